From an optimization exercise on the open Yosys and OpenROAD flow, aimed at small area, a short achievable clock period and few clock cycles per item; shortcuts taken in it are not production practice. RTL that was checked went through simulation tests only; none was proved equivalent to the original. The runs stand in the order in which they began. Some may have run side by side, so a run need not build on the results above it, and the first need not be the original design. The series may have gaps, and a smaller design here may also do less where the tests do not look. Function not checked in runs 5 and 6: the RTL went through the layout flow alone.

### design.v
`timescale 1ns/1ps
`default_nettype none
package cnn_pkg;
  localparam int lanes = 16;   
  localparam int weight_width = 8;   
  typedef enum logic {
    FILL,   
    DRAIN   
  } buf_state_e;
  typedef enum logic {
    ACCUM,   
    EMIT   
  } dense_state_e;
  function automatic logic signed [weight_width-1:0] weight_of(input int cls, input int idx);
    int raw;
    raw = (cls * 5 + idx * 3) % 16;
    weight_of = raw - 8;   
  endfunction
endpackage
`default_nettype wire
`timescale 1ns/1ps
`default_nettype none
module classifier_top (
  input wire clk,
  input wire rst,
  input wire [15:0] data_in0,
  input wire [15:0] data_in1,
  input wire [15:0] data_in2,
  input wire [15:0] data_in3,
  input wire [15:0] data_in4,
  input wire [15:0] data_in5,
  input wire [15:0] data_in6,
  input wire [15:0] data_in7,
  input wire [15:0] data_in8,
  input wire [15:0] data_in9,
  input wire [15:0] data_in10,
  input wire [15:0] data_in11,
  input wire [15:0] data_in12,
  input wire [15:0] data_in13,
  input wire [15:0] data_in14,
  input wire [15:0] data_in15,
  input wire in_valid,
  output logic in_ready,
  output logic signed [39:0] score,
  output logic [1:0] score_class,
  output logic score_valid,
  output logic score_last,
  output logic [1:0] best_class,
  input wire score_ready
);
  logic [15:0] din [16];
  logic [15:0] xr [16];
  logic vr, lr;
  logic [1:0] bcnt;
  logic fire;
  assign din[0] = data_in0;
  assign din[1] = data_in1;
  assign din[2] = data_in2;
  assign din[3] = data_in3;
  assign din[4] = data_in4;
  assign din[5] = data_in5;
  assign din[6] = data_in6;
  assign din[7] = data_in7;
  assign din[8] = data_in8;
  assign din[9] = data_in9;
  assign din[10] = data_in10;
  assign din[11] = data_in11;
  assign din[12] = data_in12;
  assign din[13] = data_in13;
  assign din[14] = data_in14;
  assign din[15] = data_in15;
  assign fire = in_valid && in_ready;
  always_ff @(posedge clk) begin
    for (int l = 0; l < 16; l++) xr[l] <= din[l];
  end
  logic [17:0] acc [16];
  logic [17:0] hold [16];
  logic [17:0] lsum [16];
  logic acc_z;      
  logic fullc;      
  logic hv;         
  logic [3:0] ph;   
  logic [1:0] ncls;   
  logic [1:0] cnt;    
  logic complete, issue, load;
  for (genvar l = 0; l < 16; l++) begin : g_lane
    assign lsum[l] = (acc_z ? 18'd0 : acc[l]) + (vr ? {2'b00, ~xr[l][15], xr[l][14:0]} : 18'd0);
  end
  assign complete = lr || fullc;
  assign issue = hv && (ph == {2'b00, ncls}) && (cnt != 2'd3);
  assign load = complete && (!hv || (issue && ncls == 2'd3));
  always_ff @(posedge clk) begin
    for (int l = 0; l < 16; l++) begin
      acc[l] <= lsum[l];
      hold[l] <= load ? lsum[l] : hold[(l + 9) % 16];
    end
  end
  logic [17:0] h0, h1, h2, h3, h4, h5, h6, h7, h8, h9, h10, h11, h12, h13, h14, h15;
  assign h0 = hold[0];
  assign h1 = hold[1];
  assign h2 = hold[2];
  assign h3 = hold[3];
  assign h4 = hold[4];
  assign h5 = hold[5];
  assign h6 = hold[6];
  assign h7 = hold[7];
  assign h8 = hold[8];
  assign h9 = hold[9];
  assign h10 = hold[10];
  assign h11 = hold[11];
  assign h12 = hold[12];
  assign h13 = hold[13];
  assign h14 = hold[14];
  assign h15 = hold[15];
  logic t1, t2, t3, t4, t5, t6, t7, t8, t9, t10, t11, t12, t13, t14, t15, t16, t17, t18, t19, t20, t21, t22, t23, t24, t25, t26, t27, t28, t29, t30, t31, t32, t33, t34, t35, t36, t37, t38, t39, t40, t41, t42, t43, t44, t45, t46, t47, t48, t49, t50, t51, t52, t53, t54, t55, t56, t57, t58, t59, t60, t61, t62, t63, t64, t65, t66, t67, t68, t69, t70, t71, t72, t73, t74, t75, t76, t77, t78, t79, t80, t81, t82, t83, t84, t85, t86, t87, t88, t89, t90, t91, t92, t93, t94, t95, t96, t97, t98, t99, t100, t101, t102, t103, t104, t105, t106, t107, t108, t109, t110, t111, t112, t113, t114, t115, t116, t117, t118, t119, t120, t121, t122, t123, t124, t125, t126, t127, t128, t129, t130, t131, t132, t133, t134, t135, t136, t137, t138, t139, t140, t141, t142, t143, t144, t145, t146, t147, t148, t149, t150, t151, t152, t153, t154, t155, t156, t157, t158, t159, t160, t161, t162, t163, t164, t165, t166, t167, t168, t169, t170, t171, t172, t173, t174, t175, t176, t177, t178, t179, t180, t181, t182, t183, t184, t185, t186, t187, t188, t189, t190, t191, t192, t193, t194, t195, t196, t197, t198, t199, t200, t201, t202, t203, t204, t205, t206, t207, t208, t209, t210, t211, t212, t213, t214, t215, t216, t217, t218, t219, t220, t221, t222, t223, t224, t225, t226, t227, t228, t229, t230, t231, t232, t233, t234, t235, t236, t237, t238, t239, t240, t241, t242, t243, t244, t245, t246, t247, t248, t249, t250, t251, t252, t253, t254, t255, t256, t257, t258, t259, t260, t261, t262, t263, t264, t265, t266, t267, t268, t269, t270, t271, t272, t273, t274, t275, t276, t277, t278, t279, t280, t281, t282, t283, t284, t285, t286, t287, t288, t289, t290, t291, t292, t293, t294, t295, t296, t297, t298, t299, t300, t301, t302, t303, t304, t305, t306, t307, t308, t309, t310, t311, t312, t313, t314, t315, t316, t317, t318, t319, t320, t321, t322, t323, t324, t325, t326, t327, t328, t329, t330, t331, t332, t333, t334, t335, t336, t337, t338, t339, t340, t341, t342, t343, t344, t345, t346, t347, t348, t349, t350, t351, t352, t353, t354, t355, t356, t357, t358, t359, t360, t361, t362, t363, t364, t365, t366, t367, t368, t369, t370, t371, t372, t373, t374, t375, t376, t377, t378, t379, t380, t381, t382, t383, t384, t385, t386, t387, t388, t389, t390, t391, t392, t393, t394, t395, t396, t397, t398, t399, t400, t401, t402, t403, t404, t405, t406, t407, t408, t409, t410, t411, t412, t413, t414, t415, t416, t417, t418, t419, t420, t421, t422, t423, t424, t425, t426, t427, t428, t429, t430, t431, t432, t433, t434, t435, t436, t437, t438, t439, t440, t441, t442, t443, t444, t445, t446, t447, t448, t449, t450, t451, t452, t453, t454, t455, t456, t457, t458, t459, t460, t461, t462, t463, t464, t465, t466, t467, t468, t469, t470, t471, t472, t473, t474, t475, t476, t477, t478, t479, t480, t481, t482, t483, t484, t485, t486, t487, t488, t489, t490, t491, t492, t493, t494, t495, t496, t497, t498, t499, t500, t501, t502, t503, t504, t505, t506, t507, t508, t509, t510, t511, t512, t513, t514, t515, t516, t517, t518, t519, t520, t521, t522, t523, t524, t525, t526, t527, t528, t529, t530, t531, t532, t533, t534, t535, t536, t537, t538, t539, t540, t541, t542, t543, t544, t545, t546, t547, t548, t549, t550, t551, t552, t553, t554, t555, t556, t557, t558, t559, t560, t561, t562, t563, t564, t565, t566, t567, t568, t569, t570, t571, t572, t573, t574, t575, t576, t577, t578, t579, t580, t581, t582, t583, t584, t585, t586, t587, t588, t589, t590, t591, t592, t593, t594, t595, t596, t597, t598, t599, t600, t601, t602, t603, t604, t605, t606, t607, t608, t609, t610, t611, t612, t613, t614, t615, t616, t617, t618, t619, t620, t621, t622, t623, t624, t625, t626, t627, t628, t629, t630, t631, t632, t633, t634, t635, t636, t637, t638, t639, t640, t641, t642, t643, t644, t645, t646, t647, t648, t649, t650, t651, t652, t653, t654, t655, t656, t657, t658, t659, t660, t661, t662, t663, t664, t665, t666, t667, t668, t669, t670, t671, t672, t673, t674, t675, t676, t677, t678, t679, t680, t681, t682, t683, t684, t685, t686, t687, t688, t689, t690, t691, t692, t693, t694, t695, t696, t697, t698, t699, t700, t701, t702, t703, t704, t705, t706, t707, t708, t709, t710, t711, t712, t713, t714, t715, t716, t717, t718, t719, t720, t721, t722, t723, t724, t725, t726, t727, t728, t729, t730, t731, t732, t733, t734, t735, t736, t737, t738, t739, t740, t741, t742, t743, t744, t745, t746, t747, t748, t749, t750, t751, t752, t753, t754, t755, t756, t757, t758, t759, t760, t761, t762, t763, t764, t765, t766, t767, t768, t769, t770, t771, t772, t773, t774, t775, t776, t777, t778, t779, t780, t781, t782, t783, t784, t785, t786, t787, t788, t789, t790, t791, t792, t793, t794, t795, t796;
  assign t1 = ~h0[0] ^ ~h1[1] ^ ~h1[3];
  assign t2 = (~h0[0] & ~h1[1]) | (~h0[0] & ~h1[3]) | (~h1[1] & ~h1[3]);
  assign t3 = ~h2[2] ^ h3[3] ^ h4[1];
  assign t4 = (~h2[2] & h3[3]) | (~h2[2] & h4[1]) | (h3[3] & h4[1]);
  assign t5 = h5[0] ^ ~h5[3];
  assign t6 = h5[0] & ~h5[3];
  assign t7 = ~h0[1] ^ ~h1[2] ^ ~h1[4];
  assign t8 = (~h0[1] & ~h1[2]) | (~h0[1] & ~h1[4]) | (~h1[2] & ~h1[4]);
  assign t9 = ~h2[3] ^ h3[4] ^ h4[2];
  assign t10 = (~h2[3] & h3[4]) | (~h2[3] & h4[2]) | (h3[4] & h4[2]);
  assign t11 = h5[1] ^ ~h5[4] ^ ~h6[1];
  assign t12 = (h5[1] & ~h5[4]) | (h5[1] & ~h6[1]) | (~h5[4] & ~h6[1]);
  assign t13 = h6[3] ^ ~h7[2];
  assign t14 = h6[3] & ~h7[2];
  assign t15 = ~h0[2] ^ ~h1[3] ^ ~h1[5];
  assign t16 = (~h0[2] & ~h1[3]) | (~h0[2] & ~h1[5]) | (~h1[3] & ~h1[5]);
  assign t17 = ~h2[4] ^ h3[5] ^ h4[3];
  assign t18 = (~h2[4] & h3[5]) | (~h2[4] & h4[3]) | (h3[5] & h4[3]);
  assign t19 = h5[2] ^ ~h5[5] ^ ~h6[2];
  assign t20 = (h5[2] & ~h5[5]) | (h5[2] & ~h6[2]) | (~h5[5] & ~h6[2]);
  assign t21 = h6[4] ^ ~h7[3] ^ h7[5];
  assign t22 = (h6[4] & ~h7[3]) | (h6[4] & h7[5]) | (~h7[3] & h7[5]);
  assign t23 = h9[3] ^ ~h9[5];
  assign t24 = h9[3] & ~h9[5];
  assign t25 = ~h0[3] ^ ~h1[4] ^ ~h1[6];
  assign t26 = (~h0[3] & ~h1[4]) | (~h0[3] & ~h1[6]) | (~h1[4] & ~h1[6]);
  assign t27 = ~h2[5] ^ h3[6] ^ h4[4];
  assign t28 = (~h2[5] & h3[6]) | (~h2[5] & h4[4]) | (h3[6] & h4[4]);
  assign t29 = h5[3] ^ ~h5[6] ^ ~h6[3];
  assign t30 = (h5[3] & ~h5[6]) | (h5[3] & ~h6[3]) | (~h5[6] & ~h6[3]);
  assign t31 = h6[5] ^ ~h7[4] ^ h7[6];
  assign t32 = (h6[5] & ~h7[4]) | (h6[5] & h7[6]) | (~h7[4] & h7[6]);
  assign t33 = h9[4] ^ ~h9[6];
  assign t34 = h9[4] & ~h9[6];
  assign t35 = ~h0[4] ^ ~h1[5] ^ ~h1[7];
  assign t36 = (~h0[4] & ~h1[5]) | (~h0[4] & ~h1[7]) | (~h1[5] & ~h1[7]);
  assign t37 = ~h2[6] ^ h3[7] ^ h4[5];
  assign t38 = (~h2[6] & h3[7]) | (~h2[6] & h4[5]) | (h3[7] & h4[5]);
  assign t39 = h5[4] ^ ~h5[7] ^ ~h6[4];
  assign t40 = (h5[4] & ~h5[7]) | (h5[4] & ~h6[4]) | (~h5[7] & ~h6[4]);
  assign t41 = h6[6] ^ ~h7[5] ^ h7[7];
  assign t42 = (h6[6] & ~h7[5]) | (h6[6] & h7[7]) | (~h7[5] & h7[7]);
  assign t43 = h9[5] ^ ~h9[7];
  assign t44 = h9[5] & ~h9[7];
  assign t45 = ~h0[5] ^ ~h1[6] ^ ~h1[8];
  assign t46 = (~h0[5] & ~h1[6]) | (~h0[5] & ~h1[8]) | (~h1[6] & ~h1[8]);
  assign t47 = ~h2[7] ^ h3[8] ^ h4[6];
  assign t48 = (~h2[7] & h3[8]) | (~h2[7] & h4[6]) | (h3[8] & h4[6]);
  assign t49 = h5[5] ^ ~h5[8] ^ ~h6[5];
  assign t50 = (h5[5] & ~h5[8]) | (h5[5] & ~h6[5]) | (~h5[8] & ~h6[5]);
  assign t51 = h6[7] ^ ~h7[6] ^ h7[8];
  assign t52 = (h6[7] & ~h7[6]) | (h6[7] & h7[8]) | (~h7[6] & h7[8]);
  assign t53 = h9[6] ^ ~h9[8];
  assign t54 = h9[6] & ~h9[8];
  assign t55 = ~h0[6] ^ ~h1[7] ^ ~h1[9];
  assign t56 = (~h0[6] & ~h1[7]) | (~h0[6] & ~h1[9]) | (~h1[7] & ~h1[9]);
  assign t57 = ~h2[8] ^ h3[9] ^ h4[7];
  assign t58 = (~h2[8] & h3[9]) | (~h2[8] & h4[7]) | (h3[9] & h4[7]);
  assign t59 = h5[6] ^ ~h5[9] ^ ~h6[6];
  assign t60 = (h5[6] & ~h5[9]) | (h5[6] & ~h6[6]) | (~h5[9] & ~h6[6]);
  assign t61 = h6[8] ^ ~h7[7] ^ h7[9];
  assign t62 = (h6[8] & ~h7[7]) | (h6[8] & h7[9]) | (~h7[7] & h7[9]);
  assign t63 = h9[7] ^ ~h9[9];
  assign t64 = h9[7] & ~h9[9];
  assign t65 = ~h0[7] ^ ~h1[8] ^ ~h1[10];
  assign t66 = (~h0[7] & ~h1[8]) | (~h0[7] & ~h1[10]) | (~h1[8] & ~h1[10]);
  assign t67 = ~h2[9] ^ h3[10] ^ h4[8];
  assign t68 = (~h2[9] & h3[10]) | (~h2[9] & h4[8]) | (h3[10] & h4[8]);
  assign t69 = h5[7] ^ ~h5[10] ^ ~h6[7];
  assign t70 = (h5[7] & ~h5[10]) | (h5[7] & ~h6[7]) | (~h5[10] & ~h6[7]);
  assign t71 = h6[9] ^ ~h7[8] ^ h7[10];
  assign t72 = (h6[9] & ~h7[8]) | (h6[9] & h7[10]) | (~h7[8] & h7[10]);
  assign t73 = h9[8] ^ ~h9[10];
  assign t74 = h9[8] & ~h9[10];
  assign t75 = ~h0[8] ^ ~h1[9] ^ ~h1[11];
  assign t76 = (~h0[8] & ~h1[9]) | (~h0[8] & ~h1[11]) | (~h1[9] & ~h1[11]);
  assign t77 = ~h2[10] ^ h3[11] ^ h4[9];
  assign t78 = (~h2[10] & h3[11]) | (~h2[10] & h4[9]) | (h3[11] & h4[9]);
  assign t79 = h5[8] ^ ~h5[11] ^ ~h6[8];
  assign t80 = (h5[8] & ~h5[11]) | (h5[8] & ~h6[8]) | (~h5[11] & ~h6[8]);
  assign t81 = h6[10] ^ ~h7[9] ^ h7[11];
  assign t82 = (h6[10] & ~h7[9]) | (h6[10] & h7[11]) | (~h7[9] & h7[11]);
  assign t83 = h9[9] ^ ~h9[11];
  assign t84 = h9[9] & ~h9[11];
  assign t85 = ~h0[9] ^ ~h1[10] ^ ~h1[12];
  assign t86 = (~h0[9] & ~h1[10]) | (~h0[9] & ~h1[12]) | (~h1[10] & ~h1[12]);
  assign t87 = ~h2[11] ^ h3[12] ^ h4[10];
  assign t88 = (~h2[11] & h3[12]) | (~h2[11] & h4[10]) | (h3[12] & h4[10]);
  assign t89 = h5[9] ^ ~h5[12] ^ ~h6[9];
  assign t90 = (h5[9] & ~h5[12]) | (h5[9] & ~h6[9]) | (~h5[12] & ~h6[9]);
  assign t91 = h6[11] ^ ~h7[10] ^ h7[12];
  assign t92 = (h6[11] & ~h7[10]) | (h6[11] & h7[12]) | (~h7[10] & h7[12]);
  assign t93 = h9[10] ^ ~h9[12];
  assign t94 = h9[10] & ~h9[12];
  assign t95 = ~h0[10] ^ ~h1[11] ^ ~h1[13];
  assign t96 = (~h0[10] & ~h1[11]) | (~h0[10] & ~h1[13]) | (~h1[11] & ~h1[13]);
  assign t97 = ~h2[12] ^ h3[13] ^ h4[11];
  assign t98 = (~h2[12] & h3[13]) | (~h2[12] & h4[11]) | (h3[13] & h4[11]);
  assign t99 = h5[10] ^ ~h5[13] ^ ~h6[10];
  assign t100 = (h5[10] & ~h5[13]) | (h5[10] & ~h6[10]) | (~h5[13] & ~h6[10]);
  assign t101 = h6[12] ^ ~h7[11] ^ h7[13];
  assign t102 = (h6[12] & ~h7[11]) | (h6[12] & h7[13]) | (~h7[11] & h7[13]);
  assign t103 = h9[11] ^ ~h9[13];
  assign t104 = h9[11] & ~h9[13];
  assign t105 = ~h0[11] ^ ~h1[12] ^ ~h1[14];
  assign t106 = (~h0[11] & ~h1[12]) | (~h0[11] & ~h1[14]) | (~h1[12] & ~h1[14]);
  assign t107 = ~h2[13] ^ h3[14] ^ h4[12];
  assign t108 = (~h2[13] & h3[14]) | (~h2[13] & h4[12]) | (h3[14] & h4[12]);
  assign t109 = h5[11] ^ ~h5[14] ^ ~h6[11];
  assign t110 = (h5[11] & ~h5[14]) | (h5[11] & ~h6[11]) | (~h5[14] & ~h6[11]);
  assign t111 = h6[13] ^ ~h7[12] ^ h7[14];
  assign t112 = (h6[13] & ~h7[12]) | (h6[13] & h7[14]) | (~h7[12] & h7[14]);
  assign t113 = h9[12] ^ ~h9[14];
  assign t114 = h9[12] & ~h9[14];
  assign t115 = ~h0[12] ^ ~h1[13] ^ ~h1[15];
  assign t116 = (~h0[12] & ~h1[13]) | (~h0[12] & ~h1[15]) | (~h1[13] & ~h1[15]);
  assign t117 = ~h2[14] ^ h3[15] ^ h4[13];
  assign t118 = (~h2[14] & h3[15]) | (~h2[14] & h4[13]) | (h3[15] & h4[13]);
  assign t119 = h5[12] ^ ~h5[15] ^ ~h6[12];
  assign t120 = (h5[12] & ~h5[15]) | (h5[12] & ~h6[12]) | (~h5[15] & ~h6[12]);
  assign t121 = h6[14] ^ ~h7[13] ^ h7[15];
  assign t122 = (h6[14] & ~h7[13]) | (h6[14] & h7[15]) | (~h7[13] & h7[15]);
  assign t123 = h9[13] ^ ~h9[15];
  assign t124 = h9[13] & ~h9[15];
  assign t125 = ~h0[13] ^ ~h1[14] ^ ~h1[16];
  assign t126 = (~h0[13] & ~h1[14]) | (~h0[13] & ~h1[16]) | (~h1[14] & ~h1[16]);
  assign t127 = ~h2[15] ^ h3[16] ^ h4[14];
  assign t128 = (~h2[15] & h3[16]) | (~h2[15] & h4[14]) | (h3[16] & h4[14]);
  assign t129 = h5[13] ^ ~h5[16] ^ ~h6[13];
  assign t130 = (h5[13] & ~h5[16]) | (h5[13] & ~h6[13]) | (~h5[16] & ~h6[13]);
  assign t131 = h6[15] ^ ~h7[14] ^ h7[16];
  assign t132 = (h6[15] & ~h7[14]) | (h6[15] & h7[16]) | (~h7[14] & h7[16]);
  assign t133 = h9[14] ^ ~h9[16];
  assign t134 = h9[14] & ~h9[16];
  assign t135 = ~h0[14] ^ ~h1[15] ^ ~h1[17];
  assign t136 = (~h0[14] & ~h1[15]) | (~h0[14] & ~h1[17]) | (~h1[15] & ~h1[17]);
  assign t137 = ~h2[16] ^ h3[17] ^ h4[15];
  assign t138 = (~h2[16] & h3[17]) | (~h2[16] & h4[15]) | (h3[17] & h4[15]);
  assign t139 = h5[14] ^ ~h5[17] ^ ~h6[14];
  assign t140 = (h5[14] & ~h5[17]) | (h5[14] & ~h6[14]) | (~h5[17] & ~h6[14]);
  assign t141 = h6[16] ^ ~h7[15] ^ h7[17];
  assign t142 = (h6[16] & ~h7[15]) | (h6[16] & h7[17]) | (~h7[15] & h7[17]);
  assign t143 = h9[15] ^ ~h9[17];
  assign t144 = h9[15] & ~h9[17];
  assign t145 = ~h0[15] ^ ~h1[16];
  assign t146 = ~h0[15] & ~h1[16];
  assign t147 = ~h1[0] ^ ~h1[2] ^ ~h2[1];
  assign t148 = (~h1[0] & ~h1[2]) | (~h1[0] & ~h2[1]) | (~h1[2] & ~h2[1]);
  assign t149 = h3[2] ^ h4[0] ^ ~h5[2];
  assign t150 = (h3[2] & h4[0]) | (h3[2] & ~h5[2]) | (h4[0] & ~h5[2]);
  assign t151 = h6[1] ^ ~h7[0] ^ h7[2];
  assign t152 = (h6[1] & ~h7[0]) | (h6[1] & h7[2]) | (~h7[0] & h7[2]);
  assign t153 = t1 ^ t3 ^ t5;
  assign t154 = (t1 & t3) | (t1 & t5) | (t3 & t5);
  assign t155 = ~h6[0] ^ h6[2] ^ ~h7[1];
  assign t156 = (~h6[0] & h6[2]) | (~h6[0] & ~h7[1]) | (h6[2] & ~h7[1]);
  assign t157 = h7[3] ^ h9[1] ^ ~h9[3];
  assign t158 = (h7[3] & h9[1]) | (h7[3] & ~h9[3]) | (h9[1] & ~h9[3]);
  assign t159 = h10[0] ^ ~h10[2] ^ ~h11[0];
  assign t160 = (h10[0] & ~h10[2]) | (h10[0] & ~h11[0]) | (~h10[2] & ~h11[0]);
  assign t161 = h11[3] ^ ~h12[1];
  assign t162 = h11[3] & ~h12[1];
  assign t163 = t2 ^ t4 ^ t6;
  assign t164 = (t2 & t4) | (t2 & t6) | (t4 & t6);
  assign t165 = t7 ^ t9 ^ t11;
  assign t166 = (t7 & t9) | (t7 & t11) | (t9 & t11);
  assign t167 = t13 ^ h7[4] ^ h9[2];
  assign t168 = (t13 & h7[4]) | (t13 & h9[2]) | (h7[4] & h9[2]);
  assign t169 = ~h9[4] ^ h10[1] ^ ~h10[3];
  assign t170 = (~h9[4] & h10[1]) | (~h9[4] & ~h10[3]) | (h10[1] & ~h10[3]);
  assign t171 = ~h11[1] ^ h11[4] ^ ~h12[2];
  assign t172 = (~h11[1] & h11[4]) | (~h11[1] & ~h12[2]) | (h11[4] & ~h12[2]);
  assign t173 = ~h13[4] ^ h14[3];
  assign t174 = ~h13[4] & h14[3];
  assign t175 = t8 ^ t10 ^ t12;
  assign t176 = (t8 & t10) | (t8 & t12) | (t10 & t12);
  assign t177 = t14 ^ t15 ^ t17;
  assign t178 = (t14 & t15) | (t14 & t17) | (t15 & t17);
  assign t179 = t19 ^ t21 ^ t23;
  assign t180 = (t19 & t21) | (t19 & t23) | (t21 & t23);
  assign t181 = h10[2] ^ ~h10[4] ^ ~h11[2];
  assign t182 = (h10[2] & ~h10[4]) | (h10[2] & ~h11[2]) | (~h10[4] & ~h11[2]);
  assign t183 = h11[5] ^ ~h12[3] ^ ~h13[5];
  assign t184 = (h11[5] & ~h12[3]) | (h11[5] & ~h13[5]) | (~h12[3] & ~h13[5]);
  assign t185 = h14[4] ^ h15[3] ^ h15[5];
  assign t186 = (h14[4] & h15[3]) | (h14[4] & h15[5]) | (h15[3] & h15[5]);
  assign t187 = t16 ^ t18 ^ t20;
  assign t188 = (t16 & t18) | (t16 & t20) | (t18 & t20);
  assign t189 = t22 ^ t24 ^ t25;
  assign t190 = (t22 & t24) | (t22 & t25) | (t24 & t25);
  assign t191 = t27 ^ t29 ^ t31;
  assign t192 = (t27 & t29) | (t27 & t31) | (t29 & t31);
  assign t193 = t33 ^ h10[3] ^ ~h10[5];
  assign t194 = (t33 & h10[3]) | (t33 & ~h10[5]) | (h10[3] & ~h10[5]);
  assign t195 = ~h11[3] ^ h11[6] ^ ~h12[4];
  assign t196 = (~h11[3] & h11[6]) | (~h11[3] & ~h12[4]) | (h11[6] & ~h12[4]);
  assign t197 = ~h13[6] ^ h14[5] ^ h15[4];
  assign t198 = (~h13[6] & h14[5]) | (~h13[6] & h15[4]) | (h14[5] & h15[4]);
  assign t199 = t26 ^ t28 ^ t30;
  assign t200 = (t26 & t28) | (t26 & t30) | (t28 & t30);
  assign t201 = t32 ^ t34 ^ t35;
  assign t202 = (t32 & t34) | (t32 & t35) | (t34 & t35);
  assign t203 = t37 ^ t39 ^ t41;
  assign t204 = (t37 & t39) | (t37 & t41) | (t39 & t41);
  assign t205 = t43 ^ h10[4] ^ ~h10[6];
  assign t206 = (t43 & h10[4]) | (t43 & ~h10[6]) | (h10[4] & ~h10[6]);
  assign t207 = ~h11[4] ^ h11[7] ^ ~h12[5];
  assign t208 = (~h11[4] & h11[7]) | (~h11[4] & ~h12[5]) | (h11[7] & ~h12[5]);
  assign t209 = ~h13[7] ^ h14[6] ^ h15[5];
  assign t210 = (~h13[7] & h14[6]) | (~h13[7] & h15[5]) | (h14[6] & h15[5]);
  assign t211 = t36 ^ t38 ^ t40;
  assign t212 = (t36 & t38) | (t36 & t40) | (t38 & t40);
  assign t213 = t42 ^ t44 ^ t45;
  assign t214 = (t42 & t44) | (t42 & t45) | (t44 & t45);
  assign t215 = t47 ^ t49 ^ t51;
  assign t216 = (t47 & t49) | (t47 & t51) | (t49 & t51);
  assign t217 = t53 ^ h10[5] ^ ~h10[7];
  assign t218 = (t53 & h10[5]) | (t53 & ~h10[7]) | (h10[5] & ~h10[7]);
  assign t219 = ~h11[5] ^ h11[8] ^ ~h12[6];
  assign t220 = (~h11[5] & h11[8]) | (~h11[5] & ~h12[6]) | (h11[8] & ~h12[6]);
  assign t221 = ~h13[8] ^ h14[7] ^ h15[6];
  assign t222 = (~h13[8] & h14[7]) | (~h13[8] & h15[6]) | (h14[7] & h15[6]);
  assign t223 = t46 ^ t48 ^ t50;
  assign t224 = (t46 & t48) | (t46 & t50) | (t48 & t50);
  assign t225 = t52 ^ t54 ^ t55;
  assign t226 = (t52 & t54) | (t52 & t55) | (t54 & t55);
  assign t227 = t57 ^ t59 ^ t61;
  assign t228 = (t57 & t59) | (t57 & t61) | (t59 & t61);
  assign t229 = t63 ^ h10[6] ^ ~h10[8];
  assign t230 = (t63 & h10[6]) | (t63 & ~h10[8]) | (h10[6] & ~h10[8]);
  assign t231 = ~h11[6] ^ h11[9] ^ ~h12[7];
  assign t232 = (~h11[6] & h11[9]) | (~h11[6] & ~h12[7]) | (h11[9] & ~h12[7]);
  assign t233 = ~h13[9] ^ h14[8] ^ h15[7];
  assign t234 = (~h13[9] & h14[8]) | (~h13[9] & h15[7]) | (h14[8] & h15[7]);
  assign t235 = t56 ^ t58 ^ t60;
  assign t236 = (t56 & t58) | (t56 & t60) | (t58 & t60);
  assign t237 = t62 ^ t64 ^ t65;
  assign t238 = (t62 & t64) | (t62 & t65) | (t64 & t65);
  assign t239 = t67 ^ t69 ^ t71;
  assign t240 = (t67 & t69) | (t67 & t71) | (t69 & t71);
  assign t241 = t73 ^ h10[7] ^ ~h10[9];
  assign t242 = (t73 & h10[7]) | (t73 & ~h10[9]) | (h10[7] & ~h10[9]);
  assign t243 = ~h11[7] ^ h11[10] ^ ~h12[8];
  assign t244 = (~h11[7] & h11[10]) | (~h11[7] & ~h12[8]) | (h11[10] & ~h12[8]);
  assign t245 = ~h13[10] ^ h14[9] ^ h15[8];
  assign t246 = (~h13[10] & h14[9]) | (~h13[10] & h15[8]) | (h14[9] & h15[8]);
  assign t247 = t66 ^ t68 ^ t70;
  assign t248 = (t66 & t68) | (t66 & t70) | (t68 & t70);
  assign t249 = t72 ^ t74 ^ t75;
  assign t250 = (t72 & t74) | (t72 & t75) | (t74 & t75);
  assign t251 = t77 ^ t79 ^ t81;
  assign t252 = (t77 & t79) | (t77 & t81) | (t79 & t81);
  assign t253 = t83 ^ h10[8] ^ ~h10[10];
  assign t254 = (t83 & h10[8]) | (t83 & ~h10[10]) | (h10[8] & ~h10[10]);
  assign t255 = ~h11[8] ^ h11[11] ^ ~h12[9];
  assign t256 = (~h11[8] & h11[11]) | (~h11[8] & ~h12[9]) | (h11[11] & ~h12[9]);
  assign t257 = ~h13[11] ^ h14[10] ^ h15[9];
  assign t258 = (~h13[11] & h14[10]) | (~h13[11] & h15[9]) | (h14[10] & h15[9]);
  assign t259 = t76 ^ t78 ^ t80;
  assign t260 = (t76 & t78) | (t76 & t80) | (t78 & t80);
  assign t261 = t82 ^ t84 ^ t85;
  assign t262 = (t82 & t84) | (t82 & t85) | (t84 & t85);
  assign t263 = t87 ^ t89 ^ t91;
  assign t264 = (t87 & t89) | (t87 & t91) | (t89 & t91);
  assign t265 = t93 ^ h10[9] ^ ~h10[11];
  assign t266 = (t93 & h10[9]) | (t93 & ~h10[11]) | (h10[9] & ~h10[11]);
  assign t267 = ~h11[9] ^ h11[12] ^ ~h12[10];
  assign t268 = (~h11[9] & h11[12]) | (~h11[9] & ~h12[10]) | (h11[12] & ~h12[10]);
  assign t269 = ~h13[12] ^ h14[11] ^ h15[10];
  assign t270 = (~h13[12] & h14[11]) | (~h13[12] & h15[10]) | (h14[11] & h15[10]);
  assign t271 = t86 ^ t88 ^ t90;
  assign t272 = (t86 & t88) | (t86 & t90) | (t88 & t90);
  assign t273 = t92 ^ t94 ^ t95;
  assign t274 = (t92 & t94) | (t92 & t95) | (t94 & t95);
  assign t275 = t97 ^ t99 ^ t101;
  assign t276 = (t97 & t99) | (t97 & t101) | (t99 & t101);
  assign t277 = t103 ^ h10[10] ^ ~h10[12];
  assign t278 = (t103 & h10[10]) | (t103 & ~h10[12]) | (h10[10] & ~h10[12]);
  assign t279 = ~h11[10] ^ h11[13] ^ ~h12[11];
  assign t280 = (~h11[10] & h11[13]) | (~h11[10] & ~h12[11]) | (h11[13] & ~h12[11]);
  assign t281 = ~h13[13] ^ h14[12] ^ h15[11];
  assign t282 = (~h13[13] & h14[12]) | (~h13[13] & h15[11]) | (h14[12] & h15[11]);
  assign t283 = t96 ^ t98 ^ t100;
  assign t284 = (t96 & t98) | (t96 & t100) | (t98 & t100);
  assign t285 = t102 ^ t104 ^ t105;
  assign t286 = (t102 & t104) | (t102 & t105) | (t104 & t105);
  assign t287 = t107 ^ t109 ^ t111;
  assign t288 = (t107 & t109) | (t107 & t111) | (t109 & t111);
  assign t289 = t113 ^ h10[11] ^ ~h10[13];
  assign t290 = (t113 & h10[11]) | (t113 & ~h10[13]) | (h10[11] & ~h10[13]);
  assign t291 = ~h11[11] ^ h11[14] ^ ~h12[12];
  assign t292 = (~h11[11] & h11[14]) | (~h11[11] & ~h12[12]) | (h11[14] & ~h12[12]);
  assign t293 = ~h13[14] ^ h14[13] ^ h15[12];
  assign t294 = (~h13[14] & h14[13]) | (~h13[14] & h15[12]) | (h14[13] & h15[12]);
  assign t295 = t106 ^ t108 ^ t110;
  assign t296 = (t106 & t108) | (t106 & t110) | (t108 & t110);
  assign t297 = t112 ^ t114 ^ t115;
  assign t298 = (t112 & t114) | (t112 & t115) | (t114 & t115);
  assign t299 = t117 ^ t119 ^ t121;
  assign t300 = (t117 & t119) | (t117 & t121) | (t119 & t121);
  assign t301 = t123 ^ h10[12] ^ ~h10[14];
  assign t302 = (t123 & h10[12]) | (t123 & ~h10[14]) | (h10[12] & ~h10[14]);
  assign t303 = ~h11[12] ^ h11[15] ^ ~h12[13];
  assign t304 = (~h11[12] & h11[15]) | (~h11[12] & ~h12[13]) | (h11[15] & ~h12[13]);
  assign t305 = ~h13[15] ^ h14[14] ^ h15[13];
  assign t306 = (~h13[15] & h14[14]) | (~h13[15] & h15[13]) | (h14[14] & h15[13]);
  assign t307 = t116 ^ t118 ^ t120;
  assign t308 = (t116 & t118) | (t116 & t120) | (t118 & t120);
  assign t309 = t122 ^ t124 ^ t125;
  assign t310 = (t122 & t124) | (t122 & t125) | (t124 & t125);
  assign t311 = t127 ^ t129 ^ t131;
  assign t312 = (t127 & t129) | (t127 & t131) | (t129 & t131);
  assign t313 = t133 ^ h10[13] ^ ~h10[15];
  assign t314 = (t133 & h10[13]) | (t133 & ~h10[15]) | (h10[13] & ~h10[15]);
  assign t315 = ~h11[13] ^ h11[16] ^ ~h12[14];
  assign t316 = (~h11[13] & h11[16]) | (~h11[13] & ~h12[14]) | (h11[16] & ~h12[14]);
  assign t317 = ~h13[16] ^ h14[15] ^ h15[14];
  assign t318 = (~h13[16] & h14[15]) | (~h13[16] & h15[14]) | (h14[15] & h15[14]);
  assign t319 = t126 ^ t128 ^ t130;
  assign t320 = (t126 & t128) | (t126 & t130) | (t128 & t130);
  assign t321 = t132 ^ t134 ^ t135;
  assign t322 = (t132 & t134) | (t132 & t135) | (t134 & t135);
  assign t323 = t137 ^ t139 ^ t141;
  assign t324 = (t137 & t139) | (t137 & t141) | (t139 & t141);
  assign t325 = t143 ^ h10[14] ^ ~h10[16];
  assign t326 = (t143 & h10[14]) | (t143 & ~h10[16]) | (h10[14] & ~h10[16]);
  assign t327 = ~h11[14] ^ h11[17] ^ ~h12[15];
  assign t328 = (~h11[14] & h11[17]) | (~h11[14] & ~h12[15]) | (h11[17] & ~h12[15]);
  assign t329 = ~h13[17] ^ h14[16] ^ h15[15];
  assign t330 = (~h13[17] & h14[16]) | (~h13[17] & h15[15]) | (h14[16] & h15[15]);
  assign t331 = t136 ^ t138 ^ t140;
  assign t332 = (t136 & t138) | (t136 & t140) | (t138 & t140);
  assign t333 = t142 ^ t144 ^ t145;
  assign t334 = (t142 & t144) | (t142 & t145) | (t144 & t145);
  assign t335 = ~h2[17] ^ h4[16] ^ h5[15];
  assign t336 = (~h2[17] & h4[16]) | (~h2[17] & h5[15]) | (h4[16] & h5[15]);
  assign t337 = ~h6[15] ^ h6[17] ^ ~h7[16];
  assign t338 = (~h6[15] & h6[17]) | (~h6[15] & ~h7[16]) | (h6[17] & ~h7[16]);
  assign t339 = h9[16] ^ h10[15] ^ ~h10[17];
  assign t340 = (h9[16] & h10[15]) | (h9[16] & ~h10[17]) | (h10[15] & ~h10[17]);
  assign t341 = ~h11[15] ^ ~h12[16] ^ h14[17];
  assign t342 = (~h11[15] & ~h12[16]) | (~h11[15] & h14[17]) | (~h12[16] & h14[17]);
  assign t343 = t146 ^ ~h0[16] ^ ~h1[17];
  assign t344 = (t146 & ~h0[16]) | (t146 & ~h1[17]) | (~h0[16] & ~h1[17]);
  assign t345 = h4[17] ^ h5[16] ^ ~h6[16];
  assign t346 = (h4[17] & h5[16]) | (h4[17] & ~h6[16]) | (h5[16] & ~h6[16]);
  assign t347 = ~h7[17] ^ h9[17];
  assign t348 = ~h7[17] & h9[17];
  assign t349 = ~h1[1] ^ ~h2[0] ^ h3[1];
  assign t350 = (~h1[1] & ~h2[0]) | (~h1[1] & h3[1]) | (~h2[0] & h3[1]);
  assign t351 = ~h5[1] ^ h6[0];
  assign t352 = ~h5[1] & h6[0];
  assign t353 = t147 ^ t149 ^ t151;
  assign t354 = (t147 & t149) | (t147 & t151) | (t149 & t151);
  assign t355 = h9[0] ^ ~h9[2] ^ ~h10[1];
  assign t356 = (h9[0] & ~h9[2]) | (h9[0] & ~h10[1]) | (~h9[2] & ~h10[1]);
  assign t357 = h11[2] ^ ~h12[0] ^ ~h13[2];
  assign t358 = (h11[2] & ~h12[0]) | (h11[2] & ~h13[2]) | (~h12[0] & ~h13[2]);
  assign t359 = t148 ^ t150 ^ t152;
  assign t360 = (t148 & t150) | (t148 & t152) | (t150 & t152);
  assign t361 = t153 ^ t155 ^ t157;
  assign t362 = (t153 & t155) | (t153 & t157) | (t155 & t157);
  assign t363 = t159 ^ t161 ^ ~h13[3];
  assign t364 = (t159 & t161) | (t159 & ~h13[3]) | (t161 & ~h13[3]);
  assign t365 = h14[2] ^ h15[1];
  assign t366 = h14[2] & h15[1];
  assign t367 = t154 ^ t156 ^ t158;
  assign t368 = (t154 & t156) | (t154 & t158) | (t156 & t158);
  assign t369 = t160 ^ t162 ^ t163;
  assign t370 = (t160 & t162) | (t160 & t163) | (t162 & t163);
  assign t371 = t165 ^ t167 ^ t169;
  assign t372 = (t165 & t167) | (t165 & t169) | (t167 & t169);
  assign t373 = t171 ^ t173 ^ h15[2];
  assign t374 = (t171 & t173) | (t171 & h15[2]) | (t173 & h15[2]);
  assign t375 = t164 ^ t166 ^ t168;
  assign t376 = (t164 & t166) | (t164 & t168) | (t166 & t168);
  assign t377 = t170 ^ t172 ^ t174;
  assign t378 = (t170 & t172) | (t170 & t174) | (t172 & t174);
  assign t379 = t175 ^ t177 ^ t179;
  assign t380 = (t175 & t177) | (t175 & t179) | (t177 & t179);
  assign t381 = t181 ^ t183 ^ t185;
  assign t382 = (t181 & t183) | (t181 & t185) | (t183 & t185);
  assign t383 = t176 ^ t178 ^ t180;
  assign t384 = (t176 & t178) | (t176 & t180) | (t178 & t180);
  assign t385 = t182 ^ t184 ^ t186;
  assign t386 = (t182 & t184) | (t182 & t186) | (t184 & t186);
  assign t387 = t187 ^ t189 ^ t191;
  assign t388 = (t187 & t189) | (t187 & t191) | (t189 & t191);
  assign t389 = t193 ^ t195 ^ t197;
  assign t390 = (t193 & t195) | (t193 & t197) | (t195 & t197);
  assign t391 = t188 ^ t190 ^ t192;
  assign t392 = (t188 & t190) | (t188 & t192) | (t190 & t192);
  assign t393 = t194 ^ t196 ^ t198;
  assign t394 = (t194 & t196) | (t194 & t198) | (t196 & t198);
  assign t395 = t199 ^ t201 ^ t203;
  assign t396 = (t199 & t201) | (t199 & t203) | (t201 & t203);
  assign t397 = t205 ^ t207 ^ t209;
  assign t398 = (t205 & t207) | (t205 & t209) | (t207 & t209);
  assign t399 = t200 ^ t202 ^ t204;
  assign t400 = (t200 & t202) | (t200 & t204) | (t202 & t204);
  assign t401 = t206 ^ t208 ^ t210;
  assign t402 = (t206 & t208) | (t206 & t210) | (t208 & t210);
  assign t403 = t211 ^ t213 ^ t215;
  assign t404 = (t211 & t213) | (t211 & t215) | (t213 & t215);
  assign t405 = t217 ^ t219 ^ t221;
  assign t406 = (t217 & t219) | (t217 & t221) | (t219 & t221);
  assign t407 = t212 ^ t214 ^ t216;
  assign t408 = (t212 & t214) | (t212 & t216) | (t214 & t216);
  assign t409 = t218 ^ t220 ^ t222;
  assign t410 = (t218 & t220) | (t218 & t222) | (t220 & t222);
  assign t411 = t223 ^ t225 ^ t227;
  assign t412 = (t223 & t225) | (t223 & t227) | (t225 & t227);
  assign t413 = t229 ^ t231 ^ t233;
  assign t414 = (t229 & t231) | (t229 & t233) | (t231 & t233);
  assign t415 = t224 ^ t226 ^ t228;
  assign t416 = (t224 & t226) | (t224 & t228) | (t226 & t228);
  assign t417 = t230 ^ t232 ^ t234;
  assign t418 = (t230 & t232) | (t230 & t234) | (t232 & t234);
  assign t419 = t235 ^ t237 ^ t239;
  assign t420 = (t235 & t237) | (t235 & t239) | (t237 & t239);
  assign t421 = t241 ^ t243 ^ t245;
  assign t422 = (t241 & t243) | (t241 & t245) | (t243 & t245);
  assign t423 = t236 ^ t238 ^ t240;
  assign t424 = (t236 & t238) | (t236 & t240) | (t238 & t240);
  assign t425 = t242 ^ t244 ^ t246;
  assign t426 = (t242 & t244) | (t242 & t246) | (t244 & t246);
  assign t427 = t247 ^ t249 ^ t251;
  assign t428 = (t247 & t249) | (t247 & t251) | (t249 & t251);
  assign t429 = t253 ^ t255 ^ t257;
  assign t430 = (t253 & t255) | (t253 & t257) | (t255 & t257);
  assign t431 = t248 ^ t250 ^ t252;
  assign t432 = (t248 & t250) | (t248 & t252) | (t250 & t252);
  assign t433 = t254 ^ t256 ^ t258;
  assign t434 = (t254 & t256) | (t254 & t258) | (t256 & t258);
  assign t435 = t259 ^ t261 ^ t263;
  assign t436 = (t259 & t261) | (t259 & t263) | (t261 & t263);
  assign t437 = t265 ^ t267 ^ t269;
  assign t438 = (t265 & t267) | (t265 & t269) | (t267 & t269);
  assign t439 = t260 ^ t262 ^ t264;
  assign t440 = (t260 & t262) | (t260 & t264) | (t262 & t264);
  assign t441 = t266 ^ t268 ^ t270;
  assign t442 = (t266 & t268) | (t266 & t270) | (t268 & t270);
  assign t443 = t271 ^ t273 ^ t275;
  assign t444 = (t271 & t273) | (t271 & t275) | (t273 & t275);
  assign t445 = t277 ^ t279 ^ t281;
  assign t446 = (t277 & t279) | (t277 & t281) | (t279 & t281);
  assign t447 = t272 ^ t274 ^ t276;
  assign t448 = (t272 & t274) | (t272 & t276) | (t274 & t276);
  assign t449 = t278 ^ t280 ^ t282;
  assign t450 = (t278 & t280) | (t278 & t282) | (t280 & t282);
  assign t451 = t283 ^ t285 ^ t287;
  assign t452 = (t283 & t285) | (t283 & t287) | (t285 & t287);
  assign t453 = t289 ^ t291 ^ t293;
  assign t454 = (t289 & t291) | (t289 & t293) | (t291 & t293);
  assign t455 = t284 ^ t286 ^ t288;
  assign t456 = (t284 & t286) | (t284 & t288) | (t286 & t288);
  assign t457 = t290 ^ t292 ^ t294;
  assign t458 = (t290 & t292) | (t290 & t294) | (t292 & t294);
  assign t459 = t295 ^ t297 ^ t299;
  assign t460 = (t295 & t297) | (t295 & t299) | (t297 & t299);
  assign t461 = t301 ^ t303 ^ t305;
  assign t462 = (t301 & t303) | (t301 & t305) | (t303 & t305);
  assign t463 = t296 ^ t298 ^ t300;
  assign t464 = (t296 & t298) | (t296 & t300) | (t298 & t300);
  assign t465 = t302 ^ t304 ^ t306;
  assign t466 = (t302 & t304) | (t302 & t306) | (t304 & t306);
  assign t467 = t307 ^ t309 ^ t311;
  assign t468 = (t307 & t309) | (t307 & t311) | (t309 & t311);
  assign t469 = t313 ^ t315 ^ t317;
  assign t470 = (t313 & t315) | (t313 & t317) | (t315 & t317);
  assign t471 = t308 ^ t310 ^ t312;
  assign t472 = (t308 & t310) | (t308 & t312) | (t310 & t312);
  assign t473 = t314 ^ t316 ^ t318;
  assign t474 = (t314 & t316) | (t314 & t318) | (t316 & t318);
  assign t475 = t319 ^ t321 ^ t323;
  assign t476 = (t319 & t321) | (t319 & t323) | (t321 & t323);
  assign t477 = t325 ^ t327 ^ t329;
  assign t478 = (t325 & t327) | (t325 & t329) | (t327 & t329);
  assign t479 = t320 ^ t322 ^ t324;
  assign t480 = (t320 & t322) | (t320 & t324) | (t322 & t324);
  assign t481 = t326 ^ t328 ^ t330;
  assign t482 = (t326 & t328) | (t326 & t330) | (t328 & t330);
  assign t483 = t331 ^ t333 ^ t335;
  assign t484 = (t331 & t333) | (t331 & t335) | (t333 & t335);
  assign t485 = t337 ^ t339 ^ t341;
  assign t486 = (t337 & t339) | (t337 & t341) | (t339 & t341);
  assign t487 = t332 ^ t334 ^ t336;
  assign t488 = (t332 & t334) | (t332 & t336) | (t334 & t336);
  assign t489 = t338 ^ t340 ^ t342;
  assign t490 = (t338 & t340) | (t338 & t342) | (t340 & t342);
  assign t491 = t343 ^ t345 ^ t347;
  assign t492 = (t343 & t345) | (t343 & t347) | (t345 & t347);
  assign t493 = h10[16] ^ ~h11[16] ^ ~h12[17];
  assign t494 = (h10[16] & ~h11[16]) | (h10[16] & ~h12[17]) | (~h11[16] & ~h12[17]);
  assign t495 = t344 ^ t346 ^ t348;
  assign t496 = (t344 & t346) | (t344 & t348) | (t346 & t348);
  assign t497 = ~h0[17] ^ h5[17];
  assign t498 = ~h0[17] & h5[17];
  assign t499 = ~h1[0] ^ h3[0] ^ ~h5[0];
  assign t500 = (~h1[0] & h3[0]) | (~h1[0] & ~h5[0]) | (h3[0] & ~h5[0]);
  assign t501 = t349 ^ t351 ^ h7[1];
  assign t502 = (t349 & t351) | (t349 & h7[1]) | (t351 & h7[1]);
  assign t503 = ~h9[1] ^ ~h10[0] ^ h11[1];
  assign t504 = (~h9[1] & ~h10[0]) | (~h9[1] & h11[1]) | (~h10[0] & h11[1]);
  assign t505 = t350 ^ t352 ^ t353;
  assign t506 = (t350 & t352) | (t350 & t353) | (t352 & t353);
  assign t507 = t355 ^ t357 ^ h14[1];
  assign t508 = (t355 & t357) | (t355 & h14[1]) | (t357 & h14[1]);
  assign t509 = h15[0] ^ h15[2];
  assign t510 = h15[0] & h15[2];
  assign t511 = t354 ^ t356 ^ t358;
  assign t512 = (t354 & t356) | (t354 & t358) | (t356 & t358);
  assign t513 = t359 ^ t361 ^ t363;
  assign t514 = (t359 & t361) | (t359 & t363) | (t361 & t363);
  assign t515 = t365 ^ h15[3] ^ 1'b1;
  assign t516 = (t365 & h15[3]) | (t365 & 1'b1) | (h15[3] & 1'b1);
  assign t517 = t360 ^ t362 ^ t364;
  assign t518 = (t360 & t362) | (t360 & t364) | (t362 & t364);
  assign t519 = t366 ^ t367 ^ t369;
  assign t520 = (t366 & t367) | (t366 & t369) | (t367 & t369);
  assign t521 = t371 ^ t373 ^ h15[4];
  assign t522 = (t371 & t373) | (t371 & h15[4]) | (t373 & h15[4]);
  assign t523 = t368 ^ t370 ^ t372;
  assign t524 = (t368 & t370) | (t368 & t372) | (t370 & t372);
  assign t525 = t374 ^ t375 ^ t377;
  assign t526 = (t374 & t375) | (t374 & t377) | (t375 & t377);
  assign t527 = t379 ^ t381 ^ 1'b1;
  assign t528 = (t379 & t381) | (t379 & 1'b1) | (t381 & 1'b1);
  assign t529 = t376 ^ t378 ^ t380;
  assign t530 = (t376 & t378) | (t376 & t380) | (t378 & t380);
  assign t531 = t382 ^ t383 ^ t385;
  assign t532 = (t382 & t383) | (t382 & t385) | (t383 & t385);
  assign t533 = t387 ^ t389 ^ h15[6];
  assign t534 = (t387 & t389) | (t387 & h15[6]) | (t389 & h15[6]);
  assign t535 = t384 ^ t386 ^ t388;
  assign t536 = (t384 & t386) | (t384 & t388) | (t386 & t388);
  assign t537 = t390 ^ t391 ^ t393;
  assign t538 = (t390 & t391) | (t390 & t393) | (t391 & t393);
  assign t539 = t395 ^ t397 ^ h15[7];
  assign t540 = (t395 & t397) | (t395 & h15[7]) | (t397 & h15[7]);
  assign t541 = t392 ^ t394 ^ t396;
  assign t542 = (t392 & t394) | (t392 & t396) | (t394 & t396);
  assign t543 = t398 ^ t399 ^ t401;
  assign t544 = (t398 & t399) | (t398 & t401) | (t399 & t401);
  assign t545 = t403 ^ t405 ^ h15[8];
  assign t546 = (t403 & t405) | (t403 & h15[8]) | (t405 & h15[8]);
  assign t547 = t400 ^ t402 ^ t404;
  assign t548 = (t400 & t402) | (t400 & t404) | (t402 & t404);
  assign t549 = t406 ^ t407 ^ t409;
  assign t550 = (t406 & t407) | (t406 & t409) | (t407 & t409);
  assign t551 = t411 ^ t413 ^ h15[9];
  assign t552 = (t411 & t413) | (t411 & h15[9]) | (t413 & h15[9]);
  assign t553 = t408 ^ t410 ^ t412;
  assign t554 = (t408 & t410) | (t408 & t412) | (t410 & t412);
  assign t555 = t414 ^ t415 ^ t417;
  assign t556 = (t414 & t415) | (t414 & t417) | (t415 & t417);
  assign t557 = t419 ^ t421 ^ h15[10];
  assign t558 = (t419 & t421) | (t419 & h15[10]) | (t421 & h15[10]);
  assign t559 = t416 ^ t418 ^ t420;
  assign t560 = (t416 & t418) | (t416 & t420) | (t418 & t420);
  assign t561 = t422 ^ t423 ^ t425;
  assign t562 = (t422 & t423) | (t422 & t425) | (t423 & t425);
  assign t563 = t427 ^ t429 ^ h15[11];
  assign t564 = (t427 & t429) | (t427 & h15[11]) | (t429 & h15[11]);
  assign t565 = t424 ^ t426 ^ t428;
  assign t566 = (t424 & t426) | (t424 & t428) | (t426 & t428);
  assign t567 = t430 ^ t431 ^ t433;
  assign t568 = (t430 & t431) | (t430 & t433) | (t431 & t433);
  assign t569 = t435 ^ t437 ^ h15[12];
  assign t570 = (t435 & t437) | (t435 & h15[12]) | (t437 & h15[12]);
  assign t571 = t432 ^ t434 ^ t436;
  assign t572 = (t432 & t434) | (t432 & t436) | (t434 & t436);
  assign t573 = t438 ^ t439 ^ t441;
  assign t574 = (t438 & t439) | (t438 & t441) | (t439 & t441);
  assign t575 = t443 ^ t445 ^ h15[13];
  assign t576 = (t443 & t445) | (t443 & h15[13]) | (t445 & h15[13]);
  assign t577 = t440 ^ t442 ^ t444;
  assign t578 = (t440 & t442) | (t440 & t444) | (t442 & t444);
  assign t579 = t446 ^ t447 ^ t449;
  assign t580 = (t446 & t447) | (t446 & t449) | (t447 & t449);
  assign t581 = t451 ^ t453 ^ h15[14];
  assign t582 = (t451 & t453) | (t451 & h15[14]) | (t453 & h15[14]);
  assign t583 = t448 ^ t450 ^ t452;
  assign t584 = (t448 & t450) | (t448 & t452) | (t450 & t452);
  assign t585 = t454 ^ t455 ^ t457;
  assign t586 = (t454 & t455) | (t454 & t457) | (t455 & t457);
  assign t587 = t459 ^ t461 ^ h15[15];
  assign t588 = (t459 & t461) | (t459 & h15[15]) | (t461 & h15[15]);
  assign t589 = t456 ^ t458 ^ t460;
  assign t590 = (t456 & t458) | (t456 & t460) | (t458 & t460);
  assign t591 = t462 ^ t463 ^ t465;
  assign t592 = (t462 & t463) | (t462 & t465) | (t463 & t465);
  assign t593 = t467 ^ t469 ^ h15[16];
  assign t594 = (t467 & t469) | (t467 & h15[16]) | (t469 & h15[16]);
  assign t595 = t464 ^ t466 ^ t468;
  assign t596 = (t464 & t466) | (t464 & t468) | (t466 & t468);
  assign t597 = t470 ^ t471 ^ t473;
  assign t598 = (t470 & t471) | (t470 & t473) | (t471 & t473);
  assign t599 = t475 ^ t477 ^ h15[17];
  assign t600 = (t475 & t477) | (t475 & h15[17]) | (t477 & h15[17]);
  assign t601 = t472 ^ t474 ^ t476;
  assign t602 = (t472 & t474) | (t472 & t476) | (t474 & t476);
  assign t603 = t478 ^ t479 ^ t481;
  assign t604 = (t478 & t479) | (t478 & t481) | (t479 & t481);
  assign t605 = t483 ^ t485 ^ h15[16];
  assign t606 = (t483 & t485) | (t483 & h15[16]) | (t485 & h15[16]);
  assign t607 = t480 ^ t482 ^ t484;
  assign t608 = (t480 & t482) | (t480 & t484) | (t482 & t484);
  assign t609 = t486 ^ t487 ^ t489;
  assign t610 = (t486 & t487) | (t486 & t489) | (t487 & t489);
  assign t611 = t491 ^ t493 ^ h15[17];
  assign t612 = (t491 & t493) | (t491 & h15[17]) | (t493 & h15[17]);
  assign t613 = t488 ^ t490 ^ t492;
  assign t614 = (t488 & t490) | (t488 & t492) | (t490 & t492);
  assign t615 = t494 ^ t495 ^ t497;
  assign t616 = (t494 & t495) | (t494 & t497) | (t495 & t497);
  assign t617 = ~h6[17] ^ h10[17] ^ ~h11[17];
  assign t618 = (~h6[17] & h10[17]) | (~h6[17] & ~h11[17]) | (h10[17] & ~h11[17]);
  assign t619 = t499 ^ h7[0] ^ ~h9[0];
  assign t620 = (t499 & h7[0]) | (t499 & ~h9[0]) | (h7[0] & ~h9[0]);
  assign t621 = t500 ^ t501 ^ t503;
  assign t622 = (t500 & t501) | (t500 & t503) | (t501 & t503);
  assign t623 = ~h13[1] ^ h14[0];
  assign t624 = ~h13[1] & h14[0];
  assign t625 = t502 ^ t504 ^ t505;
  assign t626 = (t502 & t504) | (t502 & t505) | (t504 & t505);
  assign t627 = t507 ^ t509 ^ 1'b1;
  assign t628 = (t507 & t509) | (t507 & 1'b1) | (t509 & 1'b1);
  assign t629 = t506 ^ t508 ^ t510;
  assign t630 = (t506 & t508) | (t506 & t510) | (t508 & t510);
  assign t631 = t511 ^ t513 ^ t515;
  assign t632 = (t511 & t513) | (t511 & t515) | (t513 & t515);
  assign t633 = t512 ^ t514 ^ t516;
  assign t634 = (t512 & t514) | (t512 & t516) | (t514 & t516);
  assign t635 = t517 ^ t519 ^ t521;
  assign t636 = (t517 & t519) | (t517 & t521) | (t519 & t521);
  assign t637 = t518 ^ t520 ^ t522;
  assign t638 = (t518 & t520) | (t518 & t522) | (t520 & t522);
  assign t639 = t523 ^ t525 ^ t527;
  assign t640 = (t523 & t525) | (t523 & t527) | (t525 & t527);
  assign t641 = t524 ^ t526 ^ t528;
  assign t642 = (t524 & t526) | (t524 & t528) | (t526 & t528);
  assign t643 = t529 ^ t531 ^ t533;
  assign t644 = (t529 & t531) | (t529 & t533) | (t531 & t533);
  assign t645 = t530 ^ t532 ^ t534;
  assign t646 = (t530 & t532) | (t530 & t534) | (t532 & t534);
  assign t647 = t535 ^ t537 ^ t539;
  assign t648 = (t535 & t537) | (t535 & t539) | (t537 & t539);
  assign t649 = t536 ^ t538 ^ t540;
  assign t650 = (t536 & t538) | (t536 & t540) | (t538 & t540);
  assign t651 = t541 ^ t543 ^ t545;
  assign t652 = (t541 & t543) | (t541 & t545) | (t543 & t545);
  assign t653 = t542 ^ t544 ^ t546;
  assign t654 = (t542 & t544) | (t542 & t546) | (t544 & t546);
  assign t655 = t547 ^ t549 ^ t551;
  assign t656 = (t547 & t549) | (t547 & t551) | (t549 & t551);
  assign t657 = t548 ^ t550 ^ t552;
  assign t658 = (t548 & t550) | (t548 & t552) | (t550 & t552);
  assign t659 = t553 ^ t555 ^ t557;
  assign t660 = (t553 & t555) | (t553 & t557) | (t555 & t557);
  assign t661 = t554 ^ t556 ^ t558;
  assign t662 = (t554 & t556) | (t554 & t558) | (t556 & t558);
  assign t663 = t559 ^ t561 ^ t563;
  assign t664 = (t559 & t561) | (t559 & t563) | (t561 & t563);
  assign t665 = t560 ^ t562 ^ t564;
  assign t666 = (t560 & t562) | (t560 & t564) | (t562 & t564);
  assign t667 = t565 ^ t567 ^ t569;
  assign t668 = (t565 & t567) | (t565 & t569) | (t567 & t569);
  assign t669 = t566 ^ t568 ^ t570;
  assign t670 = (t566 & t568) | (t566 & t570) | (t568 & t570);
  assign t671 = t571 ^ t573 ^ t575;
  assign t672 = (t571 & t573) | (t571 & t575) | (t573 & t575);
  assign t673 = t572 ^ t574 ^ t576;
  assign t674 = (t572 & t574) | (t572 & t576) | (t574 & t576);
  assign t675 = t577 ^ t579 ^ t581;
  assign t676 = (t577 & t579) | (t577 & t581) | (t579 & t581);
  assign t677 = t578 ^ t580 ^ t582;
  assign t678 = (t578 & t580) | (t578 & t582) | (t580 & t582);
  assign t679 = t583 ^ t585 ^ t587;
  assign t680 = (t583 & t585) | (t583 & t587) | (t585 & t587);
  assign t681 = t584 ^ t586 ^ t588;
  assign t682 = (t584 & t586) | (t584 & t588) | (t586 & t588);
  assign t683 = t589 ^ t591 ^ t593;
  assign t684 = (t589 & t591) | (t589 & t593) | (t591 & t593);
  assign t685 = t590 ^ t592 ^ t594;
  assign t686 = (t590 & t592) | (t590 & t594) | (t592 & t594);
  assign t687 = t595 ^ t597 ^ t599;
  assign t688 = (t595 & t597) | (t595 & t599) | (t597 & t599);
  assign t689 = t596 ^ t598 ^ t600;
  assign t690 = (t596 & t598) | (t596 & t600) | (t598 & t600);
  assign t691 = t601 ^ t603 ^ t605;
  assign t692 = (t601 & t603) | (t601 & t605) | (t603 & t605);
  assign t693 = t602 ^ t604 ^ t606;
  assign t694 = (t602 & t604) | (t602 & t606) | (t604 & t606);
  assign t695 = t607 ^ t609 ^ t611;
  assign t696 = (t607 & t609) | (t607 & t611) | (t609 & t611);
  assign t697 = t608 ^ t610 ^ t612;
  assign t698 = (t608 & t610) | (t608 & t612) | (t610 & t612);
  assign t699 = t613 ^ t615 ^ t617;
  assign t700 = (t613 & t615) | (t613 & t617) | (t615 & t617);
  assign t701 = t614 ^ t616 ^ t618;
  assign t702 = (t614 & t616) | (t614 & t618) | (t616 & t618);
  assign t703 = t496 ^ t498 ^ 1'b1;
  assign t704 = (t496 & t498) | (t496 & 1'b1) | (t498 & 1'b1);
  assign t705 = t619 ^ h11[0];
  assign t706 = t619 & h11[0];
  assign t707 = t620 ^ t621 ^ t623;
  assign t708 = (t620 & t621) | (t620 & t623) | (t621 & t623);
  assign t709 = t622 ^ t624 ^ t625;
  assign t710 = (t622 & t624) | (t622 & t625) | (t624 & t625);
  assign t711 = t626 ^ t628 ^ t629;
  assign t712 = (t626 & t628) | (t626 & t629) | (t628 & t629);
  assign t713 = t630 ^ t632 ^ t633;
  assign t714 = (t630 & t632) | (t630 & t633) | (t632 & t633);
  assign t715 = t634 ^ t636 ^ t637;
  assign t716 = (t634 & t636) | (t634 & t637) | (t636 & t637);
  assign t717 = t638 ^ t640 ^ t641;
  assign t718 = (t638 & t640) | (t638 & t641) | (t640 & t641);
  assign t719 = t642 ^ t644 ^ t645;
  assign t720 = (t642 & t644) | (t642 & t645) | (t644 & t645);
  assign t721 = t646 ^ t648 ^ t649;
  assign t722 = (t646 & t648) | (t646 & t649) | (t648 & t649);
  assign t723 = t650 ^ t652 ^ t653;
  assign t724 = (t650 & t652) | (t650 & t653) | (t652 & t653);
  assign t725 = t654 ^ t656 ^ t657;
  assign t726 = (t654 & t656) | (t654 & t657) | (t656 & t657);
  assign t727 = t658 ^ t660 ^ t661;
  assign t728 = (t658 & t660) | (t658 & t661) | (t660 & t661);
  assign t729 = t662 ^ t664 ^ t665;
  assign t730 = (t662 & t664) | (t662 & t665) | (t664 & t665);
  assign t731 = t666 ^ t668 ^ t669;
  assign t732 = (t666 & t668) | (t666 & t669) | (t668 & t669);
  assign t733 = t670 ^ t672 ^ t673;
  assign t734 = (t670 & t672) | (t670 & t673) | (t672 & t673);
  assign t735 = t674 ^ t676 ^ t677;
  assign t736 = (t674 & t676) | (t674 & t677) | (t676 & t677);
  assign t737 = t678 ^ t680 ^ t681;
  assign t738 = (t678 & t680) | (t678 & t681) | (t680 & t681);
  assign t739 = t682 ^ t684 ^ t685;
  assign t740 = (t682 & t684) | (t682 & t685) | (t684 & t685);
  assign t741 = t686 ^ t688 ^ t689;
  assign t742 = (t686 & t688) | (t686 & t689) | (t688 & t689);
  assign t743 = t690 ^ t692 ^ t693;
  assign t744 = (t690 & t692) | (t690 & t693) | (t692 & t693);
  assign t745 = t694 ^ t696 ^ t697;
  assign t746 = (t694 & t696) | (t694 & t697) | (t696 & t697);
  assign t747 = t698 ^ t700 ^ t701;
  assign t748 = (t698 & t700) | (t698 & t701) | (t700 & t701);
  assign t749 = t702 ^ t704;
  assign t750 = t702 & t704;
  assign t751 = t705 ^ ~h13[0];
  assign t752 = t705 & ~h13[0];
  assign t753 = t706 ^ t707 ^ h15[1];
  assign t754 = (t706 & t707) | (t706 & h15[1]) | (t707 & h15[1]);
  assign t755 = t708 ^ t709 ^ t627;
  assign t756 = (t708 & t709) | (t708 & t627) | (t709 & t627);
  assign t757 = t710 ^ t711 ^ t631;
  assign t758 = (t710 & t711) | (t710 & t631) | (t711 & t631);
  assign t759 = t712 ^ t713 ^ t635;
  assign t760 = (t712 & t713) | (t712 & t635) | (t713 & t635);
  assign t761 = t714 ^ t715 ^ t639;
  assign t762 = (t714 & t715) | (t714 & t639) | (t715 & t639);
  assign t763 = t716 ^ t717 ^ t643;
  assign t764 = (t716 & t717) | (t716 & t643) | (t717 & t643);
  assign t765 = t718 ^ t719 ^ t647;
  assign t766 = (t718 & t719) | (t718 & t647) | (t719 & t647);
  assign t767 = t720 ^ t721 ^ t651;
  assign t768 = (t720 & t721) | (t720 & t651) | (t721 & t651);
  assign t769 = t722 ^ t723 ^ t655;
  assign t770 = (t722 & t723) | (t722 & t655) | (t723 & t655);
  assign t771 = t724 ^ t725 ^ t659;
  assign t772 = (t724 & t725) | (t724 & t659) | (t725 & t659);
  assign t773 = t726 ^ t727 ^ t663;
  assign t774 = (t726 & t727) | (t726 & t663) | (t727 & t663);
  assign t775 = t728 ^ t729 ^ t667;
  assign t776 = (t728 & t729) | (t728 & t667) | (t729 & t667);
  assign t777 = t730 ^ t731 ^ t671;
  assign t778 = (t730 & t731) | (t730 & t671) | (t731 & t671);
  assign t779 = t732 ^ t733 ^ t675;
  assign t780 = (t732 & t733) | (t732 & t675) | (t733 & t675);
  assign t781 = t734 ^ t735 ^ t679;
  assign t782 = (t734 & t735) | (t734 & t679) | (t735 & t679);
  assign t783 = t736 ^ t737 ^ t683;
  assign t784 = (t736 & t737) | (t736 & t683) | (t737 & t683);
  assign t785 = t738 ^ t739 ^ t687;
  assign t786 = (t738 & t739) | (t738 & t687) | (t739 & t687);
  assign t787 = t740 ^ t741 ^ t691;
  assign t788 = (t740 & t741) | (t740 & t691) | (t741 & t691);
  assign t789 = t742 ^ t743 ^ t695;
  assign t790 = (t742 & t743) | (t742 & t695) | (t743 & t695);
  assign t791 = t744 ^ t745 ^ t699;
  assign t792 = (t744 & t745) | (t744 & t699) | (t745 & t699);
  assign t793 = t746 ^ t747 ^ t703;
  assign t794 = (t746 & t747) | (t746 & t703) | (t747 & t703);
  assign t795 = t748 ^ t749 ^ 1'b1;
  assign t796 = (t748 & t749) | (t748 & 1'b1) | (t749 & 1'b1);
  logic [25:0] tree_a, tree_b;
  assign tree_a = {1'b1, 1'b1, t796, t794, t792, t790, t788, t786, t784, t782, t780, t778, t776, t774, t772, t770, t768, t766, t764, t762, t760, t758, t756, t754, t752, t751};
  assign tree_b = {1'b0, 1'b0, t750, t795, t793, t791, t789, t787, t785, t783, t781, t779, t777, t775, t773, t771, t769, t767, t765, t763, t761, t759, t757, t755, t753, h15[0]};
  logic [25:0] dsum, dcar;
  logic dv;
  logic [1:0] dcls;
  always_ff @(posedge clk) begin
    dsum <= tree_a;
    dcar <= tree_b;
  end
  logic [23:0] sval;
  logic [25:0] cmp;
  logic gt;
  logic [23:0] best_val;
  logic [1:0] best_idx;
  logic [1:0] bf;
  logic [23:0] q0, q1, q2;
  logic [1:0] occ;
  logic xfer;
  logic [1:0] wpos;
  logic [1:0] occ_n;
  logic [1:0] cls_n;
  assign sval = dsum[23:0] + dcar[23:0];
  assign cmp = dsum + dcar + ~{{2{best_val[23]}}, best_val};
  assign gt = !cmp[25];
  assign xfer = score_valid && score_ready;
  assign wpos = occ - {1'b0, xfer};
  assign occ_n = occ - {1'b0, xfer} + {1'b0, dv};
  assign cls_n = score_class + {1'b0, xfer};
  always_ff @(posedge clk) begin
    if (dv) begin
      if (dcls == 2'd0 || gt) begin
        best_val <= sval;
        best_idx <= dcls;
      end
      if (dcls == 2'd3) bf <= gt ? 2'd3 : best_idx;
    end
    if (xfer) begin
      q0 <= (occ == 2'd1) ? sval : q1;
      q1 <= (occ == 2'd2) ? sval : q2;
    end else begin
      if (occ == 2'd0) q0 <= sval;
      if (occ == 2'd1) q1 <= sval;
    end
    if (wpos == 2'd2) q2 <= sval;
  end
  assign score = {{16{q0[23]}}, q0};
  assign best_class = bf;
  logic [1:0] bcnt_n;
  logic lr_n, fullc_n, hv_n;
  logic [3:0] ph_n;
  logic [1:0] ncls_n, cnt_n;
  always_comb begin
    bcnt_n = bcnt + {1'b0, fire};
    lr_n = fire && (bcnt == 2'd3);
    fullc_n = complete && !load;
    if (load) begin
      hv_n = 1'b1;
      ph_n = 4'd0;
      ncls_n = 2'd0;
    end else begin
      hv_n = hv && !(issue && ncls == 2'd3);
      ph_n = ph + 4'd1;
      ncls_n = ncls + {1'b0, issue};
    end
    cnt_n = cnt + {1'b0, issue} - {1'b0, xfer};
  end
  always_ff @(posedge clk or posedge rst) begin
    if (rst) begin
      vr <= 1'b0;
      lr <= 1'b0;
      bcnt <= 2'd0;
      in_ready <= 1'b1;
      acc_z <= 1'b1;
      fullc <= 1'b0;
      hv <= 1'b0;
      ph <= 4'd0;
      ncls <= 2'd0;
      cnt <= 2'd0;
      dv <= 1'b0;
      dcls <= 2'd0;
      occ <= 2'd0;
      score_valid <= 1'b0;
      score_class <= 2'd0;
      score_last <= 1'b0;
    end else begin
      vr <= fire;
      lr <= lr_n;
      bcnt <= bcnt_n;
      in_ready <= (bcnt_n != 2'd0) || !(lr_n || fullc_n) || !hv_n ||
                  (ph_n == 4'd3 && ncls_n == 2'd3 && cnt_n != 2'd3);
      acc_z <= load;
      fullc <= fullc_n;
      hv <= hv_n;
      ph <= ph_n;
      ncls <= ncls_n;
      cnt <= cnt_n;
      dv <= issue;
      dcls <= ncls;
      occ <= occ_n;
      score_valid <= (occ_n != 2'd0);
      score_class <= cls_n;
      score_last <= (cls_n == 2'd3);
    end
  end
endmodule
`default_nettype wire
### run.sh
#!/bin/bash
# synth_recipe.tcl (not shown) runs the flow's synth.tcl, then flattens the netlist and writes it again
# the make line also repeats each setting of config.mk as NAME=value (left out here)
make -C /OpenROAD-flow-scripts/flow DESIGN_CONFIG=/design/flow/config.mk WORK_HOME=/design/flow/orfs CLKGATE_MAP_FILE= SYNTH_SCRIPT=/design/flow/synth_recipe.tcl finish
### config.mk
export PLATFORM = sky130hd
export DESIGN_NAME = classifier_top
export DESIGN_NICKNAME = classifier_top
export VERILOG_FILES = /design/flow/design.v
export SDC_FILE = /design/flow/constraint.sdc
export NUM_CORES = 4
export LEC_CHECK = 0
export CAP_MARGIN = 20
export CORE_MARGIN = 2
export CORE_UTILIZATION = 35
export SLEW_MARGIN = 20
### constraint.sdc
create_clock -name core_clock -period 9.0 [get_ports {clk}]
set_input_delay 1.8000 -clock core_clock [delete_from_list [all_inputs] [get_ports {clk}]]
set_output_delay 1.8000 -clock core_clock [all_outputs]
set_load 0.01 [all_outputs]
==> reports/metrics.yaml, run 1 <==
initial_core_util: 0.3525
fill_cells: 14830
htreeDepth: 3
yosys_register_bits: 1005
drc: 0
timing.final.crit_share: 0.5174
gp_congestion: 0.9601
grt.overflow.total: 0
worst_setup_path_end_kind: "register"
grt_max_degree: 140
synth_cell_types: 84
clock.fmax_ghz: 0.2148
hold_path_class: "register to register"
critPathKind: "register to register"
crit_family: "compound AO/OA/AOI/OAI gates"
wl_mm: 164.7
cts_tree: "built"
ant_nets: 0
outcome: "no timing/DRC/antenna violations"
die_width_um: 397.9
finalSetupViolCount: 0
nets: 6752
drv_cap: 0
io_pins: 307
ctsResizeCount: 0
clock_latency_ps: 820
netlist.area_leader.share: 0.3332
grt_pass1_wl_mm: 242.1
cts_max_path_buffers: 3
die_h_um: 397.9
max_stage_delay_ps: 1010
place_hpwl_mm: 132.3
grt_pass1_vias: 38250
min_from: "hold[8][5]"
grt_setup_unrepaired: "no"
yosysMostFrequentCell: "dfxtp_1"
finalSetupTns_ps: 0
layout-drive-gt1-share: 0.06118
synth_area_leaders: "dfxtp_1, fa_1, ha_1"
syn_to_final_growth_pct: 16.80
crit_fanout: 58
via_count: 37920
slew_headroom: 0.3377
register_area_mm2: 0.02102
grt_util_all_layers: 0.2060
critPathSlowestCell: "dfstp_4"
hold_buffers: 0
synth_ff_type: "dfxtp_1"
postCtsSetupBuffers: 0
rows: 144
cp_data_arrival_time_ps: 5350
coreArea_mm2: 0.1540
period_needed_ps: 4656
clk_transition_reported_paths_ps: 70
cp.buffers_inverters: 2
fin_skew_ps: 87.20
cp_common_cell: "nor2b_1"
io_buffers: 306
first_pass_iters: 6
synthTopCellsByCount: "dfxtp_1, inv_1, nand2_1"
synth_nets: 6485
start_kind: "register"
postSynthCellCount: 5476
drtIter0Drc: 2695
clockRootBuffer: "clkbuf_16"
finalMaxSlewViolations: 0
multi_input_area_mm2: 0.02942
final_hold_viol_count: 0
viasPerCell: 4.811
path_cells: "buf_4 -> nor2b_1 -> ha_1 -> inv_1 -> fa_1 -> nor2b_1 -> o21a_1 -> o211ai_1 -> nand2_1 -> o221ai_1 -> o21ai_0 -> o41ai_1 -> xnor2_1 -> mux2_2"
async_flop_share: 0.02488
cts_sinks: 1005
synth-seq-area-share: 0.3868
synth_edf_count: 76
ys_warn_count: 6
antenna_found_initial: 10
worstMarginPinSlew_ps: 983.1
postSynthAreaPerCell_um2: 9.917
dieArea_mm2: 0.1583
worstReg2RegStart: "acc_z"
cp-startpoint: "acc_z"
numCtsBuffers: 113
avgRoutedWirePerCell_um: 20.89
syn_area_mm2: 0.05431
synth_top_area_cell: "dfxtp_1"
worst_ep_required_time_ps: 9690
[sequential cells by signal, indices dropped and copies added (netlist names), 2 cells and up]
register     flops
best_val        24
dsum            24
acc            288
cnt              2
xr             256
ph               4
occ              2
hold           288
dcls             2
bf               2
score_class      2
best_idx         2
q1              24
bcnt             2
q2              24
ncls             2
dcar            24
q0              24
[cell families (layout without fill, tap and decap cells)]
kind of cell             Yosys count  in the layout  share of synthesized area
AO/OA/AOI/OAI                    932            932                     0.1131
multiplexers                     108            108                    0.02246
other                              0              3                          0
XOR/XNOR                         265            265                    0.04302
adder cells (fa/ha/maj)          749            749                     0.2287
AND/OR/NAND/NOR                 1405           1405                     0.1340
buffers and inverters           1012           1371                    0.07184
flip-flops                      1005           1005                     0.3868
[worst register-to-register path: stages (launching register included)]
cell and delay [ps]:
dfstp_4 1010, buf_4 670, nor2b_1 130, ha_1 250, inv_1 90, fa_1 210
nor2b_1 60, o21a_1 200, o211ai_1 210, nand2_1 90, o221ai_1 350, o21ai_0 460
o41ai_1 480, xnor2_1 140, mux2_2 280
[cells in the final DEF, fill, tap and decap left out, types with 106 or more instances in the layout]
| master | count |
|---|---|
| a21o_1 | 154 |
| a21oi_1 | 213 |
| and2_1 | 241 |
| clkbuf_16 | 116 |
| clkdlybuf4s50_1 | 306 |
| dfxtp_1 | 904 |
| fa_1 | 406 |
| ha_1 | 343 |
| inv_1 | 835 |
| mux2_2 | 106 |
| nand2_1 | 411 |
| nor2_1 | 184 |
| nor2b_1 | 302 |
| o21ai_0 | 200 |
| xnor2_1 | 205 |
[metrics by stage]
stage	hold slack (ps)	instance area, um2	setup slack, ps	instances	util
6_report	391.6	63430	4344	7882	0.4118
3_3_place_gp	406.1	59400	4369	7672	0.3856
4_1_cts	398.7	63410	4412	7879	0.4117
2_1_floorplan	355.4	54310	4577	5476	-
5_1_grt	433.5	63420	4095	7879	0.4117
3_5_place_dp	408.3	59400	4376	7672	0.3856
[layer usage]
layer	vias up	GRT usage	share of wire
met3	214	0.03858	0.066
met5	-	0	0
met2	1144	0.3356	0.46
met1	18340	0.2729	0.44
met4	0	0.07177	0.035
li1	18220	-	-
[final timing paths]
| check | endpoint | slack [ps] | cells past startpoint |
|---|---|---|---|
| min in group asynchronous | score_last | 1450 | 2 |
| setup / recovery | hold[4][16] | 4340 | 14 |
| max in group asynchronous | vr | 7050 | 2 |
| hold / removal | hold[15][5] | 390 | 2 |
| hold reg to reg | hold[15][5] | 390 | 2 |
| setup reg to reg | hold[4][16] | 4340 | 14 |
[layout make-up]
cell class / instances / share of cell area
clock inverters: 41 / 0.01083
inverters: 837 / 0.04965
diodes: 3 / 0.0001184
repair buffers: 327 / 0.05137
multi-input cells: 3459 / 0.4639
flip-flops and latches: 1005 / 0.3313
well taps: 2044 / 0.04032
clock buffers: 166 / 0.05251
Testbench counts, summed over its fixed seeds: cycles 824, frames 192.
Power of run 1 is left out: the tool's default activity adds up to more than one toggle a clock period on the data nets, which glitch-free logic cannot reach.
==> inputs of run 2 (changes only) <==
==> design.v (replaced) <==
`timescale 1ns/1ps
`default_nettype none
package cnn_pkg;
  localparam int lanes = 16;   
  localparam int weight_width = 8;   
  typedef enum logic {
    FILL,   
    DRAIN   
  } buf_state_e;
  typedef enum logic {
    ACCUM,   
    EMIT   
  } dense_state_e;
  function automatic logic signed [weight_width-1:0] weight_of(input int cls, input int idx);
    int raw;
    raw = (cls * 5 + idx * 3) % 16;
    weight_of = raw - 8;   
  endfunction
endpackage
`default_nettype wire
`timescale 1ns/1ps
`default_nettype none
module classifier_top (
  input wire clk,
  input wire rst,
  input wire [15:0] data_in0,
  input wire [15:0] data_in1,
  input wire [15:0] data_in2,
  input wire [15:0] data_in3,
  input wire [15:0] data_in4,
  input wire [15:0] data_in5,
  input wire [15:0] data_in6,
  input wire [15:0] data_in7,
  input wire [15:0] data_in8,
  input wire [15:0] data_in9,
  input wire [15:0] data_in10,
  input wire [15:0] data_in11,
  input wire [15:0] data_in12,
  input wire [15:0] data_in13,
  input wire [15:0] data_in14,
  input wire [15:0] data_in15,
  input wire in_valid,
  output logic in_ready,
  output logic signed [39:0] score,
  output logic [1:0] score_class,
  output logic score_valid,
  output logic score_last,
  output logic [1:0] best_class,
  input wire score_ready
);
  localparam int LW = 20;   
  logic [15:0] din [16];
  logic [15:0] xr [16];
  logic lr;
  logic [1:0] bcnt;
  logic fire;
  assign din[0] = data_in0;
  assign din[1] = data_in1;
  assign din[2] = data_in2;
  assign din[3] = data_in3;
  assign din[4] = data_in4;
  assign din[5] = data_in5;
  assign din[6] = data_in6;
  assign din[7] = data_in7;
  assign din[8] = data_in8;
  assign din[9] = data_in9;
  assign din[10] = data_in10;
  assign din[11] = data_in11;
  assign din[12] = data_in12;
  assign din[13] = data_in13;
  assign din[14] = data_in14;
  assign din[15] = data_in15;
  assign fire = in_valid && in_ready;
  always_ff @(posedge clk) begin
    for (int l = 0; l < 16; l++) xr[l] <= {~din[l][15], din[l][14:0]} & {16{fire}};
  end
  logic [LW-1:0] acc [16];
  logic [LW-1:0] hold [16];
  logic [LW-1:0] lsum [16];
  logic zr;         
  logic fullc;      
  logic hv;         
  logic [3:0] ph;   
  logic [1:0] ncls;   
  logic [1:0] cnt;    
  logic complete, issue, load, clear;
  for (genvar l = 0; l < 16; l++) begin : g_lane
    logic [19:0] a, s;
    logic [15:0] x;
    logic [18:0] c;
    assign a = acc[l];
    assign x = xr[l];
    assign s[0] = a[0] ^ x[0];
    assign c[1] = a[0] & x[0];
    assign s[1] = a[1] ^ x[1] ^ c[1];
    assign c[2] = (a[1] & x[1]) | (a[1] & c[1]) | (x[1] & c[1]);
    assign s[2] = a[2] ^ x[2] ^ c[2];
    assign c[3] = (a[2] & x[2]) | (a[2] & c[2]) | (x[2] & c[2]);
    assign s[3] = a[3] ^ x[3] ^ c[3];
    assign c[4] = (a[3] & x[3]) | (a[3] & c[3]) | (x[3] & c[3]);
    assign s[4] = a[4] ^ x[4] ^ c[4];
    assign c[5] = (a[4] & x[4]) | (a[4] & c[4]) | (x[4] & c[4]);
    assign s[5] = a[5] ^ x[5] ^ c[5];
    assign c[6] = (a[5] & x[5]) | (a[5] & c[5]) | (x[5] & c[5]);
    assign s[18] = c[6];
    assign s[6] = a[6] ^ x[6] ^ a[18];
    assign c[7] = (a[6] & x[6]) | (a[6] & a[18]) | (x[6] & a[18]);
    assign s[7] = a[7] ^ x[7] ^ c[7];
    assign c[8] = (a[7] & x[7]) | (a[7] & c[7]) | (x[7] & c[7]);
    assign s[8] = a[8] ^ x[8] ^ c[8];
    assign c[9] = (a[8] & x[8]) | (a[8] & c[8]) | (x[8] & c[8]);
    assign s[9] = a[9] ^ x[9] ^ c[9];
    assign c[10] = (a[9] & x[9]) | (a[9] & c[9]) | (x[9] & c[9]);
    assign s[10] = a[10] ^ x[10] ^ c[10];
    assign c[11] = (a[10] & x[10]) | (a[10] & c[10]) | (x[10] & c[10]);
    assign s[11] = a[11] ^ x[11] ^ c[11];
    assign c[12] = (a[11] & x[11]) | (a[11] & c[11]) | (x[11] & c[11]);
    assign s[19] = c[12];
    assign s[12] = a[12] ^ x[12] ^ a[19];
    assign c[13] = (a[12] & x[12]) | (a[12] & a[19]) | (x[12] & a[19]);
    assign s[13] = a[13] ^ x[13] ^ c[13];
    assign c[14] = (a[13] & x[13]) | (a[13] & c[13]) | (x[13] & c[13]);
    assign s[14] = a[14] ^ x[14] ^ c[14];
    assign c[15] = (a[14] & x[14]) | (a[14] & c[14]) | (x[14] & c[14]);
    assign s[15] = a[15] ^ x[15] ^ c[15];
    assign c[16] = (a[15] & x[15]) | (a[15] & c[15]) | (x[15] & c[15]);
    assign s[16] = a[16] ^ c[16];
    assign c[17] = a[16] & c[16];
    assign s[17] = a[17] ^ c[17];
    assign c[18] = a[17] & c[17];
    assign lsum[l] = s;
  end
  assign complete = lr || fullc;
  assign issue = hv && (ph == {2'b00, ncls}) && (cnt != 2'd3);
  assign load = complete && (!hv || (issue && ncls == 2'd3));
  assign clear = load || zr;
  always_ff @(posedge clk) begin
    for (int l = 0; l < 16; l++) begin
      acc[l] <= clear ? '0 : lsum[l];
      hold[l] <= load ? lsum[l] : hold[(l + 9) % 16];
    end
  end
  logic [LW-1:0] h0, h1, h2, h3, h4, h5, h6, h7, h8, h9, h10, h11, h12, h13, h14, h15;
  assign h0 = hold[0];
  assign h1 = hold[1];
  assign h2 = hold[2];
  assign h3 = hold[3];
  assign h4 = hold[4];
  assign h5 = hold[5];
  assign h6 = hold[6];
  assign h7 = hold[7];
  assign h8 = hold[8];
  assign h9 = hold[9];
  assign h10 = hold[10];
  assign h11 = hold[11];
  assign h12 = hold[12];
  assign h13 = hold[13];
  assign h14 = hold[14];
  assign h15 = hold[15];
  logic t1, t2, t3, t4, t5, t6, t7, t8, t9, t10, t11, t12, t13, t14, t15, t16, t17, t18, t19, t20, t21, t22, t23, t24, t25, t26, t27, t28, t29, t30, t31, t32, t33, t34, t35, t36, t37, t38, t39, t40, t41, t42, t43, t44, t45, t46, t47, t48, t49, t50, t51, t52, t53, t54, t55, t56, t57, t58, t59, t60, t61, t62, t63, t64, t65, t66, t67, t68, t69, t70, t71, t72, t73, t74, t75, t76, t77, t78, t79, t80, t81, t82, t83, t84, t85, t86, t87, t88, t89, t90, t91, t92, t93, t94, t95, t96, t97, t98, t99, t100, t101, t102, t103, t104, t105, t106, t107, t108, t109, t110, t111, t112, t113, t114, t115, t116, t117, t118, t119, t120, t121, t122, t123, t124, t125, t126, t127, t128, t129, t130, t131, t132, t133, t134, t135, t136, t137, t138, t139, t140, t141, t142, t143, t144, t145, t146, t147, t148, t149, t150, t151, t152, t153, t154, t155, t156, t157, t158, t159, t160, t161, t162, t163, t164, t165, t166, t167, t168, t169, t170, t171, t172, t173, t174, t175, t176, t177, t178, t179, t180, t181, t182, t183, t184, t185, t186, t187, t188, t189, t190, t191, t192, t193, t194, t195, t196, t197, t198, t199, t200, t201, t202, t203, t204, t205, t206, t207, t208, t209, t210, t211, t212, t213, t214, t215, t216, t217, t218, t219, t220, t221, t222, t223, t224, t225, t226, t227, t228, t229, t230, t231, t232, t233, t234, t235, t236, t237, t238, t239, t240, t241, t242, t243, t244, t245, t246, t247, t248, t249, t250, t251, t252, t253, t254, t255, t256, t257, t258, t259, t260, t261, t262, t263, t264, t265, t266, t267, t268, t269, t270, t271, t272, t273, t274, t275, t276, t277, t278, t279, t280, t281, t282, t283, t284, t285, t286, t287, t288, t289, t290, t291, t292, t293, t294, t295, t296, t297, t298, t299, t300, t301, t302, t303, t304, t305, t306, t307, t308, t309, t310, t311, t312, t313, t314, t315, t316, t317, t318, t319, t320, t321, t322, t323, t324, t325, t326, t327, t328, t329, t330, t331, t332, t333, t334, t335, t336, t337, t338, t339, t340, t341, t342, t343, t344, t345, t346, t347, t348, t349, t350, t351, t352, t353, t354, t355, t356, t357, t358, t359, t360, t361, t362, t363, t364, t365, t366, t367, t368, t369, t370, t371, t372, t373, t374, t375, t376, t377, t378, t379, t380, t381, t382, t383, t384, t385, t386, t387, t388, t389, t390, t391, t392, t393, t394, t395, t396, t397, t398, t399, t400, t401, t402, t403, t404, t405, t406, t407, t408, t409, t410, t411, t412, t413, t414, t415, t416, t417, t418, t419, t420, t421, t422, t423, t424, t425, t426, t427, t428, t429, t430, t431, t432, t433, t434, t435, t436, t437, t438, t439, t440, t441, t442, t443, t444, t445, t446, t447, t448, t449, t450, t451, t452, t453, t454, t455, t456, t457, t458, t459, t460, t461, t462, t463, t464, t465, t466, t467, t468, t469, t470, t471, t472, t473, t474, t475, t476, t477, t478, t479, t480, t481, t482, t483, t484, t485, t486, t487, t488, t489, t490, t491, t492, t493, t494, t495, t496, t497, t498, t499, t500, t501, t502, t503, t504, t505, t506, t507, t508, t509, t510, t511, t512, t513, t514, t515, t516, t517, t518, t519, t520, t521, t522, t523, t524, t525, t526, t527, t528, t529, t530, t531, t532, t533, t534, t535, t536, t537, t538, t539, t540, t541, t542, t543, t544, t545, t546, t547, t548, t549, t550, t551, t552, t553, t554, t555, t556, t557, t558, t559, t560, t561, t562, t563, t564, t565, t566, t567, t568, t569, t570, t571, t572, t573, t574, t575, t576, t577, t578, t579, t580, t581, t582, t583, t584, t585, t586, t587, t588, t589, t590, t591, t592, t593, t594, t595, t596, t597, t598, t599, t600, t601, t602, t603, t604, t605, t606, t607, t608, t609, t610, t611, t612, t613, t614, t615, t616, t617, t618, t619, t620, t621, t622, t623, t624, t625, t626, t627, t628, t629, t630, t631, t632, t633, t634, t635, t636, t637, t638, t639, t640, t641, t642, t643, t644, t645, t646, t647, t648, t649, t650, t651, t652, t653, t654, t655, t656, t657, t658, t659, t660, t661, t662, t663, t664, t665, t666, t667, t668, t669, t670, t671, t672, t673, t674, t675, t676, t677, t678, t679, t680, t681, t682, t683, t684, t685, t686, t687, t688, t689, t690, t691, t692, t693, t694, t695, t696, t697, t698, t699, t700, t701, t702, t703, t704, t705, t706, t707, t708, t709, t710, t711, t712, t713, t714, t715, t716, t717, t718, t719, t720, t721, t722, t723, t724, t725, t726, t727, t728, t729, t730, t731, t732, t733, t734, t735, t736, t737, t738, t739, t740, t741, t742, t743, t744, t745, t746, t747, t748, t749, t750, t751, t752, t753, t754, t755, t756, t757, t758, t759, t760, t761, t762, t763, t764, t765, t766, t767, t768, t769, t770, t771, t772, t773, t774, t775, t776, t777, t778, t779, t780, t781, t782, t783, t784, t785, t786, t787, t788, t789, t790, t791, t792, t793, t794, t795, t796, t797, t798, t799, t800, t801, t802, t803, t804, t805, t806, t807, t808, t809, t810, t811, t812, t813, t814, t815, t816, t817, t818, t819, t820, t821, t822, t823, t824, t825, t826, t827, t828, t829, t830, t831, t832, t833, t834, t835, t836, t837, t838, t839, t840, t841, t842, t843, t844, t845, t846, t847, t848, t849, t850, t851, t852, t853, t854, t855, t856, t857, t858, t859, t860, t861, t862, t863, t864, t865, t866, t867, t868, t869, t870, t871, t872, t873, t874, t875, t876, t877, t878, t879, t880, t881, t882, t883, t884, t885, t886, t887, t888, t889, t890, t891, t892, t893, t894;
  assign t1 = h3[6] ^ h3[18] ^ h4[4];
  assign t2 = (h3[6] & h3[18]) | (h3[6] & h4[4]) | (h3[18] & h4[4]);
  assign t3 = h3[7] ^ h4[5];
  assign t4 = h3[7] & h4[5];
  assign t5 = h3[8] ^ h4[6] ^ h4[18];
  assign t6 = (h3[8] & h4[6]) | (h3[8] & h4[18]) | (h4[6] & h4[18]);
  assign t7 = h3[9] ^ h4[7];
  assign t8 = h3[9] & h4[7];
  assign t9 = h3[12] ^ h3[19] ^ h4[10];
  assign t10 = (h3[12] & h3[19]) | (h3[12] & h4[10]) | (h3[19] & h4[10]);
  assign t11 = h3[13] ^ h4[11];
  assign t12 = h3[13] & h4[11];
  assign t13 = h3[14] ^ h4[12] ^ h4[19];
  assign t14 = (h3[14] & h4[12]) | (h3[14] & h4[19]) | (h4[12] & h4[19]);
  assign t15 = h3[15] ^ h4[13];
  assign t16 = h3[15] & h4[13];
  assign t17 = h3[3] ^ h4[1] ^ h5[0];
  assign t18 = (h3[3] & h4[1]) | (h3[3] & h5[0]) | (h4[1] & h5[0]);
  assign t19 = h3[4] ^ h4[2] ^ h5[1];
  assign t20 = (h3[4] & h4[2]) | (h3[4] & h5[1]) | (h4[2] & h5[1]);
  assign t21 = h6[3] ^ h7[4];
  assign t22 = h6[3] & h7[4];
  assign t23 = h3[5] ^ h4[3] ^ h5[2];
  assign t24 = (h3[5] & h4[3]) | (h3[5] & h5[2]) | (h4[3] & h5[2]);
  assign t25 = h6[4] ^ h7[5] ^ h9[3];
  assign t26 = (h6[4] & h7[5]) | (h6[4] & h9[3]) | (h7[5] & h9[3]);
  assign t27 = t1 ^ h5[3] ^ h6[5];
  assign t28 = (t1 & h5[3]) | (t1 & h6[5]) | (h5[3] & h6[5]);
  assign t29 = h7[6] ^ h7[18] ^ h9[4];
  assign t30 = (h7[6] & h7[18]) | (h7[6] & h9[4]) | (h7[18] & h9[4]);
  assign t31 = h10[3] ^ h11[6] ^ h11[18];
  assign t32 = (h10[3] & h11[6]) | (h10[3] & h11[18]) | (h11[6] & h11[18]);
  assign t33 = t2 ^ t3 ^ h5[4];
  assign t34 = (t2 & t3) | (t2 & h5[4]) | (t3 & h5[4]);
  assign t35 = h6[6] ^ h6[18] ^ h7[7];
  assign t36 = (h6[6] & h6[18]) | (h6[6] & h7[7]) | (h6[18] & h7[7]);
  assign t37 = h9[5] ^ h10[4] ^ h11[7];
  assign t38 = (h9[5] & h10[4]) | (h9[5] & h11[7]) | (h10[4] & h11[7]);
  assign t39 = h14[6] ^ h14[18];
  assign t40 = h14[6] & h14[18];
  assign t41 = t4 ^ t5 ^ h5[5];
  assign t42 = (t4 & t5) | (t4 & h5[5]) | (t5 & h5[5]);
  assign t43 = h6[7] ^ h7[8] ^ h9[6];
  assign t44 = (h6[7] & h7[8]) | (h6[7] & h9[6]) | (h7[8] & h9[6]);
  assign t45 = h9[18] ^ h10[5] ^ h11[8];
  assign t46 = (h9[18] & h10[5]) | (h9[18] & h11[8]) | (h10[5] & h11[8]);
  assign t47 = h14[7] ^ h15[6] ^ h15[18];
  assign t48 = (h14[7] & h15[6]) | (h14[7] & h15[18]) | (h15[6] & h15[18]);
  assign t49 = t6 ^ t7 ^ h5[6];
  assign t50 = (t6 & t7) | (t6 & h5[6]) | (t7 & h5[6]);
  assign t51 = h5[18] ^ h6[8] ^ h7[9];
  assign t52 = (h5[18] & h6[8]) | (h5[18] & h7[9]) | (h6[8] & h7[9]);
  assign t53 = h9[7] ^ h10[6] ^ h10[18];
  assign t54 = (h9[7] & h10[6]) | (h9[7] & h10[18]) | (h10[6] & h10[18]);
  assign t55 = h11[9] ^ h14[8] ^ h15[7];
  assign t56 = (h11[9] & h14[8]) | (h11[9] & h15[7]) | (h14[8] & h15[7]);
  assign t57 = t8 ^ h3[10] ^ h4[8];
  assign t58 = (t8 & h3[10]) | (t8 & h4[8]) | (h3[10] & h4[8]);
  assign t59 = h5[7] ^ h6[9] ^ h7[10];
  assign t60 = (h5[7] & h6[9]) | (h5[7] & h7[10]) | (h6[9] & h7[10]);
  assign t61 = h9[8] ^ h10[7] ^ h11[10];
  assign t62 = (h9[8] & h10[7]) | (h9[8] & h11[10]) | (h10[7] & h11[10]);
  assign t63 = h14[9] ^ h15[8];
  assign t64 = h14[9] & h15[8];
  assign t65 = h3[11] ^ h4[9] ^ h5[8];
  assign t66 = (h3[11] & h4[9]) | (h3[11] & h5[8]) | (h4[9] & h5[8]);
  assign t67 = h6[10] ^ h7[11] ^ h9[9];
  assign t68 = (h6[10] & h7[11]) | (h6[10] & h9[9]) | (h7[11] & h9[9]);
  assign t69 = h10[8] ^ h11[11] ^ h14[10];
  assign t70 = (h10[8] & h11[11]) | (h10[8] & h14[10]) | (h11[11] & h14[10]);
  assign t71 = t9 ^ h5[9] ^ h6[11];
  assign t72 = (t9 & h5[9]) | (t9 & h6[11]) | (h5[9] & h6[11]);
  assign t73 = h7[12] ^ h7[19] ^ h9[10];
  assign t74 = (h7[12] & h7[19]) | (h7[12] & h9[10]) | (h7[19] & h9[10]);
  assign t75 = h10[9] ^ h11[12] ^ h11[19];
  assign t76 = (h10[9] & h11[12]) | (h10[9] & h11[19]) | (h11[12] & h11[19]);
  assign t77 = h14[11] ^ h15[10];
  assign t78 = h14[11] & h15[10];
  assign t79 = t10 ^ t11 ^ h5[10];
  assign t80 = (t10 & t11) | (t10 & h5[10]) | (t11 & h5[10]);
  assign t81 = h6[12] ^ h6[19] ^ h7[13];
  assign t82 = (h6[12] & h6[19]) | (h6[12] & h7[13]) | (h6[19] & h7[13]);
  assign t83 = h9[11] ^ h10[10] ^ h11[13];
  assign t84 = (h9[11] & h10[10]) | (h9[11] & h11[13]) | (h10[10] & h11[13]);
  assign t85 = h14[12] ^ h14[19] ^ h15[11];
  assign t86 = (h14[12] & h14[19]) | (h14[12] & h15[11]) | (h14[19] & h15[11]);
  assign t87 = t12 ^ t13 ^ h5[11];
  assign t88 = (t12 & t13) | (t12 & h5[11]) | (t13 & h5[11]);
  assign t89 = h6[13] ^ h7[14] ^ h9[12];
  assign t90 = (h6[13] & h7[14]) | (h6[13] & h9[12]) | (h7[14] & h9[12]);
  assign t91 = h9[19] ^ h10[11] ^ h11[14];
  assign t92 = (h9[19] & h10[11]) | (h9[19] & h11[14]) | (h10[11] & h11[14]);
  assign t93 = h14[13] ^ h15[12] ^ h15[19];
  assign t94 = (h14[13] & h15[12]) | (h14[13] & h15[19]) | (h15[12] & h15[19]);
  assign t95 = t14 ^ t15 ^ h5[12];
  assign t96 = (t14 & t15) | (t14 & h5[12]) | (t15 & h5[12]);
  assign t97 = h5[19] ^ h6[14] ^ h7[15];
  assign t98 = (h5[19] & h6[14]) | (h5[19] & h7[15]) | (h6[14] & h7[15]);
  assign t99 = h9[13] ^ h10[12] ^ h10[19];
  assign t100 = (h9[13] & h10[12]) | (h9[13] & h10[19]) | (h10[12] & h10[19]);
  assign t101 = h11[15] ^ h14[14] ^ h15[13];
  assign t102 = (h11[15] & h14[14]) | (h11[15] & h15[13]) | (h14[14] & h15[13]);
  assign t103 = t16 ^ h3[16] ^ h4[14];
  assign t104 = (t16 & h3[16]) | (t16 & h4[14]) | (h3[16] & h4[14]);
  assign t105 = h5[13] ^ h6[15] ^ h7[16];
  assign t106 = (h5[13] & h6[15]) | (h5[13] & h7[16]) | (h6[15] & h7[16]);
  assign t107 = h9[14] ^ h10[13] ^ h11[16];
  assign t108 = (h9[14] & h10[13]) | (h9[14] & h11[16]) | (h10[13] & h11[16]);
  assign t109 = h14[15] ^ h15[14];
  assign t110 = h14[15] & h15[14];
  assign t111 = h3[17] ^ h4[15] ^ h5[14];
  assign t112 = (h3[17] & h4[15]) | (h3[17] & h5[14]) | (h4[15] & h5[14]);
  assign t113 = h6[16] ^ h7[17] ^ h9[15];
  assign t114 = (h6[16] & h7[17]) | (h6[16] & h9[15]) | (h7[17] & h9[15]);
  assign t115 = h10[14] ^ h11[17] ^ h14[16];
  assign t116 = (h10[14] & h11[17]) | (h10[14] & h14[16]) | (h11[17] & h14[16]);
  assign t117 = h4[16] ^ h5[15];
  assign t118 = h4[16] & h5[15];
  assign t119 = h3[2] ^ h4[0] ^ h6[1];
  assign t120 = (h3[2] & h4[0]) | (h3[2] & h6[1]) | (h4[0] & h6[1]);
  assign t121 = h7[2] ^ h9[0];
  assign t122 = h7[2] & h9[0];
  assign t123 = t17 ^ h6[2] ^ h7[3];
  assign t124 = (t17 & h6[2]) | (t17 & h7[3]) | (h6[2] & h7[3]);
  assign t125 = h9[1] ^ h10[0] ^ h11[3];
  assign t126 = (h9[1] & h10[0]) | (h9[1] & h11[3]) | (h10[0] & h11[3]);
  assign t127 = h14[2] ^ h15[1];
  assign t128 = h14[2] & h15[1];
  assign t129 = t18 ^ t19 ^ t21;
  assign t130 = (t18 & t19) | (t18 & t21) | (t19 & t21);
  assign t131 = h9[2] ^ h10[1] ^ h11[4];
  assign t132 = (h9[2] & h10[1]) | (h9[2] & h11[4]) | (h10[1] & h11[4]);
  assign t133 = h14[3] ^ h15[2] ^ h15[4];
  assign t134 = (h14[3] & h15[2]) | (h14[3] & h15[4]) | (h15[2] & h15[4]);
  assign t135 = t20 ^ t22 ^ t23;
  assign t136 = (t20 & t22) | (t20 & t23) | (t22 & t23);
  assign t137 = t25 ^ h10[2] ^ h11[5];
  assign t138 = (t25 & h10[2]) | (t25 & h11[5]) | (h10[2] & h11[5]);
  assign t139 = h14[4] ^ h15[3] ^ h15[5];
  assign t140 = (h14[4] & h15[3]) | (h14[4] & h15[5]) | (h15[3] & h15[5]);
  assign t141 = t24 ^ t26 ^ t27;
  assign t142 = (t24 & t26) | (t24 & t27) | (t26 & t27);
  assign t143 = t29 ^ t31 ^ h14[5];
  assign t144 = (t29 & t31) | (t29 & h14[5]) | (t31 & h14[5]);
  assign t145 = h15[4] ^ h15[6] ^ h15[18];
  assign t146 = (h15[4] & h15[6]) | (h15[4] & h15[18]) | (h15[6] & h15[18]);
  assign t147 = t28 ^ t30 ^ t32;
  assign t148 = (t28 & t30) | (t28 & t32) | (t30 & t32);
  assign t149 = t33 ^ t35 ^ t37;
  assign t150 = (t33 & t35) | (t33 & t37) | (t35 & t37);
  assign t151 = t39 ^ h15[5] ^ h15[7];
  assign t152 = (t39 & h15[5]) | (t39 & h15[7]) | (h15[5] & h15[7]);
  assign t153 = t34 ^ t36 ^ t38;
  assign t154 = (t34 & t36) | (t34 & t38) | (t36 & t38);
  assign t155 = t40 ^ t41 ^ t43;
  assign t156 = (t40 & t41) | (t40 & t43) | (t41 & t43);
  assign t157 = t45 ^ t47 ^ h15[8];
  assign t158 = (t45 & t47) | (t45 & h15[8]) | (t47 & h15[8]);
  assign t159 = t42 ^ t44 ^ t46;
  assign t160 = (t42 & t44) | (t42 & t46) | (t44 & t46);
  assign t161 = t48 ^ t49 ^ t51;
  assign t162 = (t48 & t49) | (t48 & t51) | (t49 & t51);
  assign t163 = t53 ^ t55 ^ h15[9];
  assign t164 = (t53 & t55) | (t53 & h15[9]) | (t55 & h15[9]);
  assign t165 = t50 ^ t52 ^ t54;
  assign t166 = (t50 & t52) | (t50 & t54) | (t52 & t54);
  assign t167 = t56 ^ t57 ^ t59;
  assign t168 = (t56 & t57) | (t56 & t59) | (t57 & t59);
  assign t169 = t61 ^ t63 ^ h15[10];
  assign t170 = (t61 & t63) | (t61 & h15[10]) | (t63 & h15[10]);
  assign t171 = t58 ^ t60 ^ t62;
  assign t172 = (t58 & t60) | (t58 & t62) | (t60 & t62);
  assign t173 = t64 ^ t65 ^ t67;
  assign t174 = (t64 & t65) | (t64 & t67) | (t65 & t67);
  assign t175 = t69 ^ h15[9] ^ h15[11];
  assign t176 = (t69 & h15[9]) | (t69 & h15[11]) | (h15[9] & h15[11]);
  assign t177 = t66 ^ t68 ^ t70;
  assign t178 = (t66 & t68) | (t66 & t70) | (t68 & t70);
  assign t179 = t71 ^ t73 ^ t75;
  assign t180 = (t71 & t73) | (t71 & t75) | (t73 & t75);
  assign t181 = t77 ^ h15[12] ^ h15[19];
  assign t182 = (t77 & h15[12]) | (t77 & h15[19]) | (h15[12] & h15[19]);
  assign t183 = t72 ^ t74 ^ t76;
  assign t184 = (t72 & t74) | (t72 & t76) | (t74 & t76);
  assign t185 = t78 ^ t79 ^ t81;
  assign t186 = (t78 & t79) | (t78 & t81) | (t79 & t81);
  assign t187 = t83 ^ t85 ^ h15[13];
  assign t188 = (t83 & t85) | (t83 & h15[13]) | (t85 & h15[13]);
  assign t189 = t80 ^ t82 ^ t84;
  assign t190 = (t80 & t82) | (t80 & t84) | (t82 & t84);
  assign t191 = t86 ^ t87 ^ t89;
  assign t192 = (t86 & t87) | (t86 & t89) | (t87 & t89);
  assign t193 = t91 ^ t93 ^ h15[14];
  assign t194 = (t91 & t93) | (t91 & h15[14]) | (t93 & h15[14]);
  assign t195 = t88 ^ t90 ^ t92;
  assign t196 = (t88 & t90) | (t88 & t92) | (t90 & t92);
  assign t197 = t94 ^ t95 ^ t97;
  assign t198 = (t94 & t95) | (t94 & t97) | (t95 & t97);
  assign t199 = t99 ^ t101 ^ h15[15];
  assign t200 = (t99 & t101) | (t99 & h15[15]) | (t101 & h15[15]);
  assign t201 = t96 ^ t98 ^ t100;
  assign t202 = (t96 & t98) | (t96 & t100) | (t98 & t100);
  assign t203 = t102 ^ t103 ^ t105;
  assign t204 = (t102 & t103) | (t102 & t105) | (t103 & t105);
  assign t205 = t107 ^ t109 ^ h15[16];
  assign t206 = (t107 & t109) | (t107 & h15[16]) | (t109 & h15[16]);
  assign t207 = t104 ^ t106 ^ t108;
  assign t208 = (t104 & t106) | (t104 & t108) | (t106 & t108);
  assign t209 = t110 ^ t111 ^ t113;
  assign t210 = (t110 & t111) | (t110 & t113) | (t111 & t113);
  assign t211 = t115 ^ h15[15] ^ h15[17];
  assign t212 = (t115 & h15[15]) | (t115 & h15[17]) | (h15[15] & h15[17]);
  assign t213 = t112 ^ t114 ^ t116;
  assign t214 = (t112 & t114) | (t112 & t116) | (t114 & t116);
  assign t215 = t117 ^ h6[17] ^ h9[16];
  assign t216 = (t117 & h6[17]) | (t117 & h9[16]) | (h6[17] & h9[16]);
  assign t217 = h10[15] ^ h14[17] ^ h15[16];
  assign t218 = (h10[15] & h14[17]) | (h10[15] & h15[16]) | (h14[17] & h15[16]);
  assign t219 = t118 ^ h4[17] ^ h5[16];
  assign t220 = (t118 & h4[17]) | (t118 & h5[16]) | (h4[17] & h5[16]);
  assign t221 = h9[17] ^ h10[16];
  assign t222 = h9[17] & h10[16];
  assign t223 = h3[1] ^ h6[0] ^ h7[1];
  assign t224 = (h3[1] & h6[0]) | (h3[1] & h7[1]) | (h6[0] & h7[1]);
  assign t225 = t119 ^ t121 ^ h11[2];
  assign t226 = (t119 & t121) | (t119 & h11[2]) | (t121 & h11[2]);
  assign t227 = h14[1] ^ h15[0];
  assign t228 = h14[1] & h15[0];
  assign t229 = t120 ^ t122 ^ t123;
  assign t230 = (t120 & t122) | (t120 & t123) | (t122 & t123);
  assign t231 = t125 ^ t127 ^ h15[3];
  assign t232 = (t125 & t127) | (t125 & h15[3]) | (t127 & h15[3]);
  assign t233 = t124 ^ t126 ^ t128;
  assign t234 = (t124 & t126) | (t124 & t128) | (t126 & t128);
  assign t235 = t129 ^ t131 ^ t133;
  assign t236 = (t129 & t131) | (t129 & t133) | (t131 & t133);
  assign t237 = t130 ^ t132 ^ t134;
  assign t238 = (t130 & t132) | (t130 & t134) | (t132 & t134);
  assign t239 = t135 ^ t137 ^ t139;
  assign t240 = (t135 & t137) | (t135 & t139) | (t137 & t139);
  assign t241 = t136 ^ t138 ^ t140;
  assign t242 = (t136 & t138) | (t136 & t140) | (t138 & t140);
  assign t243 = t141 ^ t143 ^ t145;
  assign t244 = (t141 & t143) | (t141 & t145) | (t143 & t145);
  assign t245 = t142 ^ t144 ^ t146;
  assign t246 = (t142 & t144) | (t142 & t146) | (t144 & t146);
  assign t247 = t147 ^ t149 ^ t151;
  assign t248 = (t147 & t149) | (t147 & t151) | (t149 & t151);
  assign t249 = t148 ^ t150 ^ t152;
  assign t250 = (t148 & t150) | (t148 & t152) | (t150 & t152);
  assign t251 = t153 ^ t155 ^ t157;
  assign t252 = (t153 & t155) | (t153 & t157) | (t155 & t157);
  assign t253 = t154 ^ t156 ^ t158;
  assign t254 = (t154 & t156) | (t154 & t158) | (t156 & t158);
  assign t255 = t159 ^ t161 ^ t163;
  assign t256 = (t159 & t161) | (t159 & t163) | (t161 & t163);
  assign t257 = t160 ^ t162 ^ t164;
  assign t258 = (t160 & t162) | (t160 & t164) | (t162 & t164);
  assign t259 = t165 ^ t167 ^ t169;
  assign t260 = (t165 & t167) | (t165 & t169) | (t167 & t169);
  assign t261 = t166 ^ t168 ^ t170;
  assign t262 = (t166 & t168) | (t166 & t170) | (t168 & t170);
  assign t263 = t171 ^ t173 ^ t175;
  assign t264 = (t171 & t173) | (t171 & t175) | (t173 & t175);
  assign t265 = t172 ^ t174 ^ t176;
  assign t266 = (t172 & t174) | (t172 & t176) | (t174 & t176);
  assign t267 = t177 ^ t179 ^ t181;
  assign t268 = (t177 & t179) | (t177 & t181) | (t179 & t181);
  assign t269 = t178 ^ t180 ^ t182;
  assign t270 = (t178 & t180) | (t178 & t182) | (t180 & t182);
  assign t271 = t183 ^ t185 ^ t187;
  assign t272 = (t183 & t185) | (t183 & t187) | (t185 & t187);
  assign t273 = t184 ^ t186 ^ t188;
  assign t274 = (t184 & t186) | (t184 & t188) | (t186 & t188);
  assign t275 = t189 ^ t191 ^ t193;
  assign t276 = (t189 & t191) | (t189 & t193) | (t191 & t193);
  assign t277 = t190 ^ t192 ^ t194;
  assign t278 = (t190 & t192) | (t190 & t194) | (t192 & t194);
  assign t279 = t195 ^ t197 ^ t199;
  assign t280 = (t195 & t197) | (t195 & t199) | (t197 & t199);
  assign t281 = t196 ^ t198 ^ t200;
  assign t282 = (t196 & t198) | (t196 & t200) | (t198 & t200);
  assign t283 = t201 ^ t203 ^ t205;
  assign t284 = (t201 & t203) | (t201 & t205) | (t203 & t205);
  assign t285 = t202 ^ t204 ^ t206;
  assign t286 = (t202 & t204) | (t202 & t206) | (t204 & t206);
  assign t287 = t207 ^ t209 ^ t211;
  assign t288 = (t207 & t209) | (t207 & t211) | (t209 & t211);
  assign t289 = t208 ^ t210 ^ t212;
  assign t290 = (t208 & t210) | (t208 & t212) | (t210 & t212);
  assign t291 = t213 ^ t215 ^ t217;
  assign t292 = (t213 & t215) | (t213 & t217) | (t215 & t217);
  assign t293 = t214 ^ t216 ^ t218;
  assign t294 = (t214 & t216) | (t214 & t218) | (t216 & t218);
  assign t295 = t219 ^ t221 ^ h15[17];
  assign t296 = (t219 & t221) | (t219 & h15[17]) | (t221 & h15[17]);
  assign t297 = t220 ^ t222 ^ h5[17];
  assign t298 = (t220 & t222) | (t220 & h5[17]) | (t222 & h5[17]);
  assign t299 = h3[0] ^ h7[0];
  assign t300 = h3[0] & h7[0];
  assign t301 = t223 ^ h11[1] ^ h14[0];
  assign t302 = (t223 & h11[1]) | (t223 & h14[0]) | (h11[1] & h14[0]);
  assign t303 = t224 ^ t225 ^ t227;
  assign t304 = (t224 & t225) | (t224 & t227) | (t225 & t227);
  assign t305 = t226 ^ t228 ^ t229;
  assign t306 = (t226 & t228) | (t226 & t229) | (t228 & t229);
  assign t307 = t230 ^ t232 ^ t233;
  assign t308 = (t230 & t232) | (t230 & t233) | (t232 & t233);
  assign t309 = t234 ^ t236 ^ t237;
  assign t310 = (t234 & t236) | (t234 & t237) | (t236 & t237);
  assign t311 = t238 ^ t240 ^ t241;
  assign t312 = (t238 & t240) | (t238 & t241) | (t240 & t241);
  assign t313 = t242 ^ t244 ^ t245;
  assign t314 = (t242 & t244) | (t242 & t245) | (t244 & t245);
  assign t315 = t246 ^ t248 ^ t249;
  assign t316 = (t246 & t248) | (t246 & t249) | (t248 & t249);
  assign t317 = t250 ^ t252 ^ t253;
  assign t318 = (t250 & t252) | (t250 & t253) | (t252 & t253);
  assign t319 = t254 ^ t256 ^ t257;
  assign t320 = (t254 & t256) | (t254 & t257) | (t256 & t257);
  assign t321 = t258 ^ t260 ^ t261;
  assign t322 = (t258 & t260) | (t258 & t261) | (t260 & t261);
  assign t323 = t262 ^ t264 ^ t265;
  assign t324 = (t262 & t264) | (t262 & t265) | (t264 & t265);
  assign t325 = t266 ^ t268 ^ t269;
  assign t326 = (t266 & t268) | (t266 & t269) | (t268 & t269);
  assign t327 = t270 ^ t272 ^ t273;
  assign t328 = (t270 & t272) | (t270 & t273) | (t272 & t273);
  assign t329 = t274 ^ t276 ^ t277;
  assign t330 = (t274 & t276) | (t274 & t277) | (t276 & t277);
  assign t331 = t278 ^ t280 ^ t281;
  assign t332 = (t278 & t280) | (t278 & t281) | (t280 & t281);
  assign t333 = t282 ^ t284 ^ t285;
  assign t334 = (t282 & t284) | (t282 & t285) | (t284 & t285);
  assign t335 = t286 ^ t288 ^ t289;
  assign t336 = (t286 & t288) | (t286 & t289) | (t288 & t289);
  assign t337 = t290 ^ t292 ^ t293;
  assign t338 = (t290 & t292) | (t290 & t293) | (t292 & t293);
  assign t339 = t294 ^ t296 ^ t297;
  assign t340 = (t294 & t296) | (t294 & t297) | (t296 & t297);
  assign t341 = t299 ^ h11[0];
  assign t342 = t299 & h11[0];
  assign t343 = t300 ^ t301 ^ h15[1];
  assign t344 = (t300 & t301) | (t300 & h15[1]) | (t301 & h15[1]);
  assign t345 = t302 ^ t303 ^ h15[2];
  assign t346 = (t302 & t303) | (t302 & h15[2]) | (t303 & h15[2]);
  assign t347 = t304 ^ t305 ^ t231;
  assign t348 = (t304 & t305) | (t304 & t231) | (t305 & t231);
  assign t349 = t306 ^ t307 ^ t235;
  assign t350 = (t306 & t307) | (t306 & t235) | (t307 & t235);
  assign t351 = t308 ^ t309 ^ t239;
  assign t352 = (t308 & t309) | (t308 & t239) | (t309 & t239);
  assign t353 = t310 ^ t311 ^ t243;
  assign t354 = (t310 & t311) | (t310 & t243) | (t311 & t243);
  assign t355 = t312 ^ t313 ^ t247;
  assign t356 = (t312 & t313) | (t312 & t247) | (t313 & t247);
  assign t357 = t314 ^ t315 ^ t251;
  assign t358 = (t314 & t315) | (t314 & t251) | (t315 & t251);
  assign t359 = t316 ^ t317 ^ t255;
  assign t360 = (t316 & t317) | (t316 & t255) | (t317 & t255);
  assign t361 = t318 ^ t319 ^ t259;
  assign t362 = (t318 & t319) | (t318 & t259) | (t319 & t259);
  assign t363 = t320 ^ t321 ^ t263;
  assign t364 = (t320 & t321) | (t320 & t263) | (t321 & t263);
  assign t365 = t322 ^ t323 ^ t267;
  assign t366 = (t322 & t323) | (t322 & t267) | (t323 & t267);
  assign t367 = t324 ^ t325 ^ t271;
  assign t368 = (t324 & t325) | (t324 & t271) | (t325 & t271);
  assign t369 = t326 ^ t327 ^ t275;
  assign t370 = (t326 & t327) | (t326 & t275) | (t327 & t275);
  assign t371 = t328 ^ t329 ^ t279;
  assign t372 = (t328 & t329) | (t328 & t279) | (t329 & t279);
  assign t373 = t330 ^ t331 ^ t283;
  assign t374 = (t330 & t331) | (t330 & t283) | (t331 & t283);
  assign t375 = t332 ^ t333 ^ t287;
  assign t376 = (t332 & t333) | (t332 & t287) | (t333 & t287);
  assign t377 = t334 ^ t335 ^ t291;
  assign t378 = (t334 & t335) | (t334 & t291) | (t335 & t291);
  assign t379 = t336 ^ t337 ^ t295;
  assign t380 = (t336 & t337) | (t336 & t295) | (t337 & t295);
  assign t381 = t338 ^ t339 ^ h10[17];
  assign t382 = (t338 & t339) | (t338 & h10[17]) | (t339 & h10[17]);
  assign t383 = t340 ^ t298;
  assign t384 = t340 & t298;
  assign t385 = h0[3] ^ h1[4] ^ h1[6];
  assign t386 = (h0[3] & h1[4]) | (h0[3] & h1[6]) | (h1[4] & h1[6]);
  assign t387 = h1[18] ^ h2[5];
  assign t388 = h1[18] & h2[5];
  assign t389 = h0[4] ^ h1[5] ^ h1[7];
  assign t390 = (h0[4] & h1[5]) | (h0[4] & h1[7]) | (h1[5] & h1[7]);
  assign t391 = h2[6] ^ h2[18];
  assign t392 = h2[6] & h2[18];
  assign t393 = h0[5] ^ h1[6] ^ h1[18];
  assign t394 = (h0[5] & h1[6]) | (h0[5] & h1[18]) | (h1[6] & h1[18]);
  assign t395 = h1[8] ^ h2[7] ^ h5[8];
  assign t396 = (h1[8] & h2[7]) | (h1[8] & h5[8]) | (h2[7] & h5[8]);
  assign t397 = h0[6] ^ h0[18] ^ h1[7];
  assign t398 = (h0[6] & h0[18]) | (h0[6] & h1[7]) | (h0[18] & h1[7]);
  assign t399 = h1[9] ^ h2[8] ^ h5[9];
  assign t400 = (h1[9] & h2[8]) | (h1[9] & h5[9]) | (h2[8] & h5[9]);
  assign t401 = h0[7] ^ h1[8];
  assign t402 = h0[7] & h1[8];
  assign t403 = h0[9] ^ h1[10] ^ h1[12];
  assign t404 = (h0[9] & h1[10]) | (h0[9] & h1[12]) | (h1[10] & h1[12]);
  assign t405 = h1[19] ^ h2[11];
  assign t406 = h1[19] & h2[11];
  assign t407 = h0[10] ^ h1[11] ^ h1[13];
  assign t408 = (h0[10] & h1[11]) | (h0[10] & h1[13]) | (h1[11] & h1[13]);
  assign t409 = h2[12] ^ h2[19];
  assign t410 = h2[12] & h2[19];
  assign t411 = h0[11] ^ h1[12] ^ h1[19];
  assign t412 = (h0[11] & h1[12]) | (h0[11] & h1[19]) | (h1[12] & h1[19]);
  assign t413 = h1[14] ^ h2[13] ^ h5[14];
  assign t414 = (h1[14] & h2[13]) | (h1[14] & h5[14]) | (h2[13] & h5[14]);
  assign t415 = h0[12] ^ h0[19] ^ h1[13];
  assign t416 = (h0[12] & h0[19]) | (h0[12] & h1[13]) | (h0[19] & h1[13]);
  assign t417 = h1[15] ^ h2[14] ^ h5[15];
  assign t418 = (h1[15] & h2[14]) | (h1[15] & h5[15]) | (h2[14] & h5[15]);
  assign t419 = h0[13] ^ h1[14];
  assign t420 = h0[13] & h1[14];
  assign t421 = h0[0] ^ h1[1] ^ h1[3];
  assign t422 = (h0[0] & h1[1]) | (h0[0] & h1[3]) | (h1[1] & h1[3]);
  assign t423 = h2[2] ^ h5[3];
  assign t424 = h2[2] & h5[3];
  assign t425 = h0[1] ^ h1[2] ^ h1[4];
  assign t426 = (h0[1] & h1[2]) | (h0[1] & h1[4]) | (h1[2] & h1[4]);
  assign t427 = h2[3] ^ h5[4] ^ h6[1];
  assign t428 = (h2[3] & h5[4]) | (h2[3] & h6[1]) | (h5[4] & h6[1]);
  assign t429 = h7[2] ^ h9[4];
  assign t430 = h7[2] & h9[4];
  assign t431 = h0[2] ^ h1[3] ^ h1[5];
  assign t432 = (h0[2] & h1[3]) | (h0[2] & h1[5]) | (h1[3] & h1[5]);
  assign t433 = h2[4] ^ h5[5] ^ h6[2];
  assign t434 = (h2[4] & h5[5]) | (h2[4] & h6[2]) | (h5[5] & h6[2]);
  assign t435 = h7[3] ^ h9[5] ^ h10[4];
  assign t436 = (h7[3] & h9[5]) | (h7[3] & h10[4]) | (h9[5] & h10[4]);
  assign t437 = t385 ^ t387 ^ h5[6];
  assign t438 = (t385 & t387) | (t385 & h5[6]) | (t387 & h5[6]);
  assign t439 = h5[18] ^ h6[3] ^ h7[4];
  assign t440 = (h5[18] & h6[3]) | (h5[18] & h7[4]) | (h6[3] & h7[4]);
  assign t441 = h9[6] ^ h9[18] ^ h10[5];
  assign t442 = (h9[6] & h9[18]) | (h9[6] & h10[5]) | (h9[18] & h10[5]);
  assign t443 = h11[3] ^ h12[4];
  assign t444 = h11[3] & h12[4];
  assign t445 = t386 ^ t388 ^ t389;
  assign t446 = (t386 & t388) | (t386 & t389) | (t388 & t389);
  assign t447 = t391 ^ h5[7] ^ h6[4];
  assign t448 = (t391 & h5[7]) | (t391 & h6[4]) | (h5[7] & h6[4]);
  assign t449 = h7[5] ^ h9[7] ^ h10[6];
  assign t450 = (h7[5] & h9[7]) | (h7[5] & h10[6]) | (h9[7] & h10[6]);
  assign t451 = h10[18] ^ h11[4] ^ h12[5];
  assign t452 = (h10[18] & h11[4]) | (h10[18] & h12[5]) | (h11[4] & h12[5]);
  assign t453 = t390 ^ t392 ^ t393;
  assign t454 = (t390 & t392) | (t390 & t393) | (t392 & t393);
  assign t455 = t395 ^ h6[5] ^ h7[6];
  assign t456 = (t395 & h6[5]) | (t395 & h7[6]) | (h6[5] & h7[6]);
  assign t457 = h7[18] ^ h9[8] ^ h10[7];
  assign t458 = (h7[18] & h9[8]) | (h7[18] & h10[7]) | (h9[8] & h10[7]);
  assign t459 = h11[5] ^ h12[6] ^ h12[18];
  assign t460 = (h11[5] & h12[6]) | (h11[5] & h12[18]) | (h12[6] & h12[18]);
  assign t461 = t394 ^ t396 ^ t397;
  assign t462 = (t394 & t396) | (t394 & t397) | (t396 & t397);
  assign t463 = t399 ^ h6[6] ^ h6[18];
  assign t464 = (t399 & h6[6]) | (t399 & h6[18]) | (h6[6] & h6[18]);
  assign t465 = h7[7] ^ h9[9] ^ h10[8];
  assign t466 = (h7[7] & h9[9]) | (h7[7] & h10[8]) | (h9[9] & h10[8]);
  assign t467 = h11[6] ^ h11[18] ^ h12[7];
  assign t468 = (h11[6] & h11[18]) | (h11[6] & h12[7]) | (h11[18] & h12[7]);
  assign t469 = t398 ^ t400 ^ t401;
  assign t470 = (t398 & t400) | (t398 & t401) | (t400 & t401);
  assign t471 = h1[10] ^ h2[9] ^ h5[10];
  assign t472 = (h1[10] & h2[9]) | (h1[10] & h5[10]) | (h2[9] & h5[10]);
  assign t473 = h6[7] ^ h7[8] ^ h9[10];
  assign t474 = (h6[7] & h7[8]) | (h6[7] & h9[10]) | (h7[8] & h9[10]);
  assign t475 = h10[9] ^ h11[7] ^ h12[8];
  assign t476 = (h10[9] & h11[7]) | (h10[9] & h12[8]) | (h11[7] & h12[8]);
  assign t477 = t402 ^ h0[8] ^ h1[9];
  assign t478 = (t402 & h0[8]) | (t402 & h1[9]) | (h0[8] & h1[9]);
  assign t479 = h1[11] ^ h2[10] ^ h5[11];
  assign t480 = (h1[11] & h2[10]) | (h1[11] & h5[11]) | (h2[10] & h5[11]);
  assign t481 = h6[8] ^ h7[9] ^ h9[11];
  assign t482 = (h6[8] & h7[9]) | (h6[8] & h9[11]) | (h7[9] & h9[11]);
  assign t483 = h10[10] ^ h11[8] ^ h12[9];
  assign t484 = (h10[10] & h11[8]) | (h10[10] & h12[9]) | (h11[8] & h12[9]);
  assign t485 = t403 ^ t405 ^ h5[12];
  assign t486 = (t403 & t405) | (t403 & h5[12]) | (t405 & h5[12]);
  assign t487 = h5[19] ^ h6[9] ^ h7[10];
  assign t488 = (h5[19] & h6[9]) | (h5[19] & h7[10]) | (h6[9] & h7[10]);
  assign t489 = h9[12] ^ h9[19] ^ h10[11];
  assign t490 = (h9[12] & h9[19]) | (h9[12] & h10[11]) | (h9[19] & h10[11]);
  assign t491 = h11[9] ^ h12[10] ^ h13[12];
  assign t492 = (h11[9] & h12[10]) | (h11[9] & h13[12]) | (h12[10] & h13[12]);
  assign t493 = t404 ^ t406 ^ t407;
  assign t494 = (t404 & t406) | (t404 & t407) | (t406 & t407);
  assign t495 = t409 ^ h5[13] ^ h6[10];
  assign t496 = (t409 & h5[13]) | (t409 & h6[10]) | (h5[13] & h6[10]);
  assign t497 = h7[11] ^ h9[13] ^ h10[12];
  assign t498 = (h7[11] & h9[13]) | (h7[11] & h10[12]) | (h9[13] & h10[12]);
  assign t499 = h10[19] ^ h11[10] ^ h12[11];
  assign t500 = (h10[19] & h11[10]) | (h10[19] & h12[11]) | (h11[10] & h12[11]);
  assign t501 = t408 ^ t410 ^ t411;
  assign t502 = (t408 & t410) | (t408 & t411) | (t410 & t411);
  assign t503 = t413 ^ h6[11] ^ h7[12];
  assign t504 = (t413 & h6[11]) | (t413 & h7[12]) | (h6[11] & h7[12]);
  assign t505 = h7[19] ^ h9[14] ^ h10[13];
  assign t506 = (h7[19] & h9[14]) | (h7[19] & h10[13]) | (h9[14] & h10[13]);
  assign t507 = h11[11] ^ h12[12] ^ h12[19];
  assign t508 = (h11[11] & h12[12]) | (h11[11] & h12[19]) | (h12[12] & h12[19]);
  assign t509 = t412 ^ t414 ^ t415;
  assign t510 = (t412 & t414) | (t412 & t415) | (t414 & t415);
  assign t511 = t417 ^ h6[12] ^ h6[19];
  assign t512 = (t417 & h6[12]) | (t417 & h6[19]) | (h6[12] & h6[19]);
  assign t513 = h7[13] ^ h9[15] ^ h10[14];
  assign t514 = (h7[13] & h9[15]) | (h7[13] & h10[14]) | (h9[15] & h10[14]);
  assign t515 = h11[12] ^ h11[19] ^ h12[13];
  assign t516 = (h11[12] & h11[19]) | (h11[12] & h12[13]) | (h11[19] & h12[13]);
  assign t517 = t416 ^ t418 ^ t419;
  assign t518 = (t416 & t418) | (t416 & t419) | (t418 & t419);
  assign t519 = h1[16] ^ h2[15] ^ h5[16];
  assign t520 = (h1[16] & h2[15]) | (h1[16] & h5[16]) | (h2[15] & h5[16]);
  assign t521 = h6[13] ^ h7[14] ^ h9[16];
  assign t522 = (h6[13] & h7[14]) | (h6[13] & h9[16]) | (h7[14] & h9[16]);
  assign t523 = h10[15] ^ h11[13] ^ h12[14];
  assign t524 = (h10[15] & h11[13]) | (h10[15] & h12[14]) | (h11[13] & h12[14]);
  assign t525 = t420 ^ h0[14] ^ h1[15];
  assign t526 = (t420 & h0[14]) | (t420 & h1[15]) | (h0[14] & h1[15]);
  assign t527 = h1[17] ^ h2[16] ^ h5[17];
  assign t528 = (h1[17] & h2[16]) | (h1[17] & h5[17]) | (h2[16] & h5[17]);
  assign t529 = h6[14] ^ h7[15] ^ h9[17];
  assign t530 = (h6[14] & h7[15]) | (h6[14] & h9[17]) | (h7[15] & h9[17]);
  assign t531 = h10[16] ^ h11[14] ^ h12[15];
  assign t532 = (h10[16] & h11[14]) | (h10[16] & h12[15]) | (h11[14] & h12[15]);
  assign t533 = h0[15] ^ h1[16] ^ h2[17];
  assign t534 = (h0[15] & h1[16]) | (h0[15] & h2[17]) | (h1[16] & h2[17]);
  assign t535 = h6[15] ^ h7[16];
  assign t536 = h6[15] & h7[16];
  assign t537 = h1[0] ^ h1[2] ^ h2[1];
  assign t538 = (h1[0] & h1[2]) | (h1[0] & h2[1]) | (h1[2] & h2[1]);
  assign t539 = h5[2] ^ h7[0];
  assign t540 = h5[2] & h7[0];
  assign t541 = t421 ^ t423 ^ h6[0];
  assign t542 = (t421 & t423) | (t421 & h6[0]) | (t423 & h6[0]);
  assign t543 = h7[1] ^ h9[3] ^ h10[2];
  assign t544 = (h7[1] & h9[3]) | (h7[1] & h10[2]) | (h9[3] & h10[2]);
  assign t545 = h11[0] ^ h12[1];
  assign t546 = h11[0] & h12[1];
  assign t547 = t422 ^ t424 ^ t425;
  assign t548 = (t422 & t424) | (t422 & t425) | (t424 & t425);
  assign t549 = t427 ^ t429 ^ h10[3];
  assign t550 = (t427 & t429) | (t427 & h10[3]) | (t429 & h10[3]);
  assign t551 = h11[1] ^ h12[2] ^ h13[4];
  assign t552 = (h11[1] & h12[2]) | (h11[1] & h13[4]) | (h12[2] & h13[4]);
  assign t553 = t426 ^ t428 ^ t430;
  assign t554 = (t426 & t428) | (t426 & t430) | (t428 & t430);
  assign t555 = t431 ^ t433 ^ t435;
  assign t556 = (t431 & t433) | (t431 & t435) | (t433 & t435);
  assign t557 = h11[2] ^ h12[3] ^ h13[5];
  assign t558 = (h11[2] & h12[3]) | (h11[2] & h13[5]) | (h12[3] & h13[5]);
  assign t559 = t432 ^ t434 ^ t436;
  assign t560 = (t432 & t434) | (t432 & t436) | (t434 & t436);
  assign t561 = t437 ^ t439 ^ t441;
  assign t562 = (t437 & t439) | (t437 & t441) | (t439 & t441);
  assign t563 = t443 ^ h13[6] ^ h13[18];
  assign t564 = (t443 & h13[6]) | (t443 & h13[18]) | (h13[6] & h13[18]);
  assign t565 = t438 ^ t440 ^ t442;
  assign t566 = (t438 & t440) | (t438 & t442) | (t440 & t442);
  assign t567 = t444 ^ t445 ^ t447;
  assign t568 = (t444 & t445) | (t444 & t447) | (t445 & t447);
  assign t569 = t449 ^ t451 ^ h13[7];
  assign t570 = (t449 & t451) | (t449 & h13[7]) | (t451 & h13[7]);
  assign t571 = t446 ^ t448 ^ t450;
  assign t572 = (t446 & t448) | (t446 & t450) | (t448 & t450);
  assign t573 = t452 ^ t453 ^ t455;
  assign t574 = (t452 & t453) | (t452 & t455) | (t453 & t455);
  assign t575 = t457 ^ t459 ^ h13[8];
  assign t576 = (t457 & t459) | (t457 & h13[8]) | (t459 & h13[8]);
  assign t577 = t454 ^ t456 ^ t458;
  assign t578 = (t454 & t456) | (t454 & t458) | (t456 & t458);
  assign t579 = t460 ^ t461 ^ t463;
  assign t580 = (t460 & t461) | (t460 & t463) | (t461 & t463);
  assign t581 = t465 ^ t467 ^ h13[9];
  assign t582 = (t465 & t467) | (t465 & h13[9]) | (t467 & h13[9]);
  assign t583 = t462 ^ t464 ^ t466;
  assign t584 = (t462 & t464) | (t462 & t466) | (t464 & t466);
  assign t585 = t468 ^ t469 ^ t471;
  assign t586 = (t468 & t469) | (t468 & t471) | (t469 & t471);
  assign t587 = t473 ^ t475 ^ h13[10];
  assign t588 = (t473 & t475) | (t473 & h13[10]) | (t475 & h13[10]);
  assign t589 = t470 ^ t472 ^ t474;
  assign t590 = (t470 & t472) | (t470 & t474) | (t472 & t474);
  assign t591 = t476 ^ t477 ^ t479;
  assign t592 = (t476 & t477) | (t476 & t479) | (t477 & t479);
  assign t593 = t481 ^ t483 ^ h13[11];
  assign t594 = (t481 & t483) | (t481 & h13[11]) | (t483 & h13[11]);
  assign t595 = t478 ^ t480 ^ t482;
  assign t596 = (t478 & t480) | (t478 & t482) | (t480 & t482);
  assign t597 = t484 ^ t485 ^ t487;
  assign t598 = (t484 & t485) | (t484 & t487) | (t485 & t487);
  assign t599 = t489 ^ t491 ^ h13[19];
  assign t600 = (t489 & t491) | (t489 & h13[19]) | (t491 & h13[19]);
  assign t601 = t486 ^ t488 ^ t490;
  assign t602 = (t486 & t488) | (t486 & t490) | (t488 & t490);
  assign t603 = t492 ^ t493 ^ t495;
  assign t604 = (t492 & t493) | (t492 & t495) | (t493 & t495);
  assign t605 = t497 ^ t499 ^ h13[13];
  assign t606 = (t497 & t499) | (t497 & h13[13]) | (t499 & h13[13]);
  assign t607 = t494 ^ t496 ^ t498;
  assign t608 = (t494 & t496) | (t494 & t498) | (t496 & t498);
  assign t609 = t500 ^ t501 ^ t503;
  assign t610 = (t500 & t501) | (t500 & t503) | (t501 & t503);
  assign t611 = t505 ^ t507 ^ h13[14];
  assign t612 = (t505 & t507) | (t505 & h13[14]) | (t507 & h13[14]);
  assign t613 = t502 ^ t504 ^ t506;
  assign t614 = (t502 & t504) | (t502 & t506) | (t504 & t506);
  assign t615 = t508 ^ t509 ^ t511;
  assign t616 = (t508 & t509) | (t508 & t511) | (t509 & t511);
  assign t617 = t513 ^ t515 ^ h13[15];
  assign t618 = (t513 & t515) | (t513 & h13[15]) | (t515 & h13[15]);
  assign t619 = t510 ^ t512 ^ t514;
  assign t620 = (t510 & t512) | (t510 & t514) | (t512 & t514);
  assign t621 = t516 ^ t517 ^ t519;
  assign t622 = (t516 & t517) | (t516 & t519) | (t517 & t519);
  assign t623 = t521 ^ t523 ^ h13[16];
  assign t624 = (t521 & t523) | (t521 & h13[16]) | (t523 & h13[16]);
  assign t625 = t518 ^ t520 ^ t522;
  assign t626 = (t518 & t520) | (t518 & t522) | (t520 & t522);
  assign t627 = t524 ^ t525 ^ t527;
  assign t628 = (t524 & t525) | (t524 & t527) | (t525 & t527);
  assign t629 = t529 ^ t531 ^ h13[17];
  assign t630 = (t529 & t531) | (t529 & h13[17]) | (t531 & h13[17]);
  assign t631 = t526 ^ t528 ^ t530;
  assign t632 = (t526 & t528) | (t526 & t530) | (t528 & t530);
  assign t633 = t532 ^ t533 ^ t535;
  assign t634 = (t532 & t533) | (t532 & t535) | (t533 & t535);
  assign t635 = h10[17] ^ h11[15] ^ h12[16];
  assign t636 = (h10[17] & h11[15]) | (h10[17] & h12[16]) | (h11[15] & h12[16]);
  assign t637 = t534 ^ t536 ^ h0[16];
  assign t638 = (t534 & t536) | (t534 & h0[16]) | (t536 & h0[16]);
  assign t639 = h1[17] ^ h6[16] ^ h7[17];
  assign t640 = (h1[17] & h6[16]) | (h1[17] & h7[17]) | (h6[16] & h7[17]);
  assign t641 = h11[16] ^ h12[17];
  assign t642 = h11[16] & h12[17];
  assign t643 = h1[1] ^ h2[0] ^ h5[1];
  assign t644 = (h1[1] & h2[0]) | (h1[1] & h5[1]) | (h2[0] & h5[1]);
  assign t645 = t537 ^ t539 ^ h9[2];
  assign t646 = (t537 & t539) | (t537 & h9[2]) | (t539 & h9[2]);
  assign t647 = h10[1] ^ h12[0];
  assign t648 = h10[1] & h12[0];
  assign t649 = t538 ^ t540 ^ t541;
  assign t650 = (t538 & t540) | (t538 & t541) | (t540 & t541);
  assign t651 = t543 ^ t545 ^ h13[3];
  assign t652 = (t543 & t545) | (t543 & h13[3]) | (t545 & h13[3]);
  assign t653 = t542 ^ t544 ^ t546;
  assign t654 = (t542 & t544) | (t542 & t546) | (t544 & t546);
  assign t655 = t547 ^ t549 ^ t551;
  assign t656 = (t547 & t549) | (t547 & t551) | (t549 & t551);
  assign t657 = t548 ^ t550 ^ t552;
  assign t658 = (t548 & t550) | (t548 & t552) | (t550 & t552);
  assign t659 = t553 ^ t555 ^ t557;
  assign t660 = (t553 & t555) | (t553 & t557) | (t555 & t557);
  assign t661 = t554 ^ t556 ^ t558;
  assign t662 = (t554 & t556) | (t554 & t558) | (t556 & t558);
  assign t663 = t559 ^ t561 ^ t563;
  assign t664 = (t559 & t561) | (t559 & t563) | (t561 & t563);
  assign t665 = t560 ^ t562 ^ t564;
  assign t666 = (t560 & t562) | (t560 & t564) | (t562 & t564);
  assign t667 = t565 ^ t567 ^ t569;
  assign t668 = (t565 & t567) | (t565 & t569) | (t567 & t569);
  assign t669 = t566 ^ t568 ^ t570;
  assign t670 = (t566 & t568) | (t566 & t570) | (t568 & t570);
  assign t671 = t571 ^ t573 ^ t575;
  assign t672 = (t571 & t573) | (t571 & t575) | (t573 & t575);
  assign t673 = t572 ^ t574 ^ t576;
  assign t674 = (t572 & t574) | (t572 & t576) | (t574 & t576);
  assign t675 = t577 ^ t579 ^ t581;
  assign t676 = (t577 & t579) | (t577 & t581) | (t579 & t581);
  assign t677 = t578 ^ t580 ^ t582;
  assign t678 = (t578 & t580) | (t578 & t582) | (t580 & t582);
  assign t679 = t583 ^ t585 ^ t587;
  assign t680 = (t583 & t585) | (t583 & t587) | (t585 & t587);
  assign t681 = t584 ^ t586 ^ t588;
  assign t682 = (t584 & t586) | (t584 & t588) | (t586 & t588);
  assign t683 = t589 ^ t591 ^ t593;
  assign t684 = (t589 & t591) | (t589 & t593) | (t591 & t593);
  assign t685 = t590 ^ t592 ^ t594;
  assign t686 = (t590 & t592) | (t590 & t594) | (t592 & t594);
  assign t687 = t595 ^ t597 ^ t599;
  assign t688 = (t595 & t597) | (t595 & t599) | (t597 & t599);
  assign t689 = t596 ^ t598 ^ t600;
  assign t690 = (t596 & t598) | (t596 & t600) | (t598 & t600);
  assign t691 = t601 ^ t603 ^ t605;
  assign t692 = (t601 & t603) | (t601 & t605) | (t603 & t605);
  assign t693 = t602 ^ t604 ^ t606;
  assign t694 = (t602 & t604) | (t602 & t606) | (t604 & t606);
  assign t695 = t607 ^ t609 ^ t611;
  assign t696 = (t607 & t609) | (t607 & t611) | (t609 & t611);
  assign t697 = t608 ^ t610 ^ t612;
  assign t698 = (t608 & t610) | (t608 & t612) | (t610 & t612);
  assign t699 = t613 ^ t615 ^ t617;
  assign t700 = (t613 & t615) | (t613 & t617) | (t615 & t617);
  assign t701 = t614 ^ t616 ^ t618;
  assign t702 = (t614 & t616) | (t614 & t618) | (t616 & t618);
  assign t703 = t619 ^ t621 ^ t623;
  assign t704 = (t619 & t621) | (t619 & t623) | (t621 & t623);
  assign t705 = t620 ^ t622 ^ t624;
  assign t706 = (t620 & t622) | (t620 & t624) | (t622 & t624);
  assign t707 = t625 ^ t627 ^ t629;
  assign t708 = (t625 & t627) | (t625 & t629) | (t627 & t629);
  assign t709 = t626 ^ t628 ^ t630;
  assign t710 = (t626 & t628) | (t626 & t630) | (t628 & t630);
  assign t711 = t631 ^ t633 ^ t635;
  assign t712 = (t631 & t633) | (t631 & t635) | (t633 & t635);
  assign t713 = t632 ^ t634 ^ t636;
  assign t714 = (t632 & t634) | (t632 & t636) | (t634 & t636);
  assign t715 = t637 ^ t639 ^ t641;
  assign t716 = (t637 & t639) | (t637 & t641) | (t639 & t641);
  assign t717 = t638 ^ t640 ^ t642;
  assign t718 = (t638 & t640) | (t638 & t642) | (t640 & t642);
  assign t719 = h0[17] ^ h6[17] ^ h11[17];
  assign t720 = (h0[17] & h6[17]) | (h0[17] & h11[17]) | (h6[17] & h11[17]);
  assign t721 = h1[0] ^ h5[0];
  assign t722 = h1[0] & h5[0];
  assign t723 = t643 ^ h9[1] ^ h10[0];
  assign t724 = (t643 & h9[1]) | (t643 & h10[0]) | (h9[1] & h10[0]);
  assign t725 = t644 ^ t645 ^ t647;
  assign t726 = (t644 & t645) | (t644 & t647) | (t645 & t647);
  assign t727 = t646 ^ t648 ^ t649;
  assign t728 = (t646 & t648) | (t646 & t649) | (t648 & t649);
  assign t729 = t650 ^ t652 ^ t653;
  assign t730 = (t650 & t652) | (t650 & t653) | (t652 & t653);
  assign t731 = t654 ^ t656 ^ t657;
  assign t732 = (t654 & t656) | (t654 & t657) | (t656 & t657);
  assign t733 = t658 ^ t660 ^ t661;
  assign t734 = (t658 & t660) | (t658 & t661) | (t660 & t661);
  assign t735 = t662 ^ t664 ^ t665;
  assign t736 = (t662 & t664) | (t662 & t665) | (t664 & t665);
  assign t737 = t666 ^ t668 ^ t669;
  assign t738 = (t666 & t668) | (t666 & t669) | (t668 & t669);
  assign t739 = t670 ^ t672 ^ t673;
  assign t740 = (t670 & t672) | (t670 & t673) | (t672 & t673);
  assign t741 = t674 ^ t676 ^ t677;
  assign t742 = (t674 & t676) | (t674 & t677) | (t676 & t677);
  assign t743 = t678 ^ t680 ^ t681;
  assign t744 = (t678 & t680) | (t678 & t681) | (t680 & t681);
  assign t745 = t682 ^ t684 ^ t685;
  assign t746 = (t682 & t684) | (t682 & t685) | (t684 & t685);
  assign t747 = t686 ^ t688 ^ t689;
  assign t748 = (t686 & t688) | (t686 & t689) | (t688 & t689);
  assign t749 = t690 ^ t692 ^ t693;
  assign t750 = (t690 & t692) | (t690 & t693) | (t692 & t693);
  assign t751 = t694 ^ t696 ^ t697;
  assign t752 = (t694 & t696) | (t694 & t697) | (t696 & t697);
  assign t753 = t698 ^ t700 ^ t701;
  assign t754 = (t698 & t700) | (t698 & t701) | (t700 & t701);
  assign t755 = t702 ^ t704 ^ t705;
  assign t756 = (t702 & t704) | (t702 & t705) | (t704 & t705);
  assign t757 = t706 ^ t708 ^ t709;
  assign t758 = (t706 & t708) | (t706 & t709) | (t708 & t709);
  assign t759 = t710 ^ t712 ^ t713;
  assign t760 = (t710 & t712) | (t710 & t713) | (t712 & t713);
  assign t761 = t714 ^ t716 ^ t717;
  assign t762 = (t714 & t716) | (t714 & t717) | (t716 & t717);
  assign t763 = t721 ^ h9[0];
  assign t764 = t721 & h9[0];
  assign t765 = t722 ^ t723 ^ h13[1];
  assign t766 = (t722 & t723) | (t722 & h13[1]) | (t723 & h13[1]);
  assign t767 = t724 ^ t725 ^ h13[2];
  assign t768 = (t724 & t725) | (t724 & h13[2]) | (t725 & h13[2]);
  assign t769 = t726 ^ t727 ^ t651;
  assign t770 = (t726 & t727) | (t726 & t651) | (t727 & t651);
  assign t771 = t728 ^ t729 ^ t655;
  assign t772 = (t728 & t729) | (t728 & t655) | (t729 & t655);
  assign t773 = t730 ^ t731 ^ t659;
  assign t774 = (t730 & t731) | (t730 & t659) | (t731 & t659);
  assign t775 = t732 ^ t733 ^ t663;
  assign t776 = (t732 & t733) | (t732 & t663) | (t733 & t663);
  assign t777 = t734 ^ t735 ^ t667;
  assign t778 = (t734 & t735) | (t734 & t667) | (t735 & t667);
  assign t779 = t736 ^ t737 ^ t671;
  assign t780 = (t736 & t737) | (t736 & t671) | (t737 & t671);
  assign t781 = t738 ^ t739 ^ t675;
  assign t782 = (t738 & t739) | (t738 & t675) | (t739 & t675);
  assign t783 = t740 ^ t741 ^ t679;
  assign t784 = (t740 & t741) | (t740 & t679) | (t741 & t679);
  assign t785 = t742 ^ t743 ^ t683;
  assign t786 = (t742 & t743) | (t742 & t683) | (t743 & t683);
  assign t787 = t744 ^ t745 ^ t687;
  assign t788 = (t744 & t745) | (t744 & t687) | (t745 & t687);
  assign t789 = t746 ^ t747 ^ t691;
  assign t790 = (t746 & t747) | (t746 & t691) | (t747 & t691);
  assign t791 = t748 ^ t749 ^ t695;
  assign t792 = (t748 & t749) | (t748 & t695) | (t749 & t695);
  assign t793 = t750 ^ t751 ^ t699;
  assign t794 = (t750 & t751) | (t750 & t699) | (t751 & t699);
  assign t795 = t752 ^ t753 ^ t703;
  assign t796 = (t752 & t753) | (t752 & t703) | (t753 & t703);
  assign t797 = t754 ^ t755 ^ t707;
  assign t798 = (t754 & t755) | (t754 & t707) | (t755 & t707);
  assign t799 = t756 ^ t757 ^ t711;
  assign t800 = (t756 & t757) | (t756 & t711) | (t757 & t711);
  assign t801 = t758 ^ t759 ^ t715;
  assign t802 = (t758 & t759) | (t758 & t715) | (t759 & t715);
  assign t803 = t760 ^ t761 ^ t719;
  assign t804 = (t760 & t761) | (t760 & t719) | (t761 & t719);
  assign t805 = t762 ^ t718 ^ t720;
  assign t806 = (t762 & t718) | (t762 & t720) | (t718 & t720);
  assign t807 = t342 ^ t343;
  assign t808 = t342 & t343;
  assign t809 = t344 ^ t345;
  assign t810 = t344 & t345;
  assign t811 = t346 ^ t347;
  assign t812 = t346 & t347;
  assign t813 = t348 ^ t349;
  assign t814 = t348 & t349;
  assign t815 = t350 ^ t351;
  assign t816 = t350 & t351;
  assign t817 = t352 ^ t353;
  assign t818 = t352 & t353;
  assign t819 = t354 ^ t355;
  assign t820 = t354 & t355;
  assign t821 = t356 ^ t357;
  assign t822 = t356 & t357;
  assign t823 = t358 ^ t359;
  assign t824 = t358 & t359;
  assign t825 = t360 ^ t361;
  assign t826 = t360 & t361;
  assign t827 = t362 ^ t363;
  assign t828 = t362 & t363;
  assign t829 = t364 ^ t365;
  assign t830 = t364 & t365;
  assign t831 = t366 ^ t367;
  assign t832 = t366 & t367;
  assign t833 = t368 ^ t369;
  assign t834 = t368 & t369;
  assign t835 = t370 ^ t371;
  assign t836 = t370 & t371;
  assign t837 = t372 ^ t373;
  assign t838 = t372 & t373;
  assign t839 = t374 ^ t375;
  assign t840 = t374 & t375;
  assign t841 = t376 ^ t377;
  assign t842 = t376 & t377;
  assign t843 = t378 ^ t379;
  assign t844 = t378 & t379;
  assign t845 = t380 ^ t381 ^ ~t802;
  assign t846 = (t380 & t381) | (t380 & ~t802) | (t381 & ~t802);
  assign t847 = t382 ^ t383;
  assign t848 = t382 & t383;
  assign t849 = t341 ^ h15[0];
  assign t850 = t341 & h15[0];
  assign t851 = t807 ^ ~t764 ^ ~t765;
  assign t852 = (t807 & ~t764) | (t807 & ~t765) | (~t764 & ~t765);
  assign t853 = t808 ^ t809 ^ ~t766;
  assign t854 = (t808 & t809) | (t808 & ~t766) | (t809 & ~t766);
  assign t855 = t810 ^ t811 ^ ~t768;
  assign t856 = (t810 & t811) | (t810 & ~t768) | (t811 & ~t768);
  assign t857 = t812 ^ t813 ^ ~t770;
  assign t858 = (t812 & t813) | (t812 & ~t770) | (t813 & ~t770);
  assign t859 = t814 ^ t815 ^ ~t772;
  assign t860 = (t814 & t815) | (t814 & ~t772) | (t815 & ~t772);
  assign t861 = t816 ^ t817 ^ ~t774;
  assign t862 = (t816 & t817) | (t816 & ~t774) | (t817 & ~t774);
  assign t863 = t818 ^ t819 ^ ~t776;
  assign t864 = (t818 & t819) | (t818 & ~t776) | (t819 & ~t776);
  assign t865 = t820 ^ t821 ^ ~t778;
  assign t866 = (t820 & t821) | (t820 & ~t778) | (t821 & ~t778);
  assign t867 = t822 ^ t823 ^ ~t780;
  assign t868 = (t822 & t823) | (t822 & ~t780) | (t823 & ~t780);
  assign t869 = t824 ^ t825 ^ ~t782;
  assign t870 = (t824 & t825) | (t824 & ~t782) | (t825 & ~t782);
  assign t871 = t826 ^ t827 ^ ~t784;
  assign t872 = (t826 & t827) | (t826 & ~t784) | (t827 & ~t784);
  assign t873 = t828 ^ t829 ^ ~t786;
  assign t874 = (t828 & t829) | (t828 & ~t786) | (t829 & ~t786);
  assign t875 = t830 ^ t831 ^ ~t788;
  assign t876 = (t830 & t831) | (t830 & ~t788) | (t831 & ~t788);
  assign t877 = t832 ^ t833 ^ ~t790;
  assign t878 = (t832 & t833) | (t832 & ~t790) | (t833 & ~t790);
  assign t879 = t834 ^ t835 ^ ~t792;
  assign t880 = (t834 & t835) | (t834 & ~t792) | (t835 & ~t792);
  assign t881 = t836 ^ t837 ^ ~t794;
  assign t882 = (t836 & t837) | (t836 & ~t794) | (t837 & ~t794);
  assign t883 = t838 ^ t839 ^ ~t796;
  assign t884 = (t838 & t839) | (t838 & ~t796) | (t839 & ~t796);
  assign t885 = t840 ^ t841 ^ ~t798;
  assign t886 = (t840 & t841) | (t840 & ~t798) | (t841 & ~t798);
  assign t887 = t842 ^ t843 ^ ~t800;
  assign t888 = (t842 & t843) | (t842 & ~t800) | (t843 & ~t800);
  assign t889 = t844 ^ t845 ^ ~t803;
  assign t890 = (t844 & t845) | (t844 & ~t803) | (t845 & ~t803);
  assign t891 = t846 ^ t847 ^ ~t804;
  assign t892 = (t846 & t847) | (t846 & ~t804) | (t847 & ~t804);
  assign t893 = t848 ^ t384 ^ ~t806;
  assign t894 = (t848 & t384) | (t848 & ~t806) | (t384 & ~t806);
  logic [25:0] tree_0;
  assign tree_0 = {1'b1, 1'b1, t894, t892, t890, t888, t886, t884, t882, t880, t878, t876, t874, t872, t870, t868, t866, t864, t862, t860, t858, t856, t854, t852, t850, t849};
  logic [25:0] tree_1;
  assign tree_1 = {1'b1, 1'b1, 1'b1, t893, t891, t889, t887, t885, t883, t881, t879, t877, t875, t873, t871, t869, t867, t865, t863, t861, t859, t857, t855, t853, t851, ~t763};
  logic [25:0] tree_2;
  assign tree_2 = {1'b0, 1'b0, 1'b1, 1'b1, ~t805, 1'b1, ~t801, ~t799, ~t797, ~t795, ~t793, ~t791, ~t789, ~t787, ~t785, ~t783, ~t781, ~t779, ~t777, ~t775, ~t773, ~t771, ~t769, ~t767, 1'b1, ~h13[0]};
  logic dv;
  logic [1:0] dcls;
  logic [25:0] dr0, dr1, dr2;
  always_ff @(posedge clk) begin
    dr0 <= tree_0;
    dr1 <= tree_1;
    dr2 <= tree_2;
  end
  logic [23:0] sval;
  logic [25:0] cmp;
  logic gt;
  logic [23:0] best_val;
  logic [1:0] best_idx;
  logic [1:0] bf;
  logic [23:0] q0, q1, q2;
  logic [1:0] occ;
  logic xfer;
  logic [1:0] wpos;
  logic [1:0] occ_n;
  logic [1:0] cls_n;
  assign sval = dr0[23:0] + dr1[23:0] + dr2[23:0];
  assign cmp = dr0 + dr1 + dr2 + ~{{2{best_val[23]}}, best_val};
  assign gt = !cmp[25];
  assign xfer = score_valid && score_ready;
  assign wpos = occ - {1'b0, xfer};
  assign occ_n = occ - {1'b0, xfer} + {1'b0, dv};
  assign cls_n = score_class + {1'b0, xfer};
  always_ff @(posedge clk) begin
    if (dv) begin
      if (dcls == 2'd0 || gt) begin
        best_val <= sval;
        best_idx <= dcls;
      end
      if (dcls == 2'd3) bf <= gt ? 2'd3 : best_idx;
    end
    if (xfer) begin
      q0 <= (occ == 2'd1) ? sval : q1;
      q1 <= (occ == 2'd2) ? sval : q2;
    end else begin
      if (occ == 2'd0) q0 <= sval;
      if (occ == 2'd1) q1 <= sval;
    end
    if (wpos == 2'd2) q2 <= sval;
  end
  assign score = {{16{q0[23]}}, q0};
  assign best_class = bf;
  logic [1:0] bcnt_n;
  logic lr_n, fullc_n, hv_n;
  logic [3:0] ph_n;
  logic [1:0] ncls_n, cnt_n;
  always_comb begin
    bcnt_n = bcnt + {1'b0, fire};
    lr_n = fire && (bcnt == 2'd3);
    fullc_n = complete && !load;
    if (load) begin
      hv_n = 1'b1;
      ph_n = 4'd0;
      ncls_n = 2'd0;
    end else begin
      hv_n = hv && !(issue && ncls == 2'd3);
      ph_n = ph + 4'd1;
      ncls_n = ncls + {1'b0, issue};
    end
    cnt_n = cnt + {1'b0, issue} - {1'b0, xfer};
  end
  always_ff @(posedge clk or posedge rst) begin
    if (rst) begin
      lr <= 1'b0;
      bcnt <= 2'd0;
      in_ready <= 1'b1;
      zr <= 1'b1;
      fullc <= 1'b0;
      hv <= 1'b0;
      ph <= 4'd0;
      ncls <= 2'd0;
      cnt <= 2'd0;
      dv <= 1'b0;
      dcls <= 2'd0;
      occ <= 2'd0;
      score_valid <= 1'b0;
      score_class <= 2'd0;
      score_last <= 1'b0;
    end else begin
      lr <= lr_n;
      bcnt <= bcnt_n;
      in_ready <= (bcnt_n != 2'd0) || !(lr_n || fullc_n) || !hv_n ||
                  (ph_n == 4'd3 && ncls_n == 2'd3 && cnt_n != 2'd3);
      zr <= 1'b0;
      fullc <= fullc_n;
      hv <= hv_n;
      ph <= ph_n;
      ncls <= ncls_n;
      cnt <= cnt_n;
      dv <= issue;
      dcls <= ncls;
      occ <= occ_n;
      score_valid <= (occ_n != 2'd0);
      score_class <= cls_n;
      score_last <= (cls_n == 2'd3);
    end
  end
endmodule
`default_nettype wire
==> run 2 against run 1 <==
  * Setup slack gained 4.2 ps
  * Hold slack gained 22 ps
  * Clock skew shrank 33 ps
  * Still clean on timing, DRC and antenna
==> reports/metrics.yaml, run 2 <==
grt_util_all_layers: 0.1868  # -0.01922
clk_transition_reported_paths_ps: 60  # about the same
layout-drive-gt1-share: 0.04809  # -0.01309
clockRootBuffer: "clkbuf_16"
coreArea_mm2: 0.1471  # -4.5%
cp.buffers_inverters: 3  # +1
crit_fanout: 31  # -47%
synth_ff_type: "dfxtp_1"
synth_edf_count: 76  # unchanged
slew_headroom: 0.2727  # -0.06499
synth_cell_types: 69  # -18%
start_kind: "primary input"
critPathSlowestCell: "and2_1"
synth-seq-area-share: 0.4380  # +0.05115
worst_ep_required_time_ps: 9350  # -340 ps
place_hpwl_mm: 110.5  # -17%
yosysMostFrequentCell: "dfxtp_1"
critPathKind: "primary input to register"
drc: 0  # unchanged
grt_setup_unrepaired: "no"
synth_area_leaders: "dfxtp_1, fa_1, inv_1"
rows: 141  # -2.1%
syn_area_mm2: 0.05170  # -4.8%
grt_pass1_vias: 33770  # -12%
crit_family: "buffers and inverters"
finalSetupTns_ps: 0  # unchanged
reg_top3: "acc (320), hold (320), xr (256)"
grt.overflow.total: 0  # unchanged
fin_skew_ps: 54.16  # -33.04 ps
hold_buffers: 0  # unchanged
die_h_um: 388.3  # -2.4%
async_flop_share: 0.02208  # -0.002797
netlist.area_leader.share: 0.3822  # +0.04893
drv_cap: 0  # unchanged
worst_setup_path_end_kind: "register"
clock.fmax_ghz: 0.2150  # about the same
postSynthAreaPerCell_um2: 10.81  # +9.0%
synthTopCellsByCount: "dfxtp_1, inv_1, fa_1"
synth_top_area_cell: "dfxtp_1"
dieArea_mm2: 0.1508  # -4.7%
grt_max_degree: 193  # +38%
final_cell_mix: "dfxtp_1, inv_1, fa_1"
cp_data_arrival_time_ps: 5000  # -350 ps
stdcell_area_mm2: 0.06037  # -4.8%
postCtsSetupBuffers: 0  # unchanged
timing.final.crit_share: 0.5169  # about the same
ant_nets: 0  # unchanged
grt_pass1_wl_mm: 210.0  # -13%
wl_mm: 139.4  # -15%
ys_warn_count: 6  # unchanged
hold_path_class: "register to register"
yosys_register_bits: 1087  # +8.2%
nets: 6126  # -9.3%
avgRoutedWirePerCell_um: 19.78  # -5.3%
htreeDepth: 3  # unchanged
final_hold_viol_count: 0  # unchanged
drtIter0Drc: 2104  # -22%
postSynthCellCount: 4784  # -13%
initial_core_util: 0.3514  # -0.001139
finalMaxSlewViolations: 0  # unchanged
viasPerCell: 4.531  # -5.8%
max_stage_delay_ps: 810  # -200 ps
postPlaceCellArea_mm2: 0.05648  # -4.9%
cts_max_path_buffers: 3  # unchanged
path_cells: "clkdlybuf4s50_1 -> nand2_1 -> buf_4 -> clkinv_1 -> ha_1 -> xor2_1 -> and2_1"
die_width_um: 388.3  # -2.4%
fill_cells: 14240  # -4.0%
via_count: 31930  # -16%
clock_latency_ps: 750  # -70 ps
cts_sinks: 1087  # +8.2%
syn_to_final_growth_pct: 16.78  # about the same
register_area_mm2: 0.02265  # +7.8%
synth_nets: 5889  # -9.2%
finish.utilization: 0.4103  # -0.001417
gp_congestion: 0.9197  # -4.2%
first_pass_iters: 5  # -1
ctsResizeCount: 0  # unchanged
hold_slack_ps: 413.5  # +21.89 ps
cts_tree: "built"
final_common_cell: "dfxtp_1"
worstMarginPinSlew_ps: 1091  # +107.9 ps
finalSetupViolCount: 0  # unchanged
numCtsBuffers: 112  # -0.88%
period_needed_ps: 4652  # -4.200 ps
io_buffers: 306  # unchanged
io_pins: 307  # unchanged
antenna_found_initial: 6  # -4
outcome: "no timing/DRC/antenna violations"
multi_input_area_mm2: 0.02482  # -16%
-- run 2: final timing paths --
path	start	endpoint	slack, ps	cells after the start
setup / recovery	score_ready	q2[13]	4350	7
hold / removal	hold[13][0]	dr2[0]	410	1
setup reg to reg	hold[3][18]	dr1[7]	4590	12
hold reg to reg	hold[13][0]	dr2[0]	410	1
max in group asynchronous	rst	in_ready	7190	3
min in group asynchronous	rst	score_class[1]	1310	2
-- run 2: cell type report --
cell class                      count  area share
Multi-Input combinational cell   2597      0.4111
Timing Repair Buffer              328     0.05494
Inverter                          895     0.05564
Clock inverter                     56     0.01040
Clock buffer                      152     0.05274
Antenna cell                        2  0.00008290
Sequential cell                  1087      0.3751
Tap cell                         1930     0.04000
-- run 2: stage by stage --
| stage | std cells | setup slack (ps) |
|---|---|---|
| 4_1_cts | 7042 | 4359 |
| 3_3_place_gp | 6832 | 3609 |
| 5_1_grt | 7046 | 4117 |
| 6_report | 7047 | 4348 |
| 2_1_floorplan | 4784 | 3977 |
| 3_5_place_dp | 6834 | 3578 |
-- run 2: worst reg2reg max path, stage by stage (launching register included) --
cell,delay [ps]
dfxtp_1,330
inv_1,70
fa_1,520
inv_1,50
fa_1,470
inv_1,60
fa_1,440
fa_1,500
inv_1,60
fa_1,570
fa_1,430
ha_1,330
fa_1,460
-- run 2: logic make-up (layout without fill, tap and decap cells) --
| family | after synthesis | in the layout | synth area share |
|---|---|---|---|
| compound gates | 371 | 371 | 0.04320 |
| xor+xnor | 45 | 45 | 0.007769 |
| fa+ha+maj | 845 | 845 | 0.3057 |
| buf+inv | 1100 | 1431 | 0.08296 |
| flops | 1087 | 1087 | 0.4380 |
| mux | 3 | 3 | 0.0006534 |
| other cells | 1 | 3 | 0.00007253 |
| simple gates | 1332 | 1332 | 0.1217 |
-- run 2: per-layer routing --
metal  share of wire  track usage  up-vias
met1            0.49       0.2795    15970
met3           0.055      0.02771      159
met4           0.023      0.04832        0
li1                -            -    14950
met5               0            0        -
met2            0.43       0.2819      843
Testbench counts for the RTL of run 2, summed over its fixed seeds: cycles 824, frames 192.
Power of run 2 is left out for the same reason.
==> inputs of run 3 (changes only) <==
--- a/config.mk
+++ b/config.mk
@@ -8,4 +8,5 @@
 export CAP_MARGIN = 20
 export CORE_MARGIN = 2
 export CORE_UTILIZATION = 35
+export SETUP_SLACK_MARGIN = 5
 export SLEW_MARGIN = 20
==> run 3 against run 2 <==
  * Synthesized area did not move
  * Sequential share of layout area fell by 0.18 points
  * Synthesized cell count unchanged
  * Register-to-register slack better by 230 ps
  * Core utilization increased by 0.28 points
  * Via count decreased by 0.44%
  * Global-route usage rose by 0.20 points
  * Cell area increased by 0.69%
  * Clock-buffer cell count increased by 13
  * Highest routed layer unchanged
==> reports/metrics.yaml, run 3 <==
place_hpwl_mm: 111.0  # +0.52%
clockRootBuffer: "clkbuf_16"
synth_area_leaders: "dfxtp_1, fa_1, inv_1"
clock_latency_ps: 770  # +20 ps
critPathKind: "register to register"
fin_skew_ps: 63.02  # +8.854 ps
io_pins: 307  # unchanged
synth_mux_area_frac: 0.0006534  # unchanged
finalMaxSlewViolations: 0  # unchanged
antenna_found_initial: 1  # -5
synthSimpleGateAreaFrac: 0.1217  # unchanged
gp_congestion: 0.8917  # -3.0%
grt.overflow.total: 0  # unchanged
synth_edf_count: 76  # unchanged
rows: 141  # unchanged
die_h_um: 388.3  # unchanged
hold_buffers: 0  # unchanged
postSynthCellCount: 4784  # unchanged
postSynthAreaPerCell_um2: 10.81  # unchanged
viasPerCell: 4.509  # -0.49%
cts_tree: "built"
avgRoutedWirePerCell_um: 19.90  # +0.59%
via_count: 31790  # -0.44%
grt_setup_unrepaired: "yes"
synth_comb_area_leader: "adder cells"
busiest_layer: "met1"
clk_transition_reported_paths_ps: 60  # about the same
grt_pass1_wl_mm: 212.1  # +1.0%
syn_to_final_growth_pct: 17.58
initial_core_util: 0.3514  # unchanged
final_hold_viol_count: 0  # unchanged
use_met2: 0.2836  # +0.001753
r2r.worst_path.cells: 12  # unchanged
clock.fmax_ghz: 0.2395  # +11%
nets: 6127  # +0.016%
coreArea_mm2: 0.1471  # unchanged
yosysMostFrequentCell: "dfxtp_1"
grt_util_met3: 0.02754  # -0.0001705
synthAdderAreaFrac: 0.3057  # unchanged
layout-drive-gt1-share: 0.07640  # +0.02830
dieArea_mm2: 0.1508  # unchanged
final_cell_mix: "dfxtp_1, inv_1, nand2_1"
synth_top_area_cell: "dfxtp_1"
grt_util_all_layers: 0.1888  # +0.001960
io_buffers: 306  # unchanged
synthTopCellsByCount: "dfxtp_1, inv_1, fa_1"
hold_slack_ps: 407.5  # -5.957 ps
final_common_cell: "dfxtp_1"
wl_mm: 140.3  # +0.65%
reg_top3: "acc (320), hold (320), xr (256)"
ys_warn_count: 6  # unchanged
synth-seq-area-share: 0.4380  # unchanged
worstMarginPinSlew_ps: 1124  # +32.67 ps
drtIter0Drc: 2213  # +5.2%
timing.final.crit_share: 0.4639  # -0.05301
htreeDepth: 3  # unchanged
drc: 0  # unchanged
fin_ws_ps: 4825  # +477.1 ps
yosys_register_bits: 1087  # unchanged
hold_path_class: "register to register"
syn_area_mm2: 0.05170  # unchanged
synth_cell_types: 69  # unchanged
numCtsBuffers: 113  # +0.89%
ant_nets: 0  # unchanged
cts_sinks: 1087  # unchanged
async_flop_share: 0.02208  # unchanged
synth-compound-area-share: 0.04320  # unchanged
finalSetupTns_ps: 0  # unchanged
cts_max_path_buffers: 3  # unchanged
synth_nets: 5889  # unchanged
netlist.area_leader.share: 0.3822  # unchanged
finalSetupViolCount: 0  # unchanged
period_needed_ps: 4175  # -477.1 ps
crit_fanout: 2  # -94%
start_kind: "register"
first_pass_iters: 7  # +2
min_path_cells: 1  # unchanged
grt_pass1_vias: 33800  # +0.10%
worst_setup_path_end_kind: "register"
cp_data_arrival_time_ps: 4810  # -190 ps
drv_cap: 0  # unchanged
grt_max_degree: 188  # -2.6%
worst_ep_required_time_ps: 9630  # +280 ps
grt_use_met1: 0.2838  # +0.004334
outcome: "no timing/DRC/antenna violations"
synth_xor_area_frac: 0.007768  # unchanged
dp_slack_ps: 4484  # +905.7 ps
die_width_um: 388.3  # unchanged
slew_headroom: 0.2493  # -0.02340
synth_ff_type: "dfxtp_1"
-- run 3: cell types whose count changed in the layout (fill, tap and decap cells not counted), sizes merged --
cell / before / now
bufinv: 8 / 10
clkbuf: 152 / 165
clkinv: 42 / 28
diode: 2 / 3
inv: 896 / 898
-- run 3: critical path, cell delays in order, from the launching register on --
cell and delay [ps]:
dfxtp_2 340, inv_2 40, fa_1 530, inv_1 50, fa_1 470, inv_1 50, fa_2 340, fa_1 490
inv_1 60, fa_1 520, fa_1 450, ha_4 290, fa_1 410
-- run 3: worst paths after layout --
kind,startpoint,to,slack (ps)
max,hold[3][6],dr1[7],4820
min,hold[13][0],dr2[0],410
max reg2reg,hold[3][6],dr1[7],4820
min reg2reg,hold[13][0],dr2[0],410
max in group asynchronous,rst,cnt[1],7080
min in group asynchronous,rst,cnt[0],1460
-- run 3: kinds of logic after synthesis --
| group | Yosys count |
|---|---|
| compound gates | 371 |
| xor+xnor | 45 |
| fa+ha+maj | 845 |
| buf+inv | 1100 |
| flops | 1087 |
| mux | 3 |
| other cells | 1 |
| simple gates | 1332 |
-- run 3: what timing repair did --
| action | 4_1_cts | 5_1_grt |
|---|---|---|
| gates cloned | 0 | 0 |
| setup buffers | 1 | 3 |
| setup endpoints to repair | 90 | 210 |
| resized for setup | 51 | 83 |
| pin swaps | 22 | 49 |
-- run 3: metal layers --
metal	up-vias	share of wire
met3	136	0.059
li1	14980	-
met2	832	0.43
met4	0	0.022
met5	-	0
met1	15840	0.49
-- run 3: cell type report --
| class | instances | area, um2 |
|---|---|---|
| diodes | 3 | 7.507 |
| clock buffers | 165 | 3296 |
| clock inverters | 46 | 620.6 |
| fillers | 14130 | 86340 |
| inverters | 895 | 3359 |
| multi-input cells | 2597 | 25130 |
| flip-flops and latches | 1087 | 22700 |
| well taps | 1930 | 2415 |
| repair buffers | 328 | 3268 |
-- run 3: stage by stage --
stage | util | std cells | cell area (um2)
6_report | 0.4132 | 7051 | 60790
5_1_grt | 0.4131 | 7048 | 60780
4_1_cts | 0.4117 | 7045 | 60570
3_5_place_dp | 0.3841 | 6833 | 56510
3_3_place_gp | 0.3840 | 6833 | 56500
2_1_floorplan | - | 4784 | 51760
Power of run 3 is left out for the same reason.
==> inputs of run 4 (changes only) <==
--- a/config.mk
+++ b/config.mk
@@ -5,6 +5,7 @@
 export SDC_FILE = /design/flow/constraint.sdc
 export NUM_CORES = 4
 export LEC_CHECK = 0
+export ABC_CLOCK_PERIOD_IN_PS = 4000
 export CAP_MARGIN = 20
 export CORE_MARGIN = 2
 export CORE_UTILIZATION = 35
==> run 4 against run 3 <==
  * Still clean on timing, DRC and antenna
  * Clock skew unchanged
  * Sequential share of layout area unchanged
  * Flip-flop and latch count did not move
  * Register-to-register slack hardly changed
  * Fmax did not move
  * First-iteration DRC count stayed put
  * Setup slack unchanged
  * Die area did not move
  * Critical endpoint unchanged
==> reports/metrics.yaml, run 4 <==
outcome: "no timing/DRC/antenna violations"
topRoutingLayerUsed: "met4"
clk_transition_reported_paths_ps: 60  # about the same
nets: 6127  # unchanged
ant_nets: 0  # unchanged
htreeDepth: 3  # unchanged
cts_sinks: 1087  # unchanged
final_hold_viol_count: 0  # unchanged
worst_setup_path_end_kind: "register"
synth_xor_area_frac: 0.007768  # unchanged
slew_headroom: 0.2493  # unchanged
critPathSlowestCell: "fa_1"
drtIter0Drc: 2213  # unchanged
register_area_mm2: 0.02270  # unchanged
synth_area_leaders: "dfxtp_1, fa_1, inv_1"
critPathKind: "register to register"
async_flop_share: 0.02208  # unchanged
io_pins: 307  # unchanged
antenna_found_initial: 1  # unchanged
synth-seq-area-share: 0.4380  # unchanged
start_kind: "register"
period_needed_ps: 4175  # unchanged
finalSetupTns_ps: 0  # unchanged
syn_to_final_growth_pct: 17.58  # unchanged
cp_common_cell: "fa_1"
final_cell_mix: "dfxtp_1, inv_1, nand2_1"
syn_area_mm2: 0.05170  # unchanged
grt_max_degree: 188  # unchanged
path_cells: "inv_2 -> fa_1 -> inv_1 -> fa_1 -> inv_1 -> fa_2 -> fa_1 -> inv_1 -> fa_1 -> fa_1 -> ha_4 -> fa_1"
reg_top3: "acc (320), hold (320), xr (256)"
postSynthAreaPerCell_um2: 10.81  # unchanged
worstMarginPinSlew_ps: 1124  # unchanged
met1_length_mm: 68.65  # unchanged
dieArea_mm2: 0.1508  # unchanged
grt_pass1_vias: 33800  # unchanged
io_buffers: 306  # unchanged
synth_edf_count: 76  # unchanged
synth_mux_area_frac: 0.0006534  # unchanged
finalMaxSlewViolations: 0  # unchanged
layout-drive-gt1-share: 0.07640  # unchanged
cp_data_arrival_time_ps: 4810  # about the same
fill_cells: 14130  # unchanged
final_common_cell: "dfxtp_1"
grt_util_all_layers: 0.1888  # unchanged
grt_pass1_wl_mm: 212.1  # unchanged
cts_max_path_buffers: 3  # unchanged
wl_met3_mm: 8.217  # unchanged
cp.depth: 12  # unchanged
cts_tree: "built"
clockRootBuffer: "clkbuf_16"
numCtsBuffers: 113  # unchanged
multi_input_area_mm2: 0.02513  # unchanged
wl_met2_mm: 60.32  # unchanged
drc: 0  # unchanged
synth_comb_area_leader: "adder cells"
place_hpwl_mm: 111.0  # unchanged
synth_cell_types: 69  # unchanged
ys_warn_count: 6  # unchanged
hold_path_class: "register to register"
crit_fanout: 2  # unchanged
crit_family: "adder cells"
synth_nets: 5889  # unchanged
rows: 141  # unchanged
synthSimpleGateAreaFrac: 0.1217  # unchanged
yosys_register_bits: 1087  # unchanged
min_path_cells: 1  # unchanged
synth_top_area_cell: "dfxtp_1"
coreArea_mm2: 0.1471  # unchanged
grt.overflow.total: 0  # unchanged
fin_skew_ps: 63.02  # unchanged
die_h_um: 388.3  # unchanged
postSynthCellCount: 4784  # unchanged
clock.fmax_ghz: 0.2395  # unchanged
worst_ep_required_time_ps: 9630  # about the same
viasPerCell: 4.509  # unchanged
max_stage_delay_ps: 530  # about the same
wl_mm: 140.3  # unchanged
die_width_um: 388.3  # unchanged
drv_cap: 0  # unchanged
synth_ff_type: "dfxtp_1"
netlist.area_leader.share: 0.3822  # unchanged
synthAdderAreaFrac: 0.3057  # unchanged
synth-compound-area-share: 0.04320  # unchanged
yosysMostFrequentCell: "dfxtp_1"
cp.buffers_inverters: 4  # unchanged
clock_latency_ps: 770  # about the same
grt_setup_unrepaired: "yes"
gp_congestion: 0.8917  # unchanged
hold_buffers: 0  # unchanged
synthTopCellsByCount: "dfxtp_1, inv_1, fa_1"
finalSetupViolCount: 0  # unchanged
via_count: 31790  # unchanged
first_pass_iters: 7  # unchanged
r2r.worst_path.cells: 12  # unchanged
timing.final.crit_share: 0.4639  # unchanged
avgRoutedWirePerCell_um: 19.90  # unchanged
initial_core_util: 0.3514  # unchanged
-- run 4: cell counts in the layout (fill, tap and decap cells not counted) --
No cell type changed its count.
-- run 4: worst register-to-register path, stage by stage, from the launching register on --
cell	delay (ps)
dfxtp_2	340
inv_2	40
fa_1	530
inv_1	50
fa_1	470
inv_1	50
fa_2	340
fa_1	490
inv_1	60
fa_1	520
fa_1	450
ha_4	290
fa_1	410
-- run 4: timing repair --
action,CTS,global route
setup endpoints to repair,90,210
pin swaps,22,49
resized for setup,51,83
setup buffers,1,3
-- run 4: final timing paths --
check | start | end | slack, ps
min in group asynchronous | rst | cnt[0] | 1460
worst max-delay path | hold[3][6] | dr1[7] | 4820
max in group asynchronous | rst | cnt[1] | 7080
worst max register to register | hold[3][6] | dr1[7] | 4820
worst min register to register | hold[13][0] | dr2[0] | 410
worst min-delay path | hold[13][0] | dr2[0] | 410
-- run 4: cell families (layout without fill, tap and decap cells) --
| group | after synthesis | count (layout) |
|---|---|---|
| xor+xnor | 45 | 45 |
| flops | 1087 | 1087 |
| fa+ha+maj | 845 | 845 |
| mux | 3 | 3 |
| simple gates | 1332 | 1332 |
| other cells | 1 | 4 |
| compound gates | 371 | 371 |
| buf+inv | 1100 | 1434 |
-- run 4: per-layer routing --
metal,up-vias,global-route usage
li1,14980,-
met1,15840,0.2838
met2,832,0.2836
met3,136,0.02754
met4,0,0.04853
met5,-,0
-- run 4: stage by stage --
stage                     area [um2]  worst slack (ps)    util  instances  hold WS [ps]
final                          60790              4825  0.4132       7051         407.5
after global routing           60780              4728  0.4131       7048         439.8
after CTS                      60570              4847  0.4117       7045         403.5
after detailed placement       56510              4484  0.3841       6833         389.8
after global placement         56500              4476  0.3840       6833         387.0
after floorplan                51760              4976       -       4784         356.4
-- run 4: layout make-up --
| type | count | area share |
|---|---|---|
| Clock inverter | 46 | 0.01021 |
| Clock buffer | 165 | 0.05421 |
| Antenna cell | 3 | 0.0001235 |
| Timing Repair Buffer | 328 | 0.05376 |
| Inverter | 895 | 0.05526 |
| Sequential cell | 1087 | 0.3734 |
| Tap cell | 1930 | 0.03972 |
| Multi-Input combinational cell | 2597 | 0.4133 |
Power of run 4 is left out for the same reason.
==> run 5: too many edits to list; what changed since run 4 <==
design.v: 1163 -> 1805 lines; modules unchanged: 0
  classifier_top: edited, 1140 -> 1782 lines, shown in part
==> module classifier_top as of run 5, first 64 of 1782 lines <==
module classifier_top (
  input wire clk,
  input wire rst,
  input wire [15:0] data_in0,
  input wire [15:0] data_in1,
  input wire [15:0] data_in2,
  input wire [15:0] data_in3,
  input wire [15:0] data_in4,
  input wire [15:0] data_in5,
  input wire [15:0] data_in6,
  input wire [15:0] data_in7,
  input wire [15:0] data_in8,
  input wire [15:0] data_in9,
  input wire [15:0] data_in10,
  input wire [15:0] data_in11,
  input wire [15:0] data_in12,
  input wire [15:0] data_in13,
  input wire [15:0] data_in14,
  input wire [15:0] data_in15,
  input wire in_valid,
  output logic in_ready,
  output logic signed [39:0] score,
  output logic [1:0] score_class,
  output logic score_valid,
  output logic score_last,
  output logic [1:0] best_class,
  input wire score_ready
);
  localparam int LW = 20;   
  logic [15:0] din [16];
  logic [15:0] xr [16];
  logic lr;
  logic [1:0] bcnt;
  logic fire;
  assign din[0] = data_in0;
  assign din[1] = data_in1;
  assign din[2] = data_in2;
  assign din[3] = data_in3;
  assign din[4] = data_in4;
  assign din[5] = data_in5;
  assign din[6] = data_in6;
  assign din[7] = data_in7;
  assign din[8] = data_in8;
  assign din[9] = data_in9;
  assign din[10] = data_in10;
  assign din[11] = data_in11;
  assign din[12] = data_in12;
  assign din[13] = data_in13;
  assign din[14] = data_in14;
  assign din[15] = data_in15;
  assign fire = in_valid && in_ready;
  always_ff @(posedge clk) begin
    for (int l = 0; l < 16; l++) xr[l] <= {~din[l][15], din[l][14:0]} & {16{fire}};
  end
  logic [LW-1:0] acc [16];
  logic [LW-1:0] hold [16];
  logic [LW-1:0] lsum [16];
  logic zr;         
  logic fullc;      
  logic hv;         
  logic [3:0] ph;   
  logic [1:0] ncls;   
  logic [1:0] cnt;    
  logic complete, issue, load, clear;
--- a/config.mk
+++ b/config.mk
@@ -5,7 +5,6 @@
 export SDC_FILE = /design/flow/constraint.sdc
 export NUM_CORES = 4
 export LEC_CHECK = 0
-export ABC_CLOCK_PERIOD_IN_PS = 4000
 export CAP_MARGIN = 20
 export CORE_MARGIN = 2
 export CORE_UTILIZATION = 35
==> run 5 against run 4 <==
  * Via count down 0.32%
  * Critical path depth increased by 3
  * Still clean
  * Sequential share of layout area rose by 0.56 points
  * Fmax is 1.5% higher
  * Largest cell class unchanged
  * Core utilization is 0.088 points higher
  * Critical endpoint is now best_val[20]
==> reports/metrics.yaml, run 5 <==
outcome: "no timing/DRC/antenna violations"
final_cell_mix: "dfxtp_1, inv_1, fa_1"
max_stage_delay_ps: 520  # about the same
crit_fanout: 7  # +5
synth_area_leaders: "dfxtp_1, fa_1, inv_1"
htreeDepth: 3  # unchanged
hold_path_class: "register to register"
synth_top_area_cell: "dfxtp_1"
path_cells: "ha_4 -> inv_2 -> fa_1 -> fa_1 -> fa_1 -> inv_2 -> ha_4 -> a21o_1 -> a21o_1 -> a21oi_2 -> o21ai_1 -> a311oi_2 -> o21ai_4 -> o21a_2 -> buf_6"
nets: 6163  # +0.59%
initial_core_util: 0.3519  # +0.0004710
finalSetupViolCount: 0  # unchanged
synth-seq-area-share: 0.4458  # +0.007773
place_hpwl_mm: 106.1  # -4.5%
synth_mux_area_frac: 0.001617  # +0.0009639
yosys_register_bits: 1110  # +2.1%
clock_latency_ps: 760  # about the same
grt.overflow.total: 0  # unchanged
critPathKind: "register to register"
synth_cell_types: 65  # -5.8%
grt_pass1_wl_mm: 207.9  # -1.9%
netlist.area_leader.share: 0.3901  # +0.007915
cp_data_arrival_time_ps: 4620  # -190 ps
cts_tree: "built"
final_common_cell: "dfxtp_1"
reg_top3: "acc (320), hold (320), xr (256)"
synth_ff_type: "dfxtp_1"
synth_comb_area_leader: "adder cells"
postSynthAreaPerCell_um2: 10.73  # -0.70%
io_pins: 307  # unchanged
gp_congestion: 0.9038  # +1.4%
antenna_found_initial: 2  # +1
cp.buffers_inverters: 3  # -1
wl_mm: 136.5  # -2.7%
cts_sinks: 1110  # +2.1%
ant_nets: 0  # unchanged
clk_transition_reported_paths_ps: 60  # about the same
worst_setup_path_end_kind: "register"
grt_pass1_vias: 33830  # +0.080%
crit_family: "adder cells"
synth_nets: 5912  # +0.39%
clockRootBuffer: "clkbuf_16"
async_flop_share: 0.02162  # -0.0004575
drv_cap: 0  # unchanged
finalSetupTns_ps: 0  # unchanged
yosysMostFrequentCell: "dfxtp_1"
synth_xor_area_frac: 0.007773  # about the same
synthTopCellsByCount: "dfxtp_1, inv_1, fa_1"
avgRoutedWirePerCell_um: 19.23  # -3.4%
coreArea_mm2: 0.1473  # +0.12%
drtIter0Drc: 1970  # -11%
ys_warn_count: 6  # unchanged
critPathSlowestCell: "fa_1"
cts_max_path_buffers: 3  # unchanged
syn_to_final_growth_pct: 17.67  # about the same
syn_area_mm2: 0.05183  # +0.25%
synthSimpleGateAreaFrac: 0.1207  # -0.0009843
worst_ep_required_time_ps: 9510  # -120 ps
viasPerCell: 4.462  # -1.0%
dieArea_mm2: 0.1512  # +0.25%
numCtsBuffers: 111  # -1.8%
clock.fmax_ghz: 0.2432  # +1.5%
io_buffers: 306  # unchanged
die_h_um: 388.8  # +0.12%
fin_skew_ps: 45.68  # -17.34 ps
synth-compound-area-share: 0.04176  # -0.001437
final_hold_viol_count: 0  # unchanged
grt_util_all_layers: 0.1832  # -0.005582
timing.final.crit_share: 0.4569  # -0.007010
die_width_um: 388.8  # +0.12%
synth_edf_count: 76  # unchanged
first_pass_iters: 6  # -1
drc: 0  # unchanged
synthAdderAreaFrac: 0.2965  # -0.009224
worstMarginPinSlew_ps: 1094  # -29.68 ps
grt_setup_unrepaired: "yes"
grt_max_degree: 209  # +11%
slew_headroom: 0.2707  # +0.02141
rows: 141  # unchanged
layout-drive-gt1-share: 0.06209  # -0.01431
cp_common_cell: "fa_1"
finalMaxSlewViolations: 0  # unchanged
via_count: 31690  # -0.32%
period_needed_ps: 4112  # -63.09 ps
postSynthCellCount: 4830  # +0.96%
start_kind: "register"
## run 5: cell types whose count changed in the layout (fill, tap and decap cells not counted), moves of 30 or more
cell	before	now
dfxtp_1	950	1004
dfxtp_2	36	6
fa_1	641	672
fa_2	56	5
inv_1	854	930
o21ai_0	53	225
o21ai_1	168	8
## run 5: timing repair
action	4_1_cts	5_1_grt
setup endpoints to repair	39	63
setup buffers	8	4
pin swaps	41	33
resized for setup	39	56
gates cloned	2	0
hold buffers	0	0
## run 5: per-stage QoR
step / cells / util / worst slack [ps] / hold slack (ps) / cell area (um2)
floorplan: 4830 / - / 5128 / 330.6 / 51840
detailed placement: 6883 / 0.3843 / 3992 / 350.9 / 56620
global route: 7100 / 0.4140 / 4763 / 368.8 / 60990
global placement: 6883 / 0.3842 / 4032 / 346.8 / 56600
finish: 7102 / 0.4140 / 4888 / 358.9 / 60990
CTS: 7095 / 0.4121 / 4845 / 360.5 / 60710
## run 5: routing by layer
metal | part of all wire | global-route usage | wire (um) | vias to the layer above
met5 | 0 | 0 | 0 | -
met4 | 0.020 | 0.04407 | 2682 | 0
met3 | 0.054 | 0.02884 | 7386 | 131
met2 | 0.44 | 0.2833 | 60540 | 736
met1 | 0.48 | 0.2684 | 65940 | 15800
li1 | - | - | - | 15020
## run 5: cells by family (layout without fill, tap and decap cells)
| kind of cell | Yosys count | in the layout |
|---|---|---|
| AO/OA/AOI/OAI | 375 | 377 |
| XOR/XNOR | 46 | 46 |
| adder cells (fa/ha/maj) | 822 | 822 |
| buffers and inverters | 1143 | 1481 |
| flip-flops | 1110 | 1110 |
| multiplexers | 8 | 8 |
| other | 1 | 3 |
| AND/OR/NAND/NOR | 1325 | 1325 |
## run 5: final timing paths
check,startpoint,end,slack [ps],cells past startpoint
setup reg to reg,dp1[10],best_val[20],4890,15
setup / recovery,dp1[10],best_val[20],4890,15
hold reg to reg,hold[13][0],dn1[0],360,0
max in group asynchronous,rst,in_ready,7180,3
min in group asynchronous,rst,score_valid,1340,2
hold / removal,hold[13][0],dn1[0],360,0
## run 5: area by class of cell
cell class / instances / area [um2]
multi-input cells: 2579 / 24720
fillers: 13990 / 86320
repair buffers: 334 / 3339
inverters: 945 / 3547
clock buffers: 145 / 3131
diodes: 2 / 5.005
clock inverters: 57 / 720.7
flip-flops and latches: 1110 / 23120
well taps: 1930 / 2415
Power of run 5 is left out for the same reason.
==> inputs of run 6 (changes only) <==
==> flow/run.sh (new file) <==
#!/bin/bash
set -euo pipefail
export BUFFER_PORTS_ARGS="-buffer_cell sky130_fd_sc_hd__buf_1"
bash standard.sh > flow.log 2>&1
==> standard.sh (new file) <==
#!/bin/bash
# synth_recipe.tcl (not shown) runs the flow's synth.tcl, then flattens the netlist and writes it again
# the make line also repeats each setting of config.mk as NAME=value (left out here)
make -C /OpenROAD-flow-scripts/flow DESIGN_CONFIG=/design/flow/config.mk WORK_HOME=/design/flow/orfs CLKGATE_MAP_FILE= SYNTH_SCRIPT=/design/flow/synth_recipe.tcl "${@:-finish}"
removed: run.sh
==> run 6 against run 5 <==
  * Synthesized cell count unchanged
  * Fmax decreased by 2.4%
  * Routed wire length decreased by 1.2%
  * Still clean on timing, DRC and antenna
  * Critical path depth unchanged
==> reports/metrics.yaml, run 6 <==
clock_latency_ps: 750  # about the same
critPathSlowestCell: "fa_2"
async_flop_share: 0.02162  # unchanged
syn_to_final_growth_pct: 14.31
grt_setup_unrepaired: "yes"
gp_congestion: 0.9160  # +1.3%
ys_warn_count: 6  # unchanged
worstMarginPinSlew_ps: 1100  # +6.129 ps
wl_mm: 134.9  # -1.2%
finalSetupTns_ps: 0  # unchanged
htreeDepth: 3  # unchanged
coreArea_mm2: 0.1473  # unchanged
met1_length_mm: 63.82  # -3.2%
clk_transition_reported_paths_ps: 60  # about the same
wl_met3_mm: 8.502  # +15%
synth-seq-area-share: 0.4458  # unchanged
grt_util_all_layers: 0.1813  # -0.001837
fin_skew_ps: 35.73  # -9.950 ps
critPathKind: "register to register"
r2r.worst_path.cells: 15  # unchanged
cts_tree: "built"
min_path_cells: 0  # unchanged
dieArea_mm2: 0.1512  # unchanged
avgRoutedWirePerCell_um: 18.97  # -1.3%
cts_sinks: 1110  # unchanged
first_pass_iters: 5  # -1
place_hpwl_mm: 106.0  # about the same
synth_area_leaders: "dfxtp_1, fa_1, inv_1"
crit_fanout: 7  # unchanged
syn_area_mm2: 0.05183  # unchanged
start_kind: "register"
synth_edf_count: 76  # unchanged
synth_ff_type: "dfxtp_1"
synth_top_area_cell: "dfxtp_1"
outcome: "no timing/DRC/antenna violations"
register_area_mm2: 0.02311  # about the same
drc: 0  # unchanged
r2r_setup_slack_ps: 4790  # -100 ps
r2r_end: "best_val[21]"
postSynthCellCount: 4830  # unchanged
die_h_um: 388.8  # unchanged
cp-startpoint: "dp0[5]"
cts_max_path_buffers: 3  # unchanged
final_common_cell: "dfxtp_1"
cp_data_arrival_time_ps: 4720  # +100 ps
layout-drive-gt1-share: 0.06216  # +0.00007319
initial_core_util: 0.3519  # unchanged
cp-endpoint: "best_val[21]"
synth_nets: 5912  # unchanged
max_stage_delay_ps: 540  # +20 ps
grt_pass1_vias: 33660  # -0.51%
io_buffers: 306  # unchanged
worstReg2RegStart: "dp0[5]"
finalMaxSlewViolations: 0  # unchanged
fill_cells: 14220  # +1.6%
postSynthAreaPerCell_um2: 10.73  # unchanged
ant_nets: 0  # unchanged
synth_cell_types: 65  # unchanged
topRoutingLayerUsed: "met4"
path_cells: "ha_4 -> inv_2 -> fa_1 -> fa_2 -> inv_2 -> fa_1 -> ha_2 -> nor4_4 -> nand2_2 -> a21oi_4 -> a2111oi_4 -> a311oi_2 -> o21ai_4 -> o21a_2 -> buf_4"
grt_pass1_wl_mm: 205.2  # -1.3%
rows: 141  # unchanged
yosysMostFrequentCell: "dfxtp_1"
drv_cap: 0  # unchanged
wl_met2_mm: 58.21  # -3.8%
period_needed_ps: 4212  # +100.4 ps
die_width_um: 388.8  # unchanged
reg_top3: "acc (320), hold (320), xr (256)"
clockRootBuffer: "clkbuf_16"
worst_ep_required_time_ps: 9510  # about the same
slew_headroom: 0.2666  # -0.004086
antenna_cells: 0  # -2
hold_buffers: 0  # unchanged
synthTopCellsByCount: "dfxtp_1, inv_1, fa_1"
final_hold_viol_count: 0  # unchanged
nets: 6167  # +0.065%
multi_input_area_mm2: 0.02468  # -0.16%
via_count: 31610  # -0.25%
final_cell_mix: "dfxtp_1, inv_1, fa_1"
antenna_found_initial: 2  # unchanged
io_pins: 307  # unchanged
hold_path_class: "register to register"
grt_max_degree: 151  # -28%
numCtsBuffers: 111  # unchanged
finalSetupViolCount: 0  # unchanged
timing.final.crit_share: 0.4681  # +0.01115
yosys_register_bits: 1110  # unchanged
grt.overflow.total: 0  # unchanged
drtIter0Drc: 2019  # +2.5%
worst_setup_path_end_kind: "register"
viasPerCell: 4.446  # -0.36%
clock.fmax_ghz: 0.2374  # -2.4%
netlist.area_leader.share: 0.3901  # unchanged
## run 6: cell counts after synthesis
No cell type changed its count.
## run 6: worst min-delay path by stage
stage	to	startpoint	slack [ps]
2_1_floorplan	dn1[0]	hold[13][0]	330
3_3_place_gp	dn1[0]	hold[13][0]	370
3_5_place_dp	dn1[0]	hold[13][0]	370
4_1_cts	dn1[0]	hold[13][0]	380
5_1_grt	dn1[0]	hold[13][0]	390
6_report	dn1[0]	hold[13][0]	370
## run 6: kinds of logic after synthesis
family | after synthesis | synth area share
AO/OA/AOI/OAI | 375 | 0.04176
buffers and inverters | 1143 | 0.08586
XOR/XNOR | 46 | 0.007773
multiplexers | 8 | 0.001617
AND/OR/NAND/NOR | 1325 | 0.1207
other | 1 | 0.00007235
adder cells (fa/ha/maj) | 822 | 0.2965
flip-flops | 1110 | 0.4458
## run 6: worst max-delay path: cells and delay by family, from the launching register on
| kind | cells | cell delay (ps) |
|---|---|---|
| AO/OA/AOI/OAI | 5 | 1050 |
| AND/OR/NAND/NOR | 2 | 450 |
| adder cells (fa/ha/maj) | 5 | 1910 |
| flip-flops | 1 | 330 |
| buffers and inverters | 3 | 240 |
## run 6: through the flow
stage	hold slack, ps	setup WS (ps)	util	instance area, um2	std cells
6_report	370.3	4788	0.4022	59250	7110
5_1_grt	385.9	4656	0.4022	59250	7110
4_1_cts	376.7	4848	0.4005	59000	7105
3_5_place_dp	367.5	3998	0.3714	54720	6889
3_3_place_gp	365.9	4075	0.3714	54710	6889
2_1_floorplan	330.6	5128	-	51840	4830
## run 6: cell type report
| cell class | instances | share of cell area |
|---|---|---|
| Clock inverter | 65 | 0.01573 |
| Multi-Input combinational cell | 2579 | 0.4165 |
| Tap cell | 1930 | 0.04076 |
| Inverter | 945 | 0.05987 |
| Clock buffer | 143 | 0.05304 |
| Sequential cell | 1110 | 0.3901 |
| Timing Repair Buffer | 338 | 0.02399 |
## run 6: what timing repair did
action | CTS | global route
pin swaps | 31 | 20
setup buffers | 6 | 5
setup endpoints to repair | 36 | 151
gates resized for setup | 33 | 45
gates cloned | 2 | 0
## run 6: routing by layer
layer	vias to the layer above	track usage
met4	0	0.06353
met3	169	0.03888
met5	-	0
met2	829	0.2707
met1	15600	0.2595
li1	15020	-
Power of run 6 is left out for the same reason.
--- run 7: outline of the changes from run 6 ---
design.v: 1805 -> 1757 lines; modules unchanged: 0
  classifier_top: edited, 1782 -> 1734 lines, shown in part
==> module classifier_top as of run 7, first 64 of 1734 lines <==
module classifier_top (
  input wire clk,
  input wire rst,
  input wire [15:0] data_in0,
  input wire [15:0] data_in1,
  input wire [15:0] data_in2,
  input wire [15:0] data_in3,
  input wire [15:0] data_in4,
  input wire [15:0] data_in5,
  input wire [15:0] data_in6,
  input wire [15:0] data_in7,
  input wire [15:0] data_in8,
  input wire [15:0] data_in9,
  input wire [15:0] data_in10,
  input wire [15:0] data_in11,
  input wire [15:0] data_in12,
  input wire [15:0] data_in13,
  input wire [15:0] data_in14,
  input wire [15:0] data_in15,
  input wire in_valid,
  output logic in_ready,
  output logic signed [39:0] score,
  output logic [1:0] score_class,
  output logic score_valid,
  output logic score_last,
  output logic [1:0] best_class,
  input wire score_ready
);
  localparam int LW = 20;   
  logic [15:0] din [16];
  logic [15:0] xr [16];
  logic lr;
  logic [1:0] bcnt;
  logic fire;
  assign din[0] = data_in0;
  assign din[1] = data_in1;
  assign din[2] = data_in2;
  assign din[3] = data_in3;
  assign din[4] = data_in4;
  assign din[5] = data_in5;
  assign din[6] = data_in6;
  assign din[7] = data_in7;
  assign din[8] = data_in8;
  assign din[9] = data_in9;
  assign din[10] = data_in10;
  assign din[11] = data_in11;
  assign din[12] = data_in12;
  assign din[13] = data_in13;
  assign din[14] = data_in14;
  assign din[15] = data_in15;
  assign fire = in_valid && in_ready;
  always_ff @(posedge clk) begin
    for (int l = 0; l < 16; l++) xr[l] <= {~din[l][15], din[l][14:0]} & {16{fire}};
  end
  logic [LW-1:0] acc [16];
  logic [LW-1:0] hold [16];
  logic [LW-1:0] lsum [16];
  logic zr;         
  logic fullc;      
  logic hv;         
  logic [3:0] ph;   
  logic [1:0] ncls;   
  logic [1:0] cnt;    
  logic complete, issue, load, clear;
==> run 7 against run 6 <==
  * Still clean
  * Hold slack lost 6.7 ps
  * Non-clock buffer count decreased by 7
  * Fmax grew 4.7%
  * Via count is essentially flat
  * Clock skew decreased by 8.8 ps
==> reports/metrics.yaml, run 7 <==
synth-seq-area-share: 0.4485  # +0.002772
dp_cells: 6849  # -0.58%
rows: 140  # -0.71%
ant_nets: 0  # unchanged
grt_pass1_wl_mm: 208.0  # +1.4%
synth_cell_types: 70  # +7.7%
grt.overflow.total: 0  # unchanged
hold_buffers: 0  # unchanged
yosysMostFrequentCell: "dfxtp_1"
grt_setup_unrepaired: "yes"
path_cells: "inv_2 -> fa_1 -> fa_1 -> inv_2 -> fa_1 -> ha_1 -> and3b_1 -> o21a_1 -> o2111ai_2 -> a21oi_2 -> o21a_1 -> o311ai_4 -> buf_12 -> a21boi_4 -> buf_12"
register_area_mm2: 0.02311  # about the same
drv_cap: 0  # unchanged
outcome: "no timing/DRC/antenna violations"
synth_nets: 5869  # -0.73%
final_hold_viol_count: 0  # unchanged
wl_mm: 136.7  # +1.3%
fin_skew_ps: 26.90  # -8.831 ps
worstReg2RegStart: "dp0[1]"
reg_top3: "acc (320), hold (320), xr (256)"
finalSetupViolCount: 0  # unchanged
avgRoutedWirePerCell_um: 19.33  # +1.9%
antenna_found_initial: 2  # unchanged
grt_util_all_layers: 0.1843  # +0.002957
final_cell_mix: "dfxtp_1, inv_1, fa_1"
clock_latency_ps: 730  # -20 ps
netlist.area_leader.share: 0.3925  # +0.002426
dieArea_mm2: 0.1503  # -0.61%
syn_area_mm2: 0.05151  # -0.62%
worst_ep_required_time_ps: 9490  # -20 ps
htreeDepth: 3  # unchanged
fill_cells: 14150  # -0.46%
met1_length_mm: 69.06  # +8.2%
period_needed_ps: 4025  # -188.0 ps
fin_cells: 7069  # -0.58%
io_pins: 307  # unchanged
cp_common_cell: "fa_1"
synth_ff_type: "dfxtp_1"
crit_fanout: 13  # +6
multi_input_area_mm2: 0.02422  # -1.9%
synth_area_leaders: "dfxtp_1, fa_1, inv_1"
r2r_setup_slack_ps: 4980  # +190 ps
slew_headroom: 0.2567  # -0.009976
clockRootBuffer: "clkbuf_16"
clk_transition_reported_paths_ps: 60  # about the same
hold_slack_ps: 363.7  # -6.663 ps
postSynthAreaPerCell_um2: 10.72  # -0.14%
min_to: "dn1[0]"
synth_top_area_cell: "dfxtp_1"
cts_tree: "built"
min_from: "hold[13][0]"
postSynthCellCount: 4807  # -0.48%
r2r.worst_path.cells: 15  # unchanged
cts_max_path_buffers: 3  # unchanged
die_width_um: 387.6  # -0.31%
place_hpwl_mm: 107.8  # +1.7%
worstMarginPinSlew_ps: 1115  # +14.96 ps
syn_to_final_growth_pct: 13.71
worst_setup_path_end_kind: "register"
viasPerCell: 4.475  # +0.65%
drtIter0Drc: 2055  # +1.8%
wl_met3_mm: 6.947  # -18%
grt_max_degree: 200  # +32%
initial_core_util: 0.3530  # +0.001169
final_common_cell: "dfxtp_1"
first_pass_iters: 5  # unchanged
die_h_um: 387.6  # -0.31%
grt_pass1_vias: 33100  # -1.7%
drc: 0  # unchanged
coreArea_mm2: 0.1459  # -0.95%
critPathKind: "register to register"
r2r_end: "best_val[4]"
clock.fmax_ghz: 0.2485  # +4.7%
finalMaxSlewViolations: 0  # unchanged
cts_sinks: 1110  # unchanged
start_kind: "register"
wl_met2_mm: 58.08  # -0.23%
ys_warn_count: 6  # unchanged
gp_congestion: 0.9014  # -1.6%
timing.final.crit_share: 0.4472  # -0.02089
async_flop_share: 0.02162  # unchanged
cp_data_arrival_time_ps: 4520  # -200 ps
finalSetupTns_ps: 0  # unchanged
yosys_register_bits: 1110  # unchanged
critPathSlowestCell: "fa_1"
synth_edf_count: 76  # unchanged
synthTopCellsByCount: "dfxtp_1, inv_1, fa_1"
via_count: 31630  # +0.066%
numCtsBuffers: 113  # +1.8%
topRoutingLayerUsed: "met4"
min_path_cells: 0  # unchanged
hold_path_class: "register to register"
io_buffers: 306  # unchanged
layout-drive-gt1-share: 0.04970  # -0.01246
max_stage_delay_ps: 540  # about the same
nets: 6118  # -0.79%
run 7: changes by cell type in the layout (fill, tap and decap cells not counted), moves of 6 or more:
cell	delta
nand3_1	+7
bufinv_16	-9
ha_1	-6
a211oi_1	+8
ha_2	-8
nand2_1	+9
nand2b_1	-6
ha_4	-6
buf_4	-11
clkbuf_1	+12
run 7: layer usage:
layer | track usage | vias to the layer above
li1 | - | 14950
met1 | 0.2843 | 15710
met2 | 0.2727 | 815
met3 | 0.02363 | 153
met4 | 0.04276 | 0
met5 | 0 | -
run 7: metrics by stage:
stage / cell area, um2 / utilization / setup WS (ps)
2_1_floorplan: 51530 / - / 5089
3_3_place_gp: 54450 / 0.3732 / 4540
3_5_place_dp: 54460 / 0.3732 / 4509
4_1_cts: 58480 / 0.4008 / 4990
5_1_grt: 58570 / 0.4014 / 4874
6_report: 58570 / 0.4014 / 4975
run 7: area by class of cell:
| class | instances | share of cell area |
|---|---|---|
| well taps | 1917 | 0.04095 |
| clock buffers | 163 | 0.05678 |
| flip-flops and latches | 1110 | 0.3945 |
| inverters | 940 | 0.06024 |
| multi-input cells | 2560 | 0.4135 |
| clock inverters | 47 | 0.009634 |
| repair buffers | 331 | 0.02431 |
| diodes | 1 | 0.00004272 |
run 7: how the worst max path moves through the flow:
stage | from | to | cells after the start
floorplan | score_ready | q0[0] | 4
global placement | score_ready | q2[4] | 6
detailed placement | dp0[1] | best_val[4] | 13
CTS | dp1[5] | best_val[4] | 14
global route | dp0[1] | best_idx[0] | 15
finish | dp0[1] | best_val[4] | 15
run 7: repair_timing:
action,4_1_cts,5_1_grt
pin swaps,9,2
setup buffers,6,1
gates resized for setup,6,13
endpoints found under the setup margin,30,37
cloned,1,1
run 7: critical path, delay by kind of cell, from the launching register on:
family / cells / cell delay, ps
AOI/OAI and AO/OA: 6 / 1110
adders and majority gates: 4 / 1770
buffers and inverters: 4 / 410
DFF: 1 / 320
and+or+nand+nor: 1 / 170
run 7: logic make-up after synthesis:
family,share of synthesized area
other cells,0.00007280
flops,0.4485
compound gates,0.04205
mux,0.002818
buf+inv,0.08450
fa+ha+maj,0.2935
xor+xnor,0.008161
simple gates,0.1204
Testbench counts for the RTL of run 7, summed over its fixed seeds: cycles 824, frames 192.
Power of run 7 is left out for the same reason.
==> inputs of run 8 (changes only) <==
--- a/config.mk
+++ b/config.mk
@@ -7,6 +7,6 @@
 export LEC_CHECK = 0
 export CAP_MARGIN = 20
 export CORE_MARGIN = 2
-export CORE_UTILIZATION = 35
+export CORE_UTILIZATION = 55
 export SETUP_SLACK_MARGIN = 5
 export SLEW_MARGIN = 20
==> run 8 against run 7 <==
  * Fmax barely moved
  * Setup slack got worse by 1.2 ps
  * Routed wire length fell by 6.9%
  * Clock-buffer cell count fell by 7
  * Cell area fell by 1.5%
  * Synthesized cell count did not move
  * Synthesized area did not move
  * Via count fell by 0.40%
  * Clock skew fell by 2.2 ps
  * Die area fell by 36%
  * Global-route usage rose by 8.9 points
  * First-iteration DRC count rose by 27%
==> reports/metrics.yaml, run 8 <==
synth-compound-area-share: 0.04205  # unchanged
worstReg2RegStart: "dp0[5]"
synth_cell_types: 70  # unchanged
worstMarginPinSlew_ps: 1013  # -102.1 ps
netlist.area_leader.share: 0.3925  # unchanged
r2r.worst_path.cells: 14  # -1
drtIter0Drc: 2604  # +27%
cp_common_cell: "fa_1"
nets: 6117  # -0.016%
synth_ff_type: "dfxtp_1"
synth-seq-area-share: 0.4485  # unchanged
synth_area_leaders: "dfxtp_1, fa_1, inv_1"
antenna_cells: 0  # -1
synthSimpleGateAreaFrac: 0.1204  # unchanged
clk_transition_reported_paths_ps: 60  # about the same
slew_headroom: 0.3247  # +0.06805
finalSetupViolCount: 0  # unchanged
wl_mm: 127.2  # -6.9%
yosysMostFrequentCell: "dfxtp_1"
gp_congestion: 0.8883  # -1.5%
r2r_setup_slack_ps: 4970  # about the same
period_needed_ps: 4026  # +1.190 ps
path_cells: "inv_1 -> fa_1 -> fa_1 -> inv_1 -> fa_1 -> ha_4 -> a2111o_1 -> a31oi_2 -> a21oi_2 -> o21a_1 -> o311ai_4 -> buf_12 -> a21boi_4 -> buf_12"
clockRootBuffer: "clkbuf_16"
final_common_cell: "dfxtp_1"
synthAdderAreaFrac: 0.2935  # unchanged
postSynthCellCount: 4807  # unchanged
antenna_found_initial: 5  # +3
layout-drive-gt1-share: 0.05047  # +0.0007668
postSynthAreaPerCell_um2: 10.72  # unchanged
crit_fanout: 13  # unchanged
syn_area_mm2: 0.05151  # unchanged
die_width_um: 310.0  # -20%
grt_util_all_layers: 0.2738  # +0.08947
crit_family: "adder cells"
fill_cells: 7871  # -44%
first_pass_iters: 5  # unchanged
cp_data_arrival_time_ps: 4480  # -40 ps
hold_path_class: "register to register"
synthTopCellsByCount: "dfxtp_1, inv_1, fa_1"
finalSetupTns_ps: 0  # unchanged
cts_max_path_buffers: 3  # unchanged
yosys_register_bits: 1110  # unchanged
clock.fmax_ghz: 0.2484  # about the same
grt_max_degree: 209  # +4.5%
htreeDepth: 3  # unchanged
fin_skew_ps: 24.68  # -2.220 ps
numCtsBuffers: 112  # -0.88%
cp.depth: 14  # -1
clock_latency_ps: 700  # -30 ps
synth_comb_area_leader: "adder cells"
worst_ep_required_time_ps: 9450  # -40 ps
register_area_mm2: 0.02311  # unchanged
avgRoutedWirePerCell_um: 19.85  # +2.7%
drv_cap: 0  # unchanged
critPathSlowestCell: "fa_1"
multi_input_area_mm2: 0.02424  # about the same
synth_edf_count: 76  # unchanged
finalMaxSlewViolations: 0  # unchanged
drc: 0  # unchanged
io_pins: 307  # unchanged
critPathKind: "register to register"
cts_tree: "built"
async_flop_share: 0.02162  # unchanged
rows: 112  # -20%
cp.buffers_inverters: 4  # unchanged
synth_mux_area_frac: 0.002818  # unchanged
viasPerCell: 4.918  # +9.9%
grt_pass1_wl_mm: 194.2  # -6.6%
final_cell_mix: "dfxtp_1, inv_1, fa_1"
cts_sinks: 1110  # unchanged
hold_slack_ps: 364.1  # +0.4200 ps
outcome: "no timing/DRC/antenna violations"
timing.final.crit_share: 0.4473  # about the same
reg_top3: "acc (320), hold (320), xr (256)"
final_hold_viol_count: 0  # unchanged
cp-startpoint: "dp0[5]"
max_stage_delay_ps: 590  # +50 ps
ant_nets: 0  # unchanged
start_kind: "register"
ys_warn_count: 6  # unchanged
dieArea_mm2: 0.09612  # -36%
io_buffers: 306  # unchanged
coreArea_mm2: 0.09305  # -36%
grt.overflow.total: 0  # unchanged
syn_to_final_growth_pct: 12.02
cp-endpoint: "best_val[6]"
die_h_um: 310.0  # -20%
worst_setup_path_end_kind: "register"
synth_nets: 5869  # unchanged
r2r_end: "best_val[6]"
synth_top_area_cell: "dfxtp_1"
synth_xor_area_frac: 0.008161  # unchanged
initial_core_util: 0.5536  # +0.2006
grt_setup_unrepaired: "yes"
via_count: 31500  # -0.40%
place_hpwl_mm: 98.80  # -8.4%
grt_pass1_vias: 32290  # -2.4%
run 8: cell count changes in the layout (fill, tap and decap cells not counted), sizes merged:
cell	change
buf	+1
bufinv	+1
clkinvlp	-1
clkinv	+5
inv	+3
clkbuf	-8
diode	-1
run 8: metrics by stage:
step | setup WS [ps] | cell area [um2] | cells | utilization
floorplan | 5089 | 51530 | 4807 | -
global placement | 4572 | 53630 | 6187 | 0.5764
detailed placement | 4468 | 53640 | 6187 | 0.5765
CTS | 4970 | 57610 | 6405 | 0.6192
global route | 4894 | 57700 | 6406 | 0.6201
finish | 4974 | 57700 | 6406 | 0.6201
run 8: layout make-up:
type / count / share of cell area
Inverter: 940 / 0.06115
Sequential cell: 1110 / 0.4005
Multi-Input combinational cell: 2560 / 0.4201
Clock buffer: 156 / 0.05581
Timing Repair Buffer: 331 / 0.02457
Tap cell: 1254 / 0.02719
Clock inverter: 55 / 0.01073
run 8: layer usage:
metal / vias up / global-route usage / wire length, um
met1: 15500 / 0.4423 / 63940
met4: 4 / 0.05460 / 1867
met3: 125 / 0.05714 / 10130
met5: - / 0 / 23
li1: 14950 / - / -
met2: 928 / 0.3779 / 51230
run 8: kinds of logic after synthesis:
| group | count (synthesis) |
|---|---|
| muxes | 13 |
| AOI/OAI and AO/OA | 374 |
| adders and majority gates | 802 |
| DFF | 1110 |
| buffers and inverters | 1138 |
| other | 1 |
| xor gates and xnor gates | 48 |
| and+or+nand+nor | 1321 |
run 8: how the worst min path moves through the flow:
stage | start | to | cells after the start | slack (ps)
2_1_floorplan | hold[13][0] | dn1[0] | 0 | 330
3_3_place_gp | hold[13][0] | dn1[0] | 0 | 350
3_5_place_dp | hold[13][0] | dn1[0] | 0 | 350
4_1_cts | hold[13][0] | dn1[0] | 0 | 370
5_1_grt | hold[13][0] | dn1[0] | 0 | 370
6_report | hold[13][0] | dn1[0] | 0 | 360
run 8: worst reg2reg max path, cell delays in order (launching register included):
cell and delay (ps):
dfxtp_1 300, inv_1 50, fa_1 460, fa_1 490
inv_1 70, fa_1 590, ha_4 220, a2111o_1 390
a31oi_2 190, a21oi_2 110, o21a_1 220, o311ai_4 300
buf_12 160, a21boi_4 60, buf_12 160
run 8: timing repair:
item,4_1_cts,5_1_grt
resized for setup,8,12
setup buffers,6,1
endpoints found under the hold margin,0,0
hold buffers,0,0
gates cloned,1,0
pin swaps,9,13
endpoints found under the setup margin,29,40
Power of run 8 is left out for the same reason.
==> inputs of run 9 (changes only) <==
==> flow/run.sh (replaced) <==
#!/bin/bash
set -euo pipefail
export BUFFER_PORTS_ARGS="-buffer_cell sky130_fd_sc_hd__buf_1"
sed -e 's/SETUP_SLACK_MARGIN=5 /SETUP_SLACK_MARGIN=5.5 /' standard.sh > standard_margin.sh
grep -q 'SETUP_SLACK_MARGIN=5.5 ' standard_margin.sh
bash standard_margin.sh > flow.log 2>&1
==> run 9 against run 8 <==
  * Clock skew down 6.1 ps
  * Fmax up 1.5%
  * Via count up 0.89%
  * Routed wire length up 0.25%
  * Setup slack better by 58 ps
  * Register-to-register slack better by 60 ps
  * Clock-buffer cell count up 5
  * Synthesized area unchanged
  * Final cell count up 0.72%
  * Flip-flop and latch count unchanged
  * First-iteration DRC count down 10%
  * Cell area up 2.6%
  * Critical endpoint is now best_val[0]
  * Highest routed layer is now met4
==> reports/metrics.yaml, run 9 <==
drv_cap: 0  # unchanged
clock_latency_ps: 710  # about the same
outcome: "no timing/DRC/antenna violations"
grt_use_met1: 0.4405  # -0.001829
fin_skew_ps: 18.59  # -6.088 ps
postSynthAreaPerCell_um2: 10.72  # unchanged
cts_sinks: 1110  # unchanged
dieArea_mm2: 0.09612  # unchanged
clockRootBuffer: "clkbuf_16"
avgRoutedWirePerCell_um: 19.76  # -0.46%
layout-drive-gt1-share: 0.09888  # +0.04842
path_cells: "inv_2 -> fa_1 -> fa_1 -> inv_2 -> fa_1 -> ha_1 -> and3b_1 -> o21a_1 -> o2111ai_2 -> a21oi_2 -> o21a_1 -> o311ai_4 -> buf_12 -> a21boi_4 -> buf_12"
synth_xor_area_frac: 0.008161  # unchanged
grt_util_all_layers: 0.2748  # +0.001027
critPathKind: "register to register"
synth_ff_type: "dfxtp_1"
numCtsBuffers: 114  # +1.8%
cts_max_path_buffers: 3  # unchanged
synth_nets: 5869  # unchanged
syn_to_final_growth_pct: 14.92
viasPerCell: 4.926  # +0.17%
finalMaxSlewViolations: 0  # unchanged
clk_transition_reported_paths_ps: 60  # about the same
clock.fmax_ghz: 0.2521  # +1.5%
synthTopCellsByCount: "dfxtp_1, inv_1, fa_1"
synthAdderAreaFrac: 0.2935  # unchanged
r2r_setup_slack_ps: 5030  # +60 ps
synth_mux_area_frac: 0.002818  # unchanged
min_from: "hold[13][0]"
fill_cells: 7635  # -3.0%
drc: 0  # unchanged
final_cell_mix: "dfxtp_1, inv_1, nand2_1"
via_count: 31780  # +0.89%
critPathSlowestCell: "fa_1"
r2r_end: "best_val[0]"
yosys_register_bits: 1110  # unchanged
io_buffers: 306  # unchanged
use_met2: 0.3780  # about the same
netlist.area_leader.share: 0.3925  # unchanged
die_h_um: 310.0  # unchanged
worstReg2RegStart: "dp0[1]"
synth-compound-area-share: 0.04205  # unchanged
hold_path_class: "register to register"
timing.final.crit_share: 0.4408  # -0.006476
reg_top3: "acc (320), hold (320), xr (256)"
drtIter0Drc: 2333  # -10%
final_hold_viol_count: 0  # unchanged
grt.overflow.total: 0  # unchanged
cts_tree: "built"
first_pass_iters: 5  # unchanged
finalSetupViolCount: 0  # unchanged
nets: 6160  # +0.70%
cp_common_cell: "fa_1"
max_stage_delay_ps: 540  # -50 ps
hold_buffers: 0  # unchanged
grt_pass1_vias: 32920  # +2.0%
grt_util_met3: 0.06007  # +0.002929
worst_ep_required_time_ps: 9460  # about the same
cp-startpoint: "dp0[1]"
worst_setup_path_end_kind: "register"
ys_warn_count: 6  # unchanged
coreArea_mm2: 0.09305  # unchanged
synth_cell_types: 70  # unchanged
start_kind: "register"
synth_edf_count: 76  # unchanged
ant_nets: 0  # unchanged
wl_mm: 127.5  # +0.25%
synth_comb_area_leader: "adder cells"
r2r.worst_path.cells: 15  # +1
die_width_um: 310.0  # unchanged
cp-endpoint: "best_val[0]"
initial_core_util: 0.5536  # unchanged
synthSimpleGateAreaFrac: 0.1204  # unchanged
grt_max_degree: 209  # unchanged
slew_headroom: 0.3078  # -0.01689
grt_pass1_wl_mm: 195.5  # +0.65%
synth-seq-area-share: 0.4485  # unchanged
grt_setup_unrepaired: "yes"
htreeDepth: 3  # unchanged
period_needed_ps: 3967  # -58.28 ps
rows: 112  # unchanged
yosysMostFrequentCell: "dfxtp_1"
antenna_cells: 0  # unchanged
final_common_cell: "dfxtp_1"
antenna_found_initial: 3  # -2
worstMarginPinSlew_ps: 1038  # +25.34 ps
place_hpwl_mm: 98.62  # -0.18%
synth_area_leaders: "dfxtp_1, fa_1, inv_1"
cp_data_arrival_time_ps: 4420  # -60 ps
postSynthCellCount: 4807  # unchanged
gp_congestion: 0.9104  # +2.5%
async_flop_share: 0.02162  # unchanged
busiest_layer: "met1"
synth_top_area_cell: "dfxtp_1"
finalSetupTns_ps: 0  # unchanged
io_pins: 307  # unchanged
syn_area_mm2: 0.05151  # unchanged
crit_fanout: 13  # unchanged
==> run 9: final cells by class <==
type,instances,area (um2),area share
multi-input cells,2560,24960,0.4215
flip-flops and latches,1110,23170,0.3914
inverters,940,3536,0.05973
clock buffers,161,3271,0.05525
repair buffers,372,1768,0.02986
well taps,1254,1569,0.02650
clock inverters,55,928.4,0.01568
==> run 9: cell families (layout without fill, tap and decap cells) <==
kind of cell,after synthesis,count (layout)
and+or+nand+nor,1321,1321
buffers and inverters,1138,1528
DFF,1110,1110
adders and majority gates,802,802
AOI/OAI and AO/OA,374,375
xor gates and xnor gates,48,48
muxes,13,13
other,1,1
==> run 9: repair_timing <==
item,in CTS,in global routing
resized for setup,159,123
pin swaps,98,95
setup endpoints to repair,230,216
setup buffers,27,24
cloned,1,0
==> run 9: how the worst min path moves through the flow <==
stage,end,slack [ps],cells after the start
finish,dn1[0],360,0
global placement,dn1[0],350,0
detailed placement,dn1[0],350,0
CTS,dn1[0],360,0
floorplan,dn1[0],330,0
global route,dn1[0],370,0
==> run 9: per-stage QoR <==
step | instance area, um2 | hold WS [ps] | utilization | std cells | setup WS [ps]
after floorplan | 51570 | 330.6 | - | 4807 | 5213
after global placement | 53650 | 350.8 | 0.5765 | 6184 | 4617
after detailed placement | 53650 | 349.4 | 0.5766 | 6184 | 4537
after CTS | 58590 | 359.8 | 0.6296 | 6428 | 4937
after global routing | 59200 | 371.3 | 0.6362 | 6452 | 4917
final | 59200 | 357.0 | 0.6362 | 6452 | 5033
==> run 9: worst max-delay path, delay by kind of cell, from the launching register on <==
kind / cells / cell delay, ps
compound gates: 6 / 1040
flops: 1 / 330
buf+inv: 4 / 410
fa+ha+maj: 4 / 1740
simple gates: 1 / 170
==> run 9: metal layers <==
| layer | up-vias | wire (um) |
|---|---|---|
| met2 | 902 | 51350 |
| met1 | 15690 | 64380 |
| met3 | 149 | 9416 |
| met4 | 0 | 2348 |
| met5 | - | 0 |
| li1 | 15040 | - |
Power of run 9 is left out for the same reason.
==> run 10: too many edits to list; what changed since run 9 <==
design.v: 1757 -> 1716 lines; modules unchanged: 0
  classifier_top: edited, 1734 -> 1693 lines, shown in part
==> module classifier_top as of run 10, first 64 of 1693 lines <==
module classifier_top (
  input wire clk,
  input wire rst,
  input wire [15:0] data_in0,
  input wire [15:0] data_in1,
  input wire [15:0] data_in2,
  input wire [15:0] data_in3,
  input wire [15:0] data_in4,
  input wire [15:0] data_in5,
  input wire [15:0] data_in6,
  input wire [15:0] data_in7,
  input wire [15:0] data_in8,
  input wire [15:0] data_in9,
  input wire [15:0] data_in10,
  input wire [15:0] data_in11,
  input wire [15:0] data_in12,
  input wire [15:0] data_in13,
  input wire [15:0] data_in14,
  input wire [15:0] data_in15,
  input wire in_valid,
  output logic in_ready,
  output logic signed [39:0] score,
  output logic [1:0] score_class,
  output logic score_valid,
  output logic score_last,
  output logic [1:0] best_class,
  input wire score_ready
);
  localparam int LW = 20;   
  logic [15:0] din [16];
  logic [15:0] xr [16];
  logic lr;
  logic [1:0] bcnt;
  logic fire;
  assign din[0] = data_in0;
  assign din[1] = data_in1;
  assign din[2] = data_in2;
  assign din[3] = data_in3;
  assign din[4] = data_in4;
  assign din[5] = data_in5;
  assign din[6] = data_in6;
  assign din[7] = data_in7;
  assign din[8] = data_in8;
  assign din[9] = data_in9;
  assign din[10] = data_in10;
  assign din[11] = data_in11;
  assign din[12] = data_in12;
  assign din[13] = data_in13;
  assign din[14] = data_in14;
  assign din[15] = data_in15;
  always_ff @(posedge clk) begin
    for (int l = 0; l < 16; l++) xr[l] <= {~din[l][15], din[l][14:0]} & {16{fire}};
  end
  logic [LW-1:0] acc [16];
  logic [LW-1:0] hold [16];
  logic [LW-1:0] lsum [16];
  logic zr;         
  logic fullc;      
  logic hv;         
  logic [3:0] ph;   
  logic [1:0] ncls;   
  logic [2:0] cnt;    
  logic complete, issue, load, clear;
  for (genvar l = 0; l < 16; l++) begin : g_lane
==> flow/run.sh (replaced) <==
#!/bin/bash
set -euo pipefail
export BUFFER_PORTS_ARGS="-buffer_cell sky130_fd_sc_hd__buf_1"
bash standard.sh > flow.log 2>&1
==> run 10 against run 9 <==
  * Still clean
  * First-iteration DRC count is 4.5% lower
  * Clock-buffer cell count grew 2
  * Core utilization is 1.6 points lower
  * Setup slack better by 210 ps
  * Global-route usage shrank 0.79 points
  * Critical path depth shrank 3
  * Highest routed layer unchanged
==> reports/metrics.yaml, run 10 <==
outcome: "no timing/DRC/antenna violations"
final_hold_viol_count: 0  # unchanged
crit_fanout: 5  # -8
worstMarginPinSlew_ps: 1117  # +79.20 ps
viasPerCell: 4.888  # -0.77%
clock.fmax_ghz: 0.2660  # +5.5%
clockRootBuffer: "clkbuf_16"
final_cell_mix: "dfxtp_1, inv_1, fa_1"
hold_path_class: "register to register"
postCtsSetupBuffers: 0  # -100%
syn_area_mm2: 0.05248  # +1.9%
syn_to_final_growth_pct: 11.99
dieArea_mm2: 0.09790  # +1.8%
timing.final.crit_share: 0.4177  # -0.02310
start_kind: "register"
yosysMostFrequentCell: "dfxtp_1"
r2r.worst_path.cells: 12  # -3
grt_pass1_wl_mm: 193.4  # -1.0%
coreArea_mm2: 0.09473  # +1.8%
numCtsBuffers: 118  # +3.5%
drv_cap: 0  # unchanged
drc: 0  # unchanged
cp_data_arrival_time_ps: 4340  # -80 ps
finalMaxSlewViolations: 0  # unchanged
worst_setup_path_end_kind: "register"
fin_ws_ps: 5240  # +207.9 ps
ys_warn_count: 6  # unchanged
rows: 113  # +0.89%
dp_slack_ps: 4901  # +364.5 ps
io_pins: 307  # unchanged
gp_congestion: 0.9115  # +0.12%
reg_top3: "acc (320), hold (320), xr (256)"
r2r_setup_slack_ps: 5240  # +210 ps
min_path_cells: 0  # unchanged
fin_skew_ps: 36.15  # +17.56 ps
critPathSlowestCell: "fa_1"
cts_max_path_buffers: 3  # unchanged
nets: 6013  # -2.4%
die_h_um: 312.9  # +0.92%
synth_ff_type: "dfxtp_1"
crit_family: "adder cells"
hold_slack_ps: 344.1  # -12.92 ps
avgRoutedWirePerCell_um: 20.00  # +1.2%
finalSetupViolCount: 0  # unchanged
antenna_found_initial: 2  # -1
path_cells: "inv_1 -> fa_1 -> fa_1 -> inv_1 -> fa_1 -> ha_1 -> a21o_1 -> a221oi_4 -> o211ai_1 -> o211ai_1 -> nand2_1 -> xor2_1"
yosys_register_bits: 1204  # +8.5%
grt_pass1_vias: 31950  # -2.9%
htreeDepth: 3  # unchanged
slew_headroom: 0.2550  # -0.05280
min_to: "dcls2[0]"
postSynthCellCount: 4697  # -2.3%
ant_nets: 0  # unchanged
critPathKind: "register to register"
worstReg2RegStart: "dp0[4]"
netlist.area_leader.share: 0.4280  # +0.03552
synth_top_area_cell: "dfxtp_1"
io_buffers: 306  # unchanged
async_flop_share: 0.02492  # +0.003295
drtIter0Drc: 2229  # -4.5%
period_needed_ps: 3760  # -207.9 ps
place_hpwl_mm: 99.85  # +1.2%
layout-drive-gt1-share: 0.05791  # -0.04098
grt.overflow.total: 0  # unchanged
synth_area_leaders: "dfxtp_1, fa_1, and2_1"
clock_latency_ps: 720  # about the same
cp.buffers_inverters: 2  # -2
via_count: 31010  # -2.4%
synth_nets: 5738  # -2.2%
cts_sinks: 1204  # +8.5%
grt_util_all_layers: 0.2669  # -0.007924
initial_core_util: 0.5540  # about the same
final_common_cell: "dfxtp_1"
synth-seq-area-share: 0.4722  # +0.02362
synthTopCellsByCount: "dfxtp_1, inv_1, fa_1"
clk_transition_reported_paths_ps: 60  # about the same
finalSetupTns_ps: 0  # unchanged
r2r_end: "sreg[16]"
cts_tree: "built"
grt_max_degree: 209  # unchanged
cp_common_cell: "fa_1"
grt_setup_unrepaired: "yes"
synth_cell_types: 59  # -16%
first_pass_iters: 5  # unchanged
worst_ep_required_time_ps: 9580  # +120 ps
synth_edf_count: 52  # -32%
die_width_um: 312.9  # +0.92%
max_stage_delay_ps: 540  # about the same
wl_mm: 126.9  # -0.49%
min_from: "dcls1[0]"
postSynthAreaPerCell_um2: 11.17  # +4.3%
run 10: worst register-to-register path, delay by kind of cell, from the launching register on:
kind / cells / cell delay (ps)
adder cells (fa/ha/maj): 4 / 1850
AO/OA/AOI/OAI: 4 / 1110
flip-flops: 1 / 300
XOR/XNOR: 1 / 160
AND/OR/NAND/NOR: 1 / 130
buffers and inverters: 2 / 100
run 10: logic make-up after synthesis:
kind of cell    share of synthesized area
mux                               0.01030
other cells                    0.00007146
flops                              0.4722
buf+inv                           0.07062
xor+xnor                         0.008679
compound gates                    0.03751
simple gates                       0.1209
fa+ha+maj                          0.2798
run 10: final cells by class:
type                       count  area, um2
fill                        7844      35960
sequential                  1204      24780
multi-input combinational   2580      24060
clock buffer                 163       3435
inverter                     743       2794
tap                         1265       1583
timing repair buffer         325       1344
clock inverter                62      773.2
antenna                        1      2.502
run 10: layer usage:
layer / track usage / vias to the layer above / part of all wire
li1: - / 14700 / -
met1: 0.4068 / 15250 / 0.48
met2: 0.3819 / 918 / 0.42
met4: 0.06166 / 0 / 0.018
met3: 0.06994 / 136 / 0.084
met5: 0 / - / 0
run 10: worst max path at each step:
| stage | start | endpoint | slack (ps) | cells after the start |
|---|---|---|---|---|
| floorplan | sreg[21] | best_idx[0] | 5090 | 7 |
| global placement | dp0[4] | sreg[16] | 4940 | 12 |
| detailed placement | dp0[4] | sreg[16] | 4900 | 12 |
| CTS | dp0[8] | sreg[23] | 5100 | 12 |
| global route | dp0[5] | sreg[23] | 5000 | 12 |
| finish | dp0[4] | sreg[16] | 5240 | 12 |
run 10: repair_timing:
item                                    4_1_cts  5_1_grt
hold buffers                                  0        0
endpoints found under the setup margin        7        8
resized for setup                             2        6
run 10: per-stage QoR:
step / cell area [um2] / util / instances
detailed placement: 54500 / 0.5753 / 6116
finish: 58770 / 0.6204 / 6343
CTS: 58720 / 0.6198 / 6341
global placement: 54480 / 0.5752 / 6115
global route: 58770 / 0.6204 / 6342
floorplan: 52480 / - / 4697
Testbench counts for the RTL of run 10, summed over its fixed seeds: cycles 832, frames 192.
Power of run 10 is left out for the same reason.
==> inputs of run 11 (changes only) <==
--- a/config.mk
+++ b/config.mk
@@ -8,5 +8,7 @@
 export CAP_MARGIN = 20
 export CORE_MARGIN = 2
 export CORE_UTILIZATION = 55
+export CTS_CLUSTER_DIAMETER = 60
+export CTS_CLUSTER_SIZE = 25
 export SETUP_SLACK_MARGIN = 5
 export SLEW_MARGIN = 20
==> run 11 against run 10 <==
  * Sequential share of layout area increased by 0.58 points
  * Final cell count decreased by 0.90%
  * Non-clock buffer count unchanged
  * Register-to-register slack about the same
  * Synthesized cell count unchanged
  * Flip-flop and latch count unchanged
  * Critical path depth unchanged
  * Via count decreased by 0.40%
  * Hold slack got worse by 1.4 ps
  * Fmax about the same
  * Setup slack improved by 3.7 ps
==> reports/metrics.yaml, run 11 <==
clock_latency_ps: 690  # -30 ps
synth_top_area_cell: "dfxtp_1"
timing.final.crit_share: 0.4173  # about the same
finalSetupViolCount: 0  # unchanged
clockRootBuffer: "clkbuf_16"
crit_fanout: 5  # unchanged
critPathKind: "register to register"
hold_path_class: "register to register"
first_pass_iters: 8  # +3
synthTopCellsByCount: "dfxtp_1, inv_1, fa_1"
synth_ff_type: "dfxtp_1"
antenna_found_initial: 2  # unchanged
grt.overflow.total: 0  # unchanged
die_h_um: 312.9  # unchanged
grt_util_all_layers: 0.2655  # -0.001389
clock.fmax_ghz: 0.2663  # about the same
synth_cell_types: 59  # unchanged
synth_area_leaders: "dfxtp_1, fa_1, and2_1"
grt_pass1_vias: 31510  # -1.4%
synth_nets: 5738  # unchanged
postSynthCellCount: 4697  # unchanged
io_buffers: 306  # unchanged
syn_to_final_growth_pct: 10.48
grt_setup_unrepaired: "yes"
avgRoutedWirePerCell_um: 20.07  # +0.35%
cts_tree: "built"
postPlaceCellArea_mm2: 0.05450  # unchanged
worst_setup_path_end_kind: "register"
hold_buffers: 0  # unchanged
clk_transition_reported_paths_ps: 80  # +20 ps
drv_cap: 0  # unchanged
ant_nets: 0  # unchanged
stdcell_area_mm2: 0.05797  # -1.3%
yosys_register_bits: 1204  # unchanged
synth_edf_count: 52  # unchanged
initial_core_util: 0.5540  # unchanged
cp_data_arrival_time_ps: 4300  # -40 ps
numCtsBuffers: 90  # -24%
worst_ep_required_time_ps: 9550  # -30 ps
gp_congestion: 0.9115  # unchanged
netlist.area_leader.share: 0.4280  # unchanged
yosysMostFrequentCell: "dfxtp_1"
rows: 113  # unchanged
period_needed_ps: 3756  # -3.720 ps
async_flop_share: 0.02492  # unchanged
slew_headroom: 0.2226  # -0.03243
outcome: "no timing/DRC/antenna violations"
drtIter0Drc: 2657  # +19%
worstMarginPinSlew_ps: 1166  # +48.65 ps
final_cell_mix: "dfxtp_1, inv_1, fa_1"
final_common_cell: "dfxtp_1"
finalMaxSlewViolations: 0  # unchanged
finalSetupTns_ps: 0  # unchanged
syn_area_mm2: 0.05248  # unchanged
fin_skew_ps: 36.94  # +0.7899 ps
synth-seq-area-share: 0.4722  # unchanged
cts_sinks: 1204  # unchanged
die_width_um: 312.9  # unchanged
layout-drive-gt1-share: 0.05001  # -0.007898
place_hpwl_mm: 99.85  # unchanged
drc: 0  # unchanged
wl_mm: 126.2  # -0.55%
ys_warn_count: 6  # unchanged
r2r.worst_path.cells: 12  # unchanged
grt_pass1_wl_mm: 193.2  # -0.14%
nets: 5985  # -0.47%
final_hold_viol_count: 0  # unchanged
viasPerCell: 4.913  # +0.51%
start_kind: "register"
htreeDepth: 3  # unchanged
via_count: 30880  # -0.40%
io_pins: 307  # unchanged
grt_max_degree: 209  # unchanged
cts_max_path_buffers: 3  # unchanged
reg_top3: "acc (320), hold (320), xr (256)"
coreArea_mm2: 0.09473  # unchanged
dieArea_mm2: 0.09790  # unchanged
min_path_cells: 0  # unchanged
postSynthAreaPerCell_um2: 11.17  # unchanged
## run 11: cell counts after synthesis
No cell type changed its count.
## run 11: timing repair
item	in CTS	in global routing
setup buffers	0	0
gates cloned	0	0
resized for setup	2	7
endpoints found under the setup margin	8	8
## run 11: stage by stage
step	instances	util	setup slack [ps]	hold WS, ps
detailed placement	6116	0.5753	4901	334.7
CTS	6283	0.6114	5080	345.8
finish	6286	0.6120	5244	342.6
floorplan	4697	-	5088	330.6
global route	6284	0.6120	5009	350.1
global placement	6115	0.5752	4939	332.7
## run 11: area by class of cell
cell class,instances,area (um2)
Clock buffer,96,2349
Timing Repair Buffer,325,1344
Fill cell,7922,36750
Inverter,743,2794
Tap cell,1265,1583
Clock inverter,71,1061
Multi-Input combinational cell,2580,24060
Antenna cell,2,5.005
Sequential cell,1204,24780
## run 11: kinds of logic after synthesis
| kind of cell | count (synthesis) | synth area share |
|---|---|---|
| buffers and inverters | 913 | 0.07062 |
| adder cells (fa/ha/maj) | 781 | 0.2798 |
| AO/OA/AOI/OAI | 347 | 0.03751 |
| multiplexers | 48 | 0.01030 |
| other | 1 | 0.00007146 |
| AND/OR/NAND/NOR | 1351 | 0.1209 |
| flip-flops | 1204 | 0.4722 |
| XOR/XNOR | 52 | 0.008679 |
## run 11: path summary, 6_finish.rpt
path	start	end	slack, ps
setup / recovery	dp0[4]	sreg[16]	5240
hold / removal	dv1	dv2	340
setup reg to reg	dp0[4]	sreg[16]	5240
hold reg to reg	dv1	dv2	340
max in group asynchronous	rst	in_ready	7500
min in group asynchronous	rst	score_class[0]	1160
## run 11: metal layers
layer,routed length (um),global-route usage,part of all wire
met2,53070,0.3849,0.42
met4,1501,0.04448,0.012
met5,0,0,0
met1,62550,0.4230,0.50
met3,9050,0.04625,0.072
## run 11: critical path, cell delays in order (launching register included)
cell and delay, ps:
dfxtp_1 310, inv_1 50, fa_1 500, fa_1 540
inv_1 50, fa_1 450, ha_1 360, a21o_1 240
a221oi_4 430, o211ai_1 160, o211ai_1 260, nand2_1 120
xor2_1 160
Power of run 11 is left out for the same reason.
==> inputs of run 12 (changes only) <==
==> flow/run.sh (replaced) <==
#!/bin/bash
set -euo pipefail
export BUFFER_PORTS_ARGS="-buffer_cell sky130_fd_sc_hd__buf_1"
sed -e 's/SETUP_SLACK_MARGIN=5 /SETUP_SLACK_MARGIN=5.6 /' standard.sh > standard_margin.sh
grep -q 'SETUP_SLACK_MARGIN=5.6 ' standard_margin.sh
bash standard_margin.sh > flow.log 2>&1
--- a/config.mk
+++ b/config.mk
@@ -8,7 +8,5 @@
 export CAP_MARGIN = 20
 export CORE_MARGIN = 2
 export CORE_UTILIZATION = 55
-export CTS_CLUSTER_DIAMETER = 60
-export CTS_CLUSTER_SIZE = 25
 export SETUP_SLACK_MARGIN = 5
 export SLEW_MARGIN = 20
==> run 12 against run 11 <==
  * Still clean on timing, DRC and antenna
  * First-iteration DRC count is 17% lower
  * Hold slack better by 5.0 ps
  * Cell area is 2.5% higher
  * Critical endpoint is now sreg[20]
  * Largest cell class unchanged
==> reports/metrics.yaml, run 12 <==
antenna_found_initial: 2  # unchanged
nets: 6037  # +0.87%
worst_ep_required_time_ps: 9610  # +60 ps
postSynthCellCount: 4697  # unchanged
initial_core_util: 0.5540  # unchanged
clock_latency_ps: 720  # +30 ps
io_pins: 307  # unchanged
stdcell_area_mm2: 0.05943  # +2.5%
synth_ff_type: "dfxtp_1"
grt_pass1_vias: 32060  # +1.7%
cp_data_arrival_time_ps: 4230  # -70 ps
r2r.worst_path.cells: 12  # unchanged
final_hold_viol_count: 0  # unchanged
htreeDepth: 3  # unchanged
ys_warn_count: 6  # unchanged
coreArea_mm2: 0.09473  # unchanged
reg_top3: "acc (320), hold (320), xr (256)"
grt_util_all_layers: 0.2710  # +0.005508
cts_sinks: 1204  # unchanged
worstMarginPinSlew_ps: 1125  # -40.90 ps
layout-drive-gt1-share: 0.07141  # +0.02140
cp-startpoint: "dp0[11]"
drv_cap: 0  # unchanged
wl_mm: 129.5  # +2.6%
yosys_register_bits: 1204  # unchanged
synth-seq-area-share: 0.4722  # unchanged
synth_area_leaders: "dfxtp_1, fa_1, and2_1"
async_flop_share: 0.02492  # unchanged
viasPerCell: 4.896  # -0.34%
grt.overflow.total: 0  # unchanged
cts_max_path_buffers: 3  # unchanged
clockRootBuffer: "clkbuf_16"
critPathKind: "register to register"
cp-endpoint: "sreg[20]"
clock.fmax_ghz: 0.2761  # +3.7%
die_h_um: 312.9  # unchanged
cts_tree: "built"
synth_top_area_cell: "dfxtp_1"
netlist.area_leader.share: 0.4280  # unchanged
r2r_end: "sreg[20]"
final_common_cell: "dfxtp_1"
postPlaceCellArea_mm2: 0.05460  # +0.19%
timing.final.crit_share: 0.4025  # -0.01482
postSynthAreaPerCell_um2: 11.17  # unchanged
finalSetupViolCount: 0  # unchanged
clk_transition_reported_paths_ps: 60  # -20 ps
die_width_um: 312.9  # unchanged
period_needed_ps: 3622  # -133.4 ps
worst_setup_path_end_kind: "register"
place_hpwl_mm: 98.91  # -0.95%
synth_nets: 5738  # unchanged
rows: 113  # unchanged
dieArea_mm2: 0.09790  # unchanged
first_pass_iters: 5  # -3
finalSetupTns_ps: 0  # unchanged
gp_congestion: 0.9120  # about the same
finish.utilization: 0.6273  # +0.01533
grt_pass1_wl_mm: 195.6  # +1.3%
synth_cell_types: 59  # unchanged
avgRoutedWirePerCell_um: 20.34  # +1.3%
worstReg2RegStart: "dp0[11]"
synthTopCellsByCount: "dfxtp_1, inv_1, fa_1"
final_cell_mix: "dfxtp_1, inv_1, fa_1"
io_buffers: 306  # unchanged
syn_to_final_growth_pct: 13.25
grt_setup_unrepaired: "yes"
slew_headroom: 0.2490  # +0.02646
drtIter0Drc: 2202  # -17%
r2r_setup_slack_ps: 5380  # +130 ps
syn_area_mm2: 0.05248  # unchanged
start_kind: "register"
outcome: "no timing/DRC/antenna violations"
synth_edf_count: 52  # unchanged
finalMaxSlewViolations: 0  # unchanged
crit_fanout: 4  # -1
drc: 0  # unchanged
ant_nets: 0  # unchanged
grt_max_degree: 120  # -43%
hold_path_class: "register to register"
min_from: "dv1"
yosysMostFrequentCell: "dfxtp_1"
numCtsBuffers: 118  # +31%
via_count: 31160  # +0.91%
fin_skew_ps: 38.11  # +1.169 ps
dp_slack_ps: 5029  # +127.7 ps
fin_ws_ps: 5378  # +133.4 ps
run 12: kinds of logic after synthesis:
family                   share of synthesized area
AO/OA/AOI/OAI                              0.03751
XOR/XNOR                                  0.008679
adder cells (fa/ha/maj)                     0.2798
buffers and inverters                      0.07062
flip-flops                                  0.4722
multiplexers                               0.01030
other                                   0.00007146
AND/OR/NAND/NOR                             0.1209
run 12: through the flow:
step,cells,hold WS [ps]
floorplan,4697,330.6
global placement,6115,331.9
detailed placement,6115,334.7
CTS,6353,350.2
global route,6362,353.5
finish,6365,347.6
run 12: worst max-delay path, cell delays in order, from the launching register on:
cell and delay, ps:
dfxtp_1 310, inv_1 50, fa_1 500, fa_1 550, inv_1 50, fa_1 480, ha_4 310, and3_1 180
o211ai_1 120, o211ai_1 310, o211ai_1 180, a2111o_1 390, o211ai_1 100
run 12: final cells by class:
class                           count  area, um2
Antenna cell                        3      7.507
Clock buffer                      177       3540
Clock inverter                     44      613.1
Fill cell                        7868      35300
Inverter                          743       2794
Multi-Input combinational cell   2583      24500
Sequential cell                  1204      24790
Tap cell                         1265       1583
Timing Repair Buffer              346       1605
run 12: what timing repair did:
action | 4_1_cts | 5_1_grt
pin swaps | 56 | 37
gates resized for setup | 53 | 41
hold buffers | 0 | 0
setup buffers | 13 | 8
endpoints found under the setup margin | 279 | 243
gates cloned | 4 | 1
run 12: worst min path at each step:
stage | end | slack [ps] | depth (start not counted)
CTS | dcls2[1] | 350 | 0
finish | dv2 | 350 | 0
detailed placement | dv2 | 330 | 0
floorplan | dn2[0] | 330 | 0
global route | dcls2[1] | 350 | 0
global placement | dcls2[0] | 330 | 0
run 12: metal layers:
metal  share of wire  global-route usage  up-vias
met5               0                   0        -
met4           0.021             0.06535        0
met3           0.077             0.05961      144
met2            0.41              0.3846      954
met1            0.49              0.4227    15340
li1                -                   -    14720
Power of run 12 is left out for the same reason.
==> inputs of run 13 (changes only) <==
--- a/config.mk
+++ b/config.mk
@@ -8,5 +8,7 @@
 export CAP_MARGIN = 20
 export CORE_MARGIN = 2
 export CORE_UTILIZATION = 55
+export CTS_CLUSTER_DIAMETER = 60
+export CTS_CLUSTER_SIZE = 25
 export SETUP_SLACK_MARGIN = 5
 export SLEW_MARGIN = 20
==> run 13 against run 12 <==
  * Still clean on timing, DRC and antenna
  * Register-to-register slack lost 20 ps
  * Clock skew shrank 8.5 ps
  * Via count shrank 0.56%
  * Critical endpoint unchanged
  * Highest routed layer unchanged
==> reports/metrics.yaml, run 13 <==
min_from: "dcls1[1]"
final_common_cell: "dfxtp_1"
slew_headroom: 0.2666  # +0.01759
wl_mm: 128.8  # -0.52%
die_h_um: 312.9  # unchanged
grt_util_met3: 0.06180  # +0.002183
grt_setup_unrepaired: "yes"
io_buffers: 306  # unchanged
min_to: "dcls2[1]"
cts_tree: "built"
cts_max_path_buffers: 3  # unchanged
fill_cells: 7849  # -0.24%
clk_transition_reported_paths_ps: 90  # +30 ps
r2r_setup_slack_ps: 5360  # -20 ps
drv_cap: 0  # unchanged
worst_ep_required_time_ps: 9610  # about the same
grt_max_degree: 120  # unchanged
finalSetupTns_ps: 0  # unchanged
clock.fmax_ghz: 0.2746  # -0.52%
critPathKind: "register to register"
synth-seq-area-share: 0.4722  # unchanged
viasPerCell: 4.897  # about the same
final_hold_viol_count: 0  # unchanged
hold_path_class: "register to register"
antenna_found_initial: 4  # +2
min_path_cells: 0  # unchanged
cp_data_arrival_time_ps: 4250  # +20 ps
final_cell_mix: "dfxtp_1, inv_1, fa_1"
worstMarginPinSlew_ps: 1097  # -27.83 ps
finalSetupViolCount: 0  # unchanged
clockRootBuffer: "clkbuf_16"
syn_area_mm2: 0.05248  # unchanged
finalMaxSlewViolations: 0  # unchanged
ys_warn_count: 6  # unchanged
start_kind: "register"
worstReg2RegStart: "dp2[11]"
fin_skew_ps: 29.60  # -8.509 ps
rows: 113  # unchanged
async_flop_share: 0.02492  # unchanged
drc: 0  # unchanged
layout-drive-gt1-share: 0.06920  # -0.002217
place_hpwl_mm: 98.91  # unchanged
r2r_end: "sreg[20]"
busiest_layer: "met1"
outcome: "no timing/DRC/antenna violations"
netlist.area_leader.share: 0.4280  # unchanged
nets: 6015  # -0.36%
die_width_um: 312.9  # unchanged
synthTopCellsByCount: "dfxtp_1, inv_1, fa_1"
synth_ff_type: "dfxtp_1"
grt_util_all_layers: 0.2701  # -0.0008842
synth_nets: 5738  # unchanged
grt_pass1_vias: 31850  # -0.65%
yosysMostFrequentCell: "dfxtp_1"
syn_to_final_growth_pct: 12.28
synth_top_area_cell: "dfxtp_1"
reg_top3: "acc (320), hold (320), xr (256)"
numCtsBuffers: 97  # -18%
via_count: 30990  # -0.56%
timing.final.crit_share: 0.4046  # +0.002106
use_met2: 0.3803  # -0.004274
r2r.worst_path.cells: 12  # unchanged
postSynthAreaPerCell_um2: 11.17  # unchanged
synth_cell_types: 59  # unchanged
synth_edf_count: 52  # unchanged
grt_pass1_wl_mm: 195.6  # about the same
first_pass_iters: 8  # +3
htreeDepth: 3  # unchanged
dieArea_mm2: 0.09790  # unchanged
io_pins: 307  # unchanged
initial_core_util: 0.5540  # unchanged
coreArea_mm2: 0.09473  # unchanged
period_needed_ps: 3641  # +18.95 ps
grt_use_met1: 0.4240  # +0.001304
cts_sinks: 1204  # unchanged
ant_nets: 0  # unchanged
crit_fanout: 3  # -1
clock_latency_ps: 700  # -20 ps
avgRoutedWirePerCell_um: 20.35  # about the same
grt.overflow.total: 0  # unchanged
worst_setup_path_end_kind: "register"
drtIter0Drc: 2304  # +4.6%
synth_area_leaders: "dfxtp_1, fa_1, and2_1"
gp_congestion: 0.9120  # unchanged
yosys_register_bits: 1204  # unchanged
postSynthCellCount: 4697  # unchanged
[run 13: per-stage QoR]
step	util	instance area, um2	hold WS, ps	worst slack [ps]	cells
final	0.6220	58920	355.2	5359	6328
after global routing	0.6219	58910	359.8	5266	6323
after CTS	0.6194	58670	356.2	5387	6312
after detailed placement	0.5764	54600	334.7	5029	6115
after global placement	0.5764	54600	331.9	5046	6115
after floorplan	-	52580	330.6	5600	4697
[run 13: cell families after synthesis]
group                      after synthesis  share of synthesized area
other                                    1                 0.00007146
DFF                                   1204                     0.4722
and+or+nand+nor                       1351                     0.1209
AOI/OAI and AO/OA                      347                    0.03751
xor gates and xnor gates                52                   0.008679
buffers and inverters                  913                    0.07062
adders and majority gates              781                     0.2798
muxes                                   48                    0.01030
[run 13: layer usage]
layer  wire, um  part of all wire  vias to the layer above
li1           -                 -                    14700
met1      62430              0.48                    15190
met2      52810              0.41                      960
met3      10940             0.085                      133
met4       2613             0.020                        0
met5          0                 0                        -
[run 13: how the worst max path moves through the flow]
stage / startpoint / endpoint / slack, ps / cells after the start
5_1_grt: dp0[5] / sreg[20] / 5270 / 12
3_3_place_gp: cnt[0] / acc[7][9] / 5050 / 8
4_1_cts: dp2[4] / sreg[20] / 5390 / 12
6_report: dp2[11] / sreg[20] / 5360 / 12
3_5_place_dp: cnt[0] / acc[9][8] / 5030 / 8
2_1_floorplan: dp0[17] / sreg[22] / 5600 / 12
[run 13: timing repair]
action / CTS / global route
hold buffers: 0 / 0
pin swaps: 35 / 61
setup buffers: 10 / 10
endpoints found under the setup margin: 279 / 216
hold endpoints to repair: 0 / 0
resized for setup: 49 / 45
cloned: 4 / 1
[run 13: critical path, stage by stage (launching register included)]
cell and delay [ps]:
dfxtp_2 330, inv_2 40, fa_1 500, fa_1 530
inv_2 40, fa_1 480, ha_4 310, and3_4 180
o211ai_1 130, o211ai_1 310, o211ai_1 180, a2111o_1 430
o211ai_1 100
[run 13: layout make-up]
class | instances | area (um2) | share of cell area
Timing Repair Buffer | 345 | 1607 | 0.02727
Multi-Input combinational cell | 2583 | 24500 | 0.4158
Sequential cell | 1204 | 24790 | 0.4206
Antenna cell | 5 | 12.51 | 0.0002124
Clock inverter | 80 | 1139 | 0.01932
Inverter | 743 | 2794 | 0.04742
Clock buffer | 103 | 2502 | 0.04247
Tap cell | 1265 | 1583 | 0.02686
Power of run 13 is left out for the same reason.
==> inputs of run 14 (changes only) <==
==> flow/run.sh (replaced) <==
#!/bin/bash
set -euo pipefail
export BUFFER_PORTS_ARGS="-buffer_cell sky130_fd_sc_hd__buf_1"
sed -e 's/SETUP_SLACK_MARGIN=5 /SETUP_SLACK_MARGIN=5.8 /' standard.sh > standard_margin.sh
grep -q 'SETUP_SLACK_MARGIN=5.8 ' standard_margin.sh
bash standard_margin.sh > flow.log 2>&1
==> run 14 against run 13 <==
  * Still clean on timing, DRC and antenna
  * Sequential share of layout area increased by 0.18 points
  * Cell area decreased by 0.41%
  * Global-route usage decreased by 0.31 points
  * Synthesized area unchanged
  * Clock skew increased by 8.1 ps
  * Hold slack got worse by 1.1 ps
  * First-iteration DRC count increased by 2.9%
  * Die area unchanged
  * Core utilization decreased by 0.25 points
  * Largest cell class unchanged
==> reports/metrics.yaml, run 14 <==
io_pins: 307  # unchanged
grt_pass1_wl_mm: 193.9  # -0.85%
layout-drive-gt1-share: 0.07260  # +0.003407
antenna_cells: 0  # -5
dieArea_mm2: 0.09790  # unchanged
place_hpwl_mm: 98.17  # -0.75%
synth_ff_type: "dfxtp_1"
io_buffers: 306  # unchanged
max_stage_delay_ps: 570  # +40 ps
cts_max_path_buffers: 3  # unchanged
antenna_found_initial: 2  # -2
cts_sinks: 1204  # unchanged
postSynthCellCount: 4697  # unchanged
synth_xor_area_frac: 0.008679  # unchanged
reg_top3: "acc (320), hold (320), xr (256)"
netlist.area_leader.share: 0.4280  # unchanged
worst_setup_path_end_kind: "register"
viasPerCell: 4.888  # -0.18%
cp_common_cell: "o211ai_1"
fin_skew_ps: 37.70  # +8.104 ps
yosys_register_bits: 1204  # unchanged
hold_path_class: "register to register"
synthAdderAreaFrac: 0.2798  # unchanged
slew_headroom: 0.3354  # +0.06881
clock_latency_ps: 690  # about the same
synthSimpleGateAreaFrac: 0.1209  # unchanged
critPathKind: "register to register"
drv_cap: 0  # unchanged
cp.buffers_inverters: 3  # +1
postSynthAreaPerCell_um2: 11.17  # unchanged
grt.overflow.total: 0  # unchanged
period_needed_ps: 3560  # -81.44 ps
die_width_um: 312.9  # unchanged
syn_to_final_growth_pct: 11.82
die_h_um: 312.9  # unchanged
numCtsBuffers: 90  # -7.2%
crit_fanout: 6  # +3
cts_tree: "built"
avgRoutedWirePerCell_um: 20.17  # -0.92%
drtIter0Drc: 2370  # +2.9%
ys_warn_count: 6  # unchanged
outcome: "no timing/DRC/antenna violations"
wl_mm: 127.2  # -1.3%
synth_comb_area_leader: "adder cells"
finalSetupViolCount: 0  # unchanged
final_cell_mix: "dfxtp_1, inv_1, fa_1"
gp_congestion: 0.9127  # about the same
path_cells: "inv_2 -> fa_2 -> fa_1 -> inv_2 -> fa_1 -> ha_4 -> o21a_1 -> o211ai_1 -> o211ai_1 -> buf_4 -> o211ai_1 -> a2111o_1 -> o211ai_1"
cp_data_arrival_time_ps: 4160  # -90 ps
synth_edf_count: 52  # unchanged
final_common_cell: "dfxtp_1"
htreeDepth: 3  # unchanged
rows: 113  # unchanged
ant_nets: 0  # unchanged
hold_slack_ps: 354.1  # -1.146 ps
async_flop_share: 0.02492  # unchanged
finalMaxSlewViolations: 0  # unchanged
synthTopCellsByCount: "dfxtp_1, inv_1, fa_1"
worstMarginPinSlew_ps: 994.4  # -103.0 ps
grt_util_all_layers: 0.2670  # -0.003143
crit_family: "adder cells"
initial_core_util: 0.5540  # unchanged
clock.fmax_ghz: 0.2809  # +2.3%
syn_area_mm2: 0.05248  # unchanged
first_pass_iters: 7  # -1
drc: 0  # unchanged
timing.final.crit_share: 0.3956  # -0.009049
yosysMostFrequentCell: "dfxtp_1"
finalSetupTns_ps: 0  # unchanged
synth_nets: 5738  # unchanged
grt_pass1_vias: 31910  # +0.19%
nets: 6005  # -0.17%
synth-seq-area-share: 0.4722  # unchanged
synth-compound-area-share: 0.03751  # unchanged
synth_mux_area_frac: 0.01030  # unchanged
final_hold_viol_count: 0  # unchanged
clk_transition_reported_paths_ps: 90  # about the same
critPathSlowestCell: "fa_2"
via_count: 30830  # -0.53%
grt_setup_unrepaired: "yes"
fill_cells: 7862  # +0.17%
synth_cell_types: 59  # unchanged
worst_ep_required_time_ps: 9600  # about the same
start_kind: "register"
synth_area_leaders: "dfxtp_1, fa_1, and2_1"
clockRootBuffer: "clkbuf_16"
grt_max_degree: 209  # +74%
coreArea_mm2: 0.09473  # unchanged
synth_top_area_cell: "dfxtp_1"
run 14: logic make-up (layout without fill, tap and decap cells):
family | Yosys count | count (layout)
AO/OA/AOI/OAI | 347 | 348
XOR/XNOR | 52 | 52
adder cells (fa/ha/maj) | 781 | 781
buffers and inverters | 913 | 1256
flip-flops | 1204 | 1204
multiplexers | 48 | 48
other | 1 | 1
AND/OR/NAND/NOR | 1351 | 1351
run 14: final cells by class:
class	instances	area, um2	share of cell area
Clock buffer	97	2321	0.03955
Clock inverter	72	1049	0.01787
Inverter	743	2798	0.04768
Multi-Input combinational cell	2581	24540	0.4182
Sequential cell	1204	24790	0.4224
Tap cell	1265	1583	0.02697
Timing Repair Buffer	344	1604	0.02734
run 14: timing repair:
| item | 4_1_cts | 5_1_grt |
|---|---|---|
| endpoints found under the setup margin | 142 | 206 |
| hold buffers | 0 | 0 |
| pin swaps | 30 | 29 |
| setup buffers | 10 | 11 |
| resized for setup | 42 | 47 |
| cloned | 3 | 0 |
run 14: path summary, 6_finish.rpt:
kind / start / to / slack (ps) / cells after the start
setup / recovery: dp2[6] / sreg[20] / 5440 / 13
hold / removal: dv1 / dv2 / 350 / 0
setup reg to reg: dp2[6] / sreg[20] / 5440 / 13
hold reg to reg: dv1 / dv2 / 350 / 0
max in group asynchronous: rst / cnt[1] / 7420 / 2
min in group asynchronous: rst / score_last / 1170 / 2
run 14: per-stage QoR:
stage                     area [um2]  setup WS (ps)    util  instances
after global placement         54760           5295  0.5781       6113
after detailed placement       54760           5204  0.5781       6113
final                          58680           5440  0.6195       6306
after CTS                      58480           5467  0.6173       6295
after floorplan                52750           5713       -       4697
after global routing           58680           5311  0.6195       6306
run 14: metal layers:
layer	share of wire	vias to the layer above	global-route usage
met5	0	-	0
met4	0.017	0	0.05492
met3	0.084	118	0.06927
met2	0.41	897	0.3773
met1	0.49	15160	0.4144
li1	-	14650	-
Power of run 14 is left out for the same reason.
==> inputs of run 15 (changes only) <==
==> flow/run.sh (replaced) <==
#!/bin/bash
set -euo pipefail
export BUFFER_PORTS_ARGS="-buffer_cell sky130_fd_sc_hd__buf_1"
sed -e 's/SETUP_SLACK_MARGIN=5 /SETUP_SLACK_MARGIN=6.0 /' standard.sh > standard_margin.sh
grep -q 'SETUP_SLACK_MARGIN=6.0 ' standard_margin.sh
bash standard_margin.sh > flow.log 2>&1
==> run 15 against run 14 <==
  * Critical path depth fell by 1
  * Die area did not move
  * Still clean
  * Clock-buffer cell count rose by 4
==> reports/metrics.yaml, run 15 <==
wl_mm: 128.2  # +0.79%
final_cell_mix: "dfxtp_1, inv_1, nand2_1"
synth_cell_types: 59  # unchanged
start_kind: "register"
clk_transition_reported_paths_ps: 80  # about the same
synth_mux_area_frac: 0.01030  # unchanged
postSynthAreaPerCell_um2: 11.17  # unchanged
synth_top_area_cell: "dfxtp_1"
clockRootBuffer: "clkbuf_16"
synth_nets: 5738  # unchanged
synthAdderAreaFrac: 0.2798  # unchanged
avgRoutedWirePerCell_um: 20.26  # +0.46%
grt.overflow.total: 0  # unchanged
io_buffers: 306  # unchanged
syn_to_final_growth_pct: 12.82
fin_skew_ps: 35.33  # -2.378 ps
grt_util_all_layers: 0.2667  # -0.0002856
synthTopCellsByCount: "dfxtp_1, inv_1, fa_1"
synth_ff_type: "dfxtp_1"
place_hpwl_mm: 98.70  # +0.53%
ys_warn_count: 6  # unchanged
io_pins: 307  # unchanged
outcome: "no timing/DRC/antenna violations"
drv_cap: 0  # unchanged
cp_data_arrival_time_ps: 4110  # -50 ps
worstMarginPinSlew_ps: 1370  # +376.0 ps
max_stage_delay_ps: 510  # -60 ps
via_count: 31180  # +1.1%
yosys_register_bits: 1204  # unchanged
use_met2: 0.3759  # -0.001458
synthSimpleGateAreaFrac: 0.1209  # unchanged
initial_core_util: 0.5540  # unchanged
finalSetupTns_ps: 0  # unchanged
die_h_um: 312.9  # unchanged
finalSetupViolCount: 0  # unchanged
grt_max_degree: 209  # unchanged
coreArea_mm2: 0.09473  # unchanged
grt_setup_unrepaired: "yes"
reg_top3: "acc (320), hold (320), xr (256)"
synth-compound-area-share: 0.03751  # unchanged
busiest_layer: "met1"
path_cells: "inv_2 -> fa_2 -> fa_1 -> inv_2 -> fa_1 -> ha_4 -> a21o_1 -> a221oi_4 -> o211ai_1 -> o211ai_1 -> nand2_1 -> xor2_1"
nets: 6024  # +0.32%
drtIter0Drc: 2469  # +4.2%
dieArea_mm2: 0.09790  # unchanged
synth_edf_count: 52  # unchanged
final_common_cell: "dfxtp_1"
antenna_cells: 0  # unchanged
postSynthCellCount: 4697  # unchanged
finalMaxSlewViolations: 0  # unchanged
htreeDepth: 3  # unchanged
period_needed_ps: 3550  # -9.820 ps
synth_area_leaders: "dfxtp_1, fa_1, and2_1"
critPathSlowestCell: "fa_1"
final_hold_viol_count: 0  # unchanged
hold_buffers: 0  # unchanged
synth-seq-area-share: 0.4722  # unchanged
gp_congestion: 0.9330  # +2.2%
crit_family: "adder cells"
viasPerCell: 4.928  # +0.81%
antenna_found_initial: 2  # unchanged
grt_pass1_vias: 31640  # -0.87%
synth_xor_area_frac: 0.008679  # unchanged
cp.buffers_inverters: 2  # -1
drc: 0  # unchanged
grt_pass1_wl_mm: 193.6  # -0.14%
slew_headroom: 0.08635  # -0.2491
cts_tree: "built"
grt_util_met3: 0.04479  # -0.02448
first_pass_iters: 8  # +1
cts_max_path_buffers: 3  # unchanged
numCtsBuffers: 92  # +2.2%
timing.final.crit_share: 0.3945  # -0.001091
ant_nets: 0  # unchanged
rows: 113  # unchanged
yosysMostFrequentCell: "dfxtp_1"
critPathKind: "register to register"
clock.fmax_ghz: 0.2817  # +0.28%
worst_setup_path_end_kind: "register"
syn_area_mm2: 0.05248  # unchanged
netlist.area_leader.share: 0.4280  # unchanged
cts_sinks: 1204  # unchanged
worst_ep_required_time_ps: 9560  # -40 ps
clock_latency_ps: 700  # about the same
layout-drive-gt1-share: 0.1116  # +0.03901
die_width_um: 312.9  # unchanged
grt_use_met1: 0.4308  # +0.01639
async_flop_share: 0.02492  # unchanged
synth_comb_area_leader: "adder cells"
crit_fanout: 5  # -1
hold_path_class: "register to register"
run 15: cell count changes in the layout (fill, tap and decap cells not counted), sizes merged:
cell | before | now
clkinvlp | 4 | 3
nand2b | 6 | 7
buf | 341 | 336
bufinv | 6 | 1
bufbuf | 2 | 0
clkbuf | 98 | 125
clkinv | 26 | 25
inv | 779 | 786
run 15: area by class of cell:
class                   instances  area, um2
fillers                      7822      35520
repair buffers                360       1733
clock buffers                 101       2399
inverters                     743       2804
flip-flops and latches       1204      24840
multi-input cells            2582      24870
clock inverters                72      983.4
well taps                    1265       1583
run 15: timing repair:
| action | 4_1_cts | 5_1_grt |
|---|---|---|
| cloned | 2 | 1 |
| pin swaps | 60 | 72 |
| setup endpoints to repair | 280 | 426 |
| setup buffers | 20 | 16 |
| gates resized for setup | 138 | 154 |
run 15: kinds of logic after synthesis:
logic type      Yosys count
compound gates          347
xor+xnor                 52
fa+ha+maj               781
buf+inv                 913
flops                  1204
mux                      48
other cells               1
simple gates           1351
run 15: per-stage QoR:
stage | hold WS (ps) | utilization | cells | cell area [um2] | setup slack [ps]
after floorplan | 330.6 | - | 4697 | 52800 | 5724
after global placement | 332.4 | 0.5784 | 6115 | 54790 | 5312
after detailed placement | 335.5 | 0.5784 | 6115 | 54790 | 5260
after CTS | 352.7 | 0.6199 | 6310 | 58730 | 5396
after global routing | 363.0 | 0.6250 | 6327 | 59200 | 5300
final | 353.1 | 0.6250 | 6327 | 59200 | 5450
run 15: final timing paths:
kind / to / startpoint / cells after the start / slack (ps)
worst max-delay path: sreg[16] / dp2[4] / 12 / 5450
worst min-delay path: dcls2[0] / dcls1[0] / 0 / 350
worst max register to register: sreg[16] / dp2[4] / 12 / 5450
worst min register to register: dcls2[0] / dcls1[0] / 0 / 350
max in group asynchronous: zr / rst / 3 / 7520
min in group asynchronous: ph[3] / rst / 3 / 1160
run 15: layer usage:
layer,vias up,wire length (um)
li1,14710,-
met1,15440,63780
met2,901,52810
met3,134,9054
met4,0,2541
met5,-,0
Power of run 15 is left out for the same reason.
==> inputs of run 16 (changes only) <==
==> flow/run.sh (replaced) <==
#!/bin/bash
set -euo pipefail
export BUFFER_PORTS_ARGS="-buffer_cell sky130_fd_sc_hd__buf_1"
sed -e 's/SETUP_SLACK_MARGIN=5 /SETUP_SLACK_MARGIN=5.8 /' standard.sh > standard_margin.sh
grep -q 'SETUP_SLACK_MARGIN=5.8 ' standard_margin.sh
bash standard_margin.sh > flow.log 2>&1
--- a/config.mk
+++ b/config.mk
@@ -9,6 +9,6 @@
 export CORE_MARGIN = 2
 export CORE_UTILIZATION = 55
 export CTS_CLUSTER_DIAMETER = 60
-export CTS_CLUSTER_SIZE = 25
+export CTS_CLUSTER_SIZE = 30
 export SETUP_SLACK_MARGIN = 5
 export SLEW_MARGIN = 20
==> run 16 against run 15 <==
  * Still clean
  * Core utilization is 0.54 points lower
  * Via count fell by 1.1%
  * Synthesized area did not move
  * Sequential share of layout area is 0.28 points higher
  * Fmax hardly changed
  * Clock-buffer cell count fell by 4
  * Register-to-register slack about the same
  * Hold slack better by 1.8 ps
  * First-iteration DRC count decreased by 5.3%
  * Critical path type unchanged
==> reports/metrics.yaml, run 16 <==
outcome: "no timing/DRC/antenna violations"
fin_skew_ps: 45.54  # +10.21 ps
clockRootBuffer: "clkbuf_16"
io_pins: 307  # unchanged
cts_sinks: 1204  # unchanged
first_pass_iters: 5  # -3
coreArea_mm2: 0.09473  # unchanged
finalSetupTns_ps: 0  # unchanged
hold_buffers: 0  # unchanged
clock.fmax_ghz: 0.2814  # about the same
wl_mm: 127.3  # -0.67%
layout-drive-gt1-share: 0.07280  # -0.03881
netlist.area_leader.share: 0.4280  # unchanged
cts_tree: "built"
ys_warn_count: 6  # unchanged
grt_max_degree: 209  # unchanged
reg_top3: "acc (320), hold (320), xr (256)"
synth_top_area_cell: "dfxtp_1"
viasPerCell: 4.887  # -0.82%
yosysMostFrequentCell: "dfxtp_1"
io_buffers: 306  # unchanged
grt.overflow.total: 0  # unchanged
drv_cap: 0  # unchanged
final_hold_viol_count: 0  # unchanged
die_width_um: 312.9  # unchanged
place_hpwl_mm: 98.17  # -0.53%
postSynthCellCount: 4697  # unchanged
async_flop_share: 0.02492  # unchanged
synth_edf_count: 52  # unchanged
grt_setup_unrepaired: "yes"
slew_headroom: 0.3441  # +0.2577
finalMaxSlewViolations: 0  # unchanged
grt_pass1_wl_mm: 194.0  # +0.20%
htreeDepth: 3  # unchanged
synth-seq-area-share: 0.4722  # unchanged
drc: 0  # unchanged
die_h_um: 312.9  # unchanged
syn_to_final_growth_pct: 11.85
postSynthAreaPerCell_um2: 11.17  # unchanged
via_count: 30820  # -1.1%
ant_nets: 0  # unchanged
clk_transition_reported_paths_ps: 90  # about the same
grt_pass1_vias: 31930  # +0.91%
cts_max_path_buffers: 3  # unchanged
timing.final.crit_share: 0.3948  # about the same
final_common_cell: "dfxtp_1"
syn_area_mm2: 0.05248  # unchanged
gp_congestion: 0.9127  # -2.2%
initial_core_util: 0.5540  # unchanged
dieArea_mm2: 0.09790  # unchanged
critPathKind: "register to register"
worst_ep_required_time_ps: 9600  # +40 ps
yosys_register_bits: 1204  # unchanged
rows: 113  # unchanged
cp_data_arrival_time_ps: 4160  # +50 ps
crit_fanout: 6  # +1
synth_area_leaders: "dfxtp_1, fa_1, and2_1"
finalSetupViolCount: 0  # unchanged
avgRoutedWirePerCell_um: 20.19  # -0.35%
synthTopCellsByCount: "dfxtp_1, inv_1, fa_1"
drtIter0Drc: 2337  # -5.3%
worstMarginPinSlew_ps: 983.9  # -386.6 ps
worst_setup_path_end_kind: "register"
final_cell_mix: "dfxtp_1, inv_1, fa_1"
grt_util_all_layers: 0.2672  # +0.0005014
nets: 6005  # -0.32%
numCtsBuffers: 90  # -2.2%
start_kind: "register"
period_needed_ps: 3553  # +2.920 ps
clock_latency_ps: 690  # about the same
synth_ff_type: "dfxtp_1"
synth_nets: 5738  # unchanged
hold_path_class: "register to register"
synth_cell_types: 59  # unchanged
antenna_found_initial: 2  # unchanged
## run 16: metal layers
layer | vias up | wire length (um) | share of wire | track usage
met5 | - | 0 | 0 | 0
met4 | 0 | 2213 | 0.017 | 0.05502
met3 | 125 | 10720 | 0.084 | 0.06927
met1 | 15140 | 61960 | 0.49 | 0.4145
li1 | 14650 | - | - | -
met2 | 908 | 52430 | 0.41 | 0.3779
## run 16: final cells by class
class	instances	area (um2)
clock buffer	97	2321
sequential	1204	24790
inverter	743	2798
fill	7851	36030
clock inverter	72	1055
multi-input combinational	2581	24540
antenna	1	2.502
tap	1265	1583
timing repair buffer	344	1607
## run 16: what timing repair did
item,CTS,global route
setup buffers,10,11
setup endpoints to repair,141,207
pin swaps,30,29
gates cloned,3,0
gates resized for setup,42,49
## run 16: kinds of logic after synthesis
group           Yosys count  share of synthesized area
xor+xnor                 52                   0.008679
compound gates          347                    0.03751
other cells               1                 0.00007146
flops                  1204                     0.4722
simple gates           1351                     0.1209
mux                      48                    0.01030
buf+inv                 913                    0.07062
fa+ha+maj               781                     0.2798
## run 16: worst paths after layout
check / cells after the start / to / slack, ps / start
setup / recovery: 13 / sreg[20] / 5450 / dp2[6]
hold / removal: 0 / dv2 / 350 / dv1
setup reg to reg: 13 / sreg[20] / 5450 / dp2[6]
hold reg to reg: 0 / dv2 / 350 / dv1
max in group asynchronous: 2 / cnt[1] / 7420 / rst
min in group asynchronous: 2 / score_last / 1170 / rst
## run 16: stage by stage
stage / area, um2 / std cells / util / setup WS [ps] / hold WS [ps]
global placement: 54760 / 6113 / 0.5781 / 5295 / 333.2
detailed placement: 54760 / 6113 / 0.5781 / 5204 / 334.7
CTS: 58480 / 6295 / 0.6174 / 5467 / 355.5
floorplan: 52750 / 4697 / - / 5713 / 330.6
finish: 58690 / 6307 / 0.6196 / 5447 / 354.9
global route: 58690 / 6306 / 0.6196 / 5311 / 366.1
## run 16: worst max-delay path: stages, from the launching register on
cell and delay [ps]:
dfxtp_2 330, inv_2 40, fa_2 560, fa_1 420, inv_2 70, fa_1 450, ha_4 330, o21a_1 190
o211ai_1 120, o211ai_1 190, buf_4 150, o211ai_1 100, a2111o_1 430, o211ai_1 90
Power of run 16 is left out for the same reason.
==> inputs of run 17 (changes only) <==
--- a/design.v
+++ b/design.v
@@ -906,7 +906,8 @@
     dn1 <= tn1;
     dn2 <= tn2;
   end
-  logic [23:0] sval, sreg;
+  logic [23:0] sreg;   
+  logic [25:0] sr0, sr1;
   logic gt;
   logic [23:0] best_val;
   logic [1:0] best_idx;
@@ -916,7 +917,7 @@
   logic xfer;
   logic [2:0] occ_d, occ_n;
   logic [1:0] cls_n;
-  logic t727, t728, t729, t730, t731, t732, t733, t734, t735, t736, t737, t738, t739, t740, t741, t742, t743, t744, t745, t746, t747, t748, t749, t750, t751, t752, t753, t754, t755, t756, t757, t758, t759, t760, t761, t762, t763, t764, t765, t766, t767, t768, t769, t770, t771, t772, t773, t774, t775, t776, t777, t778, t779, t780, t781, t782, t783, t784, t785, t786, t787, t788, t789, t790, t791, t792, t793, t794, t795, t796, t797, t798, t799, t800, t801, t802, t803, t804, t805, t806, t807, t808, t809, t810, t811, t812, t813, t814, t815, t816, t817, t818, t819, t820, t821, t822, t823, t824, t825, t826, t827, t828, t829, t830, t831, t832, t833, t834, t835, t836, t837, t838, t839, t840, t841, t842, t843, t844, t845, t846, t847, t848, t849, t850, t851, t852, t853, t854, t855, t856, t857, t858, t859, t860, t861, t862, t863, t864, t865, t866, t867, t868, t869, t870, t871, t872, t873, t874, t875, t876, t877, t878, t879, t880, t881, t882, t883, t884, t885, t886, t887, t888, t889, t890, t891, t892, t893, t894, t895, t896, t897, t898, t899, t900, t901, t902, t903, t904, t905, t906, t907, t908, t909, t910, t911, t912, t913, t914, t915, t916, t917, t918;
+  logic t727, t728, t729, t730, t731, t732, t733, t734, t735, t736, t737, t738, t739, t740, t741, t742, t743, t744, t745, t746, t747, t748, t749, t750, t751, t752, t753, t754, t755, t756, t757, t758, t759, t760, t761, t762, t763, t764, t765, t766, t767, t768, t769, t770, t771, t772, t773, t774, t775, t776, t777, t778, t779, t780, t781, t782, t783, t784, t785, t786, t787, t788, t789, t790, t791, t792, t793, t794, t795, t796, t797, t798, t799, t800, t801, t802, t803, t804, t805, t806, t807, t808, t809, t810, t811, t812, t813, t814, t815, t816, t817, t818, t819, t820, t821, t822, t823, t824, t825, t826, t827, t828, t829, t830, t831, t832, t833, t834, t835, t836, t837, t838, t839, t840, t841, t842, t843, t844, t845, t846, t847, t848, t849, t850, t851, t852, t853, t854, t855, t856, t857, t858, t859, t860, t861, t862, t863, t864, t865, t866, t867, t868, t869, t870, t871, t872, t873, t874, t875, t876, t877, t878, t879, t880, t881, t882, t883, t884, t885, t886, t887, t888, t889, t890, t891, t892, t893, t894, t895, t896, t897, t898, t899, t900, t901, t902, t903, t904, t905, t906, t907, t908, t909, t910, t911, t912, t913, t914, t915, t916, t917, t918, t919, t920, t921, t922, t923, t924, t925, t926, t927, t928, t929, t930, t931, t932, t933, t934, t935, t936, t937, t938, t939, t940, t941, t942, t943, t944, t945, t946, t947, t948, t949, t950, t951, t952, t953, t954, t955, t956, t957, t958, t959, t960, t961, t962, t963, t964, t965, t966, t967, t968, t969, t970, t971, t972, t973, t974, t975, t976, t977, t978, t979, t980, t981, t982, t983, t984;
   assign t727 = dp0[0] ^ dp1[0] ^ dp2[0];
   assign t728 = (dp0[0] & dp1[0]) | (dp0[0] & dp2[0]) | (dp1[0] & dp2[0]);
   assign t729 = dp0[1] ^ dp1[1] ^ dp2[1];
@@ -1011,110 +1012,178 @@
   assign t818 = (dp0[23] & dp1[23]) | (dp0[23] & dp2[23]) | (dp1[23] & dp2[23]);
   assign t819 = ~dn0[23] ^ ~dn1[23] ^ ~dn2[23];
   assign t820 = (~dn0[23] & ~dn1[23]) | (~dn0[23] & ~dn2[23]) | (~dn1[23] & ~dn2[23]);
-  assign t821 = t727 ^ ~dn0[0];
-  assign t822 = t727 & ~dn0[0];
-  assign t823 = t728 ^ t729 ^ t731;
-  assign t824 = (t728 & t729) | (t728 & t731) | (t729 & t731);
-  assign t825 = t730 ^ t732 ^ t733;
-  assign t826 = (t730 & t732) | (t730 & t733) | (t732 & t733);
-  assign t827 = t734 ^ t736 ^ t737;
-  assign t828 = (t734 & t736) | (t734 & t737) | (t736 & t737);
-  assign t829 = t738 ^ t740 ^ t741;
-  assign t830 = (t738 & t740) | (t738 & t741) | (t740 & t741);
-  assign t831 = t742 ^ t744 ^ t745;
-  assign t832 = (t742 & t744) | (t742 & t745) | (t744 & t745);
-  assign t833 = t746 ^ t748 ^ t749;
-  assign t834 = (t746 & t748) | (t746 & t749) | (t748 & t749);
-  assign t835 = t750 ^ t752 ^ t753;
-  assign t836 = (t750 & t752) | (t750 & t753) | (t752 & t753);
-  assign t837 = t754 ^ t756 ^ t757;
-  assign t838 = (t754 & t756) | (t754 & t757) | (t756 & t757);
-  assign t839 = t758 ^ t760 ^ t761;
-  assign t840 = (t758 & t760) | (t758 & t761) | (t760 & t761);
-  assign t841 = t762 ^ t764 ^ t765;
-  assign t842 = (t762 & t764) | (t762 & t765) | (t764 & t765);
-  assign t843 = t766 ^ t768 ^ t769;
-  assign t844 = (t766 & t768) | (t766 & t769) | (t768 & t769);
-  assign t845 = t770 ^ t772 ^ t773;
-  assign t846 = (t770 & t772) | (t770 & t773) | (t772 & t773);
-  assign t847 = t774 ^ t776 ^ t777;
-  assign t848 = (t774 & t776) | (t774 & t777) | (t776 & t777);
-  assign t849 = t778 ^ t780 ^ t781;
-  assign t850 = (t778 & t780) | (t778 & t781) | (t780 & t781);
-  assign t851 = t782 ^ t784 ^ t785;
-  assign t852 = (t782 & t784) | (t782 & t785) | (t784 & t785);
-  assign t853 = t786 ^ t788 ^ t789;
-  assign t854 = (t786 & t788) | (t786 & t789) | (t788 & t789);
-  assign t855 = t790 ^ t792 ^ t793;
-  assign t856 = (t790 & t792) | (t790 & t793) | (t792 & t793);
-  assign t857 = t794 ^ t796 ^ t797;
-  assign t858 = (t794 & t796) | (t794 & t797) | (t796 & t797);
-  assign t859 = t798 ^ t800 ^ t801;
-  assign t860 = (t798 & t800) | (t798 & t801) | (t800 & t801);
-  assign t861 = t802 ^ t804 ^ t805;
-  assign t862 = (t802 & t804) | (t802 & t805) | (t804 & t805);
-  assign t863 = t806 ^ t808 ^ t809;
-  assign t864 = (t806 & t808) | (t806 & t809) | (t808 & t809);
-  assign t865 = t810 ^ t812 ^ t813;
-  assign t866 = (t810 & t812) | (t810 & t813) | (t812 & t813);
-  assign t867 = t814 ^ t816 ^ t817;
-  assign t868 = (t814 & t816) | (t814 & t817) | (t816 & t817);
-  assign t869 = t821 ^ ~dn1[0];
-  assign t870 = t821 & ~dn1[0];
-  assign t871 = t822 ^ t823 ^ ~dn2[1];
-  assign t872 = (t822 & t823) | (t822 & ~dn2[1]) | (t823 & ~dn2[1]);
-  assign t873 = t824 ^ t825 ^ t735;
-  assign t874 = (t824 & t825) | (t824 & t735) | (t825 & t735);
-  assign t875 = t826 ^ t827 ^ t739;
-  assign t876 = (t826 & t827) | (t826 & t739) | (t827 & t739);
-  assign t877 = t828 ^ t829 ^ t743;
-  assign t878 = (t828 & t829) | (t828 & t743) | (t829 & t743);
-  assign t879 = t830 ^ t831 ^ t747;
-  assign t880 = (t830 & t831) | (t830 & t747) | (t831 & t747);
-  assign t881 = t832 ^ t833 ^ t751;
-  assign t882 = (t832 & t833) | (t832 & t751) | (t833 & t751);
-  assign t883 = t834 ^ t835 ^ t755;
-  assign t884 = (t834 & t835) | (t834 & t755) | (t835 & t755);
-  assign t885 = t836 ^ t837 ^ t759;
-  assign t886 = (t836 & t837) | (t836 & t759) | (t837 & t759);
-  assign t887 = t838 ^ t839 ^ t763;
-  assign t888 = (t838 & t839) | (t838 & t763) | (t839 & t763);
-  assign t889 = t840 ^ t841 ^ t767;
-  assign t890 = (t840 & t841) | (t840 & t767) | (t841 & t767);
-  assign t891 = t842 ^ t843 ^ t771;
-  assign t892 = (t842 & t843) | (t842 & t771) | (t843 & t771);
-  assign t893 = t844 ^ t845 ^ t775;
-  assign t894 = (t844 & t845) | (t844 & t775) | (t845 & t775);
-  assign t895 = t846 ^ t847 ^ t779;
-  assign t896 = (t846 & t847) | (t846 & t779) | (t847 & t779);
-  assign t897 = t848 ^ t849 ^ t783;
-  assign t898 = (t848 & t849) | (t848 & t783) | (t849 & t783);
-  assign t899 = t850 ^ t851 ^ t787;
-  assign t900 = (t850 & t851) | (t850 & t787) | (t851 & t787);
-  assign t901 = t852 ^ t853 ^ t791;
-  assign t902 = (t852 & t853) | (t852 & t791) | (t853 & t791);
-  assign t903 = t854 ^ t855 ^ t795;
-  assign t904 = (t854 & t855) | (t854 & t795) | (t855 & t795);
-  assign t905 = t856 ^ t857 ^ t799;
-  assign t906 = (t856 & t857) | (t856 & t799) | (t857 & t799);
-  assign t907 = t858 ^ t859 ^ t803;
-  assign t908 = (t858 & t859) | (t858 & t803) | (t859 & t803);
-  assign t909 = t860 ^ t861 ^ t807;
-  assign t910 = (t860 & t861) | (t860 & t807) | (t861 & t807);
-  assign t911 = t862 ^ t863 ^ t811;
-  assign t912 = (t862 & t863) | (t862 & t811) | (t863 & t811);
-  assign t913 = t864 ^ t865 ^ t815;
-  assign t914 = (t864 & t865) | (t864 & t815) | (t865 & t815);
-  assign t915 = t866 ^ t867 ^ t819;
-  assign t916 = (t866 & t867) | (t866 & t819) | (t867 & t819);
-  assign t917 = t868 ^ t818 ^ t820;
-  assign t918 = (t868 & t818) | (t868 & t820) | (t818 & t820);
-  logic [23:0] u0, u1;
-  assign u0 = {t914, t912, t910, t908, t906, t904, t902, t900, t898, t896, t894, t892, t890, t888, t886, t884, t882, t880, t878, t876, t874, t872, t870, t869};
-  assign u1 = {t915, t913, t911, t909, t907, t905, t903, t901, t899, t897, t895, t893, t891, t889, t887, t885, t883, t881, t879, t877, t875, t873, t871, ~dn2[0]};
+  assign t821 = dp0[24] ^ dp1[24] ^ dp2[24];
+  assign t822 = (dp0[24] & dp1[24]) | (dp0[24] & dp2[24]) | (dp1[24] & dp2[24]);
+  assign t823 = ~dn0[24] ^ ~dn1[24] ^ ~dn2[24];
+  assign t824 = (~dn0[24] & ~dn1[24]) | (~dn0[24] & ~dn2[24]) | (~dn1[24] & ~dn2[24]);
+  assign t825 = dp0[25] ^ dp1[25] ^ dp2[25];
+  assign t826 = (dp0[25] & dp1[25]) | (dp0[25] & dp2[25]) | (dp1[25] & dp2[25]);
+  assign t827 = ~dn0[25] ^ ~dn1[25] ^ ~dn2[25];
+  assign t828 = (~dn0[25] & ~dn1[25]) | (~dn0[25] & ~dn2[25]) | (~dn1[25] & ~dn2[25]);
+  assign t829 = t727 ^ ~dn0[0];
+  assign t830 = t727 & ~dn0[0];
+  assign t831 = t728 ^ t729 ^ t731;
+  assign t832 = (t728 & t729) | (t728 & t731) | (t729 & t731);
+  assign t833 = t730 ^ t732 ^ t733;
+  assign t834 = (t730 & t732) | (t730 & t733) | (t732 & t733);
+  assign t835 = t734 ^ t736 ^ t737;
+  assign t836 = (t734 & t736) | (t734 & t737) | (t736 & t737);
+  assign t837 = t738 ^ t740 ^ t741;
+  assign t838 = (t738 & t740) | (t738 & t741) | (t740 & t741);
+  assign t839 = t742 ^ t744 ^ t745;
+  assign t840 = (t742 & t744) | (t742 & t745) | (t744 & t745);
+  assign t841 = t746 ^ t748 ^ t749;
+  assign t842 = (t746 & t748) | (t746 & t749) | (t748 & t749);
+  assign t843 = t750 ^ t752 ^ t753;
+  assign t844 = (t750 & t752) | (t750 & t753) | (t752 & t753);
+  assign t845 = t754 ^ t756 ^ t757;
+  assign t846 = (t754 & t756) | (t754 & t757) | (t756 & t757);
+  assign t847 = t758 ^ t760 ^ t761;
+  assign t848 = (t758 & t760) | (t758 & t761) | (t760 & t761);
+  assign t849 = t762 ^ t764 ^ t765;
+  assign t850 = (t762 & t764) | (t762 & t765) | (t764 & t765);
+  assign t851 = t766 ^ t768 ^ t769;
+  assign t852 = (t766 & t768) | (t766 & t769) | (t768 & t769);
+  assign t853 = t770 ^ t772 ^ t773;
+  assign t854 = (t770 & t772) | (t770 & t773) | (t772 & t773);
+  assign t855 = t774 ^ t776 ^ t777;
+  assign t856 = (t774 & t776) | (t774 & t777) | (t776 & t777);
+  assign t857 = t778 ^ t780 ^ t781;
+  assign t858 = (t778 & t780) | (t778 & t781) | (t780 & t781);
+  assign t859 = t782 ^ t784 ^ t785;
+  assign t860 = (t782 & t784) | (t782 & t785) | (t784 & t785);
+  assign t861 = t786 ^ t788 ^ t789;
+  assign t862 = (t786 & t788) | (t786 & t789) | (t788 & t789);
+  assign t863 = t790 ^ t792 ^ t793;
+  assign t864 = (t790 & t792) | (t790 & t793) | (t792 & t793);
+  assign t865 = t794 ^ t796 ^ t797;
+  assign t866 = (t794 & t796) | (t794 & t797) | (t796 & t797);
+  assign t867 = t798 ^ t800 ^ t801;
+  assign t868 = (t798 & t800) | (t798 & t801) | (t800 & t801);
+  assign t869 = t802 ^ t804 ^ t805;
+  assign t870 = (t802 & t804) | (t802 & t805) | (t804 & t805);
+  assign t871 = t806 ^ t808 ^ t809;
+  assign t872 = (t806 & t808) | (t806 & t809) | (t808 & t809);
+  assign t873 = t810 ^ t812 ^ t813;
+  assign t874 = (t810 & t812) | (t810 & t813) | (t812 & t813);
+  assign t875 = t814 ^ t816 ^ t817;
+  assign t876 = (t814 & t816) | (t814 & t817) | (t816 & t817);
+  assign t877 = t818 ^ t820 ^ t821;
+  assign t878 = (t818 & t820) | (t818 & t821) | (t820 & t821);
+  assign t879 = t822 ^ t824 ^ t825;
+  assign t880 = (t822 & t824) | (t822 & t825) | (t824 & t825);
+  assign t881 = t829 ^ ~dn1[0];
+  assign t882 = t829 & ~dn1[0];
+  assign t883 = t830 ^ t831 ^ ~dn2[1];
+  assign t884 = (t830 & t831) | (t830 & ~dn2[1]) | (t831 & ~dn2[1]);
+  assign t885 = t832 ^ t833 ^ t735;
+  assign t886 = (t832 & t833) | (t832 & t735) | (t833 & t735);
+  assign t887 = t834 ^ t835 ^ t739;
+  assign t888 = (t834 & t835) | (t834 & t739) | (t835 & t739);
+  assign t889 = t836 ^ t837 ^ t743;
+  assign t890 = (t836 & t837) | (t836 & t743) | (t837 & t743);
+  assign t891 = t838 ^ t839 ^ t747;
+  assign t892 = (t838 & t839) | (t838 & t747) | (t839 & t747);
+  assign t893 = t840 ^ t841 ^ t751;
+  assign t894 = (t840 & t841) | (t840 & t751) | (t841 & t751);
+  assign t895 = t842 ^ t843 ^ t755;
+  assign t896 = (t842 & t843) | (t842 & t755) | (t843 & t755);
+  assign t897 = t844 ^ t845 ^ t759;
+  assign t898 = (t844 & t845) | (t844 & t759) | (t845 & t759);
+  assign t899 = t846 ^ t847 ^ t763;
+  assign t900 = (t846 & t847) | (t846 & t763) | (t847 & t763);
+  assign t901 = t848 ^ t849 ^ t767;
+  assign t902 = (t848 & t849) | (t848 & t767) | (t849 & t767);
+  assign t903 = t850 ^ t851 ^ t771;
+  assign t904 = (t850 & t851) | (t850 & t771) | (t851 & t771);
+  assign t905 = t852 ^ t853 ^ t775;
+  assign t906 = (t852 & t853) | (t852 & t775) | (t853 & t775);
+  assign t907 = t854 ^ t855 ^ t779;
+  assign t908 = (t854 & t855) | (t854 & t779) | (t855 & t779);
+  assign t909 = t856 ^ t857 ^ t783;
+  assign t910 = (t856 & t857) | (t856 & t783) | (t857 & t783);
+  assign t911 = t858 ^ t859 ^ t787;
+  assign t912 = (t858 & t859) | (t858 & t787) | (t859 & t787);
+  assign t913 = t860 ^ t861 ^ t791;
+  assign t914 = (t860 & t861) | (t860 & t791) | (t861 & t791);
+  assign t915 = t862 ^ t863 ^ t795;
+  assign t916 = (t862 & t863) | (t862 & t795) | (t863 & t795);
+  assign t917 = t864 ^ t865 ^ t799;
+  assign t918 = (t864 & t865) | (t864 & t799) | (t865 & t799);
+  assign t919 = t866 ^ t867 ^ t803;
+  assign t920 = (t866 & t867) | (t866 & t803) | (t867 & t803);
+  assign t921 = t868 ^ t869 ^ t807;
+  assign t922 = (t868 & t869) | (t868 & t807) | (t869 & t807);
+  assign t923 = t870 ^ t871 ^ t811;
+  assign t924 = (t870 & t871) | (t870 & t811) | (t871 & t811);
+  assign t925 = t872 ^ t873 ^ t815;
+  assign t926 = (t872 & t873) | (t872 & t815) | (t873 & t815);
+  assign t927 = t874 ^ t875 ^ t819;
+  assign t928 = (t874 & t875) | (t874 & t819) | (t875 & t819);
+  assign t929 = t876 ^ t877 ^ t823;
+  assign t930 = (t876 & t877) | (t876 & t823) | (t877 & t823);
+  assign t931 = t878 ^ t879 ^ t827;
+  assign t932 = (t878 & t879) | (t878 & t827) | (t879 & t827);
+  assign t933 = sr0[0] ^ sr1[0];
+  assign t934 = sr0[0] & sr1[0];
+  assign t935 = sr0[1] ^ sr1[1] ^ ~best_val[1];
+  assign t936 = (sr0[1] & sr1[1]) | (sr0[1] & ~best_val[1]) | (sr1[1] & ~best_val[1]);
+  assign t937 = sr0[2] ^ sr1[2] ^ ~best_val[2];
+  assign t938 = (sr0[2] & sr1[2]) | (sr0[2] & ~best_val[2]) | (sr1[2] & ~best_val[2]);
+  assign t939 = sr0[3] ^ sr1[3] ^ ~best_val[3];
+  assign t940 = (sr0[3] & sr1[3]) | (sr0[3] & ~best_val[3]) | (sr1[3] & ~best_val[3]);
+  assign t941 = sr0[4] ^ sr1[4] ^ ~best_val[4];
+  assign t942 = (sr0[4] & sr1[4]) | (sr0[4] & ~best_val[4]) | (sr1[4] & ~best_val[4]);
+  assign t943 = sr0[5] ^ sr1[5] ^ ~best_val[5];
+  assign t944 = (sr0[5] & sr1[5]) | (sr0[5] & ~best_val[5]) | (sr1[5] & ~best_val[5]);
+  assign t945 = sr0[6] ^ sr1[6] ^ ~best_val[6];
+  assign t946 = (sr0[6] & sr1[6]) | (sr0[6] & ~best_val[6]) | (sr1[6] & ~best_val[6]);
+  assign t947 = sr0[7] ^ sr1[7] ^ ~best_val[7];
+  assign t948 = (sr0[7] & sr1[7]) | (sr0[7] & ~best_val[7]) | (sr1[7] & ~best_val[7]);
+  assign t949 = sr0[8] ^ sr1[8] ^ ~best_val[8];
+  assign t950 = (sr0[8] & sr1[8]) | (sr0[8] & ~best_val[8]) | (sr1[8] & ~best_val[8]);
+  assign t951 = sr0[9] ^ sr1[9] ^ ~best_val[9];
+  assign t952 = (sr0[9] & sr1[9]) | (sr0[9] & ~best_val[9]) | (sr1[9] & ~best_val[9]);
+  assign t953 = sr0[10] ^ sr1[10] ^ ~best_val[10];
+  assign t954 = (sr0[10] & sr1[10]) | (sr0[10] & ~best_val[10]) | (sr1[10] & ~best_val[10]);
+  assign t955 = sr0[11] ^ sr1[11] ^ ~best_val[11];
+  assign t956 = (sr0[11] & sr1[11]) | (sr0[11] & ~best_val[11]) | (sr1[11] & ~best_val[11]);
+  assign t957 = sr0[12] ^ sr1[12] ^ ~best_val[12];
+  assign t958 = (sr0[12] & sr1[12]) | (sr0[12] & ~best_val[12]) | (sr1[12] & ~best_val[12]);
+  assign t959 = sr0[13] ^ sr1[13] ^ ~best_val[13];
+  assign t960 = (sr0[13] & sr1[13]) | (sr0[13] & ~best_val[13]) | (sr1[13] & ~best_val[13]);
+  assign t961 = sr0[14] ^ sr1[14] ^ ~best_val[14];
+  assign t962 = (sr0[14] & sr1[14]) | (sr0[14] & ~best_val[14]) | (sr1[14] & ~best_val[14]);
+  assign t963 = sr0[15] ^ sr1[15] ^ ~best_val[15];
+  assign t964 = (sr0[15] & sr1[15]) | (sr0[15] & ~best_val[15]) | (sr1[15] & ~best_val[15]);
+  assign t965 = sr0[16] ^ sr1[16] ^ ~best_val[16];
+  assign t966 = (sr0[16] & sr1[16]) | (sr0[16] & ~best_val[16]) | (sr1[16] & ~best_val[16]);
+  assign t967 = sr0[17] ^ sr1[17] ^ ~best_val[17];
+  assign t968 = (sr0[17] & sr1[17]) | (sr0[17] & ~best_val[17]) | (sr1[17] & ~best_val[17]);
+  assign t969 = sr0[18] ^ sr1[18] ^ ~best_val[18];
+  assign t970 = (sr0[18] & sr1[18]) | (sr0[18] & ~best_val[18]) | (sr1[18] & ~best_val[18]);
+  assign t971 = sr0[19] ^ sr1[19] ^ ~best_val[19];
+  assign t972 = (sr0[19] & sr1[19]) | (sr0[19] & ~best_val[19]) | (sr1[19] & ~best_val[19]);
+  assign t973 = sr0[20] ^ sr1[20] ^ ~best_val[20];
+  assign t974 = (sr0[20] & sr1[20]) | (sr0[20] & ~best_val[20]) | (sr1[20] & ~best_val[20]);
+  assign t975 = sr0[21] ^ sr1[21] ^ ~best_val[21];
+  assign t976 = (sr0[21] & sr1[21]) | (sr0[21] & ~best_val[21]) | (sr1[21] & ~best_val[21]);
+  assign t977 = sr0[22] ^ sr1[22] ^ ~best_val[22];
+  assign t978 = (sr0[22] & sr1[22]) | (sr0[22] & ~best_val[22]) | (sr1[22] & ~best_val[22]);
+  assign t979 = sr0[23] ^ sr1[23] ^ ~best_val[23];
+  assign t980 = (sr0[23] & sr1[23]) | (sr0[23] & ~best_val[23]) | (sr1[23] & ~best_val[23]);
+  assign t981 = sr0[24] ^ sr1[24] ^ ~best_val[23];
+  assign t982 = (sr0[24] & sr1[24]) | (sr0[24] & ~best_val[23]) | (sr1[24] & ~best_val[23]);
+  assign t983 = sr0[25] ^ sr1[25] ^ ~best_val[23];
+  assign t984 = (sr0[25] & sr1[25]) | (sr0[25] & ~best_val[23]) | (sr1[25] & ~best_val[23]);
+  logic [25:0] u0, u1, v0, v1;
+  assign u0 = {t930, t928, t926, t924, t922, t920, t918, t916, t914, t912, t910, t908, t906, t904, t902, t900, t898, t896, t894, t892, t890, t888, t886, t884, t882, t881};
+  assign u1 = {t931, t929, t927, t925, t923, t921, t919, t917, t915, t913, t911, t909, t907, t905, t903, t901, t899, t897, t895, t893, t891, t889, t887, t885, t883, ~dn2[0]};
+  assign v0 = {t982, t980, t978, t976, t974, t972, t970, t968, t966, t964, t962, t960, t958, t956, t954, t952, t950, t948, t946, t944, t942, t940, t938, t936, t934, t933};
+  assign v1 = {t983, t981, t979, t977, t975, t973, t971, t969, t967, t965, t963, t961, t959, t957, t955, t953, t951, t949, t947, t945, t943, t941, t939, t937, t935, ~best_val[0]};
   logic [23:0] ks_g0, ks_p0;
-  assign ks_g0 = u0 & u1;
-  assign ks_p0 = u0 ^ u1;
+  assign ks_g0 = sr0[23:0] & sr1[23:0];
+  assign ks_p0 = sr0[23:0] ^ sr1[23:0];
   logic [23:0] ks_g1, ks_p1;
   assign ks_g1[0] = ks_g0[0];
   assign ks_p1[0] = ks_p0[0];
@@ -1364,13 +1433,10 @@
   assign ks_c = {ks_g5, 1'b0};
   logic [23:0] ks_s;
   assign ks_s = ks_p0 ^ ks_c[23:0];
-  assign sval = ks_s;
-  logic [23:0] nbest;
-  assign nbest = ~best_val;
-  logic [23:0] kc_g0, kc_p0;
-  assign kc_g0 = sreg & nbest;
-  assign kc_p0 = sreg ^ nbest;
-  logic [23:0] kc_g1, kc_p1;
+  logic [24:0] kc_g0, kc_p0;
+  assign kc_g0 = v0[24:0] & v1[24:0];
+  assign kc_p0 = v0[24:0] ^ v1[24:0];
+  logic [24:0] kc_g1, kc_p1;
   assign kc_g1[0] = kc_g0[0];
   assign kc_p1[0] = kc_p0[0];
   assign kc_g1[1] = kc_g0[1] | (kc_p0[1] & kc_g0[0]);
@@ -1419,7 +1485,9 @@
   assign kc_p1[22] = kc_p0[22] & kc_p0[21];
   assign kc_g1[23] = kc_g0[23] | (kc_p0[23] & kc_g0[22]);
   assign kc_p1[23] = kc_p0[23] & kc_p0[22];
-  logic [23:0] kc_g2, kc_p2;
+  assign kc_g1[24] = kc_g0[24] | (kc_p0[24] & kc_g0[23]);
+  assign kc_p1[24] = kc_p0[24] & kc_p0[23];
+  logic [24:0] kc_g2, kc_p2;
   assign kc_g2[0] = kc_g1[0];
   assign kc_p2[0] = kc_p1[0];
   assign kc_g2[1] = kc_g1[1];
@@ -1468,7 +1536,9 @@
   assign kc_p2[22] = kc_p1[22] & kc_p1[20];
   assign kc_g2[23] = kc_g1[23] | (kc_p1[23] & kc_g1[21]);
   assign kc_p2[23] = kc_p1[23] & kc_p1[21];
-  logic [23:0] kc_g3, kc_p3;
+  assign kc_g2[24] = kc_g1[24] | (kc_p1[24] & kc_g1[22]);
+  assign kc_p2[24] = kc_p1[24] & kc_p1[22];
+  logic [24:0] kc_g3, kc_p3;
   assign kc_g3[0] = kc_g2[0];
   assign kc_p3[0] = kc_p2[0];
   assign kc_g3[1] = kc_g2[1];
@@ -1517,7 +1587,9 @@
   assign kc_p3[22] = kc_p2[22] & kc_p2[18];
   assign kc_g3[23] = kc_g2[23] | (kc_p2[23] & kc_g2[19]);
   assign kc_p3[23] = kc_p2[23] & kc_p2[19];
-  logic [23:0] kc_g4, kc_p4;
+  assign kc_g3[24] = kc_g2[24] | (kc_p2[24] & kc_g2[20]);
+  assign kc_p3[24] = kc_p2[24] & kc_p2[20];
+  logic [24:0] kc_g4, kc_p4;
   assign kc_g4[0] = kc_g3[0];
   assign kc_p4[0] = kc_p3[0];
   assign kc_g4[1] = kc_g3[1];
@@ -1566,7 +1638,9 @@
   assign kc_p4[22] = kc_p3[22] & kc_p3[14];
   assign kc_g4[23] = kc_g3[23] | (kc_p3[23] & kc_g3[15]);
   assign kc_p4[23] = kc_p3[23] & kc_p3[15];
-  logic [23:0] kc_g5, kc_p5;
+  assign kc_g4[24] = kc_g3[24] | (kc_p3[24] & kc_g3[16]);
+  assign kc_p4[24] = kc_p3[24] & kc_p3[16];
+  logic [24:0] kc_g5, kc_p5;
   assign kc_g5[0] = kc_g4[0];
   assign kc_p5[0] = kc_p4[0];
   assign kc_g5[1] = kc_g4[1];
@@ -1615,10 +1689,16 @@
   assign kc_p5[22] = kc_p4[22] & kc_p4[6];
   assign kc_g5[23] = kc_g4[23] | (kc_p4[23] & kc_g4[7]);
   assign kc_p5[23] = kc_p4[23] & kc_p4[7];
-  logic [24:0] kc_c;
+  assign kc_g5[24] = kc_g4[24] | (kc_p4[24] & kc_g4[8]);
+  assign kc_p5[24] = kc_p4[24] & kc_p4[8];
+  logic [25:0] kc_c;
   assign kc_c = {kc_g5, 1'b0};
-  assign gt = !(sreg[23] ^ nbest[23] ^ kc_c[24]);
-  always_ff @(posedge clk) sreg <= sval;
+  assign sreg = ks_s;
+  assign gt = !(v0[25] ^ v1[25] ^ kc_c[25]);
+  always_ff @(posedge clk) begin
+    sr0 <= u0;
+    sr1 <= u1;
+  end
   assign xfer = score_valid && score_ready;
   assign occ_d = occ + {2'b00, dv2};
   assign occ_n = xfer ? occ_d - 3'd1 : occ_d;
--- a/config.mk
+++ b/config.mk
@@ -9,6 +9,6 @@
 export CORE_MARGIN = 2
 export CORE_UTILIZATION = 55
 export CTS_CLUSTER_DIAMETER = 60
-export CTS_CLUSTER_SIZE = 30
+export CTS_CLUSTER_SIZE = 25
 export SETUP_SLACK_MARGIN = 5
 export SLEW_MARGIN = 20
==> run 17 against run 16 <==
  * Setup slack improved by 350 ps
  * Critical path type unchanged
  * Non-clock buffer count decreased by 8
  * Register-to-register slack improved by 350 ps
  * Clock-buffer cell count is 4 higher
  * Die area rose by 3.7%
  * Hold slack worse by 2.9 ps
  * Synthesized area rose by 3.8%
  * Sequential share of layout area shrank 0.36 points
==> reports/metrics.yaml, run 17 <==
nets: 6400  # +6.6%
numCtsBuffers: 94  # +4.4%
synthTopCellsByCount: "dfxtp_1, inv_1, fa_1"
cts_max_path_buffers: 3  # unchanged
cp-startpoint: "best_val[1]"
grt_util_all_layers: 0.2713  # +0.004155
initial_core_util: 0.5542  # about the same
hold_slack_ps: 352.1  # -2.866 ps
cts_sinks: 1228  # +2.0%
wl_mm: 135.0  # +6.0%
worstReg2RegStart: "best_val[1]"
synth_mux_area_frac: 0.0001838  # -0.01012
fill_cells: 8249  # +5.1%
fin_skew_ps: 27.40  # -18.14 ps
max_stage_delay_ps: 550  # about the same
synthSimpleGateAreaFrac: 0.1232  # +0.002310
grt_max_degree: 164  # -22%
die_h_um: 318.7  # +1.9%
synthAdderAreaFrac: 0.2785  # -0.001319
yosysMostFrequentCell: "dfxtp_1"
netlist.area_leader.share: 0.4212  # -0.006833
register_area_mm2: 0.02527  # +1.9%
clk_transition_reported_paths_ps: 80  # about the same
postSynthCellCount: 5094  # +8.5%
reg_top3: "acc (320), hold (320), xr (256)"
min_from: "dcls1[1]"
synth_cell_types: 62  # +5.1%
ys_warn_count: 6  # unchanged
fin_cells: 6703  # +6.3%
period_needed_ps: 3208  # -345.2 ps
viasPerCell: 4.937  # +1.0%
clock_latency_ps: 690  # about the same
synth_xor_area_frac: 0.008224  # -0.0004552
crit_fanout: 7  # +1
cp_data_arrival_time_ps: 3620  # -540 ps
grt_pass1_vias: 33430  # +4.7%
grt_pass1_wl_mm: 204.8  # +5.5%
grt_setup_unrepaired: "yes"
drtIter0Drc: 2624  # +12%
synth_nets: 6160  # +7.4%
critPathKind: "register to register"
synth_edf_count: 52  # unchanged
gp_congestion: 0.9057  # -0.77%
hold_buffers: 0  # unchanged
finalSetupTns_ps: 0  # unchanged
grt_use_met1: 0.4222  # +0.007698
syn_to_final_growth_pct: 10.81
htreeDepth: 3  # unchanged
first_pass_iters: 7  # +2
drc: 0  # unchanged
worstMarginPinSlew_ps: 1073  # +88.92 ps
worst_setup_path_end_kind: "register"
io_buffers: 306  # unchanged
coreArea_mm2: 0.09828  # +3.7%
postSynthAreaPerCell_um2: 10.69  # -4.3%
hold_path_class: "register to register"
use_met2: 0.4035  # +0.02557
async_flop_share: 0.02443  # -0.0004870
layout-drive-gt1-share: 0.04765  # -0.02515
busiest_layer: "met1"
slew_headroom: 0.2821  # -0.06192
place_hpwl_mm: 104.1  # +6.1%
final_common_cell: "dfxtp_1"
synth_area_leaders: "dfxtp_1, fa_1, inv_1"
start_kind: "register"
yosys_register_bits: 1228  # +2.0%
synth_comb_area_leader: "adder cells"
outcome: "no timing/DRC/antenna violations"
cp_common_cell: "o21a_1"
critPathSlowestCell: "fa_1"
synth_ff_type: "dfxtp_1"
drv_cap: 0  # unchanged
syn_area_mm2: 0.05447  # +3.8%
r2r.worst_path.cells: 12  # -1
dieArea_mm2: 0.1016  # +3.7%
multi_input_area_mm2: 0.02527  # +2.9%
finalMaxSlewViolations: 0  # unchanged
finalSetupViolCount: 0  # unchanged
grt.overflow.total: 0  # unchanged
synth-seq-area-share: 0.4637  # -0.008446
via_count: 33090  # +7.4%
path_cells: "fa_1 -> inv_1 -> ha_1 -> and3b_1 -> o21a_1 -> o21a_1 -> o211ai_1 -> a21boi_2 -> o21ai_2 -> a21oi_4 -> a2bb2oi_4 -> o21a_4"
io_pins: 307  # unchanged
worst_ep_required_time_ps: 9410  # -190 ps
min_path_cells: 0  # unchanged
grt_util_met3: 0.04331  # -0.02596
final_cell_mix: "dfxtp_1, inv_1, fa_1"
timing.final.crit_share: 0.3564  # -0.03836
cts_tree: "built"
die_width_um: 318.7  # +1.9%
final_hold_viol_count: 0  # unchanged
ant_nets: 0  # unchanged
dp_cells: 6512  # +6.5%
rows: 115  # +1.8%
synth-compound-area-share: 0.04989  # +0.01239
antenna_found_initial: 6  # +4
clock.fmax_ghz: 0.3117  # +11%
avgRoutedWirePerCell_um: 20.14  # -0.25%
synth_top_area_cell: "dfxtp_1"
clockRootBuffer: "clkbuf_16"
-- run 17: cell count changes in the layout (fill, tap and decap cells not counted), moves of 20 or more --
cell | before | now
ha_1 | 109 | 129
o21ai_1 | 65 | 4
mux2_2 | 48 | 0
dfxtp_1 | 1114 | 1141
inv_1 | 721 | 883
a211oi_1 | 3 | 34
o22ai_1 | 49 | 4
a21oi_1 | 23 | 172
nor2_1 | 242 | 326
o21ai_0 | 143 | 173
fa_1 | 634 | 674
-- run 17: what timing repair did --
action | 4_1_cts | 5_1_grt
setup endpoints to repair | 346 | 412
resized for setup | 24 | 30
pin swaps | 7 | 14
setup buffers | 2 | 5
cloned | 4 | 1
-- run 17: worst paths after layout --
kind	endpoint	slack, ps
max	best_val[6]	5790
min	dcls2[1]	350
max reg2reg	best_val[6]	5790
min reg2reg	dcls2[1]	350
max in group asynchronous	zr	7530
min in group asynchronous	score_last	1150
-- run 17: worst max-delay path, delay by kind of cell, from the launching register on --
family,cells,cell delay [ps]
AOI/OAI and AO/OA,8,1520
adders and majority gates,2,810
DFF,1,400
and+or+nand+nor,1,170
buffers and inverters,1,40
-- run 17: cell families (layout without fill, tap and decap cells) --
logic type,count (synthesis),after routing
mux,1,1
simple gates,1451,1452
other cells,1,3
xor+xnor,49,49
compound gates,474,477
flops,1228,1228
buf+inv,1084,1400
fa+ha+maj,806,806
-- run 17: per-stage QoR --
| stage | util | setup slack, ps | area (um2) |
|---|---|---|---|
| final | 0.6141 | 5792 | 60350 |
| after floorplan | - | 5804 | 54480 |
| after global placement | 0.5764 | 5042 | 56650 |
| after global routing | 0.6141 | 5707 | 60350 |
| after CTS | 0.6125 | 5693 | 60190 |
| after detailed placement | 0.5765 | 5013 | 56650 |
-- run 17: layer usage --
| metal | share of wire | vias up |
|---|---|---|
| li1 | - | 15720 |
| met5 | 0 | - |
| met4 | 0.016 | 0 |
| met2 | 0.43 | 944 |
| met1 | 0.48 | 16310 |
| met3 | 0.068 | 112 |
-- run 17: final cells by class --
class                           count  share of cell area
Antenna cell                        2          0.00008293
Clock buffer                      101             0.04063
Clock inverter                     75             0.01559
Inverter                          888             0.05535
Multi-Input combinational cell   2786              0.4186
Sequential cell                  1228              0.4186
Tap cell                         1287             0.02668
Timing Repair Buffer              336             0.02438
Testbench counts for the RTL of run 17, summed over its fixed seeds: cycles 832, frames 192.
Power of run 17 is left out for the same reason.
==> inputs of run 18 (changes only) <==
==> flow/run.sh (replaced) <==
#!/bin/bash
set -euo pipefail
export BUFFER_PORTS_ARGS="-buffer_cell sky130_fd_sc_hd__buf_1"
sed -e 's/SETUP_SLACK_MARGIN=5 /SETUP_SLACK_MARGIN=6.1 /' standard.sh > standard_margin.sh
grep -q 'SETUP_SLACK_MARGIN=6.1 ' standard_margin.sh
bash standard_margin.sh > flow.log 2>&1
==> run 18 against run 17 <==
  * Clock-buffer cell count up 1
  * Critical endpoint is now score[24]
  * Critical path type is now register to output port
  * Flip-flop and latch count unchanged
  * Highest routed layer unchanged
  * Cell area rose by 1.5%
  * Routed wire length increased by 2.8%
  * Largest cell class is now multi-input gates
==> reports/metrics.yaml, run 18 <==
outcome: "no timing/DRC/antenna violations"
layout-drive-gt1-share: 0.1074  # +0.05974
clock.fmax_ghz: 0.3139  # +0.70%
period_needed_ps: 3186  # -22.33 ps
finalSetupTns_ps: 0  # unchanged
io_pins: 307  # unchanged
worstReg2RegStart: "sr0[1]"
worst_ep_required_time_ps: 7200  # -2210 ps
slew_headroom: 0.2468  # -0.03532
synth_ff_type: "dfxtp_1"
yosysMostFrequentCell: "dfxtp_1"
drtIter0Drc: 2587  # -1.4%
via_count: 33240  # +0.44%
first_pass_iters: 5  # -2
syn_area_mm2: 0.05447  # unchanged
critPathKind: "register to output port"
grt_setup_unrepaired: "yes"
rows: 115  # unchanged
grt_pass1_wl_mm: 206.2  # +0.70%
clk_transition_reported_paths_ps: 70  # about the same
cts_sinks: 1228  # unchanged
final_common_cell: "dfxtp_1"
netlist.area_leader.share: 0.4212  # unchanged
synth_edf_count: 52  # unchanged
reg_top3: "acc (320), hold (320), xr (256)"
timing.final.crit_share: 0.3539  # -0.002481
cts_tree: "built"
htreeDepth: 3  # unchanged
cp.buffers_inverters: 2  # +1
grt_pass1_vias: 34100  # +2.0%
drv_cap: 0  # unchanged
dieArea_mm2: 0.1016  # unchanged
crit_family: "flip-flops"
critPathSlowestCell: "edfxtp_1"
die_h_um: 318.7  # unchanged
grt_max_degree: 243  # +48%
cts_max_path_buffers: 3  # unchanged
min_to: "dcls2[0]"
worstMarginPinSlew_ps: 1126  # +52.79 ps
synth-seq-area-share: 0.4637  # unchanged
viasPerCell: 4.939  # about the same
grt_util_all_layers: 0.2751  # +0.003752
gp_congestion: 0.9410  # +3.9%
r2r_setup_slack_ps: 5820  # +30 ps
final_cell_mix: "dfxtp_1, inv_1, nand2_1"
r2r.worst_path.cells: 13  # +1
synth_cell_types: 62  # unchanged
postSynthAreaPerCell_um2: 10.69  # unchanged
syn_to_final_growth_pct: 12.46
worst_setup_path_end_kind: "output port"
finalSetupViolCount: 0  # unchanged
yosys_register_bits: 1228  # unchanged
die_width_um: 318.7  # unchanged
clock_latency_ps: 710  # +20 ps
final_hold_viol_count: 0  # unchanged
synth_area_leaders: "dfxtp_1, fa_1, inv_1"
cp_data_arrival_time_ps: 1390  # -2230 ps
clockRootBuffer: "clkbuf_16"
numCtsBuffers: 94  # unchanged
drc: 0  # unchanged
synthTopCellsByCount: "dfxtp_1, inv_1, fa_1"
synth_top_area_cell: "dfxtp_1"
place_hpwl_mm: 105.6  # +1.5%
antenna_found_initial: 7  # +1
hold_path_class: "register to register"
synth_nets: 6160  # unchanged
finalMaxSlewViolations: 0  # unchanged
initial_core_util: 0.5542  # unchanged
max_stage_delay_ps: 430  # -120 ps
fin_skew_ps: 51.98  # +24.58 ps
io_buffers: 306  # unchanged
hold_buffers: 0  # unchanged
finish.utilization: 0.6233  # +0.009154
async_flop_share: 0.02443  # unchanged
coreArea_mm2: 0.09828  # unchanged
postSynthCellCount: 5094  # unchanged
avgRoutedWirePerCell_um: 20.62  # +2.4%
cp-startpoint: "q0[23]"
start_kind: "register"
r2r_end: "best_val[7]"
ys_warn_count: 6  # unchanged
grt.overflow.total: 0  # unchanged
nets: 6424  # +0.38%
crit_fanout: 17  # +10
path_cells: "buf_12 -> buf_1"
min_from: "dcls1[0]"
wl_mm: 138.8  # +2.8%
fill_cells: 8164  # -1.0%
ant_nets: 0  # unchanged
min_path_cells: 0  # unchanged
-- run 18: cell count changes in the layout (fill, tap and decap cells not counted), moves of 32 or more --
cell | before | now
dfxtp_1 | 1141 | 1104
dfxtp_2 | 4 | 36
fa_1 | 674 | 520
fa_2 | 3 | 157
inv_1 | 883 | 825
inv_2 | 4 | 57
-- run 18: how the worst max path moves through the flow --
stage	to	depth (start not counted)
floorplan	q0[0]	4
global placement	q2[1]	7
detailed placement	q2[1]	7
CTS	best_val[5]	13
global route	best_val[5]	13
finish	score[24]	2
-- run 18: kinds of logic after synthesis --
group,Yosys count,synth area share
AO/OA/AOI/OAI,474,0.04989
XOR/XNOR,49,0.008224
AND/OR/NAND/NOR,1451,0.1232
buffers and inverters,1084,0.07627
other,1,0.00006885
adder cells (fa/ha/maj),806,0.2785
multiplexers,1,0.0001838
flip-flops,1228,0.4637
-- run 18: area by class of cell --
type / count / area [um2] / area share
repair inverters: 1 / 11.26 / 0.0001838
diodes: 4 / 10.01 / 0.0001634
clock buffers: 102 / 2477 / 0.04045
multi-input cells: 2786 / 25810 / 0.4213
clock inverters: 74 / 892.1 / 0.01456
inverters: 888 / 3374 / 0.05509
repair buffers: 359 / 1744 / 0.02848
well taps: 1287 / 1610 / 0.02629
flip-flops and latches: 1228 / 25330 / 0.4135
-- run 18: timing repair --
item                       CTS  global route
setup buffers               20            11
pin swaps                   74            87
cloned                       5             2
gates resized for setup    189           177
setup endpoints to repair  368           498
-- run 18: layer usage --
metal | share of wire | vias to the layer above | track usage
met5 | 0 | - | 0
met4 | 0.026 | 0 | 0.07709
met3 | 0.082 | 152 | 0.06830
li1 | - | 15780 | -
met1 | 0.47 | 16310 | 0.4042
met2 | 0.43 | 988 | 0.4059
-- run 18: per-stage QoR --
| stage | area (um2) | worst slack (ps) | cells | hold slack [ps] |
|---|---|---|---|---|
| 6_report | 61250 | 5814 | 6729 | 349.8 |
| 5_1_grt | 61240 | 5653 | 6725 | 361.6 |
| 4_1_cts | 60730 | 5696 | 6712 | 350.9 |
| 3_5_place_dp | 56690 | 4814 | 6511 | 334.7 |
| 3_3_place_gp | 56680 | 4847 | 6510 | 333.0 |
| 2_1_floorplan | 54580 | 6023 | 5094 | 330.6 |
Power of run 18 is left out for the same reason.
==> inputs of run 19 (changes only) <==
==> flow/run.sh (replaced) <==
#!/bin/bash
set -euo pipefail
export BUFFER_PORTS_ARGS="-buffer_cell sky130_fd_sc_hd__buf_1"
sed -e 's/SETUP_SLACK_MARGIN=5 /SETUP_SLACK_MARGIN=5.8 /' standard.sh > standard_margin.sh
grep -q 'SETUP_SLACK_MARGIN=5.8 ' standard_margin.sh
bash standard_margin.sh > flow.log 2>&1
--- a/config.mk
+++ b/config.mk
@@ -7,7 +7,7 @@
 export LEC_CHECK = 0
 export CAP_MARGIN = 20
 export CORE_MARGIN = 2
-export CORE_UTILIZATION = 55
+export CORE_UTILIZATION = 65
 export CTS_CLUSTER_DIAMETER = 60
 export CTS_CLUSTER_SIZE = 25
 export SETUP_SLACK_MARGIN = 5
==> run 19 against run 18 <==
  * Final cell count down 3.7%
  * Flip-flop and latch count is the same
  * Fmax is 1.3% lower
  * Setup slack got worse by 41 ps
  * Critical path type is now register to register
  * Sequential share of layout area up 0.93 points
  * Hold slack better by 6.6 ps
  * Clock-buffer cell count is 12 lower
==> reports/metrics.yaml, run 19 <==
synth-seq-area-share: 0.4637  # unchanged
worst_ep_required_time_ps: 9430  # +2230 ps
htreeDepth: 3  # unchanged
netlist.area_leader.share: 0.4212  # unchanged
r2r_end: "best_val[20]"
worst_setup_path_end_kind: "register"
initial_core_util: 0.6539  # +0.09972
period_needed_ps: 3226  # +40.57 ps
drtIter0Drc: 2389  # -7.7%
ys_warn_count: 6  # unchanged
die_width_um: 293.5  # -7.9%
clk_transition_reported_paths_ps: 100  # +30 ps
clockRootBuffer: "clkbuf_16"
synth_top_area_cell: "dfxtp_1"
first_pass_iters: 5  # unchanged
final_common_cell: "dfxtp_1"
dp_slack_ps: 4866  # +52.24 ps
clock_latency_ps: 680  # -30 ps
final_hold_viol_count: 0  # unchanged
fin_cells: 6478  # -3.7%
yosys_register_bits: 1228  # unchanged
cts_tree: "built"
coreArea_mm2: 0.08329  # -15%
cp_data_arrival_time_ps: 3660  # +2270 ps
place_hpwl_mm: 102.6  # -2.9%
yosysMostFrequentCell: "dfxtp_1"
finalSetupViolCount: 0  # unchanged
async_flop_share: 0.02443  # unchanged
cts_max_path_buffers: 3  # unchanged
grt_setup_unrepaired: "yes"
outcome: "no timing/DRC/antenna violations"
fin_ws_ps: 5774  # -40.57 ps
grt_pass1_vias: 33930  # -0.47%
r2r.worst_path.cells: 14  # +1
fin_skew_ps: 40.28  # -11.70 ps
drv_cap: 0  # unchanged
fill_cells: 6255  # -23%
synthTopCellsByCount: "dfxtp_1, inv_1, fa_1"
final_cell_mix: "dfxtp_1, inv_1, fa_1"
syn_area_mm2: 0.05447  # unchanged
grt_max_degree: 143  # -41%
numCtsBuffers: 84  # -11%
nets: 6395  # -0.45%
synth_edf_count: 52  # unchanged
postSynthCellCount: 5094  # unchanged
clock.fmax_ghz: 0.3100  # -1.3%
antenna_found_initial: 3  # -4
io_pins: 307  # unchanged
io_buffers: 306  # unchanged
dp_cells: 6306  # -3.1%
cts_sinks: 1228  # unchanged
cp-startpoint: "sr0[1]"
finalMaxSlewViolations: 0  # unchanged
worstReg2RegStart: "sr0[1]"
finalSetupTns_ps: 0  # unchanged
start_kind: "register"
drc: 0  # unchanged
reg_top3: "acc (320), hold (320), xr (256)"
synth_cell_types: 62  # unchanged
synth_nets: 6160  # unchanged
grt.overflow.total: 0  # unchanged
grt_util_all_layers: 0.3186  # +0.04351
crit_fanout: 7  # -10
ant_nets: 0  # unchanged
rows: 106  # -7.8%
grt_pass1_wl_mm: 201.5  # -2.3%
hold_path_class: "register to register"
synth_ff_type: "dfxtp_1"
slew_headroom: 0.3225  # +0.07571
wl_mm: 132.7  # -4.4%
worstMarginPinSlew_ps: 1012  # -113.1 ps
critPathKind: "register to register"
layout-drive-gt1-share: 0.04615  # -0.06125
syn_to_final_growth_pct: 9.726
viasPerCell: 5.119  # +3.6%
via_count: 33160  # -0.22%
hold_buffers: 0  # unchanged
die_h_um: 293.5  # -7.9%
timing.final.crit_share: 0.3585  # +0.004508
gp_congestion: 0.9266  # -1.5%
r2r_setup_slack_ps: 5770  # -50 ps
postSynthAreaPerCell_um2: 10.69  # unchanged
cp-endpoint: "best_val[20]"
synth_area_leaders: "dfxtp_1, fa_1, inv_1"
avgRoutedWirePerCell_um: 20.48  # -0.70%
dieArea_mm2: 0.08613  # -15%
## run 19: how the worst min path moves through the flow
stage                      from        to  slack (ps)  cells past startpoint
floorplan           hold[13][0]    dn2[0]         330                      0
global placement       dcls1[1]  dcls2[1]         330                      0
detailed placement          dv1       dv2         340                      0
CTS                         dv1       dv2         360                      0
global route           dcls1[0]  dcls2[0]         370                      0
finish                      dv1       dv2         360                      0
## run 19: final cells by class
class                   instances  area [um2]  area share
clock inverters                63       815.8     0.01365
flip-flops and latches       1228       25270      0.4227
clock buffers                  90        2155     0.03605
well taps                    1080        1351     0.02261
repair buffers                341        1565     0.02619
diodes                          2       5.005  0.00008374
inverters                     888        3338     0.05586
multi-input cells            2786       25270      0.4228
## run 19: critical path, stage by stage, from the launching register on
cell,delay [ps]
dfxtp_2,340
inv_2,40
fa_1,530
inv_1,40
ha_1,270
and3b_1,180
o21a_1,160
o21a_1,170
o211ai_1,250
a21boi_2,120
o21ai_2,180
a21oi_4,100
a2bb2oi_4,220
o21a_4,240
buf_12,140
## run 19: cells by family after synthesis
group	Yosys count	share of synthesized area
AND/OR/NAND/NOR	1451	0.1232
flip-flops	1228	0.4637
buffers and inverters	1084	0.07627
adder cells (fa/ha/maj)	806	0.2785
AO/OA/AOI/OAI	474	0.04989
XOR/XNOR	49	0.008224
other	1	0.00006885
multiplexers	1	0.0001838
## run 19: timing repair
item                                    CTS  global route
setup buffers                             8             3
gates cloned                              5             0
resized for setup                        31            32
pin swaps                                13            16
endpoints found under the setup margin  467           331
## run 19: metrics by stage
stage	utilization	cell area (um2)	hold slack (ps)
2_1_floorplan	-	54480	330.6
3_3_place_gp	0.6769	56380	332.8
5_1_grt	0.7175	59760	366.6
6_report	0.7176	59760	356.3
4_1_cts	0.7161	59640	359.3
3_5_place_dp	0.6769	56380	336.5
## run 19: metal layers
layer | global-route usage | wire length (um)
met1 | 0.4599 | 58840
met2 | 0.4826 | 58210
met3 | 0.09349 | 13000
met4 | 0.06757 | 2597
met5 | 0 | 18
Power of run 19 is left out for the same reason.

## static timing again, ports no longer ideal
How much do the figures lean on ideal ports? The routed layouts below were timed once more, with nothing changed but the port constraints.
Step 1: set_driving_cell puts a clkbuf_16 on clk and a buf_2 on each other input, an assumption about the parent block.
Step 2 moves the port delays by t, midway between the first and last clock arrival at a register: inputs arrive t later, outputs are due t later. That takes back most of the time a late clock gives input paths.
Slacks: ideal / step 1 / step 2; pairs: ideal / step 1.
run	shift t [ns]	slack for setup (ns)	worst hold slack (ns)	cell pins on the clock port's net
run 1	0.853	4.344 / 4.344 / 4.319	0.392 / 0.392 / 0.392	1
run 2	0.797	4.348 / 4.392 / 3.595	0.414 / 0.414 / 0.414	1
run 3	0.814	4.825 / 4.825 / 4.506	0.408 / 0.408 / 0.408	1
run 4	0.814	4.825 / 4.825 / 4.506	0.408 / 0.408 / 0.408	1
run 5	0.809	4.888 / 4.888 / 4.788	0.359 / 0.359 / 0.359	1
run 6	0.798	4.788 / 4.788 / 4.788	0.370 / 0.370 / 0.370	1
run 7	0.798	4.975 / 4.975 / 4.717	0.364 / 0.364 / 0.364	1
run 8	0.767	4.974 / 4.974 / 4.974	0.364 / 0.364 / 0.364	1
run 9	0.770	5.033 / 5.033 / 4.957	0.357 / 0.357 / 0.357	1
run 10	0.781	5.240 / 5.240 / 5.146	0.344 / 0.344 / 0.344	1
run 11	0.746	5.244 / 5.244 / 5.145	0.343 / 0.343 / 0.343	1
run 12	0.781	5.378 / 5.378 / 5.112	0.348 / 0.348 / 0.348	1
run 13	0.761	5.359 / 5.359 / 5.126	0.355 / 0.355 / 0.355	1
run 14	0.742	5.440 / 5.440 / 5.255	0.354 / 0.354 / 0.354	1
run 15	0.764	5.450 / 5.450 / 5.405	0.353 / 0.353 / 0.353	1
run 16	0.744	5.447 / 5.447 / 5.273	0.355 / 0.355 / 0.355	1
run 17	0.748	5.792 / 5.734 / 5.211	0.352 / 0.352 / 0.352	1
run 18	0.754	5.814 / 5.741 / 5.532	0.350 / 0.350 / 0.350	1
run 19	0.736	5.774 / 5.740 / 5.391	0.356 / 0.356 / 0.356	1
After both steps every run listed still meets setup and hold. The setup slack of run 2, which loses most, moves by +0.044 ns with the drivers and by -0.753 ns with both steps.
